What follows belongs to an exercise in optimizing a design on an open flow for small area, a short achievable clock period and few clock cycles per item; a production flow would make more cautious choices. At most, simulation tests tie the RTL to the original design; equivalence was not proved. Runs are listed by start time; runs that overlapped did not see each other's results, and the first one shown may already differ from the original design. The series may have gaps, and a smaller design here may also do less where the tests do not look. The RTL of runs 2, 3, 5 to 8, 13, 15 to 17, 24 to 26, 28, 29 and 31 was laid out without a check of its function. No driver is modelled on the clock port, so clocking that relies on it looks cheaper here than on a real chip.

$ cat design/flow/run.sh
#!/bin/bash
# synth_recipe.tcl (not shown) runs the flow's synth.tcl, then flattens the netlist and writes it again
# the make line also repeats each setting of config.mk as NAME=value (left out here)
make -C /OpenROAD-flow-scripts/flow DESIGN_CONFIG=/design/flow/config.mk WORK_HOME=/design/flow/orfs CLKGATE_MAP_FILE= SYNTH_SCRIPT=/design/flow/synth_recipe.tcl finish
$ cat design/flow/config.mk
export PLATFORM = sky130hd
export DESIGN_NAME = pipelined_floating_point_multiplier
export DESIGN_NICKNAME = pipelined_floating_point_multiplier
export VERILOG_FILES = /design/flow/design.v
export SDC_FILE = /design/flow/constraint.sdc
export NUM_CORES = 4
export LEC_CHECK = 0
export CAP_MARGIN = 20
export CORE_MARGIN = 2
export CORE_UTILIZATION = 40
export SLEW_MARGIN = 20
$ cat design/flow/constraint.sdc
create_clock -name core_clock -period 9.0 [get_ports {clk}]
set_input_delay 1.8000 -clock core_clock [delete_from_list [all_inputs] [get_ports {clk}]]
set_output_delay 1.8000 -clock core_clock [all_outputs]
set_load 0.01 [all_outputs]
$ cat design/flow/design.v
module pipelined_floating_point_multiplier #(
  parameter int unsigned EXPONENT_WIDTH   = 8,
  parameter int unsigned MANTISSA_WIDTH   = 23,
  parameter int unsigned ROUND_TO_NEAREST = 1
) (
  input  logic                                   clk,
  input  logic                                   rst,
  input  logic                                   in_valid,
  output logic                                   in_ready,
  input  logic [EXPONENT_WIDTH+MANTISSA_WIDTH:0] a,
  input  logic [EXPONENT_WIDTH+MANTISSA_WIDTH:0] b,
  output logic                                   out_valid,
  input  logic                                   out_ready,
  output logic [EXPONENT_WIDTH+MANTISSA_WIDTH:0] out,
  output logic                                   underflow_flag,
  output logic                                   overflow_flag,
  output logic                                   invalid_operation_flag
);
  localparam int unsigned EW   = EXPONENT_WIDTH;
  localparam int unsigned MW   = MANTISSA_WIDTH;
  localparam int unsigned W    = EW + MW + 1;
  localparam int unsigned PW   = 2 * (MW + 1);
  localparam int unsigned XW   = EW + 2;
  localparam int unsigned BIAS = (1 << (EW - 1)) - 1;
  localparam logic [EW-1:0] EXP_ONES = '1;
  localparam logic [MW-1:0] QNAN_MAN = ((EW == 4) && (MW == 3)) ? {MW{1'b1}}
                                                                 : {1'b1, {(MW-1){1'b0}}};
  localparam logic [W-1:0]  QNAN     = {1'b1, EXP_ONES, QNAN_MAN};
  logic stall_c;
  assign stall_c  = out_valid && !out_ready;
  assign in_ready = !stall_c;
  logic          a_sign, b_sign;
  logic [EW-1:0] a_exp, b_exp;
  logic [MW-1:0] a_man, b_man;
  logic          a_nan, b_nan, a_snan, b_snan, a_inf, b_inf, a_zero, b_zero;
  assign {a_sign, a_exp, a_man} = a;
  assign {b_sign, b_exp, b_man} = b;
  assign a_nan  = (a_exp == EXP_ONES) && (a_man != '0);
  assign b_nan  = (b_exp == EXP_ONES) && (b_man != '0);
  assign a_snan = a_nan && !a_man[MW-1];
  assign b_snan = b_nan && !b_man[MW-1];
  assign a_inf  = (a_exp == EXP_ONES) && (a_man == '0);
  assign b_inf  = (b_exp == EXP_ONES) && (b_man == '0);
  assign a_zero = (a_exp == '0);
  assign b_zero = (b_exp == '0);
  logic                 s1_valid_q, s1_valid_d;
  logic                 s1_sign_q, s1_sign_d;
  logic                 s1_special_q, s1_special_d;
  logic [W-1:0]         s1_spec_val_q, s1_spec_val_d;
  logic                 s1_invalid_q, s1_invalid_d;
  logic [PW-1:0]        s1_prod_q, s1_prod_d;
  logic signed [XW-1:0] s1_exp_q, s1_exp_d;
  logic                 s2_valid_q, s2_valid_d;
  logic                 s2_sign_q, s2_sign_d;
  logic                 s2_special_q, s2_special_d;
  logic [W-1:0]         s2_spec_val_q, s2_spec_val_d;
  logic                 s2_invalid_q, s2_invalid_d;
  logic                 s2_uf_q, s2_uf_d;
  logic                 s2_of_q, s2_of_d;
  logic [EW-1:0]        s2_exp_q, s2_exp_d;
  logic [MW-1:0]        s2_man_q, s2_man_d;
  logic                 s2_guard_q, s2_guard_d;
  logic                 s2_sticky_q, s2_sticky_d;
  logic                 s3_valid_q, s3_valid_d;
  logic [W-1:0]         out_q, out_d;
  logic                 uf_q, uf_d;
  logic                 of_q, of_d;
  logic                 inv_q, inv_d;
  always_comb begin
    s1_valid_d    = in_valid;
    s1_sign_d     = a_sign ^ b_sign;
    s1_special_d  = 1'b0;
    s1_spec_val_d = '0;
    s1_invalid_d  = 1'b0;
    s1_prod_d     = PW'({1'b1, a_man}) * PW'({1'b1, b_man});
    s1_exp_d      = XW'(a_exp) + XW'(b_exp) - XW'(BIAS);
    if (a_nan || b_nan) begin
      s1_special_d  = 1'b1;
      s1_spec_val_d = QNAN;
      s1_invalid_d  = a_snan || b_snan;
    end else if ((a_inf && b_zero) || (a_zero && b_inf)) begin
      s1_special_d  = 1'b1;
      s1_spec_val_d = QNAN;
      s1_invalid_d  = 1'b1;
    end else if (a_inf || b_inf) begin
      s1_special_d  = 1'b1;
      s1_spec_val_d = {s1_sign_d, EXP_ONES, MW'(0)};
    end else if (a_zero || b_zero) begin
      s1_special_d  = 1'b1;
      s1_spec_val_d = {s1_sign_d, (W-1)'(0)};
    end
  end
  logic                 prod_hi;
  logic [PW-2:0]        frac;
  logic signed [XW-1:0] exp_n;
  always_comb begin
    prod_hi       = s1_prod_q[PW-1];
    frac          = prod_hi ? s1_prod_q[PW-2:0] : {s1_prod_q[PW-3:0], 1'b0};
    exp_n         = s1_exp_q + XW'(prod_hi);
    s2_valid_d    = s1_valid_q;
    s2_sign_d     = s1_sign_q;
    s2_special_d  = s1_special_q;
    s2_spec_val_d = s1_spec_val_q;
    s2_invalid_d  = s1_invalid_q;
    s2_man_d      = frac[PW-2 -: MW];
    s2_guard_d    = frac[MW];
    s2_sticky_d   = |frac[MW-1:0];
    s2_exp_d      = exp_n[EW-1:0];
    s2_uf_d       = exp_n < $signed(XW'(1));
    s2_of_d       = exp_n >= $signed({2'b00, EXP_ONES});
  end
  logic          round_up;
  logic [MW:0]   man_r;
  logic [EW:0]   exp_r;
  always_comb begin
    round_up   = (ROUND_TO_NEAREST != 0) && s2_guard_q && (s2_sticky_q || s2_man_q[0]);
    man_r      = {1'b0, s2_man_q} + (MW+1)'(round_up);
    exp_r      = {1'b0, s2_exp_q} + (EW+1)'(man_r[MW]);
    s3_valid_d = s2_valid_q;
    out_d      = {s2_sign_q, exp_r[EW-1:0], man_r[MW-1:0]};
    uf_d       = 1'b0;
    of_d       = 1'b0;
    inv_d      = 1'b0;
    if (s2_special_q) begin
      out_d = s2_spec_val_q;
      inv_d = s2_invalid_q;
    end else if (s2_uf_q) begin
      out_d = {s2_sign_q, (W-1)'(0)};
      uf_d  = 1'b1;
    end else if (s2_of_q || (exp_r >= {1'b0, EXP_ONES})) begin
      out_d = {s2_sign_q, EXP_ONES, MW'(0)};
      of_d  = 1'b1;
    end
  end
  always_ff @(posedge clk or posedge rst) begin
    if (rst) begin
      s1_valid_q    <= 1'b0;
      s1_sign_q     <= 1'b0;
      s1_special_q  <= 1'b0;
      s1_spec_val_q <= '0;
      s1_invalid_q  <= 1'b0;
      s1_prod_q     <= '0;
      s1_exp_q      <= '0;
      s2_valid_q    <= 1'b0;
      s2_sign_q     <= 1'b0;
      s2_special_q  <= 1'b0;
      s2_spec_val_q <= '0;
      s2_invalid_q  <= 1'b0;
      s2_uf_q       <= 1'b0;
      s2_of_q       <= 1'b0;
      s2_exp_q      <= '0;
      s2_man_q      <= '0;
      s2_guard_q    <= 1'b0;
      s2_sticky_q   <= 1'b0;
      s3_valid_q    <= 1'b0;
      out_q         <= '0;
      uf_q          <= 1'b0;
      of_q          <= 1'b0;
      inv_q         <= 1'b0;
    end else if (!stall_c) begin
      s1_valid_q    <= s1_valid_d;
      s1_sign_q     <= s1_sign_d;
      s1_special_q  <= s1_special_d;
      s1_spec_val_q <= s1_spec_val_d;
      s1_invalid_q  <= s1_invalid_d;
      s1_prod_q     <= s1_prod_d;
      s1_exp_q      <= s1_exp_d;
      s2_valid_q    <= s2_valid_d;
      s2_sign_q     <= s2_sign_d;
      s2_special_q  <= s2_special_d;
      s2_spec_val_q <= s2_spec_val_d;
      s2_invalid_q  <= s2_invalid_d;
      s2_uf_q       <= s2_uf_d;
      s2_of_q       <= s2_of_d;
      s2_exp_q      <= s2_exp_d;
      s2_man_q      <= s2_man_d;
      s2_guard_q    <= s2_guard_d;
      s2_sticky_q   <= s2_sticky_d;
      s3_valid_q    <= s3_valid_d;
      out_q         <= out_d;
      uf_q          <= uf_d;
      of_q          <= of_d;
      inv_q         <= inv_d;
    end
  end
  assign out_valid              = s3_valid_q;
  assign out                    = out_q;
  assign underflow_flag         = uf_q;
  assign overflow_flag          = of_q;
  assign invalid_operation_flag = inv_q;
endmodule
==> run summary, run 1 <==
# TYPE chip_impl_metric gauge
chip_impl_metric{name="max-slew-margin-rel",unit=""} 0.3863
chip_impl_metric{name="place.detailed.hpwl",unit="mm"} 59.98
chip_impl_metric{name="setup_viol",unit=""} 0
chip_impl_info{name="clk_root_buffer_cell",value="sky130_fd_sc_hd__clkbuf_16"} 1
chip_impl_metric{name="post_cts_buffers",unit=""} 0
chip_impl_metric{name="grt_max_degree",unit=""} 87
chip_impl_info{name="critical_path_class",value="in -> reg"} 1
chip_impl_metric{name="cts-resized-gates",unit=""} 0
chip_impl_metric{name="gr-usage-all-layers",unit=""} 0.2186
chip_impl_metric{name="final_core_util",unit=""} 0.4613
chip_impl_metric{name="num-fill-cells",unit=""} 6038
chip_impl_metric{name="synth_cells",unit=""} 2877
chip_impl_metric{name="initialDrtViolationCount",unit=""} 1253
chip_impl_metric{name="fp-row-count",unit=""} 92
chip_impl_metric{name="area_taken_by_multi_input_logic_gates",unit="sq um"} 19290
chip_impl_metric{name="post_synth.cell_area_avg",unit="sq um"} 8.907
chip_impl_metric{name="final_layout_size_suffix_gt1_frac",unit=""} 0.06706
chip_impl_metric{name="layout_min_cycle_time",unit="ns"} 8.604
chip_impl_metric{name="cts_buffers",unit=""} 17
chip_impl_info{name="rsz0062_at_grt",value="no"} 1
chip_impl_metric{name="detail_route.vias_per_cell",unit=""} 5.062
chip_impl_metric{name="critical_path_peak_fanout",unit=""} 9
chip_impl_metric{name="timing.final.hold_violations",unit=""} 0
chip_impl_metric{name="cts.path.max_buffers",unit=""} 2
chip_impl_metric{name="final_cells",unit=""} 3873
chip_impl_metric{name="mappedNetlistArea",unit="sq um"} 25620
chip_impl_metric{name="max_freq",unit="MHz"} 116.2
chip_impl_metric{name="maxCapViolations",unit=""} 0
chip_impl_metric{name="worst_ep_arrival",unit="ns"} 8.87
chip_impl_metric{name="ys_warn_count",unit=""} 1
chip_impl_metric{name="timing.final.max_slew_violations",unit=""} 0
chip_impl_metric{name="regArea",unit="sq um"} 3578
chip_impl_metric{name="die_area",unit="sq um"} 66100
chip_impl_metric{name="dieHeight",unit="um"} 257.1
chip_impl_metric{name="portBuffers",unit=""} 104
chip_impl_metric{name="routed_wl",unit="mm"} 70.57
chip_impl_metric{name="gp_routability_congestion",unit=""} 0.9229
chip_impl_metric{name="vias",unit=""} 19604
chip_impl_metric{name="diodes_inserted",unit=""} 0
chip_impl_metric{name="drt_first_pass_iters",unit=""} 8
chip_impl_metric{name="cts-htree-levels",unit=""} 4
chip_impl_metric{name="skew",unit="ns"} 0.007517
chip_impl_metric{name="flip_flop_and_latch_count_after_synthesis",unit=""} 143
chip_impl_metric{name="clkSlewWorstSetupHoldPaths",unit="ns"} 0.05
chip_impl_metric{name="initial_antenna_violation_count",unit=""} 0
chip_impl_metric{name="grt.overflow.total",unit=""} 0
chip_impl_info{name="hold_class",value="reg -> reg"} 1
chip_impl_metric{name="numClockSinks",unit=""} 143
chip_impl_metric{name="required",unit="ns"} 9.27
chip_impl_metric{name="fin_crit_sh",unit=""} 0.9560
chip_impl_metric{name="avgRoutedWirePerCell",unit="um"} 18.22
chip_impl_info{name="worst_setup_path_end_kind",value="register"} 1
chip_impl_info{name="result_of_the_run",value="finished clean"} 1
chip_impl_metric{name="area_delta_synth_final",unit="%"} 13.76
chip_impl_metric{name="fp.coreArea",unit="sq um"} 63200
chip_impl_info{name="launching_element_type_of_the_critical_path",value="input pin"} 1
chip_impl_metric{name="max_slew.worst_pin.slew",unit="ns"} 0.9205
chip_impl_metric{name="numPlacedInstances",unit=""} 3841
chip_impl_metric{name="dieWidth",unit="um"} 257.1
chip_impl_metric{name="first_global_vias",unit=""} 21002
chip_impl_metric{name="io_pins",unit=""} 105
chip_impl_metric{name="grt_pass1_wl",unit="mm"} 114.1
chip_impl_metric{name="ant_nets",unit=""} 0
chip_impl_metric{name="ys_seq_area_frac",unit=""} 0.1396
chip_impl_info{name="postSynth.topFlopCell",value="sky130_fd_sc_hd__dfrtp_1"} 1
chip_impl_metric{name="initial_utilization",unit=""} 0.4055
chip_impl_metric{name="cts-hold-fix-buffers",unit=""} 0
chip_impl_metric{name="synth_async_sr_flop_share",unit=""} 1.000
chip_impl_metric{name="layout.nets",unit=""} 3758
chip_impl_metric{name="synth_cell_types",unit=""} 67
chip_impl_info{name="clock_tree_from_tritoncts",value="done"} 1
chip_impl_metric{name="worstSkewPairLatency",unit="ns"} 0.42
chip_impl_metric{name="detail_route.drc_violations",unit=""} 0
chip_impl_metric{name="synth_edf_count",unit=""} 0
cells in the mapped netlist, drive strengths merged (5+ instances only):
master | number | area share
dfrtp | 143 | 0.14
nand4 | 18 | 0.0046
a221o | 9 | 0.0035
a21oi | 89 | 0.018
o21bai | 8 | 0.0023
a211oi | 8 | 0.0029
o21ai | 100 | 0.020
nor2 | 120 | 0.018
nand3 | 29 | 0.0063
nand2b | 5 | 0.0012
fa | 483 | 0.38
nand2 | 436 | 0.064
a21o | 26 | 0.0076
or4 | 6 | 0.0018
buf | 5 | 0.00083
nor3 | 14 | 0.0031
mux2i | 28 | 0.011
and3 | 14 | 0.0034
inv | 600 | 0.088
xnor2 | 48 | 0.016
and2 | 245 | 0.060
nor2b | 8 | 0.0020
nor4 | 21 | 0.0051
ha | 193 | 0.094
clkbuf | 128 | 0.019
a31oi | 10 | 0.0024
clkinv | 5 | 0.00073
xor2 | 34 | 0.012
cell type report:
| class | count | area share |
|---|---|---|
| Clock buffer | 24 | 0.01721 |
| Timing Repair Buffer | 251 | 0.08044 |
| Multi-Input combinational cell | 1996 | 0.6616 |
| Inverter | 605 | 0.07812 |
| Sequential cell | 143 | 0.1228 |
| Clock inverter | 8 | 0.003563 |
| Tap cell | 846 | 0.03631 |
final timing paths:
check | startpoint | end | slack [ns] | cells after the start
min in group asynchronous | rst | s1_prod_q[8] | 1.84 | 2
min reg2reg | s2_sign_q | s2_sign_q | 0.46 | 2
max | b[12] | s1_prod_q[46] | 0.40 | 24
min | s2_sign_q | s2_sign_q | 0.46 | 2
max reg2reg | s2_guard_q | out_q[18] | 5.35 | 15
max in group asynchronous | rst | out_q[7] | 5.72 | 3
kinds of logic after synthesis:
group | synth area share
AO/OA/AOI/OAI | 0.06997
adder cells (fa/ha/maj) | 0.4716
buffers and inverters | 0.1082
multiplexers | 0.01094
flip-flops | 0.1396
AND/OR/NAND/NOR | 0.1716
XOR/XNOR | 0.02803
cell usage in the layout, fill, tap and decap left out, types with 48 or more instances in the layout:
cell and n:
sky130_fd_sc_hd__buf_4 131, sky130_fd_sc_hd__ha_1 193, sky130_fd_sc_hd__xnor2_1 48, sky130_fd_sc_hd__and2_1 245
sky130_fd_sc_hd__nand2_1 436, sky130_fd_sc_hd__inv_1 599, sky130_fd_sc_hd__dfrtp_1 143, sky130_fd_sc_hd__nor2_1 120
sky130_fd_sc_hd__fa_1 483, sky130_fd_sc_hd__a21oi_1 86, sky130_fd_sc_hd__clkdlybuf4s50_1 104, sky130_fd_sc_hd__o21ai_0 92
flip-flops by register name (all words and copies together), names as in the netlist:
signal and cells:
inv_q 1, of_q 1, out_q 32, s1_exp_q 10
s1_invalid_q 1, s1_prod_q 48, s1_sign_q 1, s1_spec_val_q 3
s1_special_q 1, s1_valid_q 1, s2_exp_q 8, s2_guard_q 1
s2_invalid_q 1, s2_man_q 23, s2_of_q 1, s2_sign_q 1
s2_spec_val_q 3, s2_special_q 1, s2_sticky_q 1, s2_uf_q 1
s2_valid_q 1, s3_valid_q 1, uf_q 1
metrics by stage:
stage               instance area [sq um]  hold WS, ns   TNS (ns)  setup WS (ns)
finish                              29150       0.4632          0         0.3957
detailed placement                  28540       0.4546  -0.009370      -0.009370
floorplan                           25620       0.4300          0         0.9515
global route                        29150       0.4852          0        0.07101
global placement                    28540       0.4406          0        0.04398
CTS                                 29150       0.4677          0         0.4543
routing by layer:
layer  wire length [um]  track usage
met5                  0            0
met4               1212      0.04554
met3               3688      0.02502
met2              34140       0.3670
met1              31530       0.3053
worst max-delay path: stages:
cell                              delay, ns
sky130_fd_sc_hd__clkdlybuf4s50_1       0.70
sky130_fd_sc_hd__buf_4                 0.30
sky130_fd_sc_hd__and2_1                0.17
sky130_fd_sc_hd__fa_1                  0.53
sky130_fd_sc_hd__inv_1                 0.05
sky130_fd_sc_hd__fa_1                  0.49
sky130_fd_sc_hd__inv_1                 0.06
sky130_fd_sc_hd__fa_1                  0.48
sky130_fd_sc_hd__fa_1                  0.58
sky130_fd_sc_hd__fa_1                  0.44
sky130_fd_sc_hd__fa_1                  0.49
sky130_fd_sc_hd__inv_1                 0.05
sky130_fd_sc_hd__fa_1                  0.53
sky130_fd_sc_hd__inv_1                 0.06
sky130_fd_sc_hd__ha_1                  0.29
sky130_fd_sc_hd__a21oi_1               0.23
sky130_fd_sc_hd__nand2_1               0.09
sky130_fd_sc_hd__a211oi_1              0.30
sky130_fd_sc_hd__nor3_1                0.13
sky130_fd_sc_hd__a211oi_2              0.32
sky130_fd_sc_hd__nor4_1                0.14
sky130_fd_sc_hd__o41ai_2               0.37
sky130_fd_sc_hd__xor2_1                0.18
sky130_fd_sc_hd__a21oi_1               0.08
Testbench counts, summed over its fixed seeds: cycles 12,024, items 12,000.
Power of run 1 is left out: the tool's default activity adds up to more than one toggle a clock period on the data nets, which glitch-free logic cannot reach.
==> inputs of run 2 (changes only) <==
==> design/flow/design.v (replaced) <==
module pipelined_floating_point_multiplier #(
  parameter int unsigned EXPONENT_WIDTH   = 8,
  parameter int unsigned MANTISSA_WIDTH   = 23,
  parameter int unsigned ROUND_TO_NEAREST = 1
) (
  input  logic        clk,
  input  logic        rst,
  input  logic        in_valid,
  output logic        in_ready,
  input  logic [31:0] a,
  input  logic [31:0] b,
  output logic        out_valid,
  input  logic        out_ready,
  output logic [31:0] out,
  output logic        underflow_flag,
  output logic        overflow_flag,
  output logic        invalid_operation_flag
);
  logic en;
  logic r2_v;
  fpm_rdy u_rdy_port (.v(r2_v), .ordy(out_ready), .rdy(in_ready));
  fpm_rdy u_rdy_en   (.v(r2_v), .ordy(out_ready), .rdy(en));
  logic        a_s, b_s;
  logic [7:0]  a_e, b_e;
  logic [22:0] a_m, b_m;
  assign {a_s, a_e, a_m} = a;
  assign {b_s, b_e, b_m} = b;
  logic a_e1, b_e1, a_mz, b_mz, a_ez, b_ez;
  assign a_e1 = &a_e;
  assign b_e1 = &b_e;
  assign a_mz = ~|a_m;
  assign b_mz = ~|b_m;
  assign a_ez = ~|a_e;
  assign b_ez = ~|b_e;
  logic [25:0] yy;
  logic [11:0] c_bone, c_btwo, c_bneg;
  assign yy = {1'b1, b_m, 1'b0};
  always_comb begin
    for (int k = 0; k < 12; k++) begin
      c_bone[k] = yy[2*k+1] ^ yy[2*k];
      c_btwo[k] = (yy[2*k+2] & ~yy[2*k+1] & ~yy[2*k]) | (~yy[2*k+2] & yy[2*k+1] & yy[2*k]);
      c_bneg[k] = yy[2*k+2];
    end
  end
  logic [23:0] za, zb;
  logic        z22, z23;
  always_comb begin
    for (int i = 0; i < 24; i++) begin
      za[i] = ~|({1'b0, a_m} & ((24'd1 << i) - 24'd1));
      zb[i] = ~|({1'b0, b_m} & ((24'd1 << i) - 24'd1));
    end
    z22 = 1'b0;
    z23 = 1'b0;
    for (int i = 0; i <= 22; i++) z22 = z22 | (za[i] & zb[22-i]);
    for (int i = 0; i <= 23; i++) z23 = z23 | (za[i] & zb[23-i]);
  end
  logic        r0_v;
  logic        r0_s;
  logic        r0_a_e1, r0_a_mz, r0_a_ez, r0_a_q, r0_b_e1, r0_b_mz, r0_b_ez, r0_b_q;
  logic [9:0]  r0_e;
  logic        r0_st0, r0_st1;
  logic [22:0] r0_ma;
  logic [11:0] r0_bone, r0_btwo, r0_bneg;
  always_ff @(posedge clk or posedge rst) begin
    if (rst)     r0_v <= 1'b0;
    else if (en) r0_v <= in_valid;
  end
  always_ff @(posedge clk) begin
    if (en) begin
      r0_s    <= a_s ^ b_s;
      r0_a_e1 <= a_e1;
      r0_a_mz <= a_mz;
      r0_a_ez <= a_ez;
      r0_a_q  <= a_m[22];
      r0_b_e1 <= b_e1;
      r0_b_mz <= b_mz;
      r0_b_ez <= b_ez;
      r0_b_q  <= b_m[22];
      r0_e    <= {2'b00, a_e} + {2'b00, b_e} - 10'd127;
      r0_st0  <= !z22;              
      r0_st1  <= !z23;              
      r0_ma   <= a_m;
      r0_bone <= c_bone;
      r0_btwo <= c_btwo;
      r0_bneg <= c_bneg;
    end
  end
  logic [47:17] ps, pc;
  logic         pcin;
  fpm_sigmul u_mul (.x(r0_ma), .bone(r0_bone), .btwo(r0_btwo), .bneg(r0_bneg),
                    .s(ps), .c(pc), .cin(pcin));
  logic a_nan, b_nan, a_inf, b_inf;
  logic c_nan, c_inf, c_zero, c_inv;
  always_comb begin
    a_nan  = r0_a_e1 && !r0_a_mz;
    b_nan  = r0_b_e1 && !r0_b_mz;
    a_inf  = r0_a_e1 && r0_a_mz;
    b_inf  = r0_b_e1 && r0_b_mz;
    c_nan  = 1'b0;
    c_inf  = 1'b0;
    c_zero = 1'b0;
    c_inv  = 1'b0;
    if (a_nan || b_nan) begin
      c_nan = 1'b1;
      c_inv = (a_nan && !r0_a_q) || (b_nan && !r0_b_q);
    end else if ((a_inf && r0_b_ez) || (r0_a_ez && b_inf)) begin
      c_nan = 1'b1;
      c_inv = 1'b1;
    end else if (a_inf || b_inf) begin
      c_inf = 1'b1;
    end else if (r0_a_ez || r0_b_ez) begin
      c_zero = 1'b1;
    end
  end
  logic signed [9:0] e1;
  assign e1 = r0_e;
  logic        r1_s, r1_nan, r1_inf, r1_zero, r1_inv;
  logic [7:0]  r1_e;
  logic        r1_uf0, r1_uf1, r1_of0, r1_of1, r1_m0, r1_m1;
  logic [47:17] r1_ps, r1_pc;
  logic         r1_cin;
  logic        r1_st0, r1_st1;
  logic        r1_v;
  always_ff @(posedge clk or posedge rst) begin
    if (rst)     r1_v <= 1'b0;
    else if (en) r1_v <= r0_v;
  end
  always_ff @(posedge clk) begin
    if (en) begin
      r1_s    <= r0_s;
      r1_nan  <= c_nan;
      r1_inf  <= c_inf;
      r1_zero <= c_zero;
      r1_inv  <= c_inv;
      r1_e    <= e1[7:0];
      r1_uf0  <= e1 < 10'sd1;       
      r1_uf1  <= e1 < 10'sd0;       
      r1_of0  <= e1 >= 10'sd255;    
      r1_of1  <= e1 >= 10'sd254;    
      r1_m0   <= e1 == 10'sd254;    
      r1_m1   <= e1 == 10'sd253;    
      r1_ps   <= ps;
      r1_pc   <= pc;
      r1_cin  <= pcin;
      r1_st0  <= r0_st0;
      r1_st1  <= r0_st1;
    end
  end
  logic [47:17] r1_p;
  assign r1_p = r1_ps + r1_pc + 31'(r1_cin);
  logic        hi;
  logic [22:0] man_h, man_l;
  logic        rnd_h, rnd_l;
  logic [23:0] mr_h, mr_l;
  logic [22:0] man_r;
  logic        cy;
  logic        uf, of;
  logic [7:0]  e_p1, e_p2, e_out;
  always_comb begin
    hi    = r1_p[47];
    man_h = r1_p[46:24];
    man_l = r1_p[45:23];
    rnd_h = r1_p[23] && (r1_st1 || man_h[0]);
    rnd_l = r1_p[22] && (r1_st0 || man_l[0]);
    mr_h  = {1'b0, man_h} + 24'(rnd_h);
    mr_l  = {1'b0, man_l} + 24'(rnd_l);
    man_r = hi ? mr_h[22:0] : mr_l[22:0];
    cy    = hi ? mr_h[23] : mr_l[23];
    uf    = hi ? r1_uf1 : r1_uf0;
    of    = hi ? (r1_of1 || (r1_m1 && mr_h[23])) : (r1_of0 || (r1_m0 && mr_l[23]));
    e_p1  = r1_e + 8'd1;
    e_p2  = r1_e + 8'd2;
    e_out = (hi && cy) ? e_p2 : (hi || cy) ? e_p1 : r1_e;
  end
  logic [31:0] o_d;
  logic        uf_d, of_d, inv_d;
  always_comb begin
    o_d   = {r1_s, e_out, man_r};
    uf_d  = 1'b0;
    of_d  = 1'b0;
    inv_d = 1'b0;
    if (r1_nan) begin
      o_d   = 32'hFFC00000;
      inv_d = r1_inv;
    end else if (r1_inf) begin
      o_d = {r1_s, 8'hFF, 23'd0};
    end else if (r1_zero) begin
      o_d = {r1_s, 31'd0};
    end else if (uf) begin
      o_d  = {r1_s, 31'd0};
      uf_d = 1'b1;
    end else if (of) begin
      o_d  = {r1_s, 8'hFF, 23'd0};
      of_d = 1'b1;
    end
  end
  logic [31:0] r2_o;
  logic        r2_uf, r2_of, r2_inv;
  always_ff @(posedge clk or posedge rst) begin
    if (rst)     r2_v <= 1'b0;
    else if (en) r2_v <= r1_v;
  end
  always_ff @(posedge clk) begin
    if (en) begin
      r2_o   <= o_d;
      r2_uf  <= uf_d;
      r2_of  <= of_d;
      r2_inv <= inv_d;
    end
  end
  assign out                    = r2_o;
  assign underflow_flag         = r2_uf;
  assign overflow_flag          = r2_of;
  assign invalid_operation_flag = r2_inv;
  assign out_valid = r2_v;
endmodule
module fpm_rdy (
  input  logic v,
  input  logic ordy,
  output logic rdy
);
  assign rdy = !(v && !ordy);
endmodule
module fpm_sigmul (
  input  logic [22:0] x,
  input  logic [11:0] bone, btwo, bneg,
  output logic [47:17] s, c,
  output logic cin
);
  logic [23:0] xx;
  assign xx = {1'b1, x};
  logic [24:0] pp0;
  logic [24:0] pp1;
  logic [24:0] pp2;
  logic [24:0] pp3;
  logic [24:0] pp4;
  logic [24:0] pp5;
  logic [24:0] pp6;
  logic [24:0] pp7;
  logic [24:0] pp8;
  logic [24:0] pp9;
  logic [24:0] pp10;
  logic [24:0] pp11;
  always_comb begin
    pp0 = ({1'b0, xx} & {25{bone[0]}} | {xx, 1'b0} & {25{btwo[0]}}) ^ {25{bneg[0]}};
    pp1 = ({1'b0, xx} & {25{bone[1]}} | {xx, 1'b0} & {25{btwo[1]}}) ^ {25{bneg[1]}};
    pp2 = ({1'b0, xx} & {25{bone[2]}} | {xx, 1'b0} & {25{btwo[2]}}) ^ {25{bneg[2]}};
    pp3 = ({1'b0, xx} & {25{bone[3]}} | {xx, 1'b0} & {25{btwo[3]}}) ^ {25{bneg[3]}};
    pp4 = ({1'b0, xx} & {25{bone[4]}} | {xx, 1'b0} & {25{btwo[4]}}) ^ {25{bneg[4]}};
    pp5 = ({1'b0, xx} & {25{bone[5]}} | {xx, 1'b0} & {25{btwo[5]}}) ^ {25{bneg[5]}};
    pp6 = ({1'b0, xx} & {25{bone[6]}} | {xx, 1'b0} & {25{btwo[6]}}) ^ {25{bneg[6]}};
    pp7 = ({1'b0, xx} & {25{bone[7]}} | {xx, 1'b0} & {25{btwo[7]}}) ^ {25{bneg[7]}};
    pp8 = ({1'b0, xx} & {25{bone[8]}} | {xx, 1'b0} & {25{btwo[8]}}) ^ {25{bneg[8]}};
    pp9 = ({1'b0, xx} & {25{bone[9]}} | {xx, 1'b0} & {25{btwo[9]}}) ^ {25{bneg[9]}};
    pp10 = ({1'b0, xx} & {25{bone[10]}} | {xx, 1'b0} & {25{btwo[10]}}) ^ {25{bneg[10]}};
    pp11 = ({1'b0, xx} & {25{bone[11]}} | {xx, 1'b0} & {25{btwo[11]}}) ^ {25{bneg[11]}};
  end
  wire s1, c2;
  fpm_ha u_s1 (.a(bneg[8]), .b(pp0[16]), .s(s1), .c(c2));
  wire s3, c4;
  fpm_ha u_s3 (.a(pp0[17]), .b(pp1[15]), .s(s3), .c(c4));
  wire s5, c6;
  fpm_fa u_s5 (.a(bneg[9]), .b(pp0[18]), .ci(pp1[16]), .s(s5), .co(c6));
  wire s7, c8;
  fpm_ha u_s7 (.a(pp2[14]), .b(pp3[12]), .s(s7), .c(c8));
  wire s9, c10;
  fpm_fa u_s9 (.a(pp0[19]), .b(pp1[17]), .ci(pp2[15]), .s(s9), .co(c10));
  wire s11, c12;
  fpm_ha u_s11 (.a(pp3[13]), .b(pp4[11]), .s(s11), .c(c12));
  wire s13, c14;
  fpm_fa u_s13 (.a(bneg[10]), .b(pp0[20]), .ci(pp1[18]), .s(s13), .co(c14));
  wire s15, c16;
  fpm_fa u_s15 (.a(pp2[16]), .b(pp3[14]), .ci(pp4[12]), .s(s15), .co(c16));
  wire s17, c18;
  fpm_ha u_s17 (.a(pp5[10]), .b(pp6[8]), .s(s17), .c(c18));
  wire s19, c20;
  fpm_fa u_s19 (.a(pp0[21]), .b(pp1[19]), .ci(pp2[17]), .s(s19), .co(c20));
  wire s21, c22;
  fpm_fa u_s21 (.a(pp3[15]), .b(pp4[13]), .ci(pp5[11]), .s(s21), .co(c22));
  wire s23, c24;
  fpm_ha u_s23 (.a(pp6[9]), .b(pp7[7]), .s(s23), .c(c24));
  wire s25, c26;
  fpm_fa u_s25 (.a(bneg[11]), .b(pp0[22]), .ci(pp1[20]), .s(s25), .co(c26));
  wire s27, c28;
  fpm_fa u_s27 (.a(pp2[18]), .b(pp3[16]), .ci(pp4[14]), .s(s27), .co(c28));
  wire s29, c30;
  fpm_fa u_s29 (.a(pp5[12]), .b(pp6[10]), .ci(pp7[8]), .s(s29), .co(c30));
  wire s31, c32;
  fpm_ha u_s31 (.a(pp8[6]), .b(pp9[4]), .s(s31), .c(c32));
  wire s33, c34;
  fpm_fa u_s33 (.a(pp0[23]), .b(pp1[21]), .ci(pp2[19]), .s(s33), .co(c34));
  wire s35, c36;
  fpm_fa u_s35 (.a(pp3[17]), .b(pp4[15]), .ci(pp5[13]), .s(s35), .co(c36));
  wire s37, c38;
  fpm_fa u_s37 (.a(pp6[11]), .b(pp7[9]), .ci(pp8[7]), .s(s37), .co(c38));
  wire s39, c40;
  fpm_ha u_s39 (.a(pp9[5]), .b(pp10[3]), .s(s39), .c(c40));
  wire s41, c42;
  fpm_fa u_s41 (.a(x[0]), .b(pp0[24]), .ci(pp1[22]), .s(s41), .co(c42));
  wire s43, c44;
  fpm_fa u_s43 (.a(pp2[20]), .b(pp3[18]), .ci(pp4[16]), .s(s43), .co(c44));
  wire s45, c46;
  fpm_fa u_s45 (.a(pp5[14]), .b(pp6[12]), .ci(pp7[10]), .s(s45), .co(c46));
  wire s47, c48;
  fpm_fa u_s47 (.a(pp8[8]), .b(pp9[6]), .ci(pp10[4]), .s(s47), .co(c48));
  wire s49, c50;
  fpm_fa u_s49 (.a(x[1]), .b(bneg[0]), .ci(pp1[23]), .s(s49), .co(c50));
  wire s51, c52;
  fpm_fa u_s51 (.a(pp2[21]), .b(pp3[19]), .ci(pp4[17]), .s(s51), .co(c52));
  wire s53, c54;
  fpm_fa u_s53 (.a(pp5[15]), .b(pp6[13]), .ci(pp7[11]), .s(s53), .co(c54));
  wire s55, c56;
  fpm_fa u_s55 (.a(pp8[9]), .b(pp9[7]), .ci(pp10[5]), .s(s55), .co(c56));
  wire s57, c58;
  fpm_fa u_s57 (.a(x[2]), .b(bneg[0]), .ci(pp1[24]), .s(s57), .co(c58));
  wire s59, c60;
  fpm_fa u_s59 (.a(pp2[22]), .b(pp3[20]), .ci(pp4[18]), .s(s59), .co(c60));
  wire s61, c62;
  fpm_fa u_s61 (.a(pp5[16]), .b(pp6[14]), .ci(pp7[12]), .s(s61), .co(c62));
  wire s63, c64;
  fpm_fa u_s63 (.a(pp8[10]), .b(pp9[8]), .ci(pp10[6]), .s(s63), .co(c64));
  wire s65, c66;
  fpm_fa u_s65 (.a(x[3]), .b(~bneg[1]), .ci(~bneg[0]), .s(s65), .co(c66));
  wire s67, c68;
  fpm_fa u_s67 (.a(pp2[23]), .b(pp3[21]), .ci(pp4[19]), .s(s67), .co(c68));
  wire s69, c70;
  fpm_fa u_s69 (.a(pp5[17]), .b(pp6[15]), .ci(pp7[13]), .s(s69), .co(c70));
  wire s71, c72;
  fpm_fa u_s71 (.a(pp8[11]), .b(pp9[9]), .ci(pp10[7]), .s(s71), .co(c72));
  wire s73, c74;
  fpm_fa u_s73 (.a(x[4]), .b(1'b1), .ci(pp2[24]), .s(s73), .co(c74));
  wire s75, c76;
  fpm_fa u_s75 (.a(pp3[22]), .b(pp4[20]), .ci(pp5[18]), .s(s75), .co(c76));
  wire s77, c78;
  fpm_fa u_s77 (.a(pp6[16]), .b(pp7[14]), .ci(pp8[12]), .s(s77), .co(c78));
  wire s79, c80;
  fpm_ha u_s79 (.a(pp9[10]), .b(pp10[8]), .s(s79), .c(c80));
  wire s81, c82;
  fpm_fa u_s81 (.a(x[5]), .b(~bneg[2]), .ci(pp3[23]), .s(s81), .co(c82));
  wire s83, c84;
  fpm_fa u_s83 (.a(pp4[21]), .b(pp5[19]), .ci(pp6[17]), .s(s83), .co(c84));
  wire s85, c86;
  fpm_fa u_s85 (.a(pp7[15]), .b(pp8[13]), .ci(pp9[11]), .s(s85), .co(c86));
  wire s87, c88;
  fpm_fa u_s87 (.a(x[6]), .b(1'b1), .ci(pp3[24]), .s(s87), .co(c88));
  wire s89, c90;
  fpm_fa u_s89 (.a(pp4[22]), .b(pp5[20]), .ci(pp6[18]), .s(s89), .co(c90));
  wire s91, c92;
  fpm_ha u_s91 (.a(pp7[16]), .b(pp8[14]), .s(s91), .c(c92));
  wire s93, c94;
  fpm_fa u_s93 (.a(x[7]), .b(~bneg[3]), .ci(pp4[23]), .s(s93), .co(c94));
  wire s95, c96;
  fpm_fa u_s95 (.a(pp5[21]), .b(pp6[19]), .ci(pp7[17]), .s(s95), .co(c96));
  wire s97, c98;
  fpm_fa u_s97 (.a(x[8]), .b(1'b1), .ci(pp4[24]), .s(s97), .co(c98));
  wire s99, c100;
  fpm_ha u_s99 (.a(pp5[22]), .b(pp6[20]), .s(s99), .c(c100));
  wire s101, c102;
  fpm_fa u_s101 (.a(x[9]), .b(~bneg[4]), .ci(pp5[23]), .s(s101), .co(c102));
  wire s103, c104;
  fpm_ha u_s103 (.a(x[10]), .b(1'b1), .s(s103), .c(c104));
  wire s105, c106;
  fpm_ha u_s105 (.a(bneg[5]), .b(pp0[10]), .s(s105), .c(c106));
  wire s107, c108;
  fpm_ha u_s107 (.a(pp0[11]), .b(pp1[9]), .s(s107), .c(c108));
  wire s109, c110;
  fpm_fa u_s109 (.a(bneg[6]), .b(pp0[12]), .ci(pp1[10]), .s(s109), .co(c110));
  wire s111, c112;
  fpm_ha u_s111 (.a(pp2[8]), .b(pp3[6]), .s(s111), .c(c112));
  wire s113, c114;
  fpm_fa u_s113 (.a(pp0[13]), .b(pp1[11]), .ci(pp2[9]), .s(s113), .co(c114));
  wire s115, c116;
  fpm_ha u_s115 (.a(pp3[7]), .b(pp4[5]), .s(s115), .c(c116));
  wire s117, c118;
  fpm_fa u_s117 (.a(bneg[7]), .b(pp0[14]), .ci(pp1[12]), .s(s117), .co(c118));
  wire s119, c120;
  fpm_fa u_s119 (.a(pp2[10]), .b(pp3[8]), .ci(pp4[6]), .s(s119), .co(c120));
  wire s121, c122;
  fpm_ha u_s121 (.a(pp5[4]), .b(pp6[2]), .s(s121), .c(c122));
  wire s123, c124;
  fpm_fa u_s123 (.a(pp0[15]), .b(pp1[13]), .ci(pp2[11]), .s(s123), .co(c124));
  wire s125, c126;
  fpm_fa u_s125 (.a(pp3[9]), .b(pp4[7]), .ci(pp5[5]), .s(s125), .co(c126));
  wire s127, c128;
  fpm_ha u_s127 (.a(pp6[3]), .b(pp7[1]), .s(s127), .c(c128));
  wire s129, c130;
  fpm_fa u_s129 (.a(pp1[14]), .b(pp2[12]), .ci(pp3[10]), .s(s129), .co(c130));
  wire s131, c132;
  fpm_fa u_s131 (.a(pp4[8]), .b(pp5[6]), .ci(pp6[4]), .s(s131), .co(c132));
  wire s133, c134;
  fpm_fa u_s133 (.a(pp7[2]), .b(pp8[0]), .ci(s1), .s(s133), .co(c134));
  wire s135, c136;
  fpm_fa u_s135 (.a(pp2[13]), .b(pp3[11]), .ci(pp4[9]), .s(s135), .co(c136));
  wire s137, c138;
  fpm_fa u_s137 (.a(pp5[7]), .b(pp6[5]), .ci(pp7[3]), .s(s137), .co(c138));
  wire s139, c140;
  fpm_fa u_s139 (.a(pp8[1]), .b(c2), .ci(s3), .s(s139), .co(c140));
  wire s141, c142;
  fpm_fa u_s141 (.a(pp4[10]), .b(pp5[8]), .ci(pp6[6]), .s(s141), .co(c142));
  wire s143, c144;
  fpm_fa u_s143 (.a(pp7[4]), .b(pp8[2]), .ci(pp9[0]), .s(s143), .co(c144));
  wire s145, c146;
  fpm_fa u_s145 (.a(c4), .b(s7), .ci(s5), .s(s145), .co(c146));
  wire s147, c148;
  fpm_fa u_s147 (.a(pp5[9]), .b(pp6[7]), .ci(pp7[5]), .s(s147), .co(c148));
  wire s149, c150;
  fpm_fa u_s149 (.a(pp8[3]), .b(pp9[1]), .ci(c8), .s(s149), .co(c150));
  wire s151, c152;
  fpm_fa u_s151 (.a(s11), .b(c6), .ci(s9), .s(s151), .co(c152));
  wire s153, c154;
  fpm_fa u_s153 (.a(pp7[6]), .b(pp8[4]), .ci(pp9[2]), .s(s153), .co(c154));
  wire s155, c156;
  fpm_fa u_s155 (.a(pp10[0]), .b(c12), .ci(s17), .s(s155), .co(c156));
  wire s157, c158;
  fpm_fa u_s157 (.a(c10), .b(s13), .ci(s15), .s(s157), .co(c158));
  wire s159, c160;
  fpm_fa u_s159 (.a(pp8[5]), .b(pp9[3]), .ci(pp10[1]), .s(s159), .co(c160));
  wire s161, c162;
  fpm_fa u_s161 (.a(c18), .b(s23), .ci(c14), .s(s161), .co(c162));
  wire s163, c164;
  fpm_fa u_s163 (.a(c16), .b(s19), .ci(s21), .s(s163), .co(c164));
  wire s165, c166;
  fpm_fa u_s165 (.a(pp10[2]), .b(pp11[0]), .ci(c24), .s(s165), .co(c166));
  wire s167, c168;
  fpm_fa u_s167 (.a(s31), .b(c20), .ci(c22), .s(s167), .co(c168));
  wire s169, c170;
  fpm_fa u_s169 (.a(s25), .b(s27), .ci(s29), .s(s169), .co(c170));
  wire s171, c172;
  fpm_fa u_s171 (.a(pp11[1]), .b(c32), .ci(s39), .s(s171), .co(c172));
  wire s173, c174;
  fpm_fa u_s173 (.a(c26), .b(c28), .ci(c30), .s(s173), .co(c174));
  wire s175, c176;
  fpm_fa u_s175 (.a(s33), .b(s35), .ci(s37), .s(s175), .co(c176));
  wire s177, c178;
  fpm_fa u_s177 (.a(pp11[2]), .b(c40), .ci(c34), .s(s177), .co(c178));
  wire s179, c180;
  fpm_fa u_s179 (.a(c36), .b(c38), .ci(s41), .s(s179), .co(c180));
  wire s181, c182;
  fpm_fa u_s181 (.a(s43), .b(s45), .ci(s47), .s(s181), .co(c182));
  wire s183, c184;
  fpm_fa u_s183 (.a(pp11[3]), .b(s49), .ci(c42), .s(s183), .co(c184));
  wire s185, c186;
  fpm_fa u_s185 (.a(c44), .b(c46), .ci(c48), .s(s185), .co(c186));
  wire s187, c188;
  fpm_fa u_s187 (.a(s51), .b(s53), .ci(s55), .s(s187), .co(c188));
  wire s189, c190;
  fpm_fa u_s189 (.a(pp11[4]), .b(s57), .ci(c50), .s(s189), .co(c190));
  wire s191, c192;
  fpm_fa u_s191 (.a(c52), .b(c54), .ci(c56), .s(s191), .co(c192));
  wire s193, c194;
  fpm_fa u_s193 (.a(s59), .b(s61), .ci(s63), .s(s193), .co(c194));
  wire s195, c196;
  fpm_fa u_s195 (.a(pp11[5]), .b(s65), .ci(c58), .s(s195), .co(c196));
  wire s197, c198;
  fpm_fa u_s197 (.a(c60), .b(c62), .ci(c64), .s(s197), .co(c198));
  wire s199, c200;
  fpm_fa u_s199 (.a(s67), .b(s69), .ci(s71), .s(s199), .co(c200));
  wire s201, c202;
  fpm_fa u_s201 (.a(pp11[6]), .b(c66), .ci(s79), .s(s201), .co(c202));
  wire s203, c204;
  fpm_fa u_s203 (.a(s73), .b(c68), .ci(c70), .s(s203), .co(c204));
  wire s205, c206;
  fpm_fa u_s205 (.a(c72), .b(s75), .ci(s77), .s(s205), .co(c206));
  wire s207, c208;
  fpm_fa u_s207 (.a(pp10[9]), .b(pp11[7]), .ci(c80), .s(s207), .co(c208));
  wire s209, c210;
  fpm_fa u_s209 (.a(s81), .b(c74), .ci(c76), .s(s209), .co(c210));
  wire s211, c212;
  fpm_fa u_s211 (.a(c78), .b(s83), .ci(s85), .s(s211), .co(c212));
  wire s213, c214;
  fpm_fa u_s213 (.a(pp9[12]), .b(pp10[10]), .ci(pp11[8]), .s(s213), .co(c214));
  wire s215, c216;
  fpm_fa u_s215 (.a(s91), .b(s87), .ci(c82), .s(s215), .co(c216));
  wire s217, c218;
  fpm_fa u_s217 (.a(c84), .b(c86), .ci(s89), .s(s217), .co(c218));
  wire s219, c220;
  fpm_fa u_s219 (.a(pp8[15]), .b(pp9[13]), .ci(pp10[11]), .s(s219), .co(c220));
  wire s221, c222;
  fpm_fa u_s221 (.a(pp11[9]), .b(c92), .ci(s93), .s(s221), .co(c222));
  wire s223, c224;
  fpm_fa u_s223 (.a(c88), .b(c90), .ci(s95), .s(s223), .co(c224));
  wire s225, c226;
  fpm_fa u_s225 (.a(pp7[18]), .b(pp8[16]), .ci(pp9[14]), .s(s225), .co(c226));
  wire s227, c228;
  fpm_fa u_s227 (.a(pp10[12]), .b(pp11[10]), .ci(s99), .s(s227), .co(c228));
  wire s229, c230;
  fpm_fa u_s229 (.a(s97), .b(c94), .ci(c96), .s(s229), .co(c230));
  wire s231, c232;
  fpm_fa u_s231 (.a(pp6[21]), .b(pp7[19]), .ci(pp8[17]), .s(s231), .co(c232));
  wire s233, c234;
  fpm_fa u_s233 (.a(pp9[15]), .b(pp10[13]), .ci(pp11[11]), .s(s233), .co(c234));
  wire s235, c236;
  fpm_fa u_s235 (.a(c100), .b(s101), .ci(c98), .s(s235), .co(c236));
  wire s237, c238;
  fpm_fa u_s237 (.a(s103), .b(pp5[24]), .ci(pp6[22]), .s(s237), .co(c238));
  wire s239, c240;
  fpm_fa u_s239 (.a(pp7[20]), .b(pp8[18]), .ci(pp9[16]), .s(s239), .co(c240));
  wire s241, c242;
  fpm_fa u_s241 (.a(pp10[14]), .b(pp11[12]), .ci(c102), .s(s241), .co(c242));
  wire s243, c244;
  fpm_fa u_s243 (.a(x[11]), .b(c104), .ci(~bneg[5]), .s(s243), .co(c244));
  wire s245, c246;
  fpm_fa u_s245 (.a(pp6[23]), .b(pp7[21]), .ci(pp8[19]), .s(s245), .co(c246));
  wire s247, c248;
  fpm_fa u_s247 (.a(pp9[17]), .b(pp10[15]), .ci(pp11[13]), .s(s247), .co(c248));
  wire s249, c250;
  fpm_fa u_s249 (.a(x[12]), .b(1'b1), .ci(pp6[24]), .s(s249), .co(c250));
  wire s251, c252;
  fpm_fa u_s251 (.a(pp7[22]), .b(pp8[20]), .ci(pp9[18]), .s(s251), .co(c252));
  wire s253, c254;
  fpm_ha u_s253 (.a(pp10[16]), .b(pp11[14]), .s(s253), .c(c254));
  wire s255, c256;
  fpm_fa u_s255 (.a(x[13]), .b(~bneg[6]), .ci(pp7[23]), .s(s255), .co(c256));
  wire s257, c258;
  fpm_fa u_s257 (.a(pp8[21]), .b(pp9[19]), .ci(pp10[17]), .s(s257), .co(c258));
  wire s259, c260;
  fpm_fa u_s259 (.a(x[14]), .b(1'b1), .ci(pp7[24]), .s(s259), .co(c260));
  wire s261, c262;
  fpm_ha u_s261 (.a(pp8[22]), .b(pp9[20]), .s(s261), .c(c262));
  wire s263, c264;
  fpm_fa u_s263 (.a(x[15]), .b(~bneg[7]), .ci(pp8[23]), .s(s263), .co(c264));
  wire s265, c266;
  fpm_ha u_s265 (.a(x[16]), .b(1'b1), .s(s265), .c(c266));
  wire s267, c268;
  fpm_ha u_s267 (.a(bneg[3]), .b(pp0[6]), .s(s267), .c(c268));
  wire s269, c270;
  fpm_ha u_s269 (.a(pp0[7]), .b(pp1[5]), .s(s269), .c(c270));
  wire s271, c272;
  fpm_fa u_s271 (.a(bneg[4]), .b(pp0[8]), .ci(pp1[6]), .s(s271), .co(c272));
  wire s273, c274;
  fpm_ha u_s273 (.a(pp2[4]), .b(pp3[2]), .s(s273), .c(c274));
  wire s275, c276;
  fpm_fa u_s275 (.a(pp0[9]), .b(pp1[7]), .ci(pp2[5]), .s(s275), .co(c276));
  wire s277, c278;
  fpm_ha u_s277 (.a(pp3[3]), .b(pp4[1]), .s(s277), .c(c278));
  wire s279, c280;
  fpm_fa u_s279 (.a(pp1[8]), .b(pp2[6]), .ci(pp3[4]), .s(s279), .co(c280));
  wire s281, c282;
  fpm_fa u_s281 (.a(pp4[2]), .b(pp5[0]), .ci(s105), .s(s281), .co(c282));
  wire s283, c284;
  fpm_fa u_s283 (.a(pp2[7]), .b(pp3[5]), .ci(pp4[3]), .s(s283), .co(c284));
  wire s285, c286;
  fpm_fa u_s285 (.a(pp5[1]), .b(c106), .ci(s107), .s(s285), .co(c286));
  wire s287, c288;
  fpm_fa u_s287 (.a(pp4[4]), .b(pp5[2]), .ci(pp6[0]), .s(s287), .co(c288));
  wire s289, c290;
  fpm_fa u_s289 (.a(c108), .b(s111), .ci(s109), .s(s289), .co(c290));
  wire s291, c292;
  fpm_fa u_s291 (.a(pp5[3]), .b(pp6[1]), .ci(c112), .s(s291), .co(c292));
  wire s293, c294;
  fpm_fa u_s293 (.a(s115), .b(c110), .ci(s113), .s(s293), .co(c294));
  wire s295, c296;
  fpm_fa u_s295 (.a(pp7[0]), .b(c116), .ci(s121), .s(s295), .co(c296));
  wire s297, c298;
  fpm_fa u_s297 (.a(c114), .b(s117), .ci(s119), .s(s297), .co(c298));
  wire s299, c300;
  fpm_fa u_s299 (.a(c122), .b(s127), .ci(c118), .s(s299), .co(c300));
  wire s301, c302;
  fpm_fa u_s301 (.a(c120), .b(s123), .ci(s125), .s(s301), .co(c302));
  wire s303, c304;
  fpm_fa u_s303 (.a(c128), .b(c124), .ci(c126), .s(s303), .co(c304));
  wire s305, c306;
  fpm_fa u_s305 (.a(s129), .b(s131), .ci(s133), .s(s305), .co(c306));
  wire s307, c308;
  fpm_fa u_s307 (.a(c130), .b(c132), .ci(s135), .s(s307), .co(c308));
  wire s309, c310;
  fpm_fa u_s309 (.a(s137), .b(c134), .ci(s139), .s(s309), .co(c310));
  wire s311, c312;
  fpm_fa u_s311 (.a(c136), .b(c138), .ci(s141), .s(s311), .co(c312));
  wire s313, c314;
  fpm_fa u_s313 (.a(s143), .b(c140), .ci(s145), .s(s313), .co(c314));
  wire s315, c316;
  fpm_fa u_s315 (.a(c142), .b(c144), .ci(s147), .s(s315), .co(c316));
  wire s317, c318;
  fpm_fa u_s317 (.a(s149), .b(c146), .ci(s151), .s(s317), .co(c318));
  wire s319, c320;
  fpm_fa u_s319 (.a(c148), .b(s153), .ci(c150), .s(s319), .co(c320));
  wire s321, c322;
  fpm_fa u_s321 (.a(s155), .b(c152), .ci(s157), .s(s321), .co(c322));
  wire s323, c324;
  fpm_fa u_s323 (.a(c154), .b(s159), .ci(c156), .s(s323), .co(c324));
  wire s325, c326;
  fpm_fa u_s325 (.a(s161), .b(c158), .ci(s163), .s(s325), .co(c326));
  wire s327, c328;
  fpm_fa u_s327 (.a(c160), .b(s165), .ci(c162), .s(s327), .co(c328));
  wire s329, c330;
  fpm_fa u_s329 (.a(c164), .b(s167), .ci(s169), .s(s329), .co(c330));
  wire s331, c332;
  fpm_fa u_s331 (.a(c166), .b(s171), .ci(c168), .s(s331), .co(c332));
  wire s333, c334;
  fpm_fa u_s333 (.a(c170), .b(s173), .ci(s175), .s(s333), .co(c334));
  wire s335, c336;
  fpm_fa u_s335 (.a(c172), .b(s177), .ci(c174), .s(s335), .co(c336));
  wire s337, c338;
  fpm_fa u_s337 (.a(c176), .b(s179), .ci(s181), .s(s337), .co(c338));
  wire s339, c340;
  fpm_fa u_s339 (.a(c178), .b(s183), .ci(c180), .s(s339), .co(c340));
  wire s341, c342;
  fpm_fa u_s341 (.a(c182), .b(s185), .ci(s187), .s(s341), .co(c342));
  wire s343, c344;
  fpm_fa u_s343 (.a(c184), .b(c186), .ci(s189), .s(s343), .co(c344));
  wire s345, c346;
  fpm_fa u_s345 (.a(c188), .b(s191), .ci(s193), .s(s345), .co(c346));
  wire s347, c348;
  fpm_fa u_s347 (.a(s195), .b(c190), .ci(c192), .s(s347), .co(c348));
  wire s349, c350;
  fpm_fa u_s349 (.a(c194), .b(s197), .ci(s199), .s(s349), .co(c350));
  wire s351, c352;
  fpm_fa u_s351 (.a(s201), .b(c196), .ci(c198), .s(s351), .co(c352));
  wire s353, c354;
  fpm_fa u_s353 (.a(c200), .b(s203), .ci(s205), .s(s353), .co(c354));
  wire s355, c356;
  fpm_fa u_s355 (.a(s207), .b(c202), .ci(c204), .s(s355), .co(c356));
  wire s357, c358;
  fpm_fa u_s357 (.a(c206), .b(s209), .ci(s211), .s(s357), .co(c358));
  wire s359, c360;
  fpm_fa u_s359 (.a(s213), .b(c208), .ci(c210), .s(s359), .co(c360));
  wire s361, c362;
  fpm_fa u_s361 (.a(s215), .b(c212), .ci(s217), .s(s361), .co(c362));
  wire s363, c364;
  fpm_fa u_s363 (.a(c214), .b(s219), .ci(s221), .s(s363), .co(c364));
  wire s365, c366;
  fpm_fa u_s365 (.a(c216), .b(c218), .ci(s223), .s(s365), .co(c366));
  wire s367, c368;
  fpm_fa u_s367 (.a(c220), .b(s225), .ci(s227), .s(s367), .co(c368));
  wire s369, c370;
  fpm_fa u_s369 (.a(c222), .b(c224), .ci(s229), .s(s369), .co(c370));
  wire s371, c372;
  fpm_fa u_s371 (.a(c226), .b(s231), .ci(s233), .s(s371), .co(c372));
  wire s373, c374;
  fpm_fa u_s373 (.a(c228), .b(c230), .ci(s235), .s(s373), .co(c374));
  wire s375, c376;
  fpm_fa u_s375 (.a(c232), .b(c234), .ci(s237), .s(s375), .co(c376));
  wire s377, c378;
  fpm_fa u_s377 (.a(s239), .b(s241), .ci(c236), .s(s377), .co(c378));
  wire s379, c380;
  fpm_fa u_s379 (.a(s243), .b(c238), .ci(c240), .s(s379), .co(c380));
  wire s381, c382;
  fpm_fa u_s381 (.a(s245), .b(s247), .ci(c242), .s(s381), .co(c382));
  wire s383, c384;
  fpm_fa u_s383 (.a(c244), .b(s253), .ci(s249), .s(s383), .co(c384));
  wire s385, c386;
  fpm_fa u_s385 (.a(c246), .b(c248), .ci(s251), .s(s385), .co(c386));
  wire s387, c388;
  fpm_fa u_s387 (.a(pp11[15]), .b(c254), .ci(s255), .s(s387), .co(c388));
  wire s389, c390;
  fpm_fa u_s389 (.a(c250), .b(c252), .ci(s257), .s(s389), .co(c390));
  wire s391, c392;
  fpm_fa u_s391 (.a(pp10[18]), .b(pp11[16]), .ci(s261), .s(s391), .co(c392));
  wire s393, c394;
  fpm_fa u_s393 (.a(s259), .b(c256), .ci(c258), .s(s393), .co(c394));
  wire s395, c396;
  fpm_fa u_s395 (.a(pp9[21]), .b(pp10[19]), .ci(pp11[17]), .s(s395), .co(c396));
  wire s397, c398;
  fpm_fa u_s397 (.a(c262), .b(s263), .ci(c260), .s(s397), .co(c398));
  wire s399, c400;
  fpm_fa u_s399 (.a(s265), .b(pp8[24]), .ci(pp9[22]), .s(s399), .co(c400));
  wire s401, c402;
  fpm_fa u_s401 (.a(pp10[20]), .b(pp11[18]), .ci(c264), .s(s401), .co(c402));
  wire s403, c404;
  fpm_fa u_s403 (.a(x[17]), .b(c266), .ci(~bneg[8]), .s(s403), .co(c404));
  wire s405, c406;
  fpm_fa u_s405 (.a(pp9[23]), .b(pp10[21]), .ci(pp11[19]), .s(s405), .co(c406));
  wire s407, c408;
  fpm_fa u_s407 (.a(x[18]), .b(1'b1), .ci(pp9[24]), .s(s407), .co(c408));
  wire s409, c410;
  fpm_ha u_s409 (.a(pp10[22]), .b(pp11[20]), .s(s409), .c(c410));
  wire s411, c412;
  fpm_fa u_s411 (.a(x[19]), .b(~bneg[9]), .ci(pp10[23]), .s(s411), .co(c412));
  wire s413, c414;
  fpm_ha u_s413 (.a(x[20]), .b(1'b1), .s(s413), .c(c414));
  wire s415, c416;
  fpm_ha u_s415 (.a(bneg[2]), .b(pp0[4]), .s(s415), .c(c416));
  wire s417, c418;
  fpm_ha u_s417 (.a(pp0[5]), .b(pp1[3]), .s(s417), .c(c418));
  wire s419, c420;
  fpm_fa u_s419 (.a(pp1[4]), .b(pp2[2]), .ci(pp3[0]), .s(s419), .co(c420));
  wire s421, c422;
  fpm_fa u_s421 (.a(pp2[3]), .b(pp3[1]), .ci(c268), .s(s421), .co(c422));
  wire s423, c424;
  fpm_fa u_s423 (.a(pp4[0]), .b(c270), .ci(s273), .s(s423), .co(c424));
  wire s425, c426;
  fpm_fa u_s425 (.a(c274), .b(s277), .ci(c272), .s(s425), .co(c426));
  wire s427, c428;
  fpm_fa u_s427 (.a(c278), .b(c276), .ci(s279), .s(s427), .co(c428));
  wire s429, c430;
  fpm_fa u_s429 (.a(c280), .b(s283), .ci(c282), .s(s429), .co(c430));
  wire s431, c432;
  fpm_fa u_s431 (.a(c284), .b(s287), .ci(c286), .s(s431), .co(c432));
  wire s433, c434;
  fpm_fa u_s433 (.a(c288), .b(s291), .ci(c290), .s(s433), .co(c434));
  wire s435, c436;
  fpm_fa u_s435 (.a(c292), .b(s295), .ci(c294), .s(s435), .co(c436));
  wire s437, c438;
  fpm_fa u_s437 (.a(c296), .b(s299), .ci(c298), .s(s437), .co(c438));
  wire s439, c440;
  fpm_fa u_s439 (.a(c300), .b(c302), .ci(s303), .s(s439), .co(c440));
  wire s441, c442;
  fpm_fa u_s441 (.a(c304), .b(s307), .ci(c306), .s(s441), .co(c442));
  wire s443, c444;
  fpm_fa u_s443 (.a(c308), .b(s311), .ci(c310), .s(s443), .co(c444));
  wire s445, c446;
  fpm_fa u_s445 (.a(c312), .b(s315), .ci(c314), .s(s445), .co(c446));
  wire s447, c448;
  fpm_fa u_s447 (.a(c316), .b(s319), .ci(c318), .s(s447), .co(c448));
  wire s449, c450;
  fpm_fa u_s449 (.a(s323), .b(c320), .ci(c322), .s(s449), .co(c450));
  wire s451, c452;
  fpm_fa u_s451 (.a(c324), .b(s327), .ci(c326), .s(s451), .co(c452));
  wire s453, c454;
  fpm_fa u_s453 (.a(c328), .b(s331), .ci(c330), .s(s453), .co(c454));
  wire s455, c456;
  fpm_fa u_s455 (.a(c332), .b(s335), .ci(c334), .s(s455), .co(c456));
  wire s457, c458;
  fpm_fa u_s457 (.a(c336), .b(s339), .ci(c338), .s(s457), .co(c458));
  wire s459, c460;
  fpm_fa u_s459 (.a(c340), .b(s343), .ci(c342), .s(s459), .co(c460));
  wire s461, c462;
  fpm_fa u_s461 (.a(c344), .b(s347), .ci(c346), .s(s461), .co(c462));
  wire s463, c464;
  fpm_fa u_s463 (.a(c348), .b(s351), .ci(c350), .s(s463), .co(c464));
  wire s465, c466;
  fpm_fa u_s465 (.a(s355), .b(c352), .ci(c354), .s(s465), .co(c466));
  wire s467, c468;
  fpm_fa u_s467 (.a(s359), .b(c356), .ci(c358), .s(s467), .co(c468));
  wire s469, c470;
  fpm_fa u_s469 (.a(s363), .b(c360), .ci(c362), .s(s469), .co(c470));
  wire s471, c472;
  fpm_fa u_s471 (.a(s367), .b(c364), .ci(c366), .s(s471), .co(c472));
  wire s473, c474;
  fpm_fa u_s473 (.a(s371), .b(c368), .ci(c370), .s(s473), .co(c474));
  wire s475, c476;
  fpm_fa u_s475 (.a(c372), .b(s375), .ci(c374), .s(s475), .co(c476));
  wire s477, c478;
  fpm_fa u_s477 (.a(c376), .b(s379), .ci(s381), .s(s477), .co(c478));
  wire s479, c480;
  fpm_fa u_s479 (.a(s383), .b(c380), .ci(s385), .s(s479), .co(c480));
  wire s481, c482;
  fpm_fa u_s481 (.a(s387), .b(c384), .ci(c386), .s(s481), .co(c482));
  wire s483, c484;
  fpm_fa u_s483 (.a(s391), .b(c388), .ci(c390), .s(s483), .co(c484));
  wire s485, c486;
  fpm_fa u_s485 (.a(s395), .b(c392), .ci(c394), .s(s485), .co(c486));
  wire s487, c488;
  fpm_fa u_s487 (.a(c396), .b(s399), .ci(s401), .s(s487), .co(c488));
  wire s489, c490;
  fpm_fa u_s489 (.a(s403), .b(c400), .ci(s405), .s(s489), .co(c490));
  wire s491, c492;
  fpm_fa u_s491 (.a(c404), .b(s409), .ci(s407), .s(s491), .co(c492));
  wire s493, c494;
  fpm_fa u_s493 (.a(pp11[21]), .b(c410), .ci(s411), .s(s493), .co(c494));
  wire s495, c496;
  fpm_fa u_s495 (.a(s413), .b(pp10[24]), .ci(pp11[22]), .s(s495), .co(c496));
  wire s497, c498;
  fpm_fa u_s497 (.a(x[21]), .b(c414), .ci(~bneg[10]), .s(s497), .co(c498));
  wire s499, c500;
  fpm_ha u_s499 (.a(x[22]), .b(1'b1), .s(s499), .c(c500));
  wire s501, c502;
  fpm_ha u_s501 (.a(bneg[1]), .b(pp0[2]), .s(s501), .c(c502));
  wire s503, c504;
  fpm_ha u_s503 (.a(pp0[3]), .b(pp1[1]), .s(s503), .c(c504));
  wire s505, c506;
  fpm_fa u_s505 (.a(pp1[2]), .b(pp2[0]), .ci(s415), .s(s505), .co(c506));
  wire s507, c508;
  fpm_fa u_s507 (.a(pp2[1]), .b(c416), .ci(s417), .s(s507), .co(c508));
  wire s509, c510;
  fpm_fa u_s509 (.a(c418), .b(s267), .ci(s419), .s(s509), .co(c510));
  wire s511, c512;
  fpm_fa u_s511 (.a(s269), .b(c420), .ci(s421), .s(s511), .co(c512));
  wire s513, c514;
  fpm_fa u_s513 (.a(s271), .b(c422), .ci(s423), .s(s513), .co(c514));
  wire s515, c516;
  fpm_fa u_s515 (.a(s275), .b(c424), .ci(s425), .s(s515), .co(c516));
  wire s517, c518;
  fpm_fa u_s517 (.a(s281), .b(c426), .ci(s427), .s(s517), .co(c518));
  wire s519, c520;
  fpm_fa u_s519 (.a(s285), .b(c428), .ci(s429), .s(s519), .co(c520));
  wire s521, c522;
  fpm_fa u_s521 (.a(s289), .b(s431), .ci(c430), .s(s521), .co(c522));
  wire s523, c524;
  fpm_fa u_s523 (.a(s293), .b(c432), .ci(s433), .s(s523), .co(c524));
  wire s525, c526;
  fpm_fa u_s525 (.a(s297), .b(s435), .ci(c434), .s(s525), .co(c526));
  wire s527, c528;
  fpm_fa u_s527 (.a(s301), .b(s437), .ci(c436), .s(s527), .co(c528));
  wire s529, c530;
  fpm_fa u_s529 (.a(s305), .b(c438), .ci(s439), .s(s529), .co(c530));
  wire s531, c532;
  fpm_fa u_s531 (.a(s309), .b(c440), .ci(s441), .s(s531), .co(c532));
  wire s533, c534;
  fpm_fa u_s533 (.a(s313), .b(c442), .ci(s443), .s(s533), .co(c534));
  wire s535, c536;
  fpm_fa u_s535 (.a(s317), .b(c444), .ci(s445), .s(s535), .co(c536));
  wire s537, c538;
  fpm_fa u_s537 (.a(s321), .b(c446), .ci(s447), .s(s537), .co(c538));
  wire s539, c540;
  fpm_fa u_s539 (.a(s325), .b(c448), .ci(s449), .s(s539), .co(c540));
  wire s541, c542;
  fpm_fa u_s541 (.a(s329), .b(s451), .ci(c450), .s(s541), .co(c542));
  wire s543, c544;
  fpm_fa u_s543 (.a(s333), .b(s453), .ci(c452), .s(s543), .co(c544));
  wire s545, c546;
  fpm_fa u_s545 (.a(s337), .b(s455), .ci(c454), .s(s545), .co(c546));
  wire s547, c548;
  fpm_fa u_s547 (.a(s341), .b(c456), .ci(s457), .s(s547), .co(c548));
  wire s549, c550;
  fpm_fa u_s549 (.a(s345), .b(c458), .ci(s459), .s(s549), .co(c550));
  wire s551, c552;
  fpm_fa u_s551 (.a(s349), .b(c460), .ci(s461), .s(s551), .co(c552));
  wire s553, c554;
  fpm_fa u_s553 (.a(s353), .b(c462), .ci(s463), .s(s553), .co(c554));
  wire s555, c556;
  fpm_fa u_s555 (.a(s357), .b(s465), .ci(c464), .s(s555), .co(c556));
  wire s557, c558;
  fpm_fa u_s557 (.a(s361), .b(s467), .ci(c466), .s(s557), .co(c558));
  wire s559, c560;
  fpm_fa u_s559 (.a(s365), .b(s469), .ci(c468), .s(s559), .co(c560));
  wire s561, c562;
  fpm_fa u_s561 (.a(s369), .b(s471), .ci(c470), .s(s561), .co(c562));
  wire s563, c564;
  fpm_fa u_s563 (.a(s373), .b(s473), .ci(c472), .s(s563), .co(c564));
  wire s565, c566;
  fpm_fa u_s565 (.a(s377), .b(s475), .ci(c474), .s(s565), .co(c566));
  wire s567, c568;
  fpm_fa u_s567 (.a(c378), .b(s477), .ci(c476), .s(s567), .co(c568));
  wire s569, c570;
  fpm_fa u_s569 (.a(c382), .b(s479), .ci(c478), .s(s569), .co(c570));
  wire s571, c572;
  fpm_fa u_s571 (.a(s389), .b(s481), .ci(c480), .s(s571), .co(c572));
  wire s573, c574;
  fpm_fa u_s573 (.a(s393), .b(s483), .ci(c482), .s(s573), .co(c574));
  wire s575, c576;
  fpm_fa u_s575 (.a(s397), .b(s485), .ci(c484), .s(s575), .co(c576));
  wire s577, c578;
  fpm_fa u_s577 (.a(c398), .b(s487), .ci(c486), .s(s577), .co(c578));
  wire s579, c580;
  fpm_fa u_s579 (.a(c402), .b(s489), .ci(c488), .s(s579), .co(c580));
  wire s581, c582;
  fpm_fa u_s581 (.a(c406), .b(s491), .ci(c490), .s(s581), .co(c582));
  wire s583, c584;
  fpm_fa u_s583 (.a(c408), .b(s493), .ci(c492), .s(s583), .co(c584));
  wire s585, c586;
  fpm_fa u_s585 (.a(c412), .b(s495), .ci(c494), .s(s585), .co(c586));
  wire s587, c588;
  fpm_fa u_s587 (.a(pp11[23]), .b(s497), .ci(c496), .s(s587), .co(c588));
  wire s589, c590;
  fpm_fa u_s589 (.a(s499), .b(pp11[24]), .ci(c498), .s(s589), .co(c590));
  wire s591, c592;
  fpm_fa u_s591 (.a(1'b1), .b(c500), .ci(~bneg[11]), .s(s591), .co(c592));
  logic [47:0] r0, r1;
  logic [17:0] lsum;
  assign r0 = {c590, c588, c586, c584, c582, c580, c578, c576, c574, c572, c570, c568, c566, c564, c562, c560, c558, c556, c554, c552, c550, c548, c546, c544, c542, c540, c538, c536, c534, c532, c530, c528, c526, c524, c522, c520, c518, c516, c514, c512, c510, c508, c506, c504, c502, s501, pp0[1], bneg[0]};
  assign r1 = {s591, s589, s587, s585, s583, s581, s579, s577, s575, s573, s571, s569, s567, s565, s563, s561, s559, s557, s555, s553, s551, s549, s547, s545, s543, s541, s539, s537, s535, s533, s531, s529, s527, s525, s523, s521, s519, s517, s515, s513, s511, s509, s507, s505, s503, pp1[0], 1'b0, pp0[0]};
  assign lsum = {1'b0, r0[16:0]} + {1'b0, r1[16:0]};
  assign cin = lsum[17];
  assign s = r0[47:17];
  assign c = r1[47:17];
endmodule
module fpm_fa (
  input  logic a, b, ci,
  output logic s, co
);
  assign s  = a ^ b ^ ci;
  assign co = (a & b) | (a & ci) | (b & ci);
endmodule
module fpm_ha (
  input  logic a, b,
  output logic s, c
);
  assign s = a ^ b;
  assign c = a & b;
endmodule
==> design/flow/flow/run.sh (new file) <==
#!/bin/bash
# Standard layout, with the port buffers as buf_4 cells instead of the
# default choice. Each tool's output goes to a log file in this folder.
set -e

export BUFFER_PORTS_ARGS="-buffer_cell sky130_fd_sc_hd__buf_4"
bash standard.sh > standard.log 2>&1
==> design/flow/standard.sh (new file) <==
#!/bin/bash
# synth_recipe.tcl (not shown) runs the flow's synth.tcl, then flattens the netlist and writes it again
# the make line also repeats each setting of config.mk as NAME=value (left out here)
make -C /OpenROAD-flow-scripts/flow DESIGN_CONFIG=/design/flow/config.mk WORK_HOME=/design/flow/orfs CLKGATE_MAP_FILE= SYNTH_SCRIPT=/design/flow/synth_recipe.tcl "${@:-finish}"
--- a/design/flow/config.mk
+++ b/design/flow/config.mk
@@ -9,3 +9,5 @@
 export CORE_MARGIN = 2
 export CORE_UTILIZATION = 40
+export SETUP_SLACK_MARGIN = 4.8
 export SLEW_MARGIN = 20
+export SYNTH_HIERARCHICAL = 1
removed: design/flow/run.sh
==> run 2 against run 1 <==
  * Non-clock buffer count shrank 25
  * Final area shrank 11%
  * Register-to-register slack lost 0.45 ns
  * Routed wire length shrank 6.8%
  * Critical path type unchanged
  * Critical endpoint is now r0_st0
==> run summary, run 2 <==
# TYPE chip_impl_metric gauge
chip_impl_metric{name="grt_pass1_wl",unit="mm"} 102.1
chip_impl_info{name="rsz0062_at_grt",value="yes"} 1
chip_impl_metric{name="cts.path.max_buffers",unit=""} 2
chip_impl_metric{name="ys_warn_count",unit=""} 8
chip_impl_metric{name="gp_routability_congestion",unit=""} 0.9005
chip_impl_metric{name="numClockSinks",unit=""} 200
chip_impl_metric{name="flip_flop_and_latch_count_after_synthesis",unit=""} 200
chip_impl_info{name="clk_root_buffer_cell",value="sky130_fd_sc_hd__clkbuf_16"} 1
chip_impl_metric{name="synth_edf_count",unit=""} 197
chip_impl_metric{name="final_layout_size_suffix_gt1_frac",unit=""} 0.1808
chip_impl_info{name="synth.cells.most_frequent",value="322 x sky130_fd_sc_hd__xnor2_1, 266 x sky130_fd_sc_hd__a22oi_1, 265 x sky130_fd_sc_hd__fa_1"} 1
chip_impl_info{name="largest_registers",value="r2_o: 32 flops, r1_pc: 31 flops, r1_ps: 31 flops"} 1
chip_impl_metric{name="place.detailed.hpwl",unit="mm"} 43.81
chip_impl_metric{name="grt_max_degree",unit=""} 134
chip_impl_metric{name="avgRoutedWirePerCell",unit="um"} 22.66
chip_impl_metric{name="initial_antenna_violation_count",unit=""} 0
chip_impl_metric{name="cts-hold-fix-buffers",unit=""} 0
chip_impl_metric{name="timing.final.max_slew_violations",unit=""} 0
chip_impl_metric{name="required",unit="ns"} 9.24
chip_impl_metric{name="final_sum_of_negative_setup_slack",unit="ns"} 0
chip_impl_metric{name="max_freq",unit="MHz"} 236.7
chip_impl_metric{name="grt.overflow.total",unit=""} 0
chip_impl_info{name="synth.area.top_cells",value="sky130_fd_sc_hd__edfxtp_1 26%, sky130_fd_sc_hd__fa_1 23%, sky130_fd_sc_hd__xnor2_1 12%"} 1
chip_impl_metric{name="routed_wl",unit="mm"} 65.78
chip_impl_info{name="worstReg2RegStart",value="r0_ma[9]"} 1
chip_impl_metric{name="gr-usage-all-layers",unit=""} 0.2222
chip_impl_metric{name="drt_first_pass_iters",unit=""} 6
chip_impl_info{name="worst_hold_startpoint",value="r0_s"} 1
chip_impl_info{name="synthDominantAreaCellType",value="sky130_fd_sc_hd__edfxtp_1"} 1
chip_impl_metric{name="die_area",unit="sq um"} 58920
chip_impl_metric{name="first_global_vias",unit=""} 17643
chip_impl_metric{name="ys_seq_area_frac",unit=""} 0.2628
chip_impl_metric{name="ant_nets",unit=""} 0
chip_impl_info{name="critical_path_class",value="in -> reg"} 1
chip_impl_metric{name="setup_viol",unit=""} 0
chip_impl_metric{name="portBuffers",unit=""} 104
chip_impl_metric{name="post-synth-top-area-fraction",unit=""} 0.2595
chip_impl_metric{name="max_slew.worst_pin.slew",unit="ns"} 1.069
chip_impl_metric{name="detail_route.drc_violations",unit=""} 0
chip_impl_info{name="result_of_the_run",value="finished clean"} 1
chip_impl_metric{name="clkSlewWorstSetupHoldPaths",unit="ns"} 0.08
chip_impl_metric{name="max-slew-margin-rel",unit=""} 0.2872
chip_impl_metric{name="initial_utilization",unit=""} 0.4043
chip_impl_info{name="clock_tree_from_tritoncts",value="done"} 1
chip_impl_metric{name="cts-htree-levels",unit=""} 4
chip_impl_info{name="worst_setup_path_end_kind",value="register"} 1
chip_impl_info{name="post-synth-top-count-cell",value="sky130_fd_sc_hd__xnor2_1"} 1
chip_impl_metric{name="synth_async_sr_flop_share",unit=""} 0.01500
chip_impl_metric{name="detail_route.vias_per_cell",unit=""} 5.926
chip_impl_metric{name="largest_reg_flops",unit=""} 32
chip_impl_metric{name="synth_cell_types",unit=""} 86
chip_impl_metric{name="post_synth.cell_area_avg",unit="sq um"} 10.86
chip_impl_metric{name="fp.coreArea",unit="sq um"} 56390
chip_impl_metric{name="vias",unit=""} 17202
chip_impl_info{name="reg_with_most_ffs",value="r2_o"} 1
chip_impl_metric{name="layout.nets",unit=""} 2565
chip_impl_metric{name="critical_path_peak_fanout",unit=""} 10
chip_impl_metric{name="skew",unit="ns"} 0.01688
chip_impl_metric{name="worstSkewPairLatency",unit="ns"} 0.50
chip_impl_metric{name="fin_crit_sh",unit=""} 0.4694
chip_impl_info{name="worstSetupStartpoint",value="b[3]"} 1
chip_impl_info{name="hold_class",value="reg -> reg"} 1
chip_impl_metric{name="dieHeight",unit="um"} 242.7
chip_impl_info{name="postSynth.topFlopCell",value="sky130_fd_sc_hd__edfxtp_1"} 1
chip_impl_metric{name="io_pins",unit=""} 105
chip_impl_metric{name="initialDrtViolationCount",unit=""} 1468
chip_impl_metric{name="area_delta_synth_final",unit="%"} 13.85
chip_impl_metric{name="fp-row-count",unit=""} 87
chip_impl_metric{name="worst_ep_arrival",unit="ns"} 4.46
chip_impl_metric{name="maxCapViolations",unit=""} 0
chip_impl_metric{name="layout_min_cycle_time",unit="ns"} 4.225
chip_impl_info{name="launching_element_type_of_the_critical_path",value="input pin"} 1
chip_impl_metric{name="timing.final.hold_violations",unit=""} 0
chip_impl_metric{name="dieWidth",unit="um"} 242.7
chip_impl_metric{name="cts_buffers",unit=""} 17
chip_impl_metric{name="synth_cells",unit=""} 2099
chip_impl_info{name="layout.cells.most_common",value="sky130_fd_sc_hd__xnor2_1"} 1
chip_impl_info{name="layout.cells.most_common_list",value="316 x sky130_fd_sc_hd__xnor2_1, 259 x sky130_fd_sc_hd__fa_1, 255 x sky130_fd_sc_hd__a22oi_1"} 1
chip_impl_metric{name="mappedNetlistArea",unit="sq um"} 22800
==> run 2: cell types whose count changed after synthesis, sizes merged, moves of 140 or more <==
cell / change
edfxtp: +197
inv: -554
dfrtp: -140
and2: -235
nand2: -343
fa: -218
xnor2: +275
a22oi: +264
==> run 2: critical path: stages <==
cell and delay [ns]:
sky130_fd_sc_hd__buf_8 0.12, sky130_fd_sc_hd__or3_4 0.38, sky130_fd_sc_hd__or4_4 0.46, sky130_fd_sc_hd__nor3_4 0.22, sky130_fd_sc_hd__nor3b_4 0.24, sky130_fd_sc_hd__nand2_2 0.10
sky130_fd_sc_hd__nor4_4 0.30, sky130_fd_sc_hd__nand2_1 0.10, sky130_fd_sc_hd__or3_4 0.37, sky130_fd_sc_hd__a21oi_4 0.12, sky130_fd_sc_hd__a2111oi_2 0.05, sky130_fd_sc_hd__and3_1 0.20
==> run 2: layout make-up <==
class                      count  area, sq um
inverter                      46        172.7
tap                          756        945.9
fill                        5250        30430
antenna                        1        2.502
timing repair buffer         226         1989
multi-input combinational   1642        16220
clock inverter                15        209.0
sequential                   200         5991
clock buffer                  17        425.4
==> run 2: worst paths after layout <==
check	slack [ns]	endpoint	cells after the start
worst min register to register	0.42	r1_s	0
worst min-delay path	0.42	r1_s	0
max in group asynchronous	7.70	r2_v	2
min in group asynchronous	1.18	r0_v	2
worst max register to register	4.90	r1_cin	12
worst max-delay path	4.78	r0_st0	12
==> run 2: routing by layer <==
metal / global-route usage / vias to the layer above / routed length, um
met1: 0.3016 / 8607 / 28030
met3: 0.05551 / 164 / 5986
met4: 0.09220 / 0 / 2453
met5: 0 / - / 0
li1: - / 7565 / -
met2: 0.3389 / 866 / 29310
==> run 2: cells by family (layout without fill, tap and decap cells) <==
logic type               after synthesis  count (layout)  synth area share
AO/OA/AOI/OAI                        533             533            0.1670
XOR/XNOR                             368             368            0.1420
adder cells (fa/ha/maj)              364             364            0.2870
AND/OR/NAND/NOR                      357             358           0.08145
buffers and inverters                269             304           0.05659
flip-flops                           200             200            0.2628
multiplexers                           6               6          0.002799
other                                  2              14         0.0003294
==> run 2: stage by stage <==
stage	cell area [sq um]	std cells	setup WS, ns	hold slack [ns]	util
after floorplan	22890	2110	4.611	0.4003	-
after global placement	23870	2795	4.249	0.4030	0.4233
after detailed placement	23940	2799	4.143	0.4052	0.4246
after CTS	24990	2858	4.764	0.4189	0.4432
after global routing	25950	2902	4.651	0.4351	0.4603
final	25950	2903	4.775	0.4205	0.4603
==> run 2: modules after synthesis, one instance, submodules excluded <==
module / cells / copies in the design
fpm_fa: 1 / 264
fpm_ha: 1 / 32
fpm_rdy: 1 / 2
fpm_sigmul: 827 / 1
pipelined_floating_point_multiplier: 974 / 1
==> run 2: repair_timing <==
| action | CTS | global route |
|---|---|---|
| cloned | 2 | 3 |
| resized for setup | 34 | 120 |
| setup buffers | 25 | 41 |
| setup endpoints to repair | 57 | 37 |
| pin swaps | 7 | 38 |
Power of run 2 is left out for the same reason.
==> inputs of run 3 (changes only) <==
--- a/design/flow/config.mk
+++ b/design/flow/config.mk
@@ -9,5 +9,5 @@
 export CORE_MARGIN = 2
 export CORE_UTILIZATION = 40
-export SETUP_SLACK_MARGIN = 4.8
+export SETUP_SLACK_MARGIN = 5.0
 export SLEW_MARGIN = 20
 export SYNTH_HIERARCHICAL = 1
==> run 3 against run 2 <==
  * Still clean
  * Synthesized area unchanged
  * Clock-buffer cell count increased by 1
  * Final area increased by 3.3%
  * Critical path depth unchanged
  * Clock skew increased by 0.0042 ns
  * Die area unchanged
  * Worst hold slack improved by 0.020 ns
  * Worst setup slack got worse by 0.037 ns
  * Synthesized cell count unchanged
  * Utilization increased by 1.5 points
  * Register-to-register slack about the same
  * Via count increased by 3.3%
  * Largest cell class unchanged
==> run summary, run 3 <==
# TYPE chip_impl_metric gauge
chip_impl_metric{name="io_pins",unit=""} 105
chip_impl_info{name="synth.area.top_cells",value="sky130_fd_sc_hd__edfxtp_1 26%, sky130_fd_sc_hd__fa_1 23%, sky130_fd_sc_hd__xnor2_1 12%"} 1
chip_impl_metric{name="drt_first_pass_iters",unit=""} 9
chip_impl_metric{name="initial_antenna_violation_count",unit=""} 1
chip_impl_metric{name="avgRoutedWirePerCell",unit="um"} 23.38
chip_impl_metric{name="regArea",unit="sq um"} 5991
chip_impl_metric{name="fp-row-count",unit=""} 87
chip_impl_metric{name="portBuffers",unit=""} 104
chip_impl_metric{name="cts-htree-levels",unit=""} 4
chip_impl_metric{name="layout.nets",unit=""} 2613
chip_impl_info{name="worst_setup_path_end_kind",value="register"} 1
chip_impl_metric{name="final_layout_size_suffix_gt1_frac",unit=""} 0.2252
chip_impl_metric{name="synth_cells",unit=""} 2099
chip_impl_metric{name="worstSkewPairLatency",unit="ns"} 0.49
chip_impl_metric{name="grt_max_degree",unit=""} 71
chip_impl_metric{name="cts_buffers",unit=""} 17
chip_impl_info{name="worstReg2RegStart",value="r0_ma[9]"} 1
chip_impl_metric{name="timing.final.max_slew_violations",unit=""} 0
chip_impl_metric{name="ys_warn_count",unit=""} 8
chip_impl_metric{name="max_slew.worst_pin.slew",unit="ns"} 1.206
chip_impl_metric{name="ant_nets",unit=""} 0
chip_impl_metric{name="grt_pass1_wl",unit="mm"} 106.1
chip_impl_metric{name="post-synth-top-area-fraction",unit=""} 0.2595
chip_impl_metric{name="skew",unit="ns"} 0.02106
chip_impl_metric{name="initialDrtViolationCount",unit=""} 1594
chip_impl_metric{name="routed_wl",unit="mm"} 68.98
chip_impl_metric{name="detail_route.vias_per_cell",unit=""} 6.023
chip_impl_metric{name="layout_min_cycle_time",unit="ns"} 4.262
chip_impl_metric{name="fin_crit_sh",unit=""} 0.4735
chip_impl_info{name="worstSetupStartpoint",value="b[3]"} 1
chip_impl_metric{name="critical_path_peak_fanout",unit=""} 7
chip_impl_metric{name="diodes_inserted",unit=""} 0
chip_impl_metric{name="synth_cell_types",unit=""} 86
chip_impl_metric{name="num-fill-cells",unit=""} 5143
chip_impl_metric{name="first_global_vias",unit=""} 18467
chip_impl_metric{name="numClockSinks",unit=""} 200
chip_impl_metric{name="whs_path_depth",unit=""} 0
chip_impl_metric{name="post_synth.cell_area_avg",unit="sq um"} 10.86
chip_impl_info{name="synth.cells.most_frequent",value="322 x sky130_fd_sc_hd__xnor2_1, 266 x sky130_fd_sc_hd__a22oi_1, 265 x sky130_fd_sc_hd__fa_1"} 1
chip_impl_info{name="hold_class",value="reg -> reg"} 1
chip_impl_metric{name="final_sum_of_negative_setup_slack",unit="ns"} 0
chip_impl_metric{name="synth_async_sr_flop_share",unit=""} 0.01500
chip_impl_metric{name="dieWidth",unit="um"} 242.7
chip_impl_metric{name="area_taken_by_multi_input_logic_gates",unit="sq um"} 16650
chip_impl_metric{name="reg2regPathDepth",unit=""} 12
chip_impl_metric{name="flip_flop_and_latch_count_after_synthesis",unit=""} 200
chip_impl_info{name="postSynth.topFlopCell",value="sky130_fd_sc_hd__edfxtp_1"} 1
chip_impl_metric{name="die_area",unit="sq um"} 58920
chip_impl_metric{name="clkSlewWorstSetupHoldPaths",unit="ns"} 0.07
chip_impl_info{name="worst_hold_startpoint",value="r0_s"} 1
chip_impl_info{name="synthDominantAreaCellType",value="sky130_fd_sc_hd__edfxtp_1"} 1
chip_impl_metric{name="place.detailed.hpwl",unit="mm"} 44.54
chip_impl_info{name="result_of_the_run",value="finished clean"} 1
chip_impl_metric{name="largest_reg_flops",unit=""} 32
chip_impl_info{name="post-synth-top-count-cell",value="sky130_fd_sc_hd__xnor2_1"} 1
chip_impl_metric{name="synth_edf_count",unit=""} 197
chip_impl_metric{name="grt.overflow.total",unit=""} 0
chip_impl_metric{name="timing.final.hold_violations",unit=""} 0
chip_impl_metric{name="timing.hold.ws",unit="ns"} 0.4408
chip_impl_info{name="largest_registers",value="r2_o: 32 flops, r1_pc: 31 flops, r1_ps: 31 flops"} 1
chip_impl_info{name="critical_path_class",value="in -> reg"} 1
chip_impl_info{name="layout.cells.most_common_list",value="317 x sky130_fd_sc_hd__xnor2_1, 253 x sky130_fd_sc_hd__a22oi_1, 242 x sky130_fd_sc_hd__fa_1"} 1
chip_impl_metric{name="max_freq",unit="MHz"} 234.6
chip_impl_metric{name="max-slew-margin-rel",unit=""} 0.1962
chip_impl_info{name="clk_root_buffer_cell",value="sky130_fd_sc_hd__clkbuf_16"} 1
chip_impl_metric{name="initial_utilization",unit=""} 0.4043
chip_impl_metric{name="numPlacedInstances",unit=""} 2797
chip_impl_info{name="reg_with_most_ffs",value="r2_o"} 1
chip_impl_metric{name="maxCapViolations",unit=""} 0
chip_impl_info{name="layout.cells.most_common",value="sky130_fd_sc_hd__xnor2_1"} 1
chip_impl_metric{name="fp.coreArea",unit="sq um"} 56390
chip_impl_metric{name="detail_route.drc_violations",unit=""} 0
chip_impl_metric{name="gr-usage-all-layers",unit=""} 0.2311
chip_impl_metric{name="gp_routability_congestion",unit=""} 0.9142
chip_impl_metric{name="required",unit="ns"} 9.24
chip_impl_metric{name="ys_seq_area_frac",unit=""} 0.2628
chip_impl_metric{name="cts-hold-fix-buffers",unit=""} 0
chip_impl_info{name="rsz0062_at_grt",value="yes"} 1
chip_impl_info{name="launching_element_type_of_the_critical_path",value="input pin"} 1
chip_impl_metric{name="final_cells",unit=""} 2950
chip_impl_metric{name="dieHeight",unit="um"} 242.7
chip_impl_metric{name="cts.path.max_buffers",unit=""} 2
chip_impl_info{name="clock_tree_from_tritoncts",value="done"} 1
chip_impl_metric{name="vias",unit=""} 17769
chip_impl_metric{name="mappedNetlistArea",unit="sq um"} 22800
chip_impl_metric{name="setup_viol",unit=""} 0
chip_impl_metric{name="worst_ep_arrival",unit="ns"} 4.50
chip_impl_metric{name="area_delta_synth_final",unit="%"} 17.58
## run 3: cell counts after synthesis
No cell type changed its count.
## run 3: path summary, 6_finish.rpt
| kind | end | slack [ns] |
|---|---|---|
| worst max-delay path | r0_st0 | 4.74 |
| worst min-delay path | r1_s | 0.44 |
| worst max register to register | r1_cin | 4.90 |
| worst min register to register | r1_s | 0.44 |
| max in group asynchronous | r2_v | 7.68 |
| min in group asynchronous | r0_v | 1.19 |
## run 3: metrics by stage
step | util | cell area (sq um) | setup slack [ns]
after floorplan | - | 22970 | 4.611
after global placement | 0.4234 | 23870 | 4.337
after detailed placement | 0.4241 | 23920 | 4.264
after CTS | 0.4560 | 25710 | 4.923
after global routing | 0.4754 | 26800 | 4.605
final | 0.4754 | 26800 | 4.738
## run 3: logic make-up (layout without fill, tap and decap cells)
group	Yosys count	after routing	synth area share
AOI/OAI and AO/OA	533	533	0.1670
muxes	6	6	0.002799
buffers and inverters	269	352	0.05659
DFF	200	200	0.2628
adders and majority gates	364	364	0.2870
and+or+nand+nor	357	358	0.08145
other	2	13	0.0003294
xor gates and xnor gates	368	368	0.1420
## run 3: per-module statistics from Yosys, one instance, submodules excluded
module                               copies in the design  flip-flops and latches
fpm_ha                                                 32                       0
fpm_sigmul                                              1                       0
fpm_rdy                                                 2                       0
pipelined_floating_point_multiplier                     1                     200
fpm_fa                                                264                       0
## run 3: layer usage
metal | track usage | routed length, um | share of wire
met5 | 0 | 11 | 0.00016
met4 | 0.08860 | 2070 | 0.030
met3 | 0.06767 | 7167 | 0.10
met2 | 0.3597 | 31550 | 0.46
met1 | 0.3043 | 28180 | 0.41
## run 3: area by class of cell
type / count / share of cell area
clock buffers: 18 / 0.01601
clock inverters: 14 / 0.007562
inverters: 46 / 0.006442
multi-input cells: 1642 / 0.6212
flip-flops and latches: 200 / 0.2235
well taps: 756 / 0.03529
repair buffers: 274 / 0.09004
## run 3: critical path: stages
cell	delay (ns)
sky130_fd_sc_hd__buf_12	0.11
sky130_fd_sc_hd__or3_4	0.38
sky130_fd_sc_hd__or4_4	0.53
sky130_fd_sc_hd__nor3_4	0.21
sky130_fd_sc_hd__nor3b_4	0.24
sky130_fd_sc_hd__nand2_2	0.10
sky130_fd_sc_hd__nor4_4	0.30
sky130_fd_sc_hd__nand2_1	0.11
sky130_fd_sc_hd__or3_4	0.39
sky130_fd_sc_hd__a21oi_2	0.11
sky130_fd_sc_hd__a2111oi_1	0.05
sky130_fd_sc_hd__and3_1	0.17
## run 3: timing repair
action | in CTS | in global routing
setup endpoints to repair | 68 | 62
cloned | 4 | 0
resized for setup | 97 | 136
setup buffers | 69 | 48
pin swaps | 26 | 48
Power of run 3 is left out for the same reason.
==> inputs of run 4 (changes only) <==
--- a/design/flow/design.v
+++ b/design/flow/design.v
@@ -43,21 +43,8 @@
     end
   end
-  logic [23:0] za, zb;
-  logic        z22, z23;
-  always_comb begin
-    for (int i = 0; i < 24; i++) begin
-      za[i] = ~|({1'b0, a_m} & ((24'd1 << i) - 24'd1));
-      zb[i] = ~|({1'b0, b_m} & ((24'd1 << i) - 24'd1));
-    end
-    z22 = 1'b0;
-    z23 = 1'b0;
-    for (int i = 0; i <= 22; i++) z22 = z22 | (za[i] & zb[22-i]);
-    for (int i = 0; i <= 23; i++) z23 = z23 | (za[i] & zb[23-i]);
-  end
   logic        r0_v;
   logic        r0_s;
   logic        r0_a_e1, r0_a_mz, r0_a_ez, r0_a_q, r0_b_e1, r0_b_mz, r0_b_ez, r0_b_q;
   logic [9:0]  r0_e;
-  logic        r0_st0, r0_st1;
   logic [22:0] r0_ma;
   logic [11:0] r0_bone, r0_btwo, r0_bneg;
@@ -78,6 +65,4 @@
       r0_b_q  <= b_m[22];
       r0_e    <= {2'b00, a_e} + {2'b00, b_e} - 10'd127;
-      r0_st0  <= !z22;              
-      r0_st1  <= !z23;              
       r0_ma   <= a_m;
       r0_bone <= c_bone;
@@ -113,4 +98,23 @@
     end
   end
+  logic [22:0] ym;
+  always_comb begin
+    for (int k = 0; k < 12; k++) begin
+      if (2*k+1 <= 22) ym[2*k+1] = r0_bneg[k];
+      ym[2*k] = r0_bone[k] ^ ((k == 0) ? 1'b0 : r0_bneg[(k == 0) ? 0 : k-1]);
+    end
+  end
+  logic [23:0] za, zb;
+  logic        z22, z23;
+  always_comb begin
+    for (int i = 0; i < 24; i++) begin
+      za[i] = ~|({1'b0, r0_ma} & ((24'd1 << i) - 24'd1));
+      zb[i] = ~|({1'b0, ym} & ((24'd1 << i) - 24'd1));
+    end
+    z22 = 1'b0;
+    z23 = 1'b0;
+    for (int i = 0; i <= 22; i++) z22 = z22 | (za[i] & zb[22-i]);
+    for (int i = 0; i <= 23; i++) z23 = z23 | (za[i] & zb[23-i]);
+  end
   logic signed [9:0] e1;
   assign e1 = r0_e;
@@ -143,6 +147,6 @@
       r1_pc   <= pc;
       r1_cin  <= pcin;
-      r1_st0  <= r0_st0;
-      r1_st1  <= r0_st1;
+      r1_st0  <= !z22;              
+      r1_st1  <= !z23;              
     end
   end
--- a/design/flow/config.mk
+++ b/design/flow/config.mk
@@ -9,5 +9,5 @@
 export CORE_MARGIN = 2
 export CORE_UTILIZATION = 40
-export SETUP_SLACK_MARGIN = 5.0
+export SETUP_SLACK_MARGIN = 4.8
 export SLEW_MARGIN = 20
 export SYNTH_HIERARCHICAL = 1
==> run 4 against run 3 <==
  * Clock-buffer cell count decreased by 1
  * Critical path depth stayed put
  * Fmax rose by 3.7%
  * Synthesized cell count grew 1.6%
  * Final area decreased by 3.6%
  * Still clean on timing, DRC and antenna
  * Sequential cell count decreased by 2
  * First-iteration DRC count up 12%
  * Sequential share of layout area is 0.59 points higher
  * Critical endpoint is now r1_cin
  * Register-to-register slack about the same
  * Via count decreased by 0.36%
  * Routed wire length down 2.0%
  * Non-clock buffer count shrank 54
==> run summary, run 4 <==
# TYPE chip_impl_metric gauge
chip_impl_metric{name="numClockSinks",unit=""} 198
chip_impl_metric{name="post_synth.cell_area_avg",unit="sq um"} 10.82
chip_impl_metric{name="grtUsageMet3",unit=""} 0.06332
chip_impl_metric{name="timing.final.hold_violations",unit=""} 0
chip_impl_metric{name="mappedNetlistArea",unit="sq um"} 23070
chip_impl_metric{name="dieHeight",unit="um"} 244.2
chip_impl_info{name="clk_root_buffer_cell",value="sky130_fd_sc_hd__clkbuf_16"} 1
chip_impl_metric{name="timing.final.max_slew_violations",unit=""} 0
chip_impl_metric{name="clkSlewWorstSetupHoldPaths",unit="ns"} 0.10
chip_impl_metric{name="initial_utilization",unit=""} 0.4022
chip_impl_info{name="critical_path_class",value="reg -> reg"} 1
chip_impl_metric{name="flip_flop_and_latch_count_after_synthesis",unit=""} 198
chip_impl_metric{name="initialDrtViolationCount",unit=""} 1778
chip_impl_metric{name="grtUsageMet1",unit=""} 0.3081
chip_impl_metric{name="largest_reg_flops",unit=""} 32
chip_impl_metric{name="diodes_inserted",unit=""} 0
chip_impl_metric{name="met2_layer_usage_reported_by_global_route",unit=""} 0.3442
chip_impl_metric{name="fp.coreArea",unit="sq um"} 57370
chip_impl_metric{name="portBuffers",unit=""} 104
chip_impl_metric{name="routed_wl",unit="mm"} 67.59
chip_impl_metric{name="worstSkewPairLatency",unit="ns"} 0.51
chip_impl_metric{name="ys_seq_area_frac",unit=""} 0.2570
chip_impl_metric{name="area_delta_synth_final",unit="%"} 12.03
chip_impl_metric{name="detail_route.vias_per_cell",unit=""} 6.020
chip_impl_metric{name="grt_pass1_wl",unit="mm"} 103.7
chip_impl_info{name="post-synth-top-count-cell",value="sky130_fd_sc_hd__xnor2_1"} 1
chip_impl_info{name="synth.area.top_cells",value="sky130_fd_sc_hd__edfxtp_1 25%, sky130_fd_sc_hd__fa_1 23%, sky130_fd_sc_hd__xnor2_1 12%"} 1
chip_impl_metric{name="max_slew.worst_pin.slew",unit="ns"} 1.272
chip_impl_metric{name="io_pins",unit=""} 105
chip_impl_info{name="hold_class",value="reg -> reg"} 1
chip_impl_metric{name="die_area",unit="sq um"} 59620
chip_impl_metric{name="reg2regPathDepth",unit=""} 12
chip_impl_metric{name="drt_first_pass_iters",unit=""} 6
chip_impl_metric{name="layout_min_cycle_time",unit="ns"} 4.111
chip_impl_info{name="synth.cells.most_frequent",value="315 x sky130_fd_sc_hd__xnor2_1, 265 x sky130_fd_sc_hd__a22oi_1, 265 x sky130_fd_sc_hd__fa_1"} 1
chip_impl_info{name="rsz0062_at_grt",value="yes"} 1
chip_impl_info{name="grt-busiest-layer",value="met2"} 1
chip_impl_info{name="clock_tree_from_tritoncts",value="done"} 1
chip_impl_metric{name="final_layout_size_suffix_gt1_frac",unit=""} 0.1654
chip_impl_metric{name="final_sum_of_negative_setup_slack",unit="ns"} 0
chip_impl_metric{name="dieWidth",unit="um"} 244.2
chip_impl_metric{name="grt_max_degree",unit=""} 135
chip_impl_info{name="launching_element_type_of_the_critical_path",value="register"} 1
chip_impl_metric{name="maxCapViolations",unit=""} 0
chip_impl_info{name="layout.cells.most_common",value="sky130_fd_sc_hd__xnor2_1"} 1
chip_impl_metric{name="synth_cells",unit=""} 2132
chip_impl_metric{name="max-slew-margin-rel",unit=""} 0.1523
chip_impl_info{name="postSynth.topFlopCell",value="sky130_fd_sc_hd__edfxtp_1"} 1
chip_impl_metric{name="required",unit="ns"} 9.27
chip_impl_info{name="largest_registers",value="r2_o: 32 flops, r1_pc: 31 flops, r1_ps: 31 flops"} 1
chip_impl_metric{name="initial_antenna_violation_count",unit=""} 2
chip_impl_metric{name="worst_ep_arrival",unit="ns"} 4.38
chip_impl_metric{name="cts.path.max_buffers",unit=""} 2
chip_impl_metric{name="avgRoutedWirePerCell",unit="um"} 22.98
chip_impl_metric{name="grt.overflow.total",unit=""} 0
chip_impl_metric{name="skew",unit="ns"} 0.02251
chip_impl_metric{name="fp-row-count",unit=""} 88
chip_impl_metric{name="detail_route.drc_violations",unit=""} 0
chip_impl_metric{name="critical_path_peak_fanout",unit=""} 10
chip_impl_metric{name="post-synth-top-area-fraction",unit=""} 0.2538
chip_impl_metric{name="cts_buffers",unit=""} 17
chip_impl_info{name="result_of_the_run",value="finished clean"} 1
chip_impl_metric{name="whs_path_depth",unit=""} 0
chip_impl_metric{name="ant_nets",unit=""} 0
chip_impl_info{name="synthDominantAreaCellType",value="sky130_fd_sc_hd__edfxtp_1"} 1
chip_impl_info{name="layout.cells.most_common_list",value="310 x sky130_fd_sc_hd__xnor2_1, 257 x sky130_fd_sc_hd__fa_1, 247 x sky130_fd_sc_hd__a22oi_1"} 1
chip_impl_metric{name="first_global_vias",unit=""} 17797
chip_impl_metric{name="gp_routability_congestion",unit=""} 0.9107
chip_impl_metric{name="place.detailed.hpwl",unit="mm"} 43.39
chip_impl_metric{name="vias",unit=""} 17705
chip_impl_info{name="reg_with_most_ffs",value="r2_o"} 1
chip_impl_metric{name="layout.nets",unit=""} 2595
chip_impl_metric{name="fin_crit_sh",unit=""} 0.4568
chip_impl_metric{name="ys_warn_count",unit=""} 8
chip_impl_metric{name="cts-htree-levels",unit=""} 4
chip_impl_metric{name="gr-usage-all-layers",unit=""} 0.2257
chip_impl_metric{name="max_freq",unit="MHz"} 243.2
chip_impl_info{name="worst_setup_path_end_kind",value="register"} 1
chip_impl_metric{name="setup_viol",unit=""} 0
chip_impl_metric{name="synth_edf_count",unit=""} 195
chip_impl_metric{name="synth_async_sr_flop_share",unit=""} 0.01515
chip_impl_metric{name="synth_cell_types",unit=""} 91
==> run 4: cell count changes in the layout (fill, tap and decap cells not counted), moves of 8 or more <==
cell | before | now
sky130_fd_sc_hd__fa_2 | 23 | 8
sky130_fd_sc_hd__ha_4 | 18 | 3
sky130_fd_sc_hd__inv_1 | 46 | 34
sky130_fd_sc_hd__a21oi_1 | 61 | 82
sky130_fd_sc_hd__ha_1 | 72 | 89
sky130_fd_sc_hd__buf_4 | 228 | 182
sky130_fd_sc_hd__a21oi_2 | 16 | 8
sky130_fd_sc_hd__fa_1 | 242 | 257
sky130_fd_sc_hd__nor2_1 | 71 | 87
==> run 4: critical path: stages (launching register included) <==
cell and delay, ns:
sky130_fd_sc_hd__edfxtp_1 0.48, sky130_fd_sc_hd__buf_6 0.18, sky130_fd_sc_hd__buf_6 0.15, sky130_fd_sc_hd__a22oi_2 0.23, sky130_fd_sc_hd__xnor2_2 0.10, sky130_fd_sc_hd__fa_2 0.41
sky130_fd_sc_hd__fa_1 0.46, sky130_fd_sc_hd__fa_1 0.52, sky130_fd_sc_hd__fa_2 0.65, sky130_fd_sc_hd__ha_4 0.21, sky130_fd_sc_hd__nand4_1 0.09, sky130_fd_sc_hd__a21oi_1 0.05
sky130_fd_sc_hd__a221o_1 0.33
==> run 4: path summary, 6_finish.rpt <==
check | startpoint | slack [ns] | to
setup / recovery | r0_ma[8] | 4.89 | r1_cin
hold / removal | r0_s | 0.43 | r1_s
setup reg to reg | r0_ma[8] | 4.89 | r1_cin
hold reg to reg | r0_s | 0.43 | r1_s
max in group asynchronous | rst | 7.72 | r2_v
min in group asynchronous | rst | 1.15 | r0_v
==> run 4: kinds of logic after synthesis <==
| group | share of synthesized area |
|---|---|
| adders and majority gates | 0.2836 |
| other | 0.0003255 |
| AOI/OAI and AO/OA | 0.1748 |
| DFF | 0.2570 |
| and+or+nand+nor | 0.08925 |
| muxes | 0.002765 |
| xor gates and xnor gates | 0.1383 |
| buffers and inverters | 0.05395 |
==> run 4: stage by stage <==
stage,utilization,setup WS (ns),hold slack [ns],cell area [sq um],instances
floorplan,-,4.805,0.4003,23140,2143
global placement,0.4197,4.314,0.4058,24070,2834
detailed placement,0.4206,4.201,0.4102,24130,2836
CTS,0.4391,4.741,0.4303,25190,2910
global route,0.4506,4.776,0.4438,25850,2941
finish,0.4506,4.889,0.4268,25850,2941
==> run 4: area by class of cell <==
class / count / area [sq um]
multi-input combinational: 1692 / 16310
timing repair buffer: 220 / 1929
sequential: 198 / 5931
clock buffer: 17 / 425.4
tap: 765 / 957.2
clock inverter: 15 / 172.7
inverter: 34 / 127.6
fill: 5274 / 31520
==> run 4: modules after synthesis (local to each module, per instance) <==
module                               cells inside  flops+latches  cell area [sq um]  times used
fpm_sigmul                                    827              0               6052           1
fpm_ha                                          1              0              12.51          32
fpm_fa                                          1              0              20.02         264
fpm_rdy                                         1              0              6.256           2
pipelined_floating_point_multiplier          1007            198              11320           1
==> run 4: repair_timing <==
action                     4_1_cts  5_1_grt
setup buffers                   41       29
setup endpoints to repair       49       39
pin swaps                        1       34
gates cloned                     1        2
resized for setup               11       81
hold buffers                     0        0
==> run 4: metal layers <==
metal	share of wire	vias up	routed length, um
met3	0.099	151	6673
met1	0.43	8851	29150
li1	-	7748	-
met4	0.029	0	1977
met5	0	-	0
met2	0.44	955	29790
Testbench counts for the RTL of run 4, summed over its fixed seeds: cycles 12,024, items 12,000.
Power of run 4 is left out for the same reason.
==> inputs of run 5 (changes only) <==
--- a/design/flow/design.v
+++ b/design/flow/design.v
@@ -26,9 +26,7 @@
   assign {a_s, a_e, a_m} = a;
   assign {b_s, b_e, b_m} = b;
-  logic a_e1, b_e1, a_mz, b_mz, a_ez, b_ez;
+  logic a_e1, b_e1, a_ez, b_ez;
   assign a_e1 = &a_e;
   assign b_e1 = &b_e;
-  assign a_mz = ~|a_m;
-  assign b_mz = ~|b_m;
   assign a_ez = ~|a_e;
   assign b_ez = ~|b_e;
@@ -45,6 +43,6 @@
   logic        r0_v;
   logic        r0_s;
-  logic        r0_a_e1, r0_a_mz, r0_a_ez, r0_a_q, r0_b_e1, r0_b_mz, r0_b_ez, r0_b_q;
-  logic [9:0]  r0_e;
+  logic        r0_a_e1, r0_a_ez, r0_b_e1, r0_b_ez;
+  logic [8:0]  r0_es;
   logic [22:0] r0_ma;
   logic [11:0] r0_bone, r0_btwo, r0_bneg;
@@ -57,12 +55,8 @@
       r0_s    <= a_s ^ b_s;
       r0_a_e1 <= a_e1;
-      r0_a_mz <= a_mz;
       r0_a_ez <= a_ez;
-      r0_a_q  <= a_m[22];
       r0_b_e1 <= b_e1;
-      r0_b_mz <= b_mz;
       r0_b_ez <= b_ez;
-      r0_b_q  <= b_m[22];
-      r0_e    <= {2'b00, a_e} + {2'b00, b_e} - 10'd127;
+      r0_es   <= {1'b0, a_e} + {1'b0, b_e};
       r0_ma   <= a_m;
       r0_bone <= c_bone;
@@ -75,27 +69,4 @@
   fpm_sigmul u_mul (.x(r0_ma), .bone(r0_bone), .btwo(r0_btwo), .bneg(r0_bneg),
                     .s(ps), .c(pc), .cin(pcin));
-  logic a_nan, b_nan, a_inf, b_inf;
-  logic c_nan, c_inf, c_zero, c_inv;
-  always_comb begin
-    a_nan  = r0_a_e1 && !r0_a_mz;
-    b_nan  = r0_b_e1 && !r0_b_mz;
-    a_inf  = r0_a_e1 && r0_a_mz;
-    b_inf  = r0_b_e1 && r0_b_mz;
-    c_nan  = 1'b0;
-    c_inf  = 1'b0;
-    c_zero = 1'b0;
-    c_inv  = 1'b0;
-    if (a_nan || b_nan) begin
-      c_nan = 1'b1;
-      c_inv = (a_nan && !r0_a_q) || (b_nan && !r0_b_q);
-    end else if ((a_inf && r0_b_ez) || (r0_a_ez && b_inf)) begin
-      c_nan = 1'b1;
-      c_inv = 1'b1;
-    end else if (a_inf || b_inf) begin
-      c_inf = 1'b1;
-    end else if (r0_a_ez || r0_b_ez) begin
-      c_zero = 1'b1;
-    end
-  end
   logic [22:0] ym;
   always_comb begin
@@ -117,6 +88,32 @@
     for (int i = 0; i <= 23; i++) z23 = z23 | (za[i] & zb[23-i]);
   end
+  logic a_nan, b_nan, a_inf, b_inf;
+  logic c_nan, c_inf, c_zero, c_inv;
+  logic a_mz, b_mz;
+  always_comb begin
+    a_mz   = ~|r0_ma;
+    b_mz   = ~|ym;
+    a_nan  = r0_a_e1 && !a_mz;
+    b_nan  = r0_b_e1 && !b_mz;
+    a_inf  = r0_a_e1 && a_mz;
+    b_inf  = r0_b_e1 && b_mz;
+    c_nan  = 1'b0;
+    c_inf  = 1'b0;
+    c_zero = 1'b0;
+    c_inv  = 1'b0;
+    if (a_nan || b_nan) begin
+      c_nan = 1'b1;
+      c_inv = (a_nan && !r0_ma[22]) || (b_nan && !ym[22]);
+    end else if ((a_inf && r0_b_ez) || (r0_a_ez && b_inf)) begin
+      c_nan = 1'b1;
+      c_inv = 1'b1;
+    end else if (a_inf || b_inf) begin
+      c_inf = 1'b1;
+    end else if (r0_a_ez || r0_b_ez) begin
+      c_zero = 1'b1;
+    end
+  end
   logic signed [9:0] e1;
-  assign e1 = r0_e;
+  assign e1 = {1'b0, r0_es} - 10'd127;
   logic        r1_s, r1_nan, r1_inf, r1_zero, r1_inv;
   logic [7:0]  r1_e;
==> design/flow/flow/run.sh (replaced) <==
#!/bin/bash
# Standard layout, with the port buffers as buf_2 cells instead of the
# default choice. Each tool's output goes to a log file in this folder.
set -e

export BUFFER_PORTS_ARGS="-buffer_cell sky130_fd_sc_hd__buf_2"
bash standard.sh > standard.log 2>&1
==> run 5 against run 4 <==
  * Worst setup slack got worse by 0.032 ns
  * Sequential cell count fell by 4
  * Global-route usage shrank 0.069 points
  * Sequential share of layout area hardly changed
  * Still clean
  * Synthesized cell count shrank 0.98%
  * Via count is 2.5% lower
  * Final cell count unchanged
  * Die area fell by 1.6%
  * Non-clock buffer count grew 25
  * Final area fell by 1.9%
==> run summary, run 5 <==
# TYPE chip_impl_metric gauge
chip_impl_metric{name="fp.coreArea",unit="sq um"} 56280
chip_impl_metric{name="synth_edf_count",unit=""} 191
chip_impl_metric{name="dieHeight",unit="um"} 242.2
chip_impl_metric{name="synth_async_sr_flop_share",unit=""} 0.01546
chip_impl_metric{name="area_delta_synth_final",unit="%"} 11.66
chip_impl_metric{name="largest_reg_flops",unit=""} 32
chip_impl_metric{name="place.detailed.hpwl",unit="mm"} 42.38
chip_impl_metric{name="dieWidth",unit="um"} 242.2
chip_impl_info{name="rsz0062_at_grt",value="yes"} 1
chip_impl_metric{name="max-slew-margin-rel",unit=""} 0.2338
chip_impl_metric{name="layout.nets",unit=""} 2601
chip_impl_metric{name="portBuffers",unit=""} 104
chip_impl_info{name="layout.cells.most_common",value="sky130_fd_sc_hd__xnor2_1"} 1
chip_impl_metric{name="fp-row-count",unit=""} 87
chip_impl_metric{name="initial_utilization",unit=""} 0.4034
chip_impl_metric{name="clkSlewWorstSetupHoldPaths",unit="ns"} 0.09
chip_impl_metric{name="cts_buffers",unit=""} 17
chip_impl_info{name="worstSetupStartpoint",value="r0_bone[1]"} 1
chip_impl_info{name="worst_hold_startpoint",value="r0_s"} 1
chip_impl_metric{name="gp_routability_congestion",unit=""} 0.8512
chip_impl_metric{name="ys_seq_area_frac",unit=""} 0.2560
chip_impl_metric{name="avgRoutedWirePerCell",unit="um"} 22.58
chip_impl_metric{name="setup_viol",unit=""} 0
chip_impl_metric{name="vias",unit=""} 17269
chip_impl_info{name="synthDominantAreaCellType",value="sky130_fd_sc_hd__edfxtp_1"} 1
chip_impl_info{name="worstReg2RegStart",value="r0_bone[1]"} 1
chip_impl_metric{name="initialDrtViolationCount",unit=""} 1909
chip_impl_metric{name="post-synth-top-area-fraction",unit=""} 0.2526
chip_impl_metric{name="synth_cell_types",unit=""} 80
chip_impl_metric{name="drt_first_pass_iters",unit=""} 6
chip_impl_metric{name="post_synth.cell_area_avg",unit="sq um"} 10.75
chip_impl_metric{name="ant_nets",unit=""} 0
chip_impl_metric{name="maxCapViolations",unit=""} 0
chip_impl_info{name="synth.cells.most_frequent",value="333 x sky130_fd_sc_hd__xnor2_1, 265 x sky130_fd_sc_hd__fa_1, 264 x sky130_fd_sc_hd__a22oi_1"} 1
chip_impl_info{name="launching_element_type_of_the_critical_path",value="register"} 1
chip_impl_metric{name="fin_area",unit="sq um"} 25350
chip_impl_info{name="reg_with_most_ffs",value="r2_o"} 1
chip_impl_metric{name="numPlacedInstances",unit=""} 2807
chip_impl_metric{name="numClockSinks",unit=""} 194
chip_impl_metric{name="max_slew.worst_pin.slew",unit="ns"} 1.149
chip_impl_info{name="critical_path_class",value="reg -> reg"} 1
chip_impl_metric{name="synth_cells",unit=""} 2111
chip_impl_metric{name="cts-htree-levels",unit=""} 4
chip_impl_metric{name="final_cells",unit=""} 2941
chip_impl_info{name="post-synth-top-count-cell",value="sky130_fd_sc_hd__xnor2_1"} 1
chip_impl_metric{name="detail_route.vias_per_cell",unit=""} 5.872
chip_impl_metric{name="ys_warn_count",unit=""} 8
chip_impl_metric{name="grt_pass1_wl",unit="mm"} 102.2
chip_impl_metric{name="io_pins",unit=""} 105
chip_impl_metric{name="grt.overflow.total",unit=""} 0
chip_impl_metric{name="required",unit="ns"} 9.26
chip_impl_metric{name="initial_antenna_violation_count",unit=""} 1
chip_impl_metric{name="grt_max_degree",unit=""} 133
chip_impl_metric{name="mappedNetlistArea",unit="sq um"} 22700
chip_impl_info{name="worst_setup_path_end_kind",value="register"} 1
chip_impl_info{name="layout.cells.most_common_list",value="327 x sky130_fd_sc_hd__xnor2_1, 260 x sky130_fd_sc_hd__fa_1, 254 x sky130_fd_sc_hd__a22oi_1"} 1
chip_impl_metric{name="detail_route.drc_violations",unit=""} 0
chip_impl_info{name="clock_tree_from_tritoncts",value="done"} 1
chip_impl_metric{name="critical_path_peak_fanout",unit=""} 5
chip_impl_metric{name="flip_flop_and_latch_count_after_synthesis",unit=""} 194
chip_impl_metric{name="timing.final.hold_violations",unit=""} 0
chip_impl_info{name="largest_registers",value="r2_o: 32 flops, r1_pc: 31 flops, r1_ps: 31 flops"} 1
chip_impl_metric{name="final_layout_size_suffix_gt1_frac",unit=""} 0.1689
chip_impl_info{name="synth.area.top_cells",value="sky130_fd_sc_hd__edfxtp_1 25%, sky130_fd_sc_hd__fa_1 23%, sky130_fd_sc_hd__xnor2_1 13%"} 1
chip_impl_metric{name="fin_crit_sh",unit=""} 0.4603
chip_impl_metric{name="postPlaceCellArea",unit="sq um"} 23460
chip_impl_metric{name="skew",unit="ns"} 0.02851
chip_impl_info{name="clk_root_buffer_cell",value="sky130_fd_sc_hd__clkbuf_16"} 1
chip_impl_metric{name="max_freq",unit="MHz"} 241.4
chip_impl_metric{name="worst_ep_arrival",unit="ns"} 4.40
chip_impl_metric{name="routed_wl",unit="mm"} 66.41
chip_impl_metric{name="diodes_inserted",unit=""} 0
chip_impl_metric{name="setup_ws_final",unit="ns"} 4.857
chip_impl_info{name="postSynth.topFlopCell",value="sky130_fd_sc_hd__edfxtp_1"} 1
chip_impl_metric{name="timing.final.max_slew_violations",unit=""} 0
chip_impl_metric{name="first_global_vias",unit=""} 17465
chip_impl_metric{name="gr-usage-all-layers",unit=""} 0.2250
chip_impl_info{name="result_of_the_run",value="finished clean"} 1
chip_impl_metric{name="cts.path.max_buffers",unit=""} 2
chip_impl_metric{name="die_area",unit="sq um"} 58680
chip_impl_metric{name="final_sum_of_negative_setup_slack",unit="ns"} 0
chip_impl_metric{name="num-fill-cells",unit=""} 5250
chip_impl_metric{name="layout_min_cycle_time",unit="ns"} 4.143
chip_impl_metric{name="worstSkewPairLatency",unit="ns"} 0.51
chip_impl_metric{name="preCtsSetupSlack",unit="ns"} 4.133
chip_impl_info{name="hold_class",value="reg -> reg"} 1
run 5: modules after synthesis (local to each module, per instance):
module,copies in the design,flip-flops and latches,cells
fpm_fa,264,0,1
fpm_ha,32,0,1
fpm_rdy,2,0,1
fpm_sigmul,1,0,827
pipelined_floating_point_multiplier,1,194,986
run 5: path summary, 6_finish.rpt:
| path | slack (ns) | endpoint | depth (start not counted) |
|---|---|---|---|
| worst max register to register | 4.86 | r1_cin | 11 |
| worst max-delay path | 4.86 | r1_cin | 11 |
| worst min register to register | 0.43 | r1_s | 0 |
| max in group asynchronous | 7.74 | r2_v | 2 |
| min in group asynchronous | 1.14 | r0_v | 2 |
| worst min-delay path | 0.43 | r1_s | 0 |
run 5: kinds of logic (layout without fill, tap and decap cells):
logic type	count (synthesis)	after routing	share of synthesized area
other	2	13	0.0003308
buffers and inverters	258	318	0.05567
AOI/OAI and AO/OA	520	520	0.1611
xor gates and xnor gates	377	377	0.1454
DFF	194	194	0.2560
muxes	10	10	0.004630
adders and majority gates	361	361	0.2866
and+or+nand+nor	389	392	0.09028
run 5: per-layer routing:
| layer | share of wire | track usage | routed length [um] |
|---|---|---|---|
| met3 | 0.090 | 0.05207 | 5976 |
| met5 | 0 | 0 | 0 |
| met4 | 0.030 | 0.07625 | 1960 |
| met1 | 0.43 | 0.3107 | 28570 |
| met2 | 0.45 | 0.3484 | 29910 |
run 5: per-stage QoR:
stage / utilization / hold WS (ns)
3_5_place_dp: 0.4168 / 0.4129
6_report: 0.4504 / 0.4307
4_1_cts: 0.4413 / 0.4336
2_1_floorplan: - / 0.4003
3_3_place_gp: 0.4166 / 0.4035
5_1_grt: 0.4504 / 0.4446
run 5: what timing repair did:
| item | 4_1_cts | 5_1_grt |
|---|---|---|
| gates resized for setup | 20 | 62 |
| setup buffers | 74 | 23 |
| pin swaps | 3 | 25 |
| cloned | 1 | 4 |
| hold buffers | 0 | 0 |
| setup endpoints to repair | 47 | 34 |
run 5: cell type report:
type,instances,area [sq um],share of cell area
clock buffers,17,425.4,0.01678
clock inverters,15,183.9,0.007256
inverters,41,153.9,0.006071
flip-flops and latches,194,5811,0.2292
repair buffers,245,1787,0.07049
well taps,756,945.9,0.03732
multi-input cells,1673,16040,0.6329
run 5: critical path, cell delays in order (launching register included):
cell and delay, ns:
sky130_fd_sc_hd__edfxtp_1 0.51, sky130_fd_sc_hd__buf_4 0.22, sky130_fd_sc_hd__a22oi_2 0.16, sky130_fd_sc_hd__xnor2_1 0.16
sky130_fd_sc_hd__fa_1 0.49, sky130_fd_sc_hd__fa_1 0.43, sky130_fd_sc_hd__fa_1 0.54, sky130_fd_sc_hd__fa_1 0.43
sky130_fd_sc_hd__ha_1 0.32, sky130_fd_sc_hd__a21o_1 0.17, sky130_fd_sc_hd__a21o_1 0.17, sky130_fd_sc_hd__a221o_1 0.29
Power of run 5 is left out for the same reason.
==> inputs of run 6 (changes only) <==
--- a/design/flow/config.mk
+++ b/design/flow/config.mk
@@ -8,5 +8,5 @@
 export CAP_MARGIN = 20
 export CORE_MARGIN = 2
-export CORE_UTILIZATION = 40
+export CORE_UTILIZATION = 55
 export SETUP_SLACK_MARGIN = 4.8
 export SLEW_MARGIN = 20
==> run 6 against run 5 <==
  * Still clean
  * Largest cell class unchanged
  * Register-to-register slack is essentially flat
  * First-iteration DRC count shrank 20%
  * Routed wire length grew 2.6%
  * Final area shrank 0.73%
  * Non-clock buffer count shrank 9
==> run summary, run 6 <==
# TYPE chip_impl_metric gauge
chip_impl_info{name="synth.cells.most_frequent",value="333 x sky130_fd_sc_hd__xnor2_1, 265 x sky130_fd_sc_hd__fa_1, 264 x sky130_fd_sc_hd__a22oi_1"} 1
chip_impl_metric{name="critical_path.max_stage_delay",unit="ns"} 0.54
chip_impl_metric{name="synth_cell_types",unit=""} 80
chip_impl_metric{name="clkSlewWorstSetupHoldPaths",unit="ns"} 0.09
chip_impl_metric{name="max_freq",unit="MHz"} 241.8
chip_impl_metric{name="worstSkewPairLatency",unit="ns"} 0.50
chip_impl_metric{name="timing.final.max_slew_violations",unit=""} 0
chip_impl_metric{name="dieWidth",unit="um"} 207.2
chip_impl_metric{name="fp.coreArea",unit="sq um"} 40830
chip_impl_metric{name="detail_route.drc_violations",unit=""} 0
chip_impl_metric{name="grt.overflow.total",unit=""} 0
chip_impl_metric{name="ys_seq_area_frac",unit=""} 0.2560
chip_impl_metric{name="die_area",unit="sq um"} 42920
chip_impl_info{name="synth.area.top_cells",value="sky130_fd_sc_hd__edfxtp_1 25%, sky130_fd_sc_hd__fa_1 23%, sky130_fd_sc_hd__xnor2_1 13%"} 1
chip_impl_info{name="post-synth-top-count-cell",value="sky130_fd_sc_hd__xnor2_1"} 1
chip_impl_metric{name="initialDrtViolationCount",unit=""} 1525
chip_impl_metric{name="detail_route.vias_per_cell",unit=""} 6.543
chip_impl_metric{name="layout.nets",unit=""} 2592
chip_impl_info{name="rsz0062_at_grt",value="yes"} 1
chip_impl_metric{name="area_taken_by_multi_input_logic_gates",unit="sq um"} 16170
chip_impl_metric{name="num-fill-cells",unit=""} 3337
chip_impl_info{name="worstReg2RegStart",value="r0_bone[0]"} 1
chip_impl_metric{name="synth_async_sr_flop_share",unit=""} 0.01546
chip_impl_metric{name="critical_path_peak_fanout",unit=""} 6
chip_impl_info{name="worst_setup_path_end_kind",value="register"} 1
chip_impl_metric{name="ant_nets",unit=""} 0
chip_impl_metric{name="final_cells",unit=""} 2708
chip_impl_metric{name="max_slew.worst_pin.slew",unit="ns"} 1.235
chip_impl_metric{name="post-synth-top-area-fraction",unit=""} 0.2526
chip_impl_metric{name="io_pins",unit=""} 105
chip_impl_metric{name="cts.path.max_buffers",unit=""} 2
chip_impl_metric{name="area_delta_synth_final",unit="%"} 10.84
chip_impl_metric{name="grt_max_degree",unit=""} 79
chip_impl_metric{name="ys_warn_count",unit=""} 8
chip_impl_metric{name="layout_min_cycle_time",unit="ns"} 4.135
chip_impl_metric{name="synth_edf_count",unit=""} 191
chip_impl_metric{name="routed_wl",unit="mm"} 68.16
chip_impl_metric{name="initial_utilization",unit=""} 0.5560
chip_impl_metric{name="vias",unit=""} 17719
chip_impl_metric{name="skew",unit="ns"} 0.01847
chip_impl_metric{name="maxCapViolations",unit=""} 0
chip_impl_metric{name="largest_reg_flops",unit=""} 32
chip_impl_info{name="clk_root_buffer_cell",value="sky130_fd_sc_hd__clkbuf_16"} 1
chip_impl_info{name="critical_path_class",value="reg -> reg"} 1
chip_impl_metric{name="worst_ep_arrival",unit="ns"} 4.40
chip_impl_metric{name="drt_first_pass_iters",unit=""} 5
chip_impl_metric{name="diodes_inserted",unit=""} 0
chip_impl_info{name="worstSetupStartpoint",value="r0_bone[0]"} 1
chip_impl_metric{name="avgRoutedWirePerCell",unit="um"} 25.17
chip_impl_metric{name="final_sum_of_negative_setup_slack",unit="ns"} 0
chip_impl_metric{name="gr-usage-all-layers",unit=""} 0.3205
chip_impl_metric{name="mappedNetlistArea",unit="sq um"} 22700
chip_impl_metric{name="portBuffers",unit=""} 104
chip_impl_info{name="reg_with_most_ffs",value="r2_o"} 1
chip_impl_metric{name="fp-row-count",unit=""} 74
chip_impl_metric{name="numClockSinks",unit=""} 194
chip_impl_metric{name="timing.hold.ws",unit="ns"} 0.4220
chip_impl_info{name="postSynth.topFlopCell",value="sky130_fd_sc_hd__edfxtp_1"} 1
chip_impl_info{name="synthDominantAreaCellType",value="sky130_fd_sc_hd__edfxtp_1"} 1
chip_impl_info{name="result_of_the_run",value="finished clean"} 1
chip_impl_info{name="layout.cells.most_common",value="sky130_fd_sc_hd__xnor2_1"} 1
chip_impl_metric{name="first_global_vias",unit=""} 18204
chip_impl_metric{name="setup_viol",unit=""} 0
chip_impl_info{name="crit_path_cell_trace",value="buf_6 -> buf_4 -> a22oi_1 -> xnor2_1 -> ha_1 -> fa_1 -> fa_2 -> fa_1 -> ha_1 -> nand4_1 -> a21oi_1 -> a221o_1"} 1
chip_impl_metric{name="cts-hold-fix-buffers",unit=""} 0
chip_impl_metric{name="gp_routability_congestion",unit=""} 0.8671
chip_impl_metric{name="initial_antenna_violation_count",unit=""} 3
chip_impl_info{name="layout.cells.most_common_list",value="327 x sky130_fd_sc_hd__xnor2_1, 261 x sky130_fd_sc_hd__fa_1, 250 x sky130_fd_sc_hd__a22oi_1"} 1
chip_impl_metric{name="required",unit="ns"} 9.26
chip_impl_metric{name="final_layout_size_suffix_gt1_frac",unit=""} 0.1723
chip_impl_info{name="worst_hold_startpoint",value="r0_s"} 1
chip_impl_metric{name="flip_flop_and_latch_count_after_synthesis",unit=""} 194
chip_impl_metric{name="cts-htree-levels",unit=""} 4
chip_impl_metric{name="cts_buffers",unit=""} 17
chip_impl_info{name="cp_slowest_cell",value="sky130_fd_sc_hd__fa_1"} 1
chip_impl_info{name="clock_tree_from_tritoncts",value="done"} 1
chip_impl_info{name="largest_registers",value="r2_o: 32 flops, r1_pc: 31 flops, r1_ps: 31 flops"} 1
chip_impl_metric{name="fin_crit_sh",unit=""} 0.4595
chip_impl_metric{name="post_synth.cell_area_avg",unit="sq um"} 10.75
chip_impl_metric{name="dieHeight",unit="um"} 207.2
chip_impl_metric{name="regArea",unit="sq um"} 5811
chip_impl_metric{name="grt_pass1_wl",unit="mm"} 106.0
chip_impl_metric{name="max-slew-margin-rel",unit=""} 0.1770
chip_impl_metric{name="place.detailed.hpwl",unit="mm"} 43.81
chip_impl_metric{name="numPlacedInstances",unit=""} 2593
chip_impl_metric{name="timing.final.hold_violations",unit=""} 0
chip_impl_info{name="launching_element_type_of_the_critical_path",value="register"} 1
chip_impl_metric{name="synth_cells",unit=""} 2111
chip_impl_info{name="hold_class",value="reg -> reg"} 1
==> run 6: worst max-delay path: cells and delay by family (launching register included) <==
| family | cells | cell delay [ns] |
|---|---|---|
| adder cells (fa/ha/maj) | 5 | 2.13 |
| AND/OR/NAND/NOR | 1 | 0.10 |
| flip-flops | 1 | 0.51 |
| AO/OA/AOI/OAI | 3 | 0.63 |
| XOR/XNOR | 1 | 0.19 |
| buffers and inverters | 2 | 0.34 |
==> run 6: what timing repair did <==
action | in CTS | in global routing
pin swaps | 6 | 25
endpoints found under the setup margin | 41 | 32
cloned | 2 | 4
setup buffers | 53 | 24
resized for setup | 40 | 88
==> run 6: final cells by class <==
| class | count | area share |
|---|---|---|
| clock buffer | 18 | 0.01706 |
| sequential | 194 | 0.2309 |
| tap | 532 | 0.02645 |
| timing repair buffer | 236 | 0.07016 |
| inverter | 41 | 0.006116 |
| multi-input combinational | 1673 | 0.6425 |
| clock inverter | 14 | 0.006812 |
==> run 6: worst paths after layout <==
kind,end,slack (ns),cells after the start
max,r1_cin,4.86,12
min in group asynchronous,r1_v,1.16,2
max reg2reg,r1_cin,4.86,12
max in group asynchronous,r2_v,7.71,2
min,r1_s,0.42,0
min reg2reg,r1_s,0.42,0
==> run 6: Yosys stat by module (local to each module, per instance) <==
module | cells | area (sq um)
fpm_fa | 1 | 20.02
fpm_sigmul | 827 | 6052
fpm_rdy | 1 | 6.256
pipelined_floating_point_multiplier | 986 | 10950
fpm_ha | 1 | 12.51
==> run 6: cells by family (layout without fill, tap and decap cells) <==
family	count (synthesis)	count (layout)	synth area share
AOI/OAI and AO/OA	520	520	0.1611
xor gates and xnor gates	377	377	0.1454
adders and majority gates	361	361	0.2866
buffers and inverters	258	309	0.05567
DFF	194	194	0.2560
muxes	10	10	0.004630
other	2	13	0.0003308
and+or+nand+nor	389	392	0.09028
==> run 6: metrics by stage <==
| step | setup WS [ns] | utilization | instance area [sq um] |
|---|---|---|---|
| floorplan | 4.802 | - | 22760 |
| global placement | 4.330 | 0.5690 | 23230 |
| detailed placement | 4.222 | 0.5691 | 23240 |
| CTS | 4.794 | 0.6012 | 24550 |
| global route | 4.725 | 0.6163 | 25160 |
| finish | 4.865 | 0.6163 | 25160 |
==> run 6: routing by layer <==
layer  track usage  wire length (um)  vias to the layer above
met5             0                13                        -
li1              -                 -                     7640
met3       0.07338              6774                      153
met2        0.4946             30840                     1013
met4        0.1059              2045                        2
met1        0.4494             28490                     8911
Power of run 6 is left out for the same reason.
==> inputs of run 7 (changes only) <==
--- a/design/flow/config.mk
+++ b/design/flow/config.mk
@@ -8,5 +8,6 @@
 export CAP_MARGIN = 20
 export CORE_MARGIN = 2
-export CORE_UTILIZATION = 55
+export CORE_UTILIZATION = 40
+export CTS_BUF_LIST = sky130_fd_sc_hd__clkbuf_8 sky130_fd_sc_hd__clkbuf_16
 export SETUP_SLACK_MARGIN = 4.8
 export SLEW_MARGIN = 20
==> run 7 against run 6 <==
  * Worst setup slack lost 0.0075 ns
  * Final area increased by 0.74%
  * Sequential cell count stayed put
  * Clock skew grew 0.010 ns
  * Non-clock buffer count increased by 9
  * Routed wire length decreased by 2.6%
  * Global-route usage is 9.6 points lower
  * Critical path depth shrank 1
  * Utilization is 17 points lower
  * First-iteration DRC count up 25%
  * Largest cell class unchanged
==> run summary, run 7 <==
# TYPE chip_impl_metric gauge
chip_impl_metric{name="worstSkewPairLatency",unit="ns"} 0.51
chip_impl_metric{name="clkSlewWorstSetupHoldPaths",unit="ns"} 0.09
chip_impl_metric{name="synth_cells",unit=""} 2111
chip_impl_metric{name="ant_nets",unit=""} 0
chip_impl_info{name="launching_element_type_of_the_critical_path",value="register"} 1
chip_impl_metric{name="timing.final.hold_violations",unit=""} 0
chip_impl_metric{name="skew",unit="ns"} 0.02851
chip_impl_metric{name="max_freq",unit="MHz"} 241.4
chip_impl_metric{name="synth_async_sr_flop_share",unit=""} 0.01546
chip_impl_metric{name="synth_cell_types",unit=""} 80
chip_impl_metric{name="area_taken_by_multi_input_logic_gates",unit="sq um"} 16040
chip_impl_metric{name="largest_reg_flops",unit=""} 32
chip_impl_metric{name="portBuffers",unit=""} 104
chip_impl_metric{name="dieHeight",unit="um"} 242.2
chip_impl_info{name="postSynth.topFlopCell",value="sky130_fd_sc_hd__edfxtp_1"} 1
chip_impl_metric{name="grt.overflow.total",unit=""} 0
chip_impl_metric{name="initial_utilization",unit=""} 0.4034
chip_impl_info{name="critical_path_class",value="reg -> reg"} 1
chip_impl_metric{name="final_layout_size_suffix_gt1_frac",unit=""} 0.1689
chip_impl_metric{name="flip_flop_and_latch_count_after_synthesis",unit=""} 194
chip_impl_metric{name="timing.final.max_slew_violations",unit=""} 0
chip_impl_metric{name="fp.coreArea",unit="sq um"} 56280
chip_impl_metric{name="initialDrtViolationCount",unit=""} 1909
chip_impl_metric{name="post-synth-top-area-fraction",unit=""} 0.2526
chip_impl_info{name="clk_root_buffer_cell",value="sky130_fd_sc_hd__clkbuf_16"} 1
chip_impl_info{name="layout.cells.most_common_list",value="327 x sky130_fd_sc_hd__xnor2_1, 260 x sky130_fd_sc_hd__fa_1, 254 x sky130_fd_sc_hd__a22oi_1"} 1
chip_impl_metric{name="regArea",unit="sq um"} 5811
chip_impl_metric{name="critical_path_peak_fanout",unit=""} 5
chip_impl_info{name="post-synth-top-count-cell",value="sky130_fd_sc_hd__xnor2_1"} 1
chip_impl_metric{name="fin_crit_sh",unit=""} 0.4603
chip_impl_metric{name="io_pins",unit=""} 105
chip_impl_metric{name="place.detailed.hpwl",unit="mm"} 42.38
chip_impl_metric{name="grt_pass1_wl",unit="mm"} 102.2
chip_impl_metric{name="gp_routability_congestion",unit=""} 0.8512
chip_impl_info{name="synth.cells.most_frequent",value="333 x sky130_fd_sc_hd__xnor2_1, 265 x sky130_fd_sc_hd__fa_1, 264 x sky130_fd_sc_hd__a22oi_1"} 1
chip_impl_metric{name="fp-row-count",unit=""} 87
chip_impl_metric{name="detail_route.drc_violations",unit=""} 0
chip_impl_metric{name="dieWidth",unit="um"} 242.2
chip_impl_metric{name="initial_antenna_violation_count",unit=""} 1
chip_impl_metric{name="gr-usage-all-layers",unit=""} 0.2250
chip_impl_info{name="synth.area.top_cells",value="sky130_fd_sc_hd__edfxtp_1 25%, sky130_fd_sc_hd__fa_1 23%, sky130_fd_sc_hd__xnor2_1 13%"} 1
chip_impl_metric{name="area_delta_synth_final",unit="%"} 11.66
chip_impl_metric{name="first_global_vias",unit=""} 17465
chip_impl_metric{name="routed_wl",unit="mm"} 66.41
chip_impl_metric{name="layout_min_cycle_time",unit="ns"} 4.143
chip_impl_info{name="clock_tree_from_tritoncts",value="done"} 1
chip_impl_info{name="reg_with_most_ffs",value="r2_o"} 1
chip_impl_metric{name="setup_viol",unit=""} 0
chip_impl_metric{name="fin_area",unit="sq um"} 25350
chip_impl_metric{name="max-slew-margin-rel",unit=""} 0.2338
chip_impl_info{name="worst_setup_path_end_kind",value="register"} 1
chip_impl_metric{name="drt_first_pass_iters",unit=""} 6
chip_impl_metric{name="cts_buffers",unit=""} 17
chip_impl_metric{name="grt_max_degree",unit=""} 133
chip_impl_metric{name="worst_ep_arrival",unit="ns"} 4.40
chip_impl_metric{name="diodes_inserted",unit=""} 0
chip_impl_info{name="synthDominantAreaCellType",value="sky130_fd_sc_hd__edfxtp_1"} 1
chip_impl_metric{name="cts-hold-fix-buffers",unit=""} 0
chip_impl_metric{name="postPlaceCellArea",unit="sq um"} 23460
chip_impl_metric{name="final_sum_of_negative_setup_slack",unit="ns"} 0
chip_impl_metric{name="detail_route.vias_per_cell",unit=""} 5.872
chip_impl_info{name="largest_registers",value="r2_o: 32 flops, r1_pc: 31 flops, r1_ps: 31 flops"} 1
chip_impl_metric{name="avgRoutedWirePerCell",unit="um"} 22.58
chip_impl_metric{name="max_slew.worst_pin.slew",unit="ns"} 1.149
chip_impl_info{name="layout.cells.most_common",value="sky130_fd_sc_hd__xnor2_1"} 1
chip_impl_metric{name="num-fill-cells",unit=""} 5250
chip_impl_metric{name="ys_warn_count",unit=""} 8
chip_impl_info{name="result_of_the_run",value="finished clean"} 1
chip_impl_metric{name="layout.nets",unit=""} 2601
chip_impl_metric{name="numPlacedInstances",unit=""} 2807
chip_impl_metric{name="required",unit="ns"} 9.26
chip_impl_metric{name="vias",unit=""} 17269
chip_impl_metric{name="maxCapViolations",unit=""} 0
chip_impl_metric{name="post_synth.cell_area_avg",unit="sq um"} 10.75
chip_impl_metric{name="timing.hold.ws",unit="ns"} 0.4307
chip_impl_info{name="rsz0062_at_grt",value="yes"} 1
chip_impl_metric{name="final_cells",unit=""} 2941
chip_impl_metric{name="synth_edf_count",unit=""} 191
chip_impl_metric{name="ys_seq_area_frac",unit=""} 0.2560
chip_impl_metric{name="numClockSinks",unit=""} 194
chip_impl_metric{name="mappedNetlistArea",unit="sq um"} 22700
chip_impl_metric{name="die_area",unit="sq um"} 58680
chip_impl_metric{name="cts.path.max_buffers",unit=""} 2
chip_impl_metric{name="cts-htree-levels",unit=""} 4
chip_impl_info{name="hold_class",value="reg -> reg"} 1
run 7: cell count changes in the layout (fill, tap and decap cells not counted), sizes merged:
cell | before | now
clkbuf | 20 | 19
clkinvlp | 0 | 1
bufbuf | 2 | 1
buf | 232 | 242
run 7: final timing paths:
check	start	end	slack (ns)	depth (start not counted)
min in group asynchronous	rst	r0_v	1.14	2
worst min register to register	r0_s	r1_s	0.43	0
worst min-delay path	r0_s	r1_s	0.43	0
worst max-delay path	r0_bone[1]	r1_cin	4.86	11
max in group asynchronous	rst	r2_v	7.74	2
worst max register to register	r0_bone[1]	r1_cin	4.86	11
run 7: cell type report:
cell class,instances,share of cell area
Clock buffer,17,0.01678
Clock inverter,15,0.007256
Inverter,41,0.006071
Multi-Input combinational cell,1673,0.6329
Sequential cell,194,0.2292
Tap cell,756,0.03732
Timing Repair Buffer,245,0.07049
run 7: critical path: stages (launching register included):
cell	delay [ns]
sky130_fd_sc_hd__edfxtp_1	0.51
sky130_fd_sc_hd__buf_4	0.22
sky130_fd_sc_hd__a22oi_2	0.16
sky130_fd_sc_hd__xnor2_1	0.16
sky130_fd_sc_hd__fa_1	0.49
sky130_fd_sc_hd__fa_1	0.43
sky130_fd_sc_hd__fa_1	0.54
sky130_fd_sc_hd__fa_1	0.43
sky130_fd_sc_hd__ha_1	0.32
sky130_fd_sc_hd__a21o_1	0.17
sky130_fd_sc_hd__a21o_1	0.17
sky130_fd_sc_hd__a221o_1	0.29
run 7: cells by family after synthesis:
logic type,Yosys count,share of synthesized area
multiplexers,10,0.004630
AND/OR/NAND/NOR,389,0.09028
other,2,0.0003308
AO/OA/AOI/OAI,520,0.1611
adder cells (fa/ha/maj),361,0.2866
buffers and inverters,258,0.05567
flip-flops,194,0.2560
XOR/XNOR,377,0.1454
run 7: timing repair:
| action | in CTS | in global routing |
|---|---|---|
| gates cloned | 1 | 4 |
| resized for setup | 20 | 62 |
| setup buffers | 74 | 23 |
| pin swaps | 3 | 25 |
| endpoints found under the setup margin | 47 | 34 |
run 7: per-stage QoR:
stage	setup slack, ns	utilization
after CTS	4.752	0.4413
after global routing	4.740	0.4504
final	4.857	0.4504
after floorplan	4.802	-
after detailed placement	4.133	0.4168
after global placement	4.214	0.4166
run 7: Yosys stat by module, one instance, submodules excluded:
| module | area [sq um] | flip-flops and latches | copies in the design | cells inside |
|---|---|---|---|---|
| fpm_ha | 12.51 | 0 | 32 | 1 |
| pipelined_floating_point_multiplier | 10950 | 194 | 1 | 986 |
| fpm_sigmul | 6052 | 0 | 1 | 827 |
| fpm_fa | 20.02 | 0 | 264 | 1 |
| fpm_rdy | 6.256 | 0 | 2 | 1 |
run 7: per-layer routing:
layer,vias up,part of all wire,global-route usage
met1,8571,0.43,0.3107
met2,891,0.45,0.3484
met5,-,0,0
met3,130,0.090,0.05207
li1,7677,-,-
met4,0,0.030,0.07625
Power of run 7 is left out for the same reason.
==> inputs of run 8 (changes only) <==
--- a/design/flow/design.v
+++ b/design/flow/design.v
@@ -114,9 +114,6 @@
     end
   end
-  logic signed [9:0] e1;
-  assign e1 = {1'b0, r0_es} - 10'd127;
   logic        r1_s, r1_nan, r1_inf, r1_zero, r1_inv;
-  logic [7:0]  r1_e;
-  logic        r1_uf0, r1_uf1, r1_of0, r1_of1, r1_m0, r1_m1;
+  logic [8:0]  r1_es;
   logic [47:17] r1_ps, r1_pc;
   logic         r1_cin;
@@ -134,11 +131,5 @@
       r1_zero <= c_zero;
       r1_inv  <= c_inv;
-      r1_e    <= e1[7:0];
-      r1_uf0  <= e1 < 10'sd1;       
-      r1_uf1  <= e1 < 10'sd0;       
-      r1_of0  <= e1 >= 10'sd255;    
-      r1_of1  <= e1 >= 10'sd254;    
-      r1_m0   <= e1 == 10'sd254;    
-      r1_m1   <= e1 == 10'sd253;    
+      r1_es   <= r0_es;
       r1_ps   <= ps;
       r1_pc   <= pc;
@@ -158,4 +149,15 @@
   logic        uf, of;
   logic [7:0]  e_p1, e_p2, e_out;
+  logic [7:0]  e_0;
+  logic        uf0, uf1, of0, of1, m0, m1;
+  always_comb begin
+    e_0 = r1_es[7:0] + 8'd129;       
+    uf0 = r1_es < 9'd128;            
+    uf1 = r1_es < 9'd127;            
+    of0 = r1_es >= 9'd382;           
+    of1 = r1_es >= 9'd381;           
+    m0  = r1_es == 9'd381;           
+    m1  = r1_es == 9'd380;           
+  end
   always_comb begin
     hi    = r1_p[47];
@@ -168,9 +170,9 @@
     man_r = hi ? mr_h[22:0] : mr_l[22:0];
     cy    = hi ? mr_h[23] : mr_l[23];
-    uf    = hi ? r1_uf1 : r1_uf0;
-    of    = hi ? (r1_of1 || (r1_m1 && mr_h[23])) : (r1_of0 || (r1_m0 && mr_l[23]));
-    e_p1  = r1_e + 8'd1;
-    e_p2  = r1_e + 8'd2;
-    e_out = (hi && cy) ? e_p2 : (hi || cy) ? e_p1 : r1_e;
+    uf    = hi ? uf1 : uf0;
+    of    = hi ? (of1 || (m1 && mr_h[23])) : (of0 || (m0 && mr_l[23]));
+    e_p1  = r1_es[7:0] + 8'd130;
+    e_p2  = r1_es[7:0] + 8'd131;
+    e_out = (hi && cy) ? e_p2 : (hi || cy) ? e_p1 : e_0;
   end
   logic [31:0] o_d;
--- a/design/flow/config.mk
+++ b/design/flow/config.mk
@@ -9,5 +9,4 @@
 export CORE_MARGIN = 2
 export CORE_UTILIZATION = 40
-export CTS_BUF_LIST = sky130_fd_sc_hd__clkbuf_8 sky130_fd_sc_hd__clkbuf_16
 export SETUP_SLACK_MARGIN = 4.8
 export SLEW_MARGIN = 20
==> run 8 against run 7 <==
  * Still clean on timing, DRC and antenna
  * Synthesized area down 0.71%
  * Synthesized cell count fell by 0.71%
  * Final cell count fell by 0.78%
  * First-iteration DRC count down 4.3%
  * Worst hold slack lost 0.0048 ns
  * Critical path depth increased by 1
  * Global-route usage grew 0.75 points
  * Fmax down 0.60%
  * Sequential share of layout area down 0.53 points
  * Critical path type unchanged
  * Critical endpoint unchanged
  * Highest routed layer unchanged
==> run summary, run 8 <==
# TYPE chip_impl_metric gauge
chip_impl_info{name="hold_class",value="reg -> reg"} 1
chip_impl_metric{name="max_freq",unit="MHz"} 239.9
chip_impl_metric{name="regArea",unit="sq um"} 5660
chip_impl_metric{name="cts-htree-levels",unit=""} 4
chip_impl_info{name="layout.cells.most_common_list",value="307 x sky130_fd_sc_hd__xnor2_1, 257 x sky130_fd_sc_hd__a22oi_1, 257 x sky130_fd_sc_hd__fa_1"} 1
chip_impl_info{name="reg_with_most_ffs",value="r2_o"} 1
chip_impl_metric{name="final_sum_of_negative_setup_slack",unit="ns"} 0
chip_impl_info{name="launching_element_type_of_the_critical_path",value="register"} 1
chip_impl_metric{name="die_area",unit="sq um"} 58270
chip_impl_metric{name="drt_first_pass_iters",unit=""} 6
chip_impl_metric{name="detail_route.drc_violations",unit=""} 0
chip_impl_info{name="result_of_the_run",value="finished clean"} 1
chip_impl_info{name="critical_path_class",value="reg -> reg"} 1
chip_impl_metric{name="numPlacedInstances",unit=""} 2791
chip_impl_metric{name="skew",unit="ns"} 0.02522
chip_impl_metric{name="fin_crit_sh",unit=""} 0.4631
chip_impl_info{name="worst_setup_path_end_kind",value="register"} 1
chip_impl_metric{name="initial_utilization",unit=""} 0.4021
chip_impl_metric{name="fin_area",unit="sq um"} 25280
chip_impl_info{name="rsz0062_at_grt",value="no"} 1
chip_impl_metric{name="worstSkewPairLatency",unit="ns"} 0.51
chip_impl_metric{name="area_taken_by_multi_input_logic_gates",unit="sq um"} 16050
chip_impl_metric{name="maxCapViolations",unit=""} 0
chip_impl_metric{name="largest_reg_flops",unit=""} 32
chip_impl_metric{name="avgRoutedWirePerCell",unit="um"} 23.09
chip_impl_metric{name="timing.final.max_slew_violations",unit=""} 0
chip_impl_metric{name="first_global_vias",unit=""} 17788
chip_impl_metric{name="fp-row-count",unit=""} 87
chip_impl_metric{name="place.detailed.hpwl",unit="mm"} 42.28
chip_impl_metric{name="initial_antenna_violation_count",unit=""} 0
chip_impl_metric{name="gr-usage-all-layers",unit=""} 0.2325
chip_impl_metric{name="vias",unit=""} 17552
chip_impl_metric{name="max_slew.worst_pin.slew",unit="ns"} 1.172
chip_impl_metric{name="synth_edf_count",unit=""} 186
chip_impl_info{name="post-synth-top-count-cell",value="sky130_fd_sc_hd__xnor2_1"} 1
chip_impl_metric{name="dieWidth",unit="um"} 241.4
chip_impl_metric{name="cts.path.max_buffers",unit=""} 2
chip_impl_metric{name="grt_max_degree",unit=""} 69
chip_impl_metric{name="io_pins",unit=""} 105
chip_impl_metric{name="synth_async_sr_flop_share",unit=""} 0.01587
chip_impl_metric{name="ys_seq_area_frac",unit=""} 0.2511
chip_impl_metric{name="flip_flop_and_latch_count_after_synthesis",unit=""} 189
chip_impl_metric{name="portBuffers",unit=""} 104
chip_impl_metric{name="routed_wl",unit="mm"} 67.37
chip_impl_info{name="postSynth.topFlopCell",value="sky130_fd_sc_hd__edfxtp_1"} 1
chip_impl_info{name="synthDominantAreaCellType",value="sky130_fd_sc_hd__edfxtp_1"} 1
chip_impl_metric{name="final_core_util",unit=""} 0.4510
chip_impl_metric{name="mappedNetlistArea",unit="sq um"} 22540
chip_impl_metric{name="clkSlewWorstSetupHoldPaths",unit="ns"} 0.10
chip_impl_metric{name="max-slew-margin-rel",unit=""} 0.2189
chip_impl_metric{name="detail_route.vias_per_cell",unit=""} 6.015
chip_impl_metric{name="worst_ep_arrival",unit="ns"} 4.44
chip_impl_metric{name="initialDrtViolationCount",unit=""} 1826
chip_impl_metric{name="ys_warn_count",unit=""} 8
chip_impl_metric{name="area_delta_synth_final",unit="%"} 12.16
chip_impl_metric{name="cts-hold-fix-buffers",unit=""} 0
chip_impl_metric{name="final_layout_size_suffix_gt1_frac",unit=""} 0.1739
chip_impl_info{name="synth.cells.most_frequent",value="310 x sky130_fd_sc_hd__xnor2_1, 266 x sky130_fd_sc_hd__a22oi_1, 265 x sky130_fd_sc_hd__fa_1"} 1
chip_impl_metric{name="ant_nets",unit=""} 0
chip_impl_info{name="clock_tree_from_tritoncts",value="done"} 1
chip_impl_metric{name="diodes_inserted",unit=""} 0
chip_impl_metric{name="gp_routability_congestion",unit=""} 0.8861
chip_impl_info{name="synth.area.top_cells",value="sky130_fd_sc_hd__edfxtp_1 25%, sky130_fd_sc_hd__fa_1 24%, sky130_fd_sc_hd__xnor2_1 12%"} 1
chip_impl_metric{name="layout_min_cycle_time",unit="ns"} 4.168
chip_impl_metric{name="setup_viol",unit=""} 0
chip_impl_metric{name="num-fill-cells",unit=""} 5222
chip_impl_info{name="largest_registers",value="r2_o: 32 flops, r1_pc: 31 flops, r1_ps: 31 flops"} 1
chip_impl_metric{name="final_cells",unit=""} 2918
chip_impl_metric{name="dieHeight",unit="um"} 241.4
chip_impl_metric{name="timing.final.hold_violations",unit=""} 0
chip_impl_metric{name="fp.coreArea",unit="sq um"} 56060
chip_impl_info{name="clk_root_buffer_cell",value="sky130_fd_sc_hd__clkbuf_16"} 1
chip_impl_metric{name="critical_path_peak_fanout",unit=""} 4
chip_impl_metric{name="post_synth.cell_area_avg",unit="sq um"} 10.75
chip_impl_metric{name="worst-r2r-setup-slack",unit="ns"} 4.83
chip_impl_metric{name="required",unit="ns"} 9.27
chip_impl_metric{name="synth_cells",unit=""} 2096
chip_impl_metric{name="numClockSinks",unit=""} 189
chip_impl_metric{name="grt_pass1_wl",unit="mm"} 103.1
chip_impl_metric{name="cts_buffers",unit=""} 17
chip_impl_metric{name="synth_cell_types",unit=""} 84
chip_impl_metric{name="layout.nets",unit=""} 2577
chip_impl_metric{name="postPlaceCellArea",unit="sq um"} 23290
chip_impl_metric{name="grt.overflow.total",unit=""} 0
chip_impl_metric{name="post-synth-top-area-fraction",unit=""} 0.2478
chip_impl_info{name="layout.cells.most_common",value="sky130_fd_sc_hd__xnor2_1"} 1
-- run 8: cell types whose count changed in the layout (fill, tap and decap cells not counted), sizes merged, moves of 5 or more --
cell     change
xnor2       -20
nand2       +17
nand3       -10
and2         -9
o21ai        +9
a2111oi      +8
a21oi        -8
nand2b       -6
nor2         -6
o211ai       +6
edfxtp       -5
-- run 8: metrics by stage --
step	worst slack [ns]	hold WS, ns
after detailed placement	3.948	0.4066
after global placement	4.134	0.4035
after CTS	4.786	0.4278
after floorplan	4.801	0.4003
final	4.832	0.4259
after global routing	4.751	0.4330
-- run 8: critical path, cell delays in order (launching register included) --
cell	delay, ns
sky130_fd_sc_hd__edfxtp_1	0.49
sky130_fd_sc_hd__buf_4	0.18
sky130_fd_sc_hd__a22oi_1	0.20
sky130_fd_sc_hd__xnor2_1	0.16
sky130_fd_sc_hd__ha_1	0.28
sky130_fd_sc_hd__fa_2	0.37
sky130_fd_sc_hd__fa_1	0.48
sky130_fd_sc_hd__fa_1	0.57
sky130_fd_sc_hd__ha_4	0.22
sky130_fd_sc_hd__a21oi_4	0.12
sky130_fd_sc_hd__o211ai_1	0.09
sky130_fd_sc_hd__or4_1	0.42
sky130_fd_sc_hd__a221o_1	0.35
-- run 8: worst paths after layout --
kind,start,depth (start not counted),end
hold / removal,r0_es[7],0,r1_es[7]
max in group asynchronous,rst,2,r2_v
hold reg to reg,r0_es[7],0,r1_es[7]
setup reg to reg,r0_bone[1],12,r1_cin
setup / recovery,r0_bone[1],12,r1_cin
min in group asynchronous,rst,2,r1_v
-- run 8: timing repair --
action,in CTS,in global routing
setup buffers,60,31
setup endpoints to repair,60,48
cloned,3,0
gates resized for setup,34,62
pin swaps,8,31
-- run 8: logic make-up after synthesis --
group,Yosys count,share of synthesized area
compound gates,551,0.1760
simple gates,371,0.08515
fa+ha+maj,360,0.2881
xor+xnor,356,0.1397
buf+inv,259,0.05584
flops,189,0.2511
mux,8,0.003830
other cells,2,0.0003332
-- run 8: per-module statistics from Yosys, one instance, submodules excluded --
| module | flip-flops and latches | cells inside | area, sq um |
|---|---|---|---|
| fpm_ha | 0 | 1 | 12.51 |
| fpm_sigmul | 0 | 827 | 6052 |
| pipelined_floating_point_multiplier | 189 | 971 | 10790 |
| fpm_fa | 0 | 1 | 20.02 |
| fpm_rdy | 0 | 1 | 6.256 |
-- run 8: cell type report --
type | count | share of cell area
Multi-Input combinational cell | 1660 | 0.6347
Tap cell | 756 | 0.03742
Clock buffer | 17 | 0.01683
Timing Repair Buffer | 242 | 0.07261
Inverter | 39 | 0.005791
Clock inverter | 15 | 0.008711
Sequential cell | 189 | 0.2239
-- run 8: metal layers --
layer / vias up / track usage / part of all wire
met1: 8818 / 0.3140 / 0.43
met4: 0 / 0.08810 / 0.033
met3: 153 / 0.06199 / 0.091
li1: 7659 / - / -
met5: - / 0 / 0
met2: 922 / 0.3577 / 0.45
Power of run 8 is left out for the same reason.
==> inputs of run 9 (changes only) <==
--- a/design/flow/design.v
+++ b/design/flow/design.v
@@ -65,5 +65,5 @@
     end
   end
-  logic [47:17] ps, pc;
+  logic [47:15] ps, pc;
   logic         pcin;
   fpm_sigmul u_mul (.x(r0_ma), .bone(r0_bone), .btwo(r0_btwo), .bneg(r0_bneg),
@@ -116,5 +116,5 @@
   logic        r1_s, r1_nan, r1_inf, r1_zero, r1_inv;
   logic [8:0]  r1_es;
-  logic [47:17] r1_ps, r1_pc;
+  logic [47:15] r1_ps, r1_pc;
   logic         r1_cin;
   logic        r1_st0, r1_st1;
@@ -139,6 +139,6 @@
     end
   end
-  logic [47:17] r1_p;
-  assign r1_p = r1_ps + r1_pc + 31'(r1_cin);
+  logic [47:15] r1_p;
+  assign r1_p = r1_ps + r1_pc + 33'(r1_cin);
   logic        hi;
   logic [22:0] man_h, man_l;
@@ -228,5 +228,5 @@
   input  logic [22:0] x,
   input  logic [11:0] bone, btwo, bneg,
-  output logic [47:17] s, c,
+  output logic [47:15] s, c,
   output logic cin
 );
@@ -852,11 +852,11 @@
   fpm_fa u_s591 (.a(1'b1), .b(c500), .ci(~bneg[11]), .s(s591), .co(c592));
   logic [47:0] r0, r1;
-  logic [17:0] lsum;
+  logic [15:0] lsum;
   assign r0 = {c590, c588, c586, c584, c582, c580, c578, c576, c574, c572, c570, c568, c566, c564, c562, c560, c558, c556, c554, c552, c550, c548, c546, c544, c542, c540, c538, c536, c534, c532, c530, c528, c526, c524, c522, c520, c518, c516, c514, c512, c510, c508, c506, c504, c502, s501, pp0[1], bneg[0]};
   assign r1 = {s591, s589, s587, s585, s583, s581, s579, s577, s575, s573, s571, s569, s567, s565, s563, s561, s559, s557, s555, s553, s551, s549, s547, s545, s543, s541, s539, s537, s535, s533, s531, s529, s527, s525, s523, s521, s519, s517, s515, s513, s511, s509, s507, s505, s503, pp1[0], 1'b0, pp0[0]};
-  assign lsum = {1'b0, r0[16:0]} + {1'b0, r1[16:0]};
-  assign cin = lsum[17];
-  assign s = r0[47:17];
-  assign c = r1[47:17];
+  assign lsum = {1'b0, r0[14:0]} + {1'b0, r1[14:0]};
+  assign cin = lsum[15];
+  assign s = r0[47:15];
+  assign c = r1[47:15];
 endmodule
 module fpm_fa (
--- a/design/flow/config.mk
+++ b/design/flow/config.mk
@@ -9,4 +9,6 @@
 export CORE_MARGIN = 2
 export CORE_UTILIZATION = 40
+export CTS_BUF_LIST = sky130_fd_sc_hd__clkbuf_16
+export CTS_CLUSTER_SIZE = 30
 export SETUP_SLACK_MARGIN = 4.8
 export SLEW_MARGIN = 20
==> run 9 against run 8 <==
  * Sequential cell count up 4
  * Register-to-register slack better by 0.03 ns
  * Critical endpoint is now r1_pc[25]
  * Die area up 2.5%
  * Final area down 1.1%
  * Clock-buffer cell count unchanged
  * Utilization down 1.5 points
  * Via count down 0.76%
  * Still clean on timing, DRC and antenna
  * Sequential share of layout area up 0.74 points
  * Synthesized cell count up 0.91%
==> run summary, run 9 <==
# TYPE chip_impl_metric gauge
chip_impl_info{name="result_of_the_run",value="finished clean"} 1
chip_impl_info{name="postSynth.topFlopCell",value="sky130_fd_sc_hd__edfxtp_1"} 1
chip_impl_metric{name="grt_pass1_wl",unit="mm"} 104.3
chip_impl_metric{name="worstSkewPairLatency",unit="ns"} 0.52
chip_impl_metric{name="postPlaceCellArea",unit="sq um"} 23780
chip_impl_metric{name="fin_area",unit="sq um"} 24990
chip_impl_metric{name="flip_flop_and_latch_count_after_synthesis",unit=""} 193
chip_impl_info{name="clock_tree_from_tritoncts",value="done"} 1
chip_impl_metric{name="detail_route.vias_per_cell",unit=""} 6.021
chip_impl_metric{name="grt.overflow.total",unit=""} 0
chip_impl_info{name="post-synth-top-count-cell",value="sky130_fd_sc_hd__xnor2_1"} 1
chip_impl_metric{name="max-slew-margin-rel",unit=""} 0.2059
chip_impl_info{name="critical_path_class",value="reg -> reg"} 1
chip_impl_metric{name="synth_async_sr_flop_share",unit=""} 0.01554
chip_impl_metric{name="initial_utilization",unit=""} 0.4029
chip_impl_metric{name="cts_buffers",unit=""} 17
chip_impl_metric{name="grt_max_degree",unit=""} 134
chip_impl_metric{name="dieHeight",unit="um"} 244.4
chip_impl_metric{name="place.detailed.hpwl",unit="mm"} 43.85
chip_impl_metric{name="detail_route.drc_violations",unit=""} 0
chip_impl_metric{name="maxCapViolations",unit=""} 0
chip_impl_metric{name="avgRoutedWirePerCell",unit="um"} 23.57
chip_impl_metric{name="setup_viol",unit=""} 0
chip_impl_metric{name="mappedNetlistArea",unit="sq um"} 23110
chip_impl_metric{name="ys_seq_area_frac",unit=""} 0.2501
chip_impl_metric{name="numPlacedInstances",unit=""} 2834
chip_impl_info{name="crit_top_cell",value="sky130_fd_sc_hd__fa_1"} 1
chip_impl_metric{name="skew",unit="ns"} 0.02132
chip_impl_info{name="worst_setup_path_end_kind",value="register"} 1
chip_impl_metric{name="timing.hold.ws",unit="ns"} 0.4272
chip_impl_metric{name="area_delta_synth_final",unit="%"} 8.142
chip_impl_metric{name="num-fill-cells",unit=""} 5386
chip_impl_metric{name="final_layout_size_suffix_gt1_frac",unit=""} 0.1537
chip_impl_metric{name="numClockSinks",unit=""} 193
chip_impl_metric{name="dieWidth",unit="um"} 244.4
chip_impl_info{name="cp_slowest_cell",value="sky130_fd_sc_hd__edfxtp_1"} 1
chip_impl_info{name="synth.area.top_cells",value="sky130_fd_sc_hd__edfxtp_1 25%, sky130_fd_sc_hd__fa_1 23%, sky130_fd_sc_hd__xnor2_1 12%"} 1
chip_impl_metric{name="max_freq",unit="MHz"} 241.6
chip_impl_metric{name="post_synth.cell_area_avg",unit="sq um"} 10.93
chip_impl_info{name="hold_class",value="reg -> reg"} 1
chip_impl_metric{name="vias",unit=""} 17419
chip_impl_metric{name="final_cells",unit=""} 2893
chip_impl_metric{name="timing.final.hold_violations",unit=""} 0
chip_impl_metric{name="ys_warn_count",unit=""} 8
chip_impl_metric{name="initial_antenna_violation_count",unit=""} 0
chip_impl_info{name="clk_root_buffer_cell",value="sky130_fd_sc_hd__clkbuf_16"} 1
chip_impl_metric{name="routed_wl",unit="mm"} 68.20
chip_impl_metric{name="final_sum_of_negative_setup_slack",unit="ns"} 0
chip_impl_metric{name="max_slew.worst_pin.slew",unit="ns"} 1.191
chip_impl_metric{name="worst_ep_arrival",unit="ns"} 4.36
chip_impl_metric{name="die_area",unit="sq um"} 59720
chip_impl_info{name="layout.cells.most_common_list",value="321 x sky130_fd_sc_hd__xnor2_1, 266 x sky130_fd_sc_hd__a22oi_1, 265 x sky130_fd_sc_hd__fa_1"} 1
chip_impl_info{name="launching_element_type_of_the_critical_path",value="register"} 1
chip_impl_metric{name="critical_path_peak_fanout",unit=""} 13
chip_impl_metric{name="synth_cell_types",unit=""} 105
chip_impl_metric{name="ant_nets",unit=""} 0
chip_impl_info{name="crit_path_cell_trace",value="a21oi_1 -> xnor2_1 -> fa_1 -> fa_1 -> fa_1 -> fa_1 -> fa_1"} 1
chip_impl_info{name="layout.cells.most_common",value="sky130_fd_sc_hd__xnor2_1"} 1
chip_impl_metric{name="post-synth-top-area-fraction",unit=""} 0.2469
chip_impl_metric{name="clkSlewWorstSetupHoldPaths",unit="ns"} 0.10
chip_impl_metric{name="first_global_vias",unit=""} 17724
chip_impl_info{name="largest_registers",value="r1_pc: 33 flops, r1_ps: 33 flops, r2_o: 32 flops"} 1
chip_impl_metric{name="initialDrtViolationCount",unit=""} 1699
chip_impl_metric{name="gr-usage-all-layers",unit=""} 0.2280
chip_impl_metric{name="layout_min_cycle_time",unit="ns"} 4.139
chip_impl_metric{name="fp.coreArea",unit="sq um"} 57370
chip_impl_metric{name="synth_cells",unit=""} 2115
chip_impl_info{name="rsz0062_at_grt",value="yes"} 1
chip_impl_metric{name="io_pins",unit=""} 105
chip_impl_info{name="synthDominantAreaCellType",value="sky130_fd_sc_hd__edfxtp_1"} 1
chip_impl_metric{name="layout.nets",unit=""} 2543
chip_impl_metric{name="cts.path.max_buffers",unit=""} 2
chip_impl_metric{name="diodes_inserted",unit=""} 0
chip_impl_metric{name="timing.final.max_slew_violations",unit=""} 0
chip_impl_info{name="synth.cells.most_frequent",value="325 x sky130_fd_sc_hd__xnor2_1, 267 x sky130_fd_sc_hd__a22oi_1, 265 x sky130_fd_sc_hd__fa_1"} 1
chip_impl_metric{name="portBuffers",unit=""} 104
chip_impl_metric{name="critical_path.max_stage_delay",unit="ns"} 0.78
chip_impl_metric{name="gp_routability_congestion",unit=""} 0.8999
chip_impl_metric{name="cts-htree-levels",unit=""} 4
chip_impl_metric{name="fp-row-count",unit=""} 88
chip_impl_metric{name="fin_crit_sh",unit=""} 0.4598
chip_impl_metric{name="drt_first_pass_iters",unit=""} 7
chip_impl_metric{name="synth_edf_count",unit=""} 190
chip_impl_metric{name="required",unit="ns"} 9.23
==> run 9: cell types whose count changed in the layout (fill, tap and decap cells not counted), sizes merged, moves of 6 or more <==
cell / change
xnor2: +15
nor3: +8
o211ai: -9
o21a: +9
and2: +6
o21ai: +7
nand3: -9
a2111oi: -9
buf: -57
==> run 9: layer usage <==
metal,vias to the layer above,GRT usage,wire [um]
met1,8771,0.3097,29120
met5,-,0,0
met3,159,0.05542,5892
met4,0,0.08070,2043
met2,907,0.3549,31140
li1,7582,-,-
==> run 9: through the flow <==
| stage | util | setup slack [ns] |
|---|---|---|
| after floorplan | - | 5.241 |
| after global placement | 0.4146 | 4.373 |
| after detailed placement | 0.4146 | 4.303 |
| after CTS | 0.4274 | 4.788 |
| after global routing | 0.4357 | 4.713 |
| final | 0.4357 | 4.861 |
==> run 9: cells by family after synthesis <==
family / count (synthesis) / share of synthesized area
compound gates: 553 / 0.1727
mux: 7 / 0.003356
fa+ha+maj: 360 / 0.2810
buf+inv: 257 / 0.06307
xor+xnor: 368 / 0.1408
flops: 193 / 0.2501
simple gates: 375 / 0.08867
other cells: 2 / 0.0003249
==> run 9: layout make-up <==
type / count / area [sq um] / share of cell area
clock inverter: 15 / 241.5 / 0.009662
timing repair buffer: 185 / 1169 / 0.04676
clock buffer: 17 / 425.4 / 0.01702
multi-input combinational: 1679 / 16270 / 0.6511
tap: 765 / 957.2 / 0.03830
inverter: 39 / 146.4 / 0.005857
sequential: 193 / 5781 / 0.2313
==> run 9: worst paths after layout <==
path,from,end,slack [ns],cells past startpoint
min,r0_es[5],r1_es[5],0.43,0
min in group asynchronous,rst,r0_v,1.14,2
max,r0_btwo[1],r1_pc[25],4.86,7
max in group asynchronous,rst,r1_v,7.73,2
max reg2reg,r0_btwo[1],r1_pc[25],4.86,7
min reg2reg,r0_es[5],r1_es[5],0.43,0
==> run 9: per-module statistics from Yosys, one instance, submodules excluded <==
module / copies in the design / area [sq um] / cells
fpm_ha: 32 / 12.51 / 1
fpm_fa: 264 / 20.02 / 1
fpm_sigmul: 1 / 6195 / 831
pipelined_floating_point_multiplier: 1 / 11220 / 986
fpm_rdy: 2 / 6.256 / 1
==> run 9: critical path, delay by kind of cell, from the launching register on <==
kind | cells | cell delay (ns)
adder cells (fa/ha/maj) | 5 | 2.53
flip-flops | 1 | 0.78
XOR/XNOR | 1 | 0.33
AO/OA/AOI/OAI | 1 | 0.20
==> run 9: repair_timing <==
| action | in CTS | in global routing |
|---|---|---|
| resized for setup | 7 | 51 |
| hold buffers | 0 | 0 |
| hold endpoints to repair | 0 | 0 |
| setup buffers | 4 | 19 |
| gates cloned | 0 | 3 |
| pin swaps | 3 | 28 |
| setup endpoints to repair | 28 | 45 |
Testbench counts for the RTL of run 9, summed over its fixed seeds: cycles 12,024, items 12,000.
Power of run 9 is left out for the same reason.
==> inputs of run 10 (changes only) <==
--- a/design/flow/config.mk
+++ b/design/flow/config.mk
@@ -9,6 +9,4 @@
 export CORE_MARGIN = 2
 export CORE_UTILIZATION = 40
-export CTS_BUF_LIST = sky130_fd_sc_hd__clkbuf_16
-export CTS_CLUSTER_SIZE = 30
 export SETUP_SLACK_MARGIN = 4.8
 export SLEW_MARGIN = 20
==> run 10 against run 9 <==
  * Critical path type unchanged
  * Critical endpoint unchanged
  * Final cell count unchanged
  * Sequential cell count unchanged
  * Final area unchanged
==> run summary, run 10 <==
# TYPE chip_impl_metric gauge
chip_impl_info{name="layout.cells.most_common_list",value="321 x sky130_fd_sc_hd__xnor2_1, 266 x sky130_fd_sc_hd__a22oi_1, 265 x sky130_fd_sc_hd__fa_1"} 1
chip_impl_metric{name="worst-r2r-setup-slack",unit="ns"} 4.86
chip_impl_info{name="launching_element_type_of_the_critical_path",value="register"} 1
chip_impl_metric{name="grt.overflow.total",unit=""} 0
chip_impl_metric{name="ys_seq_area_frac",unit=""} 0.2501
chip_impl_metric{name="dieWidth",unit="um"} 244.4
chip_impl_metric{name="num-fill-cells",unit=""} 5386
chip_impl_metric{name="fp.coreArea",unit="sq um"} 57370
chip_impl_info{name="worst_setup_path_end_kind",value="register"} 1
chip_impl_metric{name="detail_route.drc_violations",unit=""} 0
chip_impl_metric{name="synth_cells",unit=""} 2115
chip_impl_metric{name="synth_edf_count",unit=""} 190
chip_impl_metric{name="routed_wl",unit="mm"} 68.20
chip_impl_info{name="rsz0062_at_grt",value="yes"} 1
chip_impl_metric{name="portBuffers",unit=""} 104
chip_impl_info{name="worst_hold_startpoint",value="r0_es[5]"} 1
chip_impl_info{name="synthDominantAreaCellType",value="sky130_fd_sc_hd__edfxtp_1"} 1
chip_impl_info{name="rr_endpoint",value="r1_pc[25]"} 1
chip_impl_metric{name="max-slew-margin-rel",unit=""} 0.2059
chip_impl_info{name="result_of_the_run",value="finished clean"} 1
chip_impl_metric{name="required",unit="ns"} 9.23
chip_impl_metric{name="vias",unit=""} 17419
chip_impl_metric{name="reg2regPathDepth",unit=""} 7
chip_impl_metric{name="gp_routability_congestion",unit=""} 0.8999
chip_impl_metric{name="grt_max_degree",unit=""} 134
chip_impl_info{name="postSynth.topFlopCell",value="sky130_fd_sc_hd__edfxtp_1"} 1
chip_impl_metric{name="area_delta_synth_final",unit="%"} 8.142
chip_impl_metric{name="layout_min_cycle_time",unit="ns"} 4.139
chip_impl_info{name="synth.cells.most_frequent",value="325 x sky130_fd_sc_hd__xnor2_1, 267 x sky130_fd_sc_hd__a22oi_1, 265 x sky130_fd_sc_hd__fa_1"} 1
chip_impl_metric{name="fin_crit_sh",unit=""} 0.4598
chip_impl_metric{name="max_freq",unit="MHz"} 241.6
chip_impl_metric{name="ys_warn_count",unit=""} 8
chip_impl_info{name="timing.hold.worst_endpoint",value="r1_es[5]"} 1
chip_impl_info{name="synth.area.top_cells",value="sky130_fd_sc_hd__edfxtp_1 25%, sky130_fd_sc_hd__fa_1 23%, sky130_fd_sc_hd__xnor2_1 12%"} 1
chip_impl_metric{name="clkSlewWorstSetupHoldPaths",unit="ns"} 0.10
chip_impl_metric{name="timing.final.hold_violations",unit=""} 0
chip_impl_info{name="clock_tree_from_tritoncts",value="done"} 1
chip_impl_metric{name="initial_utilization",unit=""} 0.4029
chip_impl_metric{name="detail_route.vias_per_cell",unit=""} 6.021
chip_impl_metric{name="final_layout_size_suffix_gt1_frac",unit=""} 0.1537
chip_impl_metric{name="max_slew.worst_pin.slew",unit="ns"} 1.191
chip_impl_metric{name="maxCapViolations",unit=""} 0
chip_impl_info{name="critical_path_class",value="reg -> reg"} 1
chip_impl_metric{name="avgRoutedWirePerCell",unit="um"} 23.57
chip_impl_metric{name="gr-usage-all-layers",unit=""} 0.2280
chip_impl_metric{name="cts-htree-levels",unit=""} 4
chip_impl_info{name="post-synth-top-count-cell",value="sky130_fd_sc_hd__xnor2_1"} 1
chip_impl_metric{name="initialDrtViolationCount",unit=""} 1699
chip_impl_info{name="worstReg2RegStart",value="r0_btwo[1]"} 1
chip_impl_metric{name="post_synth.cell_area_avg",unit="sq um"} 10.93
chip_impl_metric{name="first_global_vias",unit=""} 17724
chip_impl_metric{name="area_taken_by_multi_input_logic_gates",unit="sq um"} 16270
chip_impl_metric{name="flip_flop_and_latch_count_after_synthesis",unit=""} 193
chip_impl_metric{name="setup_viol",unit=""} 0
chip_impl_metric{name="final_sum_of_negative_setup_slack",unit="ns"} 0
chip_impl_metric{name="grt_pass1_wl",unit="mm"} 104.3
chip_impl_info{name="clk_root_buffer_cell",value="sky130_fd_sc_hd__clkbuf_16"} 1
chip_impl_metric{name="skew",unit="ns"} 0.02132
chip_impl_metric{name="synth_cell_types",unit=""} 105
chip_impl_info{name="hold_class",value="reg -> reg"} 1
chip_impl_metric{name="drt_first_pass_iters",unit=""} 7
chip_impl_metric{name="synth_async_sr_flop_share",unit=""} 0.01554
chip_impl_metric{name="initial_antenna_violation_count",unit=""} 0
chip_impl_info{name="largest_registers",value="r1_pc: 33 flops, r1_ps: 33 flops, r2_o: 32 flops"} 1
chip_impl_metric{name="numClockSinks",unit=""} 193
chip_impl_metric{name="timing.final.max_slew_violations",unit=""} 0
chip_impl_metric{name="post-synth-top-area-fraction",unit=""} 0.2469
chip_impl_metric{name="worstSkewPairLatency",unit="ns"} 0.52
chip_impl_metric{name="worst_ep_arrival",unit="ns"} 4.36
chip_impl_metric{name="diodes_inserted",unit=""} 0
chip_impl_metric{name="cts.path.max_buffers",unit=""} 2
chip_impl_metric{name="fp-row-count",unit=""} 88
chip_impl_metric{name="die_area",unit="sq um"} 59720
chip_impl_metric{name="dieHeight",unit="um"} 244.4
chip_impl_metric{name="place.detailed.hpwl",unit="mm"} 43.85
chip_impl_metric{name="layout.nets",unit=""} 2543
chip_impl_info{name="layout.cells.most_common",value="sky130_fd_sc_hd__xnor2_1"} 1
chip_impl_metric{name="cts_buffers",unit=""} 17
chip_impl_metric{name="whs_path_depth",unit=""} 0
chip_impl_metric{name="regArea",unit="sq um"} 5781
chip_impl_metric{name="critical_path_peak_fanout",unit=""} 13
chip_impl_metric{name="io_pins",unit=""} 105
chip_impl_metric{name="mappedNetlistArea",unit="sq um"} 23110
chip_impl_metric{name="ant_nets",unit=""} 0
-- run 10: final cells by class --
| class | instances | area share |
|---|---|---|
| tap | 765 | 0.03830 |
| inverter | 39 | 0.005857 |
| clock buffer | 17 | 0.01702 |
| sequential | 193 | 0.2313 |
| multi-input combinational | 1679 | 0.6511 |
| timing repair buffer | 185 | 0.04676 |
| clock inverter | 15 | 0.009662 |
-- run 10: worst max-delay path by stage --
stage / cells after the start / endpoint / startpoint / slack, ns
floorplan: 1 / in_ready / out_ready / 5.24
global placement: 16 / r2_o[22] / r1_ps[15] / 4.37
detailed placement: 16 / r2_o[22] / r1_ps[20] / 4.30
CTS: 17 / r2_o[22] / r1_ps[20] / 4.79
global route: 17 / r2_o[27] / r1_pc[20] / 4.71
finish: 7 / r1_pc[25] / r0_btwo[1] / 4.86
-- run 10: worst max-delay path: stages (launching register included) --
cell and delay [ns]:
sky130_fd_sc_hd__edfxtp_1 0.78, sky130_fd_sc_hd__a21oi_1 0.20, sky130_fd_sc_hd__xnor2_1 0.33, sky130_fd_sc_hd__fa_1 0.50
sky130_fd_sc_hd__fa_1 0.57, sky130_fd_sc_hd__fa_1 0.46, sky130_fd_sc_hd__fa_1 0.53, sky130_fd_sc_hd__fa_1 0.47
-- run 10: kinds of logic after synthesis --
kind of cell	Yosys count	synth area share
AOI/OAI and AO/OA	553	0.1727
buffers and inverters	257	0.06307
muxes	7	0.003356
xor gates and xnor gates	368	0.1408
and+or+nand+nor	375	0.08867
other	2	0.0003249
DFF	193	0.2501
adders and majority gates	360	0.2810
-- run 10: timing repair --
| action | in CTS | in global routing |
|---|---|---|
| setup buffers | 4 | 19 |
| gates cloned | 0 | 3 |
| pin swaps | 3 | 28 |
| endpoints found under the setup margin | 28 | 45 |
| gates resized for setup | 7 | 51 |
| hold buffers | 0 | 0 |
-- run 10: metal layers --
layer,vias to the layer above,global-route usage,share of wire
met1,8771,0.3097,0.43
met2,907,0.3549,0.46
met3,159,0.05542,0.086
met5,-,0,0
li1,7582,-,-
met4,0,0.08070,0.030
-- run 10: per-stage QoR --
stage	instances	instance area, sq um	hold WS (ns)	utilization	worst slack, ns
2_1_floorplan	2126	23160	0.4003	-	5.241
3_3_place_gp	2834	23780	0.4018	0.4146	4.373
3_5_place_dp	2834	23780	0.4083	0.4146	4.303
4_1_cts	2870	24520	0.4298	0.4274	4.788
5_1_grt	2893	24990	0.4431	0.4357	4.713
6_report	2893	24990	0.4272	0.4357	4.861
-- run 10: per-module statistics from Yosys (local to each module, per instance) --
module                               copies in the design  area [sq um]  flip-flops and latches
fpm_rdy                                                 2         6.256                       0
fpm_ha                                                 32         12.51                       0
fpm_sigmul                                              1          6195                       0
fpm_fa                                                264         20.02                       0
pipelined_floating_point_multiplier                     1         11220                     193
Power of run 10 is left out for the same reason.
==> inputs of run 11 (changes only) <==
--- a/design/flow/config.mk
+++ b/design/flow/config.mk
@@ -6,4 +6,5 @@
 export NUM_CORES = 4
 export LEC_CHECK = 0
+export ABC_AREA = 1
 export CAP_MARGIN = 20
 export CORE_MARGIN = 2
==> run 11 against run 10 <==
  * Synthesized cell count rose by 24%
  * Worst hold slack worse by 0.0041 ns
  * Global-route usage increased by 0.23 points
  * Worst setup slack lost 0.025 ns
  * Critical path depth is the same
  * Sequential share of layout area down 0.94 points
  * Final cell count up 20%
  * Final area increased by 4.2%
  * Routed wire length up 11%
  * Non-clock buffer count is 15 higher
  * Critical path type unchanged
==> run summary, run 11 <==
# TYPE chip_impl_metric gauge
chip_impl_metric{name="synth_async_sr_flop_share",unit=""} 0.01554
chip_impl_metric{name="timing.final.max_slew_violations",unit=""} 0
chip_impl_info{name="worst_setup_path_end_kind",value="register"} 1
chip_impl_info{name="worstSetupStartpoint",value="r0_bone[10]"} 1
chip_impl_metric{name="ant_nets",unit=""} 0
chip_impl_metric{name="clkSlewWorstSetupHoldPaths",unit="ns"} 0.08
chip_impl_metric{name="skew",unit="ns"} 0.02779
chip_impl_metric{name="initial_utilization",unit=""} 0.4031
chip_impl_metric{name="mappedNetlistArea",unit="sq um"} 24240
chip_impl_metric{name="ys_seq_area_frac",unit=""} 0.2385
chip_impl_metric{name="gp_routability_congestion",unit=""} 0.9432
chip_impl_metric{name="layout_min_cycle_time",unit="ns"} 4.164
chip_impl_metric{name="first_global_vias",unit=""} 18911
chip_impl_metric{name="num-fill-cells",unit=""} 5903
chip_impl_info{name="clk_root_buffer_cell",value="sky130_fd_sc_hd__clkbuf_16"} 1
chip_impl_info{name="worst_hold_startpoint",value="r0_es[6]"} 1
chip_impl_metric{name="routed_wl",unit="mm"} 75.52
chip_impl_metric{name="worstSkewPairLatency",unit="ns"} 0.50
chip_impl_metric{name="final_cells",unit=""} 3478
chip_impl_info{name="critical_path_class",value="reg -> reg"} 1
chip_impl_metric{name="worst_ep_arrival",unit="ns"} 4.39
chip_impl_info{name="postSynth.topFlopCell",value="sky130_fd_sc_hd__edfxtp_1"} 1
chip_impl_info{name="synth.cells.most_frequent",value="433 x sky130_fd_sc_hd__nand2_1, 338 x sky130_fd_sc_hd__xor2_1, 287 x sky130_fd_sc_hd__inv_1"} 1
chip_impl_metric{name="fp-row-count",unit=""} 90
chip_impl_metric{name="initial_antenna_violation_count",unit=""} 0
chip_impl_metric{name="synth_edf_count",unit=""} 190
chip_impl_metric{name="dieHeight",unit="um"} 250.2
chip_impl_info{name="layout.cells.most_common",value="sky130_fd_sc_hd__nand2_1"} 1
chip_impl_metric{name="grt_pass1_wl",unit="mm"} 111.1
chip_impl_metric{name="synth_cells",unit=""} 2632
chip_impl_metric{name="io_pins",unit=""} 105
chip_impl_metric{name="wl_met2",unit="mm"} 34.36
chip_impl_info{name="rsz0062_at_grt",value="yes"} 1
chip_impl_metric{name="vias",unit=""} 19367
chip_impl_metric{name="die_area",unit="sq um"} 62580
chip_impl_metric{name="dieWidth",unit="um"} 250.2
chip_impl_metric{name="post_synth.cell_area_avg",unit="sq um"} 9.209
chip_impl_metric{name="final_sum_of_negative_setup_slack",unit="ns"} 0
chip_impl_metric{name="detail_route.drc_violations",unit=""} 0
chip_impl_metric{name="numPlacedInstances",unit=""} 3351
chip_impl_metric{name="cts_buffers",unit=""} 17
chip_impl_info{name="synth.area.top_cells",value="sky130_fd_sc_hd__edfxtp_1 24%, sky130_fd_sc_hd__fa_1 22%, sky130_fd_sc_hd__xor2_1 12%"} 1
chip_impl_info{name="layout.cells.most_common_list",value="432 x sky130_fd_sc_hd__nand2_1, 335 x sky130_fd_sc_hd__xor2_1, 265 x sky130_fd_sc_hd__fa_1"} 1
chip_impl_info{name="clock_tree_from_tritoncts",value="done"} 1
chip_impl_metric{name="setup_viol",unit=""} 0
chip_impl_metric{name="critical_path_peak_fanout",unit=""} 11
chip_impl_info{name="largest_registers",value="r1_pc: 33 flops, r1_ps: 33 flops, r2_o: 32 flops"} 1
chip_impl_metric{name="fp.coreArea",unit="sq um"} 60130
chip_impl_info{name="top_layer_used",value="met4"} 1
chip_impl_metric{name="portBuffers",unit=""} 104
chip_impl_metric{name="initialDrtViolationCount",unit=""} 1907
chip_impl_metric{name="diodes_inserted",unit=""} 0
chip_impl_info{name="worstReg2RegStart",value="r0_bone[10]"} 1
chip_impl_metric{name="required",unit="ns"} 9.23
chip_impl_metric{name="avgRoutedWirePerCell",unit="um"} 21.71
chip_impl_metric{name="dr_wl_met3",unit="mm"} 6.745
chip_impl_metric{name="final_layout_size_suffix_gt1_frac",unit=""} 0.1524
chip_impl_info{name="hold_class",value="reg -> reg"} 1
chip_impl_metric{name="cts-hold-fix-buffers",unit=""} 0
chip_impl_metric{name="grt.overflow.total",unit=""} 0
chip_impl_metric{name="cts.path.max_buffers",unit=""} 2
chip_impl_metric{name="flip_flop_and_latch_count_after_synthesis",unit=""} 193
chip_impl_metric{name="maxCapViolations",unit=""} 0
chip_impl_metric{name="timing.final.hold_violations",unit=""} 0
chip_impl_metric{name="fin_crit_sh",unit=""} 0.4626
chip_impl_info{name="launching_element_type_of_the_critical_path",value="register"} 1
chip_impl_metric{name="grt_max_degree",unit=""} 78
chip_impl_metric{name="post-synth-top-area-fraction",unit=""} 0.2354
chip_impl_metric{name="place.detailed.hpwl",unit="mm"} 52.93
chip_impl_metric{name="synth_cell_types",unit=""} 52
chip_impl_info{name="result_of_the_run",value="finished clean"} 1
chip_impl_metric{name="max_freq",unit="MHz"} 240.2
chip_impl_metric{name="drt_first_pass_iters",unit=""} 6
chip_impl_metric{name="max-slew-margin-rel",unit=""} 0.3581
chip_impl_metric{name="route.layer.met1.wl",unit="mm"} 30.69
chip_impl_info{name="post-synth-top-count-cell",value="sky130_fd_sc_hd__nand2_1"} 1
chip_impl_metric{name="layout.nets",unit=""} 3111
chip_impl_metric{name="detail_route.vias_per_cell",unit=""} 5.568
chip_impl_metric{name="cts-htree-levels",unit=""} 4
chip_impl_metric{name="numClockSinks",unit=""} 193
chip_impl_info{name="synthDominantAreaCellType",value="sky130_fd_sc_hd__edfxtp_1"} 1
chip_impl_metric{name="area_delta_synth_final",unit="%"} 7.480
chip_impl_metric{name="gr-usage-all-layers",unit=""} 0.2303
chip_impl_metric{name="max_slew.worst_pin.slew",unit="ns"} 0.9617
chip_impl_metric{name="ys_warn_count",unit=""} 8
## run 11: cells by family (layout without fill, tap and decap cells)
family | Yosys count | in the layout | synth area share
and+or+nand+nor | 805 | 805 | 0.1459
buffers and inverters | 505 | 558 | 0.1062
other | 2 | 13 | 0.0003098
adders and majority gates | 360 | 360 | 0.2679
muxes | 10 | 10 | 0.004646
xor gates and xnor gates | 355 | 355 | 0.1292
DFF | 193 | 193 | 0.2385
AOI/OAI and AO/OA | 402 | 402 | 0.1074
## run 11: worst max-delay path, cell delays in order, from the launching register on
cell and delay (ns):
sky130_fd_sc_hd__edfxtp_1 0.60, sky130_fd_sc_hd__clkinvlp_2 0.71, sky130_fd_sc_hd__o22ai_1 0.39, sky130_fd_sc_hd__xor2_1 0.23
sky130_fd_sc_hd__fa_1 0.51, sky130_fd_sc_hd__fa_1 0.51, sky130_fd_sc_hd__fa_1 0.56, sky130_fd_sc_hd__fa_1 0.40
## run 11: cell type report
| class | instances | area [sq um] | share of cell area |
|---|---|---|---|
| tap | 782 | 978.4 | 0.03756 |
| inverter | 299 | 1232 | 0.04731 |
| multi-input combinational | 1945 | 15990 | 0.6137 |
| sequential | 193 | 5781 | 0.2219 |
| timing repair inverter | 27 | 180.2 | 0.006916 |
| clock inverter | 15 | 214.0 | 0.008213 |
| timing repair buffer | 200 | 1252 | 0.04808 |
| clock buffer | 17 | 425.4 | 0.01633 |
## run 11: Yosys stat by module, one instance, submodules excluded
module | flops+latches | cells inside
pipelined_floating_point_multiplier | 193 | 1446
fpm_rdy | 0 | 2
fpm_sigmul | 0 | 886
fpm_ha | 0 | 1
fpm_fa | 0 | 1
## run 11: layer usage
| metal | up-vias | global-route usage |
|---|---|---|
| li1 | 8739 | - |
| met1 | 9388 | 0.3074 |
| met2 | 1039 | 0.3729 |
| met3 | 201 | 0.04094 |
| met4 | 0 | 0.08914 |
| met5 | - | 0 |
## run 11: timing repair
action / 4_1_cts / 5_1_grt
gates cloned: 8 / 19
pin swaps: 0 / 0
resized for setup: 29 / 30
setup buffers: 10 / 58
setup endpoints to repair: 33 / 63
## run 11: worst paths after layout
| check | slack [ns] | endpoint | cells after the start |
|---|---|---|---|
| setup / recovery | 4.84 | r1_pc[21] | 7 |
| hold / removal | 0.42 | r1_es[6] | 0 |
| setup reg to reg | 4.84 | r1_pc[21] | 7 |
| hold reg to reg | 0.42 | r1_es[6] | 0 |
| max in group asynchronous | 7.71 | r2_v | 2 |
| min in group asynchronous | 1.17 | r0_v | 2 |
## run 11: stage by stage
step             util  hold slack (ns)  setup slack, ns  area (sq um)
2_1_floorplan       -           0.4003            5.250         24290
3_5_place_dp   0.4083           0.4045            4.560         24550
4_1_cts        0.4225           0.4247            4.788         25410
3_3_place_gp   0.4083           0.4041            4.566         24550
6_report       0.4332           0.4231            4.836         26050
5_1_grt        0.4332           0.4328            4.738         26050
Power of run 11 is left out for the same reason.
==> inputs of run 12 (changes only) <==
--- a/design/flow/config.mk
+++ b/design/flow/config.mk
@@ -6,9 +6,8 @@
 export NUM_CORES = 4
 export LEC_CHECK = 0
-export ABC_AREA = 1
 export CAP_MARGIN = 20
 export CORE_MARGIN = 2
 export CORE_UTILIZATION = 40
-export SETUP_SLACK_MARGIN = 4.8
+export SETUP_SLACK_MARGIN = 4.95
 export SLEW_MARGIN = 20
 export SYNTH_HIERARCHICAL = 1
==> run 12 against run 11 <==
  * Final area decreased by 3.0%
  * First-iteration DRC count decreased by 13%
  * Register-to-register slack improved by 0.19 ns
  * Non-clock buffer count decreased by 8
  * Worst setup slack improved by 0.19 ns
  * Utilization increased by 0.71 points
  * Clock-buffer cell count unchanged
  * Synthesized area decreased by 4.6%
  * Critical endpoint is now in_ready
  * Still clean
  * Die area decreased by 4.6%
  * Critical path depth decreased by 4
==> run summary, run 12 <==
# TYPE chip_impl_metric gauge
chip_impl_info{name="result_of_the_run",value="finished clean"} 1
chip_impl_metric{name="die_area",unit="sq um"} 59720
chip_impl_metric{name="io_pins",unit=""} 105
chip_impl_metric{name="dieWidth",unit="um"} 244.4
chip_impl_metric{name="first_global_vias",unit=""} 17834
chip_impl_info{name="launching_element_type_of_the_critical_path",value="input pin"} 1
chip_impl_metric{name="gp_routability_congestion",unit=""} 0.8999
chip_impl_metric{name="setup_viol",unit=""} 0
chip_impl_info{name="rr_endpoint",value="r2_o[6]"} 1
chip_impl_metric{name="required",unit="ns"} 7.20
chip_impl_metric{name="post-synth-top-area-fraction",unit=""} 0.2469
chip_impl_metric{name="fin_crit_sh",unit=""} 0.4414
chip_impl_metric{name="max_freq",unit="MHz"} 251.7
chip_impl_metric{name="cts-htree-levels",unit=""} 4
chip_impl_metric{name="area_taken_by_multi_input_logic_gates",unit="sq um"} 16440
chip_impl_metric{name="grt_pass1_wl",unit="mm"} 105.1
chip_impl_metric{name="worst-r2r-setup-slack",unit="ns"} 5.03
chip_impl_metric{name="synth_cells",unit=""} 2115
chip_impl_metric{name="grtUsageMet3",unit=""} 0.05663
chip_impl_metric{name="timing.final.max_slew_violations",unit=""} 0
chip_impl_info{name="worst_setup_path_end_kind",value="output pin"} 1
chip_impl_metric{name="initialDrtViolationCount",unit=""} 1655
chip_impl_metric{name="cts-hold-fix-buffers",unit=""} 0
chip_impl_info{name="rsz0062_at_grt",value="yes"} 1
chip_impl_metric{name="fp-row-count",unit=""} 88
chip_impl_info{name="timing.hold.worst_endpoint",value="r1_es[5]"} 1
chip_impl_metric{name="met2_layer_usage_reported_by_global_route",unit=""} 0.3575
chip_impl_metric{name="portBuffers",unit=""} 104
chip_impl_metric{name="whs_path_depth",unit=""} 0
chip_impl_metric{name="fp.coreArea",unit="sq um"} 57370
chip_impl_metric{name="ys_seq_area_frac",unit=""} 0.2501
chip_impl_metric{name="reg2regPathDepth",unit=""} 17
chip_impl_info{name="clock_tree_from_tritoncts",value="done"} 1
chip_impl_metric{name="cts_buffers",unit=""} 17
chip_impl_info{name="postSynth.topFlopCell",value="sky130_fd_sc_hd__edfxtp_1"} 1
chip_impl_metric{name="vias",unit=""} 17452
chip_impl_metric{name="detail_route.vias_per_cell",unit=""} 6.018
chip_impl_metric{name="grt.overflow.total",unit=""} 0
chip_impl_info{name="clk_root_buffer_cell",value="sky130_fd_sc_hd__clkbuf_16"} 1
chip_impl_metric{name="mappedNetlistArea",unit="sq um"} 23110
chip_impl_info{name="worst_hold_startpoint",value="r0_es[5]"} 1
chip_impl_metric{name="routed_wl",unit="mm"} 68.41
chip_impl_info{name="layout.cells.most_common_list",value="321 x sky130_fd_sc_hd__xnor2_1, 265 x sky130_fd_sc_hd__a22oi_1, 265 x sky130_fd_sc_hd__fa_1"} 1
chip_impl_metric{name="maxCapViolations",unit=""} 0
chip_impl_metric{name="num-fill-cells",unit=""} 5363
chip_impl_info{name="layout.cells.most_common",value="sky130_fd_sc_hd__xnor2_1"} 1
chip_impl_metric{name="ant_nets",unit=""} 0
chip_impl_info{name="hold_class",value="reg -> reg"} 1
chip_impl_metric{name="diodes_inserted",unit=""} 0
chip_impl_info{name="synth.cells.most_frequent",value="325 x sky130_fd_sc_hd__xnor2_1, 267 x sky130_fd_sc_hd__a22oi_1, 265 x sky130_fd_sc_hd__fa_1"} 1
chip_impl_info{name="grt-busiest-layer",value="met2"} 1
chip_impl_metric{name="regArea",unit="sq um"} 5781
chip_impl_metric{name="setup_ws_final",unit="ns"} 5.027
chip_impl_metric{name="gr-usage-all-layers",unit=""} 0.2298
chip_impl_metric{name="synth_async_sr_flop_share",unit=""} 0.01554
chip_impl_metric{name="max-slew-margin-rel",unit=""} 0.1965
chip_impl_metric{name="critical_path_peak_fanout",unit=""} 2
chip_impl_info{name="synth.area.top_cells",value="sky130_fd_sc_hd__edfxtp_1 25%, sky130_fd_sc_hd__fa_1 23%, sky130_fd_sc_hd__xnor2_1 12%"} 1
chip_impl_metric{name="area_delta_synth_final",unit="%"} 9.279
chip_impl_metric{name="grtUsageMet1",unit=""} 0.3107
chip_impl_metric{name="skew",unit="ns"} 0.02090
chip_impl_metric{name="worst_ep_arrival",unit="ns"} 2.17
chip_impl_metric{name="detail_route.drc_violations",unit=""} 0
chip_impl_info{name="largest_registers",value="r1_pc: 33 flops, r1_ps: 33 flops, r2_o: 32 flops"} 1
chip_impl_metric{name="dieHeight",unit="um"} 244.4
chip_impl_metric{name="max_slew.worst_pin.slew",unit="ns"} 1.205
chip_impl_metric{name="preCtsSetupSlack",unit="ns"} 4.303
chip_impl_info{name="synthDominantAreaCellType",value="sky130_fd_sc_hd__edfxtp_1"} 1
chip_impl_metric{name="grt_max_degree",unit=""} 134
chip_impl_metric{name="initial_antenna_violation_count",unit=""} 0
chip_impl_metric{name="initial_utilization",unit=""} 0.4029
chip_impl_info{name="worstReg2RegStart",value="r1_ps[20]"} 1
chip_impl_metric{name="clkSlewWorstSetupHoldPaths",unit="ns"} 0.09
chip_impl_metric{name="avgRoutedWirePerCell",unit="um"} 23.59
chip_impl_metric{name="final_sum_of_negative_setup_slack",unit="ns"} 0
chip_impl_metric{name="worstSkewPairLatency",unit="ns"} 0.52
chip_impl_info{name="post-synth-top-count-cell",value="sky130_fd_sc_hd__xnor2_1"} 1
chip_impl_metric{name="numClockSinks",unit=""} 193
chip_impl_metric{name="post_synth.cell_area_avg",unit="sq um"} 10.93
chip_impl_metric{name="cts.path.max_buffers",unit=""} 2
chip_impl_metric{name="timing.final.hold_violations",unit=""} 0
chip_impl_metric{name="layout_min_cycle_time",unit="ns"} 3.973
chip_impl_metric{name="synth_cell_types",unit=""} 105
chip_impl_info{name="critical_path_class",value="in -> out"} 1
chip_impl_metric{name="flip_flop_and_latch_count_after_synthesis",unit=""} 193
chip_impl_metric{name="final_layout_size_suffix_gt1_frac",unit=""} 0.1700
chip_impl_metric{name="drt_first_pass_iters",unit=""} 6
chip_impl_metric{name="ys_warn_count",unit=""} 8
chip_impl_metric{name="synth_edf_count",unit=""} 190
chip_impl_metric{name="layout.nets",unit=""} 2550
chip_impl_metric{name="place.detailed.hpwl",unit="mm"} 43.85
==> run 12: cell types whose count changed in the layout (fill, tap and decap cells not counted), sizes merged, moves of 26 or more <==
cell / delta
clkinvlp: -56
nand2: -358
a22oi: +267
o21ai: +26
nor2: -82
xor2: -301
inv: -225
o22ai: -259
a211oi: +27
nand3: -80
xnor2: +314
==> run 12: area by class of cell <==
cell class | instances | area share
clock buffers | 17 | 0.01684
clock inverters | 15 | 0.009561
inverters | 39 | 0.005796
multi-input cells | 1679 | 0.6508
flip-flops and latches | 193 | 0.2289
well taps | 765 | 0.03790
repair buffers | 192 | 0.05028
==> run 12: worst max-delay path by stage <==
| stage | start | to | depth (start not counted) |
|---|---|---|---|
| 2_1_floorplan | out_ready | in_ready | 1 |
| 3_3_place_gp | r1_ps[15] | r2_o[22] | 16 |
| 3_5_place_dp | r1_ps[20] | r2_o[22] | 16 |
| 4_1_cts | r1_ps[28] | r2_o[22] | 13 |
| 5_1_grt | r1_ps[20] | r2_o[29] | 17 |
| 6_report | out_ready | in_ready | 3 |
==> run 12: what timing repair did <==
| action | in CTS | in global routing |
|---|---|---|
| setup buffers | 11 | 19 |
| setup endpoints to repair | 41 | 34 |
| gates cloned | 1 | 2 |
| pin swaps | 12 | 27 |
| gates resized for setup | 30 | 71 |
==> run 12: critical path, stage by stage <==
cell and delay [ns]:
sky130_fd_sc_hd__buf_2 0.11, sky130_fd_sc_hd__nand2b_1 0.13, sky130_fd_sc_hd__buf_2 0.14
==> run 12: kinds of logic (layout without fill, tap and decap cells) <==
kind of cell,Yosys count,after routing,share of synthesized area
AND/OR/NAND/NOR,375,378,0.08867
other,2,13,0.0003249
buffers and inverters,257,263,0.06307
AO/OA/AOI/OAI,553,553,0.1727
multiplexers,7,7,0.003356
adder cells (fa/ha/maj),360,360,0.2810
XOR/XNOR,368,368,0.1408
flip-flops,193,193,0.2501
==> run 12: per-layer routing <==
layer / part of all wire / up-vias
li1: - / 7604
met2: 0.46 / 906
met5: 0 / -
met1: 0.43 / 8787
met3: 0.086 / 155
met4: 0.028 / 0
==> run 12: Yosys stat by module, one instance, submodules excluded <==
module                               cells inside  cell area (sq um)
pipelined_floating_point_multiplier           986              11220
fpm_sigmul                                    831               6195
fpm_fa                                          1              20.02
fpm_ha                                          1              12.51
fpm_rdy                                         1              6.256
==> run 12: per-stage QoR <==
stage	std cells	util	hold slack (ns)	instance area, sq um
floorplan	2126	-	0.4003	23160
global placement	2834	0.4146	0.4018	23780
detailed placement	2834	0.4146	0.4083	23780
CTS	2878	0.4308	0.4298	24720
global route	2900	0.4403	0.4431	25260
finish	2900	0.4403	0.4275	25260
Power of run 12 is left out for the same reason.
==> inputs of run 13 (changes only) <==
--- a/design/flow/design.v
+++ b/design/flow/design.v
@@ -31,14 +31,4 @@
   assign a_ez = ~|a_e;
   assign b_ez = ~|b_e;
-  logic [25:0] yy;
-  logic [11:0] c_bone, c_btwo, c_bneg;
-  assign yy = {1'b1, b_m, 1'b0};
-  always_comb begin
-    for (int k = 0; k < 12; k++) begin
-      c_bone[k] = yy[2*k+1] ^ yy[2*k];
-      c_btwo[k] = (yy[2*k+2] & ~yy[2*k+1] & ~yy[2*k]) | (~yy[2*k+2] & yy[2*k+1] & yy[2*k]);
-      c_bneg[k] = yy[2*k+2];
-    end
-  end
   logic        r0_v;
   logic        r0_s;
@@ -46,5 +36,5 @@
   logic [8:0]  r0_es;
   logic [22:0] r0_ma;
-  logic [11:0] r0_bone, r0_btwo, r0_bneg;
+  logic [22:0] r0_mb;
   always_ff @(posedge clk or posedge rst) begin
     if (rst)     r0_v <= 1'b0;
@@ -60,20 +50,12 @@
       r0_es   <= {1'b0, a_e} + {1'b0, b_e};
       r0_ma   <= a_m;
-      r0_bone <= c_bone;
-      r0_btwo <= c_btwo;
-      r0_bneg <= c_bneg;
+      r0_mb   <= b_m;
     end
   end
   logic [47:15] ps, pc;
   logic         pcin;
-  fpm_sigmul u_mul (.x(r0_ma), .bone(r0_bone), .btwo(r0_btwo), .bneg(r0_bneg),
-                    .s(ps), .c(pc), .cin(pcin));
+  fpm_sigmul u_mul (.x(r0_ma), .y(r0_mb), .s(ps), .c(pc), .cin(pcin));
   logic [22:0] ym;
-  always_comb begin
-    for (int k = 0; k < 12; k++) begin
-      if (2*k+1 <= 22) ym[2*k+1] = r0_bneg[k];
-      ym[2*k] = r0_bone[k] ^ ((k == 0) ? 1'b0 : r0_bneg[(k == 0) ? 0 : k-1]);
-    end
-  end
+  assign ym = r0_mb;
   logic [23:0] za, zb;
   logic        z22, z23;
@@ -226,6 +208,5 @@
 endmodule
 module fpm_sigmul (
-  input  logic [22:0] x,
-  input  logic [11:0] bone, btwo, bneg,
+  input  logic [22:0] x, y,
   output logic [47:15] s, c,
   output logic cin
@@ -233,4 +214,14 @@
   logic [23:0] xx;
   assign xx = {1'b1, x};
+  logic [11:0] bone, btwo, bneg;
+  logic [25:0] yy;
+  assign yy = {1'b1, y, 1'b0};    
+  always_comb begin
+    for (int k = 0; k < 12; k++) begin
+      bone[k] = yy[2*k+1] ^ yy[2*k];
+      btwo[k] = (yy[2*k+2] & ~yy[2*k+1] & ~yy[2*k]) | (~yy[2*k+2] & yy[2*k+1] & yy[2*k]);
+      bneg[k] = yy[2*k+2];
+    end
+  end
   logic [24:0] pp0;
   logic [24:0] pp1;
--- a/design/flow/config.mk
+++ b/design/flow/config.mk
@@ -9,5 +9,5 @@
 export CORE_MARGIN = 2
 export CORE_UTILIZATION = 40
-export SETUP_SLACK_MARGIN = 4.95
+export SETUP_SLACK_MARGIN = 4.8
 export SLEW_MARGIN = 20
 export SYNTH_HIERARCHICAL = 1
==> run 13 against run 12 <==
  * Still clean on timing, DRC and antenna
  * Via count rose by 37%
  * Die area rose by 9.4%
  * Final cell count is 29% higher
  * Synthesized area is 9.6% higher
==> run summary, run 13 <==
# TYPE chip_impl_metric gauge
chip_impl_info{name="result_of_the_run",value="finished clean"} 1
chip_impl_metric{name="skew",unit="ns"} 0.03059
chip_impl_info{name="worst_hold_startpoint",value="r0_es[3]"} 1
chip_impl_metric{name="cts.path.max_buffers",unit=""} 2
chip_impl_metric{name="fp-row-count",unit=""} 92
chip_impl_metric{name="grt_max_degree",unit=""} 182
chip_impl_metric{name="routed_wl",unit="mm"} 94.84
chip_impl_metric{name="post-synth-top-area-fraction",unit=""} 0.2111
chip_impl_metric{name="ys_seq_area_frac",unit=""} 0.2140
chip_impl_info{name="synth.area.top_cells",value="sky130_fd_sc_hd__edfxtp_1 21%, sky130_fd_sc_hd__fa_1 21%, sky130_fd_sc_hd__o21ai_0 8.1%"} 1
chip_impl_metric{name="flip_flop_and_latch_count_after_synthesis",unit=""} 181
chip_impl_info{name="worstReg2RegStart",value="r0_mb[3]"} 1
chip_impl_metric{name="synth_cell_types",unit=""} 93
chip_impl_info{name="layout.cells.most_common",value="sky130_fd_sc_hd__o21ai_0"} 1
chip_impl_metric{name="grt.overflow.total",unit=""} 0
chip_impl_metric{name="layout_min_cycle_time",unit="ns"} 4.308
chip_impl_metric{name="final_layout_size_suffix_gt1_frac",unit=""} 0.1793
chip_impl_metric{name="synth_cells",unit=""} 2922
chip_impl_metric{name="setup_viol",unit=""} 0
chip_impl_metric{name="gp_routability_congestion",unit=""} 0.9725
chip_impl_info{name="crit_path_max_delay_family",value="adder cells"} 1
chip_impl_metric{name="critical_path_peak_fanout",unit=""} 8
chip_impl_info{name="worstSetupStartpoint",value="r0_mb[3]"} 1
chip_impl_metric{name="maxCapViolations",unit=""} 0
chip_impl_metric{name="drt_first_pass_iters",unit=""} 7
chip_impl_metric{name="timing.final.max_slew_violations",unit=""} 0
chip_impl_metric{name="vias",unit=""} 23988
chip_impl_info{name="launching_element_type_of_the_critical_path",value="register"} 1
chip_impl_metric{name="max-slew-margin-rel",unit=""} 0.3141
chip_impl_info{name="synthDominantAreaCellType",value="sky130_fd_sc_hd__edfxtp_1"} 1
chip_impl_metric{name="fin_crit_sh",unit=""} 0.4787
chip_impl_metric{name="dieWidth",unit="um"} 255.6
chip_impl_metric{name="initial_antenna_violation_count",unit=""} 1
chip_impl_metric{name="final_sum_of_negative_setup_slack",unit="ns"} 0
chip_impl_info{name="postSynth.topFlopCell",value="sky130_fd_sc_hd__edfxtp_1"} 1
chip_impl_metric{name="detail_route.vias_per_cell",unit=""} 6.414
chip_impl_info{name="clk_root_buffer_cell",value="sky130_fd_sc_hd__clkbuf_16"} 1
chip_impl_metric{name="dieHeight",unit="um"} 255.6
chip_impl_metric{name="synth_async_sr_flop_share",unit=""} 0.01657
chip_impl_info{name="layout.cells.most_common_list",value="395 x sky130_fd_sc_hd__o21ai_0, 285 x sky130_fd_sc_hd__nand2_1, 249 x sky130_fd_sc_hd__nor2_1"} 1
chip_impl_metric{name="ys_warn_count",unit=""} 8
chip_impl_metric{name="mappedNetlistArea",unit="sq um"} 25330
chip_impl_info{name="crit_path_cell_trace",value="buf_12 -> buf_12 -> maj3_1 -> o22ai_1 -> a21oi_2 -> fa_1 -> fa_1 -> fa_2 -> fa_1 -> fa_1"} 1
chip_impl_metric{name="area_delta_synth_final",unit="%"} 13.51
chip_impl_metric{name="cts-hold-fix-buffers",unit=""} 0
chip_impl_metric{name="setup_ws_final",unit="ns"} 4.692
chip_impl_metric{name="initialDrtViolationCount",unit=""} 3619
chip_impl_metric{name="fp.coreArea",unit="sq um"} 62850
chip_impl_metric{name="die_area",unit="sq um"} 65340
chip_impl_metric{name="cp_num_buf_inv",unit=""} 2
chip_impl_info{name="post-synth-top-count-cell",value="sky130_fd_sc_hd__o21ai_0"} 1
chip_impl_metric{name="clkSlewWorstSetupHoldPaths",unit="ns"} 0.08
chip_impl_metric{name="diodes_inserted",unit=""} 0
chip_impl_metric{name="post_synth.cell_area_avg",unit="sq um"} 8.667
chip_impl_info{name="clock_tree_from_tritoncts",value="done"} 1
chip_impl_metric{name="avgRoutedWirePerCell",unit="um"} 25.36
chip_impl_metric{name="initial_utilization",unit=""} 0.4030
chip_impl_metric{name="cts_buffers",unit=""} 17
chip_impl_info{name="synth.cells.most_frequent",value="408 x sky130_fd_sc_hd__o21ai_0, 300 x sky130_fd_sc_hd__nand2_1, 265 x sky130_fd_sc_hd__fa_1"} 1
chip_impl_metric{name="cts-htree-levels",unit=""} 4
chip_impl_metric{name="portBuffers",unit=""} 104
chip_impl_metric{name="layout.nets",unit=""} 3309
chip_impl_metric{name="gr-usage-all-layers",unit=""} 0.2710
chip_impl_metric{name="critical_path.max_stage_delay",unit="ns"} 0.59
chip_impl_metric{name="required",unit="ns"} 9.24
chip_impl_metric{name="worstSkewPairLatency",unit="ns"} 0.51
chip_impl_info{name="critical_path_class",value="reg -> reg"} 1
chip_impl_metric{name="io_pins",unit=""} 105
chip_impl_metric{name="worst_ep_arrival",unit="ns"} 4.54
chip_impl_info{name="crit_top_cell",value="sky130_fd_sc_hd__fa_1"} 1
chip_impl_info{name="hold_class",value="reg -> reg"} 1
chip_impl_metric{name="grt_pass1_wl",unit="mm"} 137.4
chip_impl_info{name="cp_slowest_cell",value="sky130_fd_sc_hd__fa_1"} 1
chip_impl_info{name="rsz0062_at_grt",value="yes"} 1
chip_impl_info{name="largest_registers",value="r1_pc: 33 flops, r1_ps: 33 flops, r2_o: 32 flops"} 1
chip_impl_metric{name="place.detailed.hpwl",unit="mm"} 60.31
chip_impl_metric{name="synth_edf_count",unit=""} 178
chip_impl_metric{name="max_slew.worst_pin.slew",unit="ns"} 1.029
chip_impl_metric{name="max_freq",unit="MHz"} 232.1
chip_impl_metric{name="preCtsSetupSlack",unit="ns"} 3.798
chip_impl_metric{name="numClockSinks",unit=""} 181
chip_impl_metric{name="first_global_vias",unit=""} 21646
chip_impl_metric{name="detail_route.drc_violations",unit=""} 0
chip_impl_metric{name="ant_nets",unit=""} 0
chip_impl_info{name="worst_setup_path_end_kind",value="register"} 1
chip_impl_metric{name="timing.final.hold_violations",unit=""} 0
-- run 13: changes by cell type in the layout (fill, tap and decap cells not counted), sizes merged, moves of 68 or more --
cell	before	now
a21oi	86	167
buf	191	259
o21ai	60	430
nand2	95	306
nor2	85	259
xnor2	328	55
a22oi	267	179
-- run 13: per-module statistics from Yosys, one instance, submodules excluded --
module / times used / cells inside / cell area [sq um] / flip-flops and latches
pipelined_floating_point_multiplier: 1 / 899 / 10210 / 181
fpm_sigmul: 1 / 1725 / 9415 / 0
fpm_fa: 264 / 1 / 20.02 / 0
fpm_ha: 32 / 1 / 12.51 / 0
fpm_rdy: 2 / 1 / 6.256 / 0
-- run 13: area by class of cell --
class | instances | area, sq um
clock buffer | 17 | 425.4
clock inverter | 15 | 202.7
fill | 6005 | 34100
inverter | 33 | 143.9
multi-input combinational | 2374 | 19020
sequential | 181 | 5420
tap | 846 | 1059
timing repair buffer | 274 | 2481
-- run 13: per-layer routing --
metal,up-vias,GRT usage,part of all wire
met2,1608,0.3945,0.43
li1,10384,-,-
met4,0,0.08008,0.037
met1,11772,0.3960,0.41
met3,224,0.06754,0.13
met5,-,0,0
-- run 13: worst reg2reg max path: cells and delay by family (launching register included) --
family | cells | cell delay (ns)
AO/OA/AOI/OAI | 2 | 0.28
adder cells (fa/ha/maj) | 6 | 2.86
buffers and inverters | 2 | 0.36
flip-flops | 1 | 0.55
-- run 13: what timing repair did --
item	CTS	global route
setup endpoints to repair	90	66
setup buffers	36	53
resized for setup	152	149
gates cloned	13	24
pin swaps	14	59
endpoints found under the hold margin	0	0
-- run 13: logic make-up after synthesis --
family | count (synthesis) | synth area share
AOI/OAI and AO/OA | 1047 | 0.2589
DFF | 181 | 0.2140
adders and majority gates | 383 | 0.2655
buffers and inverters | 396 | 0.07737
muxes | 6 | 0.002618
and+or+nand+nor | 814 | 0.1476
xor gates and xnor gates | 93 | 0.03364
other | 2 | 0.0002965
-- run 13: worst paths after layout --
kind                             end  slack (ns)  depth (start not counted)
max in group asynchronous       r2_v        7.72                          2
min in group asynchronous       r1_v        1.15                          2
max reg2reg                r1_pc[25]        4.69                         10
min reg2reg                 r1_es[3]        0.42                          0
max                        r1_pc[25]        4.69                         10
min                         r1_es[3]        0.42                          0
-- run 13: metrics by stage --
stage	util	hold slack, ns	instances	area, sq um
floorplan	-	0.4003	2933	25370
global placement	0.4075	0.4034	3581	25610
detailed placement	0.4076	0.4057	3581	25620
CTS	0.4357	0.4240	3662	27380
global route	0.4574	0.4320	3740	28750
finish	0.4574	0.4223	3740	28750
Power of run 13 is left out for the same reason.
==> inputs of run 14 (changes only) <==
--- a/design/flow/design.v
+++ b/design/flow/design.v
@@ -31,4 +31,14 @@
   assign a_ez = ~|a_e;
   assign b_ez = ~|b_e;
+  logic [25:0] yy;
+  logic [11:0] c_bone, c_btwo, c_bneg;
+  assign yy = {1'b1, b_m, 1'b0};
+  always_comb begin
+    for (int k = 0; k < 12; k++) begin
+      c_bone[k] = yy[2*k+1] ^ yy[2*k];
+      c_btwo[k] = (yy[2*k+2] & ~yy[2*k+1] & ~yy[2*k]) | (~yy[2*k+2] & yy[2*k+1] & yy[2*k]);
+      c_bneg[k] = yy[2*k+2];
+    end
+  end
   logic        r0_v;
   logic        r0_s;
@@ -36,5 +46,5 @@
   logic [8:0]  r0_es;
   logic [22:0] r0_ma;
-  logic [22:0] r0_mb;
+  logic [11:0] r0_bone, r0_btwo, r0_bneg;
   always_ff @(posedge clk or posedge rst) begin
     if (rst)     r0_v <= 1'b0;
@@ -50,12 +60,20 @@
       r0_es   <= {1'b0, a_e} + {1'b0, b_e};
       r0_ma   <= a_m;
-      r0_mb   <= b_m;
+      r0_bone <= c_bone;
+      r0_btwo <= c_btwo;
+      r0_bneg <= c_bneg;
     end
   end
   logic [47:15] ps, pc;
   logic         pcin;
-  fpm_sigmul u_mul (.x(r0_ma), .y(r0_mb), .s(ps), .c(pc), .cin(pcin));
+  fpm_sigmul u_mul (.x(r0_ma), .bone(r0_bone), .btwo(r0_btwo), .bneg(r0_bneg),
+                    .s(ps), .c(pc), .cin(pcin));
   logic [22:0] ym;
-  assign ym = r0_mb;
+  always_comb begin
+    for (int k = 0; k < 12; k++) begin
+      if (2*k+1 <= 22) ym[2*k+1] = r0_bneg[k];
+      ym[2*k] = r0_bone[k] ^ ((k == 0) ? 1'b0 : r0_bneg[(k == 0) ? 0 : k-1]);
+    end
+  end
   logic [23:0] za, zb;
   logic        z22, z23;
@@ -208,5 +226,6 @@
 endmodule
 module fpm_sigmul (
-  input  logic [22:0] x, y,
+  input  logic [22:0] x,
+  input  logic [11:0] bone, btwo, bneg,
   output logic [47:15] s, c,
   output logic cin
@@ -214,14 +233,4 @@
   logic [23:0] xx;
   assign xx = {1'b1, x};
-  logic [11:0] bone, btwo, bneg;
-  logic [25:0] yy;
-  assign yy = {1'b1, y, 1'b0};    
-  always_comb begin
-    for (int k = 0; k < 12; k++) begin
-      bone[k] = yy[2*k+1] ^ yy[2*k];
-      btwo[k] = (yy[2*k+2] & ~yy[2*k+1] & ~yy[2*k]) | (~yy[2*k+2] & yy[2*k+1] & yy[2*k]);
-      bneg[k] = yy[2*k+2];
-    end
-  end
   logic [24:0] pp0;
   logic [24:0] pp1;
--- a/design/flow/config.mk
+++ b/design/flow/config.mk
@@ -9,5 +9,5 @@
 export CORE_MARGIN = 2
 export CORE_UTILIZATION = 40
-export SETUP_SLACK_MARGIN = 4.8
+export SETUP_SLACK_MARGIN = 5.0
 export SLEW_MARGIN = 20
 export SYNTH_HIERARCHICAL = 1
==> run 14 against run 13 <==
  * Still clean
  * Synthesized area shrank 8.7%
  * Final area shrank 12%
  * Clock-buffer cell count is the same
  * Sequential cell count grew 12
  * First-iteration DRC count shrank 55%
  * Non-clock buffer count shrank 78
  * Worst setup slack gained 0.30 ns
  * Worst hold slack gained 0.0053 ns
  * Die area shrank 8.6%
  * Final cell count shrank 22%
  * Register-to-register slack gained 0.30 ns
  * Critical path type unchanged
  * Largest cell class unchanged
==> run summary, run 14 <==
# TYPE chip_impl_metric gauge
chip_impl_metric{name="timing.hold.ws",unit="ns"} 0.4275
chip_impl_metric{name="portBuffers",unit=""} 104
chip_impl_info{name="crit_path_max_delay_family",value="compound AO/OA/AOI/OAI gates"} 1
chip_impl_metric{name="initial_utilization",unit=""} 0.4029
chip_impl_metric{name="yosys.area_share.simple",unit=""} 0.08867
chip_impl_metric{name="ant_nets",unit=""} 0
chip_impl_metric{name="max_slew.worst_pin.slew",unit="ns"} 0.8344
chip_impl_info{name="critical_path_class",value="reg -> reg"} 1
chip_impl_info{name="post-synth-top-count-cell",value="sky130_fd_sc_hd__xnor2_1"} 1
chip_impl_metric{name="required",unit="ns"} 9.23
chip_impl_metric{name="initial_antenna_violation_count",unit=""} 0
chip_impl_metric{name="numClockSinks",unit=""} 193
chip_impl_metric{name="grt.overflow.total",unit=""} 0
chip_impl_metric{name="routed_wl",unit="mm"} 68.37
chip_impl_metric{name="detail_route.drc_violations",unit=""} 0
chip_impl_metric{name="timing.final.hold_violations",unit=""} 0
chip_impl_metric{name="clkSlewWorstSetupHoldPaths",unit="ns"} 0.09
chip_impl_info{name="postSynth.topFlopCell",value="sky130_fd_sc_hd__edfxtp_1"} 1
chip_impl_metric{name="io_pins",unit=""} 105
chip_impl_metric{name="synth_cells",unit=""} 2115
chip_impl_metric{name="cts.path.max_buffers",unit=""} 2
chip_impl_metric{name="dieWidth",unit="um"} 244.4
chip_impl_info{name="result_of_the_run",value="finished clean"} 1
chip_impl_metric{name="drt_first_pass_iters",unit=""} 6
chip_impl_info{name="synth.cells.most_frequent",value="325 x sky130_fd_sc_hd__xnor2_1, 267 x sky130_fd_sc_hd__a22oi_1, 265 x sky130_fd_sc_hd__fa_1"} 1
chip_impl_metric{name="cts_buffers",unit=""} 17
chip_impl_metric{name="gp_routability_congestion",unit=""} 0.8999
chip_impl_metric{name="ys_warn_count",unit=""} 8
chip_impl_info{name="launching_element_type_of_the_critical_path",value="register"} 1
chip_impl_metric{name="gr-usage-all-layers",unit=""} 0.2310
chip_impl_info{name="largest_registers",value="r1_pc: 33 flops, r1_ps: 33 flops, r2_o: 32 flops"} 1
chip_impl_info{name="clock_tree_from_tritoncts",value="done"} 1
chip_impl_metric{name="fp.coreArea",unit="sq um"} 57370
chip_impl_metric{name="maxCapViolations",unit=""} 0
chip_impl_metric{name="whs_path_depth",unit=""} 0
chip_impl_metric{name="synth_fa_ha_area_frac",unit=""} 0.2810
chip_impl_info{name="synth.area.top_cells",value="sky130_fd_sc_hd__edfxtp_1 25%, sky130_fd_sc_hd__fa_1 23%, sky130_fd_sc_hd__xnor2_1 12%"} 1
chip_impl_metric{name="skew",unit="ns"} 0.02070
chip_impl_metric{name="first_global_vias",unit=""} 17937
chip_impl_metric{name="cts-hold-fix-buffers",unit=""} 0
chip_impl_metric{name="fp-row-count",unit=""} 88
chip_impl_info{name="cp_slowest_cell",value="sky130_fd_sc_hd__a22o_4"} 1
chip_impl_info{name="hold_class",value="reg -> reg"} 1
chip_impl_info{name="crit_path_cell_trace",value="ha_4 -> a211oi_4 -> o211ai_1 -> a31o_2 -> buf_4 -> buf_4 -> xnor2_1 -> nor2_1 -> ha_2 -> and3_4 -> nand4_1 -> buf_6 -> nor4_4 -> nand4b_1 -> a22o_4 -> nand2_8 -> a311oi_1"} 1
chip_impl_info{name="synth_comb_area_leader",value="adder cells"} 1
chip_impl_metric{name="worstSkewPairLatency",unit="ns"} 0.52
chip_impl_metric{name="timing.final.max_slew_violations",unit=""} 0
chip_impl_metric{name="numPlacedInstances",unit=""} 2834
chip_impl_info{name="worst_setup_path_end_kind",value="register"} 1
chip_impl_info{name="crit_top_cell",value="sky130_fd_sc_hd__buf_4"} 1
chip_impl_metric{name="fin_crit_sh",unit=""} 0.4454
chip_impl_info{name="layout.cells.most_common_list",value="321 x sky130_fd_sc_hd__xnor2_1, 265 x sky130_fd_sc_hd__fa_1, 263 x sky130_fd_sc_hd__a22oi_1"} 1
chip_impl_metric{name="setup_ws_final",unit="ns"} 4.992
chip_impl_metric{name="grt_max_degree",unit=""} 134
chip_impl_metric{name="die_area",unit="sq um"} 59720
chip_impl_metric{name="critical_path_depth",unit=""} 17
chip_impl_metric{name="detail_route.vias_per_cell",unit=""} 6.013
chip_impl_metric{name="layout_min_cycle_time",unit="ns"} 4.008
chip_impl_metric{name="area_delta_synth_final",unit="%"} 9.869
chip_impl_metric{name="synthMuxAreaShare",unit=""} 0.003356
chip_impl_metric{name="vias",unit=""} 17461
chip_impl_metric{name="post_synth.cell_area_avg",unit="sq um"} 10.93
chip_impl_metric{name="reg2regPathDepth",unit=""} 17
chip_impl_metric{name="grt_pass1_wl",unit="mm"} 105.6
chip_impl_metric{name="avgRoutedWirePerCell",unit="um"} 23.54
chip_impl_metric{name="max_freq",unit="MHz"} 249.5
chip_impl_metric{name="final_cells",unit=""} 2904
chip_impl_metric{name="ys_seq_area_frac",unit=""} 0.2501
chip_impl_info{name="clk_root_buffer_cell",value="sky130_fd_sc_hd__clkbuf_16"} 1
chip_impl_metric{name="cp_num_buf_inv",unit=""} 3
chip_impl_metric{name="cts-htree-levels",unit=""} 4
chip_impl_metric{name="synth-compound-area-share",unit=""} 0.1727
chip_impl_metric{name="critical_path.max_stage_delay",unit="ns"} 0.43
chip_impl_metric{name="diodes_inserted",unit=""} 0
chip_impl_info{name="layout.cells.most_common",value="sky130_fd_sc_hd__xnor2_1"} 1
chip_impl_metric{name="max-slew-margin-rel",unit=""} 0.4437
chip_impl_info{name="rsz0062_at_grt",value="yes"} 1
chip_impl_metric{name="flip_flop_and_latch_count_after_synthesis",unit=""} 193
chip_impl_metric{name="final_layout_size_suffix_gt1_frac",unit=""} 0.1725
chip_impl_metric{name="place.detailed.hpwl",unit="mm"} 43.85
chip_impl_metric{name="layout.nets",unit=""} 2554
chip_impl_metric{name="final_sum_of_negative_setup_slack",unit="ns"} 0
chip_impl_metric{name="synth_xor_xnor_area_share",unit=""} 0.1408
chip_impl_metric{name="worst_ep_arrival",unit="ns"} 4.24
chip_impl_metric{name="mappedNetlistArea",unit="sq um"} 23110
chip_impl_metric{name="critical_path_peak_fanout",unit=""} 6
chip_impl_metric{name="post-synth-top-area-fraction",unit=""} 0.2469
chip_impl_metric{name="setup_viol",unit=""} 0
chip_impl_metric{name="initialDrtViolationCount",unit=""} 1628
chip_impl_metric{name="synth_async_sr_flop_share",unit=""} 0.01554
chip_impl_info{name="synthDominantAreaCellType",value="sky130_fd_sc_hd__edfxtp_1"} 1
chip_impl_metric{name="synth_cell_types",unit=""} 105
chip_impl_metric{name="preCtsSetupSlack",unit="ns"} 4.303
chip_impl_metric{name="dieHeight",unit="um"} 244.4
chip_impl_metric{name="synth_edf_count",unit=""} 190
run 14: final timing paths:
kind	from	end	slack [ns]
worst max-delay path	r1_pc[15]	r2_o[11]	4.99
worst max register to register	r1_pc[15]	r2_o[11]	4.99
min in group asynchronous	rst	r0_v	1.14
worst min register to register	r0_es[5]	r1_es[5]	0.43
worst min-delay path	r0_es[5]	r1_es[5]	0.43
max in group asynchronous	rst	r1_v	7.73
run 14: final cells by class:
class,instances,area (sq um)
Clock buffer,17,425.4
Timing Repair Buffer,196,1375
Fill cell,5338,31970
Sequential cell,193,5781
Inverter,39,146.4
Tap cell,765,957.2
Multi-Input combinational cell,1679,16470
Clock inverter,15,241.5
run 14: repair_timing:
item	CTS	global route
setup endpoints to repair	44	38
resized for setup	49	73
setup buffers	15	19
cloned	3	0
pin swaps	27	32
run 14: cells by family (layout without fill, tap and decap cells):
| group | Yosys count | after routing |
|---|---|---|
| buffers and inverters | 257 | 267 |
| muxes | 7 | 7 |
| DFF | 193 | 193 |
| xor gates and xnor gates | 368 | 368 |
| adders and majority gates | 360 | 360 |
| and+or+nand+nor | 375 | 378 |
| AOI/OAI and AO/OA | 553 | 553 |
| other | 2 | 13 |
run 14: worst reg2reg max path, stage by stage, from the launching register on:
cell                       delay, ns
sky130_fd_sc_hd__edfxtp_1       0.42
sky130_fd_sc_hd__ha_4           0.27
sky130_fd_sc_hd__a211oi_4       0.24
sky130_fd_sc_hd__o211ai_1       0.21
sky130_fd_sc_hd__a31o_2         0.30
sky130_fd_sc_hd__buf_4          0.13
sky130_fd_sc_hd__buf_4          0.12
sky130_fd_sc_hd__xnor2_1        0.12
sky130_fd_sc_hd__nor2_1         0.14
sky130_fd_sc_hd__ha_2           0.19
sky130_fd_sc_hd__and3_4         0.18
sky130_fd_sc_hd__nand4_1        0.11
sky130_fd_sc_hd__buf_6          0.18
sky130_fd_sc_hd__nor4_4         0.23
sky130_fd_sc_hd__nand4b_1       0.28
sky130_fd_sc_hd__a22o_4         0.43
sky130_fd_sc_hd__nand2_8        0.12
sky130_fd_sc_hd__a311oi_1       0.06
run 14: per-module statistics from Yosys, one instance, submodules excluded:
module / cells inside / area (sq um) / flops+latches
pipelined_floating_point_multiplier: 986 / 11220 / 193
fpm_rdy: 1 / 6.256 / 0
fpm_sigmul: 831 / 6195 / 0
fpm_fa: 1 / 20.02 / 0
fpm_ha: 1 / 12.51 / 0
run 14: per-stage QoR:
stage | utilization | instance area [sq um]
2_1_floorplan | - | 23160
3_3_place_gp | 0.4146 | 23780
3_5_place_dp | 0.4146 | 23780
4_1_cts | 0.4334 | 24860
5_1_grt | 0.4427 | 25390
6_report | 0.4427 | 25390
run 14: routing by layer:
| layer | track usage | share of wire | vias to the layer above |
|---|---|---|---|
| li1 | - | - | 7611 |
| met1 | 0.3113 | 0.43 | 8779 |
| met2 | 0.3584 | 0.46 | 908 |
| met3 | 0.05751 | 0.088 | 163 |
| met4 | 0.08788 | 0.030 | 0 |
| met5 | 0 | 0 | - |
Testbench counts for the RTL of run 14, summed over its fixed seeds: cycles 12,024, items 12,000.
Power of run 14 is left out for the same reason.
==> inputs of run 15 (changes only) <==
--- a/design/flow/design.v
+++ b/design/flow/design.v
@@ -65,5 +65,5 @@
     end
   end
-  logic [47:15] ps, pc;
+  logic [47:17] ps, pc;
   logic         pcin;
   fpm_sigmul u_mul (.x(r0_ma), .bone(r0_bone), .btwo(r0_btwo), .bneg(r0_bneg),
@@ -116,5 +116,5 @@
   logic        r1_s, r1_nan, r1_inf, r1_zero, r1_inv;
   logic [8:0]  r1_es;
-  logic [47:15] r1_ps, r1_pc;
+  logic [47:17] r1_ps, r1_pc;
   logic         r1_cin;
   logic        r1_st0, r1_st1;
@@ -139,6 +139,6 @@
     end
   end
-  logic [47:15] r1_p;
-  assign r1_p = r1_ps + r1_pc + 33'(r1_cin);
+  logic [47:17] r1_p;
+  assign r1_p = r1_ps + r1_pc + 31'(r1_cin);
   logic        hi;
   logic [22:0] man_h, man_l;
@@ -228,5 +228,5 @@
   input  logic [22:0] x,
   input  logic [11:0] bone, btwo, bneg,
-  output logic [47:15] s, c,
+  output logic [47:17] s, c,
   output logic cin
 );
@@ -852,11 +852,11 @@
   fpm_fa u_s591 (.a(1'b1), .b(c500), .ci(~bneg[11]), .s(s591), .co(c592));
   logic [47:0] r0, r1;
-  logic [15:0] lsum;
+  logic [17:0] lsum;
   assign r0 = {c590, c588, c586, c584, c582, c580, c578, c576, c574, c572, c570, c568, c566, c564, c562, c560, c558, c556, c554, c552, c550, c548, c546, c544, c542, c540, c538, c536, c534, c532, c530, c528, c526, c524, c522, c520, c518, c516, c514, c512, c510, c508, c506, c504, c502, s501, pp0[1], bneg[0]};
   assign r1 = {s591, s589, s587, s585, s583, s581, s579, s577, s575, s573, s571, s569, s567, s565, s563, s561, s559, s557, s555, s553, s551, s549, s547, s545, s543, s541, s539, s537, s535, s533, s531, s529, s527, s525, s523, s521, s519, s517, s515, s513, s511, s509, s507, s505, s503, pp1[0], 1'b0, pp0[0]};
-  assign lsum = {1'b0, r0[14:0]} + {1'b0, r1[14:0]};
-  assign cin = lsum[15];
-  assign s = r0[47:15];
-  assign c = r1[47:15];
+  assign lsum = {1'b0, r0[16:0]} + {1'b0, r1[16:0]};
+  assign cin = lsum[17];
+  assign s = r0[47:17];
+  assign c = r1[47:17];
 endmodule
 module fpm_fa (
--- a/design/flow/config.mk
+++ b/design/flow/config.mk
@@ -9,5 +9,5 @@
 export CORE_MARGIN = 2
 export CORE_UTILIZATION = 40
-export SETUP_SLACK_MARGIN = 5.0
+export SETUP_SLACK_MARGIN = 4.95
 export SLEW_MARGIN = 20
 export SYNTH_HIERARCHICAL = 1
==> run 15 against run 14 <==
  * Final area down 0.69%
  * Still clean on timing, DRC and antenna
  * Synthesized cell count fell by 0.90%
  * Non-clock buffer count rose by 30
  * Die area decreased by 2.4%
  * Worst hold slack got worse by 0.0046 ns
  * Sequential cell count decreased by 4
  * Largest cell class unchanged
  * Clock-buffer cell count did not move
  * Global-route usage increased by 0.26 points
  * Register-to-register slack lost 0.06 ns
==> run summary, run 15 <==
# TYPE chip_impl_metric gauge
chip_impl_metric{name="detail_route.vias_per_cell",unit=""} 6.056
chip_impl_metric{name="final_layout_size_suffix_gt1_frac",unit=""} 0.1743
chip_impl_metric{name="clkSlewWorstSetupHoldPaths",unit="ns"} 0.09
chip_impl_metric{name="fp-row-count",unit=""} 87
chip_impl_metric{name="initial_utilization",unit=""} 0.4021
chip_impl_metric{name="worstSkewPairLatency",unit="ns"} 0.50
chip_impl_metric{name="place.detailed.hpwl",unit="mm"} 42.70
chip_impl_metric{name="vias",unit=""} 17575
chip_impl_metric{name="fin_crit_sh",unit=""} 0.4522
chip_impl_info{name="critical_path_class",value="reg -> reg"} 1
chip_impl_info{name="worstReg2RegStart",value="r0_ma[11]"} 1
chip_impl_metric{name="postPlaceCellArea",unit="sq um"} 23470
chip_impl_metric{name="numClockSinks",unit=""} 189
chip_impl_metric{name="required",unit="ns"} 9.26
chip_impl_metric{name="final_sum_of_negative_setup_slack",unit="ns"} 0
chip_impl_metric{name="num-fill-cells",unit=""} 5140
chip_impl_metric{name="worst_ep_arrival",unit="ns"} 4.33
chip_impl_metric{name="timing.final.hold_violations",unit=""} 0
chip_impl_metric{name="timing.final.max_slew_violations",unit=""} 0
chip_impl_metric{name="initialDrtViolationCount",unit=""} 2133
chip_impl_metric{name="skew",unit="ns"} 0.01990
chip_impl_metric{name="grt_pass1_wl",unit="mm"} 103.5
chip_impl_info{name="synth.cells.most_frequent",value="310 x sky130_fd_sc_hd__xnor2_1, 266 x sky130_fd_sc_hd__a22oi_1, 265 x sky130_fd_sc_hd__fa_1"} 1
chip_impl_info{name="rr_endpoint",value="r1_cin"} 1
chip_impl_metric{name="fp.coreArea",unit="sq um"} 56060
chip_impl_info{name="worst_setup_path_end_kind",value="register"} 1
chip_impl_info{name="result_of_the_run",value="finished clean"} 1
chip_impl_metric{name="cts-htree-levels",unit=""} 4
chip_impl_metric{name="synth_cell_types",unit=""} 84
chip_impl_metric{name="worst-r2r-setup-slack",unit="ns"} 4.93
chip_impl_metric{name="ys_warn_count",unit=""} 8
chip_impl_metric{name="fin_area",unit="sq um"} 25220
chip_impl_metric{name="first_global_vias",unit=""} 18025
chip_impl_metric{name="dieHeight",unit="um"} 241.4
chip_impl_metric{name="drt_first_pass_iters",unit=""} 7
chip_impl_info{name="synthDominantAreaCellType",value="sky130_fd_sc_hd__edfxtp_1"} 1
chip_impl_metric{name="synth_edf_count",unit=""} 186
chip_impl_metric{name="portBuffers",unit=""} 104
chip_impl_info{name="largest_registers",value="r2_o: 32 flops, r1_pc: 31 flops, r1_ps: 31 flops"} 1
chip_impl_metric{name="post-synth-top-area-fraction",unit=""} 0.2478
chip_impl_info{name="reg_with_most_ffs",value="r2_o"} 1
chip_impl_metric{name="die_area",unit="sq um"} 58270
chip_impl_metric{name="area_delta_synth_final",unit="%"} 11.87
chip_impl_info{name="clk_root_buffer_cell",value="sky130_fd_sc_hd__clkbuf_16"} 1
chip_impl_metric{name="setup_viol",unit=""} 0
chip_impl_metric{name="grt.overflow.total",unit=""} 0
chip_impl_info{name="hold_class",value="reg -> reg"} 1
chip_impl_metric{name="cts_buffers",unit=""} 17
chip_impl_info{name="worstSetupStartpoint",value="r0_ma[11]"} 1
chip_impl_metric{name="grt_max_degree",unit=""} 69
chip_impl_metric{name="ant_nets",unit=""} 0
chip_impl_metric{name="diodes_inserted",unit=""} 0
chip_impl_metric{name="reg2regPathDepth",unit=""} 12
chip_impl_metric{name="gp_routability_congestion",unit=""} 0.8806
chip_impl_metric{name="flip_flop_and_latch_count_after_synthesis",unit=""} 189
chip_impl_info{name="clock_tree_from_tritoncts",value="done"} 1
chip_impl_metric{name="detail_route.drc_violations",unit=""} 0
chip_impl_metric{name="ys_seq_area_frac",unit=""} 0.2511
chip_impl_metric{name="layout.nets",unit=""} 2561
chip_impl_metric{name="synth_cells",unit=""} 2096
chip_impl_metric{name="avgRoutedWirePerCell",unit="um"} 23.19
chip_impl_metric{name="largest_reg_flops",unit=""} 32
chip_impl_metric{name="cts.path.max_buffers",unit=""} 2
chip_impl_info{name="post-synth-top-count-cell",value="sky130_fd_sc_hd__xnor2_1"} 1
chip_impl_metric{name="synth_async_sr_flop_share",unit=""} 0.01587
chip_impl_metric{name="critical_path_peak_fanout",unit=""} 4
chip_impl_metric{name="mappedNetlistArea",unit="sq um"} 22540
chip_impl_info{name="launching_element_type_of_the_critical_path",value="register"} 1
chip_impl_metric{name="post_synth.cell_area_avg",unit="sq um"} 10.75
chip_impl_info{name="rsz0062_at_grt",value="yes"} 1
chip_impl_metric{name="layout_min_cycle_time",unit="ns"} 4.070
chip_impl_metric{name="gr-usage-all-layers",unit=""} 0.2336
chip_impl_info{name="postSynth.topFlopCell",value="sky130_fd_sc_hd__edfxtp_1"} 1
chip_impl_info{name="synth.area.top_cells",value="sky130_fd_sc_hd__edfxtp_1 25%, sky130_fd_sc_hd__fa_1 24%, sky130_fd_sc_hd__xnor2_1 12%"} 1
chip_impl_info{name="layout.cells.most_common_list",value="307 x sky130_fd_sc_hd__xnor2_1, 260 x sky130_fd_sc_hd__fa_1, 256 x sky130_fd_sc_hd__a22oi_1"} 1
chip_impl_metric{name="routed_wl",unit="mm"} 67.29
chip_impl_info{name="layout.cells.most_common",value="sky130_fd_sc_hd__xnor2_1"} 1
chip_impl_metric{name="dieWidth",unit="um"} 241.4
chip_impl_metric{name="max_slew.worst_pin.slew",unit="ns"} 1.157
chip_impl_metric{name="initial_antenna_violation_count",unit=""} 1
chip_impl_metric{name="cts-hold-fix-buffers",unit=""} 0
chip_impl_metric{name="max_freq",unit="MHz"} 245.7
chip_impl_metric{name="maxCapViolations",unit=""} 0
chip_impl_info{name="critPathCapture",value="r1_cin"} 1
chip_impl_metric{name="max-slew-margin-rel",unit=""} 0.2290
chip_impl_metric{name="io_pins",unit=""} 105
[run 15: changes by cell type in the layout (fill, tap and decap cells not counted), moves of 8 or more]
cell,before,now
sky130_fd_sc_hd__a211oi_1,13,24
sky130_fd_sc_hd__buf_4,64,77
sky130_fd_sc_hd__xnor2_1,321,307
sky130_fd_sc_hd__o21a_1,14,6
sky130_fd_sc_hd__buf_6,19,27
sky130_fd_sc_hd__a2111oi_0,1,9
sky130_fd_sc_hd__a211oi_2,14,6
sky130_fd_sc_hd__nand2_1,86,96
[run 15: through the flow]
stage | setup WS [ns] | cells | util | hold slack (ns)
6_report | 4.930 | 2902 | 0.4498 | 0.4229
5_1_grt | 4.817 | 2902 | 0.4498 | 0.4402
4_1_cts | 4.948 | 2870 | 0.4391 | 0.4251
3_5_place_dp | 3.915 | 2805 | 0.4186 | 0.4045
3_3_place_gp | 4.145 | 2799 | 0.4165 | 0.4036
2_1_floorplan | 4.966 | 2107 | - | 0.4003
[run 15: kinds of logic after synthesis]
group	Yosys count	synth area share
and+or+nand+nor	371	0.08515
AOI/OAI and AO/OA	551	0.1760
muxes	8	0.003830
other	2	0.0003332
adders and majority gates	360	0.2881
DFF	189	0.2511
buffers and inverters	259	0.05584
xor gates and xnor gates	356	0.1397
[run 15: how the worst min path moves through the flow]
stage	endpoint	slack [ns]	cells after the start	from
detailed placement	r1_es[7]	0.40	0	r0_es[7]
global route	r1_es[7]	0.44	0	r0_es[7]
CTS	r1_es[7]	0.43	0	r0_es[7]
finish	r1_es[7]	0.42	0	r0_es[7]
global placement	r1_es[7]	0.40	0	r0_es[7]
floorplan	r1_es[0]	0.40	0	r0_es[0]
[run 15: timing repair]
item | in CTS | in global routing
pin swaps | 13 | 27
gates cloned | 2 | 1
resized for setup | 52 | 77
setup endpoints to repair | 60 | 55
endpoints found under the hold margin | 0 | 0
setup buffers | 31 | 30
[run 15: metal layers]
metal | global-route usage | up-vias | wire length (um)
met5 | 0 | - | 0
met4 | 0.08829 | 0 | 2218
met3 | 0.06666 | 166 | 6885
met2 | 0.3603 | 959 | 30320
met1 | 0.3120 | 8819 | 27870
li1 | - | 7631 | -
[run 15: worst max-delay path, stage by stage, from the launching register on]
cell	delay (ns)
sky130_fd_sc_hd__edfxtp_1	0.46
sky130_fd_sc_hd__buf_8	0.16
sky130_fd_sc_hd__a22oi_2	0.19
sky130_fd_sc_hd__xnor2_1	0.10
sky130_fd_sc_hd__ha_1	0.32
sky130_fd_sc_hd__fa_2	0.35
sky130_fd_sc_hd__fa_1	0.48
sky130_fd_sc_hd__fa_1	0.62
sky130_fd_sc_hd__ha_4	0.23
sky130_fd_sc_hd__a21oi_4	0.12
sky130_fd_sc_hd__o211ai_1	0.09
sky130_fd_sc_hd__or4_1	0.40
sky130_fd_sc_hd__a221o_1	0.32
[run 15: layout make-up]
type	count	area, sq um	area share
inverter	39	146.4	0.005805
tap	756	945.9	0.03751
multi-input combinational	1660	16110	0.6387
clock inverter	15	182.7	0.007244
sequential	189	5660	0.2245
clock buffer	17	425.4	0.01687
timing repair buffer	226	1750	0.06942
[run 15: modules after synthesis (local to each module, per instance)]
module / times used / area, sq um / flops+latches / cells inside
pipelined_floating_point_multiplier: 1 / 10790 / 189 / 971
fpm_sigmul: 1 / 6052 / 0 / 827
fpm_fa: 264 / 20.02 / 0 / 1
fpm_ha: 32 / 12.51 / 0 / 1
fpm_rdy: 2 / 6.256 / 0 / 1
Power of run 15 is left out for the same reason.
==> inputs of run 16 (changes only) <==
--- a/design/flow/design.v
+++ b/design/flow/design.v
@@ -65,5 +65,5 @@
     end
   end
-  logic [47:17] ps, pc;
+  logic [47:15] ps, pc;
   logic         pcin;
   fpm_sigmul u_mul (.x(r0_ma), .bone(r0_bone), .btwo(r0_btwo), .bneg(r0_bneg),
@@ -116,5 +116,5 @@
   logic        r1_s, r1_nan, r1_inf, r1_zero, r1_inv;
   logic [8:0]  r1_es;
-  logic [47:17] r1_ps, r1_pc;
+  logic [47:15] r1_ps, r1_pc;
   logic         r1_cin;
   logic        r1_st0, r1_st1;
@@ -139,10 +139,11 @@
     end
   end
-  logic [47:17] r1_p;
-  assign r1_p = r1_ps + r1_pc + 31'(r1_cin);
+  logic [47:15] r1_p;
+  fpm_cpa u_cpa (.a(r1_ps), .b(r1_pc), .ci(r1_cin), .s(r1_p));
   logic        hi;
   logic [22:0] man_h, man_l;
   logic        rnd_h, rnd_l;
   logic [23:0] mr_h, mr_l;
+  logic [23:0] ones;
   logic [22:0] man_r;
   logic        cy;
@@ -166,6 +167,9 @@
     rnd_h = r1_p[23] && (r1_st1 || man_h[0]);
     rnd_l = r1_p[22] && (r1_st0 || man_l[0]);
-    mr_h  = {1'b0, man_h} + 24'(rnd_h);
-    mr_l  = {1'b0, man_l} + 24'(rnd_l);
+    for (int k = 0; k < 24; k++) ones[k] = &(r1_p[46:24] | ~(23'h7FFFFF >> (23 - k)));
+    for (int i = 0; i < 24; i++) begin
+      mr_h[i] = (i < 23 ? r1_p[24+i] : 1'b0) ^ (rnd_h & ones[i]);
+      mr_l[i] = (i < 23 ? r1_p[23+i] : 1'b0) ^ (rnd_l & (i == 0 ? 1'b1 : r1_p[23] & ones[i == 0 ? 0 : i-1]));
+    end
     man_r = hi ? mr_h[22:0] : mr_l[22:0];
     cy    = hi ? mr_h[23] : mr_l[23];
@@ -228,5 +232,5 @@
   input  logic [22:0] x,
   input  logic [11:0] bone, btwo, bneg,
-  output logic [47:17] s, c,
+  output logic [47:15] s, c,
   output logic cin
 );
@@ -852,11 +856,216 @@
   fpm_fa u_s591 (.a(1'b1), .b(c500), .ci(~bneg[11]), .s(s591), .co(c592));
   logic [47:0] r0, r1;
-  logic [17:0] lsum;
+  logic [15:0] lsum;
   assign r0 = {c590, c588, c586, c584, c582, c580, c578, c576, c574, c572, c570, c568, c566, c564, c562, c560, c558, c556, c554, c552, c550, c548, c546, c544, c542, c540, c538, c536, c534, c532, c530, c528, c526, c524, c522, c520, c518, c516, c514, c512, c510, c508, c506, c504, c502, s501, pp0[1], bneg[0]};
   assign r1 = {s591, s589, s587, s585, s583, s581, s579, s577, s575, s573, s571, s569, s567, s565, s563, s561, s559, s557, s555, s553, s551, s549, s547, s545, s543, s541, s539, s537, s535, s533, s531, s529, s527, s525, s523, s521, s519, s517, s515, s513, s511, s509, s507, s505, s503, pp1[0], 1'b0, pp0[0]};
-  assign lsum = {1'b0, r0[16:0]} + {1'b0, r1[16:0]};
-  assign cin = lsum[17];
-  assign s = r0[47:17];
-  assign c = r1[47:17];
+  assign lsum = {1'b0, r0[14:0]} + {1'b0, r1[14:0]};
+  assign cin = lsum[15];
+  assign s = r0[47:15];
+  assign c = r1[47:15];
+endmodule
+module fpm_cpa (
+  input  logic [32:0] a, b,
+  input  logic ci,
+  output logic [32:0] s
+);
+  logic [32:0] p0, g0;
+  assign p0 = a ^ b;
+  assign g0 = a & b;
+  wire gc0 = g0[0] | (p0[0] & ci);
+  wire gl0_1 = g0[1] | (p0[1] & gc0);
+  wire pl0_1 = p0[1] & p0[0];
+  wire gl0_3 = g0[3] | (p0[3] & g0[2]);
+  wire pl0_3 = p0[3] & p0[2];
+  wire gl0_5 = g0[5] | (p0[5] & g0[4]);
+  wire pl0_5 = p0[5] & p0[4];
+  wire gl0_7 = g0[7] | (p0[7] & g0[6]);
+  wire pl0_7 = p0[7] & p0[6];
+  wire gl0_9 = g0[9] | (p0[9] & g0[8]);
+  wire pl0_9 = p0[9] & p0[8];
+  wire gl0_11 = g0[11] | (p0[11] & g0[10]);
+  wire pl0_11 = p0[11] & p0[10];
+  wire gl0_13 = g0[13] | (p0[13] & g0[12]);
+  wire pl0_13 = p0[13] & p0[12];
+  wire gl0_15 = g0[15] | (p0[15] & g0[14]);
+  wire pl0_15 = p0[15] & p0[14];
+  wire gl0_17 = g0[17] | (p0[17] & g0[16]);
+  wire pl0_17 = p0[17] & p0[16];
+  wire gl0_19 = g0[19] | (p0[19] & g0[18]);
+  wire pl0_19 = p0[19] & p0[18];
+  wire gl0_21 = g0[21] | (p0[21] & g0[20]);
+  wire pl0_21 = p0[21] & p0[20];
+  wire gl0_23 = g0[23] | (p0[23] & g0[22]);
+  wire pl0_23 = p0[23] & p0[22];
+  wire gl0_25 = g0[25] | (p0[25] & g0[24]);
+  wire pl0_25 = p0[25] & p0[24];
+  wire gl0_27 = g0[27] | (p0[27] & g0[26]);
+  wire pl0_27 = p0[27] & p0[26];
+  wire gl0_29 = g0[29] | (p0[29] & g0[28]);
+  wire pl0_29 = p0[29] & p0[28];
+  wire gl0_31 = g0[31] | (p0[31] & g0[30]);
+  wire pl0_31 = p0[31] & p0[30];
+  wire gl1_2 = g0[2] | (p0[2] & gl0_1);
+  wire pl1_2 = p0[2] & pl0_1;
+  wire gl1_3 = gl0_3 | (pl0_3 & gl0_1);
+  wire pl1_3 = pl0_3 & pl0_1;
+  wire gl1_6 = g0[6] | (p0[6] & gl0_5);
+  wire pl1_6 = p0[6] & pl0_5;
+  wire gl1_7 = gl0_7 | (pl0_7 & gl0_5);
+  wire pl1_7 = pl0_7 & pl0_5;
+  wire gl1_10 = g0[10] | (p0[10] & gl0_9);
+  wire pl1_10 = p0[10] & pl0_9;
+  wire gl1_11 = gl0_11 | (pl0_11 & gl0_9);
+  wire pl1_11 = pl0_11 & pl0_9;
+  wire gl1_14 = g0[14] | (p0[14] & gl0_13);
+  wire pl1_14 = p0[14] & pl0_13;
+  wire gl1_15 = gl0_15 | (pl0_15 & gl0_13);
+  wire pl1_15 = pl0_15 & pl0_13;
+  wire gl1_18 = g0[18] | (p0[18] & gl0_17);
+  wire pl1_18 = p0[18] & pl0_17;
+  wire gl1_19 = gl0_19 | (pl0_19 & gl0_17);
+  wire pl1_19 = pl0_19 & pl0_17;
+  wire gl1_22 = g0[22] | (p0[22] & gl0_21);
+  wire pl1_22 = p0[22] & pl0_21;
+  wire gl1_23 = gl0_23 | (pl0_23 & gl0_21);
+  wire pl1_23 = pl0_23 & pl0_21;
+  wire gl1_26 = g0[26] | (p0[26] & gl0_25);
+  wire pl1_26 = p0[26] & pl0_25;
+  wire gl1_27 = gl0_27 | (pl0_27 & gl0_25);
+  wire pl1_27 = pl0_27 & pl0_25;
+  wire gl1_30 = g0[30] | (p0[30] & gl0_29);
+  wire pl1_30 = p0[30] & pl0_29;
+  wire gl1_31 = gl0_31 | (pl0_31 & gl0_29);
+  wire pl1_31 = pl0_31 & pl0_29;
+  wire gl2_4 = g0[4] | (p0[4] & gl1_3);
+  wire pl2_4 = p0[4] & pl1_3;
+  wire gl2_5 = gl0_5 | (pl0_5 & gl1_3);
+  wire pl2_5 = pl0_5 & pl1_3;
+  wire gl2_6 = gl1_6 | (pl1_6 & gl1_3);
+  wire pl2_6 = pl1_6 & pl1_3;
+  wire gl2_7 = gl1_7 | (pl1_7 & gl1_3);
+  wire pl2_7 = pl1_7 & pl1_3;
+  wire gl2_12 = g0[12] | (p0[12] & gl1_11);
+  wire pl2_12 = p0[12] & pl1_11;
+  wire gl2_13 = gl0_13 | (pl0_13 & gl1_11);
+  wire pl2_13 = pl0_13 & pl1_11;
+  wire gl2_14 = gl1_14 | (pl1_14 & gl1_11);
+  wire pl2_14 = pl1_14 & pl1_11;
+  wire gl2_15 = gl1_15 | (pl1_15 & gl1_11);
+  wire pl2_15 = pl1_15 & pl1_11;
+  wire gl2_20 = g0[20] | (p0[20] & gl1_19);
+  wire pl2_20 = p0[20] & pl1_19;
+  wire gl2_21 = gl0_21 | (pl0_21 & gl1_19);
+  wire pl2_21 = pl0_21 & pl1_19;
+  wire gl2_22 = gl1_22 | (pl1_22 & gl1_19);
+  wire pl2_22 = pl1_22 & pl1_19;
+  wire gl2_23 = gl1_23 | (pl1_23 & gl1_19);
+  wire pl2_23 = pl1_23 & pl1_19;
+  wire gl2_28 = g0[28] | (p0[28] & gl1_27);
+  wire pl2_28 = p0[28] & pl1_27;
+  wire gl2_29 = gl0_29 | (pl0_29 & gl1_27);
+  wire pl2_29 = pl0_29 & pl1_27;
+  wire gl2_30 = gl1_30 | (pl1_30 & gl1_27);
+  wire pl2_30 = pl1_30 & pl1_27;
+  wire gl2_31 = gl1_31 | (pl1_31 & gl1_27);
+  wire pl2_31 = pl1_31 & pl1_27;
+  wire gl3_8 = g0[8] | (p0[8] & gl2_7);
+  wire pl3_8 = p0[8] & pl2_7;
+  wire gl3_9 = gl0_9 | (pl0_9 & gl2_7);
+  wire pl3_9 = pl0_9 & pl2_7;
+  wire gl3_10 = gl1_10 | (pl1_10 & gl2_7);
+  wire pl3_10 = pl1_10 & pl2_7;
+  wire gl3_11 = gl1_11 | (pl1_11 & gl2_7);
+  wire pl3_11 = pl1_11 & pl2_7;
+  wire gl3_12 = gl2_12 | (pl2_12 & gl2_7);
+  wire pl3_12 = pl2_12 & pl2_7;
+  wire gl3_13 = gl2_13 | (pl2_13 & gl2_7);
+  wire pl3_13 = pl2_13 & pl2_7;
+  wire gl3_14 = gl2_14 | (pl2_14 & gl2_7);
+  wire pl3_14 = pl2_14 & pl2_7;
+  wire gl3_15 = gl2_15 | (pl2_15 & gl2_7);
+  wire pl3_15 = pl2_15 & pl2_7;
+  wire gl3_24 = g0[24] | (p0[24] & gl2_23);
+  wire pl3_24 = p0[24] & pl2_23;
+  wire gl3_25 = gl0_25 | (pl0_25 & gl2_23);
+  wire pl3_25 = pl0_25 & pl2_23;
+  wire gl3_26 = gl1_26 | (pl1_26 & gl2_23);
+  wire pl3_26 = pl1_26 & pl2_23;
+  wire gl3_27 = gl1_27 | (pl1_27 & gl2_23);
+  wire pl3_27 = pl1_27 & pl2_23;
+  wire gl3_28 = gl2_28 | (pl2_28 & gl2_23);
+  wire pl3_28 = pl2_28 & pl2_23;
+  wire gl3_29 = gl2_29 | (pl2_29 & gl2_23);
+  wire pl3_29 = pl2_29 & pl2_23;
+  wire gl3_30 = gl2_30 | (pl2_30 & gl2_23);
+  wire pl3_30 = pl2_30 & pl2_23;
+  wire gl3_31 = gl2_31 | (pl2_31 & gl2_23);
+  wire pl3_31 = pl2_31 & pl2_23;
+  wire gl4_16 = g0[16] | (p0[16] & gl3_15);
+  wire pl4_16 = p0[16] & pl3_15;
+  wire gl4_17 = gl0_17 | (pl0_17 & gl3_15);
+  wire pl4_17 = pl0_17 & pl3_15;
+  wire gl4_18 = gl1_18 | (pl1_18 & gl3_15);
+  wire pl4_18 = pl1_18 & pl3_15;
+  wire gl4_19 = gl1_19 | (pl1_19 & gl3_15);
+  wire pl4_19 = pl1_19 & pl3_15;
+  wire gl4_20 = gl2_20 | (pl2_20 & gl3_15);
+  wire pl4_20 = pl2_20 & pl3_15;
+  wire gl4_21 = gl2_21 | (pl2_21 & gl3_15);
+  wire pl4_21 = pl2_21 & pl3_15;
+  wire gl4_22 = gl2_22 | (pl2_22 & gl3_15);
+  wire pl4_22 = pl2_22 & pl3_15;
+  wire gl4_23 = gl2_23 | (pl2_23 & gl3_15);
+  wire pl4_23 = pl2_23 & pl3_15;
+  wire gl4_24 = gl3_24 | (pl3_24 & gl3_15);
+  wire pl4_24 = pl3_24 & pl3_15;
+  wire gl4_25 = gl3_25 | (pl3_25 & gl3_15);
+  wire pl4_25 = pl3_25 & pl3_15;
+  wire gl4_26 = gl3_26 | (pl3_26 & gl3_15);
+  wire pl4_26 = pl3_26 & pl3_15;
+  wire gl4_27 = gl3_27 | (pl3_27 & gl3_15);
+  wire pl4_27 = pl3_27 & pl3_15;
+  wire gl4_28 = gl3_28 | (pl3_28 & gl3_15);
+  wire pl4_28 = pl3_28 & pl3_15;
+  wire gl4_29 = gl3_29 | (pl3_29 & gl3_15);
+  wire pl4_29 = pl3_29 & pl3_15;
+  wire gl4_30 = gl3_30 | (pl3_30 & gl3_15);
+  wire pl4_30 = pl3_30 & pl3_15;
+  wire gl4_31 = gl3_31 | (pl3_31 & gl3_15);
+  wire pl4_31 = pl3_31 & pl3_15;
+  wire gl5_32 = g0[32] | (p0[32] & gl4_31);
+  wire pl5_32 = p0[32] & pl4_31;
+  assign s[0] = p0[0] ^ ci;
+  assign s[1] = p0[1] ^ gc0;
+  assign s[2] = p0[2] ^ gl0_1;
+  assign s[3] = p0[3] ^ gl1_2;
+  assign s[4] = p0[4] ^ gl1_3;
+  assign s[5] = p0[5] ^ gl2_4;
+  assign s[6] = p0[6] ^ gl2_5;
+  assign s[7] = p0[7] ^ gl2_6;
+  assign s[8] = p0[8] ^ gl2_7;
+  assign s[9] = p0[9] ^ gl3_8;
+  assign s[10] = p0[10] ^ gl3_9;
+  assign s[11] = p0[11] ^ gl3_10;
+  assign s[12] = p0[12] ^ gl3_11;
+  assign s[13] = p0[13] ^ gl3_12;
+  assign s[14] = p0[14] ^ gl3_13;
+  assign s[15] = p0[15] ^ gl3_14;
+  assign s[16] = p0[16] ^ gl3_15;
+  assign s[17] = p0[17] ^ gl4_16;
+  assign s[18] = p0[18] ^ gl4_17;
+  assign s[19] = p0[19] ^ gl4_18;
+  assign s[20] = p0[20] ^ gl4_19;
+  assign s[21] = p0[21] ^ gl4_20;
+  assign s[22] = p0[22] ^ gl4_21;
+  assign s[23] = p0[23] ^ gl4_22;
+  assign s[24] = p0[24] ^ gl4_23;
+  assign s[25] = p0[25] ^ gl4_24;
+  assign s[26] = p0[26] ^ gl4_25;
+  assign s[27] = p0[27] ^ gl4_26;
+  assign s[28] = p0[28] ^ gl4_27;
+  assign s[29] = p0[29] ^ gl4_28;
+  assign s[30] = p0[30] ^ gl4_29;
+  assign s[31] = p0[31] ^ gl4_30;
+  assign s[32] = p0[32] ^ gl4_31;
 endmodule
 module fpm_fa (
==> design/flow/flow/run.sh (replaced) <==
#!/bin/bash
# Standard layout, with the port buffers as buf_1 cells instead of the
# default choice. Each tool's output goes to a log file in this folder.
set -e

export BUFFER_PORTS_ARGS="-buffer_cell sky130_fd_sc_hd__buf_1"
bash standard.sh > standard.log 2>&1
==> run 16 against run 15 <==
  * Still clean
  * Worst setup slack worse by 0.23 ns
  * Fmax down 5.3%
  * Critical path depth up 10
  * Final area down 1.0%
  * Critical endpoint is now r2_o[30]
==> run summary, run 16 <==
# TYPE chip_impl_metric gauge
chip_impl_info{name="result_of_the_run",value="finished clean"} 1
chip_impl_info{name="clock_tree_from_tritoncts",value="done"} 1
chip_impl_metric{name="final_layout_size_suffix_gt1_frac",unit=""} 0.1625
chip_impl_metric{name="worst-r2r-setup-slack",unit="ns"} 4.70
chip_impl_metric{name="avgRoutedWirePerCell",unit="um"} 23.57
chip_impl_metric{name="whs_path_depth",unit=""} 0
chip_impl_metric{name="layout.nets",unit=""} 2456
chip_impl_metric{name="final_core_util",unit=""} 0.4620
chip_impl_info{name="worst_setup_path_end_kind",value="register"} 1
chip_impl_metric{name="io_pins",unit=""} 105
chip_impl_info{name="rsz0062_at_grt",value="yes"} 1
chip_impl_info{name="largest_registers",value="r1_pc: 33 flops, r1_ps: 33 flops, r2_o: 32 flops"} 1
chip_impl_info{name="crit_top_cell",value="sky130_fd_sc_hd__fa_2"} 1
chip_impl_metric{name="place.detailed.hpwl",unit="mm"} 39.10
chip_impl_metric{name="routed_wl",unit="mm"} 64.56
chip_impl_metric{name="maxCapViolations",unit=""} 0
chip_impl_metric{name="post_synth.cell_area_avg",unit="sq um"} 11.17
chip_impl_metric{name="mappedNetlistArea",unit="sq um"} 21950
chip_impl_info{name="launching_element_type_of_the_critical_path",value="register"} 1
chip_impl_metric{name="cts.path.max_buffers",unit=""} 2
chip_impl_metric{name="critical_path_depth",unit=""} 22
chip_impl_metric{name="timing.final.hold_violations",unit=""} 0
chip_impl_metric{name="detail_route.vias_per_cell",unit=""} 6.045
chip_impl_info{name="cp_slowest_cell",value="sky130_fd_sc_hd__fa_2"} 1
chip_impl_info{name="critical_path_class",value="reg -> reg"} 1
chip_impl_metric{name="critical_path_peak_fanout",unit=""} 6
chip_impl_metric{name="cts-htree-levels",unit=""} 4
chip_impl_info{name="rr_endpoint",value="r2_o[30]"} 1
chip_impl_metric{name="max-slew-margin-rel",unit=""} 0.2324
chip_impl_metric{name="first_global_vias",unit=""} 17127
chip_impl_metric{name="area_delta_synth_final",unit="%"} 13.71
chip_impl_metric{name="grt_pass1_wl",unit="mm"} 99.37
chip_impl_metric{name="drt_first_pass_iters",unit=""} 7
chip_impl_metric{name="numPlacedInstances",unit=""} 2612
chip_impl_metric{name="fin_crit_sh",unit=""} 0.4775
chip_impl_metric{name="diodes_inserted",unit=""} 0
chip_impl_metric{name="timing.final.max_slew_violations",unit=""} 0
chip_impl_metric{name="gp_routability_congestion",unit=""} 0.8804
chip_impl_metric{name="final_cells",unit=""} 2739
chip_impl_info{name="layout.cells.most_common",value="sky130_fd_sc_hd__xnor2_1"} 1
chip_impl_metric{name="grt.overflow.total",unit=""} 0
chip_impl_metric{name="die_area",unit="sq um"} 56770
chip_impl_metric{name="max_freq",unit="MHz"} 232.7
chip_impl_metric{name="cp_num_buf_inv",unit=""} 4
chip_impl_info{name="crit_path_max_delay_family",value="compound AO/OA/AOI/OAI gates"} 1
chip_impl_info{name="timing.hold.worst_endpoint",value="r1_es[3]"} 1
chip_impl_metric{name="initial_utilization",unit=""} 0.4063
chip_impl_metric{name="fp-row-count",unit=""} 85
chip_impl_metric{name="layout_min_cycle_time",unit="ns"} 4.298
chip_impl_metric{name="worst_ep_arrival",unit="ns"} 4.66
chip_impl_metric{name="dieWidth",unit="um"} 238.3
chip_impl_metric{name="synth_cells",unit=""} 1966
chip_impl_metric{name="cts_buffers",unit=""} 17
chip_impl_metric{name="vias",unit=""} 16556
chip_impl_metric{name="critical_path.max_stage_delay",unit="ns"} 0.38
chip_impl_metric{name="max_slew.worst_pin.slew",unit="ns"} 1.151
chip_impl_metric{name="skew",unit="ns"} 0.02205
chip_impl_info{name="hold_class",value="reg -> reg"} 1
chip_impl_metric{name="portBuffers",unit=""} 104
chip_impl_metric{name="required",unit="ns"} 9.36
chip_impl_info{name="crit_path_cell_trace",value="inv_2 -> fa_2 -> fa_2 -> nand2b_4 -> a21oi_4 -> o21ai_4 -> nand2_2 -> nor2_2 -> o211ai_1 -> a21o_1 -> fa_2 -> xor2_4 -> nand4_1 -> buf_4 -> nor4_4 -> buf_4 -> and4_4 -> buf_6 -> nand2_2 -> a32oi_2 -> o311ai_2 -> a21oi_1"} 1
chip_impl_info{name="layout.cells.most_common_list",value="302 x sky130_fd_sc_hd__xnor2_1, 257 x sky130_fd_sc_hd__a22oi_1, 257 x sky130_fd_sc_hd__fa_1"} 1
chip_impl_metric{name="ys_warn_count",unit=""} 8
chip_impl_metric{name="worstSkewPairLatency",unit="ns"} 0.52
chip_impl_metric{name="grt_max_degree",unit=""} 134
chip_impl_info{name="worst_hold_startpoint",value="r0_es[3]"} 1
chip_impl_metric{name="cts-hold-fix-buffers",unit=""} 0
chip_impl_metric{name="ant_nets",unit=""} 0
chip_impl_metric{name="initial_antenna_violation_count",unit=""} 1
chip_impl_info{name="clk_root_buffer_cell",value="sky130_fd_sc_hd__clkbuf_16"} 1
chip_impl_metric{name="fp.coreArea",unit="sq um"} 54030
chip_impl_metric{name="dieHeight",unit="um"} 238.3
chip_impl_metric{name="numClockSinks",unit=""} 193
chip_impl_metric{name="setup_viol",unit=""} 0
chip_impl_metric{name="initialDrtViolationCount",unit=""} 2004
chip_impl_metric{name="final_sum_of_negative_setup_slack",unit="ns"} 0
chip_impl_metric{name="gr-usage-all-layers",unit=""} 0.2282
chip_impl_metric{name="clkSlewWorstSetupHoldPaths",unit="ns"} 0.09
chip_impl_metric{name="detail_route.drc_violations",unit=""} 0
chip_impl_metric{name="reg2regPathDepth",unit=""} 22
chip_impl_info{name="worstReg2RegStart",value="r1_cin"} 1
run 16: final cells by class:
| cell class | count | area [sq um] |
|---|---|---|
| Clock buffer | 17 | 425.4 |
| Clock inverter | 15 | 206.4 |
| Fill cell | 4891 | 29060 |
| Inverter | 40 | 153.9 |
| Multi-Input combinational cell | 1527 | 15640 |
| Sequential cell | 193 | 5781 |
| Tap cell | 696 | 870.8 |
| Timing Repair Buffer | 251 | 1886 |
run 16: worst max-delay path by stage:
stage | startpoint | end | slack (ns)
2_1_floorplan | r1_cin | r2_o[22] | 4.81
3_3_place_gp | r1_cin | r2_o[29] | 4.12
3_5_place_dp | r1_cin | r2_o[29] | 3.99
4_1_cts | r1_ps[15] | r2_o[30] | 4.74
5_1_grt | r1_cin | r2_o[27] | 4.54
6_report | r1_cin | r2_o[30] | 4.70
run 16: repair_timing:
action                                  in CTS  in global routing
setup buffers                               52                 34
gates cloned                                 7                  2
gates resized for setup                    102                 83
endpoints found under the setup margin      56                 44
pin swaps                                   42                 52
run 16: layer usage:
metal | vias up | global-route usage | share of wire
met1 | 8259 | 0.3074 | 0.42
met4 | 2 | 0.1027 | 0.045
met2 | 967 | 0.3369 | 0.44
met3 | 219 | 0.07138 | 0.10
li1 | 7109 | - | -
met5 | - | 0 | 0.00025
run 16: stage by stage:
stage / setup slack [ns] / area [sq um] / hold slack (ns)
floorplan: 4.807 / 22170 / 0.4003
global placement: 4.120 / 22560 / 0.4036
detailed placement: 3.989 / 22560 / 0.4045
CTS: 4.742 / 24230 / 0.4218
global route: 4.544 / 24960 / 0.4281
finish: 4.702 / 24960 / 0.4192
Power of run 16 is left out for the same reason.
==> inputs of run 17 (changes only) <==
--- a/design/flow/config.mk
+++ b/design/flow/config.mk
@@ -9,5 +9,5 @@
 export CORE_MARGIN = 2
 export CORE_UTILIZATION = 40
-export SETUP_SLACK_MARGIN = 4.95
+export SETUP_SLACK_MARGIN = 5.0
 export SLEW_MARGIN = 20
 export SYNTH_HIERARCHICAL = 1
==> run 17 against run 16 <==
  * Worst hold slack better by 0.00065 ns
  * Critical endpoint unchanged
  * Worst setup slack got worse by 0.099 ns
  * Critical path depth is 3 lower
  * Critical path type unchanged
  * Register-to-register slack got worse by 0.099 ns
  * Sequential cell count unchanged
  * Synthesized area stayed put
==> run summary, run 17 <==
# TYPE chip_impl_metric gauge
chip_impl_info{name="result_of_the_run",value="finished clean"} 1
chip_impl_metric{name="ys_warn_count",unit=""} 8
chip_impl_metric{name="detail_route.drc_violations",unit=""} 0
chip_impl_metric{name="place.detailed.hpwl",unit="mm"} 39.10
chip_impl_metric{name="post_synth.cell_area_avg",unit="sq um"} 11.17
chip_impl_metric{name="fp.coreArea",unit="sq um"} 54030
chip_impl_metric{name="area_delta_synth_final",unit="%"} 14.55
chip_impl_metric{name="detail_route.vias_per_cell",unit=""} 6.058
chip_impl_metric{name="portBuffers",unit=""} 104
chip_impl_metric{name="synth_cells",unit=""} 1966
chip_impl_metric{name="fp-row-count",unit=""} 85
chip_impl_metric{name="drt_first_pass_iters",unit=""} 6
chip_impl_metric{name="layout_min_cycle_time",unit="ns"} 4.397
chip_impl_metric{name="cts_buffers",unit=""} 17
chip_impl_metric{name="maxCapViolations",unit=""} 0
chip_impl_info{name="largest_registers",value="r1_pc: 33 flops, r1_ps: 33 flops, r2_o: 32 flops"} 1
chip_impl_metric{name="final_sum_of_negative_setup_slack",unit="ns"} 0
chip_impl_metric{name="worstSkewPairLatency",unit="ns"} 0.51
chip_impl_metric{name="diodes_inserted",unit=""} 0
chip_impl_metric{name="max_slew.worst_pin.slew",unit="ns"} 1.151
chip_impl_metric{name="gp_routability_congestion",unit=""} 0.8804
chip_impl_metric{name="max-slew-margin-rel",unit=""} 0.2326
chip_impl_metric{name="final_layout_size_suffix_gt1_frac",unit=""} 0.1710
chip_impl_metric{name="initial_utilization",unit=""} 0.4063
chip_impl_metric{name="routed_wl",unit="mm"} 65.52
chip_impl_metric{name="grt_pass1_wl",unit="mm"} 100.6
chip_impl_metric{name="skew",unit="ns"} 0.01977
chip_impl_info{name="clock_tree_from_tritoncts",value="done"} 1
chip_impl_metric{name="setup_viol",unit=""} 0
chip_impl_metric{name="max_freq",unit="MHz"} 227.4
chip_impl_metric{name="layout.nets",unit=""} 2471
chip_impl_info{name="worst_hold_startpoint",value="r0_es[3]"} 1
chip_impl_metric{name="first_global_vias",unit=""} 17244
chip_impl_metric{name="timing.final.max_slew_violations",unit=""} 0
chip_impl_metric{name="grt.overflow.total",unit=""} 0
chip_impl_metric{name="required",unit="ns"} 9.36
chip_impl_metric{name="cts-htree-levels",unit=""} 4
chip_impl_info{name="layout.cells.most_common",value="sky130_fd_sc_hd__xnor2_1"} 1
chip_impl_info{name="worst_setup_path_end_kind",value="register"} 1
chip_impl_metric{name="cts.path.max_buffers",unit=""} 2
chip_impl_info{name="hold_class",value="reg -> reg"} 1
chip_impl_metric{name="fin_crit_sh",unit=""} 0.4885
chip_impl_info{name="clk_root_buffer_cell",value="sky130_fd_sc_hd__clkbuf_16"} 1
chip_impl_metric{name="grt_max_degree",unit=""} 134
chip_impl_metric{name="die_area",unit="sq um"} 56770
chip_impl_metric{name="io_pins",unit=""} 105
chip_impl_metric{name="avgRoutedWirePerCell",unit="um"} 23.79
chip_impl_info{name="launching_element_type_of_the_critical_path",value="register"} 1
chip_impl_metric{name="critical_path_peak_fanout",unit=""} 6
chip_impl_metric{name="gr-usage-all-layers",unit=""} 0.2316
chip_impl_metric{name="dieWidth",unit="um"} 238.3
chip_impl_metric{name="ant_nets",unit=""} 0
chip_impl_metric{name="timing.final.hold_violations",unit=""} 0
chip_impl_info{name="critical_path_class",value="reg -> reg"} 1
chip_impl_metric{name="mappedNetlistArea",unit="sq um"} 21950
chip_impl_info{name="rsz0062_at_grt",value="yes"} 1
chip_impl_metric{name="initial_antenna_violation_count",unit=""} 1
chip_impl_info{name="worstSetupStartpoint",value="r1_cin"} 1
chip_impl_metric{name="worst_ep_arrival",unit="ns"} 4.76
chip_impl_metric{name="numClockSinks",unit=""} 193
chip_impl_info{name="layout.cells.most_common_list",value="301 x sky130_fd_sc_hd__xnor2_1, 255 x sky130_fd_sc_hd__fa_1, 254 x sky130_fd_sc_hd__a22oi_1"} 1
chip_impl_metric{name="clkSlewWorstSetupHoldPaths",unit="ns"} 0.09
chip_impl_metric{name="vias",unit=""} 16683
chip_impl_info{name="worstReg2RegStart",value="r1_cin"} 1
chip_impl_metric{name="dieHeight",unit="um"} 238.3
chip_impl_metric{name="initialDrtViolationCount",unit=""} 1943
run 17: layer usage:
layer | track usage | routed length, um
met1 | 0.3093 | 27140
met2 | 0.3422 | 28660
met3 | 0.07230 | 6801
met4 | 0.1106 | 2909
met5 | 0 | 16
run 17: layout make-up:
| cell class | count | area [sq um] |
|---|---|---|
| Clock buffer | 17 | 425.4 |
| Clock inverter | 15 | 206.4 |
| Fill cell | 4861 | 28880 |
| Inverter | 40 | 153.9 |
| Multi-Input combinational cell | 1527 | 15660 |
| Sequential cell | 193 | 5781 |
| Tap cell | 696 | 870.8 |
| Timing Repair Buffer | 266 | 2048 |
run 17: timing repair:
item | 4_1_cts | 5_1_grt
setup buffers | 66 | 33
hold endpoints to repair | 0 | 0
setup endpoints to repair | 59 | 46
pin swaps | 46 | 58
hold buffers | 0 | 0
cloned | 10 | 1
resized for setup | 121 | 71
run 17: per-stage QoR:
step,cell area (sq um),utilization,setup slack (ns),hold WS (ns),std cells
after floorplan,22170,-,4.807,0.4003,1977
after global placement,22560,0.4175,4.120,0.4036,2612
after detailed placement,22560,0.4175,3.989,0.4045,2612
after CTS,24510,0.4538,4.742,0.4218,2720
after global routing,25150,0.4654,4.472,0.4281,2754
final,25150,0.4654,4.603,0.4199,2754
run 17: worst paths after layout:
| path | cells after the start | to | slack [ns] |
|---|---|---|---|
| setup / recovery | 19 | r2_o[30] | 4.60 |
| hold / removal | 0 | r1_es[3] | 0.42 |
| setup reg to reg | 19 | r2_o[30] | 4.60 |
| hold reg to reg | 0 | r1_es[3] | 0.42 |
| max in group asynchronous | 2 | r2_v | 7.76 |
| min in group asynchronous | 2 | r0_v | 1.12 |
run 17: worst max-delay path, cell delays in order (launching register included):
cell and delay [ns]:
sky130_fd_sc_hd__edfxtp_1 0.35, sky130_fd_sc_hd__inv_2 0.05, sky130_fd_sc_hd__fa_2 0.38, sky130_fd_sc_hd__fa_2 0.35
sky130_fd_sc_hd__nand2b_4 0.15, sky130_fd_sc_hd__a21oi_4 0.23, sky130_fd_sc_hd__o21a_1 0.21, sky130_fd_sc_hd__o311ai_4 0.15
sky130_fd_sc_hd__a21boi_1 0.21, sky130_fd_sc_hd__or2_1 0.22, sky130_fd_sc_hd__xor2_2 0.28, sky130_fd_sc_hd__nand3_2 0.16
sky130_fd_sc_hd__nor4_4 0.34, sky130_fd_sc_hd__buf_4 0.17, sky130_fd_sc_hd__and4_4 0.28, sky130_fd_sc_hd__buf_6 0.11
sky130_fd_sc_hd__nand2_1 0.04, sky130_fd_sc_hd__a32oi_1 0.26, sky130_fd_sc_hd__o311ai_2 0.13, sky130_fd_sc_hd__a21oi_1 0.16
Power of run 17 is left out for the same reason.
==> inputs of run 18 (changes only) <==
==> design/flow/design.v: back to that of run 9 <==
--- a/design/flow/config.mk
+++ b/design/flow/config.mk
@@ -9,5 +9,5 @@
 export CORE_MARGIN = 2
 export CORE_UTILIZATION = 40
-export SETUP_SLACK_MARGIN = 5.0
+export SETUP_SLACK_MARGIN = 4.95
 export SLEW_MARGIN = 20
 export SYNTH_HIERARCHICAL = 1
==> run 18 against run 17 <==
  * Sequential cell count stayed put
  * Final area decreased by 0.20%
  * Fmax rose by 12%
  * Sequential share of layout area about the same
  * First-iteration DRC count fell by 13%
  * Final cell count is 5.4% higher
  * Via count rose by 4.1%
  * Clock skew grew 0.0035 ns
  * Highest routed layer is now met4
  * Die area up 5.2%
  * Register-to-register slack better by 0.46 ns
  * Critical endpoint is now in_ready
  * Global-route usage down 0.15 points
  * Synthesized cell count increased by 7.6%
==> run summary, run 18 <==
# TYPE chip_impl_metric gauge
chip_impl_metric{name="clkSlewWorstSetupHoldPaths",unit="ns"} 0.08
chip_impl_metric{name="flip_flop_and_latch_count_after_synthesis",unit=""} 193
chip_impl_metric{name="setup_viol",unit=""} 0
chip_impl_metric{name="mappedNetlistArea",unit="sq um"} 23110
chip_impl_info{name="critical_path_class",value="in -> out"} 1
chip_impl_info{name="crit_top_cell",value="sky130_fd_sc_hd__buf_1"} 1
chip_impl_metric{name="fin_crit_sh",unit=""} 0.4374
chip_impl_metric{name="ys_warn_count",unit=""} 8
chip_impl_metric{name="cts_buffers",unit=""} 17
chip_impl_metric{name="area_delta_synth_final",unit="%"} 8.580
chip_impl_metric{name="critical_path.max_stage_delay",unit="ns"} 0.13
chip_impl_metric{name="vias",unit=""} 17359
chip_impl_metric{name="grt_pass1_wl",unit="mm"} 105.6
chip_impl_metric{name="worstSkewPairLatency",unit="ns"} 0.52
chip_impl_metric{name="initial_antenna_violation_count",unit=""} 2
chip_impl_metric{name="synth_edf_count",unit=""} 190
chip_impl_info{name="postSynth.topFlopCell",value="sky130_fd_sc_hd__edfxtp_1"} 1
chip_impl_metric{name="skew",unit="ns"} 0.02331
chip_impl_metric{name="diodes_inserted",unit=""} 0
chip_impl_info{name="worst_setup_path_end_kind",value="output pin"} 1
chip_impl_metric{name="initial_utilization",unit=""} 0.4029
chip_impl_metric{name="critical_path_peak_fanout",unit=""} 2
chip_impl_metric{name="gp_routability_congestion",unit=""} 0.9266
chip_impl_metric{name="portBuffers",unit=""} 104
chip_impl_metric{name="max-slew-margin-rel",unit=""} 0.4379
chip_impl_info{name="clk_root_buffer_cell",value="sky130_fd_sc_hd__clkbuf_16"} 1
chip_impl_metric{name="timing.final.hold_violations",unit=""} 0
chip_impl_metric{name="avgRoutedWirePerCell",unit="um"} 23.47
chip_impl_metric{name="fp.coreArea",unit="sq um"} 57370
chip_impl_metric{name="maxCapViolations",unit=""} 0
chip_impl_metric{name="drt_first_pass_iters",unit=""} 5
chip_impl_metric{name="final_cells",unit=""} 2903
chip_impl_metric{name="layout_min_cycle_time",unit="ns"} 3.937
chip_impl_metric{name="dieHeight",unit="um"} 244.4
chip_impl_info{name="layout.cells.most_common_list",value="321 x sky130_fd_sc_hd__xnor2_1, 266 x sky130_fd_sc_hd__a22oi_1, 265 x sky130_fd_sc_hd__fa_1"} 1
chip_impl_info{name="synth.cells.most_frequent",value="325 x sky130_fd_sc_hd__xnor2_1, 267 x sky130_fd_sc_hd__a22oi_1, 265 x sky130_fd_sc_hd__fa_1"} 1
chip_impl_metric{name="synth_async_sr_flop_share",unit=""} 0.01554
chip_impl_metric{name="post_synth.cell_area_avg",unit="sq um"} 10.93
chip_impl_metric{name="max_slew.worst_pin.slew",unit="ns"} 0.8431
chip_impl_info{name="rsz0062_at_grt",value="yes"} 1
chip_impl_info{name="synth.area.top_cells",value="sky130_fd_sc_hd__edfxtp_1 25%, sky130_fd_sc_hd__fa_1 23%, sky130_fd_sc_hd__xnor2_1 12%"} 1
chip_impl_metric{name="timing.final.max_slew_violations",unit=""} 0
chip_impl_metric{name="routed_wl",unit="mm"} 68.14
chip_impl_metric{name="required",unit="ns"} 7.20
chip_impl_metric{name="synth_cell_types",unit=""} 105
chip_impl_metric{name="dieWidth",unit="um"} 244.4
chip_impl_metric{name="final_sum_of_negative_setup_slack",unit="ns"} 0
chip_impl_metric{name="cp_num_buf_inv",unit=""} 2
chip_impl_metric{name="final_layout_size_suffix_gt1_frac",unit=""} 0.1225
chip_impl_metric{name="ys_seq_area_frac",unit=""} 0.2501
chip_impl_info{name="largest_registers",value="r1_pc: 33 flops, r1_ps: 33 flops, r2_o: 32 flops"} 1
chip_impl_metric{name="die_area",unit="sq um"} 59720
chip_impl_metric{name="cts.path.max_buffers",unit=""} 2
chip_impl_info{name="launching_element_type_of_the_critical_path",value="input pin"} 1
chip_impl_metric{name="fp-row-count",unit=""} 88
chip_impl_info{name="post-synth-top-count-cell",value="sky130_fd_sc_hd__xnor2_1"} 1
chip_impl_metric{name="cts-htree-levels",unit=""} 4
chip_impl_info{name="clock_tree_from_tritoncts",value="done"} 1
chip_impl_metric{name="synth_cells",unit=""} 2115
chip_impl_metric{name="numPlacedInstances",unit=""} 2834
chip_impl_metric{name="place.detailed.hpwl",unit="mm"} 43.92
chip_impl_metric{name="gr-usage-all-layers",unit=""} 0.2301
chip_impl_metric{name="first_global_vias",unit=""} 18083
chip_impl_metric{name="initialDrtViolationCount",unit=""} 1696
chip_impl_info{name="crit_path_cell_trace",value="buf_1 -> nand2b_1 -> buf_1"} 1
chip_impl_metric{name="grt_max_degree",unit=""} 134
chip_impl_metric{name="numClockSinks",unit=""} 193
chip_impl_info{name="result_of_the_run",value="finished clean"} 1
chip_impl_metric{name="grt.overflow.total",unit=""} 0
chip_impl_metric{name="ant_nets",unit=""} 0
chip_impl_info{name="synthDominantAreaCellType",value="sky130_fd_sc_hd__edfxtp_1"} 1
chip_impl_metric{name="io_pins",unit=""} 105
chip_impl_metric{name="detail_route.vias_per_cell",unit=""} 5.980
chip_impl_metric{name="post-synth-top-area-fraction",unit=""} 0.2469
chip_impl_metric{name="detail_route.drc_violations",unit=""} 0
chip_impl_metric{name="max_freq",unit="MHz"} 254.0
chip_impl_metric{name="worst_ep_arrival",unit="ns"} 2.14
chip_impl_info{name="hold_class",value="reg -> reg"} 1
chip_impl_info{name="layout.cells.most_common",value="sky130_fd_sc_hd__xnor2_1"} 1
chip_impl_info{name="cp_slowest_cell",value="sky130_fd_sc_hd__nand2b_1"} 1
chip_impl_metric{name="layout.nets",unit=""} 2553
chip_impl_metric{name="worst-r2r-setup-slack",unit="ns"} 5.06
chip_impl_info{name="crit_path_max_delay_family",value="buffers and inverters"} 1
==> run 18: path summary, 6_finish.rpt <==
path,startpoint,cells past startpoint,to
max,out_ready,3,in_ready
min,r0_es[0],0,r1_es[0]
max reg2reg,r1_pc[16],17,r2_o[30]
min reg2reg,r0_es[0],0,r1_es[0]
max in group asynchronous,rst,2,r1_v
min in group asynchronous,rst,2,r0_v
==> run 18: modules after synthesis, one instance, submodules excluded <==
| module | area, sq um | times used | flops+latches |
|---|---|---|---|
| fpm_sigmul | 6195 | 1 | 0 |
| fpm_fa | 20.02 | 264 | 0 |
| fpm_rdy | 6.256 | 2 | 0 |
| fpm_ha | 12.51 | 32 | 0 |
| pipelined_floating_point_multiplier | 11220 | 1 | 193 |
==> run 18: metrics by stage <==
stage | util | worst slack (ns) | hold WS [ns] | area, sq um
global placement | 0.4123 | 4.370 | 0.4007 | 23650
global route | 0.4375 | 4.896 | 0.4325 | 25100
detailed placement | 0.4123 | 4.323 | 0.4063 | 23650
floorplan | - | 5.241 | 0.4003 | 23160
CTS | 0.4285 | 4.944 | 0.4279 | 24580
finish | 0.4375 | 5.063 | 0.4270 | 25100
==> run 18: routing by layer <==
| metal | vias to the layer above | wire length [um] | GRT usage |
|---|---|---|---|
| met5 | - | 0 | 0 |
| met4 | 0 | 2187 | 0.08232 |
| met3 | 163 | 6344 | 0.06519 |
| met2 | 945 | 30420 | 0.3547 |
| met1 | 8646 | 29190 | 0.3092 |
| li1 | 7605 | - | - |
==> run 18: kinds of logic (layout without fill, tap and decap cells) <==
family | count (synthesis) | count (layout) | share of synthesized area
fa+ha+maj | 360 | 360 | 0.2810
simple gates | 375 | 377 | 0.08867
compound gates | 553 | 553 | 0.1727
xor+xnor | 368 | 368 | 0.1408
other cells | 2 | 13 | 0.0003249
mux | 7 | 7 | 0.003356
buf+inv | 257 | 267 | 0.06307
flops | 193 | 193 | 0.2501
==> run 18: worst register-to-register path, cell delays in order, from the launching register on <==
cell and delay, ns:
sky130_fd_sc_hd__edfxtp_1 0.38, sky130_fd_sc_hd__ha_1 0.33, sky130_fd_sc_hd__o211ai_1 0.22, sky130_fd_sc_hd__o211ai_1 0.19, sky130_fd_sc_hd__a31o_2 0.29, sky130_fd_sc_hd__a21oi_2 0.17
sky130_fd_sc_hd__xnor2_2 0.14, sky130_fd_sc_hd__nor2_1 0.06, sky130_fd_sc_hd__nor2_1 0.13, sky130_fd_sc_hd__ha_2 0.19, sky130_fd_sc_hd__and3_4 0.19, sky130_fd_sc_hd__nand4_1 0.11
sky130_fd_sc_hd__buf_6 0.18, sky130_fd_sc_hd__nor4_4 0.22, sky130_fd_sc_hd__nand4b_1 0.28, sky130_fd_sc_hd__a22o_4 0.34, sky130_fd_sc_hd__a31o_2 0.25, sky130_fd_sc_hd__nor3_2 0.12
==> run 18: area by class of cell <==
| type | instances | area (sq um) |
|---|---|---|
| clock buffer | 17 | 425.4 |
| clock inverter | 15 | 227.7 |
| fill | 5353 | 32270 |
| inverter | 39 | 146.4 |
| multi-input combinational | 1678 | 16390 |
| sequential | 193 | 5781 |
| tap | 765 | 957.2 |
| timing repair buffer | 196 | 1171 |
==> run 18: repair_timing <==
item,4_1_cts,5_1_grt
cloned,1,1
hold buffers,0,0
setup buffers,13,20
resized for setup,30,69
endpoints found under the setup margin,40,34
pin swaps,14,28
Testbench counts for the RTL of run 18, summed over its fixed seeds: cycles 12,024, items 12,000.
Power of run 18 is left out for the same reason.
==> inputs of run 19 (changes only) <==
==> design/flow/flow/run.sh (replaced) <==
#!/bin/bash
# The standard layout with two changes: the port buffers are buf_1
# cells, and ABC maps the logic with flow/abc_map.script (one delay-driven
# mapping pass with area recovery) instead of ORFS's speed script. The rest
# of the standard flow's synthesis script (synth_recipe.tcl) runs unchanged. The make
# output goes to standard.log; ORFS keeps each step's log under orfs/logs.
set -euo pipefail
here=$(pwd)
export BUFFER_PORTS_ARGS="-buffer_cell sky130_fd_sc_hd__buf_1"
export FLOW_SYNTH_TCL="$here/synth_recipe.tcl"
export MY_ABC_SCRIPT="$here/flow/abc_map.script"
sed "s|SYNTH_SCRIPT=[^ ]*|SYNTH_SCRIPT=$here/flow/synth_wrap.tcl|" standard.sh > standard_abc.sh
bash standard_abc.sh > standard.log 2>&1
==> design/flow/flow/abc_map.script (new file) <==
&get -n
&st
&dch
&nf
&put
buffer -c
topo
stime -c
upsize -c
dnsize -c
==> design/flow/flow/synth_wrap.tcl (new file) <==
# synth_recipe.tcl with one change: every abc call uses the script named by
# MY_ABC_SCRIPT in place of the one ORFS picks.
proc abc {args} {
  set i [lsearch -exact $args -script]
  if {$i >= 0 && [info exists ::env(MY_ABC_SCRIPT)]} {
    lset args [expr {$i + 1}] $::env(MY_ABC_SCRIPT)
    puts "synth_wrap: abc runs $::env(MY_ABC_SCRIPT)"
  }
  yosys abc {*}$args
}
source $::env(FLOW_SYNTH_TCL)
==> run 19 against run 18 <==
  * Still clean
  * Synthesized cell count down 1.6%
  * Fmax down 1.3%
  * Clock-buffer cell count up 1
  * Global-route usage up 0.59 points
  * Critical path depth up 9
  * Sequential cell count unchanged
  * Worst setup slack worse by 0.054 ns
  * Clock skew down 0.0071 ns
  * Final cell count down 1.5%
  * Final area down 0.70%
  * Routed wire length down 0.97%
  * Largest cell class unchanged
==> run summary, run 19 <==
# TYPE chip_impl_metric gauge
chip_impl_info{name="result_of_the_run",value="finished clean"} 1
chip_impl_metric{name="grt.overflow.total",unit=""} 0
chip_impl_metric{name="skew",unit="ns"} 0.01623
chip_impl_metric{name="maxCapViolations",unit=""} 0
chip_impl_info{name="layout.cells.most_common",value="sky130_fd_sc_hd__xnor2_1"} 1
chip_impl_metric{name="diodes_inserted",unit=""} 0
chip_impl_metric{name="cts-htree-levels",unit=""} 4
chip_impl_metric{name="preCtsSetupSlack",unit="ns"} 4.221
chip_impl_info{name="crit_top_cell",value="sky130_fd_sc_hd__fa_1"} 1
chip_impl_info{name="rsz0062_at_grt",value="yes"} 1
chip_impl_metric{name="whs_path_depth",unit=""} 0
chip_impl_metric{name="routed_wl",unit="mm"} 67.47
chip_impl_metric{name="cp_num_buf_inv",unit=""} 1
chip_impl_metric{name="final_sum_of_negative_setup_slack",unit="ns"} 0
chip_impl_metric{name="post_synth.cell_area_avg",unit="sq um"} 10.80
chip_impl_metric{name="post-synth-top-area-fraction",unit=""} 0.2538
chip_impl_metric{name="detail_route.vias_per_cell",unit=""} 5.916
chip_impl_metric{name="numClockSinks",unit=""} 193
chip_impl_info{name="postSynth.topFlopCell",value="sky130_fd_sc_hd__edfxtp_1"} 1
chip_impl_metric{name="final_layout_size_suffix_gt1_frac",unit=""} 0.1245
chip_impl_info{name="crit_path_max_delay_family",value="adder cells"} 1
chip_impl_metric{name="worstSkewPairLatency",unit="ns"} 0.50
chip_impl_metric{name="synth_edf_count",unit=""} 190
chip_impl_metric{name="required",unit="ns"} 9.21
chip_impl_info{name="crit_path_cell_trace",value="buf_6 -> a22oi_1 -> xnor2_1 -> fa_1 -> fa_1 -> fa_1 -> fa_1 -> ha_1 -> nand4_1 -> a21oi_1 -> nor2_1 -> o31ai_4"} 1
chip_impl_info{name="layout.cells.most_common_list",value="320 x sky130_fd_sc_hd__xnor2_1, 264 x sky130_fd_sc_hd__fa_1, 261 x sky130_fd_sc_hd__a22oi_1"} 1
chip_impl_info{name="synth.area.top_cells",value="sky130_fd_sc_hd__edfxtp_1 25%, sky130_fd_sc_hd__fa_1 24%, sky130_fd_sc_hd__xnor2_1 13%"} 1
chip_impl_metric{name="fp.coreArea",unit="sq um"} 55310
chip_impl_metric{name="initial_utilization",unit=""} 0.4065
chip_impl_metric{name="clkSlewWorstSetupHoldPaths",unit="ns"} 0.09
chip_impl_metric{name="reg2regPathDepth",unit=""} 12
chip_impl_metric{name="max_slew.worst_pin.slew",unit="ns"} 0.9419
chip_impl_metric{name="worst_ep_arrival",unit="ns"} 4.21
chip_impl_info{name="launching_element_type_of_the_critical_path",value="register"} 1
chip_impl_metric{name="first_global_vias",unit=""} 17941
chip_impl_info{name="clock_tree_from_tritoncts",value="done"} 1
chip_impl_info{name="rr_endpoint",value="r1_cin"} 1
chip_impl_metric{name="timing.final.hold_violations",unit=""} 0
chip_impl_metric{name="cts_buffers",unit=""} 17
chip_impl_metric{name="io_pins",unit=""} 105
chip_impl_metric{name="worst-r2r-setup-slack",unit="ns"} 5.01
chip_impl_metric{name="grt_pass1_wl",unit="mm"} 103.6
chip_impl_metric{name="ys_warn_count",unit=""} 8
chip_impl_metric{name="max-slew-margin-rel",unit=""} 0.3705
chip_impl_metric{name="setup_ws_final",unit="ns"} 5.010
chip_impl_metric{name="die_area",unit="sq um"} 58120
chip_impl_metric{name="ant_nets",unit=""} 0
chip_impl_metric{name="layout_min_cycle_time",unit="ns"} 3.990
chip_impl_metric{name="drt_first_pass_iters",unit=""} 6
chip_impl_metric{name="max_freq",unit="MHz"} 250.6
chip_impl_metric{name="gr-usage-all-layers",unit=""} 0.2360
chip_impl_metric{name="synth_cell_types",unit=""} 82
chip_impl_metric{name="grt_max_degree",unit=""} 133
chip_impl_metric{name="area_delta_synth_final",unit="%"} 10.85
chip_impl_info{name="largest_registers",value="r1_pc: 33 flops, r1_ps: 33 flops, r2_o: 32 flops"} 1
chip_impl_info{name="cp_slowest_cell",value="sky130_fd_sc_hd__fa_1"} 1
chip_impl_metric{name="initialDrtViolationCount",unit=""} 1590
chip_impl_metric{name="synth_cells",unit=""} 2081
chip_impl_info{name="worstReg2RegStart",value="r0_ma[10]"} 1
chip_impl_metric{name="avgRoutedWirePerCell",unit="um"} 23.59
chip_impl_info{name="critical_path_class",value="reg -> reg"} 1
chip_impl_info{name="synthDominantAreaCellType",value="sky130_fd_sc_hd__edfxtp_1"} 1
chip_impl_metric{name="critical_path_peak_fanout",unit=""} 27
chip_impl_metric{name="timing.final.max_slew_violations",unit=""} 0
chip_impl_metric{name="fin_crit_sh",unit=""} 0.4434
chip_impl_metric{name="mappedNetlistArea",unit="sq um"} 22480
chip_impl_metric{name="portBuffers",unit=""} 104
chip_impl_info{name="post-synth-top-count-cell",value="sky130_fd_sc_hd__xnor2_1"} 1
chip_impl_metric{name="detail_route.drc_violations",unit=""} 0
chip_impl_info{name="synth.cells.most_frequent",value="331 x sky130_fd_sc_hd__xnor2_1, 265 x sky130_fd_sc_hd__a22oi_1, 265 x sky130_fd_sc_hd__fa_1"} 1
chip_impl_metric{name="initial_antenna_violation_count",unit=""} 0
chip_impl_metric{name="layout.nets",unit=""} 2527
chip_impl_metric{name="fp-row-count",unit=""} 86
chip_impl_info{name="hold_class",value="reg -> reg"} 1
chip_impl_metric{name="dieWidth",unit="um"} 241.1
chip_impl_metric{name="vias",unit=""} 16921
chip_impl_metric{name="regArea",unit="sq um"} 5781
chip_impl_metric{name="gp_routability_congestion",unit=""} 0.8808
chip_impl_metric{name="cts-hold-fix-buffers",unit=""} 0
chip_impl_info{name="worst_hold_startpoint",value="r0_es[0]"} 1
chip_impl_metric{name="flip_flop_and_latch_count_after_synthesis",unit=""} 193
chip_impl_metric{name="synth_async_sr_flop_share",unit=""} 0.01554
chip_impl_metric{name="final_cells",unit=""} 2860
chip_impl_metric{name="dieHeight",unit="um"} 241.1
chip_impl_metric{name="place.detailed.hpwl",unit="mm"} 43.54
chip_impl_info{name="clk_root_buffer_cell",value="sky130_fd_sc_hd__clkbuf_16"} 1
chip_impl_metric{name="num-fill-cells",unit=""} 5221
chip_impl_metric{name="area_taken_by_multi_input_logic_gates",unit="sq um"} 16260
chip_impl_metric{name="cts.path.max_buffers",unit=""} 2
chip_impl_metric{name="numPlacedInstances",unit=""} 2795
chip_impl_metric{name="setup_viol",unit=""} 0
chip_impl_info{name="worst_setup_path_end_kind",value="register"} 1
chip_impl_info{name="timing.hold.worst_endpoint",value="r1_es[0]"} 1
chip_impl_metric{name="critical_path.max_stage_delay",unit="ns"} 0.53
chip_impl_metric{name="ys_seq_area_frac",unit=""} 0.2571
## run 19: area by class of cell
class,count,share of cell area
Timing Repair Buffer,196,0.05071
Clock buffer,18,0.01722
Inverter,25,0.003766
Clock inverter,14,0.006125
Tap cell,748,0.03756
Sequential cell,193,0.2320
Multi-Input combinational cell,1666,0.6527
## run 19: kinds of logic after synthesis
family / after synthesis / share of synthesized area
compound gates: 517 / 0.1576
xor+xnor: 406 / 0.1588
fa+ha+maj: 360 / 0.2888
simple gates: 359 / 0.07981
buf+inv: 234 / 0.05282
flops: 193 / 0.2571
mux: 10 / 0.004675
other cells: 2 / 0.0003341
## run 19: timing repair
action / CTS / global route
pin swaps: 9 / 25
gates resized for setup: 63 / 112
setup buffers: 13 / 17
cloned: 1 / 1
setup endpoints to repair: 33 / 36
## run 19: per-module statistics from Yosys (local to each module, per instance)
module / area [sq um] / copies in the design / cells
pipelined_floating_point_multiplier: 10750 / 1 / 956
fpm_ha: 12.51 / 32 / 1
fpm_fa: 20.02 / 264 / 1
fpm_rdy: 6.256 / 2 / 1
fpm_sigmul: 6038 / 1 / 827
## run 19: routing by layer
layer  global-route usage  part of all wire
met5                    0                 0
met4              0.09951             0.035
met3              0.04804             0.079
met2               0.3907              0.48
met1               0.3006              0.41
## run 19: how the worst max path moves through the flow
stage               cells after the start        from  slack (ns)        end
floorplan                               9  r0_bneg[3]        5.19  r1_pc[30]
global placement                       13   r1_ps[24]        4.15   r2_o[17]
detailed placement                     15   r1_ps[17]        4.22   r2_o[17]
CTS                                    12   r0_ma[12]        4.95     r1_cin
global route                           13   r1_ps[24]        4.86   r2_o[24]
finish                                 12   r0_ma[10]        5.01     r1_cin
## run 19: stage by stage
step	util	hold WS (ns)	instance area, sq um
global placement	0.4202	0.4049	23240
detailed placement	0.4202	0.4066	23240
finish	0.4506	0.4232	24920
floorplan	-	0.4003	22530
CTS	0.4386	0.4247	24260
global route	0.4506	0.4302	24920
Power of run 19 is left out for the same reason.
==> inputs of run 20 (changes only) <==
==> design/flow/flow/abc_map.script (replaced) <==
&get -n
&st
&dch
&nf -R 1000
&put
buffer -c
topo
stime -c
upsize -c
dnsize -c
==> run 20 against run 19 <==
  * Worst hold slack improved by 0.00054 ns
  * Non-clock buffer count rose by 29
  * Global-route usage fell by 1.2 points
  * First-iteration DRC count fell by 0.57%
  * Critical path type unchanged
  * Highest routed layer unchanged
==> run summary, run 20 <==
# TYPE chip_impl_metric gauge
chip_impl_info{name="result_of_the_run",value="finished clean"} 1
chip_impl_metric{name="detail_route.vias_per_cell",unit=""} 5.910
chip_impl_info{name="worst_setup_path_end_kind",value="register"} 1
chip_impl_metric{name="max_slew.worst_pin.slew",unit="ns"} 0.9369
chip_impl_info{name="layout.cells.most_common_list",value="324 x sky130_fd_sc_hd__xnor2_1, 263 x sky130_fd_sc_hd__a22oi_1, 263 x sky130_fd_sc_hd__fa_1"} 1
chip_impl_metric{name="mappedNetlistArea",unit="sq um"} 22130
chip_impl_metric{name="skew",unit="ns"} 0.02672
chip_impl_metric{name="place.detailed.hpwl",unit="mm"} 40.85
chip_impl_metric{name="synth_cell_types",unit=""} 62
chip_impl_info{name="rsz0062_at_grt",value="yes"} 1
chip_impl_metric{name="worst-r2r-setup-slack",unit="ns"} 4.61
chip_impl_info{name="synth.area.top_cells",value="sky130_fd_sc_hd__edfxtp_1 26%, sky130_fd_sc_hd__fa_1 24%, sky130_fd_sc_hd__xnor2_1 13%"} 1
chip_impl_metric{name="num-fill-cells",unit=""} 5097
chip_impl_metric{name="dieHeight",unit="um"} 239.2
chip_impl_metric{name="cts-htree-levels",unit=""} 4
chip_impl_info{name="critPathCapture",value="r2_o[23]"} 1
chip_impl_metric{name="layout_min_cycle_time",unit="ns"} 4.387
chip_impl_metric{name="portBuffers",unit=""} 104
chip_impl_metric{name="synth_async_sr_flop_share",unit=""} 0.01554
chip_impl_metric{name="final_sum_of_negative_setup_slack",unit="ns"} 0
chip_impl_metric{name="ys_warn_count",unit=""} 8
chip_impl_info{name="rr_endpoint",value="r2_o[23]"} 1
chip_impl_metric{name="dieWidth",unit="um"} 239.2
chip_impl_metric{name="critical_path.max_stage_delay",unit="ns"} 0.39
chip_impl_info{name="post-synth-top-count-cell",value="sky130_fd_sc_hd__xnor2_1"} 1
chip_impl_info{name="critical_path_class",value="reg -> reg"} 1
chip_impl_metric{name="gr-usage-all-layers",unit=""} 0.2239
chip_impl_metric{name="fp-row-count",unit=""} 86
chip_impl_metric{name="post_synth.cell_area_avg",unit="sq um"} 10.80
chip_impl_metric{name="required",unit="ns"} 9.20
chip_impl_info{name="cp_slowest_cell",value="sky130_fd_sc_hd__or3_4"} 1
chip_impl_metric{name="clkSlewWorstSetupHoldPaths",unit="ns"} 0.07
chip_impl_metric{name="fp.coreArea",unit="sq um"} 54880
chip_impl_info{name="hold_class",value="reg -> reg"} 1
chip_impl_info{name="worstSetupStartpoint",value="r1_ps[15]"} 1
chip_impl_metric{name="max_freq",unit="MHz"} 228.0
chip_impl_metric{name="synth_cells",unit=""} 2050
chip_impl_metric{name="fin_crit_sh",unit=""} 0.4874
chip_impl_metric{name="gp_routability_congestion",unit=""} 0.8890
chip_impl_metric{name="grt_max_degree",unit=""} 173
chip_impl_metric{name="synth_edf_count",unit=""} 190
chip_impl_metric{name="post-synth-top-area-fraction",unit=""} 0.2578
chip_impl_metric{name="first_global_vias",unit=""} 17216
chip_impl_info{name="postSynth.topFlopCell",value="sky130_fd_sc_hd__edfxtp_1"} 1
chip_impl_metric{name="area_delta_synth_final",unit="%"} 11.60
chip_impl_metric{name="avgRoutedWirePerCell",unit="um"} 22.71
chip_impl_metric{name="setup_viol",unit=""} 0
chip_impl_metric{name="vias",unit=""} 16631
chip_impl_metric{name="io_pins",unit=""} 105
chip_impl_metric{name="diodes_inserted",unit=""} 0
chip_impl_metric{name="reg2regPathDepth",unit=""} 25
chip_impl_metric{name="grt.overflow.total",unit=""} 0
chip_impl_info{name="clock_tree_from_tritoncts",value="done"} 1
chip_impl_metric{name="worst_ep_arrival",unit="ns"} 4.59
chip_impl_metric{name="regArea",unit="sq um"} 5781
chip_impl_metric{name="ys_seq_area_frac",unit=""} 0.2612
chip_impl_metric{name="initialDrtViolationCount",unit=""} 1581
chip_impl_info{name="clk_root_buffer_cell",value="sky130_fd_sc_hd__clkbuf_16"} 1
chip_impl_info{name="layout.cells.most_common",value="sky130_fd_sc_hd__xnor2_1"} 1
chip_impl_metric{name="cts_buffers",unit=""} 17
chip_impl_metric{name="timing.final.hold_violations",unit=""} 0
chip_impl_metric{name="numClockSinks",unit=""} 193
chip_impl_metric{name="worstSkewPairLatency",unit="ns"} 0.50
chip_impl_info{name="largest_registers",value="r1_pc: 33 flops, r1_ps: 33 flops, r2_o: 32 flops"} 1
chip_impl_info{name="synthDominantAreaCellType",value="sky130_fd_sc_hd__edfxtp_1"} 1
chip_impl_metric{name="area_taken_by_multi_input_logic_gates",unit="sq um"} 15850
chip_impl_metric{name="max-slew-margin-rel",unit=""} 0.3739
chip_impl_metric{name="drt_first_pass_iters",unit=""} 5
chip_impl_info{name="launching_element_type_of_the_critical_path",value="register"} 1
chip_impl_metric{name="grt_pass1_wl",unit="mm"} 97.62
chip_impl_info{name="synth.cells.most_frequent",value="333 x sky130_fd_sc_hd__xnor2_1, 265 x sky130_fd_sc_hd__a22oi_1, 265 x sky130_fd_sc_hd__fa_1"} 1
chip_impl_metric{name="ant_nets",unit=""} 0
chip_impl_info{name="worstReg2RegStart",value="r1_ps[15]"} 1
chip_impl_metric{name="detail_route.drc_violations",unit=""} 0
chip_impl_metric{name="initial_antenna_violation_count",unit=""} 0
chip_impl_metric{name="cts.path.max_buffers",unit=""} 2
chip_impl_metric{name="die_area",unit="sq um"} 57230
chip_impl_metric{name="timing.final.max_slew_violations",unit=""} 0
chip_impl_metric{name="routed_wl",unit="mm"} 63.92
chip_impl_metric{name="critical_path_peak_fanout",unit=""} 14
chip_impl_metric{name="initial_utilization",unit=""} 0.4033
chip_impl_metric{name="layout.nets",unit=""} 2526
chip_impl_metric{name="final_layout_size_suffix_gt1_frac",unit=""} 0.1299
chip_impl_metric{name="maxCapViolations",unit=""} 0
chip_impl_metric{name="flip_flop_and_latch_count_after_synthesis",unit=""} 193
run 20: through the flow:
step                setup WS (ns)  hold slack (ns)  instances  area, sq um  utilization
floorplan                   4.906           0.4003       2061        22190            -
global placement            3.765           0.4016       2719        22840       0.4162
detailed placement          3.672           0.4059       2719        22840       0.4162
CTS                         4.591           0.4248       2787        24020       0.4378
global route                4.368           0.4320       2814        24700       0.4501
finish                      4.613           0.4237       2814        24700       0.4501
run 20: how the worst min path moves through the flow:
| stage | start | end | cells past startpoint |
|---|---|---|---|
| global route | r0_es[7] | r1_es[7] | 0 |
| detailed placement | r0_es[2] | r1_es[2] | 0 |
| CTS | r0_es[8] | r1_es[8] | 0 |
| global placement | r0_es[7] | r1_es[7] | 0 |
| floorplan | r0_es[0] | r1_es[0] | 0 |
| finish | r0_es[0] | r1_es[0] | 0 |
run 20: Yosys stat by module, one instance, submodules excluded:
module / flops+latches / cells inside
pipelined_floating_point_multiplier: 193 / 925
fpm_sigmul: 0 / 827
fpm_fa: 0 / 1
fpm_ha: 0 / 1
fpm_rdy: 0 / 1
run 20: repair_timing:
action / 4_1_cts / 5_1_grt
hold buffers: 0 / 0
resized for setup: 69 / 96
pin swaps: 49 / 46
setup buffers: 32 / 25
endpoints found under the hold margin: 0 / 0
gates cloned: 5 / 1
endpoints found under the setup margin: 39 / 40
run 20: layout make-up:
| cell class | count | area share |
|---|---|---|
| Clock buffer | 17 | 0.01722 |
| Clock inverter | 14 | 0.005116 |
| Inverter | 27 | 0.004103 |
| Multi-Input combinational cell | 1634 | 0.6416 |
| Sequential cell | 193 | 0.2340 |
| Tap cell | 704 | 0.03566 |
| Timing Repair Buffer | 225 | 0.06226 |
run 20: cell families after synthesis:
group | after synthesis | synth area share
compound gates | 498 | 0.1554
xor+xnor | 402 | 0.1601
fa+ha+maj | 360 | 0.2934
buf+inv | 238 | 0.05438
flops | 193 | 0.2612
mux | 3 | 0.001526
other cells | 2 | 0.0003393
simple gates | 354 | 0.07372
run 20: worst max-delay path, delay by kind of cell, from the launching register on:
kind,cells,cell delay (ns)
xor gates and xnor gates,2,0.30
adders and majority gates,1,0.29
AOI/OAI and AO/OA,8,0.91
DFF,1,0.37
buffers and inverters,3,0.48
and+or+nand+nor,11,1.75
run 20: per-layer routing:
| metal | track usage | vias to the layer above | share of wire |
|---|---|---|---|
| met3 | 0.05693 | 175 | 0.092 |
| met1 | 0.2887 | 8271 | 0.41 |
| li1 | - | 7290 | - |
| met2 | 0.3584 | 895 | 0.46 |
| met5 | 0 | - | 0 |
| met4 | 0.09413 | 0 | 0.032 |
Power of run 20 is left out for the same reason.
==> inputs of run 21 (changes only) <==
==> design/flow/flow/abc_map.script (replaced) <==
&get -n
&st
&dch
&nf
&st
&dch
&nf
&put
buffer -c
topo
stime -c
upsize -c
dnsize -c
==> run 21 against run 20 <==
  * Still clean
  * Routed wire length grew 4.2%
  * Critical path type unchanged
  * Final cell count grew 0.21%
  * Sequential cell count is the same
  * Synthesized cell count shrank 2.1%
  * Critical path depth shrank 7
  * First-iteration DRC count grew 25%
  * Largest cell class unchanged
  * Clock skew shrank 0.0015 ns
  * Critical endpoint is now r2_o[9]
  * Register-to-register slack gained 0.15 ns
  * Fmax grew 3.6%
  * Global-route usage grew 0.96 points
==> run summary, run 21 <==
# TYPE chip_impl_metric gauge
chip_impl_info{name="result_of_the_run",value="finished clean"} 1
chip_impl_metric{name="critical_path_peak_fanout",unit=""} 6
chip_impl_metric{name="area_delta_synth_final",unit="%"} 13.61
chip_impl_metric{name="grt_max_degree",unit=""} 69
chip_impl_metric{name="skew",unit="ns"} 0.02519
chip_impl_metric{name="synth_cell_types",unit=""} 82
chip_impl_info{name="critPathCapture",value="r2_o[9]"} 1
chip_impl_info{name="clk_root_buffer_cell",value="sky130_fd_sc_hd__clkbuf_16"} 1
chip_impl_metric{name="regArea",unit="sq um"} 5781
chip_impl_info{name="worst_setup_path_end_kind",value="register"} 1
chip_impl_metric{name="avgRoutedWirePerCell",unit="um"} 23.61
chip_impl_metric{name="worst_ep_arrival",unit="ns"} 4.48
chip_impl_metric{name="synth_xor_xnor_area_share",unit=""} 0.1567
chip_impl_metric{name="gp_routability_congestion",unit=""} 0.8859
chip_impl_metric{name="initial_utilization",unit=""} 0.4045
chip_impl_metric{name="worstSkewPairLatency",unit="ns"} 0.51
chip_impl_metric{name="clkSlewWorstSetupHoldPaths",unit="ns"} 0.09
chip_impl_metric{name="drt_first_pass_iters",unit=""} 6
chip_impl_info{name="synthDominantAreaCellType",value="sky130_fd_sc_hd__edfxtp_1"} 1
chip_impl_metric{name="timing.hold.ws",unit="ns"} 0.4259
chip_impl_metric{name="grt.overflow.total",unit=""} 0
chip_impl_info{name="synth.area.top_cells",value="sky130_fd_sc_hd__edfxtp_1 26%, sky130_fd_sc_hd__fa_1 24%, sky130_fd_sc_hd__xnor2_1 13%"} 1
chip_impl_info{name="layout.cells.most_common_list",value="325 x sky130_fd_sc_hd__xnor2_1, 264 x sky130_fd_sc_hd__fa_1, 257 x sky130_fd_sc_hd__a22oi_1"} 1
chip_impl_metric{name="max_freq",unit="MHz"} 236.3
chip_impl_metric{name="synth_async_sr_flop_share",unit=""} 0.01554
chip_impl_info{name="crit_path_cell_trace",value="ha_1 -> a21o_2 -> a21oi_2 -> o21ai_2 -> a31oi_4 -> o31ai_4 -> a41oi_2 -> buf_4 -> buf_6 -> xnor2_4 -> nand2_2 -> or4_4 -> nor4_4 -> and4_4 -> a31oi_4 -> a31oi_4 -> nand2b_4 -> a211oi_2"} 1
chip_impl_info{name="synth.cells.most_frequent",value="338 x sky130_fd_sc_hd__xnor2_1, 265 x sky130_fd_sc_hd__fa_1, 264 x sky130_fd_sc_hd__a22oi_1"} 1
chip_impl_info{name="rsz0062_at_grt",value="yes"} 1
chip_impl_metric{name="fin_crit_sh",unit=""} 0.4703
chip_impl_info{name="launching_element_type_of_the_critical_path",value="register"} 1
chip_impl_metric{name="synth_edf_count",unit=""} 190
chip_impl_metric{name="first_global_vias",unit=""} 17397
chip_impl_info{name="crit_top_cell",value="sky130_fd_sc_hd__a31oi_4"} 1
chip_impl_metric{name="reg2regPathDepth",unit=""} 18
chip_impl_metric{name="die_area",unit="sq um"} 57500
chip_impl_metric{name="ys_warn_count",unit=""} 8
chip_impl_metric{name="fp.coreArea",unit="sq um"} 54990
chip_impl_metric{name="area_taken_by_multi_input_logic_gates",unit="sq um"} 16030
chip_impl_metric{name="post_synth.cell_area_avg",unit="sq um"} 11.08
chip_impl_metric{name="layout_min_cycle_time",unit="ns"} 4.233
chip_impl_metric{name="final_sum_of_negative_setup_slack",unit="ns"} 0
chip_impl_info{name="rr_endpoint",value="r2_o[9]"} 1
chip_impl_info{name="clock_tree_from_tritoncts",value="done"} 1
chip_impl_metric{name="max_slew.worst_pin.slew",unit="ns"} 1.118
chip_impl_metric{name="portBuffers",unit=""} 104
chip_impl_info{name="layout.cells.most_common",value="sky130_fd_sc_hd__xnor2_1"} 1
chip_impl_metric{name="setup_viol",unit=""} 0
chip_impl_metric{name="vias",unit=""} 16809
chip_impl_metric{name="max-slew-margin-rel",unit=""} 0.2549
chip_impl_info{name="critical_path_class",value="reg -> reg"} 1
chip_impl_metric{name="critical_path_depth",unit=""} 18
chip_impl_metric{name="synth-compound-area-share",unit=""} 0.1543
chip_impl_metric{name="gr-usage-all-layers",unit=""} 0.2335
chip_impl_info{name="worstSetupStartpoint",value="r1_ps[15]"} 1
chip_impl_metric{name="numPlacedInstances",unit=""} 2715
chip_impl_metric{name="synthMuxAreaShare",unit=""} 0.002476
chip_impl_info{name="cp_slowest_cell",value="sky130_fd_sc_hd__or4_4"} 1
chip_impl_metric{name="final_layout_size_suffix_gt1_frac",unit=""} 0.1478
chip_impl_metric{name="cts.path.max_buffers",unit=""} 2
chip_impl_metric{name="detail_route.drc_violations",unit=""} 0
chip_impl_metric{name="timing.final.max_slew_violations",unit=""} 0
chip_impl_metric{name="synth_fa_ha_area_frac",unit=""} 0.2920
chip_impl_info{name="largest_registers",value="r1_pc: 33 flops, r1_ps: 33 flops, r2_o: 32 flops"} 1
chip_impl_metric{name="num-fill-cells",unit=""} 4984
chip_impl_metric{name="detail_route.vias_per_cell",unit=""} 5.961
chip_impl_metric{name="final_cells",unit=""} 2820
chip_impl_metric{name="required",unit="ns"} 9.25
chip_impl_metric{name="initial_antenna_violation_count",unit=""} 0
chip_impl_metric{name="mappedNetlistArea",unit="sq um"} 22240
chip_impl_metric{name="yosys.area_share.simple",unit=""} 0.07398
chip_impl_metric{name="numClockSinks",unit=""} 193
chip_impl_metric{name="critical_path.max_stage_delay",unit="ns"} 0.53
chip_impl_metric{name="fp-row-count",unit=""} 86
chip_impl_metric{name="synth_cells",unit=""} 2007
chip_impl_metric{name="cp_num_buf_inv",unit=""} 2
chip_impl_metric{name="flip_flop_and_latch_count_after_synthesis",unit=""} 193
chip_impl_info{name="synth_comb_area_leader",value="adder cells"} 1
chip_impl_metric{name="dieWidth",unit="um"} 239.8
chip_impl_metric{name="layout.nets",unit=""} 2486
chip_impl_metric{name="timing.final.hold_violations",unit=""} 0
chip_impl_info{name="worstReg2RegStart",value="r1_ps[15]"} 1
chip_impl_metric{name="cts-htree-levels",unit=""} 4
chip_impl_metric{name="worst-r2r-setup-slack",unit="ns"} 4.77
chip_impl_info{name="crit_path_max_delay_family",value="simple AND/OR/NAND/NOR gates"} 1
chip_impl_metric{name="initialDrtViolationCount",unit=""} 1982
chip_impl_info{name="post-synth-top-count-cell",value="sky130_fd_sc_hd__xnor2_1"} 1
chip_impl_metric{name="ant_nets",unit=""} 0
chip_impl_metric{name="ys_seq_area_frac",unit=""} 0.2599
chip_impl_metric{name="maxCapViolations",unit=""} 0
chip_impl_metric{name="place.detailed.hpwl",unit="mm"} 40.05
chip_impl_metric{name="dieHeight",unit="um"} 239.8
chip_impl_metric{name="grt_pass1_wl",unit="mm"} 101.1
chip_impl_info{name="hold_class",value="reg -> reg"} 1
chip_impl_metric{name="post-synth-top-area-fraction",unit=""} 0.2566
chip_impl_metric{name="routed_wl",unit="mm"} 66.59
chip_impl_metric{name="cts_buffers",unit=""} 17
chip_impl_info{name="postSynth.topFlopCell",value="sky130_fd_sc_hd__edfxtp_1"} 1
chip_impl_metric{name="io_pins",unit=""} 105
==> run 21: changes by cell type after synthesis, moves of 5 or more <==
cell,before,now
sky130_fd_sc_hd__buf_2,38,113
sky130_fd_sc_hd__clkbuf_1,102,27
sky130_fd_sc_hd__nor2_1,121,80
sky130_fd_sc_hd__a21oi_1,91,67
sky130_fd_sc_hd__o21bai_1,1,9
sky130_fd_sc_hd__xor2_1,66,58
sky130_fd_sc_hd__nor3_1,23,16
sky130_fd_sc_hd__a211oi_2,6,0
sky130_fd_sc_hd__o21a_1,11,6
sky130_fd_sc_hd__xnor2_1,333,338
==> run 21: metrics by stage <==
stage                     area, sq um    util  setup slack (ns)
after floorplan                 22390       -             4.867
after global placement          22930  0.4170             4.194
after detailed placement        22930  0.4170             4.121
after CTS                       24610  0.4475             4.715
after global routing            25260  0.4595             4.564
final                           25270  0.4595             4.767
==> run 21: layout make-up <==
class                      count  area share
antenna                        1  0.00009904
clock buffer                  17     0.01684
clock inverter                15    0.007725
inverter                      27    0.004110
multi-input combinational   1587      0.6343
sequential                   193      0.2288
tap                          748     0.03704
timing repair buffer         232     0.07106
==> run 21: logic make-up after synthesis <==
| logic type | after synthesis |
|---|---|
| xor gates and xnor gates | 397 |
| DFF | 193 |
| muxes | 5 |
| buffers and inverters | 241 |
| adders and majority gates | 360 |
| and+or+nand+nor | 322 |
| AOI/OAI and AO/OA | 487 |
| other | 2 |
==> run 21: worst reg2reg max path: stages, from the launching register on <==
cell and delay [ns]:
sky130_fd_sc_hd__edfxtp_1 0.37, sky130_fd_sc_hd__ha_1 0.29, sky130_fd_sc_hd__a21o_2 0.16, sky130_fd_sc_hd__a21oi_2 0.06, sky130_fd_sc_hd__o21ai_2 0.18, sky130_fd_sc_hd__a31oi_4 0.13, sky130_fd_sc_hd__o31ai_4 0.24, sky130_fd_sc_hd__a41oi_2 0.19
sky130_fd_sc_hd__buf_4 0.19, sky130_fd_sc_hd__buf_6 0.12, sky130_fd_sc_hd__xnor2_4 0.22, sky130_fd_sc_hd__nand2_2 0.10, sky130_fd_sc_hd__or4_4 0.53, sky130_fd_sc_hd__nor4_4 0.18, sky130_fd_sc_hd__and4_4 0.33, sky130_fd_sc_hd__a31oi_4 0.11
sky130_fd_sc_hd__a31oi_4 0.27, sky130_fd_sc_hd__nand2b_4 0.27, sky130_fd_sc_hd__a211oi_2 0.06
==> run 21: how the worst min path moves through the flow <==
stage                  start  endpoint  cells past startpoint
CTS                 r0_es[4]  r1_es[4]                      0
finish              r0_es[4]  r1_es[4]                      0
global placement    r0_es[2]  r1_es[2]                      0
detailed placement  r0_es[4]  r1_es[4]                      0
floorplan           r0_es[0]  r1_es[0]                      0
global route            r0_s      r1_s                      0
==> run 21: per-layer routing <==
metal / track usage / share of wire
met2: 0.3511 / 0.44
met1: 0.3145 / 0.41
met5: 0 / 0
met4: 0.1038 / 0.041
met3: 0.06396 / 0.11
==> run 21: what timing repair did <==
action,4_1_cts,5_1_grt
gates cloned,9,1
gates resized for setup,109,81
pin swaps,42,36
endpoints found under the setup margin,52,41
hold buffers,0,0
setup buffers,39,22
==> run 21: Yosys stat by module, one instance, submodules excluded <==
module	times used	flip-flops and latches	area, sq um	cells inside
fpm_fa	264	0	20.02	1
fpm_ha	32	0	12.51	1
fpm_sigmul	1	0	6141	827
pipelined_floating_point_multiplier	1	193	10400	882
fpm_rdy	2	0	6.256	1
Power of run 21 is left out for the same reason.
==> inputs of run 22 (changes only) <==
==> design/flow/flow/run.sh (replaced) <==
#!/bin/bash
# Standard layout, with the port buffers as buf_1 cells instead of the
# default choice. Each tool's output goes to a log file in this folder.
set -e

export BUFFER_PORTS_ARGS="-buffer_cell sky130_fd_sc_hd__buf_1"
bash standard.sh > standard.log 2>&1
--- a/design/flow/config.mk
+++ b/design/flow/config.mk
@@ -9,4 +9,5 @@
 export CORE_MARGIN = 2
 export CORE_UTILIZATION = 40
+export PLACE_DENSITY = 0.75
 export SETUP_SLACK_MARGIN = 4.95
 export SLEW_MARGIN = 20
removed: design/flow/flow/abc_map.script
removed: design/flow/flow/synth_wrap.tcl
==> run 22 against run 21 <==
  * Critical path type unchanged
  * Register-to-register slack better by 0.18 ns
  * Via count is 7.2% higher
  * Sequential cell count stayed put
  * Utilization is 1.9 points lower
  * Clock-buffer cell count stayed put
  * Worst setup slack better by 0.18 ns
==> run summary, run 22 <==
# TYPE chip_impl_metric gauge
chip_impl_info{name="cp_slowest_cell",value="sky130_fd_sc_hd__edfxtp_1"} 1
chip_impl_metric{name="initialDrtViolationCount",unit=""} 2192
chip_impl_metric{name="grt_max_degree",unit=""} 142
chip_impl_metric{name="grt.overflow.total",unit=""} 0
chip_impl_metric{name="mappedNetlistArea",unit="sq um"} 23110
chip_impl_info{name="post-synth-top-count-cell",value="sky130_fd_sc_hd__xnor2_1"} 1
chip_impl_metric{name="synth_cell_types",unit=""} 105
chip_impl_metric{name="max_freq",unit="MHz"} 246.6
chip_impl_metric{name="whs_path_depth",unit=""} 0
chip_impl_info{name="hold_class",value="reg -> reg"} 1
chip_impl_metric{name="detail_route.vias_per_cell",unit=""} 6.188
chip_impl_metric{name="setup_viol",unit=""} 0
chip_impl_metric{name="skew",unit="ns"} 0.02302
chip_impl_info{name="crit_path_cell_trace",value="a22oi_1 -> xnor2_1 -> fa_1 -> fa_1 -> fa_1 -> fa_1 -> fa_1"} 1
chip_impl_metric{name="ant_nets",unit=""} 0
chip_impl_metric{name="ys_seq_area_frac",unit=""} 0.2501
chip_impl_metric{name="post_synth.cell_area_avg",unit="sq um"} 10.93
chip_impl_metric{name="met2_layer_usage_reported_by_global_route",unit=""} 0.3463
chip_impl_metric{name="vias",unit=""} 18013
chip_impl_metric{name="avgRoutedWirePerCell",unit="um"} 23.16
chip_impl_metric{name="synth_async_sr_flop_share",unit=""} 0.01554
chip_impl_metric{name="dieWidth",unit="um"} 244.4
chip_impl_metric{name="die_area",unit="sq um"} 59720
chip_impl_metric{name="layout.nets",unit=""} 2560
chip_impl_metric{name="gp_routability_congestion",unit=""} 0.9252
chip_impl_metric{name="preCtsSetupSlack",unit="ns"} 4.311
chip_impl_metric{name="synth-compound-area-share",unit=""} 0.1727
chip_impl_metric{name="num-fill-cells",unit=""} 5240
chip_impl_metric{name="critical_path_peak_fanout",unit=""} 13
chip_impl_metric{name="cts_buffers",unit=""} 17
chip_impl_metric{name="synthMuxAreaShare",unit=""} 0.003356
chip_impl_metric{name="flip_flop_and_latch_count_after_synthesis",unit=""} 193
chip_impl_info{name="synth.area.top_cells",value="sky130_fd_sc_hd__edfxtp_1 25%, sky130_fd_sc_hd__fa_1 23%, sky130_fd_sc_hd__xnor2_1 12%"} 1
chip_impl_info{name="critical_path_class",value="reg -> reg"} 1
chip_impl_info{name="grt-busiest-layer",value="met2"} 1
chip_impl_metric{name="synth_xor_xnor_area_share",unit=""} 0.1408
chip_impl_metric{name="area_delta_synth_final",unit="%"} 9.409
chip_impl_info{name="clk_root_buffer_cell",value="sky130_fd_sc_hd__clkbuf_16"} 1
chip_impl_metric{name="drt_first_pass_iters",unit=""} 8
chip_impl_metric{name="yosys.area_share.simple",unit=""} 0.08867
chip_impl_metric{name="timing.final.max_slew_violations",unit=""} 0
chip_impl_metric{name="detail_route.drc_violations",unit=""} 0
chip_impl_metric{name="critical_path_depth",unit=""} 7
chip_impl_metric{name="cp_num_buf_inv",unit=""} 0
chip_impl_info{name="layout.cells.most_common",value="sky130_fd_sc_hd__xnor2_1"} 1
chip_impl_metric{name="routed_wl",unit="mm"} 67.43
chip_impl_metric{name="reg2regPathDepth",unit=""} 7
chip_impl_info{name="synthDominantAreaCellType",value="sky130_fd_sc_hd__edfxtp_1"} 1
chip_impl_info{name="result_of_the_run",value="finished clean"} 1
chip_impl_info{name="layout.cells.most_common_list",value="320 x sky130_fd_sc_hd__xnor2_1, 265 x sky130_fd_sc_hd__fa_1, 262 x sky130_fd_sc_hd__a22oi_1"} 1
chip_impl_info{name="worst_setup_path_end_kind",value="register"} 1
chip_impl_metric{name="timing.final.hold_violations",unit=""} 0
chip_impl_metric{name="io_pins",unit=""} 105
chip_impl_info{name="largest_registers",value="r1_pc: 33 flops, r1_ps: 33 flops, r2_o: 32 flops"} 1
chip_impl_metric{name="worst_ep_arrival",unit="ns"} 4.30
chip_impl_metric{name="clkSlewWorstSetupHoldPaths",unit="ns"} 0.07
chip_impl_metric{name="final_layout_size_suffix_gt1_frac",unit=""} 0.1231
chip_impl_metric{name="place.detailed.hpwl",unit="mm"} 42.65
chip_impl_info{name="clock_tree_from_tritoncts",value="done"} 1
chip_impl_metric{name="first_global_vias",unit=""} 18550
chip_impl_metric{name="grtUsageMet3",unit=""} 0.07079
chip_impl_metric{name="setup_ws_final",unit="ns"} 4.945
chip_impl_info{name="crit_top_cell",value="sky130_fd_sc_hd__fa_1"} 1
chip_impl_metric{name="max_slew.worst_pin.slew",unit="ns"} 0.9225
chip_impl_metric{name="portBuffers",unit=""} 104
chip_impl_metric{name="numClockSinks",unit=""} 193
chip_impl_metric{name="initial_utilization",unit=""} 0.4029
chip_impl_metric{name="synth_edf_count",unit=""} 190
chip_impl_metric{name="fin_crit_sh",unit=""} 0.4505
chip_impl_metric{name="cts.path.max_buffers",unit=""} 2
chip_impl_metric{name="grtUsageMet1",unit=""} 0.2759
chip_impl_metric{name="post-synth-top-area-fraction",unit=""} 0.2469
chip_impl_metric{name="regArea",unit="sq um"} 5781
chip_impl_metric{name="worstSkewPairLatency",unit="ns"} 0.51
chip_impl_info{name="postSynth.topFlopCell",value="sky130_fd_sc_hd__edfxtp_1"} 1
chip_impl_info{name="synth_comb_area_leader",value="adder cells"} 1
chip_impl_info{name="rsz0062_at_grt",value="yes"} 1
chip_impl_metric{name="synth_fa_ha_area_frac",unit=""} 0.2810
chip_impl_metric{name="gr-usage-all-layers",unit=""} 0.2243
chip_impl_metric{name="fp.coreArea",unit="sq um"} 57370
chip_impl_info{name="synth.cells.most_frequent",value="325 x sky130_fd_sc_hd__xnor2_1, 267 x sky130_fd_sc_hd__a22oi_1, 265 x sky130_fd_sc_hd__fa_1"} 1
chip_impl_metric{name="critical_path.max_stage_delay",unit="ns"} 0.96
chip_impl_metric{name="initial_antenna_violation_count",unit=""} 1
chip_impl_metric{name="grt_pass1_wl",unit="mm"} 104.0
chip_impl_metric{name="final_sum_of_negative_setup_slack",unit="ns"} 0
chip_impl_metric{name="synth_cells",unit=""} 2115
chip_impl_metric{name="fp-row-count",unit=""} 88
chip_impl_metric{name="ys_warn_count",unit=""} 8
chip_impl_metric{name="required",unit="ns"} 9.25
chip_impl_info{name="crit_path_max_delay_family",value="adder cells"} 1
chip_impl_info{name="launching_element_type_of_the_critical_path",value="register"} 1
chip_impl_metric{name="cts-htree-levels",unit=""} 4
chip_impl_metric{name="dieHeight",unit="um"} 244.4
chip_impl_metric{name="maxCapViolations",unit=""} 0
chip_impl_metric{name="max-slew-margin-rel",unit=""} 0.3850
chip_impl_metric{name="area_taken_by_multi_input_logic_gates",unit="sq um"} 16430
chip_impl_metric{name="layout_min_cycle_time",unit="ns"} 4.055
==> run 22: metal layers <==
layer | wire length, um | part of all wire
met5 | 0 | 0
met4 | 3654 | 0.054
met3 | 7638 | 0.11
met2 | 30110 | 0.45
met1 | 26020 | 0.39
==> run 22: repair_timing <==
| item | CTS | global route |
|---|---|---|
| gates cloned | 1 | 2 |
| endpoints found under the hold margin | 0 | 0 |
| pin swaps | 4 | 28 |
| setup buffers | 23 | 24 |
| setup endpoints to repair | 63 | 56 |
| gates resized for setup | 23 | 88 |
| hold buffers | 0 | 0 |
==> run 22: worst paths after layout <==
| check | startpoint | end | slack, ns |
|---|---|---|---|
| hold / removal | r0_es[5] | r1_es[5] | 0.42 |
| max in group asynchronous | rst | r0_v | 7.76 |
| min in group asynchronous | rst | r2_v | 1.12 |
| setup reg to reg | r0_btwo[10] | r1_pc[25] | 4.95 |
| setup / recovery | r0_btwo[10] | r1_pc[25] | 4.95 |
| hold reg to reg | r0_es[5] | r1_es[5] | 0.42 |
==> run 22: through the flow <==
stage | instance area, sq um | hold slack (ns) | util | cells
2_1_floorplan | 23160 | 0.4003 | - | 2126
3_3_place_gp | 23590 | 0.4017 | 0.4113 | 2826
3_5_place_dp | 23590 | 0.4052 | 0.4113 | 2826
4_1_cts | 24540 | 0.4234 | 0.4277 | 2882
5_1_grt | 25280 | 0.4329 | 0.4408 | 2910
6_report | 25290 | 0.4215 | 0.4408 | 2911
==> run 22: area by class of cell <==
type | instances | share of cell area
Timing Repair Buffer | 202 | 0.05383
Sequential cell | 193 | 0.2286
Tap cell | 765 | 0.03785
Antenna cell | 1 | 0.00009896
Clock buffer | 17 | 0.01682
Multi-Input combinational cell | 1679 | 0.6498
Inverter | 39 | 0.005789
Clock inverter | 15 | 0.007175
==> run 22: cell families (layout without fill, tap and decap cells) <==
family	after synthesis	after routing
buf+inv	257	273
flops	193	193
other cells	2	14
compound gates	553	553
mux	7	7
xor+xnor	368	368
fa+ha+maj	360	360
simple gates	375	378
==> run 22: Yosys stat by module (local to each module, per instance) <==
module	cell area (sq um)	cells inside	flops+latches	times used
fpm_rdy	6.256	1	0	2
fpm_ha	12.51	1	0	32
fpm_sigmul	6195	831	0	1
pipelined_floating_point_multiplier	11220	986	193	1
fpm_fa	20.02	1	0	264
==> run 22: worst reg2reg max path, cell delays in order, from the launching register on <==
cell and delay (ns):
sky130_fd_sc_hd__edfxtp_1 0.96, sky130_fd_sc_hd__a22oi_1 0.26, sky130_fd_sc_hd__xnor2_1 0.25, sky130_fd_sc_hd__fa_1 0.46, sky130_fd_sc_hd__fa_1 0.50, sky130_fd_sc_hd__fa_1 0.46
sky130_fd_sc_hd__fa_1 0.52, sky130_fd_sc_hd__fa_1 0.40
Power of run 22 is left out for the same reason.
==> inputs of run 23 (changes only) <==
--- a/design/flow/config.mk
+++ b/design/flow/config.mk
@@ -9,6 +9,5 @@
 export CORE_MARGIN = 2
 export CORE_UTILIZATION = 40
-export PLACE_DENSITY = 0.75
-export SETUP_SLACK_MARGIN = 4.95
+export SETUP_SLACK_MARGIN = 5.0
 export SLEW_MARGIN = 20
 export SYNTH_HIERARCHICAL = 1
==> run 23 against run 22 <==
  * Synthesized area is the same
  * Final cell count grew 0.38%
  * Die area is the same
  * Critical path type is now in -> out
==> run summary, run 23 <==
# TYPE chip_impl_metric gauge
chip_impl_info{name="result_of_the_run",value="finished clean"} 1
chip_impl_metric{name="regArea",unit="sq um"} 5781
chip_impl_metric{name="first_global_vias",unit=""} 18124
chip_impl_info{name="post-synth-top-count-cell",value="sky130_fd_sc_hd__xnor2_1"} 1
chip_impl_metric{name="synth_cells",unit=""} 2115
chip_impl_metric{name="ys_warn_count",unit=""} 8
chip_impl_metric{name="detail_route.drc_violations",unit=""} 0
chip_impl_info{name="synth.cells.most_frequent",value="325 x sky130_fd_sc_hd__xnor2_1, 267 x sky130_fd_sc_hd__a22oi_1, 265 x sky130_fd_sc_hd__fa_1"} 1
chip_impl_metric{name="post_synth.cell_area_avg",unit="sq um"} 10.93
chip_impl_info{name="timing.hold.worst_endpoint",value="r1_es[0]"} 1
chip_impl_metric{name="cts_buffers",unit=""} 17
chip_impl_metric{name="layout_min_cycle_time",unit="ns"} 3.953
chip_impl_metric{name="cts.path.max_buffers",unit=""} 2
chip_impl_metric{name="initial_antenna_violation_count",unit=""} 2
chip_impl_metric{name="worst-r2r-setup-slack",unit="ns"} 5.09
chip_impl_metric{name="required",unit="ns"} 7.20
chip_impl_metric{name="ys_seq_area_frac",unit=""} 0.2501
chip_impl_metric{name="max_slew.worst_pin.slew",unit="ns"} 0.8458
chip_impl_metric{name="skew",unit="ns"} 0.02276
chip_impl_metric{name="drt_first_pass_iters",unit=""} 6
chip_impl_metric{name="die_area",unit="sq um"} 59720
chip_impl_info{name="clock_tree_from_tritoncts",value="done"} 1
chip_impl_metric{name="preCtsSetupSlack",unit="ns"} 4.323
chip_impl_info{name="worst_hold_startpoint",value="r0_es[0]"} 1
chip_impl_metric{name="fp.coreArea",unit="sq um"} 57370
chip_impl_info{name="synthDominantAreaCellType",value="sky130_fd_sc_hd__edfxtp_1"} 1
chip_impl_metric{name="fp-row-count",unit=""} 88
chip_impl_metric{name="diodes_inserted",unit=""} 0
chip_impl_metric{name="critical_path_peak_fanout",unit=""} 2
chip_impl_metric{name="num-fill-cells",unit=""} 5348
chip_impl_metric{name="timing.hold.ws",unit="ns"} 0.4271
chip_impl_metric{name="setup_viol",unit=""} 0
chip_impl_metric{name="dieWidth",unit="um"} 244.4
chip_impl_metric{name="grt_pass1_wl",unit="mm"} 105.8
chip_impl_metric{name="max-slew-margin-rel",unit=""} 0.4361
chip_impl_metric{name="grt_max_degree",unit=""} 134
chip_impl_metric{name="initialDrtViolationCount",unit=""} 1794
chip_impl_metric{name="max_freq",unit="MHz"} 253.0
chip_impl_metric{name="io_pins",unit=""} 105
chip_impl_info{name="synth.area.top_cells",value="sky130_fd_sc_hd__edfxtp_1 25%, sky130_fd_sc_hd__fa_1 23%, sky130_fd_sc_hd__xnor2_1 12%"} 1
chip_impl_info{name="largest_registers",value="r1_pc: 33 flops, r1_ps: 33 flops, r2_o: 32 flops"} 1
chip_impl_metric{name="synth_edf_count",unit=""} 190
chip_impl_metric{name="whs_path_depth",unit=""} 0
chip_impl_metric{name="worstSkewPairLatency",unit="ns"} 0.51
chip_impl_metric{name="clkSlewWorstSetupHoldPaths",unit="ns"} 0.09
chip_impl_metric{name="layout.nets",unit=""} 2572
chip_impl_metric{name="dieHeight",unit="um"} 244.4
chip_impl_info{name="critical_path_class",value="in -> out"} 1
chip_impl_info{name="crit_path_cell_trace",value="buf_1 -> nand2b_1 -> clkbuf_2"} 1
chip_impl_metric{name="postPlaceCellArea",unit="sq um"} 23650
chip_impl_metric{name="routed_wl",unit="mm"} 68.47
chip_impl_info{name="layout.cells.most_common_list",value="321 x sky130_fd_sc_hd__xnor2_1, 265 x sky130_fd_sc_hd__fa_1, 263 x sky130_fd_sc_hd__a22oi_1"} 1
chip_impl_info{name="worst_setup_path_end_kind",value="output pin"} 1
chip_impl_metric{name="cts-htree-levels",unit=""} 4
chip_impl_metric{name="gr-usage-all-layers",unit=""} 0.2304
chip_impl_metric{name="grt.overflow.total",unit=""} 0
chip_impl_metric{name="detail_route.vias_per_cell",unit=""} 5.968
chip_impl_info{name="rr_endpoint",value="r1_pc[25]"} 1
chip_impl_metric{name="gp_routability_congestion",unit=""} 0.9266
chip_impl_info{name="launching_element_type_of_the_critical_path",value="input pin"} 1
chip_impl_metric{name="avgRoutedWirePerCell",unit="um"} 23.43
chip_impl_info{name="hold_class",value="reg -> reg"} 1
chip_impl_metric{name="timing.final.max_slew_violations",unit=""} 0
chip_impl_info{name="postSynth.topFlopCell",value="sky130_fd_sc_hd__edfxtp_1"} 1
chip_impl_metric{name="critical_path.max_stage_delay",unit="ns"} 0.14
chip_impl_metric{name="worst_ep_arrival",unit="ns"} 2.15
chip_impl_info{name="layout.cells.most_common",value="sky130_fd_sc_hd__xnor2_1"} 1
chip_impl_metric{name="mappedNetlistArea",unit="sq um"} 23110
chip_impl_metric{name="synth_cell_types",unit=""} 105
chip_impl_metric{name="numClockSinks",unit=""} 193
chip_impl_metric{name="final_sum_of_negative_setup_slack",unit="ns"} 0
chip_impl_metric{name="fin_crit_sh",unit=""} 0.4392
chip_impl_metric{name="fin_area",unit="sq um"} 25350
chip_impl_metric{name="setup_ws_final",unit="ns"} 5.047
chip_impl_metric{name="synth_async_sr_flop_share",unit=""} 0.01554
chip_impl_info{name="worstReg2RegStart",value="r0_ma[22]"} 1
chip_impl_info{name="clk_root_buffer_cell",value="sky130_fd_sc_hd__clkbuf_16"} 1
chip_impl_metric{name="vias",unit=""} 17438
chip_impl_metric{name="maxCapViolations",unit=""} 0
chip_impl_metric{name="flip_flop_and_latch_count_after_synthesis",unit=""} 193
chip_impl_info{name="cp_slowest_cell",value="sky130_fd_sc_hd__nand2b_1"} 1
chip_impl_metric{name="area_taken_by_multi_input_logic_gates",unit="sq um"} 16470
chip_impl_metric{name="area_delta_synth_final",unit="%"} 9.696
chip_impl_info{name="rsz0062_at_grt",value="yes"} 1
chip_impl_metric{name="reg2regPathDepth",unit=""} 8
chip_impl_metric{name="initial_utilization",unit=""} 0.4029
chip_impl_metric{name="final_layout_size_suffix_gt1_frac",unit=""} 0.1349
chip_impl_metric{name="ant_nets",unit=""} 0
chip_impl_metric{name="portBuffers",unit=""} 104
chip_impl_metric{name="timing.final.hold_violations",unit=""} 0
chip_impl_metric{name="post-synth-top-area-fraction",unit=""} 0.2469
chip_impl_metric{name="place.detailed.hpwl",unit="mm"} 43.92
## run 23: cell counts after synthesis
Identical to the previous run, type by type.
## run 23: worst max-delay path by stage
| stage | startpoint | endpoint | slack (ns) | depth (start not counted) |
|---|---|---|---|---|
| after CTS | r1_pc[39] | r2_o[30] | 4.98 | 13 |
| after detailed placement | r1_ps[15] | r2_o[22] | 4.32 | 16 |
| after global routing | r1_pc[16] | r2_o[9] | 4.94 | 17 |
| after floorplan | out_ready | in_ready | 5.24 | 1 |
| after global placement | r1_ps[15] | r2_o[22] | 4.37 | 16 |
| final | out_ready | in_ready | 5.05 | 3 |
## run 23: final cells by class
class,count,area share
Tap cell,765,0.03775
Inverter,39,0.005774
Clock inverter,15,0.008982
Timing Repair Buffer,214,0.05290
Sequential cell,193,0.2280
Clock buffer,17,0.01678
Multi-Input combinational cell,1679,0.6498
## run 23: kinds of logic (layout without fill, tap and decap cells)
group / count (synthesis) / count (layout) / share of synthesized area
AO/OA/AOI/OAI: 553 / 553 / 0.1727
other: 2 / 13 / 0.0003249
buffers and inverters: 257 / 285 / 0.06307
AND/OR/NAND/NOR: 375 / 378 / 0.08867
adder cells (fa/ha/maj): 360 / 360 / 0.2810
XOR/XNOR: 368 / 368 / 0.1408
multiplexers: 7 / 7 / 0.003356
flip-flops: 193 / 193 / 0.2501
## run 23: routing by layer
layer  vias to the layer above  part of all wire  track usage
li1                       7650                 -            -
met1                      8676              0.43       0.3097
met2                       924              0.45       0.3558
met3                       184             0.094      0.06168
met4                         4             0.032      0.08626
met5                         -           0.00034            0
## run 23: per-stage QoR
step,utilization,std cells
finish,0.4420,2922
floorplan,-,2126
global route,0.4420,2922
detailed placement,0.4123,2834
CTS,0.4300,2885
global placement,0.4123,2834
## run 23: worst max-delay path, delay by kind of cell
| kind | cells | cell delay [ns] |
|---|---|---|
| and+or+nand+nor | 1 | 0.14 |
| buffers and inverters | 2 | 0.22 |
## run 23: modules after synthesis, one instance, submodules excluded
module	copies in the design	flip-flops and latches	cells inside
pipelined_floating_point_multiplier	1	193	986
fpm_sigmul	1	0	831
fpm_fa	264	0	1
fpm_ha	32	0	1
fpm_rdy	2	0	1
## run 23: repair_timing
| item | in CTS | in global routing |
|---|---|---|
| endpoints found under the setup margin | 44 | 39 |
| setup buffers | 17 | 34 |
| pin swaps | 20 | 36 |
| gates cloned | 2 | 1 |
| hold buffers | 0 | 0 |
| gates resized for setup | 39 | 91 |
Power of run 23 is left out for the same reason.
==> inputs of run 24 (changes only) <==
--- a/design/flow/design.v
+++ b/design/flow/design.v
@@ -76,16 +76,6 @@
     end
   end
-  logic [23:0] za, zb;
-  logic        z22, z23;
-  always_comb begin
-    for (int i = 0; i < 24; i++) begin
-      za[i] = ~|({1'b0, r0_ma} & ((24'd1 << i) - 24'd1));
-      zb[i] = ~|({1'b0, ym} & ((24'd1 << i) - 24'd1));
-    end
-    z22 = 1'b0;
-    z23 = 1'b0;
-    for (int i = 0; i <= 22; i++) z22 = z22 | (za[i] & zb[22-i]);
-    for (int i = 0; i <= 23; i++) z23 = z23 | (za[i] & zb[23-i]);
-  end
+  logic st0, st1;
+  fpm_sticky u_sticky (.x(r0_ma), .y(ym), .st0(st0), .st1(st1));
   logic a_nan, b_nan, a_inf, b_inf;
   logic c_nan, c_inf, c_zero, c_inv;
@@ -135,6 +125,6 @@
       r1_pc   <= pc;
       r1_cin  <= pcin;
-      r1_st0  <= !z22;              
-      r1_st1  <= !z23;              
+      r1_st0  <= st0;               
+      r1_st1  <= st1;               
     end
   end
@@ -225,4 +215,23 @@
   assign rdy = !(v && !ordy);
 endmodule
+module fpm_sticky (
+  input  logic [22:0] x, y,
+  output logic        st0, st1
+);
+  logic [23:0] za, zb;
+  logic        z22, z23;
+  always_comb begin
+    for (int i = 0; i < 24; i++) begin
+      za[i] = ~|({1'b0, x} & ((24'd1 << i) - 24'd1));
+      zb[i] = ~|({1'b0, y} & ((24'd1 << i) - 24'd1));
+    end
+    z22 = 1'b0;
+    z23 = 1'b0;
+    for (int i = 0; i <= 22; i++) z22 = z22 | (za[i] & zb[22-i]);
+    for (int i = 0; i <= 23; i++) z23 = z23 | (za[i] & zb[23-i]);
+  end
+  assign st0 = !z22;
+  assign st1 = !z23;
+endmodule
 module fpm_sigmul (
   input  logic [22:0] x,
==> design/flow/flow/run.sh (replaced) <==
#!/bin/bash
# The standard layout with two changes: the port buffers are buf_1
# cells, and the sticky-bit module, which is off the critical paths, is
# mapped by ABC with flow/abc_area.script (area recovery) before ORFS's own
# abc call maps the rest with its speed script. The rest of the standard flow's
# synthesis script (synth_recipe.tcl) runs unchanged. The make output goes to
# standard.log; ORFS keeps each step's log under orfs/logs.
set -euo pipefail
here=$(pwd)
export BUFFER_PORTS_ARGS="-buffer_cell sky130_fd_sc_hd__buf_1"
export FLOW_SYNTH_TCL="$here/synth_recipe.tcl"
export MY_ABC_AREA_SCRIPT="$here/flow/abc_area.script"
export MY_ABC_AREA_MODULES="fpm_sticky"
sed "s|SYNTH_SCRIPT=[^ ]*|SYNTH_SCRIPT=$here/flow/synth_wrap.tcl|" standard.sh > standard_abc.sh
bash standard_abc.sh > standard.log 2>&1
==> design/flow/flow/abc_area.script (new file) <==
&get -n
&st
&dch
&nf -R 1000
&put
buffer -c
topo
stime -c
upsize -c
dnsize -c
==> design/flow/flow/synth_wrap.tcl (new file) <==
# synth_recipe.tcl with one change: before ORFS's abc call maps the design,
# the modules named in MY_ABC_AREA_MODULES are mapped alone with the script
# MY_ABC_AREA_SCRIPT (area-oriented; these modules are off the critical
# paths). ORFS's own abc call then maps the rest as usual.
proc abc {args} {
  if {[info exists ::env(MY_ABC_AREA_MODULES)] && [info exists ::env(MY_ABC_AREA_SCRIPT)]} {
    set a $args
    set i [lsearch -exact $a -script]
    if {$i >= 0} {
      lset a [expr {$i + 1}] $::env(MY_ABC_AREA_SCRIPT)
      puts "synth_wrap: abc maps $::env(MY_ABC_AREA_MODULES) with $::env(MY_ABC_AREA_SCRIPT)"
      yosys abc {*}$a {*}$::env(MY_ABC_AREA_MODULES)
    }
  }
  yosys abc {*}$args
}
source $::env(FLOW_SYNTH_TCL)
--- a/design/flow/config.mk
+++ b/design/flow/config.mk
@@ -9,5 +9,5 @@
 export CORE_MARGIN = 2
 export CORE_UTILIZATION = 40
-export SETUP_SLACK_MARGIN = 5.0
+export SETUP_SLACK_MARGIN = 4.95
 export SLEW_MARGIN = 20
 export SYNTH_HIERARCHICAL = 1
==> run 24 against run 23 <==
  * Global-route usage fell by 0.68 points
  * Fmax fell by 6.7%
  * Sequential share of layout area hardly changed
  * Synthesized area down 0.81%
  * Worst hold slack got worse by 0.0095 ns
  * Clock-buffer cell count up 1
  * Utilization rose by 0.60 points
  * Critical path depth grew 11
  * Die area down 0.79%
  * Clock skew barely moved
  * Critical path type is now reg -> reg
  * Critical endpoint is now r2_o[4]
==> run summary, run 24 <==
# TYPE chip_impl_metric gauge
chip_impl_info{name="result_of_the_run",value="finished clean"} 1
chip_impl_metric{name="num-fill-cells",unit=""} 5269
chip_impl_metric{name="worst_ep_arrival",unit="ns"} 4.44
chip_impl_metric{name="die_area",unit="sq um"} 59250
chip_impl_metric{name="dieHeight",unit="um"} 243.4
chip_impl_metric{name="synth_async_sr_flop_share",unit=""} 0.01554
chip_impl_metric{name="reg2regPathDepth",unit=""} 14
chip_impl_info{name="worst_hold_startpoint",value="r0_es[4]"} 1
chip_impl_metric{name="ys_warn_count",unit=""} 9
chip_impl_info{name="layout.cells.most_common_list",value="321 x sky130_fd_sc_hd__xnor2_1, 263 x sky130_fd_sc_hd__fa_1, 260 x sky130_fd_sc_hd__a22oi_1"} 1
chip_impl_metric{name="initialDrtViolationCount",unit=""} 1563
chip_impl_info{name="layout.cells.most_common",value="sky130_fd_sc_hd__xnor2_1"} 1
chip_impl_info{name="crit_top_cell",value="sky130_fd_sc_hd__buf_4"} 1
chip_impl_metric{name="synth_cells",unit=""} 2091
chip_impl_metric{name="max_freq",unit="MHz"} 236.1
chip_impl_metric{name="worst-r2r-setup-slack",unit="ns"} 4.76
chip_impl_metric{name="synth_cell_types",unit=""} 95
chip_impl_metric{name="mappedNetlistArea",unit="sq um"} 22930
chip_impl_metric{name="detail_route.vias_per_cell",unit=""} 5.973
chip_impl_metric{name="max-slew-margin-rel",unit=""} 0.2135
chip_impl_metric{name="clkSlewWorstSetupHoldPaths",unit="ns"} 0.08
chip_impl_metric{name="initial_utilization",unit=""} 0.4058
chip_impl_metric{name="io_pins",unit=""} 105
chip_impl_info{name="cp_slowest_cell",value="sky130_fd_sc_hd__or3b_4"} 1
chip_impl_metric{name="initial_antenna_violation_count",unit=""} 1
chip_impl_metric{name="grt.overflow.total",unit=""} 0
chip_impl_metric{name="final_layout_size_suffix_gt1_frac",unit=""} 0.1254
chip_impl_metric{name="synth_fa_ha_area_frac",unit=""} 0.2833
chip_impl_metric{name="critical_path.max_stage_delay",unit="ns"} 0.41
chip_impl_metric{name="flip_flop_and_latch_count_after_synthesis",unit=""} 193
chip_impl_metric{name="timing.final.hold_violations",unit=""} 0
chip_impl_metric{name="cp_num_buf_inv",unit=""} 3
chip_impl_metric{name="synth_edf_count",unit=""} 190
chip_impl_metric{name="timing.final.max_slew_violations",unit=""} 0
chip_impl_metric{name="portBuffers",unit=""} 104
chip_impl_info{name="critical_path_class",value="reg -> reg"} 1
chip_impl_metric{name="yosys.area_share.simple",unit=""} 0.08874
chip_impl_metric{name="ant_nets",unit=""} 0
chip_impl_info{name="launching_element_type_of_the_critical_path",value="register"} 1
chip_impl_metric{name="maxCapViolations",unit=""} 0
chip_impl_metric{name="grt_max_degree",unit=""} 76
chip_impl_metric{name="max_slew.worst_pin.slew",unit="ns"} 1.180
chip_impl_metric{name="grt_pass1_wl",unit="mm"} 102.8
chip_impl_metric{name="required",unit="ns"} 9.20
chip_impl_metric{name="vias",unit=""} 17280
chip_impl_metric{name="fin_crit_sh",unit=""} 0.4707
chip_impl_metric{name="detail_route.drc_violations",unit=""} 0
chip_impl_info{name="synth.cells.most_frequent",value="326 x sky130_fd_sc_hd__xnor2_1, 265 x sky130_fd_sc_hd__fa_1, 264 x sky130_fd_sc_hd__a22oi_1"} 1
chip_impl_info{name="synth_comb_area_leader",value="adder cells"} 1
chip_impl_info{name="rsz0062_at_grt",value="yes"} 1
chip_impl_metric{name="dieWidth",unit="um"} 243.4
chip_impl_info{name="timing.hold.worst_endpoint",value="r1_es[4]"} 1
chip_impl_metric{name="fp.coreArea",unit="sq um"} 56500
chip_impl_metric{name="avgRoutedWirePerCell",unit="um"} 23.20
chip_impl_metric{name="layout_min_cycle_time",unit="ns"} 4.236
chip_impl_info{name="post-synth-top-count-cell",value="sky130_fd_sc_hd__xnor2_1"} 1
chip_impl_info{name="crit_path_cell_trace",value="ha_1 -> a21o_1 -> a32o_2 -> o211ai_2 -> or3b_4 -> a311o_1 -> buf_4 -> nor4_4 -> nand4_1 -> buf_4 -> o31a_1 -> o21ai_4 -> buf_8 -> a211oi_1"} 1
chip_impl_metric{name="whs_path_depth",unit=""} 0
chip_impl_metric{name="final_sum_of_negative_setup_slack",unit="ns"} 0
chip_impl_metric{name="skew",unit="ns"} 0.02258
chip_impl_metric{name="worstSkewPairLatency",unit="ns"} 0.49
chip_impl_info{name="postSynth.topFlopCell",value="sky130_fd_sc_hd__edfxtp_1"} 1
chip_impl_metric{name="drt_first_pass_iters",unit=""} 6
chip_impl_info{name="crit_path_max_delay_family",value="compound AO/OA/AOI/OAI gates"} 1
chip_impl_metric{name="first_global_vias",unit=""} 18013
chip_impl_metric{name="synthMuxAreaShare",unit=""} 0.003275
chip_impl_metric{name="critical_path_peak_fanout",unit=""} 12
chip_impl_info{name="synth.area.top_cells",value="sky130_fd_sc_hd__edfxtp_1 25%, sky130_fd_sc_hd__fa_1 23%, sky130_fd_sc_hd__xnor2_1 12%"} 1
chip_impl_metric{name="synth-compound-area-share",unit=""} 0.1632
chip_impl_info{name="largest_registers",value="r1_pc: 33 flops, r1_ps: 33 flops, r2_o: 32 flops"} 1
chip_impl_metric{name="gr-usage-all-layers",unit=""} 0.2235
chip_impl_metric{name="synth_xor_xnor_area_share",unit=""} 0.1470
chip_impl_metric{name="layout.nets",unit=""} 2552
chip_impl_info{name="synthDominantAreaCellType",value="sky130_fd_sc_hd__edfxtp_1"} 1
chip_impl_metric{name="ys_seq_area_frac",unit=""} 0.2521
chip_impl_metric{name="routed_wl",unit="mm"} 67.12
chip_impl_info{name="hold_class",value="reg -> reg"} 1
chip_impl_metric{name="cts_buffers",unit=""} 17
chip_impl_metric{name="cts.path.max_buffers",unit=""} 2
chip_impl_metric{name="numClockSinks",unit=""} 193
chip_impl_info{name="rr_endpoint",value="r2_o[4]"} 1
chip_impl_metric{name="place.detailed.hpwl",unit="mm"} 42.12
chip_impl_metric{name="post_synth.cell_area_avg",unit="sq um"} 10.96
chip_impl_info{name="clock_tree_from_tritoncts",value="done"} 1
chip_impl_metric{name="diodes_inserted",unit=""} 0
chip_impl_info{name="clk_root_buffer_cell",value="sky130_fd_sc_hd__clkbuf_16"} 1
chip_impl_metric{name="cts-htree-levels",unit=""} 4
chip_impl_metric{name="fp-row-count",unit=""} 87
chip_impl_metric{name="area_delta_synth_final",unit="%"} 10.39
chip_impl_metric{name="post-synth-top-area-fraction",unit=""} 0.2489
chip_impl_metric{name="setup_viol",unit=""} 0
chip_impl_info{name="worstReg2RegStart",value="r1_ps[17]"} 1
chip_impl_info{name="worst_setup_path_end_kind",value="register"} 1
chip_impl_metric{name="gp_routability_congestion",unit=""} 0.8757
[run 24: cell type report]
type	instances	area (sq um)	share of cell area
clock buffers	18	439.2	0.01735
multi-input cells	1655	16340	0.6457
flip-flops and latches	193	5781	0.2284
well taps	756	945.9	0.03738
inverters	39	146.4	0.005784
clock inverters	14	219.0	0.008652
repair buffers	218	1436	0.05676
[run 24: layer usage]
metal  wire length, um  global-route usage  share of wire
met1             28390              0.2990           0.42
met2             30290              0.3443           0.45
met3              6097             0.05860          0.091
met4              2335             0.09148          0.035
met5                13                   0        0.00019
[run 24: cells by family after synthesis]
family	count (synthesis)
AOI/OAI and AO/OA	522
xor gates and xnor gates	384
adders and majority gates	360
buffers and inverters	255
DFF	193
muxes	7
other	2
and+or+nand+nor	368
[run 24: through the flow]
stage | worst slack [ns] | hold WS [ns] | area, sq um | instances | util
final | 4.764 | 0.4176 | 25310 | 2893 | 0.4480
after global routing | 4.562 | 0.4294 | 25310 | 2893 | 0.4480
after CTS | 4.715 | 0.4216 | 24710 | 2871 | 0.4374
after detailed placement | 4.193 | 0.4054 | 23580 | 2806 | 0.4174
after global placement | 4.288 | 0.4008 | 23580 | 2806 | 0.4174
after floorplan | 4.887 | 0.4003 | 23050 | 2102 | -
[run 24: timing repair]
item,CTS,global route
setup endpoints to repair,36,35
setup buffers,33,17
hold buffers,0,0
resized for setup,44,91
pin swaps,34,30
gates cloned,0,5
[run 24: worst max-delay path by stage]
stage	start	endpoint	depth (start not counted)
after floorplan	r1_pc[18]	r2_o[29]	17
after global placement	r1_ps[15]	r2_o[29]	17
after detailed placement	r1_ps[15]	r2_o[29]	17
after CTS	r1_pc[17]	r2_o[29]	18
after global routing	r1_ps[15]	r2_o[29]	18
final	r1_ps[17]	r2_o[4]	14
[run 24: per-module statistics from Yosys, one instance, submodules excluded]
| module | copies in the design | flip-flops and latches |
|---|---|---|
| fpm_fa | 264 | 0 |
| pipelined_floating_point_multiplier | 1 | 193 |
| fpm_sigmul | 1 | 0 |
| fpm_rdy | 2 | 0 |
| fpm_sticky | 1 | 0 |
| fpm_ha | 32 | 0 |
Power of run 24 is left out for the same reason.
==> inputs of run 25 (changes only) <==
--- a/design/flow/design.v
+++ b/design/flow/design.v
@@ -129,63 +129,11 @@
     end
   end
-  logic [47:15] r1_p;
-  assign r1_p = r1_ps + r1_pc + 33'(r1_cin);
-  logic        hi;
-  logic [22:0] man_h, man_l;
-  logic        rnd_h, rnd_l;
-  logic [23:0] mr_h, mr_l;
-  logic [22:0] man_r;
-  logic        cy;
-  logic        uf, of;
-  logic [7:0]  e_p1, e_p2, e_out;
-  logic [7:0]  e_0;
-  logic        uf0, uf1, of0, of1, m0, m1;
-  always_comb begin
-    e_0 = r1_es[7:0] + 8'd129;       
-    uf0 = r1_es < 9'd128;            
-    uf1 = r1_es < 9'd127;            
-    of0 = r1_es >= 9'd382;           
-    of1 = r1_es >= 9'd381;           
-    m0  = r1_es == 9'd381;           
-    m1  = r1_es == 9'd380;           
-  end
-  always_comb begin
-    hi    = r1_p[47];
-    man_h = r1_p[46:24];
-    man_l = r1_p[45:23];
-    rnd_h = r1_p[23] && (r1_st1 || man_h[0]);
-    rnd_l = r1_p[22] && (r1_st0 || man_l[0]);
-    mr_h  = {1'b0, man_h} + 24'(rnd_h);
-    mr_l  = {1'b0, man_l} + 24'(rnd_l);
-    man_r = hi ? mr_h[22:0] : mr_l[22:0];
-    cy    = hi ? mr_h[23] : mr_l[23];
-    uf    = hi ? uf1 : uf0;
-    of    = hi ? (of1 || (m1 && mr_h[23])) : (of0 || (m0 && mr_l[23]));
-    e_p1  = r1_es[7:0] + 8'd130;
-    e_p2  = r1_es[7:0] + 8'd131;
-    e_out = (hi && cy) ? e_p2 : (hi || cy) ? e_p1 : e_0;
-  end
   logic [31:0] o_d;
   logic        uf_d, of_d, inv_d;
-  always_comb begin
-    o_d   = {r1_s, e_out, man_r};
-    uf_d  = 1'b0;
-    of_d  = 1'b0;
-    inv_d = 1'b0;
-    if (r1_nan) begin
-      o_d   = 32'hFFC00000;
-      inv_d = r1_inv;
-    end else if (r1_inf) begin
-      o_d = {r1_s, 8'hFF, 23'd0};
-    end else if (r1_zero) begin
-      o_d = {r1_s, 31'd0};
-    end else if (uf) begin
-      o_d  = {r1_s, 31'd0};
-      uf_d = 1'b1;
-    end else if (of) begin
-      o_d  = {r1_s, 8'hFF, 23'd0};
-      of_d = 1'b1;
-    end
-  end
+  fpm_round u_round (
+    .ps(r1_ps), .pc(r1_pc), .cin(r1_cin), .st0(r1_st0), .st1(r1_st1),
+    .es(r1_es), .sgn(r1_s), .nan(r1_nan), .inf(r1_inf), .zero(r1_zero),
+    .inv(r1_inv), .o(o_d), .uf_o(uf_d), .of_o(of_d), .inv_o(inv_d)
+  );
   logic [31:0] r2_o;
   logic        r2_uf, r2_of, r2_inv;
@@ -234,4 +182,70 @@
   assign st1 = !z23;
 endmodule
+module fpm_round (
+  input  logic [47:15] ps, pc,
+  input  logic         cin, st0, st1,
+  input  logic [8:0]   es,
+  input  logic         sgn, nan, inf, zero, inv,
+  output logic [31:0]  o,
+  output logic         uf_o, of_o, inv_o
+);
+  logic [47:15] p;
+  assign p = ps + pc + 33'(cin);
+  logic        hi;
+  logic [22:0] man_h, man_l;
+  logic        rnd_h, rnd_l;
+  logic [23:0] mr_h, mr_l;
+  logic [22:0] man_r;
+  logic        cy;
+  logic        uf, of;
+  logic [7:0]  e_p1, e_p2, e_out;
+  logic [7:0]  e_0;
+  logic        uf0, uf1, of0, of1, m0, m1;
+  always_comb begin
+    e_0 = es[7:0] + 8'd129;       
+    uf0 = es < 9'd128;            
+    uf1 = es < 9'd127;            
+    of0 = es >= 9'd382;           
+    of1 = es >= 9'd381;           
+    m0  = es == 9'd381;           
+    m1  = es == 9'd380;           
+  end
+  always_comb begin
+    hi    = p[47];
+    man_h = p[46:24];
+    man_l = p[45:23];
+    rnd_h = p[23] && (st1 || man_h[0]);
+    rnd_l = p[22] && (st0 || man_l[0]);
+    mr_h  = {1'b0, man_h} + 24'(rnd_h);
+    mr_l  = {1'b0, man_l} + 24'(rnd_l);
+    man_r = hi ? mr_h[22:0] : mr_l[22:0];
+    cy    = hi ? mr_h[23] : mr_l[23];
+    uf    = hi ? uf1 : uf0;
+    of    = hi ? (of1 || (m1 && mr_h[23])) : (of0 || (m0 && mr_l[23]));
+    e_p1  = es[7:0] + 8'd130;
+    e_p2  = es[7:0] + 8'd131;
+    e_out = (hi && cy) ? e_p2 : (hi || cy) ? e_p1 : e_0;
+  end
+  always_comb begin
+    o     = {sgn, e_out, man_r};
+    uf_o  = 1'b0;
+    of_o  = 1'b0;
+    inv_o = 1'b0;
+    if (nan) begin
+      o     = 32'hFFC00000;
+      inv_o = inv;
+    end else if (inf) begin
+      o = {sgn, 8'hFF, 23'd0};
+    end else if (zero) begin
+      o = {sgn, 31'd0};
+    end else if (uf) begin
+      o    = {sgn, 31'd0};
+      uf_o = 1'b1;
+    end else if (of) begin
+      o    = {sgn, 8'hFF, 23'd0};
+      of_o = 1'b1;
+    end
+  end
+endmodule
 module fpm_sigmul (
   input  logic [22:0] x,
==> design/flow/flow/run.sh (replaced) <==
#!/bin/bash
# The standard layout with two changes: the port buffers are buf_1
# cells, and the modules off the critical paths (the sticky bits, and the
# top module's own logic: operand classification, exponent sum, Booth
# digits) are mapped by ABC with flow/abc_area.script (area recovery)
# before ORFS's own abc call maps the rest with its speed script. The rest of the standard flow's
# synthesis script (synth_recipe.tcl) runs unchanged. The make output goes to
# standard.log; ORFS keeps each step's log under orfs/logs.
set -euo pipefail
here=$(pwd)
export BUFFER_PORTS_ARGS="-buffer_cell sky130_fd_sc_hd__buf_1"
export FLOW_SYNTH_TCL="$here/synth_recipe.tcl"
export MY_ABC_AREA_SCRIPT="$here/flow/abc_area.script"
export MY_ABC_AREA_MODULES="fpm_sticky pipelined_floating_point_multiplier"
sed "s|SYNTH_SCRIPT=[^ ]*|SYNTH_SCRIPT=$here/flow/synth_wrap.tcl|" standard.sh > standard_abc.sh
bash standard_abc.sh > standard.log 2>&1
==> run 25 against run 24 <==
  * Routed wire length up 3.2%
  * Synthesized area up 0.70%
  * Global-route usage up 0.94 points
  * Worst setup slack better by 0.22 ns
  * Utilization down 1.1 points
  * Sequential share of layout area up 0.21 points
  * Synthesized cell count up 3.1%
  * Register-to-register slack better by 0.22 ns
  * Via count up 3.6%
  * Critical path type unchanged
  * Highest routed layer is now met4
==> run summary, run 25 <==
# TYPE chip_impl_metric gauge
chip_impl_metric{name="initialDrtViolationCount",unit=""} 1752
chip_impl_metric{name="critical_path_peak_fanout",unit=""} 4
chip_impl_metric{name="skew",unit="ns"} 0.02356
chip_impl_metric{name="detail_route.drc_violations",unit=""} 0
chip_impl_metric{name="dieWidth",unit="um"} 244.2
chip_impl_metric{name="worstSkewPairLatency",unit="ns"} 0.52
chip_impl_metric{name="post_synth.cell_area_avg",unit="sq um"} 10.71
chip_impl_info{name="synthDominantAreaCellType",value="sky130_fd_sc_hd__edfxtp_1"} 1
chip_impl_info{name="crit_path_cell_trace",value="ha_4 -> o211ai_1 -> o21a_1 -> o31a_1 -> and4b_1 -> or3_1 -> a211oi_4 -> nand3b_1 -> o31a_1 -> o211a_4 -> or4_1 -> a31oi_1"} 1
chip_impl_metric{name="avgRoutedWirePerCell",unit="um"} 23.56
chip_impl_info{name="clk_root_buffer_cell",value="sky130_fd_sc_hd__clkbuf_16"} 1
chip_impl_info{name="clock_tree_from_tritoncts",value="done"} 1
chip_impl_metric{name="io_pins",unit=""} 105
chip_impl_metric{name="critical_path.max_stage_delay",unit="ns"} 0.46
chip_impl_info{name="layout.cells.most_common_list",value="314 x sky130_fd_sc_hd__xnor2_1, 266 x sky130_fd_sc_hd__a22oi_1, 265 x sky130_fd_sc_hd__fa_1"} 1
chip_impl_metric{name="reg2regPathDepth",unit=""} 12
chip_impl_metric{name="fin_crit_sh",unit=""} 0.4462
chip_impl_info{name="layout.cells.most_common",value="sky130_fd_sc_hd__xnor2_1"} 1
chip_impl_metric{name="drt_first_pass_iters",unit=""} 9
chip_impl_info{name="rsz0062_at_grt",value="yes"} 1
chip_impl_metric{name="gp_routability_congestion",unit=""} 0.8751
chip_impl_metric{name="final_layout_size_suffix_gt1_frac",unit=""} 0.1030
chip_impl_metric{name="max-slew-margin-rel",unit=""} 0.3872
chip_impl_metric{name="area_delta_synth_final",unit="%"} 8.634
chip_impl_info{name="crit_top_cell",value="sky130_fd_sc_hd__o31a_1"} 1
chip_impl_metric{name="grt.overflow.total",unit=""} 0
chip_impl_metric{name="detail_route.vias_per_cell",unit=""} 6.089
chip_impl_metric{name="numClockSinks",unit=""} 193
chip_impl_info{name="critPathCapture",value="r2_o[29]"} 1
chip_impl_metric{name="timing.final.max_slew_violations",unit=""} 0
chip_impl_metric{name="grt_max_degree",unit=""} 71
chip_impl_metric{name="flip_flop_and_latch_count_after_synthesis",unit=""} 193
chip_impl_info{name="cp_slowest_cell",value="sky130_fd_sc_hd__or4_1"} 1
chip_impl_info{name="rr_endpoint",value="r2_o[29]"} 1
chip_impl_metric{name="num-fill-cells",unit=""} 5404
chip_impl_metric{name="final_cells",unit=""} 2940
chip_impl_info{name="worstReg2RegStart",value="r1_ps[18]"} 1
chip_impl_metric{name="critical_path_depth",unit=""} 12
chip_impl_info{name="synth.area.top_cells",value="sky130_fd_sc_hd__edfxtp_1 25%, sky130_fd_sc_hd__fa_1 23%, sky130_fd_sc_hd__xnor2_1 12%"} 1
chip_impl_info{name="result_of_the_run",value="finished clean"} 1
chip_impl_metric{name="synth_edf_count",unit=""} 190
chip_impl_metric{name="ys_seq_area_frac",unit=""} 0.2504
chip_impl_metric{name="portBuffers",unit=""} 104
chip_impl_metric{name="worst_ep_arrival",unit="ns"} 4.38
chip_impl_metric{name="gr-usage-all-layers",unit=""} 0.2330
chip_impl_metric{name="final_sum_of_negative_setup_slack",unit="ns"} 0
chip_impl_metric{name="post-synth-top-area-fraction",unit=""} 0.2471
chip_impl_metric{name="diodes_inserted",unit=""} 0
chip_impl_info{name="postSynth.topFlopCell",value="sky130_fd_sc_hd__edfxtp_1"} 1
chip_impl_metric{name="grt_pass1_wl",unit="mm"} 107.1
chip_impl_metric{name="area_taken_by_multi_input_logic_gates",unit="sq um"} 16400
chip_impl_metric{name="numPlacedInstances",unit=""} 2874
chip_impl_metric{name="worst-r2r-setup-slack",unit="ns"} 4.98
chip_impl_metric{name="synth_cells",unit=""} 2155
chip_impl_metric{name="initial_antenna_violation_count",unit=""} 0
chip_impl_info{name="worstSetupStartpoint",value="r1_ps[18]"} 1
chip_impl_info{name="synth.cells.most_frequent",value="317 x sky130_fd_sc_hd__xnor2_1, 268 x sky130_fd_sc_hd__a22oi_1, 265 x sky130_fd_sc_hd__fa_1"} 1
chip_impl_metric{name="maxCapViolations",unit=""} 0
chip_impl_metric{name="layout.nets",unit=""} 2590
chip_impl_metric{name="clkSlewWorstSetupHoldPaths",unit="ns"} 0.10
chip_impl_metric{name="cts-htree-levels",unit=""} 4
chip_impl_metric{name="regArea",unit="sq um"} 5781
chip_impl_info{name="critical_path_class",value="reg -> reg"} 1
chip_impl_info{name="worst_setup_path_end_kind",value="register"} 1
chip_impl_info{name="crit_path_max_delay_family",value="compound AO/OA/AOI/OAI gates"} 1
chip_impl_metric{name="vias",unit=""} 17903
chip_impl_metric{name="die_area",unit="sq um"} 59650
chip_impl_metric{name="required",unit="ns"} 9.36
chip_impl_metric{name="ys_warn_count",unit=""} 10
chip_impl_metric{name="fp.coreArea",unit="sq um"} 57370
chip_impl_metric{name="final_core_util",unit=""} 0.4372
chip_impl_metric{name="layout_min_cycle_time",unit="ns"} 4.016
chip_impl_metric{name="fp-row-count",unit=""} 88
chip_impl_metric{name="timing.final.hold_violations",unit=""} 0
chip_impl_metric{name="cts_buffers",unit=""} 17
chip_impl_metric{name="routed_wl",unit="mm"} 69.25
chip_impl_metric{name="dieHeight",unit="um"} 244.2
chip_impl_info{name="post-synth-top-count-cell",value="sky130_fd_sc_hd__xnor2_1"} 1
chip_impl_metric{name="initial_utilization",unit=""} 0.4024
chip_impl_metric{name="cts-hold-fix-buffers",unit=""} 0
chip_impl_info{name="hold_class",value="reg -> reg"} 1
chip_impl_metric{name="max_freq",unit="MHz"} 249.0
chip_impl_metric{name="cts.path.max_buffers",unit=""} 2
chip_impl_metric{name="mappedNetlistArea",unit="sq um"} 23090
chip_impl_metric{name="synth_cell_types",unit=""} 84
chip_impl_metric{name="synth_async_sr_flop_share",unit=""} 0.01554
chip_impl_metric{name="ant_nets",unit=""} 0
chip_impl_metric{name="cp_num_buf_inv",unit=""} 0
chip_impl_metric{name="first_global_vias",unit=""} 18426
chip_impl_info{name="largest_registers",value="r1_pc: 33 flops, r1_ps: 33 flops, r2_o: 32 flops"} 1
chip_impl_metric{name="max_slew.worst_pin.slew",unit="ns"} 0.9192
chip_impl_info{name="launching_element_type_of_the_critical_path",value="register"} 1
chip_impl_metric{name="setup_viol",unit=""} 0
chip_impl_metric{name="place.detailed.hpwl",unit="mm"} 44.10
-- run 25: per-module statistics from Yosys, one instance, submodules excluded --
module                               cell area, sq um  times used  cells  flops+latches
fpm_round                                        3976           1    621              0
fpm_ha                                          12.51          32      1              0
pipelined_floating_point_multiplier              6709           1    331            193
fpm_sigmul                                       6197           1    826              0
fpm_rdy                                         6.256           2      1              0
fpm_sticky                                      505.5           1     79              0
fpm_fa                                          20.02         264      1              0
-- run 25: logic make-up (layout without fill, tap and decap cells) --
group / count (synthesis) / count (layout) / share of synthesized area
xor+xnor: 370 / 370 / 0.1404
fa+ha+maj: 360 / 360 / 0.2813
compound gates: 552 / 552 / 0.1673
other cells: 2 / 13 / 0.0003253
buf+inv: 252 / 260 / 0.06059
flops: 193 / 193 / 0.2504
mux: 10 / 10 / 0.004607
simple gates: 416 / 417 / 0.09512
-- run 25: routing by layer --
| layer | track usage | vias up | share of wire |
|---|---|---|---|
| met5 | 0 | - | 0 |
| met2 | 0.3589 | 972 | 0.45 |
| met3 | 0.06519 | 154 | 0.099 |
| met4 | 0.08357 | 0 | 0.030 |
| li1 | - | 7769 | - |
| met1 | 0.3138 | 9008 | 0.42 |
-- run 25: worst min-delay path by stage --
stage,startpoint,endpoint,slack [ns],cells after the start
global route,r0_es[8],r1_es[8],0.43,0
global placement,r0_es[5],r1_es[5],0.40,0
detailed placement,r0_es[5],r1_es[5],0.40,0
floorplan,r0_es[0],r1_es[0],0.40,0
CTS,r0_es[5],r1_es[5],0.43,0
finish,r0_es[5],r1_es[5],0.42,0
-- run 25: area by class of cell --
cell class / instances / area share
timing repair buffer: 197 / 0.04745
inverter: 31 / 0.004640
multi-input combinational: 1722 / 0.6541
clock buffer: 17 / 0.01696
clock inverter: 15 / 0.008232
tap: 765 / 0.03817
sequential: 193 / 0.2305
-- run 25: per-stage QoR --
stage / hold WS, ns / area (sq um) / setup WS [ns]
floorplan: 0.4003 / 23130 / 5.116
global placement: 0.4032 / 23640 / 4.178
detailed placement: 0.4045 / 23660 / 4.078
finish: 0.4232 / 25080 / 4.984
CTS: 0.4283 / 24700 / 4.964
global route: 0.4334 / 25080 / 4.826
-- run 25: repair_timing --
item | 4_1_cts | 5_1_grt
gates cloned | 1 | 0
gates resized for setup | 43 | 51
pin swaps | 19 | 24
setup buffers | 18 | 14
setup endpoints to repair | 56 | 43
Power of run 25 is left out for the same reason.
==> inputs of run 26 (changes only) <==
--- a/design/flow/design.v
+++ b/design/flow/design.v
@@ -31,14 +31,4 @@
   assign a_ez = ~|a_e;
   assign b_ez = ~|b_e;
-  logic [25:0] yy;
-  logic [11:0] c_bone, c_btwo, c_bneg;
-  assign yy = {1'b1, b_m, 1'b0};
-  always_comb begin
-    for (int k = 0; k < 12; k++) begin
-      c_bone[k] = yy[2*k+1] ^ yy[2*k];
-      c_btwo[k] = (yy[2*k+2] & ~yy[2*k+1] & ~yy[2*k]) | (~yy[2*k+2] & yy[2*k+1] & yy[2*k]);
-      c_bneg[k] = yy[2*k+2];
-    end
-  end
   logic        r0_v;
   logic        r0_s;
@@ -46,5 +36,5 @@
   logic [8:0]  r0_es;
   logic [22:0] r0_ma;
-  logic [11:0] r0_bone, r0_btwo, r0_bneg;
+  logic [22:0] r0_mb;
   always_ff @(posedge clk or posedge rst) begin
     if (rst)     r0_v <= 1'b0;
@@ -60,22 +50,27 @@
       r0_es   <= {1'b0, a_e} + {1'b0, b_e};
       r0_ma   <= a_m;
-      r0_bone <= c_bone;
-      r0_btwo <= c_btwo;
-      r0_bneg <= c_bneg;
+      r0_mb   <= b_m;
     end
   end
   logic [47:15] ps, pc;
   logic         pcin;
-  fpm_sigmul u_mul (.x(r0_ma), .bone(r0_bone), .btwo(r0_btwo), .bneg(r0_bneg),
+  logic [11:0] bone, btwo, bneg;
+  fpm_benc   u_benc (.y(r0_mb), .bone(bone), .btwo(btwo), .bneg(bneg));
+  fpm_sigmul u_mul (.x(r0_ma), .bone(bone), .btwo(btwo), .bneg(bneg),
                     .s(ps), .c(pc), .cin(pcin));
   logic [22:0] ym;
+  assign ym = r0_mb;
+  logic [23:0] za, zb;
+  logic        z22, z23;
   always_comb begin
-    for (int k = 0; k < 12; k++) begin
-      if (2*k+1 <= 22) ym[2*k+1] = r0_bneg[k];
-      ym[2*k] = r0_bone[k] ^ ((k == 0) ? 1'b0 : r0_bneg[(k == 0) ? 0 : k-1]);
+    for (int i = 0; i < 24; i++) begin
+      za[i] = ~|({1'b0, r0_ma} & ((24'd1 << i) - 24'd1));
+      zb[i] = ~|({1'b0, ym} & ((24'd1 << i) - 24'd1));
     end
+    z22 = 1'b0;
+    z23 = 1'b0;
+    for (int i = 0; i <= 22; i++) z22 = z22 | (za[i] & zb[22-i]);
+    for (int i = 0; i <= 23; i++) z23 = z23 | (za[i] & zb[23-i]);
   end
-  logic st0, st1;
-  fpm_sticky u_sticky (.x(r0_ma), .y(ym), .st0(st0), .st1(st1));
   logic a_nan, b_nan, a_inf, b_inf;
   logic c_nan, c_inf, c_zero, c_inv;
@@ -125,15 +120,67 @@
       r1_pc   <= pc;
       r1_cin  <= pcin;
-      r1_st0  <= st0;               
-      r1_st1  <= st1;               
+      r1_st0  <= !z22;              
+      r1_st1  <= !z23;              
     end
   end
+  logic [47:15] r1_p;
+  assign r1_p = r1_ps + r1_pc + 33'(r1_cin);
+  logic        hi;
+  logic [22:0] man_h, man_l;
+  logic        rnd_h, rnd_l;
+  logic [23:0] mr_h, mr_l;
+  logic [22:0] man_r;
+  logic        cy;
+  logic        uf, of;
+  logic [7:0]  e_p1, e_p2, e_out;
+  logic [7:0]  e_0;
+  logic        uf0, uf1, of0, of1, m0, m1;
+  always_comb begin
+    e_0 = r1_es[7:0] + 8'd129;       
+    uf0 = r1_es < 9'd128;            
+    uf1 = r1_es < 9'd127;            
+    of0 = r1_es >= 9'd382;           
+    of1 = r1_es >= 9'd381;           
+    m0  = r1_es == 9'd381;           
+    m1  = r1_es == 9'd380;           
+  end
+  always_comb begin
+    hi    = r1_p[47];
+    man_h = r1_p[46:24];
+    man_l = r1_p[45:23];
+    rnd_h = r1_p[23] && (r1_st1 || man_h[0]);
+    rnd_l = r1_p[22] && (r1_st0 || man_l[0]);
+    mr_h  = {1'b0, man_h} + 24'(rnd_h);
+    mr_l  = {1'b0, man_l} + 24'(rnd_l);
+    man_r = hi ? mr_h[22:0] : mr_l[22:0];
+    cy    = hi ? mr_h[23] : mr_l[23];
+    uf    = hi ? uf1 : uf0;
+    of    = hi ? (of1 || (m1 && mr_h[23])) : (of0 || (m0 && mr_l[23]));
+    e_p1  = r1_es[7:0] + 8'd130;
+    e_p2  = r1_es[7:0] + 8'd131;
+    e_out = (hi && cy) ? e_p2 : (hi || cy) ? e_p1 : e_0;
+  end
   logic [31:0] o_d;
   logic        uf_d, of_d, inv_d;
-  fpm_round u_round (
-    .ps(r1_ps), .pc(r1_pc), .cin(r1_cin), .st0(r1_st0), .st1(r1_st1),
-    .es(r1_es), .sgn(r1_s), .nan(r1_nan), .inf(r1_inf), .zero(r1_zero),
-    .inv(r1_inv), .o(o_d), .uf_o(uf_d), .of_o(of_d), .inv_o(inv_d)
-  );
+  always_comb begin
+    o_d   = {r1_s, e_out, man_r};
+    uf_d  = 1'b0;
+    of_d  = 1'b0;
+    inv_d = 1'b0;
+    if (r1_nan) begin
+      o_d   = 32'hFFC00000;
+      inv_d = r1_inv;
+    end else if (r1_inf) begin
+      o_d = {r1_s, 8'hFF, 23'd0};
+    end else if (r1_zero) begin
+      o_d = {r1_s, 31'd0};
+    end else if (uf) begin
+      o_d  = {r1_s, 31'd0};
+      uf_d = 1'b1;
+    end else if (of) begin
+      o_d  = {r1_s, 8'hFF, 23'd0};
+      of_d = 1'b1;
+    end
+  end
   logic [31:0] r2_o;
   logic        r2_uf, r2_of, r2_inv;
@@ -156,95 +203,24 @@
   assign out_valid = r2_v;
 endmodule
-module fpm_rdy (
-  input  logic v,
-  input  logic ordy,
-  output logic rdy
-);
-  assign rdy = !(v && !ordy);
-endmodule
-module fpm_sticky (
-  input  logic [22:0] x, y,
-  output logic        st0, st1
+module fpm_benc (
+  input  logic [22:0] y,
+  output logic [11:0] bone, btwo, bneg
 );
-  logic [23:0] za, zb;
-  logic        z22, z23;
+  logic [25:0] yy;
+  assign yy = {1'b1, y, 1'b0};
   always_comb begin
-    for (int i = 0; i < 24; i++) begin
-      za[i] = ~|({1'b0, x} & ((24'd1 << i) - 24'd1));
-      zb[i] = ~|({1'b0, y} & ((24'd1 << i) - 24'd1));
+    for (int k = 0; k < 12; k++) begin
+      bone[k] = yy[2*k+1] ^ yy[2*k];
+      btwo[k] = (yy[2*k+2] & ~yy[2*k+1] & ~yy[2*k]) | (~yy[2*k+2] & yy[2*k+1] & yy[2*k]);
+      bneg[k] = yy[2*k+2];
     end
-    z22 = 1'b0;
-    z23 = 1'b0;
-    for (int i = 0; i <= 22; i++) z22 = z22 | (za[i] & zb[22-i]);
-    for (int i = 0; i <= 23; i++) z23 = z23 | (za[i] & zb[23-i]);
   end
-  assign st0 = !z22;
-  assign st1 = !z23;
 endmodule
-module fpm_round (
-  input  logic [47:15] ps, pc,
-  input  logic         cin, st0, st1,
-  input  logic [8:0]   es,
-  input  logic         sgn, nan, inf, zero, inv,
-  output logic [31:0]  o,
-  output logic         uf_o, of_o, inv_o
+module fpm_rdy (
+  input  logic v,
+  input  logic ordy,
+  output logic rdy
 );
-  logic [47:15] p;
-  assign p = ps + pc + 33'(cin);
-  logic        hi;
-  logic [22:0] man_h, man_l;
-  logic        rnd_h, rnd_l;
-  logic [23:0] mr_h, mr_l;
-  logic [22:0] man_r;
-  logic        cy;
-  logic        uf, of;
-  logic [7:0]  e_p1, e_p2, e_out;
-  logic [7:0]  e_0;
-  logic        uf0, uf1, of0, of1, m0, m1;
-  always_comb begin
-    e_0 = es[7:0] + 8'd129;       
-    uf0 = es < 9'd128;            
-    uf1 = es < 9'd127;            
-    of0 = es >= 9'd382;           
-    of1 = es >= 9'd381;           
-    m0  = es == 9'd381;           
-    m1  = es == 9'd380;           
-  end
-  always_comb begin
-    hi    = p[47];
-    man_h = p[46:24];
-    man_l = p[45:23];
-    rnd_h = p[23] && (st1 || man_h[0]);
-    rnd_l = p[22] && (st0 || man_l[0]);
-    mr_h  = {1'b0, man_h} + 24'(rnd_h);
-    mr_l  = {1'b0, man_l} + 24'(rnd_l);
-    man_r = hi ? mr_h[22:0] : mr_l[22:0];
-    cy    = hi ? mr_h[23] : mr_l[23];
-    uf    = hi ? uf1 : uf0;
-    of    = hi ? (of1 || (m1 && mr_h[23])) : (of0 || (m0 && mr_l[23]));
-    e_p1  = es[7:0] + 8'd130;
-    e_p2  = es[7:0] + 8'd131;
-    e_out = (hi && cy) ? e_p2 : (hi || cy) ? e_p1 : e_0;
-  end
-  always_comb begin
-    o     = {sgn, e_out, man_r};
-    uf_o  = 1'b0;
-    of_o  = 1'b0;
-    inv_o = 1'b0;
-    if (nan) begin
-      o     = 32'hFFC00000;
-      inv_o = inv;
-    end else if (inf) begin
-      o = {sgn, 8'hFF, 23'd0};
-    end else if (zero) begin
-      o = {sgn, 31'd0};
-    end else if (uf) begin
-      o    = {sgn, 31'd0};
-      uf_o = 1'b1;
-    end else if (of) begin
-      o    = {sgn, 8'hFF, 23'd0};
-      of_o = 1'b1;
-    end
-  end
+  assign rdy = !(v && !ordy);
 endmodule
 module fpm_sigmul (
==> design/flow/flow/run.sh (replaced) <==
#!/bin/bash
# Standard layout, with the port buffers as buf_1 cells instead of the
# default choice. Each tool's output goes to a log file in this folder.
set -e

export BUFFER_PORTS_ARGS="-buffer_cell sky130_fd_sc_hd__buf_1"
bash standard.sh > standard.log 2>&1
removed: design/flow/flow/abc_area.script
removed: design/flow/flow/synth_wrap.tcl
==> run 26 against run 25 <==
  * Worst setup slack worse by 0.29 ns
  * First-iteration DRC count grew 20%
  * Sequential cell count shrank 12
  * Still clean
  * Largest cell class unchanged
  * Final cell count is 3.2% higher
  * Critical endpoint is now r1_pc[25]
  * Sequential share of layout area decreased by 3.6 points
==> run summary, run 26 <==
# TYPE chip_impl_metric gauge
chip_impl_info{name="postSynth.topFlopCell",value="sky130_fd_sc_hd__edfxtp_1"} 1
chip_impl_info{name="synth.area.top_cells",value="sky130_fd_sc_hd__edfxtp_1 24%, sky130_fd_sc_hd__fa_1 24%, sky130_fd_sc_hd__xnor2_1 12%"} 1
chip_impl_info{name="crit_top_cell",value="sky130_fd_sc_hd__fa_2"} 1
chip_impl_metric{name="skew",unit="ns"} 0.02438
chip_impl_metric{name="synth_async_sr_flop_share",unit=""} 0.01657
chip_impl_metric{name="fp.coreArea",unit="sq um"} 55310
chip_impl_metric{name="timing.final.max_slew_violations",unit=""} 0
chip_impl_metric{name="cts_buffers",unit=""} 17
chip_impl_metric{name="cts.path.max_buffers",unit=""} 2
chip_impl_metric{name="clkSlewWorstSetupHoldPaths",unit="ns"} 0.07
chip_impl_metric{name="fin_area",unit="sq um"} 27890
chip_impl_metric{name="numPlacedInstances",unit=""} 2790
chip_impl_info{name="layout.cells.most_common",value="sky130_fd_sc_hd__xnor2_1"} 1
chip_impl_metric{name="layout.nets",unit=""} 2700
chip_impl_info{name="result_of_the_run",value="finished clean"} 1
chip_impl_metric{name="synth_cell_types",unit=""} 85
chip_impl_info{name="rsz0062_at_grt",value="yes"} 1
chip_impl_metric{name="initial_utilization",unit=""} 0.4068
chip_impl_metric{name="gr-usage-all-layers",unit=""} 0.2517
chip_impl_metric{name="ys_warn_count",unit=""} 9
chip_impl_metric{name="postPlaceCellArea",unit="sq um"} 22940
chip_impl_metric{name="place.detailed.hpwl",unit="mm"} 43.38
chip_impl_metric{name="required",unit="ns"} 9.23
chip_impl_metric{name="synth_cells",unit=""} 2104
chip_impl_metric{name="dieWidth",unit="um"} 241.2
chip_impl_metric{name="max_slew.worst_pin.slew",unit="ns"} 1.108
chip_impl_info{name="layout.cells.most_common_list",value="294 x sky130_fd_sc_hd__xnor2_1, 239 x sky130_fd_sc_hd__a22oi_1, 197 x sky130_fd_sc_hd__fa_1"} 1
chip_impl_metric{name="layout_min_cycle_time",unit="ns"} 4.302
chip_impl_metric{name="detail_route.vias_per_cell",unit=""} 6.112
chip_impl_metric{name="worstSkewPairLatency",unit="ns"} 0.51
chip_impl_metric{name="gp_routability_congestion",unit=""} 0.8923
chip_impl_metric{name="setup_viol",unit=""} 0
chip_impl_metric{name="fp-row-count",unit=""} 86
chip_impl_metric{name="mappedNetlistArea",unit="sq um"} 22500
chip_impl_metric{name="critical_path.max_stage_delay",unit="ns"} 0.56
chip_impl_metric{name="detail_route.drc_violations",unit=""} 0
chip_impl_metric{name="ys_seq_area_frac",unit=""} 0.2409
chip_impl_metric{name="max_freq",unit="MHz"} 232.4
chip_impl_metric{name="routed_wl",unit="mm"} 74.67
chip_impl_metric{name="flip_flop_and_latch_count_after_synthesis",unit=""} 181
chip_impl_metric{name="ant_nets",unit=""} 0
chip_impl_metric{name="area_delta_synth_final",unit="%"} 23.97
chip_impl_metric{name="timing.hold.ws",unit="ns"} 0.4221
chip_impl_metric{name="final_cells",unit=""} 3033
chip_impl_metric{name="post_synth.cell_area_avg",unit="sq um"} 10.69
chip_impl_metric{name="cts-htree-levels",unit=""} 4
chip_impl_metric{name="synth_edf_count",unit=""} 178
chip_impl_info{name="synthDominantAreaCellType",value="sky130_fd_sc_hd__edfxtp_1"} 1
chip_impl_metric{name="portBuffers",unit=""} 104
chip_impl_metric{name="fin_crit_sh",unit=""} 0.4780
chip_impl_info{name="cp_slowest_cell",value="sky130_fd_sc_hd__fa_2"} 1
chip_impl_metric{name="critical_path_peak_fanout",unit=""} 4
chip_impl_metric{name="io_pins",unit=""} 105
chip_impl_info{name="launching_element_type_of_the_critical_path",value="register"} 1
chip_impl_info{name="clock_tree_from_tritoncts",value="done"} 1
chip_impl_metric{name="post-synth-top-area-fraction",unit=""} 0.2376
chip_impl_metric{name="dr_wl_met3",unit="mm"} 8.325
chip_impl_metric{name="numClockSinks",unit=""} 181
chip_impl_info{name="critical_path_class",value="reg -> reg"} 1
chip_impl_info{name="top_layer_used",value="met4"} 1
chip_impl_metric{name="avgRoutedWirePerCell",unit="um"} 24.62
chip_impl_metric{name="final_layout_size_suffix_gt1_frac",unit=""} 0.2600
chip_impl_metric{name="num-fill-cells",unit=""} 4781
chip_impl_info{name="synth.cells.most_frequent",value="316 x sky130_fd_sc_hd__xnor2_1, 265 x sky130_fd_sc_hd__fa_1, 264 x sky130_fd_sc_hd__a22oi_1"} 1
chip_impl_info{name="largest_registers",value="r1_pc: 33 flops, r1_ps: 33 flops, r2_o: 32 flops"} 1
chip_impl_metric{name="grt_pass1_wl",unit="mm"} 109.6
chip_impl_metric{name="dieHeight",unit="um"} 241.2
chip_impl_metric{name="cts-hold-fix-buffers",unit=""} 0
chip_impl_metric{name="wl_met2",unit="mm"} 32.50
chip_impl_metric{name="first_global_vias",unit=""} 18084
chip_impl_info{name="clk_root_buffer_cell",value="sky130_fd_sc_hd__clkbuf_16"} 1
chip_impl_metric{name="final_sum_of_negative_setup_slack",unit="ns"} 0
chip_impl_metric{name="drt_first_pass_iters",unit=""} 6
chip_impl_metric{name="diodes_inserted",unit=""} 0
chip_impl_metric{name="vias",unit=""} 18538
chip_impl_info{name="hold_class",value="reg -> reg"} 1
chip_impl_metric{name="max-slew-margin-rel",unit=""} 0.2583
chip_impl_metric{name="die_area",unit="sq um"} 58150
chip_impl_metric{name="grt.overflow.total",unit=""} 0
chip_impl_info{name="worst_setup_path_end_kind",value="register"} 1
chip_impl_metric{name="route.layer.met1.wl",unit="mm"} 30.13
chip_impl_info{name="post-synth-top-count-cell",value="sky130_fd_sc_hd__xnor2_1"} 1
chip_impl_metric{name="timing.final.hold_violations",unit=""} 0
chip_impl_metric{name="initial_antenna_violation_count",unit=""} 0
chip_impl_metric{name="initialDrtViolationCount",unit=""} 2103
chip_impl_metric{name="worst_ep_arrival",unit="ns"} 4.53
chip_impl_metric{name="grt_max_degree",unit=""} 63
chip_impl_metric{name="maxCapViolations",unit=""} 0
chip_impl_info{name="crit_path_cell_trace",value="buf_12 -> nand3b_1 -> o21ai_4 -> buf_6 -> buf_4 -> a22oi_2 -> xnor2_1 -> fa_1 -> fa_2 -> fa_2 -> fa_2 -> fa_2"} 1
-- run 26: stage by stage --
stage | setup slack [ns] | util
2_1_floorplan | 4.932 | -
3_3_place_gp | 3.730 | 0.4147
6_report | 4.698 | 0.5042
5_1_grt | 4.660 | 0.5042
3_5_place_dp | 3.559 | 0.4147
4_1_cts | 4.848 | 0.4736
-- run 26: logic make-up (layout without fill, tap and decap cells) --
| family | Yosys count | after routing | share of synthesized area |
|---|---|---|---|
| xor gates and xnor gates | 357 | 357 | 0.1390 |
| DFF | 181 | 181 | 0.2409 |
| other | 2 | 12 | 0.0003338 |
| adders and majority gates | 360 | 360 | 0.2887 |
| AOI/OAI and AO/OA | 558 | 559 | 0.1738 |
| muxes | 11 | 11 | 0.005061 |
| and+or+nand+nor | 361 | 365 | 0.08382 |
| buffers and inverters | 274 | 440 | 0.06841 |
-- run 26: timing repair --
| item | 4_1_cts | 5_1_grt |
|---|---|---|
| gates cloned | 32 | 4 |
| setup buffers | 99 | 76 |
| endpoints found under the setup margin | 88 | 75 |
| gates resized for setup | 279 | 222 |
| pin swaps | 82 | 129 |
-- run 26: layer usage --
metal  track usage  vias to the layer above
met1        0.3392                     9188
met3       0.07206                      257
li1              -                     7896
met5             0                        -
met4        0.1119                        0
met2        0.3763                     1197
-- run 26: worst max-delay path: cells and delay by family (launching register included) --
kind / cells / cell delay (ns)
xor+xnor: 1 / 0.33
simple gates: 1 / 0.19
compound gates: 2 / 0.20
fa+ha+maj: 5 / 2.39
buf+inv: 3 / 0.44
flops: 1 / 0.47
-- run 26: per-module statistics from Yosys (local to each module, per instance) --
| module | flops+latches | copies in the design | area (sq um) | cells inside |
|---|---|---|---|---|
| fpm_benc | 0 | 1 | 402.9 | 58 |
| fpm_rdy | 0 | 2 | 6.256 | 1 |
| fpm_sigmul | 0 | 1 | 6195 | 831 |
| pipelined_floating_point_multiplier | 181 | 1 | 10200 | 917 |
| fpm_fa | 0 | 264 | 20.02 | 1 |
| fpm_ha | 0 | 32 | 12.51 | 1 |
-- run 26: final timing paths --
check	depth (start not counted)	to	slack [ns]	startpoint
min in group asynchronous	2	r0_v	1.12	rst
hold reg to reg	0	r1_es[7]	0.42	r0_es[7]
hold / removal	0	r1_es[7]	0.42	r0_es[7]
setup reg to reg	12	r1_pc[25]	4.70	r0_mb[5]
setup / recovery	12	r1_pc[25]	4.70	r0_mb[5]
max in group asynchronous	2	r2_v	7.76	rst
-- run 26: layout make-up --
class | count | area (sq um) | area share
multi-input combinational | 1664 | 17580 | 0.6303
sequential | 181 | 5420 | 0.1944
timing repair buffer | 370 | 3226 | 0.1157
tap | 748 | 935.9 | 0.03356
clock buffer | 18 | 429.2 | 0.01539
clock inverter | 14 | 157.7 | 0.005653
inverter | 38 | 142.6 | 0.005115
Power of run 26 is left out for the same reason.
==> inputs of run 27 (changes only) <==
--- a/design/flow/design.v
+++ b/design/flow/design.v
@@ -31,4 +31,14 @@
   assign a_ez = ~|a_e;
   assign b_ez = ~|b_e;
+  logic [25:0] yy;
+  logic [11:0] c_bone, c_btwo, c_bneg;
+  assign yy = {1'b1, b_m, 1'b0};
+  always_comb begin
+    for (int k = 0; k < 12; k++) begin
+      c_bone[k] = yy[2*k+1] ^ yy[2*k];
+      c_btwo[k] = (yy[2*k+2] & ~yy[2*k+1] & ~yy[2*k]) | (~yy[2*k+2] & yy[2*k+1] & yy[2*k]);
+      c_bneg[k] = yy[2*k+2];
+    end
+  end
   logic        r0_v;
   logic        r0_s;
@@ -36,5 +46,5 @@
   logic [8:0]  r0_es;
   logic [22:0] r0_ma;
-  logic [22:0] r0_mb;
+  logic [11:0] r0_bone, r0_btwo, r0_bneg;
   always_ff @(posedge clk or posedge rst) begin
     if (rst)     r0_v <= 1'b0;
@@ -50,15 +60,20 @@
       r0_es   <= {1'b0, a_e} + {1'b0, b_e};
       r0_ma   <= a_m;
-      r0_mb   <= b_m;
+      r0_bone <= c_bone;
+      r0_btwo <= c_btwo;
+      r0_bneg <= c_bneg;
     end
   end
   logic [47:15] ps, pc;
   logic         pcin;
-  logic [11:0] bone, btwo, bneg;
-  fpm_benc   u_benc (.y(r0_mb), .bone(bone), .btwo(btwo), .bneg(bneg));
-  fpm_sigmul u_mul (.x(r0_ma), .bone(bone), .btwo(btwo), .bneg(bneg),
+  fpm_sigmul u_mul (.x(r0_ma), .bone(r0_bone), .btwo(r0_btwo), .bneg(r0_bneg),
                     .s(ps), .c(pc), .cin(pcin));
   logic [22:0] ym;
-  assign ym = r0_mb;
+  always_comb begin
+    for (int k = 0; k < 12; k++) begin
+      if (2*k+1 <= 22) ym[2*k+1] = r0_bneg[k];
+      ym[2*k] = r0_bone[k] ^ ((k == 0) ? 1'b0 : r0_bneg[(k == 0) ? 0 : k-1]);
+    end
+  end
   logic [23:0] za, zb;
   logic        z22, z23;
@@ -203,18 +218,4 @@
   assign out_valid = r2_v;
 endmodule
-module fpm_benc (
-  input  logic [22:0] y,
-  output logic [11:0] bone, btwo, bneg
-);
-  logic [25:0] yy;
-  assign yy = {1'b1, y, 1'b0};
-  always_comb begin
-    for (int k = 0; k < 12; k++) begin
-      bone[k] = yy[2*k+1] ^ yy[2*k];
-      btwo[k] = (yy[2*k+2] & ~yy[2*k+1] & ~yy[2*k]) | (~yy[2*k+2] & yy[2*k+1] & yy[2*k]);
-      bneg[k] = yy[2*k+2];
-    end
-  end
-endmodule
 module fpm_rdy (
   input  logic v,
==> design/flow/flow/run.sh (replaced) <==
#!/bin/bash
# The standard layout with two changes: the port buffers are buf_1
# cells, and after CTS flow/post_cts.tcl downsizes cells that have slack to
# spare (area recovery). The make output goes to standard.log; ORFS keeps
# each step's log under orfs/logs.
set -euo pipefail
export BUFFER_PORTS_ARGS="-buffer_cell sky130_fd_sc_hd__buf_1"
export POST_CTS_TCL="$(pwd)/flow/post_cts.tcl"
bash standard.sh > standard.log 2>&1
==> design/flow/flow/post_cts.tcl (new file) <==
# Area recovery after CTS: downsize cells on paths that keep slack beyond the
# flow's setup margin, then legalise the placement again. The global-route
# step's timing repair runs after this as usual.
estimate_parasitics -placement
repair_timing -recover_power 100 -setup_margin $::env(SETUP_SLACK_MARGIN) -match_cell_footprint -verbose
detailed_placement
check_placement -verbose
==> run 27 against run 26 <==
  * Clock-buffer cell count fell by 1
  * Sequential cell count up 12
  * Via count decreased by 6.8%
  * Clock skew down 0.00095 ns
  * Final cell count fell by 4.1%
  * Routed wire length down 8.9%
  * Critical path type unchanged
  * Critical endpoint unchanged
==> run summary, run 27 <==
# TYPE chip_impl_metric gauge
chip_impl_metric{name="critical_path_depth",unit=""} 8
chip_impl_metric{name="flip_flop_and_latch_count_after_synthesis",unit=""} 193
chip_impl_info{name="hold_class",value="reg -> reg"} 1
chip_impl_metric{name="timing.final.hold_violations",unit=""} 0
chip_impl_metric{name="gp_routability_congestion",unit=""} 0.9266
chip_impl_info{name="worstReg2RegStart",value="r0_ma[22]"} 1
chip_impl_metric{name="synth_cell_types",unit=""} 105
chip_impl_metric{name="drt_first_pass_iters",unit=""} 7
chip_impl_metric{name="dieHeight",unit="um"} 244.4
chip_impl_info{name="critPathCapture",value="r1_pc[25]"} 1
chip_impl_info{name="launching_element_type_of_the_critical_path",value="register"} 1
chip_impl_metric{name="clkSlewWorstSetupHoldPaths",unit="ns"} 0.09
chip_impl_metric{name="worst-r2r-setup-slack",unit="ns"} 5.04
chip_impl_metric{name="synth_edf_count",unit=""} 190
chip_impl_metric{name="required",unit="ns"} 9.23
chip_impl_metric{name="worstSkewPairLatency",unit="ns"} 0.52
chip_impl_metric{name="grt.overflow.total",unit=""} 0
chip_impl_metric{name="fin_area",unit="sq um"} 25150
chip_impl_metric{name="first_global_vias",unit=""} 18078
chip_impl_metric{name="fp.coreArea",unit="sq um"} 57370
chip_impl_info{name="cp_slowest_cell",value="sky130_fd_sc_hd__fa_1"} 1
chip_impl_metric{name="mappedNetlistArea",unit="sq um"} 23110
chip_impl_metric{name="worst_ep_arrival",unit="ns"} 4.19
chip_impl_metric{name="vias",unit=""} 17282
chip_impl_metric{name="layout.nets",unit=""} 2558
chip_impl_metric{name="final_core_util",unit=""} 0.4384
chip_impl_info{name="rsz0062_at_grt",value="yes"} 1
chip_impl_metric{name="critical_path.max_stage_delay",unit="ns"} 0.55
chip_impl_metric{name="initialDrtViolationCount",unit=""} 1746
chip_impl_metric{name="synth_cells",unit=""} 2115
chip_impl_metric{name="post-synth-top-area-fraction",unit=""} 0.2469
chip_impl_metric{name="diodes_inserted",unit=""} 0
chip_impl_metric{name="ys_warn_count",unit=""} 8
chip_impl_metric{name="ant_nets",unit=""} 0
chip_impl_info{name="crit_path_max_delay_family",value="adder cells"} 1
chip_impl_metric{name="ys_seq_area_frac",unit=""} 0.2501
chip_impl_metric{name="io_pins",unit=""} 105
chip_impl_metric{name="max_freq",unit="MHz"} 252.5
chip_impl_metric{name="timing.final.max_slew_violations",unit=""} 0
chip_impl_metric{name="fp-row-count",unit=""} 88
chip_impl_metric{name="skew",unit="ns"} 0.02343
chip_impl_metric{name="synth_async_sr_flop_share",unit=""} 0.01554
chip_impl_metric{name="die_area",unit="sq um"} 59720
chip_impl_metric{name="portBuffers",unit=""} 104
chip_impl_info{name="worstSetupStartpoint",value="r0_ma[22]"} 1
chip_impl_metric{name="gr-usage-all-layers",unit=""} 0.2301
chip_impl_info{name="layout.cells.most_common_list",value="321 x sky130_fd_sc_hd__xnor2_1, 265 x sky130_fd_sc_hd__a22oi_1, 264 x sky130_fd_sc_hd__fa_1"} 1
chip_impl_info{name="crit_top_cell",value="sky130_fd_sc_hd__fa_1"} 1
chip_impl_metric{name="cp_num_buf_inv",unit=""} 1
chip_impl_metric{name="post_synth.cell_area_avg",unit="sq um"} 10.93
chip_impl_metric{name="maxCapViolations",unit=""} 0
chip_impl_metric{name="numClockSinks",unit=""} 193
chip_impl_metric{name="grt_max_degree",unit=""} 134
chip_impl_metric{name="max-slew-margin-rel",unit=""} 0.4954
chip_impl_info{name="rr_endpoint",value="r1_pc[25]"} 1
chip_impl_info{name="post-synth-top-count-cell",value="sky130_fd_sc_hd__xnor2_1"} 1
chip_impl_info{name="largest_registers",value="r1_pc: 33 flops, r1_ps: 33 flops, r2_o: 32 flops"} 1
chip_impl_metric{name="place.detailed.hpwl",unit="mm"} 43.92
chip_impl_info{name="worst_setup_path_end_kind",value="register"} 1
chip_impl_metric{name="final_layout_size_suffix_gt1_frac",unit=""} 0.1255
chip_impl_info{name="clock_tree_from_tritoncts",value="done"} 1
chip_impl_metric{name="critical_path_peak_fanout",unit=""} 28
chip_impl_metric{name="reg2regPathDepth",unit=""} 8
chip_impl_metric{name="detail_route.drc_violations",unit=""} 0
chip_impl_metric{name="fin_crit_sh",unit=""} 0.4400
chip_impl_metric{name="layout_min_cycle_time",unit="ns"} 3.960
chip_impl_metric{name="initial_utilization",unit=""} 0.4029
chip_impl_metric{name="avgRoutedWirePerCell",unit="um"} 23.39
chip_impl_metric{name="detail_route.vias_per_cell",unit=""} 5.943
chip_impl_metric{name="postPlaceCellArea",unit="sq um"} 23650
chip_impl_metric{name="final_sum_of_negative_setup_slack",unit="ns"} 0
chip_impl_info{name="crit_path_cell_trace",value="buf_4 -> a21oi_1 -> xnor2_1 -> fa_1 -> fa_1 -> fa_1 -> fa_1 -> fa_1"} 1
chip_impl_info{name="postSynth.topFlopCell",value="sky130_fd_sc_hd__edfxtp_1"} 1
chip_impl_metric{name="grt_pass1_wl",unit="mm"} 105.6
chip_impl_info{name="synth.cells.most_frequent",value="325 x sky130_fd_sc_hd__xnor2_1, 267 x sky130_fd_sc_hd__a22oi_1, 265 x sky130_fd_sc_hd__fa_1"} 1
chip_impl_info{name="critical_path_class",value="reg -> reg"} 1
chip_impl_metric{name="max_slew.worst_pin.slew",unit="ns"} 0.7570
chip_impl_metric{name="setup_viol",unit=""} 0
chip_impl_info{name="synthDominantAreaCellType",value="sky130_fd_sc_hd__edfxtp_1"} 1
chip_impl_info{name="layout.cells.most_common",value="sky130_fd_sc_hd__xnor2_1"} 1
chip_impl_metric{name="area_delta_synth_final",unit="%"} 8.824
chip_impl_metric{name="initial_antenna_violation_count",unit=""} 2
chip_impl_info{name="synth.area.top_cells",value="sky130_fd_sc_hd__edfxtp_1 25%, sky130_fd_sc_hd__fa_1 23%, sky130_fd_sc_hd__xnor2_1 12%"} 1
chip_impl_info{name="result_of_the_run",value="finished clean"} 1
chip_impl_metric{name="dieWidth",unit="um"} 244.4
chip_impl_metric{name="routed_wl",unit="mm"} 68.01
## run 27: worst min-delay path by stage
stage                        start  endpoint  cells past startpoint
after global placement        r0_s      r1_s                      0
after floorplan           r0_es[0]  r1_es[0]                      0
after detailed placement  r0_es[0]  r1_es[0]                      0
final                     r0_es[0]  r1_es[0]                      0
after global routing      r0_es[0]  r1_es[0]                      0
## run 27: kinds of logic after synthesis
| family | after synthesis | share of synthesized area |
|---|---|---|
| buf+inv | 257 | 0.06307 |
| compound gates | 553 | 0.1727 |
| fa+ha+maj | 360 | 0.2810 |
| simple gates | 375 | 0.08867 |
| other cells | 2 | 0.0003249 |
| flops | 193 | 0.2501 |
| xor+xnor | 368 | 0.1408 |
| mux | 7 | 0.003356 |
## run 27: per-module statistics from Yosys (local to each module, per instance)
module / flip-flops and latches / times used
pipelined_floating_point_multiplier: 193 / 1
fpm_sigmul: 0 / 1
fpm_fa: 0 / 264
fpm_ha: 0 / 32
fpm_rdy: 0 / 2
## run 27: worst register-to-register path, delay by kind of cell, from the launching register on
family | cells | cell delay, ns
xor+xnor | 1 | 0.28
fa+ha+maj | 5 | 2.52
buf+inv | 1 | 0.38
flops | 1 | 0.33
compound gates | 1 | 0.18
## run 27: stage by stage
step                      hold WS (ns)  instances  setup WS [ns]
after floorplan                 0.4003       2126          5.241
after global placement          0.4007       2834          4.370
after detailed placement        0.4063       2834          4.323
after global routing            0.4325       2908          4.878
final                           0.4252       2908          5.040
## run 27: area by class of cell
| type | instances | area (sq um) |
|---|---|---|
| clock inverter | 15 | 227.7 |
| tap | 765 | 957.2 |
| clock buffer | 17 | 425.4 |
| fill | 5350 | 32210 |
| timing repair buffer | 202 | 1256 |
| inverter | 39 | 146.4 |
| multi-input combinational | 1677 | 16360 |
| sequential | 193 | 5781 |
## run 27: layer usage
metal  vias up  track usage  wire length, um
met1      8607       0.3089            29030
met4         0      0.08034             1934
li1       7619            -                -
met5         -            0                0
met2       911       0.3556            30550
met3       145      0.06519             6492
Testbench counts for the RTL of run 27, summed over its fixed seeds: cycles 12,024, items 12,000.
Power of run 27 is left out for the same reason.
==> inputs of run 28 (changes only) <==
--- a/design/flow/design.v
+++ b/design/flow/design.v
@@ -142,7 +142,7 @@
   assign r1_p = r1_ps + r1_pc + 33'(r1_cin);
   logic        hi;
-  logic [22:0] man_h, man_l;
-  logic        rnd_h, rnd_l;
-  logic [23:0] mr_h, mr_l;
+  logic        rnd_h, rnd_l, d1, ci1, q23, cy_h, cy_l;
+  logic [23:0] ones;
+  logic [46:24] q;
   logic [22:0] man_r;
   logic        cy;
@@ -162,14 +162,17 @@
   always_comb begin
     hi    = r1_p[47];
-    man_h = r1_p[46:24];
-    man_l = r1_p[45:23];
-    rnd_h = r1_p[23] && (r1_st1 || man_h[0]);
-    rnd_l = r1_p[22] && (r1_st0 || man_l[0]);
-    mr_h  = {1'b0, man_h} + 24'(rnd_h);
-    mr_l  = {1'b0, man_l} + 24'(rnd_l);
-    man_r = hi ? mr_h[22:0] : mr_l[22:0];
-    cy    = hi ? mr_h[23] : mr_l[23];
+    rnd_h = r1_p[23] && (r1_st1 || r1_p[24]);
+    rnd_l = r1_p[22] && (r1_st0 || r1_p[23]);
+    for (int k = 0; k < 24; k++) ones[k] = &(r1_p[46:24] | ~(23'h7FFFFF >> (23 - k)));
+    d1    = !hi && rnd_l;                         
+    ci1   = (hi && rnd_h) || (d1 && r1_p[23]);    
+    q23   = r1_p[23] ^ d1;
+    for (int i = 0; i < 23; i++) q[24+i] = r1_p[24+i] ^ (ci1 && ones[i]);
+    man_r = hi ? q[46:24] : {q[45:24], q23};
+    cy_h  = rnd_h && ones[23];                    
+    cy_l  = rnd_l && r1_p[23] && ones[22];        
+    cy    = hi ? cy_h : cy_l;
     uf    = hi ? uf1 : uf0;
-    of    = hi ? (of1 || (m1 && mr_h[23])) : (of0 || (m0 && mr_l[23]));
+    of    = hi ? (of1 || (m1 && cy_h)) : (of0 || (m0 && cy_l));
     e_p1  = r1_es[7:0] + 8'd130;
     e_p2  = r1_es[7:0] + 8'd131;
==> design/flow/flow/run.sh (replaced) <==
#!/bin/bash
# Standard layout, with the port buffers as buf_1 cells instead of the
# default choice. Each tool's output goes to a log file in this folder.
set -e

export BUFFER_PORTS_ARGS="-buffer_cell sky130_fd_sc_hd__buf_1"
bash standard.sh > standard.log 2>&1
removed: design/flow/flow/post_cts.tcl
==> run 28 against run 27 <==
  * Global-route usage down 1.1 points
  * Still clean on timing, DRC and antenna
  * Critical path type unchanged
  * First-iteration DRC count down 14%
  * Clock-buffer cell count up 1
  * Worst setup slack worse by 0.017 ns
==> run summary, run 28 <==
# TYPE chip_impl_metric gauge
chip_impl_metric{name="critical_path_peak_fanout",unit=""} 6
chip_impl_metric{name="vias",unit=""} 16936
chip_impl_metric{name="fin_crit_sh",unit=""} 0.4419
chip_impl_metric{name="synth_edf_count",unit=""} 190
chip_impl_info{name="worst_hold_startpoint",value="r0_es[6]"} 1
chip_impl_metric{name="place.detailed.hpwl",unit="mm"} 42.48
chip_impl_metric{name="preCtsSetupSlack",unit="ns"} 4.359
chip_impl_info{name="result_of_the_run",value="finished clean"} 1
chip_impl_metric{name="numClockSinks",unit=""} 193
chip_impl_metric{name="final_core_util",unit=""} 0.4454
chip_impl_metric{name="initial_antenna_violation_count",unit=""} 0
chip_impl_metric{name="gp_routability_congestion",unit=""} 0.9048
chip_impl_metric{name="ys_seq_area_frac",unit=""} 0.2553
chip_impl_metric{name="ant_nets",unit=""} 0
chip_impl_metric{name="routed_wl",unit="mm"} 65.15
chip_impl_info{name="synthDominantAreaCellType",value="sky130_fd_sc_hd__edfxtp_1"} 1
chip_impl_metric{name="gr-usage-all-layers",unit=""} 0.2186
chip_impl_metric{name="whs_path_depth",unit=""} 0
chip_impl_metric{name="fin_area",unit="sq um"} 25020
chip_impl_metric{name="timing.final.hold_violations",unit=""} 0
chip_impl_info{name="clock_tree_from_tritoncts",value="done"} 1
chip_impl_info{name="postSynth.topFlopCell",value="sky130_fd_sc_hd__edfxtp_1"} 1
chip_impl_info{name="cp_slowest_cell",value="sky130_fd_sc_hd__or4_1"} 1
chip_impl_metric{name="layout.nets",unit=""} 2504
chip_impl_metric{name="timing.final.max_slew_violations",unit=""} 0
chip_impl_metric{name="cts-hold-fix-buffers",unit=""} 0
chip_impl_metric{name="worst-r2r-setup-slack",unit="ns"} 5.02
chip_impl_info{name="clk_root_buffer_cell",value="sky130_fd_sc_hd__clkbuf_16"} 1
chip_impl_info{name="rr_endpoint",value="r2_o[6]"} 1
chip_impl_metric{name="drt_first_pass_iters",unit=""} 7
chip_impl_info{name="rsz0062_at_grt",value="yes"} 1
chip_impl_metric{name="dieHeight",unit="um"} 241.9
chip_impl_metric{name="cts_buffers",unit=""} 17
chip_impl_metric{name="final_sum_of_negative_setup_slack",unit="ns"} 0
chip_impl_metric{name="setup_ws_final",unit="ns"} 5.022
chip_impl_metric{name="synth_cell_types",unit=""} 95
chip_impl_metric{name="area_delta_synth_final",unit="%"} 10.49
chip_impl_metric{name="critical_path.max_stage_delay",unit="ns"} 0.45
chip_impl_metric{name="die_area",unit="sq um"} 58520
chip_impl_metric{name="diodes_inserted",unit=""} 0
chip_impl_metric{name="maxCapViolations",unit=""} 0
chip_impl_metric{name="layout_min_cycle_time",unit="ns"} 3.978
chip_impl_metric{name="num-fill-cells",unit=""} 5268
chip_impl_metric{name="required",unit="ns"} 9.32
chip_impl_info{name="layout.cells.most_common",value="sky130_fd_sc_hd__xnor2_1"} 1
chip_impl_metric{name="post-synth-top-area-fraction",unit=""} 0.2520
chip_impl_metric{name="final_layout_size_suffix_gt1_frac",unit=""} 0.1330
chip_impl_metric{name="initial_utilization",unit=""} 0.4031
chip_impl_metric{name="grt_max_degree",unit=""} 72
chip_impl_metric{name="initialDrtViolationCount",unit=""} 1505
chip_impl_info{name="critical_path_class",value="reg -> reg"} 1
chip_impl_metric{name="worstSkewPairLatency",unit="ns"} 0.48
chip_impl_info{name="largest_registers",value="r1_pc: 33 flops, r1_ps: 33 flops, r2_o: 32 flops"} 1
chip_impl_metric{name="skew",unit="ns"} 0.01629
chip_impl_metric{name="cts-htree-levels",unit=""} 4
chip_impl_metric{name="io_pins",unit=""} 105
chip_impl_info{name="post-synth-top-count-cell",value="sky130_fd_sc_hd__xnor2_1"} 1
chip_impl_metric{name="fp.coreArea",unit="sq um"} 56170
chip_impl_info{name="worst_setup_path_end_kind",value="register"} 1
chip_impl_metric{name="detail_route.drc_violations",unit=""} 0
chip_impl_metric{name="max-slew-margin-rel",unit=""} 0.1896
chip_impl_metric{name="grt_pass1_wl",unit="mm"} 100.1
chip_impl_metric{name="detail_route.vias_per_cell",unit=""} 5.951
chip_impl_metric{name="fp-row-count",unit=""} 87
chip_impl_metric{name="synth_async_sr_flop_share",unit=""} 0.01554
chip_impl_metric{name="post_synth.cell_area_avg",unit="sq um"} 11.04
chip_impl_metric{name="clkSlewWorstSetupHoldPaths",unit="ns"} 0.08
chip_impl_metric{name="max_freq",unit="MHz"} 251.4
chip_impl_metric{name="avgRoutedWirePerCell",unit="um"} 22.89
chip_impl_metric{name="synth_cells",unit=""} 2050
chip_impl_info{name="crit_top_cell",value="sky130_fd_sc_hd__buf_4"} 1
chip_impl_info{name="synth.cells.most_frequent",value="317 x sky130_fd_sc_hd__xnor2_1, 265 x sky130_fd_sc_hd__a22oi_1, 265 x sky130_fd_sc_hd__fa_1"} 1
chip_impl_metric{name="setup_viol",unit=""} 0
chip_impl_metric{name="ys_warn_count",unit=""} 8
chip_impl_metric{name="mappedNetlistArea",unit="sq um"} 22640
chip_impl_metric{name="grt.overflow.total",unit=""} 0
chip_impl_info{name="hold_class",value="reg -> reg"} 1
chip_impl_metric{name="flip_flop_and_latch_count_after_synthesis",unit=""} 193
chip_impl_info{name="synth.area.top_cells",value="sky130_fd_sc_hd__edfxtp_1 25%, sky130_fd_sc_hd__fa_1 23%, sky130_fd_sc_hd__xnor2_1 12%"} 1
chip_impl_metric{name="first_global_vias",unit=""} 17455
chip_impl_metric{name="postPlaceCellArea",unit="sq um"} 23240
chip_impl_metric{name="worst_ep_arrival",unit="ns"} 4.30
chip_impl_metric{name="portBuffers",unit=""} 104
chip_impl_metric{name="cts.path.max_buffers",unit=""} 2
chip_impl_metric{name="max_slew.worst_pin.slew",unit="ns"} 1.216
chip_impl_info{name="worstReg2RegStart",value="r1_pc[15]"} 1
chip_impl_metric{name="dieWidth",unit="um"} 241.9
chip_impl_info{name="crit_path_cell_trace",value="ha_4 -> a211oi_4 -> buf_4 -> o211ai_1 -> a32oi_2 -> or4_1 -> a21oi_1 -> nor3_1 -> nand4_1 -> buf_4 -> a2111oi_4 -> buf_4 -> or3_4 -> or3_1 -> o31ai_2"} 1
chip_impl_info{name="timing.hold.worst_endpoint",value="r1_es[6]"} 1
chip_impl_metric{name="reg2regPathDepth",unit=""} 15
chip_impl_info{name="layout.cells.most_common_list",value="311 x sky130_fd_sc_hd__xnor2_1, 264 x sky130_fd_sc_hd__fa_1, 262 x sky130_fd_sc_hd__a22oi_1"} 1
chip_impl_info{name="launching_element_type_of_the_critical_path",value="register"} 1
run 28: layer usage:
metal	share of wire	vias up	global-route usage	wire length, um
met2	0.45	842	0.3349	29400
met1	0.43	8524	0.2960	27780
met5	0	-	0.0008170	0
met3	0.085	153	0.05340	5547
li1	-	7417	-	-
met4	0.037	0	0.09205	2415
run 28: per-module statistics from Yosys (local to each module, per instance):
module,flip-flops and latches,cells inside
fpm_rdy,0,1
fpm_fa,0,1
pipelined_floating_point_multiplier,193,921
fpm_sigmul,0,831
fpm_ha,0,1
run 28: worst max-delay path by stage:
stage	start	end	cells after the start	slack, ns
finish	r1_pc[15]	r2_o[6]	15	5.02
CTS	r1_ps[15]	r2_o[6]	14	4.89
global route	r1_pc[15]	r2_o[12]	15	4.87
detailed placement	r1_ps[18]	r2_o[6]	12	4.36
global placement	r1_ps[18]	r2_o[6]	12	4.53
floorplan	r1_ps[42]	r2_o[14]	17	4.96
run 28: metrics by stage:
step	hold slack, ns	cells
3_5_place_dp	0.4045	2767
5_1_grt	0.4315	2846
2_1_floorplan	0.4003	2061
6_report	0.4210	2846
3_3_place_gp	0.4010	2764
4_1_cts	0.4196	2814
run 28: logic make-up (layout without fill, tap and decap cells):
logic type	after synthesis	count (layout)	synth area share
adders and majority gates	358	358	0.2857
other	2	13	0.0003317
xor gates and xnor gates	356	356	0.1377
AOI/OAI and AO/OA	539	539	0.1741
and+or+nand+nor	333	335	0.07819
buffers and inverters	257	284	0.06316
muxes	12	12	0.005526
DFF	193	193	0.2553
run 28: final cells by class:
type,count,area (sq um),area share
multi-input cells,1613,16140,0.6453
flip-flops and latches,193,5781,0.2311
repair buffers,209,1408,0.05626
well taps,756,945.9,0.03781
clock buffers,18,429.2,0.01715
inverters,44,165.2,0.006602
clock inverters,13,145.1,0.005801
run 28: timing repair:
action,CTS,global route
hold endpoints to repair,0,0
setup buffers,15,27
pin swaps,13,34
gates resized for setup,36,129
cloned,1,5
endpoints found under the setup margin,52,34
run 28: critical path: cells and delay by family, from the launching register on:
kind            cells  cell delay, ns
simple gates        5            1.52
compound gates      6            1.08
buf+inv             3            0.49
flops               1            0.42
fa+ha+maj           1            0.30
Power of run 28 is left out for the same reason.
==> inputs of run 29 (changes only) <==
--- a/design/flow/design.v
+++ b/design/flow/design.v
@@ -148,5 +148,6 @@
   logic        cy;
   logic        uf, of;
-  logic [7:0]  e_p1, e_p2, e_out;
+  logic [7:0]  e_out;
+  logic        ei0, eci;
   logic [7:0]  e_0;
   logic        uf0, uf1, of0, of1, m0, m1;
@@ -175,7 +176,8 @@
     uf    = hi ? uf1 : uf0;
     of    = hi ? (of1 || (m1 && cy_h)) : (of0 || (m0 && cy_l));
-    e_p1  = r1_es[7:0] + 8'd130;
-    e_p2  = r1_es[7:0] + 8'd131;
-    e_out = (hi && cy) ? e_p2 : (hi || cy) ? e_p1 : e_0;
+    ei0   = hi ^ cy;
+    eci   = (hi && cy) || (ei0 && e_0[0]);
+    e_out[0] = e_0[0] ^ ei0;
+    for (int i = 1; i < 8; i++) e_out[i] = e_0[i] ^ (eci && &(e_0[7:1] | ~(7'h7F >> (8 - i))));
   end
   logic [31:0] o_d;
==> run 29 against run 28 <==
  * Still clean
  * Synthesized area down 0.20%
  * Non-clock buffer count up 46
  * Global-route usage up 1.7 points
  * Register-to-register slack worse by 0.37 ns
  * Worst hold slack hardly changed
  * Die area shrank 0.19%
  * Routed wire length rose by 6.5%
  * Critical path type unchanged
  * Highest routed layer unchanged
==> run summary, run 29 <==
# TYPE chip_impl_metric gauge
chip_impl_metric{name="worst_ep_arrival",unit="ns"} 4.57
chip_impl_info{name="worst_hold_startpoint",value="r0_es[4]"} 1
chip_impl_metric{name="die_area",unit="sq um"} 58410
chip_impl_metric{name="fp-row-count",unit=""} 87
chip_impl_info{name="launching_element_type_of_the_critical_path",value="register"} 1
chip_impl_info{name="layout.cells.most_common",value="sky130_fd_sc_hd__xnor2_1"} 1
chip_impl_metric{name="regArea",unit="sq um"} 5781
chip_impl_metric{name="worst-r2r-setup-slack",unit="ns"} 4.66
chip_impl_metric{name="skew",unit="ns"} 0.02130
chip_impl_info{name="postSynth.topFlopCell",value="sky130_fd_sc_hd__edfxtp_1"} 1
chip_impl_info{name="critical_path_class",value="reg -> reg"} 1
chip_impl_info{name="synthDominantAreaCellType",value="sky130_fd_sc_hd__edfxtp_1"} 1
chip_impl_info{name="post-synth-top-count-cell",value="sky130_fd_sc_hd__xnor2_1"} 1
chip_impl_metric{name="clkSlewWorstSetupHoldPaths",unit="ns"} 0.09
chip_impl_info{name="largest_registers",value="r1_pc: 33 flops, r1_ps: 33 flops, r2_o: 32 flops"} 1
chip_impl_metric{name="layout_min_cycle_time",unit="ns"} 4.345
chip_impl_metric{name="worstSkewPairLatency",unit="ns"} 0.50
chip_impl_metric{name="flip_flop_and_latch_count_after_synthesis",unit=""} 193
chip_impl_metric{name="area_taken_by_multi_input_logic_gates",unit="sq um"} 16360
chip_impl_info{name="hold_class",value="reg -> reg"} 1
chip_impl_metric{name="synth_cells",unit=""} 2059
chip_impl_metric{name="cp_num_buf_inv",unit=""} 0
chip_impl_metric{name="num-fill-cells",unit=""} 5206
chip_impl_metric{name="cts_buffers",unit=""} 17
chip_impl_metric{name="place.detailed.hpwl",unit="mm"} 42.25
chip_impl_metric{name="fp.coreArea",unit="sq um"} 56170
chip_impl_info{name="worstReg2RegStart",value="r1_pc[22]"} 1
chip_impl_metric{name="drt_first_pass_iters",unit=""} 6
chip_impl_metric{name="timing.hold.ws",unit="ns"} 0.4208
chip_impl_metric{name="grt.overflow.total",unit=""} 0
chip_impl_metric{name="required",unit="ns"} 9.22
chip_impl_metric{name="layout.nets",unit=""} 2554
chip_impl_metric{name="synth_edf_count",unit=""} 190
chip_impl_info{name="clk_root_buffer_cell",value="sky130_fd_sc_hd__clkbuf_16"} 1
chip_impl_metric{name="final_cells",unit=""} 2897
chip_impl_metric{name="setup_viol",unit=""} 0
chip_impl_metric{name="io_pins",unit=""} 105
chip_impl_metric{name="final_sum_of_negative_setup_slack",unit="ns"} 0
chip_impl_metric{name="ys_seq_area_frac",unit=""} 0.2558
chip_impl_metric{name="initial_antenna_violation_count",unit=""} 0
chip_impl_metric{name="dieWidth",unit="um"} 241.7
chip_impl_info{name="rsz0062_at_grt",value="yes"} 1
chip_impl_metric{name="diodes_inserted",unit=""} 0
chip_impl_metric{name="ys_warn_count",unit=""} 8
chip_impl_metric{name="area_delta_synth_final",unit="%"} 14.47
chip_impl_metric{name="detail_route.vias_per_cell",unit=""} 5.992
chip_impl_metric{name="initial_utilization",unit=""} 0.4023
chip_impl_info{name="clock_tree_from_tritoncts",value="done"} 1
chip_impl_info{name="synth.cells.most_frequent",value="324 x sky130_fd_sc_hd__xnor2_1, 266 x sky130_fd_sc_hd__a22oi_1, 266 x sky130_fd_sc_hd__fa_1"} 1
chip_impl_metric{name="gr-usage-all-layers",unit=""} 0.2355
chip_impl_metric{name="avgRoutedWirePerCell",unit="um"} 23.94
chip_impl_metric{name="initialDrtViolationCount",unit=""} 1631
chip_impl_metric{name="maxCapViolations",unit=""} 0
chip_impl_metric{name="mappedNetlistArea",unit="sq um"} 22600
chip_impl_metric{name="timing.final.hold_violations",unit=""} 0
chip_impl_metric{name="grt_pass1_wl",unit="mm"} 106.3
chip_impl_metric{name="grt_max_degree",unit=""} 136
chip_impl_metric{name="critical_path_peak_fanout",unit=""} 5
chip_impl_metric{name="post_synth.cell_area_avg",unit="sq um"} 10.97
chip_impl_info{name="worst_setup_path_end_kind",value="register"} 1
chip_impl_metric{name="dieHeight",unit="um"} 241.7
chip_impl_metric{name="synth_cell_types",unit=""} 86
chip_impl_info{name="worstSetupStartpoint",value="r1_pc[22]"} 1
chip_impl_metric{name="detail_route.drc_violations",unit=""} 0
chip_impl_info{name="result_of_the_run",value="finished clean"} 1
chip_impl_metric{name="first_global_vias",unit=""} 18068
chip_impl_metric{name="final_layout_size_suffix_gt1_frac",unit=""} 0.1607
chip_impl_metric{name="numClockSinks",unit=""} 193
chip_impl_metric{name="cts-hold-fix-buffers",unit=""} 0
chip_impl_metric{name="critical_path.max_stage_delay",unit="ns"} 0.45
chip_impl_metric{name="portBuffers",unit=""} 104
chip_impl_metric{name="post-synth-top-area-fraction",unit=""} 0.2525
chip_impl_info{name="crit_path_cell_trace",value="ha_4 -> a211oi_2 -> o211ai_1 -> a211oi_4 -> o21bai_2 -> xnor2_2 -> or3_4 -> nor4_4 -> nand4_1 -> fa_2 -> or3b_4 -> o31ai_4 -> a2bb2oi_2 -> xnor2_1 -> nand2_1 -> nand3_1"} 1
chip_impl_metric{name="max_freq",unit="MHz"} 230.2
chip_impl_metric{name="fin_crit_sh",unit=""} 0.4828
chip_impl_metric{name="numPlacedInstances",unit=""} 2767
chip_impl_metric{name="routed_wl",unit="mm"} 69.36
chip_impl_metric{name="timing.final.max_slew_violations",unit=""} 0
chip_impl_info{name="layout.cells.most_common_list",value="321 x sky130_fd_sc_hd__xnor2_1, 259 x sky130_fd_sc_hd__fa_1, 258 x sky130_fd_sc_hd__a22oi_1"} 1
chip_impl_metric{name="ant_nets",unit=""} 0
chip_impl_metric{name="max-slew-margin-rel",unit=""} 0.1935
chip_impl_info{name="crit_path_max_delay_family",value="simple AND/OR/NAND/NOR gates"} 1
chip_impl_metric{name="max_slew.worst_pin.slew",unit="ns"} 1.210
chip_impl_metric{name="synth_async_sr_flop_share",unit=""} 0.01554
chip_impl_metric{name="gp_routability_congestion",unit=""} 0.8811
chip_impl_info{name="synth.area.top_cells",value="sky130_fd_sc_hd__edfxtp_1 25%, sky130_fd_sc_hd__fa_1 24%, sky130_fd_sc_hd__xnor2_1 13%"} 1
chip_impl_metric{name="cts-htree-levels",unit=""} 4
chip_impl_metric{name="vias",unit=""} 17358
chip_impl_info{name="cp_slowest_cell",value="sky130_fd_sc_hd__a211oi_4"} 1
chip_impl_metric{name="cts.path.max_buffers",unit=""} 2
run 29: area by class of cell:
class                   instances  share of cell area
well taps                     756             0.03657
inverters                      37            0.005853
multi-input cells            1623              0.6326
flip-flops and latches        193              0.2235
repair inverters                1           0.0003386
clock buffers                  17             0.01645
clock inverters                15            0.009287
repair buffers                255             0.07546
run 29: path summary, 6_finish.rpt:
| check | end | cells past startpoint |
|---|---|---|
| max in group asynchronous | r0_v | 2 |
| setup / recovery | r2_o[27] | 16 |
| hold / removal | r1_es[4] | 0 |
| setup reg to reg | r2_o[27] | 16 |
| min in group asynchronous | r2_v | 2 |
| hold reg to reg | r1_es[4] | 0 |
run 29: layer usage:
metal / vias up / global-route usage / share of wire
met5: - / 0 / 0
met4: 0 / 0.09695 / 0.038
met3: 189 / 0.05794 / 0.090
met2: 897 / 0.3647 / 0.45
met1: 8742 / 0.3162 / 0.42
li1: 7530 / - / -
run 29: cell families after synthesis:
family / after synthesis / synth area share
DFF: 193 / 0.2558
xor gates and xnor gates: 359 / 0.1391
and+or+nand+nor: 343 / 0.07973
AOI/OAI and AO/OA: 540 / 0.1715
muxes: 8 / 0.003986
buffers and inverters: 256 / 0.06290
other: 2 / 0.0003323
adders and majority gates: 358 / 0.2866
run 29: stage by stage:
stage            util  instance area, sq um  worst slack (ns)
6_report       0.4605                 25870             4.655
5_1_grt        0.4605                 25870             4.479
4_1_cts        0.4493                 25240             4.610
3_5_place_dp   0.4143                 23270             3.952
3_3_place_gp   0.4138                 23240             3.941
2_1_floorplan       -                 22820             4.666
run 29: timing repair:
| action | in CTS | in global routing |
|---|---|---|
| hold endpoints to repair | 0 | 0 |
| pin swaps | 44 | 28 |
| cloned | 9 | 1 |
| endpoints found under the setup margin | 51 | 46 |
| setup buffers | 53 | 34 |
| gates resized for setup | 139 | 77 |
run 29: modules after synthesis, one instance, submodules excluded:
module	area (sq um)	copies in the design	flops+latches	cells inside
fpm_sigmul	6197	1	0	826
pipelined_floating_point_multiplier	10700	1	193	935
fpm_ha	12.51	32	0	1
fpm_fa	20.02	264	0	1
fpm_rdy	6.256	2	0	1
Power of run 29 is left out for the same reason.
==> inputs of run 30 (changes only) <==
--- a/design/flow/design.v
+++ b/design/flow/design.v
@@ -148,6 +148,5 @@
   logic        cy;
   logic        uf, of;
-  logic [7:0]  e_out;
-  logic        ei0, eci;
+  logic [7:0]  e_p1, e_p2, e_out;
   logic [7:0]  e_0;
   logic        uf0, uf1, of0, of1, m0, m1;
@@ -176,33 +175,21 @@
     uf    = hi ? uf1 : uf0;
     of    = hi ? (of1 || (m1 && cy_h)) : (of0 || (m0 && cy_l));
-    ei0   = hi ^ cy;
-    eci   = (hi && cy) || (ei0 && e_0[0]);
-    e_out[0] = e_0[0] ^ ei0;
-    for (int i = 1; i < 8; i++) e_out[i] = e_0[i] ^ (eci && &(e_0[7:1] | ~(7'h7F >> (8 - i))));
+    e_p1  = r1_es[7:0] + 8'd130;
+    e_p2  = r1_es[7:0] + 8'd131;
+    e_out = (hi && cy) ? e_p2 : (hi || cy) ? e_p1 : e_0;
   end
-  logic [31:0] o_d;
-  logic        uf_d, of_d, inv_d;
+  logic k_nan, k_inf, k_zero, uf_d, of_d, inv_d;
   always_comb begin
-    o_d   = {r1_s, e_out, man_r};
-    uf_d  = 1'b0;
-    of_d  = 1'b0;
-    inv_d = 1'b0;
-    if (r1_nan) begin
-      o_d   = 32'hFFC00000;
-      inv_d = r1_inv;
-    end else if (r1_inf) begin
-      o_d = {r1_s, 8'hFF, 23'd0};
-    end else if (r1_zero) begin
-      o_d = {r1_s, 31'd0};
-    end else if (uf) begin
-      o_d  = {r1_s, 31'd0};
-      uf_d = 1'b1;
-    end else if (of) begin
-      o_d  = {r1_s, 8'hFF, 23'd0};
-      of_d = 1'b1;
-    end
+    k_nan = r1_nan;
+    uf_d  = !r1_nan && !r1_inf && !r1_zero && uf;
+    of_d  = !r1_nan && !r1_inf && !r1_zero && !uf && of;
+    inv_d = r1_nan && r1_inv;
+    k_inf = !r1_nan && (r1_inf || of_d);
+    k_zero = !r1_nan && !r1_inf && (r1_zero || uf_d);
   end
-  logic [31:0] r2_o;
-  logic        r2_uf, r2_of, r2_inv;
+  logic        r2_s;
+  logic [7:0]  r2_e;
+  logic [22:0] r2_m;
+  logic        r2_nan, r2_inf, r2_zero, r2_uf, r2_of, r2_inv;
   always_ff @(posedge clk or posedge rst) begin
     if (rst)     r2_v <= 1'b0;
@@ -211,11 +198,21 @@
   always_ff @(posedge clk) begin
     if (en) begin
-      r2_o   <= o_d;
-      r2_uf  <= uf_d;
-      r2_of  <= of_d;
-      r2_inv <= inv_d;
+      r2_s    <= r1_s;
+      r2_e    <= e_out;
+      r2_m    <= man_r;
+      r2_nan  <= k_nan;
+      r2_inf  <= k_inf;
+      r2_zero <= k_zero;
+      r2_uf   <= uf_d;
+      r2_of   <= of_d;
+      r2_inv  <= inv_d;
     end
   end
-  assign out                    = r2_o;
+  always_comb begin
+    if (r2_nan)       out = 32'hFFC00000;
+    else if (r2_inf)  out = {r2_s, 8'hFF, 23'd0};
+    else if (r2_zero) out = {r2_s, 31'd0};
+    else              out = {r2_s, r2_e, r2_m};
+  end
   assign underflow_flag         = r2_uf;
   assign overflow_flag          = r2_of;
==> run 30 against run 29 <==
  * Still clean on timing, DRC and antenna
  * Clock skew rose by 0.0021 ns
  * Routed wire length decreased by 6.3%
  * Synthesized cell count increased by 0.97%
  * Non-clock buffer count shrank 59
  * Global-route usage fell by 1.4 points
  * Utilization shrank 1.9 points
  * Critical path type unchanged
  * Largest cell class unchanged
==> run summary, run 30 <==
# TYPE chip_impl_metric gauge
chip_impl_metric{name="ant_nets",unit=""} 0
chip_impl_metric{name="io_pins",unit=""} 105
chip_impl_metric{name="initialDrtViolationCount",unit=""} 1585
chip_impl_metric{name="worst_ep_arrival",unit="ns"} 4.26
chip_impl_metric{name="die_area",unit="sq um"} 58510
chip_impl_info{name="postSynth.topFlopCell",value="sky130_fd_sc_hd__edfxtp_1"} 1
chip_impl_metric{name="final_layout_size_suffix_gt1_frac",unit=""} 0.1108
chip_impl_metric{name="setup_ws_final",unit="ns"} 5.053
chip_impl_metric{name="area_delta_synth_final",unit="%"} 9.562
chip_impl_info{name="worst_setup_path_end_kind",value="register"} 1
chip_impl_metric{name="cts-htree-levels",unit=""} 4
chip_impl_metric{name="synth_cell_types",unit=""} 83
chip_impl_metric{name="setup_viol",unit=""} 0
chip_impl_metric{name="detail_route.vias_per_cell",unit=""} 5.896
chip_impl_metric{name="diodes_inserted",unit=""} 0
chip_impl_metric{name="synth_async_sr_flop_share",unit=""} 0.01531
chip_impl_metric{name="layout_min_cycle_time",unit="ns"} 3.947
chip_impl_metric{name="mappedNetlistArea",unit="sq um"} 22640
chip_impl_metric{name="worstSkewPairLatency",unit="ns"} 0.50
chip_impl_metric{name="synth_cells",unit=""} 2079
chip_impl_metric{name="cts-hold-fix-buffers",unit=""} 0
chip_impl_metric{name="maxCapViolations",unit=""} 0
chip_impl_metric{name="layout.nets",unit=""} 2516
chip_impl_metric{name="skew",unit="ns"} 0.02341
chip_impl_metric{name="initial_utilization",unit=""} 0.4030
chip_impl_metric{name="grt_max_degree",unit=""} 70
chip_impl_info{name="synth.cells.most_frequent",value="315 x sky130_fd_sc_hd__xnor2_1, 266 x sky130_fd_sc_hd__a22oi_1, 265 x sky130_fd_sc_hd__fa_1"} 1
chip_impl_metric{name="synth_edf_count",unit=""} 193
chip_impl_metric{name="detail_route.drc_violations",unit=""} 0
chip_impl_metric{name="routed_wl",unit="mm"} 64.97
chip_impl_metric{name="regArea",unit="sq um"} 5871
chip_impl_metric{name="clkSlewWorstSetupHoldPaths",unit="ns"} 0.10
chip_impl_metric{name="final_core_util",unit=""} 0.4416
chip_impl_metric{name="drt_first_pass_iters",unit=""} 6
chip_impl_metric{name="gr-usage-all-layers",unit=""} 0.2218
chip_impl_metric{name="max_slew.worst_pin.slew",unit="ns"} 0.9989
chip_impl_metric{name="first_global_vias",unit=""} 17634
chip_impl_info{name="launching_element_type_of_the_critical_path",value="register"} 1
chip_impl_metric{name="portBuffers",unit=""} 104
chip_impl_info{name="layout.cells.most_common_list",value="312 x sky130_fd_sc_hd__xnor2_1, 261 x sky130_fd_sc_hd__fa_1, 260 x sky130_fd_sc_hd__a22oi_1"} 1
chip_impl_metric{name="preCtsSetupSlack",unit="ns"} 4.340
chip_impl_info{name="clock_tree_from_tritoncts",value="done"} 1
chip_impl_metric{name="dieWidth",unit="um"} 241.9
chip_impl_metric{name="ys_warn_count",unit=""} 8
chip_impl_metric{name="num-fill-cells",unit=""} 5356
chip_impl_metric{name="max-slew-margin-rel",unit=""} 0.3279
chip_impl_metric{name="timing.final.max_slew_violations",unit=""} 0
chip_impl_metric{name="grt_pass1_wl",unit="mm"} 101.4
chip_impl_metric{name="area_taken_by_multi_input_logic_gates",unit="sq um"} 15930
chip_impl_metric{name="fp-row-count",unit=""} 87
chip_impl_metric{name="post_synth.cell_area_avg",unit="sq um"} 10.89
chip_impl_metric{name="final_sum_of_negative_setup_slack",unit="ns"} 0
chip_impl_info{name="synth.area.top_cells",value="sky130_fd_sc_hd__edfxtp_1 26%, sky130_fd_sc_hd__fa_1 23%, sky130_fd_sc_hd__xnor2_1 12%"} 1
chip_impl_metric{name="required",unit="ns"} 9.31
chip_impl_metric{name="cts.path.max_buffers",unit=""} 2
chip_impl_metric{name="gp_routability_congestion",unit=""} 0.9091
chip_impl_metric{name="critical_path_peak_fanout",unit=""} 28
chip_impl_info{name="clk_root_buffer_cell",value="sky130_fd_sc_hd__clkbuf_16"} 1
chip_impl_info{name="critical_path_class",value="reg -> reg"} 1
chip_impl_metric{name="cts_buffers",unit=""} 17
chip_impl_metric{name="numClockSinks",unit=""} 196
chip_impl_info{name="rsz0062_at_grt",value="yes"} 1
chip_impl_metric{name="place.detailed.hpwl",unit="mm"} 42.02
chip_impl_info{name="result_of_the_run",value="finished clean"} 1
chip_impl_info{name="hold_class",value="reg -> reg"} 1
chip_impl_info{name="post-synth-top-count-cell",value="sky130_fd_sc_hd__xnor2_1"} 1
chip_impl_metric{name="initial_antenna_violation_count",unit=""} 1
chip_impl_metric{name="timing.final.hold_violations",unit=""} 0
chip_impl_metric{name="max_freq",unit="MHz"} 253.4
chip_impl_metric{name="post-synth-top-area-fraction",unit=""} 0.2560
chip_impl_metric{name="fin_crit_sh",unit=""} 0.4385
chip_impl_info{name="largest_registers",value="r1_pc: 33 flops, r1_ps: 33 flops"} 1
chip_impl_metric{name="flip_flop_and_latch_count_after_synthesis",unit=""} 196
chip_impl_metric{name="avgRoutedWirePerCell",unit="um"} 22.73
chip_impl_metric{name="fp.coreArea",unit="sq um"} 56170
chip_impl_metric{name="ys_seq_area_frac",unit=""} 0.2593
chip_impl_metric{name="vias",unit=""} 16852
chip_impl_metric{name="grt.overflow.total",unit=""} 0
chip_impl_info{name="synthDominantAreaCellType",value="sky130_fd_sc_hd__edfxtp_1"} 1
chip_impl_info{name="layout.cells.most_common",value="sky130_fd_sc_hd__xnor2_1"} 1
chip_impl_metric{name="dieHeight",unit="um"} 241.9
-- run 30: layer usage --
layer  GRT usage  share of wire  up-vias  wire length, um
met5           0              0        -                0
met4     0.07734          0.022        0             1444
met3     0.05838          0.093      124             6050
met2      0.3443           0.45      866            29370
met1      0.3004           0.43     8434            28110
li1            -              -     7428                -
-- run 30: per-module statistics from Yosys (local to each module, per instance) --
module	times used	cells inside	flip-flops and latches	area (sq um)
fpm_fa	264	1	0	20.02
fpm_sigmul	1	831	0	6195
pipelined_floating_point_multiplier	1	950	196	10750
fpm_rdy	2	1	0	6.256
fpm_ha	32	1	0	12.51
-- run 30: final timing paths --
| check | startpoint | to | slack, ns | cells past startpoint |
|---|---|---|---|---|
| max | r0_ma[13] | r1_cin | 5.05 | 12 |
| min | r0_es[4] | r1_es[4] | 0.43 | 0 |
| max reg2reg | r0_ma[13] | r1_cin | 5.05 | 12 |
| min reg2reg | r0_es[4] | r1_es[4] | 0.43 | 0 |
| max in group asynchronous | rst | r1_v | 7.74 | 2 |
| min in group asynchronous | rst | r2_v | 1.13 | 2 |
-- run 30: repair_timing --
action / CTS / global route
setup buffers: 10 / 19
gates resized for setup: 60 / 70
pin swaps: 7 / 19
setup endpoints to repair: 34 / 28
-- run 30: per-stage QoR --
stage	instance area, sq um	hold WS [ns]	instances
detailed placement	23240	0.4045	2795
global route	24800	0.4396	2858
CTS	24260	0.4268	2837
finish	24800	0.4256	2858
floorplan	22700	0.4003	2090
global placement	23210	0.4074	2793
-- run 30: layout make-up --
class / count / share of cell area
Timing Repair Buffer: 196 / 0.04878
Clock buffer: 17 / 0.01715
Tap cell: 756 / 0.03814
Inverter: 49 / 0.007416
Multi-Input combinational cell: 1629 / 0.6422
Clock inverter: 15 / 0.009585
Sequential cell: 196 / 0.2367
-- run 30: cells by family (layout without fill, tap and decap cells) --
kind of cell | Yosys count | count (layout) | share of synthesized area
mux | 8 | 8 | 0.004034
xor+xnor | 356 | 356 | 0.1377
buf+inv | 265 | 277 | 0.06428
simple gates | 355 | 355 | 0.08379
fa+ha+maj | 359 | 359 | 0.2863
flops | 196 | 196 | 0.2593
other cells | 2 | 13 | 0.0003317
compound gates | 538 | 538 | 0.1642
-- run 30: critical path: stages (launching register included) --
cell                       delay (ns)
sky130_fd_sc_hd__edfxtp_1        0.44
sky130_fd_sc_hd__buf_12          0.20
sky130_fd_sc_hd__a22oi_2         0.21
sky130_fd_sc_hd__xnor2_1         0.11
sky130_fd_sc_hd__fa_1            0.52
sky130_fd_sc_hd__fa_2            0.38
sky130_fd_sc_hd__fa_1            0.52
sky130_fd_sc_hd__fa_2            0.48
sky130_fd_sc_hd__ha_4            0.29
sky130_fd_sc_hd__nand2_1         0.08
sky130_fd_sc_hd__nor2_2          0.15
sky130_fd_sc_hd__nand2_1         0.12
sky130_fd_sc_hd__o21ai_4         0.24
Testbench counts for the RTL of run 30, summed over its fixed seeds: cycles 12,024, items 12,000.
Power of run 30 is left out for the same reason.
==> inputs of run 31 (changes only) <==
--- a/design/flow/design.v
+++ b/design/flow/design.v
@@ -65,5 +65,5 @@
     end
   end
-  logic [47:15] ps, pc;
+  logic [47:16] ps, pc;
   logic         pcin;
   fpm_sigmul u_mul (.x(r0_ma), .bone(r0_bone), .btwo(r0_btwo), .bneg(r0_bneg),
@@ -116,5 +116,5 @@
   logic        r1_s, r1_nan, r1_inf, r1_zero, r1_inv;
   logic [8:0]  r1_es;
-  logic [47:15] r1_ps, r1_pc;
+  logic [47:16] r1_ps, r1_pc;
   logic         r1_cin;
   logic        r1_st0, r1_st1;
@@ -139,6 +139,6 @@
     end
   end
-  logic [47:15] r1_p;
-  assign r1_p = r1_ps + r1_pc + 33'(r1_cin);
+  logic [47:16] r1_p;
+  assign r1_p = r1_ps + r1_pc + 32'(r1_cin);
   logic        hi;
   logic        rnd_h, rnd_l, d1, ci1, q23, cy_h, cy_l;
@@ -230,5 +230,5 @@
   input  logic [22:0] x,
   input  logic [11:0] bone, btwo, bneg,
-  output logic [47:15] s, c,
+  output logic [47:16] s, c,
   output logic cin
 );
@@ -854,11 +854,11 @@
   fpm_fa u_s591 (.a(1'b1), .b(c500), .ci(~bneg[11]), .s(s591), .co(c592));
   logic [47:0] r0, r1;
-  logic [15:0] lsum;
+  logic [16:0] lsum;
   assign r0 = {c590, c588, c586, c584, c582, c580, c578, c576, c574, c572, c570, c568, c566, c564, c562, c560, c558, c556, c554, c552, c550, c548, c546, c544, c542, c540, c538, c536, c534, c532, c530, c528, c526, c524, c522, c520, c518, c516, c514, c512, c510, c508, c506, c504, c502, s501, pp0[1], bneg[0]};
   assign r1 = {s591, s589, s587, s585, s583, s581, s579, s577, s575, s573, s571, s569, s567, s565, s563, s561, s559, s557, s555, s553, s551, s549, s547, s545, s543, s541, s539, s537, s535, s533, s531, s529, s527, s525, s523, s521, s519, s517, s515, s513, s511, s509, s507, s505, s503, pp1[0], 1'b0, pp0[0]};
-  assign lsum = {1'b0, r0[14:0]} + {1'b0, r1[14:0]};
-  assign cin = lsum[15];
-  assign s = r0[47:15];
-  assign c = r1[47:15];
+  assign lsum = {1'b0, r0[15:0]} + {1'b0, r1[15:0]};
+  assign cin = lsum[16];
+  assign s = r0[47:16];
+  assign c = r1[47:16];
 endmodule
 module fpm_fa (
==> run 31 against run 30 <==
  * Still clean on timing, DRC and antenna
  * Worst hold slack got worse by 0.0032 ns
  * Worst setup slack worse by 0.014 ns
  * First-iteration DRC count up 11%
==> run summary, run 31 <==
# TYPE chip_impl_metric gauge
chip_impl_metric{name="maxCapViolations",unit=""} 0
chip_impl_info{name="rsz0062_at_grt",value="yes"} 1
chip_impl_metric{name="io_pins",unit=""} 105
chip_impl_metric{name="worstSkewPairLatency",unit="ns"} 0.51
chip_impl_metric{name="dieHeight",unit="um"} 242.1
chip_impl_metric{name="die_area",unit="sq um"} 58590
chip_impl_metric{name="initial_utilization",unit=""} 0.4036
chip_impl_metric{name="num-fill-cells",unit=""} 5330
chip_impl_info{name="postSynth.topFlopCell",value="sky130_fd_sc_hd__edfxtp_1"} 1
chip_impl_metric{name="post_synth.cell_area_avg",unit="sq um"} 10.77
chip_impl_metric{name="cts_buffers",unit=""} 17
chip_impl_metric{name="preCtsSetupSlack",unit="ns"} 4.424
chip_impl_metric{name="avgRoutedWirePerCell",unit="um"} 23.04
chip_impl_metric{name="initial_antenna_violation_count",unit=""} 2
chip_impl_metric{name="detail_route.vias_per_cell",unit=""} 5.948
chip_impl_metric{name="grt_pass1_wl",unit="mm"} 102.2
chip_impl_info{name="post-synth-top-count-cell",value="sky130_fd_sc_hd__xnor2_1"} 1
chip_impl_metric{name="first_global_vias",unit=""} 17684
chip_impl_metric{name="portBuffers",unit=""} 104
chip_impl_metric{name="final_sum_of_negative_setup_slack",unit="ns"} 0
chip_impl_info{name="clk_root_buffer_cell",value="sky130_fd_sc_hd__clkbuf_16"} 1
chip_impl_metric{name="mappedNetlistArea",unit="sq um"} 22670
chip_impl_info{name="synth.cells.most_frequent",value="314 x sky130_fd_sc_hd__xnor2_1, 268 x sky130_fd_sc_hd__a22oi_1, 265 x sky130_fd_sc_hd__fa_1"} 1
chip_impl_metric{name="final_core_util",unit=""} 0.4502
chip_impl_metric{name="gp_routability_congestion",unit=""} 0.8991
chip_impl_metric{name="area_delta_synth_final",unit="%"} 11.55
chip_impl_metric{name="synth_cells",unit=""} 2105
chip_impl_info{name="synthDominantAreaCellType",value="sky130_fd_sc_hd__edfxtp_1"} 1
chip_impl_info{name="largest_registers",value="r1_pc: 32 flops, r1_ps: 32 flops"} 1
chip_impl_metric{name="max_freq",unit="MHz"} 252.5
chip_impl_metric{name="ys_warn_count",unit=""} 8
chip_impl_metric{name="dieWidth",unit="um"} 242.1
chip_impl_metric{name="timing.final.hold_violations",unit=""} 0
chip_impl_metric{name="fin_crit_sh",unit=""} 0.4401
chip_impl_metric{name="numClockSinks",unit=""} 194
chip_impl_metric{name="critical_path_peak_fanout",unit=""} 12
chip_impl_metric{name="detail_route.drc_violations",unit=""} 0
chip_impl_metric{name="drt_first_pass_iters",unit=""} 7
chip_impl_metric{name="clkSlewWorstSetupHoldPaths",unit="ns"} 0.09
chip_impl_metric{name="vias",unit=""} 17320
chip_impl_metric{name="place.detailed.hpwl",unit="mm"} 43.68
chip_impl_metric{name="max-slew-margin-rel",unit=""} 0.2181
chip_impl_metric{name="grt.overflow.total",unit=""} 0
chip_impl_metric{name="final_cells",unit=""} 2912
chip_impl_metric{name="numPlacedInstances",unit=""} 2806
chip_impl_metric{name="synth_cell_types",unit=""} 78
chip_impl_info{name="critical_path_class",value="reg -> reg"} 1
chip_impl_metric{name="layout.nets",unit=""} 2569
chip_impl_info{name="synth.area.top_cells",value="sky130_fd_sc_hd__edfxtp_1 25%, sky130_fd_sc_hd__fa_1 23%, sky130_fd_sc_hd__xnor2_1 12%"} 1
chip_impl_metric{name="cts-htree-levels",unit=""} 4
chip_impl_metric{name="area_taken_by_multi_input_logic_gates",unit="sq um"} 16100
chip_impl_metric{name="worst_ep_arrival",unit="ns"} 4.26
chip_impl_metric{name="layout_min_cycle_time",unit="ns"} 3.961
chip_impl_info{name="clock_tree_from_tritoncts",value="done"} 1
chip_impl_info{name="layout.cells.most_common_list",value="306 x sky130_fd_sc_hd__xnor2_1, 260 x sky130_fd_sc_hd__fa_1, 257 x sky130_fd_sc_hd__a22oi_1"} 1
chip_impl_metric{name="routed_wl",unit="mm"} 67.08
chip_impl_info{name="worst_setup_path_end_kind",value="register"} 1
chip_impl_metric{name="cts-hold-fix-buffers",unit=""} 0
chip_impl_metric{name="timing.final.max_slew_violations",unit=""} 0
chip_impl_info{name="launching_element_type_of_the_critical_path",value="register"} 1
chip_impl_metric{name="flip_flop_and_latch_count_after_synthesis",unit=""} 194
chip_impl_metric{name="synth_async_sr_flop_share",unit=""} 0.01546
chip_impl_metric{name="gr-usage-all-layers",unit=""} 0.2245
chip_impl_metric{name="fp.coreArea",unit="sq um"} 56170
chip_impl_metric{name="cts.path.max_buffers",unit=""} 2
chip_impl_metric{name="max_slew.worst_pin.slew",unit="ns"} 1.173
chip_impl_metric{name="required",unit="ns"} 9.30
chip_impl_metric{name="synth_edf_count",unit=""} 191
chip_impl_metric{name="setup_viol",unit=""} 0
chip_impl_metric{name="setup_ws_final",unit="ns"} 5.039
chip_impl_metric{name="post-synth-top-area-fraction",unit=""} 0.2530
chip_impl_metric{name="grt_max_degree",unit=""} 81
chip_impl_metric{name="reg2regPathDepth",unit=""} 13
chip_impl_info{name="result_of_the_run",value="finished clean"} 1
chip_impl_metric{name="final_layout_size_suffix_gt1_frac",unit=""} 0.1267
chip_impl_metric{name="initialDrtViolationCount",unit=""} 1752
chip_impl_info{name="hold_class",value="reg -> reg"} 1
chip_impl_metric{name="ys_seq_area_frac",unit=""} 0.2563
chip_impl_metric{name="fp-row-count",unit=""} 87
chip_impl_metric{name="regArea",unit="sq um"} 5811
chip_impl_metric{name="skew",unit="ns"} 0.02520
chip_impl_metric{name="ant_nets",unit=""} 0
chip_impl_metric{name="whs_path_depth",unit=""} 0
chip_impl_info{name="layout.cells.most_common",value="sky130_fd_sc_hd__xnor2_1"} 1
-- run 31: logic make-up (layout without fill, tap and decap cells) --
kind of cell | after synthesis | after routing | synth area share
flip-flops | 194 | 194 | 0.2563
other | 2 | 14 | 0.0003313
buffers and inverters | 267 | 305 | 0.06254
adder cells (fa/ha/maj) | 359 | 359 | 0.2859
XOR/XNOR | 353 | 353 | 0.1367
AND/OR/NAND/NOR | 359 | 360 | 0.08246
multiplexers | 10 | 10 | 0.004692
AO/OA/AOI/OAI | 561 | 561 | 0.1710
-- run 31: what timing repair did --
action	in CTS	in global routing
setup endpoints to repair	64	62
gates cloned	0	4
pin swaps	1	31
gates resized for setup	23	142
setup buffers	27	40
-- run 31: metrics by stage --
| stage | area [sq um] | hold WS (ns) |
|---|---|---|
| 2_1_floorplan | 22720 | 0.4003 |
| 3_3_place_gp | 23170 | 0.4046 |
| 3_5_place_dp | 23200 | 0.4045 |
| 4_1_cts | 24160 | 0.4230 |
| 5_1_grt | 25280 | 0.4432 |
| 6_report | 25290 | 0.4224 |
-- run 31: Yosys stat by module, one instance, submodules excluded --
module | copies in the design | flops+latches | cell area (sq um) | cells
fpm_ha | 32 | 0 | 12.51 | 1
pipelined_floating_point_multiplier | 1 | 194 | 10790 | 978
fpm_rdy | 2 | 0 | 6.256 | 1
fpm_fa | 264 | 0 | 20.02 | 1
fpm_sigmul | 1 | 0 | 6178 | 829
-- run 31: cell type report --
type | count | share of cell area
Timing Repair Buffer | 223 | 0.06443
Clock inverter | 15 | 0.007373
Inverter | 50 | 0.007422
Sequential cell | 194 | 0.2298
Multi-Input combinational cell | 1656 | 0.6366
Clock buffer | 17 | 0.01682
Tap cell | 756 | 0.03741
Antenna cell | 1 | 0.00009897
-- run 31: worst paths after layout --
path	slack, ns	to	startpoint
worst max-delay path	5.04	r2_e[6]	r1_pc[27]
worst min-delay path	0.42	r1_es[3]	r0_es[3]
worst max register to register	5.04	r2_e[6]	r1_pc[27]
worst min register to register	0.42	r1_es[3]	r0_es[3]
max in group asynchronous	7.74	r1_v	rst
min in group asynchronous	1.13	r0_v	rst
-- run 31: critical path: stages (launching register included) --
cell and delay, ns:
sky130_fd_sc_hd__edfxtp_1 0.43, sky130_fd_sc_hd__ha_4 0.36, sky130_fd_sc_hd__nand2_1 0.19, sky130_fd_sc_hd__o21ai_2 0.26, sky130_fd_sc_hd__a21o_1 0.19, sky130_fd_sc_hd__o2111ai_2 0.24, sky130_fd_sc_hd__or2_1 0.30, sky130_fd_sc_hd__or4_4 0.48
sky130_fd_sc_hd__nor4_4 0.27, sky130_fd_sc_hd__buf_4 0.19, sky130_fd_sc_hd__nand4_4 0.17, sky130_fd_sc_hd__mux2i_2 0.26, sky130_fd_sc_hd__nor2_1 0.07, sky130_fd_sc_hd__o32ai_1 0.33
-- run 31: routing by layer --
layer / GRT usage / vias up / part of all wire
li1: - / 7580 / -
met1: 0.3022 / 8601 / 0.42
met2: 0.3442 / 958 / 0.45
met3: 0.06026 / 179 / 0.10
met4: 0.08951 / 2 / 0.036
met5: 0 / - / 0.00027
Power of run 31 is left out for the same reason.
==> inputs of run 32 (changes only) <==
--- a/design/flow/design.v
+++ b/design/flow/design.v
@@ -65,5 +65,5 @@
     end
   end
-  logic [47:16] ps, pc;
+  logic [47:15] ps, pc;
   logic         pcin;
   fpm_sigmul u_mul (.x(r0_ma), .bone(r0_bone), .btwo(r0_btwo), .bneg(r0_bneg),
@@ -116,5 +116,5 @@
   logic        r1_s, r1_nan, r1_inf, r1_zero, r1_inv;
   logic [8:0]  r1_es;
-  logic [47:16] r1_ps, r1_pc;
+  logic [47:15] r1_ps, r1_pc;
   logic         r1_cin;
   logic        r1_st0, r1_st1;
@@ -139,6 +139,6 @@
     end
   end
-  logic [47:16] r1_p;
-  assign r1_p = r1_ps + r1_pc + 32'(r1_cin);
+  logic [47:15] r1_p;
+  assign r1_p = r1_ps + r1_pc + 33'(r1_cin);
   logic        hi;
   logic        rnd_h, rnd_l, d1, ci1, q23, cy_h, cy_l;
@@ -230,5 +230,5 @@
   input  logic [22:0] x,
   input  logic [11:0] bone, btwo, bneg,
-  output logic [47:16] s, c,
+  output logic [47:15] s, c,
   output logic cin
 );
@@ -854,11 +854,11 @@
   fpm_fa u_s591 (.a(1'b1), .b(c500), .ci(~bneg[11]), .s(s591), .co(c592));
   logic [47:0] r0, r1;
-  logic [16:0] lsum;
+  logic [15:0] lsum;
   assign r0 = {c590, c588, c586, c584, c582, c580, c578, c576, c574, c572, c570, c568, c566, c564, c562, c560, c558, c556, c554, c552, c550, c548, c546, c544, c542, c540, c538, c536, c534, c532, c530, c528, c526, c524, c522, c520, c518, c516, c514, c512, c510, c508, c506, c504, c502, s501, pp0[1], bneg[0]};
   assign r1 = {s591, s589, s587, s585, s583, s581, s579, s577, s575, s573, s571, s569, s567, s565, s563, s561, s559, s557, s555, s553, s551, s549, s547, s545, s543, s541, s539, s537, s535, s533, s531, s529, s527, s525, s523, s521, s519, s517, s515, s513, s511, s509, s507, s505, s503, pp1[0], 1'b0, pp0[0]};
-  assign lsum = {1'b0, r0[15:0]} + {1'b0, r1[15:0]};
-  assign cin = lsum[16];
-  assign s = r0[47:16];
-  assign c = r1[47:16];
+  assign lsum = {1'b0, r0[14:0]} + {1'b0, r1[14:0]};
+  assign cin = lsum[15];
+  assign s = r0[47:15];
+  assign c = r1[47:15];
 endmodule
 module fpm_fa (
--- a/design/flow/config.mk
+++ b/design/flow/config.mk
@@ -9,5 +9,5 @@
 export CORE_MARGIN = 2
 export CORE_UTILIZATION = 40
-export SETUP_SLACK_MARGIN = 4.95
+export SETUP_SLACK_MARGIN = 5.0
 export SLEW_MARGIN = 20
 export SYNTH_HIERARCHICAL = 1
==> run 32 against run 31 <==
  * Still clean on timing, DRC and antenna
  * Critical path depth decreased by 10
  * Global-route usage decreased by 0.55 points
  * Die area decreased by 0.13%
  * Synthesized cell count decreased by 1.2%
  * Worst setup slack improved by 0.020 ns
  * Via count decreased by 1.4%
  * Routed wire length decreased by 3.8%
  * Non-clock buffer count decreased by 21
  * Clock-buffer cell count unchanged
  * Critical path type is now in -> out
==> run summary, run 32 <==
# TYPE chip_impl_metric gauge
chip_impl_metric{name="timing.final.hold_violations",unit=""} 0
chip_impl_metric{name="die_area",unit="sq um"} 58510
chip_impl_metric{name="place.detailed.hpwl",unit="mm"} 41.49
chip_impl_metric{name="synth_cells",unit=""} 2079
chip_impl_metric{name="ys_seq_area_frac",unit=""} 0.2593
chip_impl_metric{name="dieHeight",unit="um"} 241.9
chip_impl_metric{name="post-synth-top-area-fraction",unit=""} 0.2560
chip_impl_metric{name="post_synth.cell_area_avg",unit="sq um"} 10.89
chip_impl_info{name="postSynth.topFlopCell",value="sky130_fd_sc_hd__edfxtp_1"} 1
chip_impl_metric{name="fp.coreArea",unit="sq um"} 56170
chip_impl_metric{name="synth_edf_count",unit=""} 193
chip_impl_metric{name="flip_flop_and_latch_count_after_synthesis",unit=""} 196
chip_impl_metric{name="max_slew.worst_pin.slew",unit="ns"} 1.158
chip_impl_metric{name="gr-usage-all-layers",unit=""} 0.2189
chip_impl_info{name="synth.area.top_cells",value="sky130_fd_sc_hd__edfxtp_1 26%, sky130_fd_sc_hd__fa_1 23%, sky130_fd_sc_hd__xnor2_1 12%"} 1
chip_impl_metric{name="ys_warn_count",unit=""} 8
chip_impl_info{name="worst_setup_path_end_kind",value="output pin"} 1
chip_impl_metric{name="final_sum_of_negative_setup_slack",unit="ns"} 0
chip_impl_info{name="critical_path_class",value="in -> out"} 1
chip_impl_metric{name="initial_antenna_violation_count",unit=""} 1
chip_impl_metric{name="routed_wl",unit="mm"} 64.50
chip_impl_metric{name="portBuffers",unit=""} 104
chip_impl_metric{name="drt_first_pass_iters",unit=""} 6
chip_impl_metric{name="worstSkewPairLatency",unit="ns"} 0.50
chip_impl_info{name="launching_element_type_of_the_critical_path",value="input pin"} 1
chip_impl_metric{name="cts-htree-levels",unit=""} 4
chip_impl_info{name="post-synth-top-count-cell",value="sky130_fd_sc_hd__xnor2_1"} 1
chip_impl_info{name="hold_class",value="reg -> reg"} 1
chip_impl_metric{name="io_pins",unit=""} 105
chip_impl_metric{name="maxCapViolations",unit=""} 0
chip_impl_metric{name="worst_ep_arrival",unit="ns"} 2.14
chip_impl_info{name="result_of_the_run",value="finished clean"} 1
chip_impl_metric{name="layout.nets",unit=""} 2522
chip_impl_info{name="layout.cells.most_common",value="sky130_fd_sc_hd__xnor2_1"} 1
chip_impl_metric{name="max-slew-margin-rel",unit=""} 0.2282
chip_impl_metric{name="diodes_inserted",unit=""} 0
chip_impl_metric{name="area_delta_synth_final",unit="%"} 10.94
chip_impl_metric{name="gp_routability_congestion",unit=""} 0.9089
chip_impl_metric{name="grt_pass1_wl",unit="mm"} 99.96
chip_impl_metric{name="vias",unit=""} 17070
chip_impl_metric{name="grt.overflow.total",unit=""} 0
chip_impl_metric{name="synth_cell_types",unit=""} 83
chip_impl_metric{name="required",unit="ns"} 7.20
chip_impl_metric{name="skew",unit="ns"} 0.01882
chip_impl_metric{name="cts_buffers",unit=""} 17
chip_impl_metric{name="avgRoutedWirePerCell",unit="um"} 22.52
chip_impl_metric{name="detail_route.drc_violations",unit=""} 0
chip_impl_metric{name="cts.path.max_buffers",unit=""} 2
chip_impl_info{name="largest_registers",value="r1_pc: 33 flops, r1_ps: 33 flops"} 1
chip_impl_info{name="clk_root_buffer_cell",value="sky130_fd_sc_hd__clkbuf_16"} 1
chip_impl_metric{name="critical_path_peak_fanout",unit=""} 2
chip_impl_metric{name="initialDrtViolationCount",unit=""} 1679
chip_impl_metric{name="final_layout_size_suffix_gt1_frac",unit=""} 0.1229
chip_impl_metric{name="setup_viol",unit=""} 0
chip_impl_metric{name="fp-row-count",unit=""} 87
chip_impl_metric{name="detail_route.vias_per_cell",unit=""} 5.960
chip_impl_metric{name="initial_utilization",unit=""} 0.4030
chip_impl_metric{name="numClockSinks",unit=""} 196
chip_impl_metric{name="first_global_vias",unit=""} 17392
chip_impl_metric{name="grt_max_degree",unit=""} 77
chip_impl_info{name="synth.cells.most_frequent",value="315 x sky130_fd_sc_hd__xnor2_1, 266 x sky130_fd_sc_hd__a22oi_1, 265 x sky130_fd_sc_hd__fa_1"} 1
chip_impl_info{name="clock_tree_from_tritoncts",value="done"} 1
chip_impl_info{name="synthDominantAreaCellType",value="sky130_fd_sc_hd__edfxtp_1"} 1
chip_impl_metric{name="max_freq",unit="MHz"} 253.7
chip_impl_metric{name="ant_nets",unit=""} 0
chip_impl_metric{name="dieWidth",unit="um"} 241.9
chip_impl_metric{name="clkSlewWorstSetupHoldPaths",unit="ns"} 0.09
chip_impl_metric{name="timing.final.max_slew_violations",unit=""} 0
chip_impl_metric{name="layout_min_cycle_time",unit="ns"} 3.941
chip_impl_info{name="rsz0062_at_grt",value="no"} 1
chip_impl_metric{name="mappedNetlistArea",unit="sq um"} 22640
chip_impl_metric{name="fin_crit_sh",unit=""} 0.4379
chip_impl_info{name="layout.cells.most_common_list",value="308 x sky130_fd_sc_hd__xnor2_1, 262 x sky130_fd_sc_hd__fa_1, 259 x sky130_fd_sc_hd__a22oi_1"} 1
chip_impl_metric{name="num-fill-cells",unit=""} 5260
chip_impl_metric{name="synth_async_sr_flop_share",unit=""} 0.01531
run 32: cell types whose count changed after synthesis, moves of 6 or more:
cell and change:
sky130_fd_sc_hd__o21a_1 -8, sky130_fd_sc_hd__nor3_1 +7, sky130_fd_sc_hd__buf_4 +15, sky130_fd_sc_hd__nor2_1 -7, sky130_fd_sc_hd__and3_1 +6, sky130_fd_sc_hd__o21ai_1 -7
sky130_fd_sc_hd__buf_2 -16, sky130_fd_sc_hd__a31o_2 +7, sky130_fd_sc_hd__nand2_1 -9, sky130_fd_sc_hd__nand4_1 -9
run 32: worst paths after layout:
check	startpoint	to	cells after the start	slack (ns)
worst max-delay path	out_ready	in_ready	3	5.06
worst min register to register	r0_es[1]	r1_es[1]	0	0.42
max in group asynchronous	rst	r1_v	2	7.75
worst max register to register	r0_ma[19]	r1_pc[27]	8	5.12
min in group asynchronous	rst	r2_v	2	1.13
worst min-delay path	r0_es[1]	r1_es[1]	0	0.42
run 32: kinds of logic (layout without fill, tap and decap cells):
kind of cell	count (synthesis)	in the layout	share of synthesized area
other	2	13	0.0003317
DFF	196	196	0.2593
adders and majority gates	359	359	0.2863
xor gates and xnor gates	356	356	0.1377
and+or+nand+nor	355	355	0.08379
AOI/OAI and AO/OA	538	538	0.1642
muxes	8	8	0.004034
buffers and inverters	265	283	0.06428
run 32: area by class of cell:
cell class              instances  area (sq um)  share of cell area
clock buffers                  17         425.4             0.01694
clock inverters                15         236.5            0.009416
inverters                      49         183.9            0.007324
multi-input cells            1629         16110              0.6416
flip-flops and latches        196          5871              0.2338
well taps                     756         945.9             0.03766
repair buffers                202          1339             0.05331
run 32: critical path, stage by stage:
cell and delay [ns]:
sky130_fd_sc_hd__buf_1 0.08, sky130_fd_sc_hd__nand2b_1 0.13, sky130_fd_sc_hd__buf_1 0.13
run 32: through the flow:
step	hold WS (ns)	instances	area, sq um	setup WS [ns]	util
detailed placement	0.4081	2795	23240	4.259	0.4138
global placement	0.4069	2795	23240	4.378	0.4138
floorplan	0.4003	2090	22740	5.015	-
CTS	0.4279	2837	24290	4.974	0.4325
finish	0.4222	2864	25110	5.059	0.4471
global route	0.4375	2864	25110	4.984	0.4471
run 32: layer usage:
metal  share of wire  track usage  up-vias
met5               0            0        -
met3            0.10      0.06691      158
met4           0.035      0.08406        0
li1                -            -     7437
met2            0.44       0.3295      928
met1            0.43       0.2962     8547
run 32: what timing repair did:
item | 4_1_cts | 5_1_grt
hold buffers | 0 | 0
setup endpoints to repair | 53 | 30
resized for setup | 65 | 104
pin swaps | 9 | 41
cloned | 1 | 1
setup buffers | 9 | 26
run 32: modules after synthesis, one instance, submodules excluded:
module,area [sq um],copies in the design
fpm_sigmul,6195,1
fpm_fa,20.02,264
pipelined_floating_point_multiplier,10750,1
fpm_rdy,6.256,2
fpm_ha,12.51,32
Testbench counts for the RTL of run 32, summed over its fixed seeds: cycles 12,024, items 12,000.
Power of run 32 is left out for the same reason.

==> separate check: timing with driven ports <==
No port has a modelled driver above. Below, the same layouts with a new extraction and two added sets of constraints.
Step 1 (the two cells are an assumption about what drives the block):
set clk [get_ports {clk}]
set_driving_cell -lib_cell sky130_fd_sc_hd__clkbuf_16 $clk
set_driving_cell -lib_cell sky130_fd_sc_hd__buf_2 [delete_from_list [all_inputs] $clk]
Step 2 also shifts input and output timing later by t, the mid clock arrival at the registers, as if the neighbouring blocks saw the same clock.
a / b / c = ideal / step 1 / step 2; a / b = the first two.
| run | t (ns) | slack for setup (ns) | worst setup path after step 2 |
|---|---|---|---|
| run 1 | 0.455 | 0.396 / 0.405 / -0.050 | input to register |
| run 2 | 0.548 | 4.775 / 4.798 / 4.250 | input to register |
| run 3 | 0.540 | 4.738 / 4.751 / 4.211 | input to register |
| run 4 | 0.556 | 4.889 / 4.889 / 4.889 | register to register |
| run 5 | 0.555 | 4.857 / 4.857 / 4.857 | register to register |
| run 6 | 0.548 | 4.865 / 4.865 / 4.865 | register to register |
| run 7 | 0.555 | 4.857 / 4.857 / 4.857 | register to register |
| run 8 | 0.559 | 4.832 / 4.832 / 4.832 | register to register |
| run 9 | 0.568 | 4.861 / 4.861 / 4.861 | register to register |
| run 10 | 0.568 | 4.861 / 4.861 / 4.861 | register to register |
| run 11 | 0.550 | 4.836 / 4.836 / 4.745 | input to register |
| run 12 | 0.569 | 5.027 / 5.009 / 5.009 | input to output |
| run 13 | 0.562 | 4.692 / 4.692 / 4.692 | register to register |
| run 14 | 0.567 | 4.992 / 4.992 / 4.992 | register to register |
| run 15 | 0.552 | 4.930 / 4.930 / 4.930 | register to register |
| run 16 | 0.565 | 4.702 / 4.702 / 4.702 | register to register |
| run 17 | 0.555 | 4.603 / 4.603 / 4.603 | register to register |
| run 18 | 0.569 | 5.063 / 5.041 / 5.041 | input to output |
| run 19 | 0.548 | 5.010 / 5.010 / 5.010 | register to register |
| run 20 | 0.546 | 4.613 / 4.613 / 4.613 | register to register |
| run 21 | 0.554 | 4.767 / 4.767 / 4.767 | register to register |
| run 22 | 0.562 | 4.945 / 4.945 / 4.945 | register to register |
| run 23 | 0.566 | 5.047 / 5.025 / 5.025 | input to output |
| run 24 | 0.540 | 4.764 / 4.764 / 4.764 | register to register |
| run 25 | 0.568 | 4.984 / 4.984 / 4.984 | register to register |
| run 26 | 0.551 | 4.698 / 4.698 / 4.698 | register to register |
| run 27 | 0.568 | 5.040 / 5.040 / 5.040 | register to register |
| run 28 | 0.537 | 5.022 / 5.022 / 5.022 | register to register |
| run 29 | 0.548 | 4.655 / 4.655 / 4.655 | register to register |
| run 30 | 0.549 | 5.053 / 5.034 / 5.034 | input to output |
| run 31 | 0.555 | 5.039 / 5.039 / 5.039 | register to register |
| run 32 | 0.545 | 5.059 / 5.036 / 5.036 | input to output |
Met with ideal ports but missed after step 2: setup timing in run 1. The setup slack of run 3, which loses most, moves by +0.013 ns with the drivers and by -0.527 ns with both steps.
